Source: an optimization exercise on an open RTL-to-GDS flow (aim: a short achievable clock period and few clock cycles). Production flows keep margins and buffers that such runs may drop.
Where RTL was checked, it was by simulation tests only, not by an equivalence proof against the original.
Order is by start time. A run may have started before the one above it ended, and the first run may already hold edits.
The series may have gaps, and a smaller design here may also do less where the tests do not look.
Only the layout flow was run in runs 2 to 6; the RTL was not checked for function there.
Power figures rest on the tool's default switching activity, not on a simulated workload.

--- design/flow/design.v ---
`default_nettype none
package avr_isa_pkg;
	localparam int NUM_REGS = 32;
	localparam int SREG_C = 0;
	localparam int SREG_Z = 1;
	localparam int SREG_N = 2;
	localparam int SREG_V = 3;
	localparam int SREG_S = 4;
	localparam int SREG_H = 5;
	typedef logic [15:0] opcode_t;
	typedef logic [4:0] reg_sel_t;
	typedef logic [7:0] byte_t;
	typedef logic [7:0] sreg_t;
	typedef logic [1:0] step_t;
	typedef logic signed [11:0] pc_off_t;
	typedef enum logic [3:0] {
		ALU_MOVE, ALU_MOVR, ALU_ADD, ALU_SUB, ALU_AND, ALU_OR,
		ALU_EOR, ALU_NEG, ALU_SWAP, ALU_LSR, ALU_ASR, ALU_ROR
	} alu_op_e;
	typedef enum logic [1:0] {
		PC_NEXT, PC_HOLD, PC_REL
	} pc_act_e;
	typedef struct packed {
		alu_op_e alu_op;
		reg_sel_t dest;
		logic store;
		logic use_carry;
		logic use_const;
		byte_t const_val;
		logic from_mem;
	} ex_ctrl_t;
	typedef struct packed {
		reg_sel_t sel_a;
		reg_sel_t sel_b;
		ex_ctrl_t ex;
		pc_act_e pc_act;
		pc_off_t pc_off;
		step_t next_step;
		logic mem_wen;
		logic mem_ren;
	} dec_t;
endpackage
`default_nettype wire
`default_nettype none
package avr_mem_pkg;
	typedef logic [15:0] addr_t;
	typedef struct packed {
		addr_t addr;
		logic wen;
		logic ren;
		logic [7:0] wdata;
	} dmem_req_t;
endpackage
`default_nettype wire
`default_nettype none
module avr_decoder (
	input wire avr_isa_pkg::opcode_t opcode,
	input wire avr_isa_pkg::step_t step,
	input wire avr_isa_pkg::sreg_t flags_next,
	output avr_isa_pkg::dec_t dec
);
	avr_isa_pkg::reg_sel_t op_rd;
	avr_isa_pkg::reg_sel_t op_rr;
	avr_isa_pkg::reg_sel_t op_rdi;
	avr_isa_pkg::byte_t op_k;
	assign op_rd = opcode[8:4];
	assign op_rr = {opcode[9], opcode[3:0]};
	assign op_rdi = {1'b1, opcode[7:4]};
	assign op_k = {opcode[11:8], opcode[3:0]};
	always_comb begin
		dec = '0;
		dec.sel_a = op_rd;
		dec.sel_b = op_rr;
		dec.ex.alu_op = avr_isa_pkg::ALU_MOVE;
		dec.ex.dest = op_rd;
		dec.pc_act = avr_isa_pkg::PC_NEXT;
		casez (opcode)
		16'b000?_????_????_????, 16'b0010_????_????_????: begin
			case (opcode[13:10])
			4'b0001: begin
				dec.ex.alu_op = avr_isa_pkg::ALU_SUB;
				dec.ex.use_carry = 1'b1;
			end
			4'b0010: begin
				dec.ex.alu_op = avr_isa_pkg::ALU_SUB;
				dec.ex.use_carry = 1'b1;
				dec.ex.store = 1'b1;
			end
			4'b0011: begin
				dec.ex.alu_op = avr_isa_pkg::ALU_ADD;
				dec.ex.store = 1'b1;
			end
			4'b0101: dec.ex.alu_op = avr_isa_pkg::ALU_SUB;
			4'b0110: begin
				dec.ex.alu_op = avr_isa_pkg::ALU_SUB;
				dec.ex.store = 1'b1;
			end
			4'b0111: begin
				dec.ex.alu_op = avr_isa_pkg::ALU_ADD;
				dec.ex.use_carry = 1'b1;
				dec.ex.store = 1'b1;
			end
			4'b1000: begin
				dec.ex.alu_op = avr_isa_pkg::ALU_AND;
				dec.ex.store = 1'b1;
			end
			4'b1001: begin
				dec.ex.alu_op = avr_isa_pkg::ALU_EOR;
				dec.ex.store = 1'b1;
			end
			4'b1010: begin
				dec.ex.alu_op = avr_isa_pkg::ALU_OR;
				dec.ex.store = 1'b1;
			end
			4'b1011: begin
				dec.ex.alu_op = avr_isa_pkg::ALU_MOVR;
				dec.ex.store = 1'b1;
			end
			default: dec.ex.store = 1'b0;
			endcase
		end
		16'b0011_????_????_????, 16'b01??_????_????_????: begin
			dec.sel_a = op_rdi;
			dec.ex.dest = op_rdi;
			dec.ex.use_const = 1'b1;
			dec.ex.const_val = op_k;
			dec.ex.store = 1'b1;
			case (opcode[14:12])
			3'b011: begin
				dec.ex.alu_op = avr_isa_pkg::ALU_SUB;
				dec.ex.store = 1'b0;
			end
			3'b100: begin
				dec.ex.alu_op = avr_isa_pkg::ALU_SUB;
				dec.ex.use_carry = 1'b1;
			end
			3'b101: dec.ex.alu_op = avr_isa_pkg::ALU_SUB;
			3'b110: dec.ex.alu_op = avr_isa_pkg::ALU_OR;
			default: dec.ex.alu_op = avr_isa_pkg::ALU_AND;
			endcase
		end
		16'b1110_????_????_????: begin
			dec.ex.dest = op_rdi;
			dec.ex.alu_op = avr_isa_pkg::ALU_MOVR;
			dec.ex.use_const = 1'b1;
			dec.ex.const_val = op_k;
			dec.ex.store = 1'b1;
		end
		16'b1001_010?_????_0???, 16'b1001_010?_????_1010: begin
			dec.ex.store = 1'b1;
			case (opcode[3:0])
			4'b0000: begin
				dec.ex.alu_op = avr_isa_pkg::ALU_EOR;
				dec.ex.use_const = 1'b1;
				dec.ex.const_val = 8'hff;
			end
			4'b0001: dec.ex.alu_op = avr_isa_pkg::ALU_NEG;
			4'b0010: dec.ex.alu_op = avr_isa_pkg::ALU_SWAP;
			4'b0011: begin
				dec.ex.alu_op = avr_isa_pkg::ALU_ADD;
				dec.ex.use_const = 1'b1;
				dec.ex.const_val = 8'd1;
			end
			4'b0101: dec.ex.alu_op = avr_isa_pkg::ALU_ASR;
			4'b0110: dec.ex.alu_op = avr_isa_pkg::ALU_LSR;
			4'b0111: dec.ex.alu_op = avr_isa_pkg::ALU_ROR;
			4'b1010: begin
				dec.ex.alu_op = avr_isa_pkg::ALU_SUB;
				dec.ex.use_const = 1'b1;
				dec.ex.const_val = 8'd1;
			end
			default: dec.ex.store = 1'b0;
			endcase
		end
		16'b1001_00??_????_0000: begin
			case (step)
			2'd0: dec.next_step = 2'd1;
			2'd1: begin
				if (opcode[9]) begin
					dec.mem_wen = 1'b1;
				end else begin
					dec.mem_ren = 1'b1;
					dec.next_step = 2'd2;
				end
			end
			2'd2: begin
				dec.pc_act = avr_isa_pkg::PC_HOLD;
				dec.ex.alu_op = avr_isa_pkg::ALU_MOVR;
				dec.ex.use_const = 1'b1;
				dec.ex.from_mem = 1'b1;
				dec.ex.store = 1'b1;
			end
			default: dec.next_step = 2'd0;
			endcase
		end
		16'b1100_????_????_????: begin
			dec.pc_act = avr_isa_pkg::PC_REL;
			dec.pc_off = opcode[11:0];
		end
		16'b1111_0???_????_????: begin
			if (flags_next[opcode[2:0]] != opcode[10]) begin
				dec.pc_act = avr_isa_pkg::PC_REL;
				dec.pc_off = {{5{opcode[9]}}, opcode[9:3]};
			end
		end
		default: dec.ex.store = 1'b0;
		endcase
	end
endmodule
`default_nettype wire
`default_nettype none
module avr_regfile (
	input wire logic clk,
	input wire logic reset,
	input wire avr_isa_pkg::reg_sel_t sel_a,
	input wire avr_isa_pkg::reg_sel_t sel_b,
	input wire avr_isa_pkg::reg_sel_t wb_sel,
	input wire avr_isa_pkg::byte_t wb_data,
	input wire logic wb_en,
	output avr_isa_pkg::byte_t rd_a,
	output avr_isa_pkg::byte_t rd_b
);
	avr_isa_pkg::byte_t regs [avr_isa_pkg::NUM_REGS];
	always_ff @(posedge clk) begin
		if (reset) begin
			for (int i = 0; i < avr_isa_pkg::NUM_REGS; i++) begin
				regs[i] <= '0;
			end
		end else if (wb_en) begin
			regs[wb_sel] <= wb_data;
		end
	end
	always_ff @(posedge clk) begin
		if (wb_en && wb_sel == sel_a) begin
			rd_a <= wb_data;
		end else begin
			rd_a <= regs[sel_a];
		end
		if (wb_en && wb_sel == sel_b) begin
			rd_b <= wb_data;
		end else begin
			rd_b <= regs[sel_b];
		end
	end
endmodule
`default_nettype wire
`default_nettype none
module avr_alu (
	input wire avr_isa_pkg::alu_op_e op,
	input wire logic use_carry,
	input wire avr_isa_pkg::byte_t rd_val,
	input wire avr_isa_pkg::byte_t rr_val,
	input wire avr_isa_pkg::sreg_t sreg_in,
	output avr_isa_pkg::byte_t result,
	output avr_isa_pkg::sreg_t sreg_out
);
	logic c_in;
	logic carry;
	logic [8:0] wide;
	avr_isa_pkg::byte_t res;
	logic f_c;
	logic f_h;
	logic f_v;
	logic upd;
	always_comb begin
		c_in = sreg_in[avr_isa_pkg::SREG_C];
		carry = use_carry & c_in;
		wide = '0;
		res = rd_val;
		f_c = c_in;
		f_h = sreg_in[avr_isa_pkg::SREG_H];
		f_v = 1'b0;
		upd = 1'b1;
		case (op)
		avr_isa_pkg::ALU_MOVE: upd = 1'b0;
		avr_isa_pkg::ALU_MOVR: begin
			res = rr_val;
			upd = 1'b0;
		end
		avr_isa_pkg::ALU_ADD: begin
			wide = {1'b0, rd_val} + {1'b0, rr_val} + {8'd0, carry};
			res = wide[7:0];
			f_c = wide[8];
			f_h = (rd_val[3] & rr_val[3]) | (rr_val[3] & ~res[3]) | (~res[3] & rd_val[3]);
			f_v = (rd_val[7] & rr_val[7] & ~res[7]) | (~rd_val[7] & ~rr_val[7] & res[7]);
		end
		avr_isa_pkg::ALU_SUB: begin
			wide = {1'b0, rd_val} - {1'b0, rr_val} - {8'd0, carry};
			res = wide[7:0];
			f_c = wide[8];
			f_h = (~rd_val[3] & rr_val[3]) | (rr_val[3] & res[3]) | (res[3] & ~rd_val[3]);
			f_v = (rd_val[7] & ~rr_val[7] & ~res[7]) | (~rd_val[7] & rr_val[7] & res[7]);
		end
		avr_isa_pkg::ALU_AND: res = rd_val & rr_val;
		avr_isa_pkg::ALU_OR: res = rd_val | rr_val;
		avr_isa_pkg::ALU_EOR: res = rd_val ^ rr_val;
		avr_isa_pkg::ALU_NEG: begin
			res = 8'd0 - rd_val;
			f_c = (res != 8'd0);
			f_h = res[3] | rd_val[3];
			f_v = (res == 8'h80);
		end
		avr_isa_pkg::ALU_SWAP: begin
			res = {rd_val[3:0], rd_val[7:4]};
			upd = 1'b0;
		end
		avr_isa_pkg::ALU_LSR: begin
			res = {1'b0, rd_val[7:1]};
			f_c = rd_val[0];
			f_v = rd_val[0];
		end
		avr_isa_pkg::ALU_ASR: begin
			res = {rd_val[7], rd_val[7:1]};
			f_c = rd_val[0];
			f_v = rd_val[7] ^ rd_val[0];
		end
		avr_isa_pkg::ALU_ROR: begin
			res = {c_in, rd_val[7:1]};
			f_c = rd_val[0];
			f_v = c_in ^ rd_val[0];
		end
		default: upd = 1'b0;
		endcase
		sreg_out = sreg_in;
		if (upd) begin
			sreg_out[avr_isa_pkg::SREG_H] = f_h;
			sreg_out[avr_isa_pkg::SREG_V] = f_v;
			sreg_out[avr_isa_pkg::SREG_N] = res[7];
			sreg_out[avr_isa_pkg::SREG_S] = res[7] ^ f_v;
			sreg_out[avr_isa_pkg::SREG_C] = f_c;
			if (op == avr_isa_pkg::ALU_SUB && use_carry) begin
				sreg_out[avr_isa_pkg::SREG_Z] = (res == 8'd0) & sreg_in[avr_isa_pkg::SREG_Z];
			end else begin
				sreg_out[avr_isa_pkg::SREG_Z] = (res == 8'd0);
			end
		end
	end
	assign result = res;
endmodule
`default_nettype wire
`default_nettype none
module avr_sequencer (
	input wire logic clk,
	input wire logic reset,
	input wire avr_isa_pkg::opcode_t cdata,
	input wire avr_isa_pkg::dec_t dec,
	input wire avr_isa_pkg::byte_t rd_a,
	output avr_isa_pkg::opcode_t opcode,
	output avr_isa_pkg::step_t step,
	output avr_mem_pkg::addr_t pc,
	output avr_mem_pkg::dmem_req_t dmem
);
	avr_mem_pkg::addr_t pc_q;
	avr_isa_pkg::step_t step_q;
	avr_isa_pkg::opcode_t held_q;
	avr_mem_pkg::addr_t off_ext;
	assign step = step_q;
	assign opcode = (step_q == 2'd0) ? cdata : held_q;
	always_comb begin
		off_ext = {{4{dec.pc_off[11]}}, dec.pc_off};
		if (reset) begin
			pc = '0;
		end else begin
			case (dec.pc_act)
			avr_isa_pkg::PC_HOLD: pc = pc_q;
			avr_isa_pkg::PC_REL: pc = pc_q + off_ext + 16'd1;
			default: pc = pc_q + 16'd1;
			endcase
		end
	end
	always_ff @(posedge clk) begin
		if (reset) begin
			pc_q <= '0;
			step_q <= '0;
		end else begin
			pc_q <= pc;
			step_q <= dec.next_step;
		end
	end
	always_ff @(posedge clk) begin
		held_q <= opcode;
	end
	always_comb begin
		dmem.wen = dec.mem_wen;
		dmem.ren = dec.mem_ren;
		if (dec.mem_wen || dec.mem_ren) begin
			dmem.addr = cdata;
		end else begin
			dmem.addr = '0;
		end
		if (dec.mem_wen) begin
			dmem.wdata = rd_a;
		end else begin
			dmem.wdata = '0;
		end
	end
endmodule
`default_nettype wire
`default_nettype none
module avr_execute (
	input wire logic clk,
	input wire logic reset,
	input wire avr_isa_pkg::ex_ctrl_t ex_in,
	input wire avr_isa_pkg::byte_t data_read,
	input wire avr_isa_pkg::byte_t rd_a,
	input wire avr_isa_pkg::byte_t rd_b,
	output avr_isa_pkg::reg_sel_t wb_sel,
	output avr_isa_pkg::byte_t wb_data,
	output logic wb_en,
	output avr_isa_pkg::sreg_t flags_next
);
	avr_isa_pkg::ex_ctrl_t ex_q;
	avr_isa_pkg::byte_t const_q;
	avr_isa_pkg::sreg_t sreg_q;
	avr_isa_pkg::byte_t operand_b;
	always_ff @(posedge clk) begin
		if (reset) begin
			ex_q <= '0;
			sreg_q <= '0;
		end else begin
			ex_q <= ex_in;
			sreg_q <= flags_next;
		end
	end
	always_ff @(posedge clk) begin
		const_q <= ex_in.from_mem ? data_read : ex_in.const_val;
	end
	assign operand_b = ex_q.use_const ? const_q : rd_b;
	avr_alu u_alu (
		.op(ex_q.alu_op),
		.use_carry(ex_q.use_carry),
		.rd_val(rd_a),
		.rr_val(operand_b),
		.sreg_in(sreg_q),
		.result(wb_data),
		.sreg_out(flags_next)
	);
	assign wb_sel = ex_q.dest;
	assign wb_en = ex_q.store;
endmodule
`default_nettype wire
`default_nettype none
module avr_cpu (
	input wire logic clk,
	input wire logic reset,
	input wire avr_isa_pkg::opcode_t cdata,
	input wire avr_isa_pkg::byte_t data_read,
	output avr_mem_pkg::addr_t pc,
	output avr_mem_pkg::dmem_req_t dmem
);
	avr_isa_pkg::opcode_t opcode;
	avr_isa_pkg::step_t step;
	avr_isa_pkg::dec_t dec;
	avr_isa_pkg::byte_t rd_a;
	avr_isa_pkg::byte_t rd_b;
	avr_isa_pkg::reg_sel_t wb_sel;
	avr_isa_pkg::byte_t wb_data;
	logic wb_en;
	avr_isa_pkg::sreg_t flags_next;
	avr_sequencer u_sequencer (
		.clk(clk),
		.reset(reset),
		.cdata(cdata),
		.dec(dec),
		.rd_a(rd_a),
		.opcode(opcode),
		.step(step),
		.pc(pc),
		.dmem(dmem)
	);
	avr_decoder u_decoder (
		.opcode(opcode),
		.step(step),
		.flags_next(flags_next),
		.dec(dec)
	);
	avr_regfile u_regfile (
		.clk(clk),
		.reset(reset),
		.sel_a(dec.sel_a),
		.sel_b(dec.sel_b),
		.wb_sel(wb_sel),
		.wb_data(wb_data),
		.wb_en(wb_en),
		.rd_a(rd_a),
		.rd_b(rd_b)
	);
	avr_execute u_execute (
		.clk(clk),
		.reset(reset),
		.ex_in(dec.ex),
		.data_read(data_read),
		.rd_a(rd_a),
		.rd_b(rd_b),
		.wb_sel(wb_sel),
		.wb_data(wb_data),
		.wb_en(wb_en),
		.flags_next(flags_next)
	);
endmodule
`default_nettype wire
`default_nettype none
module avr_top (
	input wire logic clk,
	input wire logic reset,
	input wire logic [15:0] cdata,
	input wire logic [7:0] data_read,
	output logic [15:0] pc,
	output logic [15:0] dmem_addr,
	output logic dmem_wen,
	output logic dmem_ren,
	output logic [7:0] dmem_wdata
);
	avr_mem_pkg::dmem_req_t dmem;
	avr_cpu u_cpu (
		.clk(clk),
		.reset(reset),
		.cdata(cdata),
		.data_read(data_read),
		.pc(pc),
		.dmem(dmem)
	);
	assign dmem_addr = dmem.addr;
	assign dmem_wen = dmem.wen;
	assign dmem_ren = dmem.ren;
	assign dmem_wdata = dmem.wdata;
endmodule
`default_nettype wire
--- design/flow/run.sh ---
#!/bin/bash
# synth_recipe.tcl (not shown) runs the flow's synth.tcl, then flattens the netlist and writes it again
# the make line also repeats each setting of config.mk as NAME=value (left out here)
make -C /OpenROAD-flow-scripts/flow DESIGN_CONFIG=/design/flow/config.mk WORK_HOME=/design/flow/orfs CLKGATE_MAP_FILE= SYNTH_SCRIPT=/design/flow/synth_recipe.tcl finish
--- design/flow/config.mk ---
export PLATFORM = sky130hd
export DESIGN_NAME = avr_top
export DESIGN_NICKNAME = avr_top
export VERILOG_FILES = /design/flow/design.v
export SDC_FILE = /design/flow/constraint.sdc
export NUM_CORES = 4
export LEC_CHECK = 0
export CAP_MARGIN = 20
export CORE_MARGIN = 2
export CORE_UTILIZATION = 40
export SLEW_MARGIN = 20
--- design/flow/constraint.sdc ---
create_clock -name core_clock -period 10.0 [get_ports {clk}]
set_input_delay 2.0000 -clock core_clock [delete_from_list [all_inputs] [get_ports {clk}]]
set_output_delay 2.0000 -clock core_clock [all_outputs]
set_load 0.01 [all_outputs]
==> results of run 1 <==
[Yosys cell counts, types with 20 or more instances]
library cell / number
inv_1: 55
clkbuf_1: 160
xnor2_1: 23
a311oi_1: 84
mux2i_1: 35
nand2b_1: 43
and3_1: 54
nand3_1: 276
a21oi_1: 66
dfxtp_1: 76
ha_1: 63
nand2_1: 598
a31oi_1: 31
a211oi_1: 23
edfxtp_1: 256
and2_1: 20
o21ai_0: 64
nor2_1: 343
[layer usage]
metal / GRT usage / routed length (um) / up-vias
met2: 0.4334 / 33610 / 1152
li1: - / - / 8794
met1: 0.3770 / 30290 / 9397
met5: 0 / 0 / -
met4: 0.1238 / 3386 / 0
met3: 0.04780 / 7450 / 197
[registers in the layout (all words and copies together) (netlist names)]
register,cells
u_cpu.u_regfile.rd_a,8
u_cpu.u_regfile.rd_b,8
u_cpu.u_regfile.regs,256
u_cpu.u_execute.const_q,8
u_cpu.u_sequencer.held_q,16
u_cpu.u_sequencer.pc_q,16
u_cpu.u_execute.ex_q,12
u_cpu.u_sequencer.step_q,2
u_cpu.u_execute.sreg_q,6
[power by group]
group | internal [W] | total [W] | switching [W]
Clock | 0.000844 | 0.00145 | 0.000606
Sequential | 0.00154 | 0.00159 | 0.0000481
Combinational | 0.000245 | 0.000800 | 0.000554
Total | 0.00263 | 0.00384 | 0.00121
[layout make-up]
| cell class | instances | area (um^2) | area share |
|---|---|---|---|
| clock buffers | 54 | 1052 | 0.04494 |
| flip-flops and latches | 332 | 9209 | 0.3933 |
| multi-input cells | 1923 | 10630 | 0.4539 |
| repair buffers | 144 | 1252 | 0.05349 |
| inverters | 58 | 221.5 | 0.009458 |
| clock inverters | 17 | 201.4 | 0.008603 |
| well taps | 680 | 850.8 | 0.03633 |
[timing repair]
action	CTS	global route
setup buffers	0	5
gates resized for setup	4	26
endpoints found under the setup margin	4	7
pin swaps	0	7
[worst reg2reg max path: cells and delay by family (launching register included)]
kind                     cells  cell delay [ps]
multiplexers                 1              410
AO/OA/AOI/OAI               18             3650
AND/OR/NAND/NOR              5             1040
flip-flops                   1              360
XOR/XNOR                     2              320
buffers and inverters        3              310
adder cells (fa/ha/maj)      3              730
[cell families (layout without fill, tap and decap cells)]
group | after synthesis | in the layout
buffers and inverters | 251 | 273
AO/OA/AOI/OAI | 376 | 376
XOR/XNOR | 34 | 34
flip-flops | 332 | 332
multiplexers | 38 | 38
AND/OR/NAND/NOR | 1406 | 1406
adder cells (fa/ha/maj) | 69 | 69
[metrics by stage]
stage	hold WS [ps]	setup TNS [ps]	util	std cells
after floorplan	428.7	0	-	2506
after global placement	479.9	0	0.4317	3132
after detailed placement	482.5	0	0.4317	3132
after CTS	494.7	0	0.4563	3203
after global routing	536.8	-66.01	0.4583	3208
final	496.5	0	0.4583	3208
[worst paths after layout]
check / slack (ps) / startpoint / to / cells after the start
worst max-delay path: 380 / u_cpu.u_execute.ex_q[9] / pc[15] / 33
worst min-delay path: 500 / u_cpu.u_execute.sreg_q[3] / u_cpu.u_execute.sreg_q[3] / 2
worst min register to register: 500 / u_cpu.u_execute.sreg_q[3] / u_cpu.u_execute.sreg_q[3] / 2
worst max register to register: 3070 / u_cpu.u_execute.ex_q[9] / u_cpu.u_sequencer.pc_q[15] / 32
==> run_results.csv, run 1 <==
group,metric,value,unit
worst_setup_path,max_stage_delay,420,ps
placed_design,numPortBuffers,67,
clock_tree,cts.hold.buffers_added,0,
timing,setup_viol_count_final,0,
global_route,grt-ovfl-total,0,
worst_setup_path,worstPathBufferInverterCount,4,
worst_setup_path,crit_required,8000,ps
worst_setup_path,worstPathMaxFanout,7,
timing,timing.max_slew.rel_slack,0.2659,
clock_tree,tritoncts.num_buffers,39,
routing,drtPass1Iterations,9,
floorplan,ios,68,
power,p_total,0.003840,W
clock_tree,cts_tree,"built",
synthesis,ys.flop_type,"edfxtp_1",
cells_and_area,drive_above_1_share,0.07160,
timing,upper_clock_frequency_limit,103.9,MHz
routing,routed_via_density,6.091,
synthesis,synth.top_cells.by_area,"edfxtp_1 (37%), nand2_1 (11%), dfxtp_1 (7.4%), nand3_1 (6.7%), nor2_1 (6.3%)",
synthesis,postSynthRegisterBits,332,
floorplan,die_w,230.6,um
timing,fin_crit,9622,ps
timing,skew,25.68,ps
synthesis,muxShareOfSynthArea,0.01924,
synthesis,synth_simple_gate_area_frac,0.2977,
global_route,maximum_number_of_pins_on_one_net_before_global_route_repair,81,
hold_path,timing.hold.worst.class,"flop to flop",
timing,worst_slew_pin_slew,1100,ps
worst_setup_path,end_kind,"output port",
synthesis,synth_compound_gate_area_share,0.1293,
synthesis,yosys_warnings,5,
routing,vias,19540,
cells_and_area,growth_of_design_area_from_synthesis_to_finish,13.96,%
clock_tree,cts.sinks,332,
placed_design,gp_routability_congestion,0.9530,
global_route,total_track_usage,0.2773,
routing,ant_nets,0,
worst_setup_path,crit_family,"compound AO/OA/AOI/OAI gates",
floorplan,chipHeight,230.6,um
clock_tree,clock_insertion_delay_worst_skew,580,ps
clock_tree,cts-htree-levels,2,
floorplan,die_area,0.05320,mm^2
clock_tree,clock_pin_transition_on_the_worst_setup_and_hold_timing_paths,70,ps
clock_tree,max-clock-path-buffers,3,
synthesis,synth.lib_cells_used.distinct,75,
synthesis,post_synthesis_instance_area,0.02055,mm^2
outcome,status,"timing/DRC/antenna clean",
routing,average_wire_length_per_cell_after_detail_routing,23.30,um
placed_design,placedInstanceArea,0.02205,mm^2
power,p_per_area,164.0,mW/mm^2
global_route,number_of_global_route_vias_before_repair,18458,
synthesis,post_synth_fa_ha_maj_area_fraction,0.04421,
timing,final-max-slew-violation-count,0,
synthesis,synth-seq-area-share,0.4482,
cells_and_area,filler_cell_count,4975,
timing,final_hold_viol_count,0,
flow_run,timing.max_cap.violations,0,
routing,detailedRoute.firstIterationViolations,2593,
power,total_leakage_power,9.114,nW
routing,drc,0,
cells_and_area,final_common_cell,"nand2_1",
synthesis,synth_comb_area_leader,"simple AND/OR/NAND/NOR gates",
cells_and_area,final_cell_area,0.02342,mm^2
cells_and_area,final_stage_net_count,2593,
worst_setup_path,critPathArrivalTime,7620,ps
synthesis,syn_avg_cell_area,8.199,um^2
floorplan,core-area,0.05109,mm^2
floorplan,floorplan.initialDensity,0.4021,
clock_tree,cts-root-buf,"clkbuf_16",
floorplan,placementRows,83,
worst_setup_path,worstSetupStartpointType,"flop",
timing,final_critical_path_setup_slack,378.3,ps
power,vdd_ir_drop_max,0.0001201,V
synthesis,synth_area_leader_cell,"edfxtp_1",
synthesis,cell_count_after_synthesis,2506,
cells_and_area,commonest_cells_after_routing_fill_and_taps_aside,"nand2_1 (598), nor2_1 (342), nand3_1 (276)",
timing,timing.final.crit_share,0.9622,
synthesis,async_flop_share,0,
global_route,wire_length_of_the_first_global_routing_pass,113400,um
synthesis,number_of_enable_type_register_cells_in_the_synthesized_netlist,256,
placed_design,dpl.hpwl,48700,um
worst_setup_path,setup.worst_path.class,"flop to output port",
global_route,number_of_antenna_violations_at_the_first_check_in_global_routing,0,
synthesis,synth_largest_type_area_fraction,0.3741,
synthesis,synthXorXnorAreaFrac,0.01449,
cells_and_area,antenna_cells_inserted,0,
routing,post_detailed_routing_wire_length,74730,um
placed_design,dp_worst_setup_slack,323.4,ps
worst_setup_path,cell_type_of_the_slowest_stage_on_the_worst_timing_path,"or3_1",
Testbench counts, summed over its fixed seeds: cycles 143,573.
==> inputs of run 2 (changes only) <==
==> design/flow/design.v (replaced) <==
`default_nettype none
package avr_isa_pkg;
	localparam int NUM_REGS = 32;
	localparam int SREG_C = 0;
	localparam int SREG_Z = 1;
	localparam int SREG_N = 2;
	localparam int SREG_V = 3;
	localparam int SREG_S = 4;
	localparam int SREG_H = 5;
	typedef logic [15:0] opcode_t;
	typedef logic [4:0] reg_sel_t;
	typedef logic [7:0] byte_t;
	typedef logic [7:0] sreg_t;
	typedef logic [1:0] step_t;
	typedef logic signed [11:0] pc_off_t;
	typedef enum logic [3:0] {
		ALU_MOVE, ALU_MOVR, ALU_ADD, ALU_SUB, ALU_AND, ALU_OR,
		ALU_EOR, ALU_NEG, ALU_SWAP, ALU_LSR, ALU_ASR, ALU_ROR
	} alu_op_e;
	typedef enum logic [1:0] {
		PC_NEXT, PC_HOLD, PC_REL
	} pc_act_e;
	typedef struct packed {
		alu_op_e alu_op;
		reg_sel_t dest;
		logic store;
		logic use_carry;
		logic use_const;
		byte_t const_val;
		logic from_mem;
	} ex_ctrl_t;
	typedef struct packed {
		reg_sel_t sel_a;
		reg_sel_t sel_b;
		ex_ctrl_t ex;
		pc_act_e pc_act;
		pc_off_t pc_off;
		step_t next_step;
		logic mem_wen;
		logic mem_ren;
	} dec_t;
endpackage
`default_nettype wire
`default_nettype none
package avr_mem_pkg;
	typedef logic [15:0] addr_t;
	typedef struct packed {
		addr_t addr;
		logic wen;
		logic ren;
		logic [7:0] wdata;
	} dmem_req_t;
endpackage
`default_nettype wire
`default_nettype none
module avr_cpu (
	input wire logic clk,
	input wire logic reset,
	input wire avr_isa_pkg::opcode_t cdata,
	input wire avr_isa_pkg::byte_t data_read,
	output avr_mem_pkg::addr_t pc,
	output avr_mem_pkg::dmem_req_t dmem
);
	localparam logic [2:0] R_ADD = 3'd0;
	localparam logic [2:0] R_AND = 3'd1;
	localparam logic [2:0] R_OR = 3'd2;
	localparam logic [2:0] R_EOR = 3'd3;
	localparam logic [2:0] R_PASS = 3'd4;
	localparam logic [2:0] R_SWAP = 3'd5;
	localparam logic [2:0] R_SHR = 3'd6;
	localparam logic [1:0] F_NONE = 2'd0;
	localparam logic [1:0] F_ARITH = 2'd1;
	localparam logic [1:0] F_LOGIC = 2'd2;
	localparam logic [1:0] F_SHIFT = 2'd3;
	logic [15:0] pc_q;
	logic [15:0] fa_q;       
	logic fv_q;              
	logic sec_q;             
	logic sec_st_q;
	logic [4:0] sec_reg_q;
	logic [7:0] regs [32];
	logic [7:0] sreg_q;
	logic e_v_q;
	logic e_we_q;
	logic [4:0] e_dest_q;
	logic [2:0] e_rsel_q;
	logic [1:0] e_fcls_q;
	logic e_sub_q;
	logic e_cy_q;
	logic [1:0] e_top_q;     
	logic [7:0] opa_q;
	logic [7:0] opb_q;
	logic st_q;
	logic st_a_q;
	logic st_b_q;
	logic ld1_v_q;
	logic [4:0] ld1_reg_q;
	logic ld2_v_q;
	logic [4:0] ld2_reg_q;
	logic [15:0] da_q;
	logic dw_q;
	logic dr_q;
	logic [7:0] dd_q;
	assign pc = pc_q;
	assign dmem.addr = da_q;
	assign dmem.wen = dw_q;
	assign dmem.ren = dr_q;
	assign dmem.wdata = dd_q;
	logic [7:0] bx;
	logic cin;
	logic [8:0] sum;
	logic c4;
	logic [7:0] res;
	logic [7:0] sreg_n;
	logic f_c;
	logic f_h;
	logic f_v;
	logic f_z;
	logic top;
	always_comb begin
		bx = e_sub_q ? ~opb_q : opb_q;
		cin = e_sub_q ^ (e_cy_q & sreg_q[0]);
		sum = {1'b0, opa_q} + {1'b0, bx} + {8'd0, cin};
		c4 = opa_q[4] ^ bx[4] ^ sum[4];
		case (e_top_q)
		2'd1: top = opa_q[7];
		2'd2: top = sreg_q[0];
		default: top = 1'b0;
		endcase
		case (e_rsel_q)
		R_ADD: res = sum[7:0];
		R_AND: res = opa_q & opb_q;
		R_OR: res = opa_q | opb_q;
		R_EOR: res = opa_q ^ opb_q;
		R_PASS: res = opb_q;
		R_SWAP: res = {opa_q[3:0], opa_q[7:4]};
		default: res = {top, opa_q[7:1]};
		endcase
		f_z = (res == 8'd0);
		f_c = sum[8] ^ e_sub_q;
		f_h = c4 ^ e_sub_q;
		f_v = (opa_q[7] == bx[7]) & (sum[7] != opa_q[7]);
		sreg_n = sreg_q;
		if (e_v_q) begin
			case (e_fcls_q)
			F_ARITH: begin
				sreg_n[0] = f_c;
				sreg_n[1] = f_z & (~(e_cy_q & e_sub_q) | sreg_q[1]);
				sreg_n[2] = res[7];
				sreg_n[3] = f_v;
				sreg_n[4] = res[7] ^ f_v;
				sreg_n[5] = f_h;
			end
			F_LOGIC: begin
				sreg_n[1] = f_z;
				sreg_n[2] = res[7];
				sreg_n[3] = 1'b0;
				sreg_n[4] = res[7];
			end
			F_SHIFT: begin
				sreg_n[0] = opa_q[0];
				sreg_n[1] = f_z;
				sreg_n[2] = res[7];
				sreg_n[3] = res[7] ^ opa_q[0];
				sreg_n[4] = opa_q[0];
			end
			default: ;
			endcase
		end
		sreg_n[7:6] = 2'b00;
	end
	logic e_wr;
	assign e_wr = e_v_q & e_we_q;
	logic [15:0] w;
	assign w = cdata;
	logic [4:0] sel_a;
	logic [4:0] sel_b;
	logic [7:0] k8;
	assign k8 = {w[11:8], w[3:0]};
	logic i_rr;       
	logic i_imm;      
	logic i_one;      
	logic i_mem;      
	logic i_rjmp;
	logic i_br;
	logic d_go;       
	logic d_alu;      
	logic d_we;
	logic [2:0] d_rsel;
	logic [1:0] d_fcls;
	logic d_sub;
	logic d_cy;
	logic [1:0] d_top;
	logic d_rda;      
	logic d_rdb;      
	logic [1:0] d_bsrc;  
	logic d_azero;
	logic [7:0] d_const;
	logic [4:0] d_dest;
	always_comb begin
		i_rr = (w[15:12] == 4'b0000 && w[11:10] != 2'b00) || (w[15:12] == 4'b0001) || (w[15:12] == 4'b0010);
		i_imm = (w[15:12] == 4'b0011) || (w[15:14] == 2'b01) || (w[15:12] == 4'b1110);
		i_one = (w[15:9] == 7'b1001010) && (w[3] == 1'b0 ? w[2:0] != 3'b100 : w[2:0] == 3'b010);
		i_mem = (w[15:10] == 6'b100100) && (w[3:0] == 4'b0000);
		i_rjmp = (w[15:12] == 4'b1100);
		i_br = (w[15:11] == 5'b11110);
		sel_a = i_imm ? {1'b1, w[7:4]} : w[8:4];
		sel_b = {w[9], w[3:0]};
		d_dest = sel_a;
		d_alu = 1'b0;
		d_we = 1'b0;
		d_rsel = R_ADD;
		d_fcls = F_NONE;
		d_sub = 1'b0;
		d_cy = 1'b0;
		d_top = 2'd0;
		d_rda = 1'b0;
		d_rdb = 1'b0;
		d_bsrc = 2'd0;
		d_azero = 1'b0;
		d_const = k8;
		if (i_rr) begin
			d_alu = 1'b1;
			d_rda = 1'b1;
			d_rdb = 1'b1;
			d_we = 1'b1;
			case (w[13:10])
			4'b0001: begin d_fcls = F_ARITH; d_sub = 1'b1; d_cy = 1'b1; d_we = 1'b0; end  
			4'b0010: begin d_fcls = F_ARITH; d_sub = 1'b1; d_cy = 1'b1; end  
			4'b0011: begin d_fcls = F_ARITH; end  
			4'b0101: begin d_fcls = F_ARITH; d_sub = 1'b1; d_we = 1'b0; end  
			4'b0110: begin d_fcls = F_ARITH; d_sub = 1'b1; end  
			4'b0111: begin d_fcls = F_ARITH; d_cy = 1'b1; end  
			4'b1000: begin d_fcls = F_LOGIC; d_rsel = R_AND; end
			4'b1001: begin d_fcls = F_LOGIC; d_rsel = R_EOR; end
			4'b1010: begin d_fcls = F_LOGIC; d_rsel = R_OR; end
			4'b1011: begin d_rsel = R_PASS; d_rda = 1'b0; end  
			default: begin d_alu = 1'b0; d_we = 1'b0; d_rda = 1'b0; d_rdb = 1'b0; end  
			endcase
		end else if (i_imm) begin
			d_alu = 1'b1;
			d_rda = 1'b1;
			d_we = 1'b1;
			d_bsrc = 2'd1;
			case (w[15:12])
			4'h3: begin d_fcls = F_ARITH; d_sub = 1'b1; d_we = 1'b0; end  
			4'h4: begin d_fcls = F_ARITH; d_sub = 1'b1; d_cy = 1'b1; end  
			4'h5: begin d_fcls = F_ARITH; d_sub = 1'b1; end  
			4'h6: begin d_fcls = F_LOGIC; d_rsel = R_OR; end  
			4'h7: begin d_fcls = F_LOGIC; d_rsel = R_AND; end  
			default: begin d_rsel = R_PASS; d_rda = 1'b0; end  
			endcase
		end else if (i_one) begin
			d_alu = 1'b1;
			d_rda = 1'b1;
			d_we = 1'b1;
			d_bsrc = 2'd1;
			case (w[3:0])
			4'h0: begin d_fcls = F_LOGIC; d_rsel = R_EOR; d_const = 8'hff; end  
			4'h1: begin d_fcls = F_ARITH; d_sub = 1'b1; d_bsrc = 2'd2; d_azero = 1'b1; end  
			4'h2: begin d_rsel = R_SWAP; end
			4'h3: begin d_fcls = F_ARITH; d_const = 8'd1; end  
			4'h5: begin d_fcls = F_SHIFT; d_rsel = R_SHR; d_top = 2'd1; end  
			4'h6: begin d_fcls = F_SHIFT; d_rsel = R_SHR; end  
			4'h7: begin d_fcls = F_SHIFT; d_rsel = R_SHR; d_top = 2'd2; end  
			default: begin d_fcls = F_ARITH; d_sub = 1'b1; d_const = 8'd1; end  
			endcase
		end
	end
	assign d_go = fv_q & ~sec_q;
	logic [7:0] rd_a;
	logic [7:0] rd_b;
	logic [7:0] rd_s;
	logic [7:0] ld_wd;
	assign ld_wd = data_read;
	always_comb begin
		if (e_wr && e_dest_q == sel_a) rd_a = res;
		else if (ld2_v_q && ld2_reg_q == sel_a) rd_a = ld_wd;
		else rd_a = regs[sel_a];
		if (e_wr && e_dest_q == sel_b) rd_b = res;
		else if (ld2_v_q && ld2_reg_q == sel_b) rd_b = ld_wd;
		else rd_b = regs[sel_b];
		if (ld2_v_q && ld2_reg_q == sec_reg_q) rd_s = ld_wd;
		else rd_s = regs[sec_reg_q];
	end
	logic haz_a;
	logic haz_b;
	logic haz;
	assign haz_a = ld1_v_q & d_rda & (ld1_reg_q == sel_a);
	assign haz_b = ld1_v_q & d_rdb & (ld1_reg_q == sel_b);
	assign haz = d_go & d_alu & (haz_a | haz_b);
	logic taken;
	logic [15:0] off;
	logic [15:0] target;
	logic [15:0] fa1;
	assign fa1 = fa_q + 16'd1;
	always_comb begin
		taken = 1'b0;
		if (d_go) begin
			if (i_rjmp) taken = 1'b1;
			if (i_br && (sreg_n[w[2:0]] != w[10])) taken = 1'b1;
		end
		off = i_rjmp ? {{4{w[11]}}, w[11:0]} : {{9{w[9]}}, w[9:3]};
		target = fa1 + off;
	end
	always_ff @(posedge clk) begin
		fa_q <= pc_q;
		if (reset) begin
			pc_q <= '0;
			fv_q <= 1'b0;
			sec_q <= 1'b0;
			e_v_q <= 1'b0;
			st_q <= 1'b0;
			ld1_v_q <= 1'b0;
			ld2_v_q <= 1'b0;
			dw_q <= 1'b0;
			dr_q <= 1'b0;
			sreg_q <= '0;
		end else begin
			sreg_q <= sreg_n;
			ld2_v_q <= ld1_v_q;
			ld2_reg_q <= ld1_reg_q;
			ld1_v_q <= 1'b0;
			dw_q <= 1'b0;
			dr_q <= 1'b0;
			if (taken) begin
				pc_q <= target;
				fv_q <= 1'b0;
			end else if (haz) begin
				pc_q <= pc_q;
				fv_q <= 1'b0;
			end else begin
				pc_q <= pc_q + 16'd1;
				fv_q <= 1'b1;
			end
			sec_q <= 1'b0;
			if (fv_q && sec_q) begin
				da_q <= w;
				if (sec_st_q) begin
					dw_q <= 1'b1;
					dd_q <= rd_s;
				end else begin
					dr_q <= 1'b1;
					ld1_v_q <= 1'b1;
					ld1_reg_q <= sec_reg_q;
				end
			end
			if (d_go && i_mem) begin
				sec_q <= 1'b1;
				sec_st_q <= w[9];
				sec_reg_q <= w[8:4];
			end
			if (st_q) begin
				e_v_q <= 1'b1;
				st_q <= 1'b0;
			end else begin
				e_v_q <= d_go & d_alu & ~haz;
				st_q <= haz;
			end
		end
		if (st_q) begin
			if (st_a_q) opa_q <= ld_wd;
			if (st_b_q) opb_q <= ld_wd;
		end else begin
			e_we_q <= d_we;
			e_dest_q <= d_dest;
			e_rsel_q <= d_rsel;
			e_fcls_q <= d_fcls;
			e_sub_q <= d_sub;
			e_cy_q <= d_cy;
			e_top_q <= d_top;
			st_a_q <= haz_a & ~d_azero;
			st_b_q <= (haz_b & (d_bsrc == 2'd0)) | (haz_a & (d_bsrc == 2'd2));
			opa_q <= d_azero ? 8'd0 : rd_a;
			case (d_bsrc)
			2'd0: opb_q <= rd_b;
			2'd1: opb_q <= d_const;
			default: opb_q <= rd_a;
			endcase
		end
	end
	always_ff @(posedge clk) begin
		for (int i = 0; i < 32; i++) begin
			if (reset) begin
				regs[i] <= '0;
			end else if (e_wr && e_dest_q == 5'(i)) begin
				regs[i] <= res;
			end else if (ld2_v_q && ld2_reg_q == 5'(i)) begin
				regs[i] <= ld_wd;
			end
		end
	end
endmodule
`default_nettype wire
`default_nettype none
module avr_top (
	input wire logic clk,
	input wire logic reset,
	input wire logic [15:0] cdata,
	input wire logic [7:0] data_read,
	output logic [15:0] pc,
	output logic [15:0] dmem_addr,
	output logic dmem_wen,
	output logic dmem_ren,
	output logic [7:0] dmem_wdata
);
	avr_mem_pkg::dmem_req_t dmem;
	avr_cpu u_cpu (
		.clk(clk),
		.reset(reset),
		.cdata(cdata),
		.data_read(data_read),
		.pc(pc),
		.dmem(dmem)
	);
	assign dmem_addr = dmem.addr;
	assign dmem_wen = dmem.wen;
	assign dmem_ren = dmem.ren;
	assign dmem_wdata = dmem.wdata;
endmodule
`default_nettype wire
==> run_results.csv, run 2 <==
group,metric,value,unit
outcome,status,"timing/DRC/antenna clean",
timing,worst_slew_pin_slew,1316,ps
floorplan,placementRows,90,
synthesis,synth-seq-area-share,0.3335,
floorplan,chipHeight,252.2,um
cells_and_area,final_stage_net_count,3080,
routing,routed_via_density,7.666,
floorplan,core-area,0.06058,mm^2
timing,holdWs,381.7,ps
worst_setup_path,r2r_setup_slack,4160,ps
synthesis,yosys.cell_count.top_type,"nor2_1",
routing,ant_nets,0,
global_route,grt-ovfl-total,0,
synthesis,yosys_warnings,2,
worst_setup_path,end_kind,"flop",
timing,skew,38.72,ps
floorplan,die_area,0.06360,mm^2
clock_tree,clock_insertion_delay_worst_skew,600,ps
global_route,maximum_number_of_pins_on_one_net_before_global_route_repair,114,
global_route,groute.layer.met2.usage,0.6906,
synthesis,synth.top_cells.by_area,"dfxtp_1 (24%), edfxtp_1 (8.9%), mux2i_1 (8.8%), a211oi_1 (6.7%), nor2_1 (6.7%)",
cells_and_area,final_common_cell,"nor2_1",
worst_setup_path,r2r_cells,16,
cells_and_area,max_flop_register,"u_cpu.regs",
global_route,number_of_antenna_violations_at_the_first_check_in_global_routing,17,
synthesis,ys_top_cells_by_count,"nor2_1 (437), dfxtp_1 (301), nand2_1 (257)",
timing,summed_negative_setup_slack_over_all_endpoints,0,ps
timing,final-max-slew-violation-count,0,
worst_setup_path,worstPathMaxFanout,28,
synthesis,postSynthRegisterBits,374,
global_route,total_track_usage,0.5145,
routing,drtPass1Iterations,11,
power,p_per_area,134.8,mW/mm^2
timing,setup_viol_count_final,0,
clock_tree,cts_tree,"built",
floorplan,floorplan.initialDensity,0.4067,
timing,upper_clock_frequency_limit,163.4,MHz
timing,final_hold_viol_count,0,
clock_tree,tritoncts.num_buffers,43,
clock_tree,clock_pin_transition_on_the_worst_setup_and_hold_timing_paths,60,ps
routing,vias,29367,
synthesis,synth_area_leader_cell,"dfxtp_1",
synthesis,post_synthesis_instance_area,0.02464,mm^2
synthesis,synth_largest_type_area_fraction,0.2446,
synthesis,number_of_enable_type_register_cells_in_the_synthesized_netlist,73,
worst_setup_path,setup.worst_path.class,"primary input to flop",
routing,post_detailed_routing_wire_length,168100,um
global_route,grt-busiest-layer,"met2",
flow_run,timing.max_cap.violations,0,
global_route,wire_length_of_the_first_global_routing_pass,225600,um
clock_tree,postCtsSetupRepairBufs,0,
hold_path,min_path_cells,0,
worst_setup_path,cell_type_of_the_slowest_stage_on_the_worst_timing_path,"clkdlybuf4s50_1",
cells_and_area,finalCoreUtilization,0.4616,
placed_design,dpl.hpwl,119800,um
cells_and_area,stdcell_count,3831,
hold_path,timing.hold.worst.class,"flop to flop",
timing,fin_crit,6120,ps
synthesis,syn_avg_cell_area,8.181,um^2
floorplan,die_w,252.2,um
placed_design,placed_insts,3744,
clock_tree,max-clock-path-buffers,3,
worst_setup_path,worstPathCellList,"clkdlybuf4s50_1 > buf_4 > nand2b_1 > a21oi_1 > o21ai_1 > and2_1 > a21oi_1 > nand2_1 > nand4_1 > or3_1 > a311oi_1",
worst_setup_path,worstSetupStartpointType,"primary input",
global_route,grt_use_met1,0.6449,
hold_path,timing.hold.worst.start,"u_cpu.pc_q[3]",
worst_setup_path,critPathArrivalTime,6610,ps
floorplan,ios,68,
worst_setup_path,worst_path_most_repeated_cell,"a21oi_1",
worst_setup_path,worstPathBufferInverterCount,2,
clock_tree,cts.sinks,374,
synthesis,cell_count_after_synthesis,3012,
cells_and_area,commonest_cells_after_routing_fill_and_taps_aside,"nor2_1 (418), dfxtp_1 (301), nand2_1 (257)",
clock_tree,cts-htree-levels,2,
worst_setup_path,max_stage_delay,940,ps
placed_design,numPortBuffers,67,
clock_tree,cts.hold.buffers_added,0,
global_route,number_of_global_route_vias_before_repair,26520,
synthesis,ys.flop_type,"dfxtp_1",
timing,grt_setup_unrepaired,"false",
power,total_leakage_power,9.758,nW
worst_setup_path,reg2reg_from,"u_cpu.e_sub_q",
synthesis,synth.lib_cells_used.distinct,76,
timing,timing.max_slew.rel_slack,0.1189,
synthesis,async_flop_share,0,
global_route,grtUsageMet3,0.2627,
cells_and_area,largest_register_ffs,256,
hold_path,worstHoldEndpoint,"u_cpu.fa_q[3]",
power,vdd_ir_drop_max,0.0001574,V
cells_and_area,drive_above_1_share,0.09668,
worst_setup_path,crit_required,10490,ps
clock_tree,post_cts_resized,0,
routing,detailedRoute.firstIterationViolations,5019,
worst_setup_path,worst_r2r_endpoint,"u_cpu.pc_q[9]",
routing,average_wire_length_per_cell_after_detail_routing,43.89,um
placed_design,gp_routability_congestion,1.172,
clock_tree,cts-root-buf,"clkbuf_16",
routing,drc,0,
cells_and_area,growth_of_design_area_from_synthesis_to_finish,13.49,%
timing,timing.final.crit_share,0.6120,
worst_setup_path,crit_family,"simple AND/OR/NAND/NOR gates",
==> run 2: cell count changes after synthesis, moves of 137 or more <==
| cell | previous run | this run |
|---|---|---|
| a211oi_1 | 23 | 220 |
| mux2i_1 | 35 | 217 |
| nand2_1 | 598 | 257 |
| dfxtp_1 | 76 | 301 |
| nand3_1 | 276 | 139 |
| edfxtp_1 | 256 | 73 |
==> run 2: per-stage QoR <==
stage | worst slack (ps) | instance area (um^2) | total power, W
after detailed placement | 3490 | 26550 | 0.002155
after global routing | 3773 | 27940 | 0.003821
after global placement | 3307 | 26540 | 0.002143
final | 3880 | 27960 | 0.003770
after CTS | 4072 | 27940 | 0.003729
after floorplan | 4508 | 24640 | 0.001895
==> run 2: area by class of cell <==
cell class	count	area (um^2)
well taps	782	978.4
diodes	8	20.02
clock inverters	19	156.4
fillers	5823	32620
multi-input cells	2334	15510
clock buffers	60	1232
repair buffers	200	1649
inverters	54	202.7
flip-flops and latches	374	8218
==> run 2: report_power, final <==
group / internal (W) / switching, W / total (W)
logic: 0.000129 / 0.000449 / 0.000578
clock network: 0.000915 / 0.000689 / 0.00160
registers: 0.00155 / 0.0000354 / 0.00159
==> run 2: worst register-to-register path, delay by kind of cell (launching register included) <==
kind / cells / cell delay [ps]
buffers and inverters: 2 / 420
xor gates and xnor gates: 2 / 550
adders and majority gates: 2 / 670
and+or+nand+nor: 3 / 1250
AOI/OAI and AO/OA: 6 / 1820
muxes: 1 / 390
DFF: 1 / 660
==> run 2: cells by family (layout without fill, tap and decap cells) <==
| logic type | count (synthesis) | in the layout | share of synthesized area |
|---|---|---|---|
| AO/OA/AOI/OAI | 873 | 873 | 0.2687 |
| XOR/XNOR | 68 | 68 | 0.02417 |
| adder cells (fa/ha/maj) | 47 | 47 | 0.02478 |
| buffers and inverters | 304 | 333 | 0.04702 |
| flip-flops | 374 | 374 | 0.3335 |
| multiplexers | 232 | 232 | 0.09516 |
| other | 0 | 8 | 0 |
| AND/OR/NAND/NOR | 1114 | 1114 | 0.2066 |
==> run 2: how the worst max path moves through the flow <==
| stage | from | slack (ps) | to | cells after the start |
|---|---|---|---|---|
| finish | cdata[0] | 3880 | u_cpu.pc_q[12] | 11 |
| global route | cdata[12] | 3770 | u_cpu.pc_q[12] | 13 |
| CTS | cdata[14] | 4070 | u_cpu.opb_q[0] | 13 |
| detailed placement | cdata[14] | 3490 | u_cpu.opb_q[0] | 13 |
| global placement | cdata[12] | 3310 | u_cpu.opb_q[2] | 13 |
| floorplan | cdata[0] | 4510 | u_cpu.pc_q[14] | 18 |
==> run 2: per-layer routing <==
layer	vias up	part of all wire
li1	11499	-
met1	14369	0.38
met2	2715	0.38
met3	762	0.16
met4	22	0.081
met5	-	0.0010
==> inputs of run 3 (changes only) <==
--- a/design/flow/config.mk
+++ b/design/flow/config.mk
@@ -5,7 +5,9 @@
 export SDC_FILE = /design/flow/constraint.sdc
 export NUM_CORES = 4
 export LEC_CHECK = 0
+export ABC_CLOCK_PERIOD_IN_PS = 3000
 export CAP_MARGIN = 20
 export CORE_MARGIN = 2
 export CORE_UTILIZATION = 40
+export SETUP_SLACK_MARGIN = 5
 export SLEW_MARGIN = 20
==> run_results.csv, run 3 <==
group,metric,value,unit
outcome,status,"timing/DRC/antenna clean",
clock_tree,max-clock-path-buffers,3,
synthesis,muxShareOfSynthArea,0.09516,
clock_tree,cts.sinks,374,
power,total_leakage_power,10.50,nW
global_route,number_of_global_route_vias_before_repair,27413,
placed_design,gp_routability_congestion,1.200,
synthesis,async_flop_share,0,
timing,upper_clock_frequency_limit,193.9,MHz
placed_design,dpl.hpwl,126600,um
global_route,wire_length_of_the_first_global_routing_pass,241200,um
synthesis,post_synthesis_instance_area,0.02464,mm^2
hold_path,timing.hold.worst.start,"u_cpu.pc_q[3]",
floorplan,placementRows,90,
timing,worst_slew_pin_slew,1369,ps
worst_setup_path,crit_required,10540,ps
worst_setup_path,r2r_setup_slack,4840,ps
cells_and_area,final_stage_net_count,3154,
clock_tree,cts-root-buf,"clkbuf_16",
routing,average_wire_length_per_cell_after_detail_routing,46.70,um
worst_setup_path,reg2reg_from,"u_cpu.e_rsel_q[0]",
worst_setup_path,setup.worst_path.start,"u_cpu.e_rsel_q[0]",
timing,summed_negative_setup_slack_over_all_endpoints,0,ps
placed_design,placedInstanceArea,0.02658,mm^2
power,vdd_ir_drop_max,0.0001939,V
clock_tree,clock_pin_transition_on_the_worst_setup_and_hold_timing_paths,70,ps
clock_tree,tritoncts.num_buffers,42,
cells_and_area,filler_cell_count,5615,
global_route,number_of_antenna_violations_at_the_first_check_in_global_routing,20,
synthesis,yosys.cell_count.top_type,"nor2_1",
clock_tree,clock_insertion_delay_worst_skew,630,ps
synthesis,synth_comb_area_leader,"compound AO/OA/AOI/OAI gates",
synthesis,ys.flop_type,"dfxtp_1",
placed_design,placed_insts,3752,
clock_tree,cts.hold.buffers_added,0,
floorplan,die_area,0.06360,mm^2
timing,skew,35.38,ps
global_route,maximum_number_of_pins_on_one_net_before_global_route_repair,122,
routing,detailedRoute.firstIterationViolations,5650,
synthesis,postSynthRegisterBits,374,
power,p_per_area,135.2,mW/mm^2
synthesis,cell_count_after_synthesis,3012,
synthesis,synth.lib_cells_used.distinct,76,
routing,routed_via_density,7.860,
worst_setup_path,critPathArrivalTime,5700,ps
cells_and_area,largest_register_ffs,256,
routing,ant_nets,0,
worst_setup_path,end_kind,"flop",
synthesis,synth_simple_gate_area_frac,0.2066,
cells_and_area,final_common_cell,"nor2_1",
timing,final-max-slew-violation-count,0,
synthesis,synth_largest_type_area_fraction,0.2446,
cells_and_area,commonest_cells_after_routing_fill_and_taps_aside,"nor2_1 (411), dfxtp_1 (301), nand2_1 (252)",
synthesis,synthXorXnorAreaFrac,0.02417,
timing,grt_setup_unrepaired,"true",
cells_and_area,max_flop_register,"u_cpu.regs",
floorplan,core-area,0.06058,mm^2
floorplan,die_w,252.2,um
floorplan,floorplan.initialDensity,0.4067,
worst_setup_path,worstPathMaxFanout,13,
cells_and_area,final_cell_area,0.02953,mm^2
synthesis,post_synth_fa_ha_maj_area_fraction,0.02478,
synthesis,syn_avg_cell_area,8.181,um^2
global_route,total_track_usage,0.5539,
worst_setup_path,setup.worst_path.class,"flop to flop",
synthesis,synth_compound_gate_area_share,0.2687,
floorplan,ios,68,
timing,setup_viol_count_final,0,
timing,final_hold_viol_count,0,
placed_design,numPortBuffers,67,
routing,vias,30726,
cells_and_area,drive_above_1_share,0.1464,
routing,drc,0,
global_route,grt-ovfl-total,0,
synthesis,synth.top_cells.by_area,"dfxtp_1 (24%), edfxtp_1 (8.9%), mux2i_1 (8.8%), a211oi_1 (6.7%), nor2_1 (6.7%)",
timing,timing.max_slew.rel_slack,0.08717,
clock_tree,cts_tree,"built",
routing,drtPass1Iterations,10,
hold_path,timing.hold.worst.class,"flop to flop",
timing,fin_crit,5156,ps
cells_and_area,growth_of_design_area_from_synthesis_to_finish,19.86,%
floorplan,chipHeight,252.2,um
synthesis,ys_top_cells_by_count,"nor2_1 (437), dfxtp_1 (301), nand2_1 (257)",
synthesis,synth-seq-area-share,0.3335,
synthesis,synth_area_leader_cell,"dfxtp_1",
clock_tree,cts-htree-levels,2,
worst_setup_path,worstSetupStartpointType,"flop",
timing,timing.final.crit_share,0.5156,
synthesis,number_of_enable_type_register_cells_in_the_synthesized_netlist,73,
flow_run,timing.max_cap.violations,0,
routing,post_detailed_routing_wire_length,182600,um
cells_and_area,stdcell_count,3909,
synthesis,yosys_warnings,2,
## run 3: cell type report
class	instances	area (um^2)	area share
multi-input cells	2336	16100	0.5451
flip-flops and latches	374	8218	0.2783
well taps	782	978.4	0.03313
repair inverters	1	7.507	0.0002542
repair buffers	272	2520	0.08532
clock inverters	20	256.5	0.008685
diodes	13	32.53	0.001102
clock buffers	57	1211	0.04101
inverters	54	210.2	0.007117
## run 3: cell families (layout without fill, tap and decap cells)
family / count (synthesis) / in the layout
adders and majority gates: 47 / 47
other: 0 / 13
DFF: 374 / 374
AOI/OAI and AO/OA: 873 / 875
buffers and inverters: 304 / 404
xor gates and xnor gates: 68 / 68
and+or+nand+nor: 1114 / 1114
muxes: 232 / 232
## run 3: path summary, 6_finish.rpt
kind | end | depth (start not counted)
worst max-delay path | u_cpu.pc_q[5] | 14
worst min register to register | u_cpu.fa_q[3] | 0
worst max register to register | u_cpu.pc_q[5] | 14
worst min-delay path | u_cpu.fa_q[3] | 0
## run 3: through the flow
stage                 util  total power (W)  hold slack, ps  setup slack [ps]
finish              0.4875         0.003994           380.0              4844
global route        0.4869         0.004015           388.4              4785
CTS                 0.4743         0.003885           378.4              4872
detailed placement  0.4388         0.002154           368.9              3015
global placement    0.4386         0.002138           363.4              3029
floorplan                -         0.001898           393.2              5000
## run 3: timing repair
item,4_1_cts,5_1_grt
setup buffers,26,33
setup endpoints to repair,36,30
cloned,4,4
pin swaps,23,25
resized for setup,106,86
## run 3: power breakdown
group | internal (W) | switching, W
Combinational | 0.000189 | 0.000504
Sequential | 0.00155 | 0.0000354
Clock | 0.000986 | 0.000727
## run 3: worst max-delay path, cell delays in order (launching register included)
cell and delay, ps:
edfxtp_1 640, buf_4 310, nor2b_1 180, a221o_1 490, a221o_4 500, or4_4 420, or4_1 400, or4_4 470
a211oi_4 320, mux2_4 380, buf_12 150, o31ai_4 270, buf_12 170, mux2i_1 200, o221a_1 190
## run 3: per-layer routing
| metal | wire length, um | part of all wire | global-route usage | vias to the layer above |
|---|---|---|---|---|
| met4 | 18510 | 0.10 | 0.3919 | 20 |
| met2 | 67300 | 0.37 | 0.7346 | 3227 |
| li1 | - | - | - | 11670 |
| met3 | 30340 | 0.17 | 0.2894 | 1046 |
| met5 | 164 | 0.00090 | 0 | - |
| met1 | 66250 | 0.36 | 0.6792 | 14763 |
==> inputs of run 4 (changes only) <==
--- a/design/flow/design.v
+++ b/design/flow/design.v
@@ -72,8 +72,44 @@
 	localparam logic [1:0] F_ARITH = 2'd1;
 	localparam logic [1:0] F_LOGIC = 2'd2;
 	localparam logic [1:0] F_SHIFT = 2'd3;
+	function automatic logic [16:0] padd(input logic [15:0] a, input logic [15:0] b, input logic ci);
+		logic [15:0] g;
+		logic [15:0] p;
+		logic [15:0] gg;
+		logic [15:0] pp;
+		logic [15:0] c;
+		g = a & b;
+		p = a ^ b;
+		gg = g;
+		gg[0] = g[0] | (p[0] & ci);
+		pp = p;
+		for (int d = 1; d < 16; d = d * 2) begin
+			for (int i = 15; i >= d; i--) begin
+				gg[i] = gg[i] | (pp[i] & gg[i - d]);
+				pp[i] = pp[i] & pp[i - d];
+			end
+		end
+		c = {gg[14:0], ci};
+		padd = {gg[15], p ^ c};
+	endfunction
 	logic [15:0] pc_q;
-	logic [15:0] fa_q;       
+	logic [15:0] fa1_q;      
+	logic [15:0] pc_inc;
+	logic [15:12] frp_q;
+	logic [15:12] frm_q;
+	logic [15:7] fbp_q;
+	logic [15:7] fbm_q;
+	logic [16:0] padd_pc;
+	assign padd_pc = padd(pc_q, 16'd0, 1'b1);
+	assign pc_inc = padd_pc[15:0];
+	logic [16:0] padd_frp;
+	logic [16:0] padd_frm;
+	logic [16:0] padd_fbp;
+	logic [16:0] padd_fbm;
+	assign padd_frp = padd({12'd0, pc_inc[15:12]}, 16'd0, 1'b1);
+	assign padd_frm = padd({12'd0, pc_inc[15:12]}, 16'h000f, 1'b0);
+	assign padd_fbp = padd({7'd0, pc_inc[15:7]}, 16'd0, 1'b1);
+	assign padd_fbm = padd({7'd0, pc_inc[15:7]}, 16'h01ff, 1'b0);
 	logic fv_q;              
 	logic sec_q;             
 	logic sec_st_q;
@@ -91,6 +127,7 @@
 	logic [7:0] opa_q;
 	logic [7:0] opb_q;
 	logic st_q;
+	logic [1:0] st_fcls_q;
 	logic st_a_q;
 	logic st_b_q;
 	logic ld1_v_q;
@@ -109,64 +146,74 @@
 	logic [7:0] bx;
 	logic cin;
 	logic [8:0] sum;
-	logic c4;
+	logic [16:0] padd_e;
+	logic [7:0] lr;
+	logic [7:0] sr;
 	logic [7:0] res;
 	logic [7:0] sreg_n;
-	logic f_c;
-	logic f_h;
-	logic f_v;
-	logic f_z;
 	logic top;
+	logic z_ar;
+	logic z_lg;
+	logic z_sh;
+	logic [7:0] zk;
+	logic f_v;
 	always_comb begin
 		bx = e_sub_q ? ~opb_q : opb_q;
 		cin = e_sub_q ^ (e_cy_q & sreg_q[0]);
-		sum = {1'b0, opa_q} + {1'b0, bx} + {8'd0, cin};
-		c4 = opa_q[4] ^ bx[4] ^ sum[4];
+		padd_e = padd({8'd0, opa_q}, {8'd0, bx}, cin);
+		sum = padd_e[8:0];
 		case (e_top_q)
 		2'd1: top = opa_q[7];
 		2'd2: top = sreg_q[0];
 		default: top = 1'b0;
 		endcase
+		sr = {top, opa_q[7:1]};
+		case (e_rsel_q)
+		R_AND: lr = opa_q & opb_q;
+		R_OR: lr = opa_q | opb_q;
+		default: lr = opa_q ^ opb_q;
+		endcase
 		case (e_rsel_q)
 		R_ADD: res = sum[7:0];
-		R_AND: res = opa_q & opb_q;
-		R_OR: res = opa_q | opb_q;
-		R_EOR: res = opa_q ^ opb_q;
+		R_AND, R_OR, R_EOR: res = lr;
 		R_PASS: res = opb_q;
 		R_SWAP: res = {opa_q[3:0], opa_q[7:4]};
-		default: res = {top, opa_q[7:1]};
+		default: res = sr;
+		endcase
+		zk = opa_q ^ bx ^ {opa_q[6:0] | bx[6:0], cin};
+		z_ar = (zk == 8'd0);
+		case (e_rsel_q)
+		R_AND: z_lg = ((opa_q & opb_q) == 8'd0);
+		R_OR: z_lg = ((opa_q | opb_q) == 8'd0);
+		default: z_lg = (opa_q == opb_q);
 		endcase
-		f_z = (res == 8'd0);
-		f_c = sum[8] ^ e_sub_q;
-		f_h = c4 ^ e_sub_q;
+		z_sh = (sr == 8'd0);
 		f_v = (opa_q[7] == bx[7]) & (sum[7] != opa_q[7]);
 		sreg_n = sreg_q;
-		if (e_v_q) begin
-			case (e_fcls_q)
-			F_ARITH: begin
-				sreg_n[0] = f_c;
-				sreg_n[1] = f_z & (~(e_cy_q & e_sub_q) | sreg_q[1]);
-				sreg_n[2] = res[7];
-				sreg_n[3] = f_v;
-				sreg_n[4] = res[7] ^ f_v;
-				sreg_n[5] = f_h;
-			end
-			F_LOGIC: begin
-				sreg_n[1] = f_z;
-				sreg_n[2] = res[7];
-				sreg_n[3] = 1'b0;
-				sreg_n[4] = res[7];
-			end
-			F_SHIFT: begin
-				sreg_n[0] = opa_q[0];
-				sreg_n[1] = f_z;
-				sreg_n[2] = res[7];
-				sreg_n[3] = res[7] ^ opa_q[0];
-				sreg_n[4] = opa_q[0];
-			end
-			default: ;
-			endcase
+		case (e_fcls_q)
+		F_ARITH: begin
+			sreg_n[0] = sum[8] ^ e_sub_q;
+			sreg_n[1] = z_ar & (~(e_cy_q & e_sub_q) | sreg_q[1]);
+			sreg_n[2] = sum[7];
+			sreg_n[3] = f_v;
+			sreg_n[4] = opa_q[7] ^ bx[7] ^ sum[8];
+			sreg_n[5] = opa_q[4] ^ bx[4] ^ sum[4] ^ e_sub_q;
+		end
+		F_LOGIC: begin
+			sreg_n[1] = z_lg;
+			sreg_n[2] = lr[7];
+			sreg_n[3] = 1'b0;
+			sreg_n[4] = lr[7];
 		end
+		F_SHIFT: begin
+			sreg_n[0] = opa_q[0];
+			sreg_n[1] = z_sh;
+			sreg_n[2] = top;
+			sreg_n[3] = top ^ opa_q[0];
+			sreg_n[4] = opa_q[0];
+		end
+		default: ;
+		endcase
 		sreg_n[7:6] = 2'b00;
 	end
 	logic e_wr;
@@ -273,10 +320,16 @@
 	logic [7:0] rd_s;
 	logic [7:0] ld_wd;
 	assign ld_wd = data_read;
+	logic a_hi;
+	logic [7:0] rf_alo;
+	logic [7:0] rf_ahi;
+	assign a_hi = i_imm | w[8];
+	assign rf_alo = regs[{1'b0, w[7:4]}];
+	assign rf_ahi = regs[{1'b1, w[7:4]}];
 	always_comb begin
 		if (e_wr && e_dest_q == sel_a) rd_a = res;
 		else if (ld2_v_q && ld2_reg_q == sel_a) rd_a = ld_wd;
-		else rd_a = regs[sel_a];
+		else rd_a = a_hi ? rf_ahi : rf_alo;
 		if (e_wr && e_dest_q == sel_b) rd_b = res;
 		else if (ld2_v_q && ld2_reg_q == sel_b) rd_b = ld_wd;
 		else rd_b = regs[sel_b];
@@ -290,26 +343,49 @@
 	assign haz_b = ld1_v_q & d_rdb & (ld1_reg_q == sel_b);
 	assign haz = d_go & d_alu & (haz_a | haz_b);
 	logic taken;
-	logic [15:0] off;
+	logic [15:0] t_rj;
+	logic [12:0] lo_rj;
+	logic [16:0] padd_rj;
+	logic [16:0] padd_br;
+	logic [7:0] lo_br;
+	logic [15:0] t_br;
 	logic [15:0] target;
 	logic [15:0] fa1;
-	assign fa1 = fa_q + 16'd1;
+	assign fa1 = fa1_q;
 	always_comb begin
 		taken = 1'b0;
 		if (d_go) begin
 			if (i_rjmp) taken = 1'b1;
 			if (i_br && (sreg_n[w[2:0]] != w[10])) taken = 1'b1;
 		end
-		off = i_rjmp ? {{4{w[11]}}, w[11:0]} : {{9{w[9]}}, w[9:3]};
-		target = fa1 + off;
+		padd_rj = padd({4'd0, fa1[11:0]}, {4'd0, w[11:0]}, 1'b0);
+		lo_rj = padd_rj[12:0];
+		case ({lo_rj[12], w[11]})
+		2'b01: t_rj = {frm_q, lo_rj[11:0]};
+		2'b10: t_rj = {frp_q, lo_rj[11:0]};
+		default: t_rj = {fa1[15:12], lo_rj[11:0]};
+		endcase
+		padd_br = padd({9'd0, fa1[6:0]}, {9'd0, w[9:3]}, 1'b0);
+		lo_br = padd_br[7:0];
+		case ({lo_br[7], w[9]})
+		2'b01: t_br = {fbm_q, lo_br[6:0]};
+		2'b10: t_br = {fbp_q, lo_br[6:0]};
+		default: t_br = {fa1[15:7], lo_br[6:0]};
+		endcase
+		target = i_rjmp ? t_rj : t_br;
 	end
 	always_ff @(posedge clk) begin
-		fa_q <= pc_q;
+		fa1_q <= pc_inc;
+		frp_q <= padd_frp[3:0];
+		frm_q <= padd_frm[3:0];
+		fbp_q <= padd_fbp[8:0];
+		fbm_q <= padd_fbm[8:0];
 		if (reset) begin
 			pc_q <= '0;
 			fv_q <= 1'b0;
 			sec_q <= 1'b0;
 			e_v_q <= 1'b0;
+			e_fcls_q <= F_NONE;
 			st_q <= 1'b0;
 			ld1_v_q <= 1'b0;
 			ld2_v_q <= 1'b0;
@@ -330,7 +406,7 @@
 				pc_q <= pc_q;
 				fv_q <= 1'b0;
 			end else begin
-				pc_q <= pc_q + 16'd1;
+				pc_q <= pc_inc;
 				fv_q <= 1'b1;
 			end
 			sec_q <= 1'b0;
@@ -352,9 +428,12 @@
 			end
 			if (st_q) begin
 				e_v_q <= 1'b1;
+				e_fcls_q <= st_fcls_q;
 				st_q <= 1'b0;
 			end else begin
 				e_v_q <= d_go & d_alu & ~haz;
+				e_fcls_q <= (d_go & d_alu & ~haz) ? d_fcls : F_NONE;
+				st_fcls_q <= d_fcls;
 				st_q <= haz;
 			end
 		end
@@ -365,7 +444,6 @@
 			e_we_q <= d_we;
 			e_dest_q <= d_dest;
 			e_rsel_q <= d_rsel;
-			e_fcls_q <= d_fcls;
 			e_sub_q <= d_sub;
 			e_cy_q <= d_cy;
 			e_top_q <= d_top;
--- a/design/flow/config.mk
+++ b/design/flow/config.mk
@@ -5,7 +5,7 @@
 export SDC_FILE = /design/flow/constraint.sdc
 export NUM_CORES = 4
 export LEC_CHECK = 0
-export ABC_CLOCK_PERIOD_IN_PS = 3000
+export ABC_CLOCK_PERIOD_IN_PS = 2500
 export CAP_MARGIN = 20
 export CORE_MARGIN = 2
 export CORE_UTILIZATION = 40
==> run_results.csv, run 4 <==
group,metric,value,unit
worst_setup_path,crit_required,10340,ps
timing,final_critical_path_setup_slack,4802,ps
placed_design,placed_insts,3962,
power,netSwitchingFraction,0.3256,
global_route,grt-ovfl-total,0,
placed_design,dp_worst_setup_slack,3775,ps
cells_and_area,stdcell_count,4073,
timing,fin_crit,5198,ps
synthesis,post_synthesis_instance_area,0.02659,mm^2
clock_tree,clock_insertion_delay_worst_skew,620,ps
routing,routed_via_density,7.398,
power,p_total,0.004244,W
floorplan,ios,68,
routing,average_wire_length_per_cell_after_detail_routing,40.67,um
placed_design,dpl.hpwl,118100,um
power,share_comb_of_total_power,0.188,
timing,skew,32.09,ps
floorplan,core-area,0.06575,mm^2
synthesis,synth.lib_cells_used.distinct,95,
worst_setup_path,setup.worst_path.class,"primary input to flop",
global_route,number_of_global_route_vias_before_repair,27201,
timing,timing.max_slew.rel_slack,0.09828,
timing,summed_negative_setup_slack_over_all_endpoints,0,ps
synthesis,yosys_warnings,2,
clock_tree,max-clock-path-buffers,3,
global_route,maximum_number_of_pins_on_one_net_before_global_route_repair,111,
clock_tree,cts-root-buf,"clkbuf_16",
cells_and_area,max_flop_register,"u_cpu.regs",
synthesis,ys_top_cells_by_count,"nor2_1 (395), dfxtp_1 (327), a211oi_1 (221), clkbuf_1 (221), mux2i_1 (219)",
hold_path,timing.hold.worst.class,"flop to flop",
clock_tree,cts-htree-levels,2,
clock_tree,cts.sinks,400,
global_route,wire_length_of_the_first_global_routing_pass,222900,um
cells_and_area,filler_cell_count,6326,
routing,drc,0,
cells_and_area,drive_above_1_share,0.1075,
timing,worst_slew_pin_slew,1348,ps
placed_design,numPortBuffers,67,
synthesis,synth.top_cells.by_area,"dfxtp_1 (25%), edfxtp_1 (8.2%), mux2i_1 (8.2%), a211oi_1 (6.2%), nor2_1 (5.6%)",
synthesis,yosys.cell_count.top_type,"nor2_1",
synthesis,ys.flop_type,"dfxtp_1",
floorplan,die_w,261.9,um
synthesis,synth-seq-area-share,0.3286,
synthesis,synth_largest_type_area_fraction,0.2462,
routing,ant_nets,0,
clock_tree,cts_tree,"built",
worst_setup_path,worstSetupStartpointType,"primary input",
synthesis,syn_avg_cell_area,8.342,um^2
clock_tree,clock_pin_transition_on_the_worst_setup_and_hold_timing_paths,60,ps
floorplan,chipHeight,261.9,um
floorplan,die_area,0.06857,mm^2
power,power.net_switching,0.001382,W
power,p_per_area,140.0,mW/mm^2
timing,final_hold_viol_count,0,
timing,timing.final.crit_share,0.5198,
routing,vias,30134,
routing,drtPass1Iterations,7,
synthesis,async_flop_share,0,
placed_design,gp_routability_congestion,1.120,
clock_tree,cts.hold.buffers_added,0,
timing,grt_setup_unrepaired,"true",
synthesis,number_of_enable_type_register_cells_in_the_synthesized_netlist,73,
power,seq_power_share,0.403,
power,total_leakage_power,10.77,nW
routing,post_detailed_routing_wire_length,165700,um
cells_and_area,largest_register_ffs,256,
worst_setup_path,worstPathMaxFanout,48,
worst_setup_path,end_kind,"flop",
power,vdd_ir_drop_max,0.0001929,V
floorplan,placementRows,94,
routing,detailedRoute.firstIterationViolations,5240,
timing,final-max-slew-violation-count,0,
floorplan,floorplan.initialDensity,0.4045,
cells_and_area,growth_of_design_area_from_synthesis_to_finish,13.97,%
cells_and_area,commonest_cells_after_routing_fill_and_taps_aside,"nor2_1 (375), dfxtp_1 (327), a211oi_1 (220)",
outcome,status,"timing/DRC/antenna clean",
clock_tree,tritoncts.num_buffers,45,
timing,setup_viol_count_final,0,
power,power.share.clock,0.409,
cells_and_area,final_common_cell,"nor2_1",
synthesis,synth_area_leader_cell,"dfxtp_1",
global_route,number_of_antenna_violations_at_the_first_check_in_global_routing,15,
flow_run,timing.max_cap.violations,0,
power,p_int,0.002862,W
synthesis,cell_count_after_synthesis,3188,
synthesis,postSynthRegisterBits,400,
cells_and_area,final_stage_net_count,3260,
timing,upper_clock_frequency_limit,192.4,MHz
worst_setup_path,critPathArrivalTime,5540,ps
global_route,total_track_usage,0.4677,
run 4: cell types whose count changed after synthesis, sizes merged, moves of 26 or more:
cell   delta
dfxtp    +26
xnor2    +27
buf      +35
nand2    -45
nor2     -41
a22oi    +32
run 4: logic make-up after synthesis:
logic type	count (synthesis)	synth area share
xor gates and xnor gates	107	0.03524
and+or+nand+nor	1093	0.1975
DFF	400	0.3286
AOI/OAI and AO/OA	932	0.2637
adders and majority gates	68	0.03312
buffers and inverters	353	0.05185
muxes	235	0.09005
run 4: worst max-delay path: stages:
cell,delay (ps)
buf_2,100
buf_4,300
nor2_1,620
nand2_1,710
o32ai_2,580
a21oi_1,360
mux2_2,350
mux2i_1,240
a211o_1,170
nand2_1,60
run 4: power by group through the flow:
stage / registers, W / clock network [W] / logic (W)
final: 0.00171 / 0.00174 / 0.000797
after global routing: 0.00171 / 0.00180 / 0.000810
after CTS: 0.00171 / 0.00174 / 0.000742
after detailed placement: 0.00174 / 0 / 0.000735
after global placement: 0.00174 / 0 / 0.000723
after floorplan: 0.00172 / 0 / 0.000420
run 4: area by class of cell:
class,instances,area (um^2),share of cell area
Tap cell,864,1081,0.03567
Multi-Input combinational cell,2436,16890,0.5572
Antenna cell,8,20.02,0.0006605
Inverter,78,296.5,0.009783
Clock buffer,61,1276,0.04211
Sequential cell,400,8738,0.2883
Timing Repair Buffer,205,1769,0.05837
Clock inverter,21,240.2,0.007926
run 4: path summary, 6_finish.rpt:
path | from | slack, ps | cells past startpoint | end
max | cdata[7] | 4800 | 10 | u_cpu.opb_q[3]
min | u_cpu.pc_q[0] | 460 | 1 | u_cpu.fa1_q[0]
min reg2reg | u_cpu.pc_q[0] | 460 | 1 | u_cpu.fa1_q[0]
max reg2reg | u_cpu.opb_q[0] | 5470 | 12 | u_cpu.pc_q[11]
run 4: stage by stage:
stage	utilization	instance area (um^2)	hold slack (ps)
4_1_cts	0.4560	29980	462.9
2_1_floorplan	-	26600	424.4
6_report	0.4610	30310	459.8
5_1_grt	0.4607	30290	505.7
3_3_place_gp	0.4310	28340	450.7
3_5_place_dp	0.4312	28350	448.1
run 4: what timing repair did:
action	4_1_cts	5_1_grt
setup buffers	2	13
gates resized for setup	21	35
hold endpoints to repair	0	0
endpoints found under the setup margin	25	33
pin swaps	3	5
cloned	1	3
run 4: metal layers:
metal,vias to the layer above,track usage,part of all wire
li1,12125,-,-
met1,14746,0.6265,0.40
met2,2641,0.6387,0.39
met3,610,0.1920,0.15
met4,12,0.2388,0.067
met5,-,0,0.00074
==> inputs of run 5 (changes only) <==
==> design/flow/flow/run.sh (new file) <==
#!/bin/bash
# Standard synthesis and layout; only the setup repair target is raised, so
# repair_timing keeps working on the paths after they meet the clock.
set -euo pipefail
bash standard.sh synth > synth.log 2>&1
bash standard.sh SETUP_SLACK_MARGIN=6.5 finish > layout.log 2>&1
==> design/flow/standard.sh (new file) <==
#!/bin/bash
# synth_recipe.tcl (not shown) runs the flow's synth.tcl, then flattens the netlist and writes it again
# the make line also repeats each setting of config.mk as NAME=value (left out here)
make -C /OpenROAD-flow-scripts/flow DESIGN_CONFIG=/design/flow/config.mk WORK_HOME=/design/flow/orfs CLKGATE_MAP_FILE= SYNTH_SCRIPT=/design/flow/synth_recipe.tcl "${@:-finish}"
removed: design/flow/run.sh
==> run_results.csv, run 5 <==
group,metric,value,unit
timing,grt_setup_unrepaired,"true",
synthesis,yosys_warnings,2,
synthesis,syn_avg_cell_area,8.342,um^2
outcome,status,"timing/DRC/antenna clean",
clock_tree,cts-root-buf,"clkbuf_16",
routing,post_detailed_routing_wire_length,188100,um
timing,worst_slew_pin_slew,1331,ps
worst_setup_path,critPathArrivalTime,4750,ps
global_route,wire_length_of_the_first_global_routing_pass,246500,um
routing,drtPass1Iterations,11,
placed_design,dpl.hpwl,120700,um
clock_tree,cts.hold.buffers_added,0,
cells_and_area,multiInputGateArea,0.01830,mm^2
synthesis,cell_count_after_synthesis,3188,
worst_setup_path,setup.worst_path.class,"primary input to flop",
cells_and_area,final_common_cell,"nor2_1",
power,p_int,0.003102,W
placed_design,gp_routability_congestion,1.109,
power,share_comb_of_total_power,0.256,
worst_setup_path,worstPathBufferInverterCount,5,
cells_and_area,final_stage_net_count,3509,
timing,upper_clock_frequency_limit,225.7,MHz
clock_tree,clock_pin_transition_on_the_worst_setup_and_hold_timing_paths,60,ps
power,seq_power_share,0.361,
timing,final_hold_viol_count,0,
routing,vias,32742,
cells_and_area,drive_above_1_share,0.2357,
routing,drc,0,
floorplan,floorplan.initialDensity,0.4045,
cells_and_area,max_flop_register,"u_cpu.regs",
global_route,grt-ovfl-total,0,
synthesis,synth_largest_type_area_fraction,0.2462,
cells_and_area,commonest_cells_after_routing_fill_and_taps_aside,"nor2_1 (352), dfxtp_1 (316), buf_4 (231)",
clock_tree,cts_tree,"built",
synthesis,post_synthesis_instance_area,0.02659,mm^2
timing,timing.final.crit_share,0.4430,
cells_and_area,final-seq-area,0.008755,mm^2
clock_tree,clock_insertion_delay_worst_skew,650,ps
routing,routed_via_density,7.562,
synthesis,ys_top_cells_by_count,"nor2_1 (395), dfxtp_1 (327), a211oi_1 (221), clkbuf_1 (221), mux2i_1 (219)",
routing,average_wire_length_per_cell_after_detail_routing,43.44,um
flow_run,timing.max_cap.violations,0,
clock_tree,tritoncts.num_buffers,47,
worst_setup_path,worstPathCellList,"buf_12 > buf_6 > buf_16 > buf_6 > buf_4 > mux2i_1 > nor2_1 > a21oi_1 > o31ai_2 > nor4_4 > o31ai_2 > mux2_4 > a21oi_2 > o31ai_1",
timing,skew,51.84,ps
floorplan,ios,68,
timing,timing.max_slew.rel_slack,0.1118,
routing,ant_nets,0,
routing,detailedRoute.firstIterationViolations,6149,
timing,fin_crit,4430,ps
worst_setup_path,crit_required,10320,ps
floorplan,die_area,0.06857,mm^2
worst_setup_path,worstSetupStartpointType,"primary input",
worst_setup_path,crit_family,"compound AO/OA/AOI/OAI gates",
worst_setup_path,cell_type_of_the_slowest_stage_on_the_worst_timing_path,"nor4_4",
synthesis,ys.flop_type,"dfxtp_1",
hold_path,timing.hold.worst.class,"flop to flop",
worst_setup_path,worstPathMaxFanout,4,
power,power.net_switching,0.001635,W
timing,holdWs,444.0,ps
floorplan,die_w,261.9,um
power,total_leakage_power,13.07,nW
clock_tree,max-clock-path-buffers,3,
synthesis,synth.lib_cells_used.distinct,95,
floorplan,placementRows,94,
global_route,total_track_usage,0.5228,
global_route,number_of_global_route_vias_before_repair,29441,
timing,final-max-slew-violation-count,0,
worst_setup_path,end_kind,"flop",
cells_and_area,largest_register_ffs,256,
worst_setup_path,max_stage_delay,630,ps
synthesis,async_flop_share,0,
synthesis,synth-seq-area-share,0.3286,
synthesis,synth.top_cells.by_area,"dfxtp_1 (25%), edfxtp_1 (8.2%), mux2i_1 (8.2%), a211oi_1 (6.2%), nor2_1 (5.6%)",
power,vdd_ir_drop_max,0.0001319,V
power,power.share.clock,0.383,
cells_and_area,filler_cell_count,5815,
floorplan,chipHeight,261.9,um
floorplan,core-area,0.06575,mm^2
global_route,number_of_antenna_violations_at_the_first_check_in_global_routing,14,
timing,summed_negative_setup_slack_over_all_endpoints,0,ps
synthesis,synth_area_leader_cell,"dfxtp_1",
power,netSwitchingFraction,0.3451,
synthesis,number_of_enable_type_register_cells_in_the_synthesized_netlist,73,
power,p_per_area,134.5,mW/mm^2
timing,setup_viol_count_final,0,
cells_and_area,growth_of_design_area_from_synthesis_to_finish,32.40,%
global_route,maximum_number_of_pins_on_one_net_before_global_route_repair,82,
clock_tree,cts.sinks,400,
synthesis,yosys.cell_count.top_type,"nor2_1",
clock_tree,cts-htree-levels,2,
placed_design,numPortBuffers,67,
synthesis,postSynthRegisterBits,400,
## run 5: power by group through the flow
| stage | clock network [W] | logic (W) | registers (W) |
|---|---|---|---|
| finish | 0.00181 | 0.00121 | 0.00171 |
| global route | 0.00187 | 0.00120 | 0.00171 |
| detailed placement | 0 | 0.000767 | 0.00174 |
| global placement | 0 | 0.000757 | 0.00174 |
| floorplan | 0 | 0.000442 | 0.00172 |
| CTS | 0.00181 | 0.000939 | 0.00171 |
## run 5: cell families (layout without fill, tap and decap cells)
| kind of cell | after synthesis | count (layout) | share of synthesized area |
|---|---|---|---|
| DFF | 400 | 400 | 0.3286 |
| muxes | 235 | 237 | 0.09005 |
| buffers and inverters | 353 | 613 | 0.05185 |
| adders and majority gates | 68 | 68 | 0.03312 |
| AOI/OAI and AO/OA | 932 | 934 | 0.2637 |
| xor gates and xnor gates | 107 | 107 | 0.03524 |
| other | 0 | 13 | 0 |
| and+or+nand+nor | 1093 | 1094 | 0.1975 |
## run 5: repair_timing
action,in CTS,in global routing
cloned,28,6
setup endpoints to repair,244,267
setup buffers,190,42
pin swaps,121,98
gates resized for setup,429,114
## run 5: layout make-up
cell class | count | area share
antenna | 13 | 0.0009239
clock buffer | 64 | 0.03763
clock inverter | 23 | 0.008102
inverter | 78 | 0.008848
multi-input combinational | 2440 | 0.5198
sequential | 400 | 0.2486
tap | 864 | 0.03070
timing repair buffer | 448 | 0.1453
## run 5: routing by layer
layer / global-route usage / wire [um] / up-vias
met3: 0.2591 / 30590 / 929
met5: 0.02014 / 528 / -
met2: 0.7070 / 71190 / 3246
met4: 0.3333 / 16740 / 16
li1: - / - / 12670
met1: 0.6515 / 69030 / 15881
## run 5: path summary, 6_finish.rpt
path | from | to | slack [ps] | depth (start not counted)
worst max-delay path | cdata[0] | u_cpu.opb_q[1] | 5570 | 14
worst min-delay path | u_cpu.pc_q[0] | u_cpu.fa1_q[0] | 440 | 1
worst max register to register | u_cpu.e_sub_q | u_cpu.pc_q[1] | 5980 | 14
worst min register to register | u_cpu.pc_q[0] | u_cpu.fa1_q[0] | 440 | 1
## run 5: through the flow
stage | power (W) | setup WS, ps | instance area [um^2] | utilization | instances
6_report | 0.004737 | 5570 | 35210 | 0.5356 | 4330
4_1_cts | 0.004459 | 5725 | 34200 | 0.5202 | 4268
5_1_grt | 0.004786 | 5533 | 35180 | 0.5351 | 4319
3_3_place_gp | 0.002497 | 3523 | 28660 | 0.4359 | 3959
3_5_place_dp | 0.002508 | 3549 | 28730 | 0.4369 | 3963
2_1_floorplan | 0.002159 | 5460 | 27240 | - | 3188
==> inputs of run 6 (changes only) <==
--- a/design/flow/design.v
+++ b/design/flow/design.v
@@ -53,6 +53,39 @@
 endpackage
 `default_nettype wire
 `default_nettype none
+module avr_target (
+	input wire logic [15:0] w,
+	input wire logic [15:0] fa1,
+	input wire logic [15:12] frp,
+	input wire logic [15:12] frm,
+	input wire logic [15:7] fbp,
+	input wire logic [15:7] fbm,
+	output logic [15:0] target
+);
+	logic [12:0] lo_rj;
+	logic [7:0] lo_br;
+	logic [15:0] t_rj;
+	logic [15:0] t_br;
+	logic i_rjmp;
+	always_comb begin
+		i_rjmp = (w[15:12] == 4'b1100);
+		lo_rj = {1'b0, fa1[11:0]} + {1'b0, w[11:0]};
+		case ({lo_rj[12], w[11]})
+		2'b01: t_rj = {frm, lo_rj[11:0]};
+		2'b10: t_rj = {frp, lo_rj[11:0]};
+		default: t_rj = {fa1[15:12], lo_rj[11:0]};
+		endcase
+		lo_br = {1'b0, fa1[6:0]} + {1'b0, w[9:3]};
+		case ({lo_br[7], w[9]})
+		2'b01: t_br = {fbm, lo_br[6:0]};
+		2'b10: t_br = {fbp, lo_br[6:0]};
+		default: t_br = {fa1[15:7], lo_br[6:0]};
+		endcase
+		target = i_rjmp ? t_rj : t_br;
+	end
+endmodule
+`default_nettype wire
+`default_nettype none
 module avr_cpu (
 	input wire logic clk,
 	input wire logic reset,
@@ -92,6 +125,23 @@
 		c = {gg[14:0], ci};
 		padd = {gg[15], p ^ c};
 	endfunction
+	function automatic logic [12:0] csadd12(input logic [11:0] a, input logic [11:0] b);
+		logic [3:0] s0 [4];
+		logic [3:0] s1 [4];
+		logic c;
+		logic [12:0] r;
+		for (int j = 0; j < 4; j++) begin
+			s0[j] = {1'b0, a[3*j +: 3]} + {1'b0, b[3*j +: 3]};
+			s1[j] = {1'b0, a[3*j +: 3]} + {1'b0, b[3*j +: 3]} + 4'd1;
+		end
+		c = 1'b0;
+		for (int j = 0; j < 4; j++) begin
+			r[3*j +: 3] = c ? s1[j][2:0] : s0[j][2:0];
+			c = c ? s1[j][3] : s0[j][3];
+		end
+		r[12] = c;
+		csadd12 = r;
+	endfunction
 	logic [15:0] pc_q;
 	logic [15:0] fa1_q;      
 	logic [15:0] pc_inc;
@@ -114,6 +164,7 @@
 	logic sec_q;             
 	logic sec_st_q;
 	logic [4:0] sec_reg_q;
+	logic [7:0] sdat_q;
 	logic [7:0] regs [32];
 	logic [7:0] sreg_q;
 	logic e_v_q;
@@ -334,7 +385,7 @@
 		else if (ld2_v_q && ld2_reg_q == sel_b) rd_b = ld_wd;
 		else rd_b = regs[sel_b];
 		if (ld2_v_q && ld2_reg_q == sec_reg_q) rd_s = ld_wd;
-		else rd_s = regs[sec_reg_q];
+		else rd_s = sdat_q;
 	end
 	logic haz_a;
 	logic haz_b;
@@ -345,8 +396,7 @@
 	logic taken;
 	logic [15:0] t_rj;
 	logic [12:0] lo_rj;
-	logic [16:0] padd_rj;
-	logic [16:0] padd_br;
+	logic [12:0] padd_br;
 	logic [7:0] lo_br;
 	logic [15:0] t_br;
 	logic [15:0] target;
@@ -358,24 +408,53 @@
 			if (i_rjmp) taken = 1'b1;
 			if (i_br && (sreg_n[w[2:0]] != w[10])) taken = 1'b1;
 		end
-		padd_rj = padd({4'd0, fa1[11:0]}, {4'd0, w[11:0]}, 1'b0);
-		lo_rj = padd_rj[12:0];
-		case ({lo_rj[12], w[11]})
-		2'b01: t_rj = {frm_q, lo_rj[11:0]};
-		2'b10: t_rj = {frp_q, lo_rj[11:0]};
-		default: t_rj = {fa1[15:12], lo_rj[11:0]};
-		endcase
-		padd_br = padd({9'd0, fa1[6:0]}, {9'd0, w[9:3]}, 1'b0);
-		lo_br = padd_br[7:0];
-		case ({lo_br[7], w[9]})
-		2'b01: t_br = {fbm_q, lo_br[6:0]};
-		2'b10: t_br = {fbp_q, lo_br[6:0]};
-		default: t_br = {fa1[15:7], lo_br[6:0]};
-		endcase
-		target = i_rjmp ? t_rj : t_br;
 	end
+	avr_target u_target (
+		.w(w),
+		.fa1(fa1),
+		.frp(frp_q),
+		.frm(frm_q),
+		.fbp(fbp_q),
+		.fbm(fbm_q),
+		.target(target)
+	);
+	localparam int BT_N = 4;
+	localparam logic [1:0] BT_INIT = 2'd3;
+	logic [15:0] fa_q;
+	logic pred_q;
+	logic [$clog2(BT_N)-1:0] pidx_q;
+	logic [BT_N-1:0] bt_v_q;
+	logic [15:0] bt_tag_q [BT_N];
+	logic [15:0] bt_tgt_q [BT_N];
+	logic [1:0] bt_ctr_q [BT_N];
+	logic [$clog2(BT_N)-1:0] bt_rr_q;
+	logic bt_hit;
+	logic bu_br_q;
+	logic bu_bad_q;
+	logic bu_tk_q;
+	logic bu_pred_q;
+	logic [$clog2(BT_N)-1:0] bu_idx_q;
+	logic [15:0] bu_tag_q;
+	logic [15:0] bu_tgt_q;
+	logic [$clog2(BT_N)-1:0] bt_idx;
+	logic [15:0] bt_tgt;
+	always_comb begin
+		bt_hit = 1'b0;
+		bt_idx = '0;
+		bt_tgt = '0;
+		for (int i = 0; i < BT_N; i++) begin
+			if (bt_v_q[i] && bt_tag_q[i] == pc_q) begin
+				bt_hit = 1'b1;
+				bt_idx = i[$clog2(BT_N)-1:0];
+				bt_tgt = bt_tgt_q[i];
+			end
+		end
+	end
+	logic redir;
+	assign redir = fv_q & ~haz & ((d_go & taken) != pred_q);
 	always_ff @(posedge clk) begin
 		fa1_q <= pc_inc;
+		fa_q <= pc_q;
 		frp_q <= padd_frp[3:0];
 		frm_q <= padd_frm[3:0];
 		fbp_q <= padd_fbp[8:0];
@@ -383,6 +462,11 @@
 		if (reset) begin
 			pc_q <= '0;
 			fv_q <= 1'b0;
+			pred_q <= 1'b0;
+			bt_v_q <= '0;
+			bt_rr_q <= '0;
+			bu_br_q <= 1'b0;
+			bu_bad_q <= 1'b0;
 			sec_q <= 1'b0;
 			e_v_q <= 1'b0;
 			e_fcls_q <= F_NONE;
@@ -399,16 +483,43 @@
 			ld1_v_q <= 1'b0;
 			dw_q <= 1'b0;
 			dr_q <= 1'b0;
-			if (taken) begin
-				pc_q <= target;
+			if (redir) begin
+				pc_q <= taken ? target : fa1;
 				fv_q <= 1'b0;
 			end else if (haz) begin
-				pc_q <= pc_q;
+				pc_q <= fa1;
 				fv_q <= 1'b0;
 			end else begin
-				pc_q <= pc_inc;
+				pc_q <= bt_hit ? bt_tgt : pc_inc;
 				fv_q <= 1'b1;
 			end
+			pred_q <= bt_hit;
+			pidx_q <= bt_idx;
+			bu_br_q <= d_go & (i_br | i_rjmp);
+			bu_bad_q <= fv_q & pred_q & ~haz & ~(d_go & (i_br | i_rjmp));
+			bu_tk_q <= taken;
+			bu_pred_q <= pred_q;
+			bu_idx_q <= pidx_q;
+			bu_tag_q <= fa_q;
+			bu_tgt_q <= target;
+			if (bu_br_q) begin
+				if (bu_tk_q) begin
+					if (bu_pred_q) begin
+						if (bt_ctr_q[bu_idx_q] != 2'd3) bt_ctr_q[bu_idx_q] <= bt_ctr_q[bu_idx_q] + 2'd1;
+					end else begin
+						bt_v_q[bt_rr_q] <= 1'b1;
+						bt_tag_q[bt_rr_q] <= bu_tag_q;
+						bt_tgt_q[bt_rr_q] <= bu_tgt_q;
+						bt_ctr_q[bt_rr_q] <= BT_INIT;
+						bt_rr_q <= bt_rr_q + 1'b1;
+					end
+				end else if (bu_pred_q) begin
+					if (bt_ctr_q[bu_idx_q] == 2'd2) bt_v_q[bu_idx_q] <= 1'b0;
+					else bt_ctr_q[bu_idx_q] <= bt_ctr_q[bu_idx_q] - 2'd1;
+				end
+			end else if (bu_bad_q) begin
+				bt_v_q[bu_idx_q] <= 1'b0;
+			end
 			sec_q <= 1'b0;
 			if (fv_q && sec_q) begin
 				da_q <= w;
@@ -425,6 +536,7 @@
 				sec_q <= 1'b1;
 				sec_st_q <= w[9];
 				sec_reg_q <= w[8:4];
+				sdat_q <= rd_a;
 			end
 			if (st_q) begin
 				e_v_q <= 1'b1;
--- a/design/flow/config.mk
+++ b/design/flow/config.mk
@@ -6,8 +6,9 @@
 export NUM_CORES = 4
 export LEC_CHECK = 0
 export ABC_CLOCK_PERIOD_IN_PS = 2500
-export CAP_MARGIN = 20
+export CAP_MARGIN = 30
 export CORE_MARGIN = 2
 export CORE_UTILIZATION = 40
 export SETUP_SLACK_MARGIN = 5
 export SLEW_MARGIN = 20
+export SYNTH_HIERARCHICAL = 1
==> run_results.csv, run 6 <==
group,metric,value,unit
worst_setup_path,setup.worst_path.class,"primary input to flop",
synthesis,synth.top_cells.by_area,"edfxtp_1 (23%), dfxtp_1 (21%), mux2i_1 (7.6%), a211oi_1 (5.1%), nor2_1 (4.7%)",
cells_and_area,final-seq-area,0.01480,mm^2
timing,fin_crit,4450,ps
placed_design,placedInstanceArea,0.03515,mm^2
synthesis,post_synthesis_instance_area,0.03311,mm^2
floorplan,core-area,0.08198,mm^2
synthesis,cell_count_after_synthesis,3463,
timing,worst_slew_pin_slew,1110,ps
clock_tree,cts.sinks,609,
synthesis,syn_avg_cell_area,9.561,um^2
cells_and_area,largest_register_ffs,256,
cells_and_area,stdcell_count,4811,
hold_path,min_path_cells,0,
placed_design,numPortBuffers,67,
global_route,wire_length_of_the_first_global_routing_pass,215600,um
clock_tree,cts-root-buf,"clkbuf_16",
routing,drc,0,
worst_setup_path,end_kind,"flop",
synthesis,synth.lib_cells_used.distinct,99,
power,vdd_ir_drop_max,0.0001575,V
routing,post_detailed_routing_wire_length,156100,um
cells_and_area,final_common_cell,"nor2_1",
timing,timing.max_slew.rel_slack,0.2602,
synthesis,yosys_warnings,9,
synthesis,postSynthRegisterBits,609,
timing,final-max-slew-violation-count,0,
cells_and_area,commonest_cells_after_routing_fill_and_taps_aside,"nor2_1 (353), dfxtp_1 (337), edfxtp_1 (255)",
worst_setup_path,worstSetupStartpointType,"primary input",
hold_path,timing.hold.worst.start,"u_cpu.fa_q[10]",
timing,final_hold_viol_count,0,
hold_path,worstHoldEndpoint,"u_cpu.bu_tag_q[10]",
global_route,number_of_antenna_violations_at_the_first_check_in_global_routing,11,
cells_and_area,finalCoreUtilization,0.5229,
cells_and_area,max_flop_register,"u_cpu.regs",
cells_and_area,final_cell_area,0.04286,mm^2
synthesis,synth_largest_type_area_fraction,0.2313,
worst_setup_path,worst_r2r_endpoint,"u_cpu.pc_q[8]",
placed_design,gp_routability_congestion,1.098,
synthesis,yosys.cell_count.top_type,"nor2_1",
global_route,grt-ovfl-total,0,
cells_and_area,multiInputGateArea,0.01919,mm^2
cells_and_area,largest_registers,"u_cpu.regs x256, u_cpu.bt_tag_q x64, u_cpu.bt_tgt_q x64",
floorplan,ios,68,
global_route,number_of_global_route_vias_before_repair,28879,
worst_setup_path,setup.worst_path.start,"cdata[4]",
worst_setup_path,r2r_setup_slack,5770,ps
worst_setup_path,r2r_cells,19,
timing,summed_negative_setup_slack_over_all_endpoints,0,ps
cells_and_area,growth_of_design_area_from_synthesis_to_finish,29.46,%
worst_setup_path,worstPathMaxFanout,6,
routing,detailedRoute.firstIterationViolations,4882,
floorplan,die_w,291.7,um
clock_tree,cts_tree,"built",
cells_and_area,drive_above_1_share,0.2483,
clock_tree,cts-htree-levels,3,
floorplan,chipHeight,291.7,um
synthesis,ys.flop_type,"dfxtp_1",
synthesis,async_flop_share,0,
worst_setup_path,crit_required,10380,ps
clock_tree,tritoncts.num_buffers,70,
clock_tree,max-clock-path-buffers,3,
routing,vias,31571,
timing,timing.final.crit_share,0.4450,
routing,average_wire_length_per_cell_after_detail_routing,32.45,um
synthesis,number_of_enable_type_register_cells_in_the_synthesized_netlist,255,
placed_design,placed_insts,4398,
hold_path,timing.hold.worst.class,"flop to flop",
power,p_per_area,152.7,mW/mm^2
synthesis,ys_top_cells_by_count,"nor2_1 (413), dfxtp_1 (354), edfxtp_1 (255)",
cells_and_area,final_stage_net_count,3785,
outcome,status,"timing/DRC/antenna clean",
floorplan,die_area,0.08509,mm^2
routing,routed_via_density,6.562,
floorplan,floorplan.initialDensity,0.4039,
synthesis,synth_area_leader_cell,"edfxtp_1",
synthesis,synth-seq-area-share,0.4453,
cells_and_area,filler_cell_count,7295,
flow_run,timing.max_cap.violations,0,
power,total_leakage_power,15.81,nW
timing,upper_clock_frequency_limit,224.7,MHz
worst_setup_path,reg2reg_from,"u_cpu.e_sub_q",
clock_tree,clock_insertion_delay_worst_skew,670,ps
timing,grt_setup_unrepaired,"true",
floorplan,placementRows,105,
timing,skew,69.71,ps
global_route,maximum_number_of_pins_on_one_net_before_global_route_repair,136,
worst_setup_path,critPathArrivalTime,4830,ps
clock_tree,clock_pin_transition_on_the_worst_setup_and_hold_timing_paths,60,ps
routing,drtPass1Iterations,10,
global_route,total_track_usage,0.3465,
routing,ant_nets,0,
timing,setup_viol_count_final,0,
placed_design,dpl.hpwl,97290,um
run 6: cell count changes in the layout (fill, tap and decap cells not counted), sizes merged, moves of 29 or more:
| cell | delta |
|---|---|
| mux2i | +29 |
| a22o | -38 |
| edfxtp | +182 |
| a32oi | -36 |
| a221oi | -32 |
| xnor2 | +64 |
| clkbuf | +31 |
run 6: how the worst max path moves through the flow:
stage,endpoint,slack (ps),cells after the start
global route,u_cpu.opb_q[1],5510,13
CTS,u_cpu.pc_q[14],5580,17
detailed placement,u_cpu.pc_q[8],3840,12
global placement,u_cpu.pc_q[13],3940,12
floorplan,u_cpu.pc_q[14],5310,15
finish,u_cpu.opb_q[1],5550,13
run 6: area by class of cell:
type                            instances  area share
Clock inverter                         31     0.01124
Inverter                               82    0.007852
Sequential cell                       609      0.3453
Tap cell                             1070     0.03123
Timing Repair Buffer                  435      0.1104
Antenna cell                            4   0.0002335
Multi-Input combinational cell       2485      0.4476
Timing Repair inverter                  3   0.0009633
Clock buffer                           92     0.04516
run 6: kinds of logic (layout without fill, tap and decap cells):
group | after synthesis | in the layout | share of synthesized area
AO/OA/AOI/OAI | 862 | 862 | 0.1936
multiplexers | 275 | 275 | 0.08544
flip-flops | 609 | 609 | 0.4453
AND/OR/NAND/NOR | 1109 | 1109 | 0.1591
other | 0 | 4 | 0
adder cells (fa/ha/maj) | 73 | 73 | 0.02849
XOR/XNOR | 166 | 166 | 0.04391
buffers and inverters | 369 | 643 | 0.04414
run 6: worst max-delay path, cell delays in order:
cell and delay, ps:
buf_16 120, buf_16 120, buf_12 120, buf_12 120, and4b_4 210, a222oi_1 400
nand4_1 540, o22ai_4 400, a21oi_2 110, mux2_4 280, mux2i_4 190, a21o_1 140
o21ai_1 50
run 6: report_power, final:
| group | switching, W | internal [W] |
|---|---|---|
| Combinational | 0.000742 | 0.000423 |
| Clock | 0.00115 | 0.00155 |
| Sequential | 0.0000524 | 0.00263 |
| Total | 0.00195 | 0.00460 |
run 6: what timing repair did:
item,CTS,global route
gates cloned,18,10
pin swaps,118,143
setup buffers,185,69
setup endpoints to repair,440,198
gates resized for setup,429,238
hold buffers,0,0
run 6: routing by layer:
metal / vias up / part of all wire / track usage
li1: 13445 / - / -
met1: 15438 / 0.40 / 0.4843
met2: 2139 / 0.41 / 0.4904
met3: 545 / 0.12 / 0.08768
met4: 4 / 0.068 / 0.1822
met5: - / 0.00016 / 0
run 6: modules after synthesis (local to each module, per instance), a selection:
module	times used	cells inside
avr_cpu	1	3278
avr_target	1	185
run 6: stage by stage:
step                      hold slack (ps)  setup WS (ps)  power (W)
after floorplan                     385.5           5310   0.003141
after global placement              385.9           3941   0.003447
after detailed placement            388.7           3842   0.003448
after CTS                           407.5           5576   0.006271
after global routing                411.0           5515   0.006679
final                               404.4           5550   0.006545
==> inputs of run 7 (changes only) <==
--- a/design/flow/design.v
+++ b/design/flow/design.v
@@ -53,6 +53,116 @@
 endpackage
 `default_nettype wire
 `default_nettype none
+module avr_alu (
+	input wire logic [7:0] a,
+	input wire logic [7:0] b,
+	input wire logic sub,
+	input wire logic cy,
+	input wire logic [2:0] rsel,
+	input wire logic [1:0] fcls,
+	input wire logic [1:0] tsel,
+	input wire logic [7:0] sreg,
+	output logic [7:0] res,
+	output logic [7:0] sreg_n
+);
+	localparam logic [2:0] R_ADD = 3'd0;
+	localparam logic [2:0] R_AND = 3'd1;
+	localparam logic [2:0] R_OR = 3'd2;
+	localparam logic [2:0] R_EOR = 3'd3;
+	localparam logic [2:0] R_PASS = 3'd4;
+	localparam logic [2:0] R_SWAP = 3'd5;
+	localparam logic [1:0] F_ARITH = 2'd1;
+	localparam logic [1:0] F_LOGIC = 2'd2;
+	localparam logic [1:0] F_SHIFT = 2'd3;
+	logic [7:0] bx;
+	logic cin;
+	logic [7:0] g;
+	logic [7:0] p;
+	logic [7:0] gg;
+	logic [7:0] pp;
+	logic [8:0] c;
+	logic [7:0] sum;
+	logic [7:0] lr;
+	logic [7:0] sr;
+	logic top;
+	logic [7:0] zk;
+	logic z_ar;
+	logic z_lg;
+	logic z_sh;
+	logic v_ar;
+	always_comb begin
+		bx = sub ? ~b : b;
+		cin = sub ^ (cy & sreg[0]);
+		g = a & bx;
+		p = a ^ bx;
+		gg = g;
+		gg[0] = g[0] | (p[0] & cin);
+		pp = p;
+		for (int d = 1; d < 8; d = d * 2) begin
+			for (int i = 7; i >= d; i--) begin
+				gg[i] = gg[i] | (pp[i] & gg[i - d]);
+				pp[i] = pp[i] & pp[i - d];
+			end
+		end
+		c = {gg, cin};
+		sum = p ^ c[7:0];
+		case (tsel)
+		2'd1: top = a[7];
+		2'd2: top = sreg[0];
+		default: top = 1'b0;
+		endcase
+		sr = {top, a[7:1]};
+		case (rsel)
+		R_AND: lr = a & b;
+		R_OR: lr = a | b;
+		default: lr = a ^ b;
+		endcase
+		case (rsel)
+		R_ADD: res = sum;
+		R_AND, R_OR, R_EOR: res = lr;
+		R_PASS: res = b;
+		R_SWAP: res = {a[3:0], a[7:4]};
+		default: res = sr;
+		endcase
+		zk = p ^ {a[6:0] | bx[6:0], cin};
+		z_ar = (zk == 8'd0);
+		case (rsel)
+		R_AND: z_lg = ((a & b) == 8'd0);
+		R_OR: z_lg = ((a | b) == 8'd0);
+		default: z_lg = (a == b);
+		endcase
+		z_sh = (sr == 8'd0);
+		v_ar = c[8] ^ c[7];
+		sreg_n = sreg;
+		case (fcls)
+		F_ARITH: begin
+			sreg_n[0] = c[8] ^ sub;
+			sreg_n[1] = z_ar & (~(cy & sub) | sreg[1]);
+			sreg_n[2] = sum[7];
+			sreg_n[3] = v_ar;
+			sreg_n[4] = p[7] ^ c[8];
+			sreg_n[5] = c[4] ^ sub;
+		end
+		F_LOGIC: begin
+			sreg_n[1] = z_lg;
+			sreg_n[2] = lr[7];
+			sreg_n[3] = 1'b0;
+			sreg_n[4] = lr[7];
+		end
+		F_SHIFT: begin
+			sreg_n[0] = a[0];
+			sreg_n[1] = z_sh;
+			sreg_n[2] = top;
+			sreg_n[3] = top ^ a[0];
+			sreg_n[4] = a[0];
+		end
+		default: ;
+		endcase
+		sreg_n[7:6] = 2'b00;
+	end
+endmodule
+`default_nettype wire
+`default_nettype none
 module avr_target (
 	input wire logic [15:0] w,
 	input wire logic [15:0] fa1,
@@ -66,9 +176,7 @@
 	logic [7:0] lo_br;
 	logic [15:0] t_rj;
 	logic [15:0] t_br;
-	logic i_rjmp;
 	always_comb begin
-		i_rjmp = (w[15:12] == 4'b1100);
 		lo_rj = {1'b0, fa1[11:0]} + {1'b0, w[11:0]};
 		case ({lo_rj[12], w[11]})
 		2'b01: t_rj = {frm, lo_rj[11:0]};
@@ -81,9 +189,88 @@
 		2'b10: t_br = {fbp, lo_br[6:0]};
 		default: t_br = {fa1[15:7], lo_br[6:0]};
 		endcase
-		target = i_rjmp ? t_rj : t_br;
+		target = (w[15:12] == 4'b1100) ? t_rj : t_br;
 	end
 endmodule
+module avr_sequencer (
+	input wire logic cond,
+	input wire logic tk1,
+	input wire logic tk0,
+	input wire logic [15:0] target,
+	input wire logic [15:0] pc_c1,
+	input wire logic [15:0] pc_c0,
+	input wire logic fv_c1,
+	input wire logic fv_c0,
+	output logic [15:0] pc_d,
+	output logic fv_d
+);
+	logic tk;
+	assign tk = cond ? tk1 : tk0;
+	assign pc_d = tk ? target : (cond ? pc_c1 : pc_c0);
+	assign fv_d = cond ? fv_c1 : fv_c0;
+endmodule
+`default_nettype wire
+`default_nettype none
+module avr_execute (
+	input wire logic [7:0] opa_q,
+	input wire logic [7:0] opb_q,
+	input wire logic [7:0] res_q,
+	input wire logic [7:0] ld_q,
+	input wire logic fa_res,
+	input wire logic fa_ld,
+	input wire logic fb_res,
+	input wire logic fb_ld,
+	input wire logic [7:0] data_read,
+	input wire logic la,
+	input wire logic lb,
+	input wire logic sub,
+	input wire logic cy,
+	input wire logic [2:0] rsel,
+	input wire logic [1:0] fcls,
+	input wire logic [1:0] tsel,
+	input wire logic [7:0] sreg_q,
+	input wire logic [7:0] bsel1,
+	input wire logic [7:0] bsel0,
+	output logic [7:0] res,
+	output logic [7:0] sreg_n,
+	output logic cond
+);
+	logic [7:0] a1;
+	logic [7:0] b1;
+	logic [7:0] a2;
+	logic [7:0] b2;
+	logic [7:0] res1_unused;
+	logic [7:0] sreg1;
+	assign a1 = fa_res ? res_q : (fa_ld ? ld_q : opa_q);
+	assign b1 = fb_res ? res_q : (fb_ld ? ld_q : opb_q);
+	assign a2 = la ? data_read : a1;
+	assign b2 = lb ? data_read : b1;
+	avr_alu u_alu_c (
+		.a(a1),
+		.b(b1),
+		.sub(sub),
+		.cy(cy),
+		.rsel(rsel),
+		.fcls(fcls),
+		.tsel(tsel),
+		.sreg(sreg_q),
+		.res(res1_unused),
+		.sreg_n(sreg1)
+	);
+	avr_alu u_alu (
+		.a(a2),
+		.b(b2),
+		.sub(sub),
+		.cy(cy),
+		.rsel(rsel),
+		.fcls(fcls),
+		.tsel(tsel),
+		.sreg(sreg_q),
+		.res(res),
+		.sreg_n(sreg_n)
+	);
+	assign cond = |(bsel1 & sreg1) | |(bsel0 & ~sreg1);
+endmodule
 `default_nettype wire
 `default_nettype none
 module avr_cpu (
@@ -105,6 +292,8 @@
 	localparam logic [1:0] F_ARITH = 2'd1;
 	localparam logic [1:0] F_LOGIC = 2'd2;
 	localparam logic [1:0] F_SHIFT = 2'd3;
+	localparam int BT_N = 4;
+	localparam int BT_W = 2;
 	function automatic logic [16:0] padd(input logic [15:0] a, input logic [15:0] b, input logic ci);
 		logic [15:0] g;
 		logic [15:0] p;
@@ -125,46 +314,34 @@
 		c = {gg[14:0], ci};
 		padd = {gg[15], p ^ c};
 	endfunction
-	function automatic logic [12:0] csadd12(input logic [11:0] a, input logic [11:0] b);
-		logic [3:0] s0 [4];
-		logic [3:0] s1 [4];
-		logic c;
-		logic [12:0] r;
-		for (int j = 0; j < 4; j++) begin
-			s0[j] = {1'b0, a[3*j +: 3]} + {1'b0, b[3*j +: 3]};
-			s1[j] = {1'b0, a[3*j +: 3]} + {1'b0, b[3*j +: 3]} + 4'd1;
-		end
-		c = 1'b0;
-		for (int j = 0; j < 4; j++) begin
-			r[3*j +: 3] = c ? s1[j][2:0] : s0[j][2:0];
-			c = c ? s1[j][3] : s0[j][3];
-		end
-		r[12] = c;
-		csadd12 = r;
-	endfunction
 	logic [15:0] pc_q;
+	logic [15:0] fa_q;       
 	logic [15:0] fa1_q;      
-	logic [15:0] pc_inc;
+	logic fv_q;              
+	logic pred_q;            
+	logic [BT_W-1:0] pidx_q;
 	logic [15:12] frp_q;
 	logic [15:12] frm_q;
 	logic [15:7] fbp_q;
 	logic [15:7] fbm_q;
+	logic [15:0] pc_inc;
 	logic [16:0] padd_pc;
-	assign padd_pc = padd(pc_q, 16'd0, 1'b1);
-	assign pc_inc = padd_pc[15:0];
 	logic [16:0] padd_frp;
 	logic [16:0] padd_frm;
 	logic [16:0] padd_fbp;
 	logic [16:0] padd_fbm;
+	assign padd_pc = padd(pc_q, 16'd0, 1'b1);
+	assign pc_inc = padd_pc[15:0];
 	assign padd_frp = padd({12'd0, pc_inc[15:12]}, 16'd0, 1'b1);
 	assign padd_frm = padd({12'd0, pc_inc[15:12]}, 16'h000f, 1'b0);
 	assign padd_fbp = padd({7'd0, pc_inc[15:7]}, 16'd0, 1'b1);
 	assign padd_fbm = padd({7'd0, pc_inc[15:7]}, 16'h01ff, 1'b0);
-	logic fv_q;              
 	logic sec_q;             
 	logic sec_st_q;
 	logic [4:0] sec_reg_q;
-	logic [7:0] sdat_q;
+	logic [7:0] sdat_q;      
+	logic fs_res_q;
+	logic fs_ld_q;
 	logic [7:0] regs [32];
 	logic [7:0] sreg_q;
 	logic e_v_q;
@@ -177,10 +354,14 @@
 	logic [1:0] e_top_q;     
 	logic [7:0] opa_q;
 	logic [7:0] opb_q;
-	logic st_q;
-	logic [1:0] st_fcls_q;
-	logic st_a_q;
-	logic st_b_q;
+	logic [7:0] res_q;
+	logic [7:0] ld_q;
+	logic fa_res_q;
+	logic fa_ld_q;
+	logic fb_res_q;
+	logic fb_ld_q;
+	logic e_la_q;
+	logic e_lb_q;
 	logic ld1_v_q;
 	logic [4:0] ld1_reg_q;
 	logic ld2_v_q;
@@ -194,81 +375,6 @@
 	assign dmem.wen = dw_q;
 	assign dmem.ren = dr_q;
 	assign dmem.wdata = dd_q;
-	logic [7:0] bx;
-	logic cin;
-	logic [8:0] sum;
-	logic [16:0] padd_e;
-	logic [7:0] lr;
-	logic [7:0] sr;
-	logic [7:0] res;
-	logic [7:0] sreg_n;
-	logic top;
-	logic z_ar;
-	logic z_lg;
-	logic z_sh;
-	logic [7:0] zk;
-	logic f_v;
-	always_comb begin
-		bx = e_sub_q ? ~opb_q : opb_q;
-		cin = e_sub_q ^ (e_cy_q & sreg_q[0]);
-		padd_e = padd({8'd0, opa_q}, {8'd0, bx}, cin);
-		sum = padd_e[8:0];
-		case (e_top_q)
-		2'd1: top = opa_q[7];
-		2'd2: top = sreg_q[0];
-		default: top = 1'b0;
-		endcase
-		sr = {top, opa_q[7:1]};
-		case (e_rsel_q)
-		R_AND: lr = opa_q & opb_q;
-		R_OR: lr = opa_q | opb_q;
-		default: lr = opa_q ^ opb_q;
-		endcase
-		case (e_rsel_q)
-		R_ADD: res = sum[7:0];
-		R_AND, R_OR, R_EOR: res = lr;
-		R_PASS: res = opb_q;
-		R_SWAP: res = {opa_q[3:0], opa_q[7:4]};
-		default: res = sr;
-		endcase
-		zk = opa_q ^ bx ^ {opa_q[6:0] | bx[6:0], cin};
-		z_ar = (zk == 8'd0);
-		case (e_rsel_q)
-		R_AND: z_lg = ((opa_q & opb_q) == 8'd0);
-		R_OR: z_lg = ((opa_q | opb_q) == 8'd0);
-		default: z_lg = (opa_q == opb_q);
-		endcase
-		z_sh = (sr == 8'd0);
-		f_v = (opa_q[7] == bx[7]) & (sum[7] != opa_q[7]);
-		sreg_n = sreg_q;
-		case (e_fcls_q)
-		F_ARITH: begin
-			sreg_n[0] = sum[8] ^ e_sub_q;
-			sreg_n[1] = z_ar & (~(e_cy_q & e_sub_q) | sreg_q[1]);
-			sreg_n[2] = sum[7];
-			sreg_n[3] = f_v;
-			sreg_n[4] = opa_q[7] ^ bx[7] ^ sum[8];
-			sreg_n[5] = opa_q[4] ^ bx[4] ^ sum[4] ^ e_sub_q;
-		end
-		F_LOGIC: begin
-			sreg_n[1] = z_lg;
-			sreg_n[2] = lr[7];
-			sreg_n[3] = 1'b0;
-			sreg_n[4] = lr[7];
-		end
-		F_SHIFT: begin
-			sreg_n[0] = opa_q[0];
-			sreg_n[1] = z_sh;
-			sreg_n[2] = top;
-			sreg_n[3] = top ^ opa_q[0];
-			sreg_n[4] = opa_q[0];
-		end
-		default: ;
-		endcase
-		sreg_n[7:6] = 2'b00;
-	end
-	logic e_wr;
-	assign e_wr = e_v_q & e_we_q;
 	logic [15:0] w;
 	assign w = cdata;
 	logic [4:0] sel_a;
@@ -281,7 +387,6 @@
 	logic i_mem;      
 	logic i_rjmp;
 	logic i_br;
-	logic d_go;       
 	logic d_alu;      
 	logic d_we;
 	logic [2:0] d_rsel;
@@ -300,8 +405,8 @@
 		i_imm = (w[15:12] == 4'b0011) || (w[15:14] == 2'b01) || (w[15:12] == 4'b1110);
 		i_one = (w[15:9] == 7'b1001010) && (w[3] == 1'b0 ? w[2:0] != 3'b100 : w[2:0] == 3'b010);
 		i_mem = (w[15:10] == 6'b100100) && (w[3:0] == 4'b0000);
-		i_rjmp = (w[15:12] == 4'b1100);
-		i_br = (w[15:11] == 5'b11110);
+		i_rjmp = (w[15:12] == 4'b1100) && (w[11:0] != 12'd0);
+		i_br = (w[15:11] == 5'b11110) && (w[9:3] != 7'd0);
 		sel_a = i_imm ? {1'b1, w[7:4]} : w[8:4];
 		sel_b = {w[9], w[3:0]};
 		d_dest = sel_a;
@@ -365,79 +470,113 @@
 			endcase
 		end
 	end
-	assign d_go = fv_q & ~sec_q;
+	logic def_q;
+	logic [7:0] def_b1_q;
+	logic [7:0] def_b0_q;
+	logic def_pred_q;
+	logic [BT_W-1:0] def_idx_q;
+	logic [15:0] def_fa_q;
+	logic [15:0] def_fa1_q;
+	logic [15:0] def_tgt_q;
+	logic def_cond;
+	logic mis;
+	assign def_cond = |(def_b1_q & sreg_q) | |(def_b0_q & ~sreg_q);
+	assign mis = def_q & (def_cond != def_pred_q);
+	logic d_go;
+	assign d_go = fv_q & ~sec_q & ~mis;
+	logic a_hi;
+	logic [7:0] rf_alo;
+	logic [7:0] rf_ahi;
 	logic [7:0] rd_a;
 	logic [7:0] rd_b;
 	logic [7:0] rd_s;
 	logic [7:0] ld_wd;
+	logic e_wr;
+	logic fra;
+	logic fla;
+	logic frb;
+	logic flb;
+	logic lma;
+	logic lmb;
 	assign ld_wd = data_read;
-	logic a_hi;
-	logic [7:0] rf_alo;
-	logic [7:0] rf_ahi;
+	assign e_wr = e_v_q & e_we_q;
 	assign a_hi = i_imm | w[8];
 	assign rf_alo = regs[{1'b0, w[7:4]}];
 	assign rf_ahi = regs[{1'b1, w[7:4]}];
 	always_comb begin
-		if (e_wr && e_dest_q == sel_a) rd_a = res;
-		else if (ld2_v_q && ld2_reg_q == sel_a) rd_a = ld_wd;
-		else rd_a = a_hi ? rf_ahi : rf_alo;
-		if (e_wr && e_dest_q == sel_b) rd_b = res;
-		else if (ld2_v_q && ld2_reg_q == sel_b) rd_b = ld_wd;
-		else rd_b = regs[sel_b];
+		rd_a = a_hi ? rf_ahi : rf_alo;
+		rd_b = regs[sel_b];
+		fra = e_wr & (e_dest_q == sel_a);
+		fla = ld2_v_q & (ld2_reg_q == sel_a);
+		frb = e_wr & (e_dest_q == sel_b);
+		flb = ld2_v_q & (ld2_reg_q == sel_b);
+		lma = ld1_v_q & (ld1_reg_q == sel_a);
+		lmb = ld1_v_q & (ld1_reg_q == sel_b);
 		if (ld2_v_q && ld2_reg_q == sec_reg_q) rd_s = ld_wd;
+		else if (fs_res_q) rd_s = res_q;
+		else if (fs_ld_q) rd_s = ld_q;
 		else rd_s = sdat_q;
 	end
-	logic haz_a;
-	logic haz_b;
-	logic haz;
-	assign haz_a = ld1_v_q & d_rda & (ld1_reg_q == sel_a);
-	assign haz_b = ld1_v_q & d_rdb & (ld1_reg_q == sel_b);
-	assign haz = d_go & d_alu & (haz_a | haz_b);
-	logic taken;
-	logic [15:0] t_rj;
-	logic [12:0] lo_rj;
-	logic [12:0] padd_br;
-	logic [7:0] lo_br;
-	logic [15:0] t_br;
-	logic [15:0] target;
-	logic [15:0] fa1;
-	assign fa1 = fa1_q;
+	logic [7:0] res;
+	logic [7:0] sreg_n;
+	logic [7:0] bsel1;
+	logic [7:0] bsel0;
+	logic cond;
 	always_comb begin
-		taken = 1'b0;
-		if (d_go) begin
-			if (i_rjmp) taken = 1'b1;
-			if (i_br && (sreg_n[w[2:0]] != w[10])) taken = 1'b1;
+		for (int k = 0; k < 8; k++) begin
+			bsel1[k] = (w[2:0] == 3'(k)) & ~w[10];
+			bsel0[k] = (w[2:0] == 3'(k)) & w[10];
 		end
 	end
+	avr_execute u_execute (
+		.opa_q(opa_q),
+		.opb_q(opb_q),
+		.res_q(res_q),
+		.ld_q(ld_q),
+		.fa_res(fa_res_q),
+		.fa_ld(fa_ld_q),
+		.fb_res(fb_res_q),
+		.fb_ld(fb_ld_q),
+		.data_read(data_read),
+		.la(e_la_q),
+		.lb(e_lb_q),
+		.sub(e_sub_q),
+		.cy(e_cy_q),
+		.rsel(e_rsel_q),
+		.fcls(e_fcls_q),
+		.tsel(e_top_q),
+		.sreg_q(sreg_q),
+		.bsel1(bsel1),
+		.bsel0(bsel0),
+		.res(res),
+		.sreg_n(sreg_n),
+		.cond(cond)
+	);
+	logic [15:0] target;
 	avr_target u_target (
 		.w(w),
-		.fa1(fa1),
+		.fa1(fa1_q),
 		.frp(frp_q),
 		.frm(frm_q),
 		.fbp(fbp_q),
 		.fbm(fbm_q),
 		.target(target)
 	);
-	localparam int BT_N = 4;
-	localparam logic [1:0] BT_INIT = 2'd3;
-	logic [15:0] fa_q;
-	logic pred_q;
-	logic [$clog2(BT_N)-1:0] pidx_q;
 	logic [BT_N-1:0] bt_v_q;
 	logic [15:0] bt_tag_q [BT_N];
 	logic [15:0] bt_tgt_q [BT_N];
 	logic [1:0] bt_ctr_q [BT_N];
-	logic [$clog2(BT_N)-1:0] bt_rr_q;
+	logic [BT_W-1:0] bt_rr_q;
 	logic bt_hit;
+	logic [BT_W-1:0] bt_idx;
+	logic [15:0] bt_tgt;
 	logic bu_br_q;
 	logic bu_bad_q;
 	logic bu_tk_q;
 	logic bu_pred_q;
-	logic [$clog2(BT_N)-1:0] bu_idx_q;
+	logic [BT_W-1:0] bu_idx_q;
 	logic [15:0] bu_tag_q;
 	logic [15:0] bu_tgt_q;
-	logic [$clog2(BT_N)-1:0] bt_idx;
-	logic [15:0] bt_tgt;
 	always_comb begin
 		bt_hit = 1'b0;
 		bt_idx = '0;
@@ -445,37 +584,115 @@
 		for (int i = 0; i < BT_N; i++) begin
 			if (bt_v_q[i] && bt_tag_q[i] == pc_q) begin
 				bt_hit = 1'b1;
-				bt_idx = i[$clog2(BT_N)-1:0];
+				bt_idx = i[BT_W-1:0];
 				bt_tgt = bt_tgt_q[i];
 			end
 		end
 	end
-	logic redir;
-	assign redir = fv_q & ~haz & ((d_go & taken) != pred_q);
+	logic br_w;       
+	logic rj_w;       
+	logic dfr;        
+	logic redir_e;
+	logic [15:0] nxt_n;
+	logic [15:0] pc_c1;
+	logic [15:0] pc_c0;
+	logic fv_c1;
+	logic fv_c0;
+	logic tk1;
+	logic tk0;
+	logic taken;
+	logic [15:0] pc_d;
+	logic fv_d;
+	always_comb begin
+		br_w = d_go & i_br;
+		rj_w = d_go & i_rjmp;
+		dfr = br_w & (e_la_q | e_lb_q);
+		redir_e = fv_q & ~mis & (rj_w != pred_q);
+		nxt_n = bt_hit ? bt_tgt : pc_inc;
+		if (mis) begin
+			tk1 = 1'b0;
+			tk0 = 1'b0;
+			pc_c1 = def_cond ? def_tgt_q : def_fa1_q;
+			pc_c0 = pc_c1;
+			fv_c1 = 1'b0;
+			fv_c0 = 1'b0;
+		end else if (br_w && !dfr) begin
+			tk1 = ~pred_q;
+			pc_c1 = nxt_n;
+			fv_c1 = pred_q;
+			tk0 = 1'b0;
+			pc_c0 = pred_q ? fa1_q : nxt_n;
+			fv_c0 = ~pred_q;
+		end else if (dfr) begin
+			tk1 = 1'b0;
+			tk0 = 1'b0;
+			pc_c1 = nxt_n;
+			pc_c0 = nxt_n;
+			fv_c1 = 1'b1;
+			fv_c0 = 1'b1;
+		end else begin
+			tk1 = redir_e & rj_w;
+			tk0 = tk1;
+			pc_c1 = redir_e ? fa1_q : nxt_n;
+			pc_c0 = pc_c1;
+			fv_c1 = ~redir_e;
+			fv_c0 = fv_c1;
+		end
+		taken = rj_w | (br_w & cond);
+	end
+	avr_sequencer u_nextpc (
+		.cond(cond),
+		.tk1(tk1),
+		.tk0(tk0),
+		.target(target),
+		.pc_c1(pc_c1),
+		.pc_c0(pc_c0),
+		.fv_c1(fv_c1),
+		.fv_c0(fv_c0),
+		.pc_d(pc_d),
+		.fv_d(fv_d)
+	);
 	always_ff @(posedge clk) begin
-		fa1_q <= pc_inc;
 		fa_q <= pc_q;
+		fa1_q <= pc_inc;
 		frp_q <= padd_frp[3:0];
 		frm_q <= padd_frm[3:0];
 		fbp_q <= padd_fbp[8:0];
 		fbm_q <= padd_fbm[8:0];
+		res_q <= res;
+		ld_q <= ld_wd;
+		pidx_q <= bt_idx;
+		bu_tag_q <= def_q ? def_fa_q : fa_q;
+		bu_tgt_q <= def_q ? def_tgt_q : target;
+		bu_tk_q <= def_q ? def_cond : taken;
+		bu_pred_q <= def_q ? def_pred_q : pred_q;
+		bu_idx_q <= def_q ? def_idx_q : pidx_q;
+		def_b1_q <= bsel1;
+		def_b0_q <= bsel0;
+		def_pred_q <= pred_q;
+		def_idx_q <= pidx_q;
+		def_fa_q <= fa_q;
+		def_fa1_q <= fa1_q;
+		def_tgt_q <= target;
 		if (reset) begin
 			pc_q <= '0;
 			fv_q <= 1'b0;
 			pred_q <= 1'b0;
-			bt_v_q <= '0;
-			bt_rr_q <= '0;
-			bu_br_q <= 1'b0;
-			bu_bad_q <= 1'b0;
 			sec_q <= 1'b0;
+			def_q <= 1'b0;
 			e_v_q <= 1'b0;
 			e_fcls_q <= F_NONE;
-			st_q <= 1'b0;
+			e_la_q <= 1'b0;
+			e_lb_q <= 1'b0;
 			ld1_v_q <= 1'b0;
 			ld2_v_q <= 1'b0;
 			dw_q <= 1'b0;
 			dr_q <= 1'b0;
 			sreg_q <= '0;
+			bt_v_q <= '0;
+			bt_rr_q <= '0;
+			bu_br_q <= 1'b0;
+			bu_bad_q <= 1'b0;
 		end else begin
 			sreg_q <= sreg_n;
 			ld2_v_q <= ld1_v_q;
@@ -483,25 +700,12 @@
 			ld1_v_q <= 1'b0;
 			dw_q <= 1'b0;
 			dr_q <= 1'b0;
-			if (redir) begin
-				pc_q <= taken ? target : fa1;
-				fv_q <= 1'b0;
-			end else if (haz) begin
-				pc_q <= fa1;
-				fv_q <= 1'b0;
-			end else begin
-				pc_q <= bt_hit ? bt_tgt : pc_inc;
-				fv_q <= 1'b1;
-			end
+			pc_q <= pc_d;
+			fv_q <= fv_d;
 			pred_q <= bt_hit;
-			pidx_q <= bt_idx;
-			bu_br_q <= d_go & (i_br | i_rjmp);
-			bu_bad_q <= fv_q & pred_q & ~haz & ~(d_go & (i_br | i_rjmp));
-			bu_tk_q <= taken;
-			bu_pred_q <= pred_q;
-			bu_idx_q <= pidx_q;
-			bu_tag_q <= fa_q;
-			bu_tgt_q <= target;
+			def_q <= dfr;
+			bu_br_q <= def_q | (d_go & (i_br | i_rjmp) & ~dfr);
+			bu_bad_q <= ~def_q & fv_q & pred_q & ~mis & ~(d_go & (i_br | i_rjmp));
 			if (bu_br_q) begin
 				if (bu_tk_q) begin
 					if (bu_pred_q) begin
@@ -510,7 +714,7 @@
 						bt_v_q[bt_rr_q] <= 1'b1;
 						bt_tag_q[bt_rr_q] <= bu_tag_q;
 						bt_tgt_q[bt_rr_q] <= bu_tgt_q;
-						bt_ctr_q[bt_rr_q] <= BT_INIT;
+						bt_ctr_q[bt_rr_q] <= 2'd3;
 						bt_rr_q <= bt_rr_q + 1'b1;
 					end
 				end else if (bu_pred_q) begin
@@ -537,37 +741,40 @@
 				sec_st_q <= w[9];
 				sec_reg_q <= w[8:4];
 				sdat_q <= rd_a;
+				fs_res_q <= fra;
+				fs_ld_q <= ~fra & fla;
 			end
-			if (st_q) begin
-				e_v_q <= 1'b1;
-				e_fcls_q <= st_fcls_q;
-				st_q <= 1'b0;
-			end else begin
-				e_v_q <= d_go & d_alu & ~haz;
-				e_fcls_q <= (d_go & d_alu & ~haz) ? d_fcls : F_NONE;
-				st_fcls_q <= d_fcls;
-				st_q <= haz;
-			end
-		end
-		if (st_q) begin
-			if (st_a_q) opa_q <= ld_wd;
-			if (st_b_q) opb_q <= ld_wd;
-		end else begin
-			e_we_q <= d_we;
-			e_dest_q <= d_dest;
-			e_rsel_q <= d_rsel;
-			e_sub_q <= d_sub;
-			e_cy_q <= d_cy;
-			e_top_q <= d_top;
-			st_a_q <= haz_a & ~d_azero;
-			st_b_q <= (haz_b & (d_bsrc == 2'd0)) | (haz_a & (d_bsrc == 2'd2));
-			opa_q <= d_azero ? 8'd0 : rd_a;
-			case (d_bsrc)
-			2'd0: opb_q <= rd_b;
-			2'd1: opb_q <= d_const;
-			default: opb_q <= rd_a;
-			endcase
+			e_v_q <= d_go & d_alu;
+			e_fcls_q <= (d_go & d_alu) ? d_fcls : F_NONE;
+			e_la_q <= d_go & d_alu & d_rda & ~d_azero & lma;
+			e_lb_q <= d_go & d_alu & (((d_bsrc == 2'd0) & d_rdb & lmb) | ((d_bsrc == 2'd2) & lma));
+		end
+		e_we_q <= d_we;
+		e_dest_q <= d_dest;
+		e_rsel_q <= d_rsel;
+		e_sub_q <= d_sub;
+		e_cy_q <= d_cy;
+		e_top_q <= d_top;
+		opa_q <= d_azero ? 8'd0 : rd_a;
+		fa_res_q <= ~d_azero & fra;
+		fa_ld_q <= ~d_azero & ~fra & fla;
+		case (d_bsrc)
+		2'd0: begin
+			opb_q <= rd_b;
+			fb_res_q <= frb;
+			fb_ld_q <= ~frb & flb;
+		end
+		2'd1: begin
+			opb_q <= d_const;
+			fb_res_q <= 1'b0;
+			fb_ld_q <= 1'b0;
+		end
+		default: begin
+			opb_q <= rd_a;
+			fb_res_q <= fra;
+			fb_ld_q <= ~fra & fla;
 		end
+		endcase
 	end
 	always_ff @(posedge clk) begin
 		for (int i = 0; i < 32; i++) begin
==> run_results.csv, run 7 <==
group,metric,value,unit
timing,summed_negative_setup_slack_over_all_endpoints,0,ps
timing,holdWs,345.1,ps
routing,vias,36105,
worst_setup_path,r2r_setup_slack,5950,ps
hold_path,min_path_cells,0,
global_route,grt-ovfl-total,0,
cells_and_area,multiInputGateArea,0.02402,mm^2
floorplan,placementRows,111,
floorplan,floorplan.initialDensity,0.4047,
timing,final-max-slew-violation-count,0,
power,vdd_ir_drop_max,0.0001479,V
routing,drtPass1Iterations,7,
routing,post_detailed_routing_wire_length,180100,um
routing,detailedRoute.firstIterationViolations,5137,
clock_tree,cts-root-buf,"clkbuf_16",
worst_setup_path,r2r_cells,19,
routing,average_wire_length_per_cell_after_detail_routing,32.81,um
power,total_leakage_power,17.94,nW
cells_and_area,max_flop_register,"u_cpu.regs",
timing,fin_crit,4329,ps
global_route,number_of_global_route_vias_before_repair,32167,
timing,setup_viol_count_final,0,
worst_setup_path,reg2reg_from,"u_cpu.fa_res_q",
power,p_per_area,165.8,mW/mm^2
hold_path,timing.hold.worst.start,"u_cpu.fa_q[3]",
worst_setup_path,max_stage_delay,340,ps
placed_design,gp_routability_congestion,1.045,
placed_design,numPortBuffers,67,
timing,grt_setup_unrepaired,"true",
timing,skew,49.70,ps
worst_setup_path,cell_type_of_the_slowest_stage_on_the_worst_timing_path,"fa_2",
global_route,maximum_number_of_pins_on_one_net_before_global_route_repair,81,
cells_and_area,stdcell_count,5490,
cells_and_area,largest_register_ffs,256,
placed_design,placed_insts,5008,
timing,timing.final.crit_share,0.4329,
timing,worst_slew_pin_slew,1248,ps
global_route,number_of_antenna_violations_at_the_first_check_in_global_routing,11,
worst_setup_path,end_kind,"flop",
timing,final_critical_path_setup_slack,5671,ps
hold_path,worstHoldEndpoint,"u_cpu.def_fa_q[3]",
clock_tree,cts_tree,"built",
routing,ant_nets,0,
clock_tree,max-clock-path-buffers,3,
floorplan,die_w,309.0,um
global_route,wire_length_of_the_first_global_routing_pass,244300,um
worst_setup_path,worstSetupStartpointType,"primary input",
worst_setup_path,crit_required,10560,ps
worst_setup_path,setup.worst_path.class,"primary input to flop",
flow_run,timing.max_cap.violations,0,
cells_and_area,growth_of_design_area_from_synthesis_to_finish,35.84,%
placed_design,dp_worst_setup_slack,4191,ps
cells_and_area,filler_cell_count,8035,
floorplan,core-area,0.09194,mm^2
timing,final_hold_viol_count,0,
clock_tree,cts.sinks,696,
clock_tree,cts-htree-levels,3,
worst_setup_path,worstPathMaxFanout,4,
cells_and_area,final_common_cell,"dfxtp_1",
worst_setup_path,worst_r2r_endpoint,"u_cpu.pc_q[5]",
worst_setup_path,worstPathBufferInverterCount,3,
timing,timing.max_slew.rel_slack,0.1682,
floorplan,ios,68,
global_route,total_track_usage,0.3564,
clock_tree,clock_insertion_delay_worst_skew,690,ps
floorplan,chipHeight,309.0,um
hold_path,timing.hold.worst.class,"flop to flop",
clock_tree,tritoncts.num_buffers,78,
floorplan,die_area,0.09547,mm^2
cells_and_area,final-seq-area,0.01586,mm^2
synthesis,post_synthesis_instance_area,0.03720,mm^2
cells_and_area,largest_registers,"u_cpu.regs x256, u_cpu.bt_tag_q x64, u_cpu.bt_tgt_q x64",
cells_and_area,commonest_cells_after_routing_fill_and_taps_aside,"dfxtp_1 (491), mux2i_1 (290), buf_4 (246)",
worst_setup_path,critPathArrivalTime,4890,ps
cells_and_area,drive_above_1_share,0.3166,
routing,routed_via_density,6.577,
timing,upper_clock_frequency_limit,231.0,MHz
worst_setup_path,crit_family,"compound AO/OA/AOI/OAI gates",
synthesis,syn_avg_cell_area,9.498,um^2
synthesis,yosys_warnings,10,
worst_setup_path,worstPathCellList,"buf_12 > buf_12 > ha_4 > fa_2 > a21o_2 > a21o_1 > a21oi_2 > o21ai_2 > a21o_1 > ha_4 > or2b_4 > a221oi_4 > nor3_4 > buf_4 > mux2_4",
synthesis,cell_count_after_synthesis,3917,
worst_setup_path,setup.worst_path.start,"cdata[0]",
routing,drc,0,
outcome,status,"timing/DRC/antenna clean",
cells_and_area,final_stage_net_count,4318,
clock_tree,clock_pin_transition_on_the_worst_setup_and_hold_timing_paths,60,ps
placed_design,dpl.hpwl,107300,um
## run 7: area by class of cell
class / count / share of cell area
inverter: 116 / 0.008913
clock inverter: 34 / 0.008269
sequential: 696 / 0.3139
multi-input combinational: 2797 / 0.4753
clock buffer: 107 / 0.04402
timing repair buffer: 495 / 0.1188
tap: 1243 / 0.03077
antenna: 2 / 0.00009903
## run 7: where the power goes
group | internal (W) | total (W) | switching (W)
clock network | 0.00171 | 0.00299 | 0.00128
registers | 0.00303 | 0.00314 | 0.000108
logic | 0.000933 | 0.00224 | 0.00131
total | 0.00568 | 0.00838 | 0.00270
## run 7: repair_timing
action,CTS,global route
gates resized for setup,629,512
setup buffers,190,90
pin swaps,141,186
setup endpoints to repair,521,343
cloned,40,12
hold buffers,0,0
## run 7: per-stage QoR
step / utilization / total power, W / cell area (um^2)
global route: 0.5496 / 0.008542 / 50530
global placement: 0.4287 / 0.004274 / 39410
floorplan: - / 0.003940 / 38590
finish: 0.5497 / 0.008378 / 50540
detailed placement: 0.4302 / 0.004280 / 39560
CTS: 0.5123 / 0.007973 / 47100
## run 7: worst max path at each step
stage / endpoint / cells after the start
finish: u_cpu.bu_tgt_q[13] / 15
global route: u_cpu.pc_q[15] / 16
CTS: u_cpu.pc_q[15] / 16
detailed placement: u_cpu.pc_q[2] / 12
global placement: u_cpu.regs[16][6] / 14
floorplan: u_cpu.pc_q[15] / 14
## run 7: metal layers
| layer | GRT usage | vias up | wire, um |
|---|---|---|---|
| li1 | - | 15188 | - |
| met1 | 0.5039 | 17810 | 74150 |
| met2 | 0.4812 | 2526 | 70260 |
| met3 | 0.1350 | 567 | 26020 |
| met4 | 0.1456 | 14 | 9459 |
| met5 | 0 | - | 249 |
Testbench counts for the RTL of run 7, summed over its fixed seeds: cycles 141,275.
==> inputs of run 8 (changes only) <==
--- a/design/flow/design.v
+++ b/design/flow/design.v
@@ -170,11 +170,11 @@
 	input wire logic [15:12] frm,
 	input wire logic [15:7] fbp,
 	input wire logic [15:7] fbm,
-	output logic [15:0] target
+	output logic [15:0] target,
+	output logic [15:0] t_rj
 );
 	logic [12:0] lo_rj;
 	logic [7:0] lo_br;
-	logic [15:0] t_rj;
 	logic [15:0] t_br;
 	always_comb begin
 		lo_rj = {1'b0, fa1[11:0]} + {1'b0, w[11:0]};
@@ -189,7 +189,7 @@
 		2'b10: t_br = {fbp, lo_br[6:0]};
 		default: t_br = {fa1[15:7], lo_br[6:0]};
 		endcase
-		target = (w[15:12] == 4'b1100) ? t_rj : t_br;
+		target = t_br;
 	end
 endmodule
 module avr_sequencer (
@@ -232,6 +232,7 @@
 	input wire logic [7:0] bsel1,
 	input wire logic [7:0] bsel0,
 	output logic [7:0] res,
+	output logic [7:0] res1,
 	output logic [7:0] sreg_n,
 	output logic cond
 );
@@ -239,7 +240,6 @@
 	logic [7:0] b1;
 	logic [7:0] a2;
 	logic [7:0] b2;
-	logic [7:0] res1_unused;
 	logic [7:0] sreg1;
 	assign a1 = fa_res ? res_q : (fa_ld ? ld_q : opa_q);
 	assign b1 = fb_res ? res_q : (fb_ld ? ld_q : opb_q);
@@ -254,7 +254,7 @@
 		.fcls(fcls),
 		.tsel(tsel),
 		.sreg(sreg_q),
-		.res(res1_unused),
+		.res(res1),
 		.sreg_n(sreg1)
 	);
 	avr_alu u_alu (
@@ -504,8 +504,10 @@
 	assign rf_alo = regs[{1'b0, w[7:4]}];
 	assign rf_ahi = regs[{1'b1, w[7:4]}];
 	always_comb begin
-		rd_a = a_hi ? rf_ahi : rf_alo;
-		rd_b = regs[sel_b];
+		if (wl_q && wl_dest_q == sel_a) rd_a = res_q;
+		else rd_a = a_hi ? rf_ahi : rf_alo;
+		if (wl_q && wl_dest_q == sel_b) rd_b = res_q;
+		else rd_b = regs[sel_b];
 		fra = e_wr & (e_dest_q == sel_a);
 		fla = ld2_v_q & (ld2_reg_q == sel_a);
 		frb = e_wr & (e_dest_q == sel_b);
@@ -518,7 +520,12 @@
 		else rd_s = sdat_q;
 	end
 	logic [7:0] res;
+	logic [7:0] res1;
 	logic [7:0] sreg_n;
+	logic e_late;
+	logic wl_q;
+	logic [4:0] wl_dest_q;
+	assign e_late = e_la_q | e_lb_q;
 	logic [7:0] bsel1;
 	logic [7:0] bsel0;
 	logic cond;
@@ -549,10 +556,14 @@
 		.bsel1(bsel1),
 		.bsel0(bsel0),
 		.res(res),
+		.res1(res1),
 		.sreg_n(sreg_n),
 		.cond(cond)
 	);
-	logic [15:0] target;
+	logic [15:0] target;     
+	logic [15:0] t_rj;       
+	logic [15:0] rj_tgt_q;
+	logic rj_pend_q;
 	avr_target u_target (
 		.w(w),
 		.fa1(fa1_q),
@@ -560,7 +571,8 @@
 		.frm(frm_q),
 		.fbp(fbp_q),
 		.fbm(fbm_q),
-		.target(target)
+		.target(target),
+		.t_rj(t_rj)
 	);
 	logic [BT_N-1:0] bt_v_q;
 	logic [15:0] bt_tag_q [BT_N];
@@ -577,6 +589,7 @@
 	logic [BT_W-1:0] bu_idx_q;
 	logic [15:0] bu_tag_q;
 	logic [15:0] bu_tgt_q;
+	logic bu_rj_q;
 	always_comb begin
 		bt_hit = 1'b0;
 		bt_idx = '0;
@@ -609,7 +622,14 @@
 		dfr = br_w & (e_la_q | e_lb_q);
 		redir_e = fv_q & ~mis & (rj_w != pred_q);
 		nxt_n = bt_hit ? bt_tgt : pc_inc;
-		if (mis) begin
+		if (rj_pend_q) begin
+			tk1 = 1'b0;
+			tk0 = 1'b0;
+			pc_c1 = rj_tgt_q;
+			pc_c0 = rj_tgt_q;
+			fv_c1 = 1'b0;
+			fv_c0 = 1'b0;
+		end else if (mis) begin
 			tk1 = 1'b0;
 			tk0 = 1'b0;
 			pc_c1 = def_cond ? def_tgt_q : def_fa1_q;
@@ -631,8 +651,8 @@
 			fv_c1 = 1'b1;
 			fv_c0 = 1'b1;
 		end else begin
-			tk1 = redir_e & rj_w;
-			tk0 = tk1;
+			tk1 = 1'b0;
+			tk0 = 1'b0;
 			pc_c1 = redir_e ? fa1_q : nxt_n;
 			pc_c0 = pc_c1;
 			fv_c1 = ~redir_e;
@@ -660,6 +680,9 @@
 		fbp_q <= padd_fbp[8:0];
 		fbm_q <= padd_fbm[8:0];
 		res_q <= res;
+		wl_dest_q <= e_dest_q;
+		rj_tgt_q <= t_rj;
+		bu_rj_q <= i_rjmp & ~def_q;
 		ld_q <= ld_wd;
 		pidx_q <= bt_idx;
 		bu_tag_q <= def_q ? def_fa_q : fa_q;
@@ -678,6 +701,7 @@
 			pc_q <= '0;
 			fv_q <= 1'b0;
 			pred_q <= 1'b0;
+			rj_pend_q <= 1'b0;
 			sec_q <= 1'b0;
 			def_q <= 1'b0;
 			e_v_q <= 1'b0;
@@ -693,7 +717,9 @@
 			bt_rr_q <= '0;
 			bu_br_q <= 1'b0;
 			bu_bad_q <= 1'b0;
+			wl_q <= 1'b0;
 		end else begin
+			wl_q <= e_wr & e_late;
 			sreg_q <= sreg_n;
 			ld2_v_q <= ld1_v_q;
 			ld2_reg_q <= ld1_reg_q;
@@ -704,6 +730,7 @@
 			fv_q <= fv_d;
 			pred_q <= bt_hit;
 			def_q <= dfr;
+			rj_pend_q <= redir_e & rj_w;
 			bu_br_q <= def_q | (d_go & (i_br | i_rjmp) & ~dfr);
 			bu_bad_q <= ~def_q & fv_q & pred_q & ~mis & ~(d_go & (i_br | i_rjmp));
 			if (bu_br_q) begin
@@ -713,7 +740,7 @@
 					end else begin
 						bt_v_q[bt_rr_q] <= 1'b1;
 						bt_tag_q[bt_rr_q] <= bu_tag_q;
-						bt_tgt_q[bt_rr_q] <= bu_tgt_q;
+						bt_tgt_q[bt_rr_q] <= bu_rj_q ? rj_tgt_q : bu_tgt_q;
 						bt_ctr_q[bt_rr_q] <= 2'd3;
 						bt_rr_q <= bt_rr_q + 1'b1;
 					end
@@ -780,8 +807,10 @@
 		for (int i = 0; i < 32; i++) begin
 			if (reset) begin
 				regs[i] <= '0;
-			end else if (e_wr && e_dest_q == 5'(i)) begin
-				regs[i] <= res;
+			end else if (e_wr && !e_late && e_dest_q == 5'(i)) begin
+				regs[i] <= res1;
+			end else if (wl_q && wl_dest_q == 5'(i)) begin
+				regs[i] <= res_q;
 			end else if (ld2_v_q && ld2_reg_q == 5'(i)) begin
 				regs[i] <= ld_wd;
 			end
==> run_results.csv, run 8 <==
group,metric,value,unit
cells_and_area,growth_of_design_area_from_synthesis_to_finish,33.27,%
placed_design,placedInstanceArea,0.04480,mm^2
power,total_leakage_power,21.41,nW
cells_and_area,final_common_cell,"nor2_1",
floorplan,core-area,0.1051,mm^2
routing,routed_via_density,6.972,
worst_setup_path,worstPathMaxFanout,7,
cells_and_area,largest_registers,"u_cpu.regs x256, u_cpu.bt_tag_q x64, u_cpu.bt_tgt_q x64",
floorplan,placementRows,119,
global_route,total_track_usage,0.4518,
outcome,status,"timing/DRC/antenna clean",
clock_tree,cts-htree-levels,3,
routing,drc,0,
worst_setup_path,cell_type_of_the_slowest_stage_on_the_worst_timing_path,"ha_1",
worst_setup_path,r2r_cells,19,
clock_tree,max-clock-path-buffers,3,
cells_and_area,max_flop_register,"u_cpu.regs",
floorplan,chipHeight,329.2,um
clock_tree,clock_insertion_delay_worst_skew,710,ps
worst_setup_path,critPathArrivalTime,4700,ps
timing,worst_slew_pin_slew,1305,ps
global_route,maximum_number_of_pins_on_one_net_before_global_route_repair,93,
worst_setup_path,setup.worst_path.start,"u_cpu.fb_ld_q",
worst_setup_path,end_kind,"flop",
cells_and_area,largest_register_ffs,256,
synthesis,number_of_enable_type_register_cells_in_the_synthesized_netlist,186,
synthesis,synth-seq-area-share,0.3847,
routing,detailedRoute.firstIterationViolations,7560,
global_route,number_of_global_route_vias_before_repair,40503,
synthesis,synth.lib_cells_used.distinct,110,
synthesis,syn_avg_cell_area,8.876,um^2
synthesis,synth_area_leader_cell,"dfxtp_1",
timing,skew,33.05,ps
clock_tree,tritoncts.num_buffers,83,
timing,holdWs,344.7,ps
worst_setup_path,worst_r2r_endpoint,"u_cpu.fv_q",
timing,fin_crit,4140,ps
placed_design,gp_routability_congestion,1.105,
floorplan,die_w,329.2,um
timing,final-max-slew-violation-count,0,
synthesis,async_flop_share,0,
timing,summed_negative_setup_slack_over_all_endpoints,0,ps
global_route,number_of_antenna_violations_at_the_first_check_in_global_routing,24,
cells_and_area,commonest_cells_after_routing_fill_and_taps_aside,"nor2_1 (509), dfxtp_1 (504), nand2_1 (386)",
worst_setup_path,r2r_setup_slack,5860,ps
synthesis,postSynthRegisterBits,720,
worst_setup_path,setup.worst_path.class,"flop to flop",
timing,timing.final.crit_share,0.4140,
timing,setup_viol_count_final,0,
routing,average_wire_length_per_cell_after_detail_routing,39.92,um
global_route,wire_length_of_the_first_global_routing_pass,340700,um
worst_setup_path,max_stage_delay,400,ps
floorplan,ios,68,
synthesis,yosys.cell_count.top_type,"nor2_1",
hold_path,timing.hold.worst.class,"flop to flop",
worst_setup_path,reg2reg_from,"u_cpu.fb_ld_q",
worst_setup_path,crit_family,"compound AO/OA/AOI/OAI gates",
clock_tree,cts.hold.buffers_added,0,
floorplan,floorplan.initialDensity,0.4025,
floorplan,die_area,0.1084,mm^2
routing,vias,45624,
timing,grt_setup_unrepaired,"true",
synthesis,post_synthesis_instance_area,0.04231,mm^2
placed_design,numPortBuffers,67,
hold_path,timing.hold.worst.start,"u_cpu.fa_q[4]",
timing,final_hold_viol_count,0,
synthesis,yosys_warnings,10,
timing,upper_clock_frequency_limit,241.5,MHz
placed_design,dpl.hpwl,160600,um
global_route,grt-ovfl-total,0,
hold_path,worstHoldEndpoint,"u_cpu.def_fa_q[4]",
worst_setup_path,worstPathCellList,"buf_4 > nor2b_2 > a211oi_2 > a21oi_4 > xor2_1 > inv_1 > ha_1 > and3_1 > a221oi_4 > o21ai_2 > xnor2_1 > o211ai_1 > o21a_1 > o22ai_2 > nor3_4 > nand3_4 > buf_12 > mux2_2 > nor2b_1",
timing,timing.max_slew.rel_slack,0.1235,
synthesis,cell_count_after_synthesis,4767,
synthesis,synth_largest_type_area_fraction,0.2527,
routing,post_detailed_routing_wire_length,261200,um
hold_path,min_path_cells,0,
synthesis,synth.top_cells.by_area,"dfxtp_1 (25%), edfxtp_1 (13%), mux2i_1 (5.1%), nor2_1 (4.9%), a221oi_1 (4.9%)",
clock_tree,cts_tree,"built",
power,vdd_ir_drop_max,0.0002477,V
routing,drtPass1Iterations,9,
synthesis,ys_top_cells_by_count,"nor2_1 (557), dfxtp_1 (534), nand2_1 (406)",
worst_setup_path,worstSetupStartpointType,"flop",
power,p_per_area,177.9,mW/mm^2
clock_tree,clock_pin_transition_on_the_worst_setup_and_hold_timing_paths,60,ps
synthesis,ys.flop_type,"dfxtp_1",
worst_setup_path,crit_required,10560,ps
flow_run,timing.max_cap.violations,0,
clock_tree,cts-root-buf,"clkbuf_16",
cells_and_area,final_stage_net_count,5190,
clock_tree,cts.sinks,720,
cells_and_area,drive_above_1_share,0.2874,
worst_setup_path,worstPathBufferInverterCount,3,
cells_and_area,final_cell_area,0.05639,mm^2
routing,ant_nets,0,
-- run 8: cell types whose count changed in the layout (fill, tap and decap cells not counted), sizes merged, moves of 79 or more --
cell    change
a211oi    -186
a21oi     +146
a221oi    +195
mux2i      -79
nand2     +186
nor2      +157
-- run 8: kinds of logic (layout without fill, tap and decap cells) --
group | Yosys count | count (layout) | share of synthesized area
AOI/OAI and AO/OA | 1254 | 1254 | 0.2186
xor gates and xnor gates | 206 | 206 | 0.04264
adders and majority gates | 108 | 108 | 0.03300
buffers and inverters | 524 | 879 | 0.05278
DFF | 720 | 720 | 0.3847
muxes | 328 | 328 | 0.08256
other | 3 | 33 | 0.0002661
and+or+nand+nor | 1624 | 1625 | 0.1855
-- run 8: repair_timing --
action                                  CTS  global route
gates resized for setup                 656           318
endpoints found under the setup margin  418           341
gates cloned                             43            13
setup buffers                           228            76
pin swaps                               120           129
-- run 8: how the worst max path moves through the flow --
stage,to,cells after the start
finish,u_cpu.fv_q,19
floorplan,u_cpu.pc_q[13],13
detailed placement,u_cpu.pc_q[1],11
CTS,u_cpu.fv_q,19
global placement,u_cpu.pc_q[1],11
global route,u_cpu.fv_q,19
-- run 8: report_power, final --
| part | leakage (nW) | internal, W | switching [W] |
|---|---|---|---|
| sequential | 6.06 | 0.00326 | 0.000196 |
| clock | 1.47 | 0.00193 | 0.00140 |
| combinational | 13.9 | 0.00123 | 0.00202 |
-- run 8: metrics by stage --
| step | cells | power [W] | setup WS, ps | util |
|---|---|---|---|---|
| final | 6544 | 0.01003 | 5860 | 0.5364 |
| after global routing | 6517 | 0.01017 | 5756 | 0.5358 |
| after CTS | 6413 | 0.009400 | 5919 | 0.5093 |
| after detailed placement | 5988 | 0.005382 | 3950 | 0.4262 |
| after global placement | 5980 | 0.005374 | 4030 | 0.4254 |
| after floorplan | 4769 | 0.004580 | 5715 | - |
-- run 8: worst register-to-register path, delay by kind of cell (launching register included) --
kind | cells | cell delay (ps)
buffers and inverters | 3 | 440
DFF | 1 | 370
muxes | 1 | 270
AOI/OAI and AO/OA | 7 | 1240
xor gates and xnor gates | 2 | 400
adders and majority gates | 1 | 400
and+or+nand+nor | 5 | 880
-- run 8: modules after synthesis (local to each module, per instance), a selection --
module | cell area [um^2] | times used
avr_alu | 1680 | 2
avr_cpu | 36510 | 1
avr_sequencer | 569.3 | 1
avr_target | 1164 | 1
avr_execute | 704.4 | 1
-- run 8: layout make-up --
class                           count  area (um^2)
Clock buffer                      124         2536
Timing Repair Buffer              577         6965
Multi-Input combinational cell   3526        27680
Antenna cell                       28        70.07
Inverter                          148        563.0
Tap cell                         1391         1740
Sequential cell                   720        16370
Clock inverter                     30        464.2
Fill cell                        9445        48730
-- run 8: per-layer routing --
layer / track usage / vias up / wire length (um) / part of all wire
met5: 0.009565 / - / 119 / 0.00046
met4: 0.2225 / 8 / 16820 / 0.064
met3: 0.1946 / 893 / 41380 / 0.16
met1: 0.6152 / 22537 / 103200 / 0.39
met2: 0.6022 / 3854 / 99750 / 0.38
li1: - / 18332 / - / -
Testbench counts for the RTL of run 8, summed over its fixed seeds: cycles 142,365.
==> inputs of run 9 (changes only) <==
--- a/design/flow/design.v
+++ b/design/flow/design.v
@@ -56,6 +56,7 @@
 module avr_alu (
 	input wire logic [7:0] a,
 	input wire logic [7:0] b,
+	input wire logic [7:0] bx,
 	input wire logic sub,
 	input wire logic cy,
 	input wire logic [2:0] rsel,
@@ -74,7 +75,6 @@
 	localparam logic [1:0] F_ARITH = 2'd1;
 	localparam logic [1:0] F_LOGIC = 2'd2;
 	localparam logic [1:0] F_SHIFT = 2'd3;
-	logic [7:0] bx;
 	logic cin;
 	logic [7:0] g;
 	logic [7:0] p;
@@ -91,7 +91,6 @@
 	logic z_sh;
 	logic v_ar;
 	always_comb begin
-		bx = sub ? ~b : b;
 		cin = sub ^ (cy & sreg[0]);
 		g = a & bx;
 		p = a ^ bx;
@@ -193,7 +192,10 @@
 	end
 endmodule
 module avr_sequencer (
-	input wire logic cond,
+	input wire logic [7:0] sreg_c,
+	input wire logic [7:0] bsel1,
+	input wire logic [7:0] bsel0,
+	output logic cond,
 	input wire logic tk1,
 	input wire logic tk0,
 	input wire logic [15:0] target,
@@ -205,6 +207,7 @@
 	output logic fv_d
 );
 	logic tk;
+	assign cond = |(bsel1 & sreg_c) | |(bsel0 & ~sreg_c);
 	assign tk = cond ? tk1 : tk0;
 	assign pc_d = tk ? target : (cond ? pc_c1 : pc_c0);
 	assign fv_d = cond ? fv_c1 : fv_c0;
@@ -214,12 +217,12 @@
 module avr_execute (
 	input wire logic [7:0] opa_q,
 	input wire logic [7:0] opb_q,
+	input wire logic [7:0] opbn_q,
 	input wire logic [7:0] res_q,
-	input wire logic [7:0] ld_q,
+	input wire logic [7:0] res_qn,
 	input wire logic fa_res,
-	input wire logic fa_ld,
 	input wire logic fb_res,
-	input wire logic fb_ld,
+	input wire logic [3:0] bxs,
 	input wire logic [7:0] data_read,
 	input wire logic la,
 	input wire logic lb,
@@ -229,25 +232,28 @@
 	input wire logic [1:0] fcls,
 	input wire logic [1:0] tsel,
 	input wire logic [7:0] sreg_q,
-	input wire logic [7:0] bsel1,
-	input wire logic [7:0] bsel0,
 	output logic [7:0] res,
 	output logic [7:0] res1,
 	output logic [7:0] sreg_n,
-	output logic cond
+	output logic [7:0] sreg_c
 );
 	logic [7:0] a1;
 	logic [7:0] b1;
+	logic [7:0] bx1;
 	logic [7:0] a2;
 	logic [7:0] b2;
-	logic [7:0] sreg1;
-	assign a1 = fa_res ? res_q : (fa_ld ? ld_q : opa_q);
-	assign b1 = fb_res ? res_q : (fb_ld ? ld_q : opb_q);
+	logic [7:0] bx2;
+	assign a1 = fa_res ? res_q : opa_q;
+	assign b1 = fb_res ? res_q : opb_q;
+	assign bx1 = ({8{bxs[0]}} & res_q) | ({8{bxs[1]}} & res_qn)
+		| ({8{bxs[2]}} & opb_q) | ({8{bxs[3]}} & opbn_q);
 	assign a2 = la ? data_read : a1;
 	assign b2 = lb ? data_read : b1;
+	assign bx2 = lb ? (sub ? ~data_read : data_read) : bx1;
 	avr_alu u_alu_c (
 		.a(a1),
 		.b(b1),
+		.bx(bx1),
 		.sub(sub),
 		.cy(cy),
 		.rsel(rsel),
@@ -255,11 +261,12 @@
 		.tsel(tsel),
 		.sreg(sreg_q),
 		.res(res1),
-		.sreg_n(sreg1)
+		.sreg_n(sreg_c)
 	);
 	avr_alu u_alu (
 		.a(a2),
 		.b(b2),
+		.bx(bx2),
 		.sub(sub),
 		.cy(cy),
 		.rsel(rsel),
@@ -269,7 +276,6 @@
 		.res(res),
 		.sreg_n(sreg_n)
 	);
-	assign cond = |(bsel1 & sreg1) | |(bsel0 & ~sreg1);
 endmodule
 `default_nettype wire
 `default_nettype none
@@ -278,7 +284,7 @@
 	input wire logic reset,
 	input wire avr_isa_pkg::opcode_t cdata,
 	input wire avr_isa_pkg::byte_t data_read,
-	output avr_mem_pkg::addr_t pc,
+	output avr_mem_pkg::addr_t pc_next,
 	output avr_mem_pkg::dmem_req_t dmem
 );
 	localparam logic [2:0] R_ADD = 3'd0;
@@ -341,7 +347,6 @@
 	logic [4:0] sec_reg_q;
 	logic [7:0] sdat_q;      
 	logic fs_res_q;
-	logic fs_ld_q;
 	logic [7:0] regs [32];
 	logic [7:0] sreg_q;
 	logic e_v_q;
@@ -354,12 +359,12 @@
 	logic [1:0] e_top_q;     
 	logic [7:0] opa_q;
 	logic [7:0] opb_q;
+	logic [7:0] opbn_q;      
+	logic [7:0] res_qn;      
+	logic [3:0] bxs_q;       
 	logic [7:0] res_q;
-	logic [7:0] ld_q;
 	logic fa_res_q;
-	logic fa_ld_q;
 	logic fb_res_q;
-	logic fb_ld_q;
 	logic e_la_q;
 	logic e_lb_q;
 	logic ld1_v_q;
@@ -370,7 +375,6 @@
 	logic dw_q;
 	logic dr_q;
 	logic [7:0] dd_q;
-	assign pc = pc_q;
 	assign dmem.addr = da_q;
 	assign dmem.wen = dw_q;
 	assign dmem.ren = dr_q;
@@ -504,21 +508,32 @@
 	assign rf_alo = regs[{1'b0, w[7:4]}];
 	assign rf_ahi = regs[{1'b1, w[7:4]}];
 	always_comb begin
+		fla = ld2_v_q & (ld2_reg_q == sel_a);
+		flb = ld2_v_q & (ld2_reg_q == sel_b);
 		if (wl_q && wl_dest_q == sel_a) rd_a = res_q;
+		else if (fla) rd_a = ld_wd;
 		else rd_a = a_hi ? rf_ahi : rf_alo;
 		if (wl_q && wl_dest_q == sel_b) rd_b = res_q;
+		else if (flb) rd_b = ld_wd;
 		else rd_b = regs[sel_b];
 		fra = e_wr & (e_dest_q == sel_a);
-		fla = ld2_v_q & (ld2_reg_q == sel_a);
 		frb = e_wr & (e_dest_q == sel_b);
-		flb = ld2_v_q & (ld2_reg_q == sel_b);
 		lma = ld1_v_q & (ld1_reg_q == sel_a);
 		lmb = ld1_v_q & (ld1_reg_q == sel_b);
 		if (ld2_v_q && ld2_reg_q == sec_reg_q) rd_s = ld_wd;
 		else if (fs_res_q) rd_s = res_q;
-		else if (fs_ld_q) rd_s = ld_q;
 		else rd_s = sdat_q;
 	end
+	logic bx_res;
+	logic bx_op;
+	always_comb begin
+		case (d_bsrc)
+		2'd0: bx_res = frb;
+		2'd1: bx_res = 1'b0;
+		default: bx_res = fra;
+		endcase
+		bx_op = ~bx_res;
+	end
 	logic [7:0] res;
 	logic [7:0] res1;
 	logic [7:0] sreg_n;
@@ -529,6 +544,7 @@
 	logic [7:0] bsel1;
 	logic [7:0] bsel0;
 	logic cond;
+	logic [7:0] sreg_c;
 	always_comb begin
 		for (int k = 0; k < 8; k++) begin
 			bsel1[k] = (w[2:0] == 3'(k)) & ~w[10];
@@ -538,12 +554,12 @@
 	avr_execute u_execute (
 		.opa_q(opa_q),
 		.opb_q(opb_q),
+		.opbn_q(opbn_q),
 		.res_q(res_q),
-		.ld_q(ld_q),
+		.res_qn(res_qn),
+		.bxs(bxs_q),
 		.fa_res(fa_res_q),
-		.fa_ld(fa_ld_q),
 		.fb_res(fb_res_q),
-		.fb_ld(fb_ld_q),
 		.data_read(data_read),
 		.la(e_la_q),
 		.lb(e_lb_q),
@@ -553,12 +569,10 @@
 		.fcls(e_fcls_q),
 		.tsel(e_top_q),
 		.sreg_q(sreg_q),
-		.bsel1(bsel1),
-		.bsel0(bsel0),
 		.res(res),
 		.res1(res1),
 		.sreg_n(sreg_n),
-		.cond(cond)
+		.sreg_c(sreg_c)
 	);
 	logic [15:0] target;     
 	logic [15:0] t_rj;       
@@ -661,6 +675,9 @@
 		taken = rj_w | (br_w & cond);
 	end
 	avr_sequencer u_nextpc (
+		.sreg_c(sreg_c),
+		.bsel1(bsel1),
+		.bsel0(bsel0),
 		.cond(cond),
 		.tk1(tk1),
 		.tk0(tk0),
@@ -672,6 +689,7 @@
 		.pc_d(pc_d),
 		.fv_d(fv_d)
 	);
+	assign pc_next = reset ? 16'd0 : pc_d;
 	always_ff @(posedge clk) begin
 		fa_q <= pc_q;
 		fa1_q <= pc_inc;
@@ -680,10 +698,10 @@
 		fbp_q <= padd_fbp[8:0];
 		fbm_q <= padd_fbm[8:0];
 		res_q <= res;
+		res_qn <= ~res;
 		wl_dest_q <= e_dest_q;
 		rj_tgt_q <= t_rj;
 		bu_rj_q <= i_rjmp & ~def_q;
-		ld_q <= ld_wd;
 		pidx_q <= bt_idx;
 		bu_tag_q <= def_q ? def_fa_q : fa_q;
 		bu_tgt_q <= def_q ? def_tgt_q : target;
@@ -769,7 +787,6 @@
 				sec_reg_q <= w[8:4];
 				sdat_q <= rd_a;
 				fs_res_q <= fra;
-				fs_ld_q <= ~fra & fla;
 			end
 			e_v_q <= d_go & d_alu;
 			e_fcls_q <= (d_go & d_alu) ? d_fcls : F_NONE;
@@ -784,22 +801,22 @@
 		e_top_q <= d_top;
 		opa_q <= d_azero ? 8'd0 : rd_a;
 		fa_res_q <= ~d_azero & fra;
-		fa_ld_q <= ~d_azero & ~fra & fla;
+		bxs_q <= d_sub ? {bx_op, 1'b0, bx_res, 1'b0} : {1'b0, bx_op, 1'b0, bx_res};
 		case (d_bsrc)
 		2'd0: begin
 			opb_q <= rd_b;
+			opbn_q <= ~rd_b;
 			fb_res_q <= frb;
-			fb_ld_q <= ~frb & flb;
 		end
 		2'd1: begin
 			opb_q <= d_const;
+			opbn_q <= ~d_const;
 			fb_res_q <= 1'b0;
-			fb_ld_q <= 1'b0;
 		end
 		default: begin
 			opb_q <= rd_a;
+			opbn_q <= ~rd_a;
 			fb_res_q <= fra;
-			fb_ld_q <= ~fra & fla;
 		end
 		endcase
 	end
@@ -831,14 +848,18 @@
 	output logic [7:0] dmem_wdata
 );
 	avr_mem_pkg::dmem_req_t dmem;
+	avr_mem_pkg::addr_t pc_next;
 	avr_cpu u_cpu (
 		.clk(clk),
 		.reset(reset),
 		.cdata(cdata),
 		.data_read(data_read),
-		.pc(pc),
+		.pc_next(pc_next),
 		.dmem(dmem)
 	);
+	always_ff @(posedge clk) begin
+		pc <= pc_next;
+	end
 	assign dmem_addr = dmem.addr;
 	assign dmem_wen = dmem.wen;
 	assign dmem_ren = dmem.ren;
==> run_results.csv, run 9 <==
group,metric,value,unit
cells_and_area,finalCoreUtilization,0.5163,
routing,post_detailed_routing_wire_length,237000,um
worst_setup_path,critPathArrivalTime,4840,ps
timing,timing.max_slew.rel_slack,0.2310,
placed_design,numPortBuffers,67,
floorplan,chipHeight,335.7,um
worst_setup_path,setup.worst_path.class,"flop to flop",
worst_setup_path,worstSetupStartpointType,"flop",
global_route,grt-ovfl-total,0,
cells_and_area,drive_above_1_share,0.2527,
power,vdd_ir_drop_max,0.0001550,V
floorplan,die_w,335.7,um
cells_and_area,commonest_cells_after_routing_fill_and_taps_aside,"dfxtp_1 (538), nor2_1 (501), nand2_1 (412)",
global_route,number_of_antenna_violations_at_the_first_check_in_global_routing,27,
floorplan,ios,68,
floorplan,die_area,0.1127,mm^2
synthesis,synth-seq-area-share,0.3810,
clock_tree,cts-htree-levels,3,
routing,average_wire_length_per_cell_after_detail_routing,35.58,um
timing,summed_negative_setup_slack_over_all_endpoints,0,ps
synthesis,number_of_enable_type_register_cells_in_the_synthesized_netlist,185,
timing,holdWs,345.1,ps
hold_path,timing.hold.worst.class,"flop to flop",
power,p_per_area,169.5,mW/mm^2
synthesis,synth.lib_cells_used.distinct,116,
timing,setup_viol_count_final,0,
synthesis,ys.flop_type,"dfxtp_1",
routing,routed_via_density,6.936,
flow_run,timing.max_cap.violations,0,
clock_tree,cts-root-buf,"clkbuf_16",
cells_and_area,largest_registers,"u_cpu.regs x256, u_cpu.bt_tag_q x64, u_cpu.bt_tgt_q x64",
global_route,maximum_number_of_pins_on_one_net_before_global_route_repair,129,
synthesis,synth_largest_type_area_fraction,0.2547,
placed_design,placed_insts,6153,
clock_tree,tritoncts.num_buffers,86,
timing,grt_setup_unrepaired,"true",
timing,fin_crit,4184,ps
clock_tree,cts_tree,"built",
timing,worst_slew_pin_slew,1151,ps
global_route,wire_length_of_the_first_global_routing_pass,324800,um
global_route,number_of_global_route_vias_before_repair,41816,
power,total_leakage_power,20.51,nW
cells_and_area,growth_of_design_area_from_synthesis_to_finish,27.87,%
clock_tree,max-clock-path-buffers,3,
synthesis,postSynthRegisterBits,745,
routing,ant_nets,0,
synthesis,yosys.cell_count.top_type,"dfxtp_1",
clock_tree,cts.hold.buffers_added,0,
synthesis,post_synthesis_instance_area,0.04401,mm^2
timing,final-max-slew-violation-count,0,
synthesis,cell_count_after_synthesis,4989,
placed_design,dpl.hpwl,147500,um
outcome,status,"timing/DRC/antenna clean",
clock_tree,clock_insertion_delay_worst_skew,730,ps
floorplan,core-area,0.1090,mm^2
synthesis,ys_top_cells_by_count,"dfxtp_1 (560), nor2_1 (525), nand2_1 (434)",
cells_and_area,final_cell_area,0.05628,mm^2
timing,upper_clock_frequency_limit,239.0,MHz
synthesis,async_flop_share,0,
synthesis,synth_area_leader_cell,"dfxtp_1",
placed_design,gp_routability_congestion,1.085,
cells_and_area,largest_register_ffs,256,
synthesis,synth.top_cells.by_area,"dfxtp_1 (25%), edfxtp_1 (13%), a221oi_1 (5.7%), nor2_1 (4.5%), mux2i_1 (3.9%)",
cells_and_area,max_flop_register,"u_cpu.regs",
clock_tree,clock_pin_transition_on_the_worst_setup_and_hold_timing_paths,60,ps
worst_setup_path,crit_required,10660,ps
worst_setup_path,worstPathMaxFanout,38,
clock_tree,cts.sinks,745,
timing,final_hold_viol_count,0,
placed_design,placedInstanceArea,0.04634,mm^2
floorplan,placementRows,121,
global_route,total_track_usage,0.4044,
timing,timing.final.crit_share,0.4184,
worst_setup_path,r2r_setup_slack,5820,ps
routing,drc,0,
routing,drtPass1Iterations,12,
cells_and_area,stdcell_count,6661,
floorplan,floorplan.initialDensity,0.4037,
cells_and_area,final_stage_net_count,5290,
synthesis,syn_avg_cell_area,8.821,um^2
synthesis,yosys_warnings,11,
worst_setup_path,end_kind,"flop",
timing,skew,50.57,ps
routing,detailedRoute.firstIterationViolations,7645,
routing,vias,46204,
cells_and_area,final_common_cell,"dfxtp_1",
-- run 9: metrics by stage --
step	worst slack, ps	power (W)
after CTS	5913	0.009281
after detailed placement	3843	0.005525
after floorplan	5542	0.004682
final	5816	0.009537
after global routing	5700	0.009702
after global placement	3853	0.005511
-- run 9: path summary, 6_finish.rpt --
check | startpoint | to | depth (start not counted)
worst max-delay path | u_cpu.res_q[2] | pc[5] | 18
worst min-delay path | u_cpu.fa_q[15] | u_cpu.def_fa_q[15] | 0
worst max register to register | u_cpu.res_q[2] | pc[5] | 18
worst min register to register | u_cpu.fa_q[15] | u_cpu.def_fa_q[15] | 0
-- run 9: logic make-up after synthesis --
group,share of synthesized area
adders and majority gates,0.03173
and+or+nand+nor,0.1949
muxes,0.07488
AOI/OAI and AO/OA,0.2233
DFF,0.3810
other,0.0002559
buffers and inverters,0.05672
xor gates and xnor gates,0.03721
-- run 9: power by group --
group | internal [W] | leakage [nW] | total, W | switching (W)
clock | 0.00196 | 1.47 | 0.00339 | 0.00143
sequential | 0.00334 | 6.26 | 0.00354 | 0.000194
combinational | 0.000905 | 12.8 | 0.00261 | 0.00171
total | 0.00620 | 20.5 | 0.00954 | 0.00334
-- run 9: per-module statistics from Yosys, one instance, submodules excluded --
module | flops+latches | cell area [um^2] | cells
avr_top | 16 | 320.3 | 16
avr_alu | 0 | 1614 | 237
avr_sequencer | 0 | 820.8 | 136
avr_target | 0 | 1164 | 170
avr_execute | 0 | 793.3 | 82
avr_cpu | 729 | 37680 | 4111
-- run 9: layout make-up --
class                   instances  area (um^2)
clock buffers                 113         2406
multi-input cells            3654        27760
well taps                    1414         1769
diodes                         20        50.05
flip-flops and latches        745        16810
repair buffers                526         6289
clock inverters                46        629.4
fillers                      9911        52730
inverters                     143        561.8
-- run 9: layer usage --
layer	vias to the layer above	global-route usage	wire length [um]
met5	-	0.02000	315
met4	18	0.2319	17680
met3	1014	0.1685	34260
met2	3724	0.5490	92350
met1	22526	0.5317	92410
li1	18922	-	-
-- run 9: what timing repair did --
action / 4_1_cts / 5_1_grt
resized for setup: 675 / 176
setup buffers: 209 / 67
endpoints found under the setup margin: 524 / 426
hold endpoints to repair: 0 / 0
gates cloned: 40 / 5
pin swaps: 159 / 95
-- run 9: worst max-delay path, cell delays in order (launching register included) --
cell and delay [ps]:
dfxtp_2 340, buf_12 290, mux2_4 320, inv_1 80, ha_1 380, and2b_2 250, o2111ai_4 220, a21oi_4 120
o21ai_1 120, or3b_4 400, a31oi_4 190, mux2i_1 200, nand4_1 220, buf_4 220, buf_8 140, buf_16 150
a211o_1 260, nand2_1 60, nor2b_4 130
Testbench counts for the RTL of run 9, summed over its fixed seeds: cycles 142,365.
==> inputs of run 10 (changes only) <==
--- a/design/flow/design.v
+++ b/design/flow/design.v
@@ -636,7 +636,14 @@
 		dfr = br_w & (e_la_q | e_lb_q);
 		redir_e = fv_q & ~mis & (rj_w != pred_q);
 		nxt_n = bt_hit ? bt_tgt : pc_inc;
-		if (rj_pend_q) begin
+		if (reset) begin
+			tk1 = 1'b0;
+			tk0 = 1'b0;
+			pc_c1 = 16'd0;
+			pc_c0 = 16'd0;
+			fv_c1 = 1'b0;
+			fv_c0 = 1'b0;
+		end else if (rj_pend_q) begin
 			tk1 = 1'b0;
 			tk0 = 1'b0;
 			pc_c1 = rj_tgt_q;
@@ -689,7 +696,7 @@
 		.pc_d(pc_d),
 		.fv_d(fv_d)
 	);
-	assign pc_next = reset ? 16'd0 : pc_d;
+	assign pc_next = pc_d;
 	always_ff @(posedge clk) begin
 		fa_q <= pc_q;
 		fa1_q <= pc_inc;
@@ -697,6 +704,8 @@
 		frm_q <= padd_frm[3:0];
 		fbp_q <= padd_fbp[8:0];
 		fbm_q <= padd_fbm[8:0];
+		pc_q <= pc_d;
+		fv_q <= fv_d;
 		res_q <= res;
 		res_qn <= ~res;
 		wl_dest_q <= e_dest_q;
@@ -716,8 +725,6 @@
 		def_fa1_q <= fa1_q;
 		def_tgt_q <= target;
 		if (reset) begin
-			pc_q <= '0;
-			fv_q <= 1'b0;
 			pred_q <= 1'b0;
 			rj_pend_q <= 1'b0;
 			sec_q <= 1'b0;
@@ -744,8 +751,6 @@
 			ld1_v_q <= 1'b0;
 			dw_q <= 1'b0;
 			dr_q <= 1'b0;
-			pc_q <= pc_d;
-			fv_q <= fv_d;
 			pred_q <= bt_hit;
 			def_q <= dfr;
 			rj_pend_q <= redir_e & rj_w;
==> run_results.csv, run 10 <==
group,metric,value,unit
timing,worst_slew_pin_slew,1182,ps
worst_setup_path,worstPathMaxFanout,4,
placed_design,placedInstanceArea,0.04687,mm^2
hold_path,timing.hold.worst.class,"flop to flop",
power,seq_power_share,0.377,
synthesis,synth_compound_gate_area_share,0.2228,
synthesis,synth.lib_cells_used.distinct,112,
placed_design,dpl.hpwl,159400,um
synthesis,yosys.cell_count.top_type,"dfxtp_1",
placed_design,gp_routability_congestion,1.099,
routing,drtPass1Iterations,8,
synthesis,synth_largest_type_area_fraction,0.2533,
timing,setup_viol_count_final,0,
worst_setup_path,crit_required,10630,ps
flow_run,timing.max_cap.violations,0,
cells_and_area,final_stage_net_count,5393,
cells_and_area,stdcell_count,6830,
synthesis,number_of_enable_type_register_cells_in_the_synthesized_netlist,185,
global_route,number_of_antenna_violations_at_the_first_check_in_global_routing,28,
synthesis,synthXorXnorAreaFrac,0.03799,
worst_setup_path,setup.worst_path.class,"primary input to flop",
timing,upper_clock_frequency_limit,245.4,MHz
clock_tree,max-clock-path-buffers,3,
routing,ant_nets,0,
timing,fin_crit,4075,ps
clock_tree,clock_pin_transition_on_the_worst_setup_and_hold_timing_paths,60,ps
clock_tree,clock_insertion_delay_worst_skew,720,ps
routing,detailedRoute.firstIterationViolations,7676,
cells_and_area,largest_registers,"u_cpu.regs x256, u_cpu.bt_tag_q x64, u_cpu.bt_tgt_q x64",
global_route,total_track_usage,0.4359,
outcome,status,"timing/DRC/antenna clean",
cells_and_area,final_cell_area,0.05740,mm^2
power,total_leakage_power,20.56,nW
cells_and_area,final_common_cell,"dfxtp_1",
synthesis,async_flop_share,0,
power,p_int,0.006506,W
clock_tree,tritoncts.num_buffers,84,
synthesis,synth_area_leader_cell,"dfxtp_1",
synthesis,yosys_warnings,11,
cells_and_area,max_flop_register,"u_cpu.regs",
routing,post_detailed_routing_wire_length,259700,um
timing,grt_setup_unrepaired,"true",
timing,timing.final.crit_share,0.4075,
worst_setup_path,end_kind,"flop",
timing,summed_negative_setup_slack_over_all_endpoints,0,ps
floorplan,core-area,0.1102,mm^2
cells_and_area,largest_register_ffs,256,
synthesis,post_synth_fa_ha_maj_area_fraction,0.03154,
clock_tree,cts_tree,"built",
global_route,maximum_number_of_pins_on_one_net_before_global_route_repair,86,
power,power.share.clock,0.321,
global_route,grt-ovfl-total,0,
power,share_comb_of_total_power,0.302,
power,p_per_area,178.5,mW/mm^2
worst_setup_path,worstSetupStartpointType,"primary input",
synthesis,post_synthesis_instance_area,0.04427,mm^2
global_route,wire_length_of_the_first_global_routing_pass,347300,um
synthesis,postSynthRegisterBits,745,
timing,timing.max_slew.rel_slack,0.2118,
floorplan,placementRows,122,
timing,final_hold_viol_count,0,
routing,vias,47408,
floorplan,die_w,336.7,um
clock_tree,cts-htree-levels,3,
cells_and_area,growth_of_design_area_from_synthesis_to_finish,29.66,%
clock_tree,cts-root-buf,"clkbuf_16",
clock_tree,cts.hold.buffers_added,0,
synthesis,cell_count_after_synthesis,5068,
synthesis,ys_top_cells_by_count,"dfxtp_1 (560), nor2_1 (427), nand2_1 (399)",
power,power.net_switching,0.003739,W
floorplan,die_area,0.1133,mm^2
placed_design,placed_insts,6322,
global_route,number_of_global_route_vias_before_repair,42661,
routing,routed_via_density,6.941,
worst_setup_path,critPathArrivalTime,4710,ps
routing,drc,0,
synthesis,ys.flop_type,"dfxtp_1",
synthesis,synth_comb_area_leader,"compound AO/OA/AOI/OAI gates",
clock_tree,cts.sinks,745,
synthesis,synth-seq-area-share,0.3787,
synthesis,syn_avg_cell_area,8.735,um^2
routing,average_wire_length_per_cell_after_detail_routing,38.02,um
power,netSwitchingFraction,0.3650,
cells_and_area,drive_above_1_share,0.2615,
placed_design,numPortBuffers,67,
synthesis,muxShareOfSynthArea,0.07722,
synthesis,synth_simple_gate_area_frac,0.1996,
timing,final-max-slew-violation-count,0,
floorplan,ios,68,
power,vdd_ir_drop_max,0.0001536,V
cells_and_area,commonest_cells_after_routing_fill_and_taps_aside,"dfxtp_1 (535), nor2_1 (396), nand2_1 (367)",
synthesis,synth.top_cells.by_area,"dfxtp_1 (25%), edfxtp_1 (13%), mux2i_1 (3.9%), a21oi_1 (3.7%), nor2_1 (3.6%)",
floorplan,floorplan.initialDensity,0.4017,
timing,skew,71.82,ps
floorplan,chipHeight,336.7,um
## run 10: changes by cell type in the layout (fill, tap and decap cells not counted), sizes merged, moves of 33 or more
cell,delta
a21o,+37
a21oi,+86
a221oi,-126
a22oi,+33
nand2,-35
nand3,+108
nor2,-92
o21ai,+46
## run 10: worst max-delay path, stage by stage
cell,delay (ps)
buf_12,110
buf_16,130
buf_12,130
buf_6,110
buf_8,120
nand2_8,60
nor3_4,60
buf_6,130
a32o_2,230
a2111oi_4,690
nand4_1,410
a21oi_2,330
o22a_1,180
## run 10: kinds of logic (layout without fill, tap and decap cells)
kind of cell	count (synthesis)	in the layout
adder cells (fa/ha/maj)	108	108
AO/OA/AOI/OAI	1386	1386
other	3	20
buffers and inverters	556	809
multiplexers	310	310
XOR/XNOR	192	192
AND/OR/NAND/NOR	1768	1772
flip-flops	745	745
## run 10: layer usage
layer	GRT usage	vias to the layer above	wire, um
met4	0.2605	12	20110
li1	-	19290	-
met2	0.5785	3899	98270
met3	0.1792	1064	39480
met5	0	-	226
met1	0.5830	23143	101600
## run 10: path summary, 6_finish.rpt
path | startpoint | endpoint | slack, ps | cells past startpoint
worst max-delay path | cdata[2] | u_cpu.opbn_q[4] | 5930 | 13
worst min-delay path | u_cpu.fa_q[4] | u_cpu.def_fa_q[4] | 350 | 0
worst max register to register | u_cpu.res_q[4] | u_cpu.fv_q | 6010 | 15
worst min register to register | u_cpu.fa_q[4] | u_cpu.def_fa_q[4] | 350 | 0
## run 10: modules after synthesis (local to each module, per instance)
module         area (um^2)  cells  times used
avr_cpu              37940   4190           1
avr_top              320.3     16           1
avr_execute          793.3     82           1
avr_sequencer        820.8    136           1
avr_alu               1614    237           2
avr_target            1164    170           1
## run 10: area by class of cell
type	instances	area (um^2)
Multi-Input combinational cell	3777	28610
Antenna cell	11	27.53
Sequential cell	745	16820
Clock inverter	43	549.3
Fill cell	10165	52820
Clock buffer	115	2381
Inverter	129	509.2
Tap cell	1488	1862
Timing Repair Buffer	522	6638
## run 10: power groups by stage
stage | Combinational, W | Clock [W] | Sequential (W)
6_report | 0.00310 | 0.00329 | 0.00386
4_1_cts | 0.00271 | 0.00331 | 0.00385
2_1_floorplan | 0.00153 | 0 | 0.00369
3_5_place_dp | 0.00221 | 0 | 0.00396
5_1_grt | 0.00315 | 0.00342 | 0.00388
3_3_place_gp | 0.00220 | 0 | 0.00395
## run 10: per-stage QoR
stage | worst slack (ps) | hold WS (ps) | util | power (W)
after floorplan | 5744 | 325.8 | - | 0.005216
after global placement | 4053 | 331.5 | 0.4247 | 0.006158
after detailed placement | 4244 | 335.6 | 0.4253 | 0.006169
after CTS | 5991 | 348.8 | 0.5020 | 0.009865
after global routing | 5881 | 354.5 | 0.5206 | 0.01046
final | 5925 | 345.3 | 0.5208 | 0.01025
## run 10: what timing repair did
| action | CTS | global route |
|---|---|---|
| gates cloned | 41 | 12 |
| endpoints found under the setup margin | 497 | 415 |
| pin swaps | 141 | 138 |
| resized for setup | 631 | 251 |
| setup buffers | 207 | 74 |
Testbench counts for the RTL of run 10, summed over its fixed seeds: cycles 142,365.
==> inputs of run 11 (changes only) <==
--- a/design/flow/design.v
+++ b/design/flow/design.v
@@ -220,7 +220,8 @@
 	input wire logic [7:0] opbn_q,
 	input wire logic [7:0] res_q,
 	input wire logic [7:0] res_qn,
-	input wire logic fa_res,
+	input wire logic [2:0] fas,
+	input wire logic neg,
 	input wire logic fb_res,
 	input wire logic [3:0] bxs,
 	input wire logic [7:0] data_read,
@@ -243,14 +244,21 @@
 	logic [7:0] a2;
 	logic [7:0] b2;
 	logic [7:0] bx2;
-	assign a1 = fa_res ? res_q : opa_q;
+	logic [7:0] sreg_r_unused;
+	logic top;
+	logic [7:0] sr;
+	logic [7:0] lr;
+	logic [7:0] p;
+	logic [7:0] zk;
+	logic cin;
+	assign a1 = ({8{fas[0]}} & res_q) | ({8{fas[1]}} & res_qn) | ({8{fas[2]}} & opa_q);
 	assign b1 = fb_res ? res_q : opb_q;
 	assign bx1 = ({8{bxs[0]}} & res_q) | ({8{bxs[1]}} & res_qn)
 		| ({8{bxs[2]}} & opb_q) | ({8{bxs[3]}} & opbn_q);
-	assign a2 = la ? data_read : a1;
+	assign a2 = la ? (neg ? ~data_read : data_read) : a1;
 	assign b2 = lb ? data_read : b1;
 	assign bx2 = lb ? (sub ? ~data_read : data_read) : bx1;
-	avr_alu u_alu_c (
+	avr_alu u_alu_r (
 		.a(a1),
 		.b(b1),
 		.bx(bx1),
@@ -261,7 +269,7 @@
 		.tsel(tsel),
 		.sreg(sreg_q),
 		.res(res1),
-		.sreg_n(sreg_c)
+		.sreg_n(sreg_r_unused)
 	);
 	avr_alu u_alu (
 		.a(a2),
@@ -276,6 +284,41 @@
 		.res(res),
 		.sreg_n(sreg_n)
 	);
+	always_comb begin
+		case (tsel)
+		2'd1: top = a1[7];
+		2'd2: top = sreg_q[0];
+		default: top = 1'b0;
+		endcase
+		sr = {top, a1[7:1]};
+		case (rsel)
+		3'd1: lr = a1 & b1;
+		3'd2: lr = a1 | b1;
+		default: lr = a1 ^ b1;
+		endcase
+		cin = sub ^ (cy & sreg_q[0]);
+		p = a1 ^ bx1;
+		zk = p ^ {a1[6:0] | bx1[6:0], cin};
+		sreg_c = sreg_q;
+		case (fcls)
+		2'd1: sreg_c[1] = (zk == 8'd0) & (~(cy & sub) | sreg_q[1]);
+		2'd2: begin
+			sreg_c[1] = (lr == 8'd0);
+			sreg_c[2] = lr[7];
+			sreg_c[3] = 1'b0;
+			sreg_c[4] = lr[7];
+		end
+		2'd3: begin
+			sreg_c[0] = a1[0];
+			sreg_c[1] = (sr == 8'd0);
+			sreg_c[2] = top;
+			sreg_c[3] = top ^ a1[0];
+			sreg_c[4] = a1[0];
+		end
+		default: ;
+		endcase
+		sreg_c[7:6] = 2'b00;
+	end
 endmodule
 `default_nettype wire
 `default_nettype none
@@ -363,7 +406,8 @@
 	logic [7:0] res_qn;      
 	logic [3:0] bxs_q;       
 	logic [7:0] res_q;
-	logic fa_res_q;
+	logic [2:0] fas_q;       
+	logic e_neg_q;
 	logic fb_res_q;
 	logic e_la_q;
 	logic e_lb_q;
@@ -400,8 +444,8 @@
 	logic [1:0] d_top;
 	logic d_rda;      
 	logic d_rdb;      
-	logic [1:0] d_bsrc;  
-	logic d_azero;
+	logic d_bconst;   
+	logic d_neg;      
 	logic [7:0] d_const;
 	logic [4:0] d_dest;
 	always_comb begin
@@ -423,8 +467,8 @@
 		d_top = 2'd0;
 		d_rda = 1'b0;
 		d_rdb = 1'b0;
-		d_bsrc = 2'd0;
-		d_azero = 1'b0;
+		d_bconst = 1'b0;
+		d_neg = 1'b0;
 		d_const = k8;
 		if (i_rr) begin
 			d_alu = 1'b1;
@@ -448,7 +492,7 @@
 			d_alu = 1'b1;
 			d_rda = 1'b1;
 			d_we = 1'b1;
-			d_bsrc = 2'd1;
+			d_bconst = 1'b1;
 			case (w[15:12])
 			4'h3: begin d_fcls = F_ARITH; d_sub = 1'b1; d_we = 1'b0; end  
 			4'h4: begin d_fcls = F_ARITH; d_sub = 1'b1; d_cy = 1'b1; end  
@@ -461,10 +505,10 @@
 			d_alu = 1'b1;
 			d_rda = 1'b1;
 			d_we = 1'b1;
-			d_bsrc = 2'd1;
+			d_bconst = 1'b1;
 			case (w[3:0])
 			4'h0: begin d_fcls = F_LOGIC; d_rsel = R_EOR; d_const = 8'hff; end  
-			4'h1: begin d_fcls = F_ARITH; d_sub = 1'b1; d_bsrc = 2'd2; d_azero = 1'b1; end  
+			4'h1: begin d_fcls = F_ARITH; d_sub = 1'b1; d_neg = 1'b1; end  
 			4'h2: begin d_rsel = R_SWAP; end
 			4'h3: begin d_fcls = F_ARITH; d_const = 8'd1; end  
 			4'h5: begin d_fcls = F_SHIFT; d_rsel = R_SHR; d_top = 2'd1; end  
@@ -527,12 +571,8 @@
 	logic bx_res;
 	logic bx_op;
 	always_comb begin
-		case (d_bsrc)
-		2'd0: bx_res = frb;
-		2'd1: bx_res = 1'b0;
-		default: bx_res = fra;
-		endcase
-		bx_op = ~bx_res;
+		bx_res = ~d_bconst & frb;
+		bx_op = ~bx_res & ~d_neg;
 	end
 	logic [7:0] res;
 	logic [7:0] res1;
@@ -558,7 +598,8 @@
 		.res_q(res_q),
 		.res_qn(res_qn),
 		.bxs(bxs_q),
-		.fa_res(fa_res_q),
+		.fas(fas_q),
+		.neg(e_neg_q),
 		.fb_res(fb_res_q),
 		.data_read(data_read),
 		.la(e_la_q),
@@ -633,7 +674,8 @@
 	always_comb begin
 		br_w = d_go & i_br;
 		rj_w = d_go & i_rjmp;
-		dfr = br_w & (e_la_q | e_lb_q);
+		dfr = br_w & (e_la_q | e_lb_q
+			| ((e_fcls_q == F_ARITH) & (w[2:0] != 3'd1) & (w[2:1] != 2'b11)));
 		redir_e = fv_q & ~mis & (rj_w != pred_q);
 		nxt_n = bt_hit ? bt_tgt : pc_inc;
 		if (reset) begin
@@ -795,8 +837,8 @@
 			end
 			e_v_q <= d_go & d_alu;
 			e_fcls_q <= (d_go & d_alu) ? d_fcls : F_NONE;
-			e_la_q <= d_go & d_alu & d_rda & ~d_azero & lma;
-			e_lb_q <= d_go & d_alu & (((d_bsrc == 2'd0) & d_rdb & lmb) | ((d_bsrc == 2'd2) & lma));
+			e_la_q <= d_go & d_alu & d_rda & lma;
+			e_lb_q <= d_go & d_alu & ~d_bconst & d_rdb & lmb;
 		end
 		e_we_q <= d_we;
 		e_dest_q <= d_dest;
@@ -804,26 +846,19 @@
 		e_sub_q <= d_sub;
 		e_cy_q <= d_cy;
 		e_top_q <= d_top;
-		opa_q <= d_azero ? 8'd0 : rd_a;
-		fa_res_q <= ~d_azero & fra;
+		opa_q <= d_neg ? ~rd_a : rd_a;
+		fas_q <= {~fra, fra & d_neg, fra & ~d_neg};
+		e_neg_q <= d_neg;
 		bxs_q <= d_sub ? {bx_op, 1'b0, bx_res, 1'b0} : {1'b0, bx_op, 1'b0, bx_res};
-		case (d_bsrc)
-		2'd0: begin
-			opb_q <= rd_b;
-			opbn_q <= ~rd_b;
-			fb_res_q <= frb;
-		end
-		2'd1: begin
+		if (d_bconst) begin
 			opb_q <= d_const;
 			opbn_q <= ~d_const;
 			fb_res_q <= 1'b0;
+		end else begin
+			opb_q <= rd_b;
+			opbn_q <= ~rd_b;
+			fb_res_q <= frb;
 		end
-		default: begin
-			opb_q <= rd_a;
-			opbn_q <= ~rd_a;
-			fb_res_q <= fra;
-		end
-		endcase
 	end
 	always_ff @(posedge clk) begin
 		for (int i = 0; i < 32; i++) begin
==> design/flow/flow/run.sh (replaced) <==
#!/bin/bash
# Standard synthesis and layout. Only the resizer's targets change: the setup
# repair aims past the clock so repair_timing keeps working on the paths after
# they meet it, and it may resize a cell into any footprint.
set -euo pipefail
bash standard.sh synth > synth.log 2>&1
bash standard.sh SETUP_SLACK_MARGIN=6.5 MATCH_CELL_FOOTPRINT=0 finish > layout.log 2>&1
==> run_results.csv, run 11 <==
group,metric,value,unit
power,total_leakage_power,20.62,nW
routing,routed_via_density,6.775,
routing,post_detailed_routing_wire_length,238800,um
synthesis,syn_avg_cell_area,9.045,um^2
worst_setup_path,r2r_cells,11,
global_route,number_of_global_route_vias_before_repair,39972,
floorplan,ios,68,
timing,skew,28.04,ps
timing,worst_slew_pin_slew,1292,ps
placed_design,placedInstanceArea,0.04618,mm^2
clock_tree,clock_insertion_delay_worst_skew,710,ps
routing,ant_nets,0,
flow_run,timing.max_cap.violations,0,
placed_design,dpl.hpwl,148200,um
routing,drc,0,
floorplan,core-area,0.1071,mm^2
cells_and_area,drive_above_1_share,0.3227,
cells_and_area,largest_register_ffs,256,
worst_setup_path,setup.worst_path.start,"cdata[3]",
clock_tree,cts.hold.buffers_added,0,
timing,final_critical_path_setup_slack,5739,ps
placed_design,gp_routability_congestion,1.129,
worst_setup_path,end_kind,"flop",
clock_tree,max-clock-path-buffers,3,
worst_setup_path,crit_required,10630,ps
cells_and_area,commonest_cells_after_routing_fill_and_taps_aside,"dfxtp_1 (544), nand2_1 (453), a21oi_1 (317)",
floorplan,die_w,332.5,um
power,p_per_area,182.3,mW/mm^2
cells_and_area,largest_registers,"u_cpu.regs x256, u_cpu.bt_tag_q x64, u_cpu.bt_tgt_q x64",
routing,detailedRoute.firstIterationViolations,6648,
synthesis,yosys_warnings,12,
placed_design,dp_worst_setup_slack,4064,ps
outcome,status,"timing/DRC/antenna clean",
worst_setup_path,reg2reg_from,"u_cpu.pc_q[1]",
clock_tree,tritoncts.num_buffers,84,
cells_and_area,multiInputGateArea,0.02807,mm^2
routing,average_wire_length_per_cell_after_detail_routing,36.58,um
cells_and_area,max_flop_register,"u_cpu.regs",
placed_design,numPortBuffers,67,
global_route,number_of_antenna_violations_at_the_first_check_in_global_routing,24,
global_route,maximum_number_of_pins_on_one_net_before_global_route_repair,92,
synthesis,cell_count_after_synthesis,4771,
cells_and_area,final_common_cell,"dfxtp_1",
timing,timing.final.crit_share,0.4261,
timing,fin_crit,4261,ps
cells_and_area,filler_cell_count,9551,
routing,vias,44230,
cells_and_area,final-seq-area,0.01687,mm^2
cells_and_area,final_cell_area,0.05694,mm^2
global_route,grt-ovfl-total,0,
timing,summed_negative_setup_slack_over_all_endpoints,0,ps
timing,final-max-slew-violation-count,0,
worst_setup_path,worstSetupStartpointType,"primary input",
worst_setup_path,r2r_setup_slack,5950,ps
floorplan,floorplan.initialDensity,0.4031,
hold_path,timing.hold.worst.class,"flop to flop",
timing,grt_setup_unrepaired,"true",
worst_setup_path,worstPathMaxFanout,4,
cells_and_area,growth_of_design_area_from_synthesis_to_finish,31.96,%
timing,setup_viol_count_final,0,
global_route,wire_length_of_the_first_global_routing_pass,321200,um
worst_setup_path,worst_r2r_endpoint,"u_cpu.pc_q[1]",
floorplan,die_area,0.1105,mm^2
clock_tree,cts_tree,"built",
worst_setup_path,setup.worst_path.class,"primary input to flop",
routing,drtPass1Iterations,9,
clock_tree,cts-htree-levels,3,
timing,final_hold_viol_count,0,
worst_setup_path,critical_path.endpoint,"u_cpu.pc_q[6]",
clock_tree,cts-root-buf,"clkbuf_16",
global_route,total_track_usage,0.4097,
power,vdd_ir_drop_max,0.0001816,V
timing,upper_clock_frequency_limit,234.7,MHz
worst_setup_path,critPathArrivalTime,4890,ps
synthesis,post_synthesis_instance_area,0.04315,mm^2
floorplan,placementRows,120,
clock_tree,cts.sinks,748,
timing,timing.max_slew.rel_slack,0.1367,
clock_tree,clock_pin_transition_on_the_worst_setup_and_hold_timing_paths,60,ps
floorplan,chipHeight,332.5,um
cells_and_area,final_stage_net_count,5206,
cells_and_area,finalCoreUtilization,0.5319,
## run 11: repair_timing
| action | CTS | global route |
|---|---|---|
| endpoints found under the hold margin | 0 | 0 |
| gates cloned | 36 | 6 |
| gates resized for setup | 626 | 350 |
| pin swaps | 167 | 174 |
| setup buffers | 223 | 79 |
| setup endpoints to repair | 456 | 357 |
## run 11: where the power goes
group	switching, W	total [W]	internal [W]
clock	0.00140	0.00325	0.00185
sequential	0.000361	0.00387	0.00351
combinational	0.00199	0.00326	0.00127
## run 11: worst min-delay path by stage
stage                   startpoint                end  slack [ps]  cells after the start
detailed placement   u_cpu.fa_q[4]  u_cpu.def_fa_q[4]         330                      0
global placement     u_cpu.fa_q[0]  u_cpu.def_fa_q[0]         330                      0
finish               u_cpu.fa_q[8]  u_cpu.def_fa_q[8]         350                      0
global route         u_cpu.fa_q[5]  u_cpu.def_fa_q[5]         350                      0
CTS                  u_cpu.fa_q[4]  u_cpu.def_fa_q[4]         350                      0
floorplan           u_cpu.pc_q[10]     u_cpu.fa_q[10]         330                      0
## run 11: layer usage
layer | track usage | part of all wire | routed length (um) | up-vias
met5 | 0 | 0.0011 | 265 | -
met4 | 0.2196 | 0.067 | 16070 | 18
li1 | - | - | - | 18237
met2 | 0.5552 | 0.39 | 92820 | 3411
met1 | 0.5533 | 0.39 | 94310 | 21750
met3 | 0.1608 | 0.15 | 35360 | 814
## run 11: metrics by stage
| stage | hold WS (ps) | power (W) | instances |
|---|---|---|---|
| final | 345.4 | 0.01038 | 6528 |
| after global routing | 353.5 | 0.01060 | 6525 |
| after CTS | 346.9 | 0.009982 | 6425 |
| after detailed placement | 332.9 | 0.006179 | 6008 |
| after global placement | 330.3 | 0.006159 | 5996 |
| after floorplan | 325.8 | 0.005225 | 4777 |
## run 11: cell type report
| type | count | share of cell area |
|---|---|---|
| clock inverters | 39 | 0.008724 |
| inverters | 156 | 0.01110 |
| well taps | 1403 | 0.03083 |
| diodes | 5 | 0.0002197 |
| flip-flops and latches | 748 | 0.2963 |
| repair buffers | 569 | 0.1172 |
| clock buffers | 119 | 0.04261 |
| multi-input cells | 3489 | 0.4930 |
## run 11: critical path, cell delays in order
cell and delay [ps]:
buf_16 120, buf_12 130, or4_4 530, o41a_1 480, a32oi_2 260, buf_4 160
o311ai_4 120, buf_4 180, buf_6 120, o31ai_2 160, a32o_1 190, nand2b_1 60
a211o_1 290, nand2_2 70
Testbench counts for the RTL of run 11, summed over its fixed seeds: cycles 142,852.
==> inputs of run 12 (changes only) <==
==> design/flow/design.v: back to that of run 10 <==
==> design/flow/flow/run.sh (replaced) <==
#!/bin/bash
# Standard synthesis and layout; only the setup repair target is raised, so
# repair_timing keeps working on the paths after they meet the clock.
set -euo pipefail
bash standard.sh synth > synth.log 2>&1
bash standard.sh SETUP_SLACK_MARGIN=6.0 finish > layout.log 2>&1
==> run_results.csv, run 12 <==
group,metric,value,unit
outcome,status,"timing/DRC/antenna clean",
worst_setup_path,end_kind,"flop",
routing,detailedRoute.firstIterationViolations,7484,
clock_tree,cts-htree-levels,3,
power,p_per_area,186.1,mW/mm^2
synthesis,syn_avg_cell_area,8.735,um^2
synthesis,postSynthRegisterBits,745,
placed_design,dpl.hpwl,159100,um
worst_setup_path,cp_num_cells,9,
worst_setup_path,critPathArrivalTime,4660,ps
timing,skew,45.39,ps
global_route,number_of_antenna_violations_at_the_first_check_in_global_routing,12,
cells_and_area,max_flop_register,"u_cpu.regs",
clock_tree,clock_pin_transition_on_the_worst_setup_and_hold_timing_paths,60,ps
cells_and_area,multiInputGateArea,0.02637,mm^2
timing,worst_slew_pin_slew,1129,ps
routing,drtPass1Iterations,9,
floorplan,chipHeight,336.7,um
worst_setup_path,worst_path_most_repeated_cell,"a21oi_1",
synthesis,number_of_enable_type_register_cells_in_the_synthesized_netlist,185,
cells_and_area,final-seq-area,0.01680,mm^2
global_route,total_track_usage,0.4008,
synthesis,yosys_warnings,11,
synthesis,ys_top_cells_by_count,"dfxtp_1 (560), nor2_1 (427), nand2_1 (399)",
worst_setup_path,cell_type_of_the_slowest_stage_on_the_worst_timing_path,"nor2b_1",
global_route,number_of_global_route_vias_before_repair,40618,
synthesis,ys.flop_type,"dfxtp_1",
synthesis,yosys.cell_count.top_type,"dfxtp_1",
cells_and_area,filler_cell_count,10573,
worst_setup_path,setup.worst_path.class,"primary input to flop",
cells_and_area,growth_of_design_area_from_synthesis_to_finish,17.56,%
worst_setup_path,crit_required,10570,ps
worst_setup_path,r2r_setup_slack,5920,ps
synthesis,post_synthesis_instance_area,0.04427,mm^2
routing,routed_via_density,6.828,
worst_setup_path,worstSetupStartpointType,"primary input",
worst_setup_path,r2r_cells,19,
timing,final_hold_viol_count,0,
cells_and_area,drive_above_1_share,0.1717,
cells_and_area,commonest_cells_after_routing_fill_and_taps_aside,"dfxtp_1 (544), nor2_1 (415), nand2_1 (391)",
floorplan,core-area,0.1102,mm^2
placed_design,numPortBuffers,67,
synthesis,cell_count_after_synthesis,5068,
clock_tree,tritoncts.num_buffers,84,
timing,upper_clock_frequency_limit,244.4,MHz
global_route,grt-ovfl-total,0,
routing,ant_nets,0,
synthesis,synth_area_leader_cell,"dfxtp_1",
timing,final-max-slew-violation-count,0,
cells_and_area,largest_register_ffs,256,
floorplan,floorplan.initialDensity,0.4017,
worst_setup_path,max_stage_delay,710,ps
synthesis,synth_largest_type_area_fraction,0.2533,
timing,final_critical_path_setup_slack,5908,ps
global_route,maximum_number_of_pins_on_one_net_before_global_route_repair,94,
clock_tree,clock_insertion_delay_worst_skew,710,ps
flow_run,timing.max_cap.violations,0,
global_route,wire_length_of_the_first_global_routing_pass,322900,um
routing,vias,45166,
cells_and_area,final_stage_net_count,5187,
clock_tree,cts.sinks,745,
placed_design,gp_routability_congestion,1.089,
routing,post_detailed_routing_wire_length,239500,um
timing,grt_setup_unrepaired,"true",
power,total_leakage_power,18.19,nW
floorplan,ios,68,
synthesis,synth.top_cells.by_area,"dfxtp_1 (25%), edfxtp_1 (13%), mux2i_1 (3.9%), a21oi_1 (3.7%), nor2_1 (3.6%)",
power,vdd_ir_drop_max,0.0001839,V
floorplan,die_w,336.7,um
cells_and_area,largest_registers,"u_cpu.regs x256, u_cpu.bt_tag_q x64, u_cpu.bt_tgt_q x64",
timing,timing.max_slew.rel_slack,0.2471,
hold_path,timing.hold.worst.class,"flop to flop",
floorplan,placementRows,122,
synthesis,synth-seq-area-share,0.3787,
hold_path,min_path_cells,0,
synthesis,synth.lib_cells_used.distinct,112,
clock_tree,max-clock-path-buffers,3,
floorplan,die_area,0.1133,mm^2
cells_and_area,final_common_cell,"dfxtp_1",
routing,drc,0,
worst_setup_path,crit_family,"compound AO/OA/AOI/OAI gates",
placed_design,dp_worst_setup_slack,4049,ps
synthesis,async_flop_share,0,
timing,timing.final.crit_share,0.4092,
timing,fin_crit,4092,ps
clock_tree,cts_tree,"built",
routing,average_wire_length_per_cell_after_detail_routing,36.21,um
worst_setup_path,worstPathCellList,"buf_4 > buf_16 > nor2b_1 > a22o_1 > a221oi_1 > a21oi_1 > o211ai_1 > a21oi_1 > a21boi_0",
timing,summed_negative_setup_slack_over_all_endpoints,0,ps
clock_tree,cts-root-buf,"clkbuf_16",
worst_setup_path,worstPathBufferInverterCount,2,
timing,setup_viol_count_final,0,
worst_setup_path,worstPathMaxFanout,18,
-- run 12: worst paths after layout --
check | start | to
setup / recovery | cdata[6] | u_cpu.opbn_q[0]
hold / removal | u_cpu.fa_q[2] | u_cpu.def_fa_q[2]
setup reg to reg | u_cpu.res_q[0] | u_cpu.bu_tk_q
hold reg to reg | u_cpu.fa_q[2] | u_cpu.def_fa_q[2]
-- run 12: layout make-up --
| type | count | area share |
|---|---|---|
| Multi-Input combinational cell | 3774 | 0.5067 |
| Inverter | 129 | 0.009569 |
| Antenna cell | 9 | 0.0004328 |
| Clock buffer | 117 | 0.04566 |
| Sequential cell | 745 | 0.3229 |
| Clock inverter | 34 | 0.008776 |
| Tap cell | 1488 | 0.03578 |
| Timing Repair Buffer | 319 | 0.07021 |
-- run 12: logic make-up after synthesis --
family	Yosys count	share of synthesized area
buffers and inverters	556	0.05189
adders and majority gates	108	0.03154
muxes	310	0.07722
xor gates and xnor gates	192	0.03799
and+or+nand+nor	1768	0.1996
other	3	0.0002544
DFF	745	0.3787
AOI/OAI and AO/OA	1386	0.2228
-- run 12: repair_timing --
item / 4_1_cts / 5_1_grt
hold buffers: 0 / 0
setup endpoints to repair: 269 / 185
resized for setup: 217 / 113
gates cloned: 14 / 9
setup buffers: 57 / 19
pin swaps: 31 / 37
-- run 12: per-module statistics from Yosys (local to each module, per instance) --
module         times used  flops+latches  cell area, um^2  cells inside
avr_target              1              0             1164           170
avr_alu                 2              0             1614           237
avr_top                 1             16            320.3            16
avr_cpu                 1            729            37940          4190
avr_sequencer           1              0            820.8           136
avr_execute             1              0            793.3            82
-- run 12: power by group --
part / internal, W / switching (W) / total (W) / leakage (nW)
clock network: 0.00181 / 0.00139 / 0.00321 / 1.38
logic: 0.000891 / 0.00174 / 0.00263 / 10.5
registers: 0.00349 / 0.000349 / 0.00384 / 6.27
total: 0.00620 / 0.00349 / 0.00968 / 18.2
-- run 12: layer usage --
layer | routed length (um) | share of wire | track usage | up-vias
met3 | 32690 | 0.14 | 0.1310 | 740
met4 | 14570 | 0.061 | 0.1984 | 12
met1 | 98080 | 0.41 | 0.5569 | 22127
li1 | - | - | - | 18835
met2 | 94030 | 0.39 | 0.5509 | 3452
met5 | 153 | 0.00064 | 0.005106 | -
-- run 12: metrics by stage --
stage	utilization	hold slack, ps	instance area [um^2]	total power (W)	instances
final	0.4722	325.9	52040	0.009684	6615
after global routing	0.4720	324.7	52020	0.009917	6606
after CTS	0.4628	329.0	51010	0.009450	6565
after detailed placement	0.4211	333.4	46400	0.006109	6343
after global placement	0.4208	331.4	46380	0.006101	6339
after floorplan	-	325.8	44480	0.005110	5074
Testbench counts for the RTL of run 12, summed over its fixed seeds: cycles 142,365.
==> inputs of run 13 (changes only) <==
--- a/design/flow/design.v
+++ b/design/flow/design.v
@@ -220,7 +220,8 @@
 	input wire logic [7:0] opbn_q,
 	input wire logic [7:0] res_q,
 	input wire logic [7:0] res_qn,
-	input wire logic fa_res,
+	input wire logic [2:0] fas,
+	input wire logic neg,
 	input wire logic fb_res,
 	input wire logic [3:0] bxs,
 	input wire logic [7:0] data_read,
@@ -243,11 +244,11 @@
 	logic [7:0] a2;
 	logic [7:0] b2;
 	logic [7:0] bx2;
-	assign a1 = fa_res ? res_q : opa_q;
+	assign a1 = ({8{fas[0]}} & res_q) | ({8{fas[1]}} & res_qn) | ({8{fas[2]}} & opa_q);
 	assign b1 = fb_res ? res_q : opb_q;
 	assign bx1 = ({8{bxs[0]}} & res_q) | ({8{bxs[1]}} & res_qn)
 		| ({8{bxs[2]}} & opb_q) | ({8{bxs[3]}} & opbn_q);
-	assign a2 = la ? data_read : a1;
+	assign a2 = la ? (neg ? ~data_read : data_read) : a1;
 	assign b2 = lb ? data_read : b1;
 	assign bx2 = lb ? (sub ? ~data_read : data_read) : bx1;
 	avr_alu u_alu_c (
@@ -363,7 +364,8 @@
 	logic [7:0] res_qn;      
 	logic [3:0] bxs_q;       
 	logic [7:0] res_q;
-	logic fa_res_q;
+	logic [2:0] fas_q;       
+	logic e_neg_q;
 	logic fb_res_q;
 	logic e_la_q;
 	logic e_lb_q;
@@ -400,8 +402,8 @@
 	logic [1:0] d_top;
 	logic d_rda;      
 	logic d_rdb;      
-	logic [1:0] d_bsrc;  
-	logic d_azero;
+	logic d_bconst;   
+	logic d_neg;      
 	logic [7:0] d_const;
 	logic [4:0] d_dest;
 	always_comb begin
@@ -423,8 +425,8 @@
 		d_top = 2'd0;
 		d_rda = 1'b0;
 		d_rdb = 1'b0;
-		d_bsrc = 2'd0;
-		d_azero = 1'b0;
+		d_bconst = 1'b0;
+		d_neg = 1'b0;
 		d_const = k8;
 		if (i_rr) begin
 			d_alu = 1'b1;
@@ -448,7 +450,7 @@
 			d_alu = 1'b1;
 			d_rda = 1'b1;
 			d_we = 1'b1;
-			d_bsrc = 2'd1;
+			d_bconst = 1'b1;
 			case (w[15:12])
 			4'h3: begin d_fcls = F_ARITH; d_sub = 1'b1; d_we = 1'b0; end  
 			4'h4: begin d_fcls = F_ARITH; d_sub = 1'b1; d_cy = 1'b1; end  
@@ -461,10 +463,10 @@
 			d_alu = 1'b1;
 			d_rda = 1'b1;
 			d_we = 1'b1;
-			d_bsrc = 2'd1;
+			d_bconst = 1'b1;
 			case (w[3:0])
 			4'h0: begin d_fcls = F_LOGIC; d_rsel = R_EOR; d_const = 8'hff; end  
-			4'h1: begin d_fcls = F_ARITH; d_sub = 1'b1; d_bsrc = 2'd2; d_azero = 1'b1; end  
+			4'h1: begin d_fcls = F_ARITH; d_sub = 1'b1; d_neg = 1'b1; end  
 			4'h2: begin d_rsel = R_SWAP; end
 			4'h3: begin d_fcls = F_ARITH; d_const = 8'd1; end  
 			4'h5: begin d_fcls = F_SHIFT; d_rsel = R_SHR; d_top = 2'd1; end  
@@ -527,12 +529,8 @@
 	logic bx_res;
 	logic bx_op;
 	always_comb begin
-		case (d_bsrc)
-		2'd0: bx_res = frb;
-		2'd1: bx_res = 1'b0;
-		default: bx_res = fra;
-		endcase
-		bx_op = ~bx_res;
+		bx_res = ~d_bconst & frb;
+		bx_op = ~bx_res & ~d_neg;
 	end
 	logic [7:0] res;
 	logic [7:0] res1;
@@ -558,7 +556,8 @@
 		.res_q(res_q),
 		.res_qn(res_qn),
 		.bxs(bxs_q),
-		.fa_res(fa_res_q),
+		.fas(fas_q),
+		.neg(e_neg_q),
 		.fb_res(fb_res_q),
 		.data_read(data_read),
 		.la(e_la_q),
@@ -795,8 +794,8 @@
 			end
 			e_v_q <= d_go & d_alu;
 			e_fcls_q <= (d_go & d_alu) ? d_fcls : F_NONE;
-			e_la_q <= d_go & d_alu & d_rda & ~d_azero & lma;
-			e_lb_q <= d_go & d_alu & (((d_bsrc == 2'd0) & d_rdb & lmb) | ((d_bsrc == 2'd2) & lma));
+			e_la_q <= d_go & d_alu & d_rda & lma;
+			e_lb_q <= d_go & d_alu & ~d_bconst & d_rdb & lmb;
 		end
 		e_we_q <= d_we;
 		e_dest_q <= d_dest;
@@ -804,26 +803,19 @@
 		e_sub_q <= d_sub;
 		e_cy_q <= d_cy;
 		e_top_q <= d_top;
-		opa_q <= d_azero ? 8'd0 : rd_a;
-		fa_res_q <= ~d_azero & fra;
+		opa_q <= d_neg ? ~rd_a : rd_a;
+		fas_q <= {~fra, fra & d_neg, fra & ~d_neg};
+		e_neg_q <= d_neg;
 		bxs_q <= d_sub ? {bx_op, 1'b0, bx_res, 1'b0} : {1'b0, bx_op, 1'b0, bx_res};
-		case (d_bsrc)
-		2'd0: begin
-			opb_q <= rd_b;
-			opbn_q <= ~rd_b;
-			fb_res_q <= frb;
-		end
-		2'd1: begin
+		if (d_bconst) begin
 			opb_q <= d_const;
 			opbn_q <= ~d_const;
 			fb_res_q <= 1'b0;
+		end else begin
+			opb_q <= rd_b;
+			opbn_q <= ~rd_b;
+			fb_res_q <= frb;
 		end
-		default: begin
-			opb_q <= rd_a;
-			opbn_q <= ~rd_a;
-			fb_res_q <= fra;
-		end
-		endcase
 	end
 	always_ff @(posedge clk) begin
 		for (int i = 0; i < 32; i++) begin
==> design/flow/flow/run.sh (replaced) <==
#!/bin/bash
# Standard synthesis and layout; only the setup repair target is raised, so
# repair_timing keeps working on the paths after they meet the clock.
set -euo pipefail
bash standard.sh synth > synth.log 2>&1
bash standard.sh SETUP_SLACK_MARGIN=6.5 finish > layout.log 2>&1
==> run_results.csv, run 13 <==
group,metric,value,unit
clock_tree,cts_tree,"built",
clock_tree,clock_pin_transition_on_the_worst_setup_and_hold_timing_paths,60,ps
placed_design,dpl.hpwl,143400,um
global_route,number_of_global_route_vias_before_repair,39093,
cells_and_area,largest_register_ffs,256,
timing,summed_negative_setup_slack_over_all_endpoints,0,ps
clock_tree,cts-root-buf,"clkbuf_16",
routing,post_detailed_routing_wire_length,230900,um
global_route,total_track_usage,0.4058,
routing,average_wire_length_per_cell_after_detail_routing,36.12,um
synthesis,syn_avg_cell_area,9.146,um^2
synthesis,async_flop_share,0,
routing,vias,42602,
worst_setup_path,reg2reg_from,"u_cpu.res_q[6]",
timing,grt_setup_unrepaired,"true",
synthesis,number_of_enable_type_register_cells_in_the_synthesized_netlist,185,
clock_tree,tritoncts.num_buffers,83,
floorplan,die_w,328.5,um
worst_setup_path,r2r_setup_slack,5750,ps
timing,fin_crit,4297,ps
floorplan,die_area,0.1079,mm^2
timing,final_hold_viol_count,0,
timing,setup_viol_count_final,0,
synthesis,post_synthesis_instance_area,0.04213,mm^2
cells_and_area,filler_cell_count,9319,
global_route,maximum_number_of_pins_on_one_net_before_global_route_repair,82,
timing,upper_clock_frequency_limit,232.7,MHz
synthesis,postSynthRegisterBits,748,
floorplan,chipHeight,328.5,um
synthesis,yosys.cell_count.top_type,"dfxtp_1",
worst_setup_path,end_kind,"flop",
cells_and_area,drive_above_1_share,0.3154,
synthesis,synth.lib_cells_used.distinct,111,
cells_and_area,commonest_cells_after_routing_fill_and_taps_aside,"dfxtp_1 (547), nand2_1 (534), a21oi_1 (317)",
floorplan,core-area,0.1048,mm^2
placed_design,gp_routability_congestion,1.102,
clock_tree,cts-htree-levels,3,
routing,drc,0,
worst_setup_path,critical_path.endpoint,"u_cpu.sdat_q[0]",
flow_run,timing.max_cap.violations,0,
timing,timing.max_slew.rel_slack,0.2582,
global_route,grt-ovfl-total,0,
worst_setup_path,worst_r2r_endpoint,"u_cpu.bu_tk_q",
synthesis,ys_top_cells_by_count,"dfxtp_1 (563), nand2_1 (554), a22oi_1 (448)",
clock_tree,cts.sinks,748,
cells_and_area,growth_of_design_area_from_synthesis_to_finish,32.13,%
timing,worst_slew_pin_slew,1109,ps
cells_and_area,final_common_cell,"dfxtp_1",
clock_tree,max-clock-path-buffers,3,
power,p_per_area,186.6,mW/mm^2
worst_setup_path,crit_required,10410,ps
timing,skew,49.50,ps
cells_and_area,final_stage_net_count,5055,
worst_setup_path,setup.worst_path.start,"cdata[6]",
routing,routed_via_density,6.665,
hold_path,min_path_cells,0,
worst_setup_path,worstPathMaxFanout,6,
floorplan,ios,68,
worst_setup_path,worstSetupStartpointType,"primary input",
worst_setup_path,critPathArrivalTime,4700,ps
synthesis,yosys_warnings,11,
synthesis,cell_count_after_synthesis,4606,
floorplan,placementRows,119,
worst_setup_path,r2r_cells,14,
power,vdd_ir_drop_max,0.0002145,V
timing,final_critical_path_setup_slack,5703,ps
global_route,wire_length_of_the_first_global_routing_pass,310700,um
synthesis,synth_area_leader_cell,"dfxtp_1",
cells_and_area,max_flop_register,"u_cpu.regs",
cells_and_area,largest_registers,"u_cpu.regs x256, u_cpu.bt_tag_q x64, u_cpu.bt_tgt_q x64",
synthesis,synth-seq-area-share,0.3994,
routing,detailedRoute.firstIterationViolations,6662,
timing,final-max-slew-violation-count,0,
placed_design,numPortBuffers,67,
synthesis,ys.flop_type,"dfxtp_1",
routing,drtPass1Iterations,11,
placed_design,dp_worst_setup_slack,4164,ps
outcome,status,"timing/DRC/antenna clean",
floorplan,floorplan.initialDensity,0.4019,
clock_tree,clock_insertion_delay_worst_skew,720,ps
hold_path,timing.hold.worst.class,"flop to flop",
cells_and_area,finalCoreUtilization,0.5310,
global_route,number_of_antenna_violations_at_the_first_check_in_global_routing,17,
worst_setup_path,setup.worst_path.class,"primary input to flop",
routing,ant_nets,0,
power,total_leakage_power,19.99,nW
synthesis,synth_largest_type_area_fraction,0.2676,
timing,timing.final.crit_share,0.4297,
synthesis,synth.top_cells.by_area,"dfxtp_1 (27%), edfxtp_1 (13%), a22oi_1 (8.0%), mux2_2 (7.9%), nand2_1 (4.9%)",
[run 13: cell types whose count changed after synthesis, sizes merged, moves of 131 or more]
cell	previous run	this run
a221oi	173	42
a22oi	202	448
mux2	131	306
nand2	399	554
nand3	307	76
nor2	440	269
[run 13: stage by stage]
step	instance area, um^2	cells	power, W	hold WS [ps]
after global routing	55630	6381	0.01062	337.6
after global placement	44940	5871	0.006057	330.9
after CTS	53750	6311	0.009996	321.3
after floorplan	43280	4612	0.005143	325.8
after detailed placement	45040	5877	0.006073	333.3
final	55660	6392	0.01039	322.7
[run 13: cell families (layout without fill, tap and decap cells)]
family | Yosys count | after routing | share of synthesized area
DFF | 748 | 748 | 0.3994
AOI/OAI and AO/OA | 1363 | 1364 | 0.2240
other | 3 | 20 | 0.0002673
xor gates and xnor gates | 207 | 207 | 0.04304
muxes | 371 | 371 | 0.09923
buffers and inverters | 464 | 838 | 0.04714
and+or+nand+nor | 1342 | 1345 | 0.1538
adders and majority gates | 108 | 108 | 0.03315
[run 13: area by class of cell]
class | count | area [um^2] | area share
multi-input cells | 3404 | 26870 | 0.4828
diodes | 11 | 27.53 | 0.0004946
flip-flops and latches | 748 | 16850 | 0.3028
clock inverters | 44 | 669.4 | 0.01203
repair buffers | 539 | 6548 | 0.1176
clock buffers | 110 | 2382 | 0.04280
well taps | 1391 | 1740 | 0.03127
inverters | 145 | 565.5 | 0.01016
[run 13: worst min path at each step]
| stage | start | to | slack [ps] |
|---|---|---|---|
| 3_3_place_gp | u_cpu.fa_q[0] | u_cpu.def_fa_q[0] | 330 |
| 5_1_grt | u_cpu.fa_q[4] | u_cpu.def_fa_q[4] | 340 |
| 3_5_place_dp | u_cpu.fa_q[0] | u_cpu.def_fa_q[0] | 330 |
| 4_1_cts | u_cpu.fa_q[4] | u_cpu.def_fa_q[4] | 320 |
| 6_report | u_cpu.fa_q[4] | u_cpu.def_fa_q[4] | 320 |
| 2_1_floorplan | u_cpu.pred_q | u_cpu.def_pred_q | 330 |
[run 13: Yosys stat by module, one instance, submodules excluded]
module / times used / cell area (um^2)
avr_cpu: 1 / 35670
avr_alu: 2 / 1650
avr_target: 1 / 1164
avr_execute: 1 / 849.6
avr_sequencer: 1 / 820.8
avr_top: 1 / 320.3
[run 13: report_power, final]
group          internal, W  leakage [nW]  switching, W
sequential         0.00351          6.29      0.000356
combinational      0.00124          12.2       0.00189
clock              0.00199          1.49       0.00141
total              0.00673          20.0       0.00365
[run 13: per-layer routing]
metal / wire length (um) / part of all wire / up-vias / track usage
met2: 96770 / 0.42 / 3162 / 0.6010
met3: 28440 / 0.12 / 868 / 0.1155
met5: 64 / 0.00028 / - / 0
li1: - / - / 17735 / -
met4: 18540 / 0.080 / 8 / 0.2566
met1: 87090 / 0.38 / 20829 / 0.5184
[run 13: repair_timing]
action | in CTS | in global routing
endpoints found under the setup margin | 545 | 499
setup buffers | 243 | 54
gates resized for setup | 652 | 252
cloned | 37 | 14
hold buffers | 0 | 0
pin swaps | 220 | 225
[run 13: worst max-delay path, stage by stage]
cell	delay, ps
buf_8	70
buf_12	110
buf_12	100
buf_8	120
clkbuf_16	140
and4b_1	210
buf_6	160
a222oi_1	610
o2111ai_2	350
o32a_1	370
nor2_1	80
a311o_1	200
a31oi_2	140
Testbench counts for the RTL of run 13, summed over its fixed seeds: cycles 142,365.
==> inputs of run 14 (changes only) <==
--- a/design/flow/design.v
+++ b/design/flow/design.v
@@ -299,8 +299,8 @@
 	localparam logic [1:0] F_ARITH = 2'd1;
 	localparam logic [1:0] F_LOGIC = 2'd2;
 	localparam logic [1:0] F_SHIFT = 2'd3;
-	localparam int BT_N = 4;
-	localparam int BT_W = 2;
+	localparam int BT_N = 8;
+	localparam int BT_W = 3;
 	function automatic logic [16:0] padd(input logic [15:0] a, input logic [15:0] b, input logic ci);
 		logic [15:0] g;
 		logic [15:0] p;
==> run_results.csv, run 14 <==
group,metric,value,unit
outcome,status,"timing/DRC/antenna clean",
worst_setup_path,critPathArrivalTime,4850,ps
cells_and_area,commonest_cells_after_routing_fill_and_taps_aside,"dfxtp_1 (549), nand2_1 (418), buf_4 (338)",
synthesis,post_synthesis_instance_area,0.04822,mm^2
floorplan,floorplan.initialDensity,0.4025,
routing,routed_via_density,6.641,
synthesis,syn_avg_cell_area,9.558,um^2
clock_tree,cts-htree-levels,3,
timing,grt_setup_unrepaired,"true",
cells_and_area,largest_register_ffs,256,
cells_and_area,drive_above_1_share,0.2948,
cells_and_area,multiInputGateArea,0.02895,mm^2
global_route,wire_length_of_the_first_global_routing_pass,325200,um
power,vdd_ir_drop_max,0.0001767,V
worst_setup_path,worstSetupStartpointType,"primary input",
synthesis,async_flop_share,0,
worst_setup_path,worstPathMaxFanout,6,
cells_and_area,growth_of_design_area_from_synthesis_to_finish,31.14,%
synthesis,synthXorXnorAreaFrac,0.05187,
synthesis,ys_top_cells_by_count,"dfxtp_1 (571), nand2_1 (439), nor2_1 (377)",
cells_and_area,final_stage_net_count,5495,
power,total_leakage_power,22.50,nW
routing,ant_nets,0,
synthesis,synth-seq-area-share,0.4369,
global_route,total_track_usage,0.3697,
global_route,grt-ovfl-total,0,
global_route,maximum_number_of_pins_on_one_net_before_global_route_repair,89,
floorplan,chipHeight,351.2,um
timing,timing.final.crit_share,0.4168,
cells_and_area,final-seq-area,0.02110,mm^2
timing,summed_negative_setup_slack_over_all_endpoints,0,ps
timing,upper_clock_frequency_limit,239.9,MHz
synthesis,synth_comb_area_leader,"compound AO/OA/AOI/OAI gates",
clock_tree,cts-root-buf,"clkbuf_16",
flow_run,timing.max_cap.violations,0,
floorplan,core-area,0.1198,mm^2
timing,final-max-slew-violation-count,0,
placed_design,dpl.hpwl,150000,um
cells_and_area,max_flop_register,"u_cpu.regs",
worst_setup_path,end_kind,"flop",
clock_tree,cts.hold.buffers_added,0,
cells_and_area,finalCoreUtilization,0.5278,
synthesis,synth.top_cells.by_area,"dfxtp_1 (24%), edfxtp_1 (20%), a22oi_1 (5.4%), mux2_2 (4.1%), mux2i_1 (3.4%)",
clock_tree,cts.sinks,892,
timing,final_hold_viol_count,0,
synthesis,postSynthRegisterBits,892,
routing,post_detailed_routing_wire_length,241600,um
synthesis,ys.flop_type,"dfxtp_1",
routing,vias,46962,
timing,timing.max_slew.rel_slack,0.1782,
worst_setup_path,setup.worst_path.class,"primary input to flop",
synthesis,post_synth_fa_ha_maj_area_fraction,0.02896,
synthesis,synth_area_leader_cell,"dfxtp_1",
synthesis,synth_largest_type_area_fraction,0.2370,
cells_and_area,largest_registers,"u_cpu.regs x256, u_cpu.bt_tag_q x128, u_cpu.bt_tgt_q x128",
synthesis,cell_count_after_synthesis,5045,
floorplan,die_area,0.1233,mm^2
routing,drtPass1Iterations,8,
clock_tree,clock_insertion_delay_worst_skew,750,ps
cells_and_area,final_common_cell,"dfxtp_1",
floorplan,ios,68,
floorplan,placementRows,127,
power,p_total,0.01182,W
clock_tree,tritoncts.num_buffers,99,
routing,detailedRoute.firstIterationViolations,7037,
timing,fin_crit,4168,ps
synthesis,muxShareOfSynthArea,0.08049,
power,p_per_area,187.0,mW/mm^2
synthesis,synth_simple_gate_area_frac,0.1564,
synthesis,synth.lib_cells_used.distinct,109,
timing,skew,92.40,ps
placed_design,numPortBuffers,67,
floorplan,die_w,351.2,um
hold_path,timing.hold.worst.class,"flop to flop",
timing,setup_viol_count_final,0,
routing,average_wire_length_per_cell_after_detail_routing,34.16,um
synthesis,yosys_warnings,11,
placed_design,gp_routability_congestion,1.064,
cells_and_area,filler_cell_count,10583,
routing,drc,0,
clock_tree,max-clock-path-buffers,3,
synthesis,synth_compound_gate_area_share,0.1970,
synthesis,yosys.cell_count.top_type,"dfxtp_1",
global_route,number_of_global_route_vias_before_repair,42186,
worst_setup_path,crit_required,10690,ps
synthesis,number_of_enable_type_register_cells_in_the_synthesized_netlist,321,
global_route,number_of_antenna_violations_at_the_first_check_in_global_routing,19,
clock_tree,cts_tree,"built",
clock_tree,clock_pin_transition_on_the_worst_setup_and_hold_timing_paths,60,ps
timing,worst_slew_pin_slew,1231,ps
run 14: per-layer routing:
layer,track usage,routed length [um],up-vias
li1,-,-,19519
met1,0.5190,97740,23043
met2,0.5082,94870,3554
met3,0.1247,35130,828
met4,0.1666,13510,18
met5,0,342,-
run 14: kinds of logic after synthesis:
| kind of cell | Yosys count |
|---|---|
| AND/OR/NAND/NOR | 1554 |
| AO/OA/AOI/OAI | 1312 |
| flip-flops | 892 |
| buffers and inverters | 539 |
| multiplexers | 354 |
| XOR/XNOR | 283 |
| adder cells (fa/ha/maj) | 108 |
| other | 3 |
run 14: final timing paths:
kind	from	to	slack (ps)	cells after the start
worst min register to register	u_cpu.fa_q[0]	u_cpu.def_fa_q[0]	340	0
worst max-delay path	cdata[7]	u_cpu.pc_q[0]	5830	16
worst min-delay path	u_cpu.fa_q[0]	u_cpu.def_fa_q[0]	340	0
worst max register to register	u_cpu.res_q[0]	u_cpu.bu_tk_q	5860	20
run 14: worst max-delay path: stages:
cell       delay (ps)
buf_16            110
buf_12            120
or4_4             570
nor3_4            250
a2111oi_4         110
a221oi_4          290
a211oi_4           60
buf_6             170
a21oi_4           180
buf_4             160
buf_12            130
o211ai_1          100
a22oi_1           180
nand2b_1           80
a211o_1           250
nand2_1            80
run 14: timing repair:
item / in CTS / in global routing
setup buffers: 234 / 92
gates resized for setup: 607 / 342
pin swaps: 179 / 206
endpoints found under the setup margin: 460 / 357
gates cloned: 32 / 12
run 14: where the power goes:
part	internal, W	switching [W]
Sequential	0.00423	0.000335
Clock	0.00232	0.00166
Combinational	0.00125	0.00204
Total	0.00780	0.00403
run 14: cell type report:
class	count	share of cell area
clock buffers	152	0.04733
inverters	134	0.008488
repair buffers	614	0.1115
flip-flops and latches	892	0.3337
well taps	1612	0.03189
clock inverters	35	0.008844
multi-input cells	3620	0.4577
diodes	13	0.0005144
run 14: metrics by stage:
stage | std cells | area, um^2 | setup slack (ps) | hold WS (ps)
2_1_floorplan | 5051 | 49800 | 5646 | 327.2
3_3_place_gp | 6459 | 51330 | 3977 | 329.6
3_5_place_dp | 6482 | 51620 | 3960 | 335.1
4_1_cts | 6935 | 60300 | 5966 | 345.2
5_1_grt | 7063 | 63220 | 5722 | 355.2
6_report | 7072 | 63240 | 5832 | 344.2
run 14: Yosys stat by module, one instance, submodules excluded:
module         times used  flip-flops and latches  area [um^2]
avr_alu                 2                       0         1624
avr_target              1                       0         1051
avr_execute             1                       0        849.6
avr_cpu                 1                     876        41930
avr_top                 1                      16        320.3
avr_sequencer           1                       0        820.8
Testbench counts for the RTL of run 14, summed over its fixed seeds: cycles 142,018.
==> inputs of run 15 (changes only) <==
--- a/design/flow/design.v
+++ b/design/flow/design.v
@@ -220,8 +220,7 @@
 	input wire logic [7:0] opbn_q,
 	input wire logic [7:0] res_q,
 	input wire logic [7:0] res_qn,
-	input wire logic [2:0] fas,
-	input wire logic neg,
+	input wire logic fa_res,
 	input wire logic fb_res,
 	input wire logic [3:0] bxs,
 	input wire logic [7:0] data_read,
@@ -244,11 +243,11 @@
 	logic [7:0] a2;
 	logic [7:0] b2;
 	logic [7:0] bx2;
-	assign a1 = ({8{fas[0]}} & res_q) | ({8{fas[1]}} & res_qn) | ({8{fas[2]}} & opa_q);
+	assign a1 = fa_res ? res_q : opa_q;
 	assign b1 = fb_res ? res_q : opb_q;
 	assign bx1 = ({8{bxs[0]}} & res_q) | ({8{bxs[1]}} & res_qn)
 		| ({8{bxs[2]}} & opb_q) | ({8{bxs[3]}} & opbn_q);
-	assign a2 = la ? (neg ? ~data_read : data_read) : a1;
+	assign a2 = la ? data_read : a1;
 	assign b2 = lb ? data_read : b1;
 	assign bx2 = lb ? (sub ? ~data_read : data_read) : bx1;
 	avr_alu u_alu_c (
@@ -364,8 +363,7 @@
 	logic [7:0] res_qn;      
 	logic [3:0] bxs_q;       
 	logic [7:0] res_q;
-	logic [2:0] fas_q;       
-	logic e_neg_q;
+	logic fa_res_q;
 	logic fb_res_q;
 	logic e_la_q;
 	logic e_lb_q;
@@ -402,8 +400,8 @@
 	logic [1:0] d_top;
 	logic d_rda;      
 	logic d_rdb;      
-	logic d_bconst;   
-	logic d_neg;      
+	logic [1:0] d_bsrc;  
+	logic d_azero;
 	logic [7:0] d_const;
 	logic [4:0] d_dest;
 	always_comb begin
@@ -425,8 +423,8 @@
 		d_top = 2'd0;
 		d_rda = 1'b0;
 		d_rdb = 1'b0;
-		d_bconst = 1'b0;
-		d_neg = 1'b0;
+		d_bsrc = 2'd0;
+		d_azero = 1'b0;
 		d_const = k8;
 		if (i_rr) begin
 			d_alu = 1'b1;
@@ -450,7 +448,7 @@
 			d_alu = 1'b1;
 			d_rda = 1'b1;
 			d_we = 1'b1;
-			d_bconst = 1'b1;
+			d_bsrc = 2'd1;
 			case (w[15:12])
 			4'h3: begin d_fcls = F_ARITH; d_sub = 1'b1; d_we = 1'b0; end  
 			4'h4: begin d_fcls = F_ARITH; d_sub = 1'b1; d_cy = 1'b1; end  
@@ -463,10 +461,10 @@
 			d_alu = 1'b1;
 			d_rda = 1'b1;
 			d_we = 1'b1;
-			d_bconst = 1'b1;
+			d_bsrc = 2'd1;
 			case (w[3:0])
 			4'h0: begin d_fcls = F_LOGIC; d_rsel = R_EOR; d_const = 8'hff; end  
-			4'h1: begin d_fcls = F_ARITH; d_sub = 1'b1; d_neg = 1'b1; end  
+			4'h1: begin d_fcls = F_ARITH; d_sub = 1'b1; d_bsrc = 2'd2; d_azero = 1'b1; end  
 			4'h2: begin d_rsel = R_SWAP; end
 			4'h3: begin d_fcls = F_ARITH; d_const = 8'd1; end  
 			4'h5: begin d_fcls = F_SHIFT; d_rsel = R_SHR; d_top = 2'd1; end  
@@ -529,8 +527,12 @@
 	logic bx_res;
 	logic bx_op;
 	always_comb begin
-		bx_res = ~d_bconst & frb;
-		bx_op = ~bx_res & ~d_neg;
+		case (d_bsrc)
+		2'd0: bx_res = frb;
+		2'd1: bx_res = 1'b0;
+		default: bx_res = fra;
+		endcase
+		bx_op = ~bx_res;
 	end
 	logic [7:0] res;
 	logic [7:0] res1;
@@ -556,8 +558,7 @@
 		.res_q(res_q),
 		.res_qn(res_qn),
 		.bxs(bxs_q),
-		.fas(fas_q),
-		.neg(e_neg_q),
+		.fa_res(fa_res_q),
 		.fb_res(fb_res_q),
 		.data_read(data_read),
 		.la(e_la_q),
@@ -794,8 +795,8 @@
 			end
 			e_v_q <= d_go & d_alu;
 			e_fcls_q <= (d_go & d_alu) ? d_fcls : F_NONE;
-			e_la_q <= d_go & d_alu & d_rda & lma;
-			e_lb_q <= d_go & d_alu & ~d_bconst & d_rdb & lmb;
+			e_la_q <= d_go & d_alu & d_rda & ~d_azero & lma;
+			e_lb_q <= d_go & d_alu & (((d_bsrc == 2'd0) & d_rdb & lmb) | ((d_bsrc == 2'd2) & lma));
 		end
 		e_we_q <= d_we;
 		e_dest_q <= d_dest;
@@ -803,19 +804,26 @@
 		e_sub_q <= d_sub;
 		e_cy_q <= d_cy;
 		e_top_q <= d_top;
-		opa_q <= d_neg ? ~rd_a : rd_a;
-		fas_q <= {~fra, fra & d_neg, fra & ~d_neg};
-		e_neg_q <= d_neg;
+		opa_q <= d_azero ? 8'd0 : rd_a;
+		fa_res_q <= ~d_azero & fra;
 		bxs_q <= d_sub ? {bx_op, 1'b0, bx_res, 1'b0} : {1'b0, bx_op, 1'b0, bx_res};
-		if (d_bconst) begin
-			opb_q <= d_const;
-			opbn_q <= ~d_const;
-			fb_res_q <= 1'b0;
-		end else begin
+		case (d_bsrc)
+		2'd0: begin
 			opb_q <= rd_b;
 			opbn_q <= ~rd_b;
 			fb_res_q <= frb;
 		end
+		2'd1: begin
+			opb_q <= d_const;
+			opbn_q <= ~d_const;
+			fb_res_q <= 1'b0;
+		end
+		default: begin
+			opb_q <= rd_a;
+			opbn_q <= ~rd_a;
+			fb_res_q <= fra;
+		end
+		endcase
 	end
 	always_ff @(posedge clk) begin
 		for (int i = 0; i < 32; i++) begin
==> run_results.csv, run 15 <==
group,metric,value,unit
global_route,grt-ovfl-total,0,
cells_and_area,max_flop_register,"u_cpu.regs",
routing,post_detailed_routing_wire_length,232900,um
synthesis,cell_count_after_synthesis,5279,
worst_setup_path,critPathArrivalTime,4700,ps
global_route,number_of_antenna_violations_at_the_first_check_in_global_routing,14,
timing,timing.max_slew.rel_slack,0.2175,
placed_design,dpl.hpwl,141300,um
synthesis,synth_area_leader_cell,"dfxtp_1",
global_route,wire_length_of_the_first_global_routing_pass,323100,um
synthesis,async_flop_share,0,
worst_setup_path,crit_required,10460,ps
routing,vias,47456,
floorplan,die_area,0.1265,mm^2
synthesis,ys.flop_type,"dfxtp_1",
floorplan,placementRows,129,
clock_tree,cts_tree,"built",
synthesis,postSynthRegisterBits,889,
routing,detailedRoute.firstIterationViolations,7432,
timing,upper_clock_frequency_limit,235.8,MHz
timing,timing.final.crit_share,0.4242,
cells_and_area,drive_above_1_share,0.2559,
worst_setup_path,end_kind,"flop",
clock_tree,cts.hold.buffers_added,0,
clock_tree,cts.sinks,889,
global_route,grtUsageMet3,0.09869,
clock_tree,cts-root-buf,"clkbuf_16",
placed_design,numPortBuffers,67,
timing,fin_crit,4242,ps
hold_path,timing.hold.worst.class,"flop to flop",
global_route,number_of_global_route_vias_before_repair,43344,
cells_and_area,final_common_cell,"dfxtp_1",
power,vdd_ir_drop_max,0.0002147,V
flow_run,timing.max_cap.violations,0,
routing,ant_nets,0,
global_route,groute.layer.met2.usage,0.5107,
floorplan,core-area,0.1232,mm^2
synthesis,synth.top_cells.by_area,"dfxtp_1 (23%), edfxtp_1 (19%), mux2_2 (6.8%), a22oi_1 (5.3%), nand2_1 (4.2%)",
synthesis,synth-seq-area-share,0.4248,
placed_design,gp_routability_congestion,1.078,
synthesis,number_of_enable_type_register_cells_in_the_synthesized_netlist,321,
floorplan,floorplan.initialDensity,0.4016,
synthesis,syn_avg_cell_area,9.370,um^2
routing,average_wire_length_per_cell_after_detail_routing,32.45,um
power,total_leakage_power,22.04,nW
power,p_per_area,188.1,mW/mm^2
timing,final-max-slew-violation-count,0,
cells_and_area,largest_register_ffs,256,
cells_and_area,growth_of_design_area_from_synthesis_to_finish,24.87,%
global_route,total_track_usage,0.3513,
cells_and_area,largest_registers,"u_cpu.regs x256, u_cpu.bt_tag_q x128, u_cpu.bt_tgt_q x128",
floorplan,ios,68,
clock_tree,tritoncts.num_buffers,96,
synthesis,synth.lib_cells_used.distinct,110,
cells_and_area,commonest_cells_after_routing_fill_and_taps_aside,"dfxtp_1 (539), nand2_1 (534), a21oi_1 (324)",
synthesis,synth_largest_type_area_fraction,0.2299,
global_route,maximum_number_of_pins_on_one_net_before_global_route_repair,96,
clock_tree,cts-htree-levels,3,
cells_and_area,final_stage_net_count,5581,
synthesis,post_synthesis_instance_area,0.04946,mm^2
timing,final_hold_viol_count,0,
timing,summed_negative_setup_slack_over_all_endpoints,0,ps
synthesis,yosys.cell_count.top_type,"dfxtp_1",
clock_tree,max-clock-path-buffers,3,
floorplan,die_w,355.6,um
placed_design,placedInstanceArea,0.05247,mm^2
timing,setup_viol_count_final,0,
outcome,status,"timing/DRC/antenna clean",
synthesis,ys_top_cells_by_count,"dfxtp_1 (568), nand2_1 (559), a22oi_1 (349)",
cells_and_area,final_cell_area,0.06176,mm^2
worst_setup_path,setup.worst_path.class,"primary input to flop",
timing,worst_slew_pin_slew,1169,ps
clock_tree,clock_insertion_delay_worst_skew,780,ps
floorplan,chipHeight,355.6,um
clock_tree,clock_pin_transition_on_the_worst_setup_and_hold_timing_paths,60,ps
timing,grt_setup_unrepaired,"true",
worst_setup_path,worstSetupStartpointType,"primary input",
routing,drc,0,
routing,drtPass1Iterations,9,
timing,skew,75.99,ps
routing,routed_via_density,6.611,
global_route,grt_use_met1,0.4623,
worst_setup_path,worstPathMaxFanout,6,
synthesis,yosys_warnings,11,
global_route,grt-busiest-layer,"met2",
-- run 15: power breakdown --
group / internal (W) / switching [W] / leakage, nW
Combinational: 0.00119 / 0.00206 / 12.8
Clock: 0.00215 / 0.00162 / 1.66
Sequential: 0.00423 / 0.000375 / 7.57
-- run 15: stage by stage --
step | hold WS [ps] | setup slack, ps | std cells | utilization | power (W)
floorplan | 325.8 | 5207 | 5285 | - | 0.006148
global placement | 331.5 | 3657 | 6702 | 0.4248 | 0.007243
detailed placement | 335.1 | 3588 | 6717 | 0.4261 | 0.007267
CTS | 348.5 | 5843 | 7094 | 0.4886 | 0.01137
global route | 354.2 | 5718 | 7166 | 0.5013 | 0.01191
finish | 346.9 | 5758 | 7178 | 0.5015 | 0.01162
-- run 15: cell families after synthesis --
logic type,count (synthesis),synth area share
flip-flops,889,0.4248
AO/OA/AOI/OAI,1330,0.1873
adder cells (fa/ha/maj),108,0.02823
buffers and inverters,550,0.04601
XOR/XNOR,266,0.04725
other,3,0.0002276
multiplexers,417,0.09521
AND/OR/NAND/NOR,1716,0.1709
-- run 15: timing repair --
item / in CTS / in global routing
setup endpoints to repair: 590 / 474
gates resized for setup: 553 / 203
hold endpoints to repair: 0 / 0
setup buffers: 157 / 59
pin swaps: 158 / 131
cloned: 40 / 5
-- run 15: worst max-delay path, cell delays in order --
cell and delay (ps):
buf_12 100, buf_12 130, buf_4 130, buf_6 100, buf_6 110, buf_6 120
buf_6 110, buf_6 110, and4b_4 240, a22oi_2 170, nand4_1 420, o32ai_4 500
a211oi_2 160, o22ai_4 200, inv_2 70
-- run 15: area by class of cell --
cell class	instances	area [um^2]
inverter	137	541.8
fill	11087	61390
timing repair buffer	470	5483
tap	1637	2048
clock inverter	30	371.6
multi-input combinational	3853	29200
antenna	12	30.03
sequential	889	21080
clock buffer	150	3015
-- run 15: Yosys stat by module (local to each module, per instance) --
| module | cells | cell area, um^2 |
|---|---|---|
| avr_sequencer | 136 | 820.8 |
| avr_alu | 238 | 1650 |
| avr_top | 16 | 320.3 |
| avr_execute | 82 | 793.3 |
| avr_cpu | 4426 | 43180 |
| avr_target | 143 | 1051 |
-- run 15: metal layers --
| metal | share of wire | vias up |
|---|---|---|
| met3 | 0.12 | 940 |
| met2 | 0.41 | 3423 |
| li1 | - | 19981 |
| met5 | 0.00025 | - |
| met4 | 0.076 | 8 |
| met1 | 0.39 | 23104 |
-- run 15: path summary, 6_finish.rpt --
| check | to | slack (ps) | startpoint | cells past startpoint |
|---|---|---|---|---|
| max | u_cpu.sdat_q[4] | 5760 | cdata[6] | 15 |
| min | u_cpu.def_fa_q[0] | 350 | u_cpu.fa_q[0] | 0 |
| max reg2reg | pc[1] | 6000 | u_cpu.pc_q[12] | 12 |
| min reg2reg | u_cpu.def_fa_q[0] | 350 | u_cpu.fa_q[0] | 0 |
Testbench counts for the RTL of run 15, summed over its fixed seeds: cycles 142,018.
==> inputs of run 16 (changes only) <==
--- a/design/flow/design.v
+++ b/design/flow/design.v
@@ -175,6 +175,8 @@
 	logic [12:0] lo_rj;
 	logic [7:0] lo_br;
 	logic [15:0] t_br;
+	logic [7:0] lo_rs;
+	logic [15:0] t_rs;
 	always_comb begin
 		lo_rj = {1'b0, fa1[11:0]} + {1'b0, w[11:0]};
 		case ({lo_rj[12], w[11]})
@@ -188,7 +190,9 @@
 		2'b10: t_br = {fbp, lo_br[6:0]};
 		default: t_br = {fa1[15:7], lo_br[6:0]};
 		endcase
-		target = t_br;
+		lo_rs = {1'b0, fa1[6:0]} + {1'b0, w[6:0]};
+		t_rs = {lo_rs[7] ? fbp : fa1[15:7], lo_rs[6:0]};
+		target = (w[15:12] == 4'b1100) ? t_rs : t_br;
 	end
 endmodule
 module avr_sequencer (
@@ -588,6 +592,8 @@
 		.target(target),
 		.t_rj(t_rj)
 	);
+	logic rj_short;
+	assign rj_short = (w[11:7] == 5'd0);
 	logic [BT_N-1:0] bt_v_q;
 	logic [15:0] bt_tag_q [BT_N];
 	logic [15:0] bt_tgt_q [BT_N];
@@ -672,8 +678,8 @@
 			fv_c1 = 1'b1;
 			fv_c0 = 1'b1;
 		end else begin
-			tk1 = 1'b0;
-			tk0 = 1'b0;
+			tk1 = redir_e & rj_w;
+			tk0 = tk1;
 			pc_c1 = redir_e ? fa1_q : nxt_n;
 			pc_c0 = pc_c1;
 			fv_c1 = ~redir_e;
@@ -753,7 +759,7 @@
 			dr_q <= 1'b0;
 			pred_q <= bt_hit;
 			def_q <= dfr;
-			rj_pend_q <= redir_e & rj_w;
+			rj_pend_q <= redir_e & rj_w & ~rj_short;
 			bu_br_q <= def_q | (d_go & (i_br | i_rjmp) & ~dfr);
 			bu_bad_q <= ~def_q & fv_q & pred_q & ~mis & ~(d_go & (i_br | i_rjmp));
 			if (bu_br_q) begin
==> run_results.csv, run 16 <==
group,metric,value,unit
cells_and_area,max_flop_register,"u_cpu.regs",
clock_tree,max-clock-path-buffers,3,
timing,timing.final.crit_share,0.4405,
floorplan,chipHeight,352.7,um
floorplan,ios,68,
cells_and_area,growth_of_design_area_from_synthesis_to_finish,26.10,%
power,p_per_area,166.9,mW/mm^2
worst_setup_path,setup.worst_path.class,"primary input to flop",
worst_setup_path,worst_path_most_repeated_cell,"buf_12",
worst_setup_path,end_kind,"flop",
global_route,number_of_antenna_violations_at_the_first_check_in_global_routing,24,
placed_design,dp_worst_setup_slack,3922,ps
floorplan,die_w,352.7,um
synthesis,ys.flop_type,"dfxtp_1",
timing,summed_negative_setup_slack_over_all_endpoints,0,ps
routing,post_detailed_routing_wire_length,251400,um
routing,topRoutingLayerUsed,"met5",
synthesis,syn_avg_cell_area,9.229,um^2
routing,detailedRoute.firstIterationViolations,7647,
timing,upper_clock_frequency_limit,227.0,MHz
cells_and_area,finalCoreUtilization,0.5098,
timing,final_critical_path_setup_slack,5595,ps
clock_tree,cts-htree-levels,3,
synthesis,synth_compound_gate_area_share,0.1950,
cells_and_area,largest_registers,"u_cpu.regs x256, u_cpu.bt_tag_q x128, u_cpu.bt_tgt_q x128",
synthesis,muxShareOfSynthArea,0.07426,
timing,grt_setup_unrepaired,"true",
clock_tree,clock_pin_transition_on_the_worst_setup_and_hold_timing_paths,60,ps
routing,routed_via_density,6.681,
clock_tree,cts-root-buf,"clkbuf_16",
placed_design,gp_routability_congestion,1.045,
cells_and_area,largest_register_ffs,256,
routing,vias,47884,
synthesis,yosys.cell_count.top_type,"nor2_1",
routing,average_wire_length_per_cell_after_detail_routing,35.07,um
synthesis,cell_count_after_synthesis,5269,
timing,fin_crit,4405,ps
cells_and_area,drive_above_1_share,0.2230,
synthesis,number_of_enable_type_register_cells_in_the_synthesized_netlist,321,
cells_and_area,filler_cell_count,10860,
worst_setup_path,crit_family,"compound AO/OA/AOI/OAI gates",
timing,skew,77.45,ps
synthesis,synth.top_cells.by_area,"dfxtp_1 (23%), edfxtp_1 (20%), nor2_1 (5.3%), a221oi_1 (5.2%), mux2i_1 (4.6%)",
worst_setup_path,crit_required,10650,ps
global_route,grt-ovfl-total,0,
timing,setup_viol_count_final,0,
cells_and_area,multiInputGateArea,0.02841,mm^2
cells_and_area,commonest_cells_after_routing_fill_and_taps_aside,"nor2_1 (641), dfxtp_1 (537), nand2_1 (390)",
routing,drc,0,
outcome,status,"timing/DRC/antenna clean",
global_route,total_track_usage,0.3845,
synthesis,synth_comb_area_leader,"compound AO/OA/AOI/OAI gates",
synthesis,synth_simple_gate_area_frac,0.1777,
floorplan,placementRows,127,
routing,drtPass1Iterations,9,
global_route,number_of_global_route_vias_before_repair,43192,
worst_setup_path,worstPathBufferInverterCount,5,
placed_design,numPortBuffers,67,
synthesis,synthXorXnorAreaFrac,0.04683,
synthesis,synth.lib_cells_used.distinct,112,
clock_tree,tritoncts.num_buffers,98,
timing,final_hold_viol_count,0,
timing,worst_slew_pin_slew,1113,ps
clock_tree,clock_insertion_delay_worst_skew,770,ps
worst_setup_path,worstPathMaxFanout,7,
worst_setup_path,critPathArrivalTime,5050,ps
hold_path,timing.hold.worst.class,"flop to flop",
placed_design,dpl.hpwl,157700,um
synthesis,synth-seq-area-share,0.4321,
routing,wirelength_met1,98490,um
power,vdd_ir_drop_max,0.0001481,V
routing,met3WireLength,32950,um
worst_setup_path,worstSetupStartpointType,"primary input",
synthesis,async_flop_share,0,
cells_and_area,final_stage_net_count,5595,
synthesis,yosys_warnings,11,
timing,timing.max_slew.rel_slack,0.2568,
synthesis,synth_largest_type_area_fraction,0.2338,
cells_and_area,final-seq-area,0.02108,mm^2
cells_and_area,final_common_cell,"nor2_1",
clock_tree,cts.hold.buffers_added,0,
floorplan,core-area,0.1203,mm^2
flow_run,timing.max_cap.violations,0,
global_route,wire_length_of_the_first_global_routing_pass,343200,um
worst_setup_path,r2r_setup_slack,5920,ps
worst_setup_path,worstPathCellList,"buf_12 > buf_12 > or4_4 > nor3_4 > a2111oi_2 > a221o_1 > and4b_2 > buf_12 > a41o_4 > buf_4 > buf_16 > a21oi_2 > a2bb2oi_1 > o32ai_1 > nand2b_1 > a211o_1 > nand2_1",
routing,ant_nets,0,
power,total_leakage_power,22.44,nW
timing,final-max-slew-violation-count,0,
clock_tree,cts_tree,"built",
synthesis,ys_top_cells_by_count,"nor2_1 (693), dfxtp_1 (568), nand2_1 (400)",
synthesis,synth_area_leader_cell,"dfxtp_1",
synthesis,post_synth_fa_ha_maj_area_fraction,0.02871,
worst_setup_path,cell_type_of_the_slowest_stage_on_the_worst_timing_path,"or4_4",
global_route,maximum_number_of_pins_on_one_net_before_global_route_repair,90,
floorplan,die_area,0.1244,mm^2
synthesis,postSynthRegisterBits,889,
routing,routed-wl-met2,101300,um
worst_setup_path,max_stage_delay,570,ps
clock_tree,cts.sinks,889,
synthesis,post_synthesis_instance_area,0.04863,mm^2
floorplan,floorplan.initialDensity,0.4043,
-- run 16: changes by cell type after synthesis, sizes merged, moves of 43 or more --
cell    before  now
nand3      274  174
a22oi      349  200
xnor2      164  121
nor2       295  694
mux2i       94  225
mux2       317  107
a221oi      67  290
a21oi      350  246
nand2      559  401
-- run 16: final timing paths --
path	to	startpoint	depth (start not counted)
setup / recovery	u_cpu.pc_q[3]	cdata[5]	17
hold / removal	u_cpu.def_idx_q[0]	u_cpu.pidx_q[0]	0
setup reg to reg	u_cpu.pc_q[9]	u_cpu.pc_q[15]	14
hold reg to reg	u_cpu.def_idx_q[0]	u_cpu.pidx_q[0]	0
-- run 16: metrics by stage --
stage	cell area (um^2)	cells	hold WS, ps	power, W
CTS	59740	7085	313.5	0.01005
floorplan	49970	5271	325.8	0.005077
detailed placement	51760	6686	334.2	0.005803
finish	61320	7167	318.3	0.01024
global route	61310	7161	320.6	0.01041
global placement	51650	6678	329.6	0.005800
-- run 16: repair_timing --
| action | in CTS | in global routing |
|---|---|---|
| cloned | 31 | 4 |
| setup buffers | 182 | 60 |
| pin swaps | 111 | 91 |
| endpoints found under the setup margin | 445 | 337 |
| gates resized for setup | 572 | 209 |
-- run 16: area by class of cell --
class,instances,area share
sequential,889,0.3438
clock buffer,151,0.04885
multi-input combinational,3837,0.4633
inverter,140,0.008937
antenna,8,0.0003265
tap,1612,0.03289
timing repair buffer,495,0.09396
clock inverter,35,0.007937
-- run 16: logic make-up (layout without fill, tap and decap cells) --
logic type,after synthesis,in the layout
flip-flops,889,889
other,2,12
multiplexers,336,336
buffers and inverters,547,821
AO/OA/AOI/OAI,1303,1304
AND/OR/NAND/NOR,1824,1825
adder cells (fa/ha/maj),108,108
XOR/XNOR,260,260
-- run 16: power by group --
part	leakage [nW]	switching [W]	internal, W	total [W]
Clock	1.71	0.00164	0.00223	0.00387
Sequential	7.57	0.000163	0.00394	0.00411
Combinational	13.2	0.00149	0.000770	0.00226
-- run 16: routing by layer --
layer | vias to the layer above | GRT usage
li1 | 20009 | -
met1 | 23435 | 0.5194
met2 | 3526 | 0.5420
met3 | 890 | 0.1180
met4 | 24 | 0.2141
met5 | - | 0.005385
-- run 16: per-module statistics from Yosys (local to each module, per instance) --
module | cell area, um^2 | cells inside | flip-flops and latches | times used
avr_alu | 1692 | 251 | 0 | 2
avr_cpu | 42000 | 4349 | 873 | 1
avr_execute | 793.3 | 82 | 0 | 1
avr_top | 320.3 | 16 | 16 | 1
avr_target | 1308 | 184 | 0 | 1
avr_sequencer | 820.8 | 136 | 0 | 1
Testbench counts for the RTL of run 16, summed over its fixed seeds: cycles 141,110.
==> inputs of run 17 (changes only) <==
--- a/design/flow/design.v
+++ b/design/flow/design.v
@@ -53,6 +53,43 @@
 endpackage
 `default_nettype wire
 `default_nettype none
+module avr_regfile (
+	input wire logic [15:0] w,
+	input wire logic [255:0] regs,
+	input wire logic wl,
+	input wire logic [4:0] wl_dest,
+	input wire logic [7:0] res_q,
+	input wire logic ld2_v,
+	input wire logic [4:0] ld2_reg,
+	input wire logic [7:0] ld_wd,
+	output logic [7:0] rd_a,
+	output logic [7:0] rd_b
+);
+	logic i_imm;
+	logic a_hi;
+	logic [4:0] sel_a;
+	logic [4:0] sel_b;
+	logic [7:0] rf_alo;
+	logic [7:0] rf_ahi;
+	logic [7:0] rf_b;
+	always_comb begin
+		i_imm = (w[15:12] == 4'b0011) || (w[15:14] == 2'b01) || (w[15:12] == 4'b1110);
+		a_hi = i_imm | w[8];
+		sel_a = {a_hi, w[7:4]};
+		sel_b = {w[9], w[3:0]};
+		rf_alo = regs[{1'b0, w[7:4]} * 8 +: 8];
+		rf_ahi = regs[{1'b1, w[7:4]} * 8 +: 8];
+		rf_b = regs[sel_b * 8 +: 8];
+		if (wl && wl_dest == sel_a) rd_a = res_q;
+		else if (ld2_v && ld2_reg == sel_a) rd_a = ld_wd;
+		else rd_a = a_hi ? rf_ahi : rf_alo;
+		if (wl && wl_dest == sel_b) rd_b = res_q;
+		else if (ld2_v && ld2_reg == sel_b) rd_b = ld_wd;
+		else rd_b = rf_b;
+	end
+endmodule
+`default_nettype wire
+`default_nettype none
 module avr_alu (
 	input wire logic [7:0] a,
 	input wire logic [7:0] b,
@@ -175,8 +212,6 @@
 	logic [12:0] lo_rj;
 	logic [7:0] lo_br;
 	logic [15:0] t_br;
-	logic [7:0] lo_rs;
-	logic [15:0] t_rs;
 	always_comb begin
 		lo_rj = {1'b0, fa1[11:0]} + {1'b0, w[11:0]};
 		case ({lo_rj[12], w[11]})
@@ -190,9 +225,7 @@
 		2'b10: t_br = {fbp, lo_br[6:0]};
 		default: t_br = {fa1[15:7], lo_br[6:0]};
 		endcase
-		lo_rs = {1'b0, fa1[6:0]} + {1'b0, w[6:0]};
-		t_rs = {lo_rs[7] ? fbp : fa1[15:7], lo_rs[6:0]};
-		target = (w[15:12] == 4'b1100) ? t_rs : t_br;
+		target = t_br;
 	end
 endmodule
 module avr_sequencer (
@@ -302,8 +335,8 @@
 	localparam logic [1:0] F_ARITH = 2'd1;
 	localparam logic [1:0] F_LOGIC = 2'd2;
 	localparam logic [1:0] F_SHIFT = 2'd3;
-	localparam int BT_N = 8;
-	localparam int BT_W = 3;
+	localparam int BT_N = 4;
+	localparam int BT_W = 2;
 	function automatic logic [16:0] padd(input logic [15:0] a, input logic [15:0] b, input logic ci);
 		logic [15:0] g;
 		logic [15:0] p;
@@ -492,9 +525,6 @@
 	assign mis = def_q & (def_cond != def_pred_q);
 	logic d_go;
 	assign d_go = fv_q & ~sec_q & ~mis;
-	logic a_hi;
-	logic [7:0] rf_alo;
-	logic [7:0] rf_ahi;
 	logic [7:0] rd_a;
 	logic [7:0] rd_b;
 	logic [7:0] rd_s;
@@ -508,18 +538,27 @@
 	logic lmb;
 	assign ld_wd = data_read;
 	assign e_wr = e_v_q & e_we_q;
-	assign a_hi = i_imm | w[8];
-	assign rf_alo = regs[{1'b0, w[7:4]}];
-	assign rf_ahi = regs[{1'b1, w[7:4]}];
+	logic [255:0] regs_flat;
+	always_comb begin
+		for (int i = 0; i < 32; i++) begin
+			regs_flat[8*i +: 8] = regs[i];
+		end
+	end
+	avr_regfile u_regread (
+		.w(w),
+		.regs(regs_flat),
+		.wl(wl_q),
+		.wl_dest(wl_dest_q),
+		.res_q(res_q),
+		.ld2_v(ld2_v_q),
+		.ld2_reg(ld2_reg_q),
+		.ld_wd(ld_wd),
+		.rd_a(rd_a),
+		.rd_b(rd_b)
+	);
 	always_comb begin
 		fla = ld2_v_q & (ld2_reg_q == sel_a);
 		flb = ld2_v_q & (ld2_reg_q == sel_b);
-		if (wl_q && wl_dest_q == sel_a) rd_a = res_q;
-		else if (fla) rd_a = ld_wd;
-		else rd_a = a_hi ? rf_ahi : rf_alo;
-		if (wl_q && wl_dest_q == sel_b) rd_b = res_q;
-		else if (flb) rd_b = ld_wd;
-		else rd_b = regs[sel_b];
 		fra = e_wr & (e_dest_q == sel_a);
 		frb = e_wr & (e_dest_q == sel_b);
 		lma = ld1_v_q & (ld1_reg_q == sel_a);
@@ -592,8 +631,6 @@
 		.target(target),
 		.t_rj(t_rj)
 	);
-	logic rj_short;
-	assign rj_short = (w[11:7] == 5'd0);
 	logic [BT_N-1:0] bt_v_q;
 	logic [15:0] bt_tag_q [BT_N];
 	logic [15:0] bt_tgt_q [BT_N];
@@ -678,8 +715,8 @@
 			fv_c1 = 1'b1;
 			fv_c0 = 1'b1;
 		end else begin
-			tk1 = redir_e & rj_w;
-			tk0 = tk1;
+			tk1 = 1'b0;
+			tk0 = 1'b0;
 			pc_c1 = redir_e ? fa1_q : nxt_n;
 			pc_c0 = pc_c1;
 			fv_c1 = ~redir_e;
@@ -759,7 +796,7 @@
 			dr_q <= 1'b0;
 			pred_q <= bt_hit;
 			def_q <= dfr;
-			rj_pend_q <= redir_e & rj_w & ~rj_short;
+			rj_pend_q <= redir_e & rj_w;
 			bu_br_q <= def_q | (d_go & (i_br | i_rjmp) & ~dfr);
 			bu_bad_q <= ~def_q & fv_q & pred_q & ~mis & ~(d_go & (i_br | i_rjmp));
 			if (bu_br_q) begin
==> run_results.csv, run 17 <==
group,metric,value,unit
clock_tree,max-clock-path-buffers,3,
clock_tree,clock_insertion_delay_worst_skew,670,ps
synthesis,yosys_warnings,12,
timing,fin_crit,4187,ps
cells_and_area,final_stage_net_count,4670,
cells_and_area,stdcell_count,6001,
worst_setup_path,critPathArrivalTime,4690,ps
placed_design,gp_routability_congestion,0.9437,
cells_and_area,drive_above_1_share,0.2682,
timing,summed_negative_setup_slack_over_all_endpoints,0,ps
global_route,grt-ovfl-total,0,
global_route,number_of_global_route_vias_before_repair,35539,
synthesis,synth_area_leader_cell,"dfxtp_1",
synthesis,synth-seq-area-share,0.3940,
worst_setup_path,r2r_cells,16,
synthesis,synth_largest_type_area_fraction,0.2635,
floorplan,ios,68,
timing,final-max-slew-violation-count,0,
synthesis,number_of_enable_type_register_cells_in_the_synthesized_netlist,185,
routing,routed-wl-met2,71830,um
floorplan,placementRows,119,
hold_path,min_path_cells,0,
power,p_per_area,183.0,mW/mm^2
global_route,wire_length_of_the_first_global_routing_pass,243300,um
timing,grt_setup_unrepaired,"true",
placed_design,numPortBuffers,67,
clock_tree,cts_tree,"built",
synthesis,synth.lib_cells_used.distinct,92,
routing,topRoutingLayerUsed,"met5",
cells_and_area,largest_register_ffs,256,
synthesis,cell_count_after_synthesis,4432,
synthesis,ys_top_cells_by_count,"dfxtp_1 (560), nand2_1 (493), nor2_1 (311)",
clock_tree,cts.sinks,745,
routing,ant_nets,0,
clock_tree,tritoncts.num_buffers,81,
clock_tree,cts.hold.buffers_added,0,
clock_tree,cts-htree-levels,3,
timing,timing.max_slew.rel_slack,0.2758,
cells_and_area,final_common_cell,"dfxtp_1",
global_route,number_of_antenna_violations_at_the_first_check_in_global_routing,6,
placed_design,placed_insts,5671,
outcome,status,"timing/DRC/antenna clean",
synthesis,synth.top_cells.by_area,"dfxtp_1 (26%), edfxtp_1 (13%), mux2_2 (7.3%), mux4_2 (6.1%), a22oi_1 (4.4%)",
routing,average_wire_length_per_cell_after_detail_routing,28.30,um
synthesis,post_synthesis_instance_area,0.04255,mm^2
cells_and_area,max_flop_register,"u_cpu.regs",
worst_setup_path,setup.worst_path.class,"primary input to flop",
synthesis,ys.flop_type,"dfxtp_1",
clock_tree,cts-root-buf,"clkbuf_16",
cells_and_area,final_cell_area,0.05245,mm^2
power,p_total,0.009596,W
routing,drtPass1Iterations,28,
timing,upper_clock_frequency_limit,238.8,MHz
global_route,total_track_usage,0.2987,
cells_and_area,filler_cell_count,9455,
floorplan,die_area,0.1090,mm^2
routing,vias,38505,
cells_and_area,finalCoreUtilization,0.4975,
floorplan,floorplan.initialDensity,0.4037,
timing,skew,27.00,ps
clock_tree,clock_pin_transition_on_the_worst_setup_and_hold_timing_paths,70,ps
worst_setup_path,end_kind,"flop",
routing,detailedRoute.firstIterationViolations,5445,
timing,final_hold_viol_count,0,
floorplan,chipHeight,330.2,um
worst_setup_path,crit_required,10500,ps
routing,routed_via_density,6.416,
global_route,maximum_number_of_pins_on_one_net_before_global_route_repair,110,
flow_run,timing.max_cap.violations,0,
cells_and_area,largest_registers,"u_cpu.regs x256, u_cpu.bt_tag_q x64, u_cpu.bt_tgt_q x64",
timing,setup_viol_count_final,0,
timing,worst_slew_pin_slew,1086,ps
synthesis,yosys.cell_count.top_type,"dfxtp_1",
power,vdd_ir_drop_max,0.0001620,V
worst_setup_path,worstPathMaxFanout,3,
synthesis,async_flop_share,0,
worst_setup_path,worstSetupStartpointType,"primary input",
routing,met3WireLength,19460,um
routing,post_detailed_routing_wire_length,169900,um
floorplan,die_w,330.2,um
placed_design,dpl.hpwl,98470,um
cells_and_area,commonest_cells_after_routing_fill_and_taps_aside,"dfxtp_1 (536), nand2_1 (471), nor2_1 (283)",
hold_path,timing.hold.worst.class,"flop to flop",
timing,timing.final.crit_share,0.4187,
synthesis,syn_avg_cell_area,9.601,um^2
placed_design,placedInstanceArea,0.04496,mm^2
power,total_leakage_power,19.09,nW
cells_and_area,growth_of_design_area_from_synthesis_to_finish,23.25,%
routing,drc,0,
floorplan,core-area,0.1054,mm^2
routing,wirelength_met1,67560,um
synthesis,postSynthRegisterBits,745,
[run 17: cell types whose count changed after synthesis, sizes merged, moves of 92 or more]
cell | before | now
a221oi | 290 | 111
nand3 | 174 | 72
edfxtp | 321 | 185
mux4 | 4 | 120
nand2 | 401 | 493
nor2 | 694 | 316
mux2i | 225 | 131
mux2 | 107 | 293
[run 17: metal layers]
| layer | vias to the layer above | track usage |
|---|---|---|
| met4 | 4 | 0.1559 |
| met5 | - | 0 |
| li1 | 16688 | - |
| met3 | 603 | 0.08023 |
| met2 | 2524 | 0.4435 |
| met1 | 18686 | 0.3972 |
[run 17: layout make-up]
| type | count | area [um^2] | share of cell area |
|---|---|---|---|
| Timing Repair Buffer | 342 | 4456 | 0.08496 |
| Clock inverter | 29 | 299.0 | 0.005702 |
| Inverter | 116 | 446.7 | 0.008517 |
| Tap cell | 1391 | 1740 | 0.03319 |
| Antenna cell | 6 | 15.01 | 0.0002863 |
| Clock buffer | 122 | 2489 | 0.04745 |
| Sequential cell | 745 | 16810 | 0.3205 |
| Multi-Input combinational cell | 3250 | 26190 | 0.4994 |
[run 17: critical path: stages]
cell	delay (ps)
buf_12	100
buf_12	120
xor2_1	130
mux2_4	270
fa_2	380
inv_2	70
fa_2	190
and2b_2	230
buf_4	140
buf_6	110
o21a_1	170
nor2_2	110
xnor2_1	100
a222oi_1	370
o21ai_1	170
[run 17: final timing paths]
kind,slack (ps),endpoint,from
min reg2reg,330,u_cpu.def_fa_q[9],u_cpu.fa_q[9]
max,5810,u_cpu.res_q[4],data_read[0]
min,330,u_cpu.def_fa_q[9],u_cpu.fa_q[9]
max reg2reg,6010,pc[0],u_cpu.res_q[4]
[run 17: per-stage QoR]
stage	setup WS [ps]	hold slack (ps)
6_report	5813	331.9
4_1_cts	5815	331.4
2_1_floorplan	5569	325.8
3_3_place_gp	3962	329.7
5_1_grt	5723	336.8
3_5_place_dp	3901	334.7
[run 17: cells by family (layout without fill, tap and decap cells)]
logic type / Yosys count / count (layout) / synth area share
buffers and inverters: 445 / 609 / 0.04381
adders and majority gates: 108 / 108 / 0.03281
and+or+nand+nor: 1330 / 1331 / 0.1454
xor gates and xnor gates: 188 / 188 / 0.03869
muxes: 544 / 544 / 0.1738
AOI/OAI and AO/OA: 1069 / 1070 / 0.1712
other: 3 / 15 / 0.0002646
DFF: 745 / 745 / 0.3940
[run 17: timing repair]
action | in CTS | in global routing
hold endpoints to repair | 0 | 0
gates cloned | 35 | 8
pin swaps | 87 | 65
gates resized for setup | 438 | 172
setup endpoints to repair | 437 | 301
setup buffers | 90 | 35
[run 17: power breakdown]
| group | total, W | internal, W | switching, W | leakage [nW] |
|---|---|---|---|---|
| sequential | 0.00387 | 0.00349 | 0.000376 | 6.27 |
| combinational | 0.00256 | 0.00103 | 0.00153 | 11.4 |
| clock | 0.00317 | 0.00182 | 0.00135 | 1.38 |
| total | 0.00960 | 0.00634 | 0.00325 | 19.1 |
[run 17: Yosys stat by module, one instance, submodules excluded, excerpt]
module,copies in the design,cell area [um^2],flip-flops and latches
avr_regfile,1,4900,0
avr_alu,2,1597,0
avr_top,1,320.3,16
avr_sequencer,1,820.8,0
avr_target,1,1164,0
avr_cpu,1,31360,729
Testbench counts for the RTL of run 17, summed over its fixed seeds: cycles 142,365.
==> inputs of run 18 (changes only) <==
==> design/flow/flow/run.sh (replaced) <==
#!/bin/bash
# Standard synthesis and layout; only the setup repair target is raised, so
# repair_timing keeps working on the paths after they meet the clock.
set -euo pipefail
bash standard.sh synth > synth.log 2>&1
bash standard.sh SETUP_SLACK_MARGIN=7.0 finish > layout.log 2>&1
==> run_results.csv, run 18 <==
group,metric,value,unit
synthesis,syn_avg_cell_area,9.601,um^2
floorplan,ios,68,
synthesis,yosys_warnings,12,
timing,final_hold_viol_count,0,
clock_tree,cts.hold.buffers_added,0,
synthesis,synth_compound_gate_area_share,0.1712,
synthesis,cell_count_after_synthesis,4432,
routing,detailedRoute.firstIterationViolations,5817,
cells_and_area,commonest_cells_after_routing_fill_and_taps_aside,"dfxtp_1 (513), nand2_1 (455), a21oi_1 (258)",
worst_setup_path,worstPathBufferInverterCount,5,
worst_setup_path,max_stage_delay,380,ps
timing,fin_crit,4155,ps
synthesis,synth.lib_cells_used.distinct,92,
timing,final-max-slew-violation-count,0,
synthesis,postSynthRegisterBits,745,
synthesis,number_of_enable_type_register_cells_in_the_synthesized_netlist,185,
hold_path,timing.hold.worst.start,"u_cpu.fa_q[3]",
synthesis,synth_simple_gate_area_frac,0.1454,
routing,average_wire_length_per_cell_after_detail_routing,30.38,um
cells_and_area,drive_above_1_share,0.3646,
floorplan,chipHeight,330.2,um
cells_and_area,growth_of_design_area_from_synthesis_to_finish,32.38,%
synthesis,muxShareOfSynthArea,0.1738,
power,total_leakage_power,20.59,nW
placed_design,dpl.hpwl,99770,um
timing,setup_viol_count_final,0,
worst_setup_path,crit_family,"compound AO/OA/AOI/OAI gates",
worst_setup_path,setup.worst_path.start,"data_read[0]",
synthesis,synth-seq-area-share,0.3940,
global_route,number_of_antenna_violations_at_the_first_check_in_global_routing,14,
flow_run,timing.max_cap.violations,0,
placed_design,placed_insts,5678,
worst_setup_path,crit_required,10500,ps
worst_setup_path,worstPathMaxFanout,3,
clock_tree,max-clock-path-buffers,3,
timing,grt_setup_unrepaired,"true",
timing,skew,66.53,ps
timing,upper_clock_frequency_limit,240.7,MHz
floorplan,placementRows,119,
placed_design,gp_routability_congestion,0.9414,
synthesis,ys.flop_type,"dfxtp_1",
clock_tree,clock_pin_transition_on_the_worst_setup_and_hold_timing_paths,70,ps
synthesis,synth_area_leader_cell,"dfxtp_1",
routing,drtPass1Iterations,27,
outcome,status,"timing/DRC/antenna clean",
timing,timing.final.crit_share,0.4155,
worst_setup_path,critPathArrivalTime,4660,ps
timing,timing.max_slew.rel_slack,0.1714,
routing,ant_nets,0,
cells_and_area,final_common_cell,"dfxtp_1",
synthesis,synth_comb_area_leader,"multiplexers",
routing,drc,0,
synthesis,yosys.cell_count.top_type,"dfxtp_1",
clock_tree,cts-root-buf,"clkbuf_16",
power,p_total,0.01038,W
cells_and_area,multiInputGateArea,0.02776,mm^2
synthesis,synth_largest_type_area_fraction,0.2635,
synthesis,synth.top_cells.by_area,"dfxtp_1 (26%), edfxtp_1 (13%), mux2_2 (7.3%), mux4_2 (6.1%), a22oi_1 (4.4%)",
global_route,grt-ovfl-total,0,
floorplan,die_area,0.1090,mm^2
synthesis,ys_top_cells_by_count,"dfxtp_1 (560), nand2_1 (493), nor2_1 (311)",
floorplan,floorplan.initialDensity,0.4037,
global_route,maximum_number_of_pins_on_one_net_before_global_route_repair,214,
worst_setup_path,reg2reg_from,"u_cpu.res_q[0]",
cells_and_area,largest_register_ffs,256,
cells_and_area,largest_registers,"u_cpu.regs x256, u_cpu.bt_tag_q x64, u_cpu.bt_tgt_q x64",
global_route,total_track_usage,0.3203,
hold_path,timing.hold.worst.class,"flop to flop",
clock_tree,tritoncts.num_buffers,83,
synthesis,async_flop_share,0,
worst_setup_path,worstPathCellList,"buf_12 > buf_12 > xor2_2 > mux2_4 > fa_2 > inv_2 > fa_2 > and2b_2 > buf_4 > buf_6 > o21a_1 > nor2_4 > xnor2_1 > a222oi_1 > o21ai_2",
power,p_per_area,184.2,mW/mm^2
floorplan,die_w,330.2,um
cells_and_area,filler_cell_count,9114,
cells_and_area,final-seq-area,0.01689,mm^2
cells_and_area,final_stage_net_count,4825,
clock_tree,cts-htree-levels,3,
worst_setup_path,end_kind,"flop",
placed_design,numPortBuffers,67,
cells_and_area,stdcell_count,6159,
worst_setup_path,cell_type_of_the_slowest_stage_on_the_worst_timing_path,"a222oi_1",
clock_tree,cts.sinks,745,
global_route,wire_length_of_the_first_global_routing_pass,258500,um
routing,post_detailed_routing_wire_length,187100,um
clock_tree,clock_insertion_delay_worst_skew,720,ps
timing,summed_negative_setup_slack_over_all_endpoints,0,ps
timing,worst_slew_pin_slew,1243,ps
synthesis,post_synth_fa_ha_maj_area_fraction,0.03281,
routing,routed_via_density,6.575,
power,vdd_ir_drop_max,0.0001709,V
clock_tree,cts_tree,"built",
floorplan,core-area,0.1054,mm^2
cells_and_area,max_flop_register,"u_cpu.regs",
routing,vias,40498,
worst_setup_path,setup.worst_path.class,"primary input to flop",
synthesis,synthXorXnorAreaFrac,0.03869,
global_route,number_of_global_route_vias_before_repair,37149,
synthesis,post_synthesis_instance_area,0.04255,mm^2
worst_setup_path,worstSetupStartpointType,"primary input",
[run 18: layout make-up]
type,count,area share
inverters,116,0.008151
flip-flops and latches,745,0.2998
clock inverters,49,0.01071
multi-input cells,3254,0.4927
clock buffers,107,0.04042
repair buffers,491,0.1170
diodes,6,0.0002665
well taps,1391,0.03090
[run 18: Yosys stat by module, one instance, submodules excluded]
module	times used	flops+latches	cell area [um^2]
avr_execute	1	0	793.3
avr_cpu	1	729	31360
avr_sequencer	1	0	820.8
avr_top	1	16	320.3
avr_regfile	1	0	4900
avr_alu	2	0	1597
avr_target	1	0	1164
[run 18: per-layer routing]
layer | vias to the layer above | track usage | part of all wire
met4 | 8 | 0.1833 | 0.076
met3 | 883 | 0.08978 | 0.12
met2 | 2940 | 0.4737 | 0.42
li1 | 17048 | - | -
met1 | 19619 | 0.4190 | 0.38
met5 | - | 0 | 0.00035
[run 18: where the power goes]
part | internal [W] | switching [W]
sequential | 0.00351 | 0.000376
clock | 0.00185 | 0.00142
combinational | 0.00140 | 0.00182
[run 18: final timing paths]
| path | endpoint | slack (ps) | cells past startpoint |
|---|---|---|---|
| min reg2reg | u_cpu.def_fa_q[3] | 340 | 0 |
| max | u_cpu.res_q[4] | 5840 | 15 |
| min | u_cpu.def_fa_q[3] | 340 | 0 |
| max reg2reg | u_cpu.bu_tk_q | 5950 | 17 |
[run 18: through the flow]
stage / hold WS (ps) / setup slack [ps] / instance area (um^2) / utilization
2_1_floorplan: 325.8 / 5569 / 43670 / -
3_3_place_gp: 330.1 / 3996 / 45130 / 0.4281
3_5_place_dp: 335.4 / 3961 / 45290 / 0.4297
4_1_cts: 344.1 / 5834 / 53910 / 0.5114
5_1_grt: 347.1 / 5776 / 56320 / 0.5343
6_report: 339.6 / 5845 / 56330 / 0.5344
[run 18: logic make-up (layout without fill, tap and decap cells)]
group | after synthesis | count (layout)
AOI/OAI and AO/OA | 1069 | 1070
adders and majority gates | 108 | 108
buffers and inverters | 445 | 763
DFF | 745 | 745
xor gates and xnor gates | 188 | 188
muxes | 544 | 545
other | 3 | 15
and+or+nand+nor | 1330 | 1334
[run 18: timing repair]
action / in CTS / in global routing
setup buffers: 165 / 80
cloned: 60 / 11
gates resized for setup: 868 / 328
endpoints found under the setup margin: 478 / 459
pin swaps: 142 / 164
[run 18: worst register-to-register path: cells and delay by family, from the launching register on]
family | cells | cell delay (ps)
muxes | 2 | 490
buffers and inverters | 3 | 400
and+or+nand+nor | 4 | 1130
adders and majority gates | 2 | 620
DFF | 1 | 350
AOI/OAI and AO/OA | 6 | 950
==> inputs of run 19 (changes only) <==
==> design/flow/design.v: back to that of run 10 <==
==> design/flow/flow/run.sh (replaced) <==
#!/bin/bash
# Standard synthesis and layout. Only the resizer's targets change: the setup
# repair aims past the clock so repair_timing keeps working on the paths after
# they meet it, and it may resize a cell into any footprint.
set -euo pipefail
bash standard.sh synth > synth.log 2>&1
bash standard.sh SETUP_SLACK_MARGIN=6.5 MATCH_CELL_FOOTPRINT=0 finish > layout.log 2>&1
==> run_results.csv, run 19 <==
group,metric,value,unit
synthesis,synth.top_cells.by_area,"dfxtp_1 (25%), edfxtp_1 (13%), mux2i_1 (3.9%), a21oi_1 (3.7%), nor2_1 (3.6%)",
synthesis,post_synthesis_instance_area,0.04427,mm^2
cells_and_area,drive_above_1_share,0.2623,
routing,ant_nets,0,
clock_tree,clock_insertion_delay_worst_skew,710,ps
synthesis,yosys.cell_count.top_type,"dfxtp_1",
clock_tree,clock_pin_transition_on_the_worst_setup_and_hold_timing_paths,60,ps
cells_and_area,max_flop_register,"u_cpu.regs",
power,p_total,0.01015,W
floorplan,floorplan.initialDensity,0.4017,
worst_setup_path,end_kind,"flop",
timing,timing.max_slew.rel_slack,0.2455,
timing,timing.final.crit_share,0.4032,
routing,average_wire_length_per_cell_after_detail_routing,36.43,um
worst_setup_path,worstPathMaxFanout,5,
cells_and_area,stdcell_count,6845,
timing,summed_negative_setup_slack_over_all_endpoints,0,ps
synthesis,ys_top_cells_by_count,"dfxtp_1 (560), nor2_1 (427), nand2_1 (399)",
outcome,status,"timing/DRC/antenna clean",
timing,final-max-slew-violation-count,0,
routing,detailedRoute.firstIterationViolations,8108,
clock_tree,cts-root-buf,"clkbuf_16",
cells_and_area,final_cell_area,0.05695,mm^2
cells_and_area,largest_register_ffs,256,
timing,final_hold_viol_count,0,
synthesis,synth.lib_cells_used.distinct,112,
placed_design,placed_insts,6320,
routing,drtPass1Iterations,13,
worst_setup_path,critPathArrivalTime,4450,ps
synthesis,cell_count_after_synthesis,5068,
worst_setup_path,setup.worst_path.class,"primary input to flop",
timing,fin_crit,4032,ps
timing,final_critical_path_setup_slack,5968,ps
global_route,maximum_number_of_pins_on_one_net_before_global_route_repair,79,
global_route,grt-ovfl-total,0,
placed_design,gp_routability_congestion,1.106,
floorplan,core-area,0.1102,mm^2
cells_and_area,largest_registers,"u_cpu.regs x256, u_cpu.bt_tag_q x64, u_cpu.bt_tgt_q x64",
floorplan,ios,68,
clock_tree,cts-htree-levels,3,
clock_tree,max-clock-path-buffers,3,
power,total_leakage_power,20.64,nW
cells_and_area,final_common_cell,"dfxtp_1",
synthesis,syn_avg_cell_area,8.735,um^2
worst_setup_path,worstSetupStartpointType,"primary input",
synthesis,async_flop_share,0,
global_route,number_of_antenna_violations_at_the_first_check_in_global_routing,23,
synthesis,synth-seq-area-share,0.3787,
placed_design,dpl.hpwl,154900,um
clock_tree,cts.hold.buffers_added,0,
cells_and_area,growth_of_design_area_from_synthesis_to_finish,28.65,%
placed_design,placedInstanceArea,0.04683,mm^2
global_route,number_of_global_route_vias_before_repair,42574,
routing,routed_via_density,6.903,
hold_path,timing.hold.worst.class,"flop to flop",
timing,upper_clock_frequency_limit,248.0,MHz
routing,drc,0,
worst_setup_path,r2r_setup_slack,6010,ps
cells_and_area,commonest_cells_after_routing_fill_and_taps_aside,"dfxtp_1 (535), nor2_1 (391), nand2_1 (376)",
floorplan,placementRows,122,
global_route,wire_length_of_the_first_global_routing_pass,339300,um
synthesis,postSynthRegisterBits,745,
clock_tree,cts.sinks,745,
synthesis,number_of_enable_type_register_cells_in_the_synthesized_netlist,185,
clock_tree,tritoncts.num_buffers,86,
timing,grt_setup_unrepaired,"true",
cells_and_area,filler_cell_count,10152,
synthesis,yosys_warnings,11,
flow_run,timing.max_cap.violations,0,
power,p_per_area,178.1,mW/mm^2
synthesis,ys.flop_type,"dfxtp_1",
floorplan,die_w,336.7,um
placed_design,numPortBuffers,67,
placed_design,dp_worst_setup_slack,4253,ps
worst_setup_path,crit_required,10420,ps
routing,post_detailed_routing_wire_length,249400,um
clock_tree,cts_tree,"built",
cells_and_area,multiInputGateArea,0.02843,mm^2
timing,setup_viol_count_final,0,
timing,worst_slew_pin_slew,1132,ps
floorplan,die_area,0.1133,mm^2
synthesis,synth_largest_type_area_fraction,0.2533,
global_route,total_track_usage,0.4226,
timing,skew,58.56,ps
floorplan,chipHeight,336.7,um
power,vdd_ir_drop_max,0.0001733,V
synthesis,synth_area_leader_cell,"dfxtp_1",
cells_and_area,final_stage_net_count,5402,
routing,vias,47248,
cells_and_area,final-seq-area,0.01682,mm^2
[run 19: changes by cell type in the layout (fill, tap and decap cells not counted), sizes merged, moves of 41 or more]
cell,change
mux2i,+41
mux2,-163
mux4,-113
nand3,+235
o21ai,+49
a21o,+46
nand2,-94
or2,+59
a22oi,-45
dlymetal6s2s,+45
a221oi,+62
nor2,+124
[run 19: kinds of logic (layout without fill, tap and decap cells)]
logic type	Yosys count	count (layout)	synth area share
and+or+nand+nor	1768	1769	0.1996
AOI/OAI and AO/OA	1386	1386	0.2228
DFF	745	745	0.3787
buffers and inverters	556	822	0.05189
muxes	310	310	0.07722
xor gates and xnor gates	192	192	0.03799
adders and majority gates	108	108	0.03154
other	3	25	0.0002544
[run 19: worst max-delay path, stage by stage]
cell      delay (ps)
buf_12           120
buf_12           150
buf_6            170
and3b_4          300
a32oi_1          200
o22ai_1          160
nor4_4           790
o311ai_2         190
a22oi_2          280
inv_1             70
[run 19: final cells by class]
class | instances | area share
antenna | 16 | 0.0007030
tap | 1488 | 0.03269
clock buffer | 114 | 0.04159
timing repair buffer | 532 | 0.1106
clock inverter | 47 | 0.01057
inverter | 129 | 0.009381
multi-input combinational | 3774 | 0.4992
sequential | 745 | 0.2953
[run 19: power by group]
group	switching, W	internal (W)
clock	0.00141	0.00190
sequential	0.000348	0.00349
combinational	0.00190	0.00108
total	0.00366	0.00648
[run 19: per-stage QoR]
stage	hold slack (ps)	utilization
finish	346.3	0.5167
floorplan	325.8	-
global placement	329.9	0.4239
CTS	347.7	0.5018
detailed placement	334.1	0.4249
global route	353.3	0.5164
[run 19: timing repair]
action | CTS | global route
resized for setup | 672 | 207
gates cloned | 38 | 5
pin swaps | 180 | 103
setup buffers | 238 | 56
endpoints found under the setup margin | 451 | 321
[run 19: worst paths after layout]
kind                        from                 to  cells after the start
setup / recovery        cdata[7]    u_cpu.sdat_q[1]                     10
hold / removal     u_cpu.fa_q[1]  u_cpu.def_fa_q[1]                      0
setup reg to reg  u_cpu.res_q[0]     u_cpu.pc_q[12]                     18
hold reg to reg    u_cpu.fa_q[1]  u_cpu.def_fa_q[1]                      0
[run 19: routing by layer]
metal  part of all wire  up-vias  wire (um)  global-route usage
met5             0.0011        -        275                   0
li1                   -    19284          -                   -
met3               0.15     1027      38210              0.1822
met1               0.39    23024      96060              0.5541
met2               0.38     3897      95650              0.5672
met4              0.077       16      19190              0.2537
[run 19: modules after synthesis (local to each module, per instance)]
module         cell area, um^2  flip-flops and latches  copies in the design
avr_cpu                  37940                     729                     1
avr_alu                   1614                       0                     2
avr_target                1164                       0                     1
avr_sequencer            820.8                       0                     1
avr_execute              793.3                       0                     1
avr_top                  320.3                      16                     1
Testbench counts for the RTL of run 19, summed over its fixed seeds: cycles 142,365.
==> inputs of run 20 (changes only) <==
==> design/flow/flow/run.sh (replaced) <==
#!/bin/bash
# Standard synthesis and layout; only the setup repair target is raised, so
# repair_timing keeps working on the paths after they meet the clock.
set -euo pipefail
bash standard.sh synth > synth.log 2>&1
bash standard.sh SETUP_SLACK_MARGIN=7.0 finish > layout.log 2>&1
==> run_results.csv, run 20 <==
group,metric,value,unit
routing,drc,0,
floorplan,die_w,336.7,um
worst_setup_path,crit_family,"compound AO/OA/AOI/OAI gates",
timing,timing.max_slew.rel_slack,0.2909,
timing,worst_slew_pin_slew,1061,ps
placed_design,gp_routability_congestion,1.124,
floorplan,ios,68,
routing,routed_via_density,7.112,
cells_and_area,stdcell_count,6997,
routing,ant_nets,0,
cells_and_area,largest_register_ffs,256,
worst_setup_path,critPathArrivalTime,4750,ps
synthesis,synth_largest_type_area_fraction,0.2533,
worst_setup_path,worstPathMaxFanout,5,
global_route,number_of_global_route_vias_before_repair,44433,
worst_setup_path,worstSetupStartpointType,"primary input",
routing,met3WireLength,46460,um
synthesis,ys_top_cells_by_count,"dfxtp_1 (560), nor2_1 (427), nand2_1 (399)",
global_route,number_of_antenna_violations_at_the_first_check_in_global_routing,27,
global_route,grt-ovfl-total,0,
routing,average_wire_length_per_cell_after_detail_routing,39.14,um
timing,holdWs,347.1,ps
routing,drtPass1Iterations,10,
floorplan,chipHeight,336.7,um
synthesis,synth-seq-area-share,0.3787,
floorplan,placementRows,122,
cells_and_area,growth_of_design_area_from_synthesis_to_finish,40.76,%
synthesis,number_of_enable_type_register_cells_in_the_synthesized_netlist,185,
worst_setup_path,cp_num_cells,14,
timing,final-max-slew-violation-count,0,
power,total_leakage_power,22.61,nW
power,p_per_area,180.9,mW/mm^2
synthesis,post_synthesis_instance_area,0.04427,mm^2
worst_setup_path,max_stage_delay,470,ps
worst_setup_path,r2r_cells,10,
timing,summed_negative_setup_slack_over_all_endpoints,0,ps
hold_path,timing.hold.worst.class,"flop to flop",
synthesis,synth_area_leader_cell,"dfxtp_1",
clock_tree,clock_pin_transition_on_the_worst_setup_and_hold_timing_paths,60,ps
timing,skew,37.29,ps
worst_setup_path,worstPathCellList,"buf_12 > buf_12 > buf_6 > buf_6 > buf_8 > buf_8 > and3b_2 > buf_4 > nand3_4 > nand4_1 > a2111oi_4 > a21oi_2 > o21ai_2 > a21bo_2",
outcome,status,"timing/DRC/antenna clean",
timing,final_hold_viol_count,0,
clock_tree,cts_tree,"built",
hold_path,min_path_cells,0,
timing,upper_clock_frequency_limit,240.6,MHz
worst_setup_path,setup.worst_path.class,"primary input to flop",
routing,routed-wl-met2,101200,um
floorplan,core-area,0.1102,mm^2
routing,post_detailed_routing_wire_length,273900,um
cells_and_area,final_common_cell,"dfxtp_1",
power,vdd_ir_drop_max,0.0001790,V
placed_design,dpl.hpwl,156200,um
floorplan,floorplan.initialDensity,0.4017,
timing,fin_crit,4156,ps
timing,timing.final.crit_share,0.4156,
placed_design,placed_insts,6318,
floorplan,die_area,0.1133,mm^2
worst_setup_path,end_kind,"flop",
synthesis,cell_count_after_synthesis,5068,
synthesis,synth.lib_cells_used.distinct,112,
cells_and_area,max_flop_register,"u_cpu.regs",
worst_setup_path,crit_required,10590,ps
cells_and_area,drive_above_1_share,0.3565,
synthesis,synth.top_cells.by_area,"dfxtp_1 (25%), edfxtp_1 (13%), mux2i_1 (3.9%), a21oi_1 (3.7%), nor2_1 (3.6%)",
global_route,wire_length_of_the_first_global_routing_pass,366600,um
clock_tree,cts.sinks,745,
synthesis,postSynthRegisterBits,745,
cells_and_area,largest_registers,"u_cpu.regs x256, u_cpu.bt_tag_q x64, u_cpu.bt_tgt_q x64",
routing,wirelength_met1,101200,um
clock_tree,cts-htree-levels,3,
clock_tree,cts-root-buf,"clkbuf_16",
clock_tree,max-clock-path-buffers,3,
placed_design,numPortBuffers,67,
synthesis,yosys_warnings,11,
timing,setup_viol_count_final,0,
worst_setup_path,cell_type_of_the_slowest_stage_on_the_worst_timing_path,"a2111oi_4",
routing,topRoutingLayerUsed,"met5",
synthesis,syn_avg_cell_area,8.735,um^2
cells_and_area,commonest_cells_after_routing_fill_and_taps_aside,"dfxtp_1 (509), nand2_1 (369), nor2_1 (362)",
worst_setup_path,worstPathBufferInverterCount,7,
clock_tree,cts.hold.buffers_added,0,
global_route,total_track_usage,0.4619,
synthesis,yosys.cell_count.top_type,"dfxtp_1",
power,p_total,0.01127,W
timing,final_critical_path_setup_slack,5844,ps
global_route,maximum_number_of_pins_on_one_net_before_global_route_repair,87,
synthesis,async_flop_share,0,
clock_tree,clock_insertion_delay_worst_skew,720,ps
flow_run,timing.max_cap.violations,0,
placed_design,dp_worst_setup_slack,4386,ps
cells_and_area,final_stage_net_count,5551,
synthesis,ys.flop_type,"dfxtp_1",
routing,detailedRoute.firstIterationViolations,8689,
routing,vias,49760,
timing,grt_setup_unrepaired,"true",
clock_tree,tritoncts.num_buffers,87,
==> run 20: kinds of logic after synthesis <==
family | share of synthesized area
AO/OA/AOI/OAI | 0.2228
other | 0.0002544
buffers and inverters | 0.05189
AND/OR/NAND/NOR | 0.1996
XOR/XNOR | 0.03799
adder cells (fa/ha/maj) | 0.03154
flip-flops | 0.3787
multiplexers | 0.07722
==> run 20: modules after synthesis (local to each module, per instance) <==
module,times used,cells inside
avr_target,1,170
avr_alu,2,237
avr_sequencer,1,136
avr_cpu,1,4190
avr_execute,1,82
avr_top,1,16
==> run 20: cell type report <==
| class | count | area (um^2) |
|---|---|---|
| fillers | 9613 | 47900 |
| multi-input cells | 3778 | 31110 |
| flip-flops and latches | 745 | 16870 |
| repair buffers | 676 | 8780 |
| clock buffers | 113 | 2440 |
| well taps | 1488 | 1862 |
| clock inverters | 46 | 671.9 |
| inverters | 129 | 526.8 |
| diodes | 22 | 55.05 |
==> run 20: where the power goes <==
group,internal (W),total [W],switching (W)
clock network,0.00201,0.00348,0.00146
logic,0.00158,0.00390,0.00232
registers,0.00350,0.00389,0.000389
total,0.00710,0.0113,0.00418
==> run 20: what timing repair did <==
item,4_1_cts,5_1_grt
resized for setup,1200,392
pin swaps,249,201
setup endpoints to repair,482,466
gates cloned,75,4
setup buffers,316,98
==> run 20: path summary, 6_finish.rpt <==
kind,from,endpoint,slack (ps)
setup / recovery,cdata[0],u_cpu.opb_q[7],5840
hold / removal,u_cpu.fa_q[6],u_cpu.def_fa_q[6],350
setup reg to reg,u_cpu.pc_q[12],pc[2],5980
hold reg to reg,u_cpu.fa_q[6],u_cpu.def_fa_q[6],350
==> run 20: through the flow <==
step	area, um^2	util
final	62310	0.5654
after global routing	62280	0.5651
after CTS	59280	0.5379
after detailed placement	46920	0.4257
after global placement	46890	0.4254
after floorplan	45790	-
==> run 20: per-layer routing <==
layer / vias to the layer above / track usage
li1: 19640 / -
met1: 24193 / 0.5836
met2: 4520 / 0.6003
met3: 1373 / 0.2458
met4: 34 / 0.2844
met5: - / 0.07702
==> inputs of run 21 (changes only) <==
==> design/flow/flow/run.sh (replaced) <==
#!/bin/bash
# Standard synthesis and layout. Only the resizer's targets change: the setup
# repair aims past the clock so repair_timing keeps working on the paths after
# they meet it, and it may resize a cell into any footprint.
set -euo pipefail
bash standard.sh synth > synth.log 2>&1
bash standard.sh SETUP_SLACK_MARGIN=7.0 MATCH_CELL_FOOTPRINT=0 finish > layout.log 2>&1
==> run_results.csv, run 21 <==
group,metric,value,unit
power,power.net_switching,0.004074,W
clock_tree,clock_pin_transition_on_the_worst_setup_and_hold_timing_paths,60,ps
synthesis,post_synthesis_instance_area,0.04427,mm^2
clock_tree,max-clock-path-buffers,3,
worst_setup_path,worstPathMaxFanout,5,
power,p_per_area,179.9,mW/mm^2
worst_setup_path,critPathArrivalTime,4700,ps
timing,fin_crit,4059,ps
power,netSwitchingFraction,0.3704,
routing,post_detailed_routing_wire_length,273600,um
floorplan,die_w,336.7,um
cells_and_area,finalCoreUtilization,0.5547,
global_route,number_of_antenna_violations_at_the_first_check_in_global_routing,32,
hold_path,timing.hold.worst.class,"flop to flop",
clock_tree,cts.hold.buffers_added,0,
synthesis,async_flop_share,0,
synthesis,ys.flop_type,"dfxtp_1",
floorplan,chipHeight,336.7,um
cells_and_area,final_common_cell,"dfxtp_1",
timing,worst_slew_pin_slew,1139,ps
synthesis,yosys_warnings,11,
clock_tree,tritoncts.num_buffers,86,
power,vdd_ir_drop_max,0.0001558,V
synthesis,cell_count_after_synthesis,5068,
cells_and_area,multiInputGateArea,0.03065,mm^2
routing,average_wire_length_per_cell_after_detail_routing,39.11,um
floorplan,ios,68,
cells_and_area,largest_registers,"u_cpu.regs x256, u_cpu.bt_tag_q x64, u_cpu.bt_tgt_q x64",
clock_tree,cts_tree,"built",
power,power.share.clock,0.311,
worst_setup_path,reg2reg_from,"u_cpu.res_q[0]",
placed_design,dp_worst_setup_slack,4168,ps
routing,drtPass1Iterations,13,
timing,timing.final.crit_share,0.4059,
timing,timing.max_slew.rel_slack,0.2379,
timing,grt_setup_unrepaired,"true",
cells_and_area,commonest_cells_after_routing_fill_and_taps_aside,"dfxtp_1 (507), nand2_1 (368), nor2_1 (367)",
synthesis,synth_simple_gate_area_frac,0.1996,
timing,upper_clock_frequency_limit,246.4,MHz
cells_and_area,growth_of_design_area_from_synthesis_to_finish,38.11,%
power,p_total,0.01100,W
global_route,number_of_global_route_vias_before_repair,42846,
floorplan,core-area,0.1102,mm^2
timing,final-max-slew-violation-count,0,
timing,skew,56.11,ps
placed_design,gp_routability_congestion,1.095,
timing,setup_viol_count_final,0,
power,p_int,0.006925,W
cells_and_area,largest_register_ffs,256,
routing,ant_nets,0,
synthesis,muxShareOfSynthArea,0.07722,
clock_tree,cts-root-buf,"clkbuf_16",
routing,vias,49507,
synthesis,yosys.cell_count.top_type,"dfxtp_1",
outcome,status,"timing/DRC/antenna clean",
synthesis,synth_comb_area_leader,"compound AO/OA/AOI/OAI gates",
power,share_comb_of_total_power,0.336,
routing,drc,0,
worst_setup_path,worst_r2r_endpoint,"pc[11]",
synthesis,syn_avg_cell_area,8.735,um^2
placed_design,numPortBuffers,67,
hold_path,min_path_cells,0,
timing,final_critical_path_setup_slack,5941,ps
routing,routed_via_density,7.076,
timing,summed_negative_setup_slack_over_all_endpoints,0,ps
flow_run,timing.max_cap.violations,0,
synthesis,post_synth_fa_ha_maj_area_fraction,0.03154,
cells_and_area,final_stage_net_count,5546,
cells_and_area,final-seq-area,0.01687,mm^2
synthesis,postSynthRegisterBits,745,
power,total_leakage_power,21.96,nW
worst_setup_path,crit_required,10650,ps
worst_setup_path,r2r_cells,18,
synthesis,synth.lib_cells_used.distinct,112,
routing,detailedRoute.firstIterationViolations,8499,
worst_setup_path,r2r_setup_slack,5960,ps
power,seq_power_share,0.353,
hold_path,timing.hold.worst.start,"u_cpu.fa_q[6]",
global_route,maximum_number_of_pins_on_one_net_before_global_route_repair,89,
floorplan,floorplan.initialDensity,0.4017,
synthesis,synth_largest_type_area_fraction,0.2533,
floorplan,placementRows,122,
clock_tree,clock_insertion_delay_worst_skew,710,ps
clock_tree,cts-htree-levels,3,
worst_setup_path,end_kind,"flop",
floorplan,die_area,0.1133,mm^2
synthesis,synthXorXnorAreaFrac,0.03799,
worst_setup_path,setup.worst_path.class,"primary input to flop",
global_route,grt-ovfl-total,0,
hold_path,worstHoldEndpoint,"u_cpu.def_fa_q[6]",
placed_design,dpl.hpwl,156600,um
synthesis,synth.top_cells.by_area,"dfxtp_1 (25%), edfxtp_1 (13%), mux2i_1 (3.9%), a21oi_1 (3.7%), nor2_1 (3.6%)",
worst_setup_path,worstSetupStartpointType,"primary input",
synthesis,synth_compound_gate_area_share,0.2228,
cells_and_area,max_flop_register,"u_cpu.regs",
synthesis,number_of_enable_type_register_cells_in_the_synthesized_netlist,185,
synthesis,synth_area_leader_cell,"dfxtp_1",
synthesis,ys_top_cells_by_count,"dfxtp_1 (560), nor2_1 (427), nand2_1 (399)",
timing,final_hold_viol_count,0,
clock_tree,cts.sinks,745,
cells_and_area,drive_above_1_share,0.3536,
cells_and_area,filler_cell_count,9702,
synthesis,synth-seq-area-share,0.3787,
global_route,wire_length_of_the_first_global_routing_pass,353400,um
global_route,total_track_usage,0.4451,
==> run 21: cell counts after synthesis <==
Identical to the previous run, type by type.
==> run 21: worst max-delay path: stages <==
cell	delay, ps
buf_12	100
buf_12	130
nor4_4	260
buf_4	180
nand4_1	230
a211oi_2	360
nor2_2	120
a211oi_4	250
buf_12	170
buf_12	120
a211oi_4	40
a211oi_2	270
nand2b_1	70
a211o_1	310
nand2_2	60
==> run 21: routing by layer <==
metal  up-vias  wire length (um)  GRT usage
met5         -              1158    0.02000
li1      19658                 -          -
met3      1309             46230     0.2234
met1     23975            101300     0.5702
met2      4526            101900     0.5843
met4        39             22980     0.2742
==> run 21: power groups by stage <==
stage | sequential [W] | clock [W] | combinational [W]
6_report | 0.00388 | 0.00342 | 0.00369
4_1_cts | 0.00386 | 0.00343 | 0.00303
5_1_grt | 0.00390 | 0.00355 | 0.00370
3_5_place_dp | 0.00387 | 0 | 0.00228
3_3_place_gp | 0.00387 | 0 | 0.00228
2_1_floorplan | 0.00369 | 0 | 0.00153
==> run 21: cell families after synthesis <==
| kind of cell | Yosys count |
|---|---|
| simple gates | 1768 |
| mux | 310 |
| xor+xnor | 192 |
| buf+inv | 556 |
| compound gates | 1386 |
| flops | 745 |
| fa+ha+maj | 108 |
| other cells | 3 |
==> run 21: Yosys stat by module (local to each module, per instance) <==
module | area (um^2) | copies in the design | flops+latches | cells inside
avr_execute | 793.3 | 1 | 0 | 82
avr_cpu | 37940 | 1 | 729 | 4190
avr_target | 1164 | 1 | 0 | 170
avr_alu | 1614 | 2 | 0 | 237
avr_sequencer | 820.8 | 1 | 0 | 136
avr_top | 320.3 | 1 | 16 | 16
==> run 21: cell type report <==
type	instances	share of cell area
clock inverters	41	0.008678
well taps	1488	0.03045
clock buffers	119	0.04144
diodes	24	0.0009824
repair buffers	671	0.1323
inverters	129	0.008841
flip-flops and latches	745	0.2760
multi-input cells	3779	0.5013
==> run 21: worst max path at each step <==
stage	startpoint	endpoint	slack [ps]	cells past startpoint
3_3_place_gp	cdata[3]	pc[2]	4190	12
3_5_place_dp	cdata[3]	pc[2]	4170	12
6_report	cdata[6]	pc[13]	5940	15
5_1_grt	cdata[6]	pc[13]	5820	15
4_1_cts	data_read[0]	u_cpu.sreg_q[0]	5960	14
2_1_floorplan	data_read[0]	u_cpu.sreg_q[0]	5740	12
==> run 21: what timing repair did <==
item / 4_1_cts / 5_1_grt
resized for setup: 1015 / 477
endpoints found under the setup margin: 486 / 513
hold endpoints to repair: 0 / 0
cloned: 57 / 22
setup buffers: 282 / 127
pin swaps: 223 / 185
==> run 21: stage by stage <==
stage | instances | area [um^2] | hold slack, ps
2_1_floorplan | 5074 | 45640 | 325.8
3_3_place_gp | 6313 | 46810 | 330.0
3_5_place_dp | 6318 | 46860 | 335.1
4_1_cts | 6817 | 57180 | 350.1
5_1_grt | 6981 | 61100 | 357.8
6_report | 6996 | 61140 | 347.7

==> port drivers added, routing unchanged <==
How much do the figures lean on ideal ports? The routed layouts below were timed once more, with nothing changed but the port constraints.
Step 1 (the two cells are an assumption about what drives the block):
set clk [get_ports {clk}]
set_driving_cell -lib_cell sky130_fd_sc_hd__clkbuf_16 $clk
set_driving_cell -lib_cell sky130_fd_sc_hd__buf_2 [delete_from_list [all_inputs] $clk]
Step 2 also shifts input and output timing later by t, the mid clock arrival at the registers, as if the neighbouring blocks saw the same clock.
a / b / c = ideal / step 1 / step 2; a / b = the first two.
run | t, ns | setup WS [ns] | worst slew at a driven data input, ns
run 1 | 0.617 | 0.378 / 0.325 / 0.825 | 0.04
run 2 | 0.649 | 3.880 / 3.924 / 3.274 | 0.05
run 3 | 0.676 | 4.844 / 4.844 / 4.214 | 0.06
run 4 | 0.670 | 4.802 / 4.849 / 4.179 | 0.05
run 5 | 0.694 | 5.570 / 5.583 / 4.889 | 0.23
run 6 | 0.711 | 5.550 / 5.558 / 4.848 | 0.08
run 7 | 0.741 | 5.671 / 5.628 / 4.887 | 0.18
run 8 | 0.767 | 5.860 / 5.744 / 4.977 | 0.33
run 9 | 0.782 | 5.816 / 5.816 / 5.037 | 0.34
run 10 | 0.756 | 5.925 / 5.905 / 5.149 | 0.35
run 11 | 0.774 | 5.739 / 5.640 / 4.866 | 0.29
run 12 | 0.769 | 5.908 / 5.915 / 5.188 | 0.19
run 13 | 0.765 | 5.703 / 5.712 / 4.947 | 0.14
run 14 | 0.778 | 5.832 / 5.844 / 5.066 | 0.10
run 15 | 0.813 | 5.758 / 5.785 / 4.972 | 0.07
run 16 | 0.809 | 5.595 / 5.629 / 4.820 | 0.19
run 17 | 0.730 | 5.813 / 5.832 / 5.102 | 0.22
run 18 | 0.755 | 5.845 / 5.735 / 4.980 | 0.37
run 19 | 0.760 | 5.968 / 5.875 / 5.115 | 0.33
run 20 | 0.774 | 5.844 / 5.869 / 5.096 | 0.30
run 21 | 0.762 | 5.941 / 5.777 / 5.015 | 0.34
After both steps every run listed still meets setup and hold. The setup slack of run 21, which loses most, moves by -0.164 ns with the drivers and by -0.926 ns with both steps.
